Background: an optimization exercise with open tools, aiming at small area and a short achievable clock period. Do not read the settings as production practice.
At most, simulation tests tie the RTL to the original design; equivalence was not proved.
Runs are listed by start time; runs that overlapped did not see each other's results, and the first one shown may already differ from the original design.
Not every run is shown, and edits may drop behaviour that the tests do not exercise.
Only the layout flow was run in runs 4 to 10, 12, 18, 19 and 23; the RTL was not checked for function there.

==> flow/config.mk <==
export PLATFORM = sky130hd
export DESIGN_NAME = alu_top
export DESIGN_NICKNAME = alu_top
export VERILOG_FILES = /design/flow/design.v
export SDC_FILE = /design/flow/constraint.sdc
export NUM_CORES = 4
export LEC_CHECK = 0
export CAP_MARGIN = 20
export CORE_MARGIN = 2
export CORE_UTILIZATION = 40
export SLEW_MARGIN = 20
==> flow/constraint.sdc <==
create_clock -name core_clock -period 11.0 [get_ports {clk}]
set_input_delay 2.2000 -clock core_clock [delete_from_list [all_inputs] [get_ports {clk}]]
set_output_delay 2.2000 -clock core_clock [all_outputs]
set_load 0.01 [all_outputs]
==> flow/design.v <==
`timescale 1ns/100ps
package alu_flags_pkg;
    typedef struct packed {
        logic cy;    
        logic p;     
        logic ac;    
        logic z;
        logic s;
        logic v;     
    } alu_flags_t;
    typedef struct packed {
        logic                   valid;   
        logic [32-1:0] res;
        alu_flags_t             flags;   
        alu_flags_t             mask;    
        logic                   psz;     
    } alu_unit_out_t;
endpackage
`timescale 1ns/100ps
package alu_op_pkg;
    typedef enum logic [4:0] {
        ALU_OP_ADD   = 5'd0,
        ALU_OP_ADDC  = 5'd1,
        ALU_OP_INC   = 5'd2,
        ALU_OP_SUB   = 5'd3,
        ALU_OP_SUBC  = 5'd4,
        ALU_OP_CMP   = 5'd5,
        ALU_OP_DEC   = 5'd6,
        ALU_OP_NEG   = 5'd7,
        ALU_OP_AND   = 5'd8,
        ALU_OP_OR    = 5'd9,
        ALU_OP_XOR   = 5'd10,
        ALU_OP_NOT   = 5'd11,
        ALU_OP_SET1  = 5'd12,
        ALU_OP_CLR1  = 5'd13,
        ALU_OP_NOT1  = 5'd14,
        ALU_OP_TEST1 = 5'd15,
        ALU_OP_ROL   = 5'd16,
        ALU_OP_ROLC  = 5'd17,
        ALU_OP_ROR   = 5'd18,
        ALU_OP_RORC  = 5'd19,
        ALU_OP_SHL   = 5'd20,
        ALU_OP_SHR   = 5'd21,
        ALU_OP_SHRA  = 5'd22,
        ALU_OP_MULU  = 5'd23,
        ALU_OP_MUL   = 5'd24
    } alu_op_e;
    typedef struct packed {
        alu_op_e                  op;
        logic [16-1:0]   ta;
        logic [16-1:0]   tb;
        logic                     wide;      
        struct packed {
            logic cy;
            logic p;
            logic ac;
            logic z;
            logic s;
            logic v;
        }                         flags_in;
    } alu_req_t;
endpackage
`timescale 1ns/100ps
module alu_arith (
    input  alu_op_pkg::alu_req_t          req,
    output alu_flags_pkg::alu_unit_out_t  unit_out
);
    logic                   hit;
    logic                   is_sub;
    logic                   keep_cy;    
    logic                   carry_in;
    logic [16-1:0] a_op;
    logic [16-1:0] b_op;
    logic [16-1:0] a_m;
    logic [16-1:0] b_m;
    logic [16:0]   sum;
    logic [4:0]             nib;
    logic                   top_a;
    logic                   top_b;
    logic                   top_r;
    logic                   ovf;
    always_comb begin
        hit      = 1'b1;
        is_sub   = 1'b0;
        keep_cy  = 1'b0;
        carry_in = 1'b0;
        a_op     = req.ta;
        b_op     = req.tb;
        case (req.op)
            alu_op_pkg::ALU_OP_ADD: ;
            alu_op_pkg::ALU_OP_ADDC: carry_in = req.flags_in.cy;
            alu_op_pkg::ALU_OP_INC: begin
                b_op    = 16'd1;
                keep_cy = 1'b1;
            end
            alu_op_pkg::ALU_OP_SUB, alu_op_pkg::ALU_OP_CMP: is_sub = 1'b1;
            alu_op_pkg::ALU_OP_SUBC: begin
                is_sub   = 1'b1;
                carry_in = req.flags_in.cy;      
            end
            alu_op_pkg::ALU_OP_DEC: begin
                is_sub  = 1'b1;
                b_op    = 16'd1;
                keep_cy = 1'b1;
            end
            alu_op_pkg::ALU_OP_NEG: begin
                is_sub = 1'b1;
                a_op   = '0;
                b_op   = req.ta;
            end
            default: hit = 1'b0;
        endcase
    end
    assign a_m = req.wide ? a_op : {8'd0, a_op[8-1:0]};
    assign b_m = req.wide ? b_op : {8'd0, b_op[8-1:0]};
    assign sum = is_sub ? ({1'b0, a_m} - {1'b0, b_m} - {16'd0, carry_in})
                        : ({1'b0, a_m} + {1'b0, b_m} + {16'd0, carry_in});
    assign nib = is_sub ? ({1'b0, a_m[3:0]} - {1'b0, b_m[3:0]} - {4'd0, carry_in})
                        : ({1'b0, a_m[3:0]} + {1'b0, b_m[3:0]} + {4'd0, carry_in});
    assign top_a = req.wide ? a_op[15] : a_op[7];
    assign top_b = req.wide ? b_op[15] : b_op[7];
    assign top_r = req.wide ? sum[15] : sum[7];
    assign ovf   = is_sub ? ((top_a ^ top_b) & (top_a ^ top_r))
                          : ((top_a ^ top_r) & (top_b ^ top_r));
    always_comb begin
        unit_out          = '0;
        unit_out.valid    = hit;
        unit_out.res      = {16'd0, sum[16-1:0]};
        unit_out.flags.cy = req.wide ? sum[16] : sum[8];
        unit_out.flags.ac = nib[4];
        unit_out.flags.v  = ovf;
        unit_out.mask.cy  = ~keep_cy;
        unit_out.mask.ac  = 1'b1;
        unit_out.mask.v   = 1'b1;
        unit_out.psz      = 1'b1;
    end
endmodule
`timescale 1ns/100ps
module alu_logic (
    input  alu_op_pkg::alu_req_t          req,
    output alu_flags_pkg::alu_unit_out_t  unit_out
);
    logic [4-1:0] bit_idx;
    logic [16-1:0]    bit_mask;
    assign bit_idx  = req.wide ? req.tb[4-1:0] : {1'b0, req.tb[2:0]};
    assign bit_mask = 16'd1 << bit_idx;
    always_comb begin
        unit_out       = '0;
        unit_out.valid = 1'b1;
        case (req.op)
            alu_op_pkg::ALU_OP_AND, alu_op_pkg::ALU_OP_OR, alu_op_pkg::ALU_OP_XOR: begin
                if (req.op == alu_op_pkg::ALU_OP_AND)
                    unit_out.res[15:0] = req.ta & req.tb;
                else if (req.op == alu_op_pkg::ALU_OP_OR)
                    unit_out.res[15:0] = req.ta | req.tb;
                else
                    unit_out.res[15:0] = req.ta ^ req.tb;
                unit_out.mask.cy = 1'b1;     
                unit_out.mask.ac = 1'b1;
                unit_out.mask.v  = 1'b1;
                unit_out.psz     = 1'b1;
            end
            alu_op_pkg::ALU_OP_NOT:  unit_out.res[15:0] = ~req.ta;
            alu_op_pkg::ALU_OP_SET1: unit_out.res[15:0] = req.ta | bit_mask;
            alu_op_pkg::ALU_OP_CLR1: unit_out.res[15:0] = req.ta & ~bit_mask;
            alu_op_pkg::ALU_OP_NOT1: unit_out.res[15:0] = req.ta ^ bit_mask;
            alu_op_pkg::ALU_OP_TEST1: begin
                unit_out.res[15:0] = req.ta & bit_mask;
                unit_out.flags.z   = ~|(req.ta & bit_mask);
                unit_out.mask.z    = 1'b1;
                unit_out.mask.cy   = 1'b1;
                unit_out.mask.v    = 1'b1;
            end
            default: unit_out.valid = 1'b0;
        endcase
    end
endmodule
`timescale 1ns/100ps
module alu_shift (
    input  alu_op_pkg::alu_req_t          req,
    output alu_flags_pkg::alu_unit_out_t  unit_out
);
    logic [5-1:0]    cnt;
    logic [5-1:0]    rc_w;       
    logic [5-1:0]    rc_b;       
    logic [16-1:0]   ta_m;
    logic [16-1:0]   ta_s;
    logic [2*16-1:0] dbl_w;
    logic [2*8-1:0] dbl_b;
    logic [2*16+1:0] rc34;
    logic [2*8+1:0] rc18;
    logic [16:0]     t17;
    logic [16-1:0]   res;
    logic                     cy;
    logic                     v_zero;
    logic                     is_shift;
    logic                     top_a;
    logic                     top_r;
    assign cnt  = req.tb[5-1:0];
    assign rc_w = cnt % 5'd17;
    assign rc_b = cnt % 5'd9;
    assign ta_m = req.wide ? req.ta : {8'd0, req.ta[7:0]};
    assign ta_s = req.wide ? req.ta : {{8{req.ta[7]}}, req.ta[7:0]};
    always_comb begin
        dbl_w          = '0;
        dbl_b          = '0;
        rc34           = '0;
        rc18           = '0;
        t17            = '0;
        res            = '0;
        cy             = req.flags_in.cy;
        v_zero         = 1'b0;
        is_shift       = 1'b0;
        unit_out       = '0;
        unit_out.valid = 1'b1;
        case (req.op)
            alu_op_pkg::ALU_OP_ROL, alu_op_pkg::ALU_OP_ROR: begin
                if (req.op == alu_op_pkg::ALU_OP_ROL) begin
                    dbl_w = {req.ta, req.ta} << cnt[3:0];
                    dbl_b = {req.ta[7:0], req.ta[7:0]} << cnt[2:0];
                    res   = req.wide ? dbl_w[31:16] : {8'd0, dbl_b[15:8]};
                    cy    = res[0];      
                end else begin
                    dbl_w = {req.ta, req.ta} >> cnt[3:0];
                    dbl_b = {req.ta[7:0], req.ta[7:0]} >> cnt[2:0];
                    res   = req.wide ? dbl_w[15:0] : {8'd0, dbl_b[7:0]};
                    cy    = req.wide ? res[15] : res[7];
                end
            end
            alu_op_pkg::ALU_OP_ROLC, alu_op_pkg::ALU_OP_RORC: begin
                rc34 = {req.flags_in.cy, req.ta, req.flags_in.cy, req.ta};
                rc18 = {req.flags_in.cy, req.ta[7:0], req.flags_in.cy, req.ta[7:0]};
                if (req.op == alu_op_pkg::ALU_OP_ROLC) begin
                    rc34 = rc34 << rc_w;
                    rc18 = rc18 << rc_b;
                    rc34[16:0] = rc34[33:17];
                    rc18[8:0]  = rc18[17:9];
                end else begin
                    rc34 = rc34 >> rc_w;
                    rc18 = rc18 >> rc_b;
                end
                res = req.wide ? rc34[15:0] : {8'd0, rc18[7:0]};
                cy  = req.wide ? rc34[16] : rc18[8];
            end
            alu_op_pkg::ALU_OP_SHL: begin
                t17      = {1'b0, ta_m} << cnt;
                res      = t17[15:0];
                cy       = req.wide ? t17[16] : t17[8];
                is_shift = 1'b1;
            end
            alu_op_pkg::ALU_OP_SHR: begin
                t17      = {ta_m, 1'b0} >> cnt;
                res      = t17[16:1];
                cy       = t17[0];
                is_shift = 1'b1;
            end
            alu_op_pkg::ALU_OP_SHRA: begin
                t17      = $signed({ta_s, 1'b0}) >>> cnt;
                res      = t17[16:1];
                cy       = t17[0];
                v_zero   = 1'b1;
                is_shift = 1'b1;
            end
            default: unit_out.valid = 1'b0;
        endcase
        top_a = req.wide ? req.ta[15] : req.ta[7];
        top_r = req.wide ? res[15] : res[7];
        unit_out.res      = {16'd0, res};
        unit_out.flags.cy = cy;
        unit_out.flags.v  = ~v_zero & (top_a ^ top_r);
        unit_out.mask.cy  = cnt != '0;      
        unit_out.mask.v   = 1'b1;
        unit_out.psz      = is_shift;
    end
endmodule
`timescale 1ns/100ps
module alu_mul (
    input  alu_op_pkg::alu_req_t          req,
    output alu_flags_pkg::alu_unit_out_t  unit_out
);
    logic        [32-1:0]   uprod_w;
    logic        [2*8-1:0] uprod_b;
    logic signed [32-1:0]   sprod_w;
    logic signed [2*8-1:0] sprod_b;
    logic                            ovf;
    assign uprod_w = req.ta * req.tb;
    assign uprod_b = req.ta[7:0] * req.tb[7:0];
    assign sprod_w = $signed(req.ta) * $signed(req.tb);
    assign sprod_b = $signed(req.ta[7:0]) * $signed(req.tb[7:0]);
    always_comb begin
        unit_out       = '0;
        unit_out.valid = 1'b1;
        ovf            = 1'b0;
        case (req.op)
            alu_op_pkg::ALU_OP_MULU: begin
                unit_out.res = req.wide ? uprod_w : {16'd0, uprod_b};
                ovf = req.wide ? |uprod_w[31:16] : |uprod_b[15:8];
            end
            alu_op_pkg::ALU_OP_MUL: begin
                unit_out.res = req.wide ? sprod_w : {16'd0, sprod_b};
                ovf = req.wide ? (sprod_w[31:16] != {16{sprod_w[15]}})
                               : (sprod_b[15:8] != {8{sprod_b[7]}});
            end
            default: unit_out.valid = 1'b0;
        endcase
        unit_out.flags.cy = ovf;
        unit_out.flags.v  = ovf;
        unit_out.mask.cy  = 1'b1;
        unit_out.mask.v   = 1'b1;
    end
endmodule
`timescale 1ns/100ps
module alu_result_reg (
    input  logic                         clk,
    input  logic                         reset,
    input  logic                         ce,
    input  logic                         execute,
    input  logic                         wide,
    input  alu_flags_pkg::alu_flags_t    flags_in,
    input  alu_flags_pkg::alu_unit_out_t arith_out,
    input  alu_flags_pkg::alu_unit_out_t logic_out,
    input  alu_flags_pkg::alu_unit_out_t shift_out,
    input  alu_flags_pkg::alu_unit_out_t mul_out,
    output logic [32-1:0]       result,
    output alu_flags_pkg::alu_flags_t    flags,
    output logic                         done
);
    alu_flags_pkg::alu_unit_out_t sel;
    alu_flags_pkg::alu_flags_t    next_flags;
    logic [32-1:0]       next_result;
    logic                         hit;
    logic                         accept;
    always_comb begin
        if (arith_out.valid)
            sel = arith_out;
        else if (logic_out.valid)
            sel = logic_out;
        else if (shift_out.valid)
            sel = shift_out;
        else
            sel = mul_out;
    end
    assign hit    = arith_out.valid | logic_out.valid | shift_out.valid | mul_out.valid;
    assign accept = ce & execute & hit;
    always_comb begin
        if (mul_out.valid)
            next_result = sel.res;           
        else if (wide)
            next_result = {16'd0, sel.res[16-1:0]};
        else
            next_result = {24'd0, sel.res[8-1:0]};
        next_flags = (flags_in & ~sel.mask) | (sel.flags & sel.mask);
        if (sel.psz) begin
            next_flags.p = ~^next_result[7:0];   
            next_flags.s = wide ? next_result[15] : next_result[7];
            next_flags.z = wide ? (next_result[15:0] == '0) : (next_result[7:0] == '0);
        end
    end
    always_ff @(posedge clk) begin
        if (reset) begin
            result <= '0;
            flags  <= '0;
            done   <= 1'b0;
        end else begin
            done <= accept;      
            if (accept) begin
                result <= next_result;
                flags  <= next_flags;
            end
        end
    end
endmodule
`timescale 1ns/100ps
module alu_top (
    input  logic                      clk,
    input  logic                      reset,
    input  logic                      ce,
    input  logic                      execute,
    input  logic [4:0]                operation,
    input  logic [16-1:0]    ta,
    input  logic [16-1:0]    tb,
    input  logic                      wide,
    input  logic [5:0]                flags_in,
    output logic [32-1:0]    result,
    output logic [5:0]                flags,
    output logic                      done
);
    alu_op_pkg::alu_req_t         req;
    alu_flags_pkg::alu_unit_out_t arith_out;
    alu_flags_pkg::alu_unit_out_t logic_out;
    alu_flags_pkg::alu_unit_out_t shift_out;
    alu_flags_pkg::alu_unit_out_t mul_out;
    always_comb begin
        req.op       = alu_op_pkg::alu_op_e'(operation);
        req.ta       = ta;
        req.tb       = tb;
        req.wide     = wide;
        req.flags_in = flags_in;
    end
    alu_arith u_arith (.req(req), .unit_out(arith_out));
    alu_logic u_logic (.req(req), .unit_out(logic_out));
    alu_shift u_shift (.req(req), .unit_out(shift_out));
    alu_mul   u_mul   (.req(req), .unit_out(mul_out));
    alu_result_reg u_result_reg (
        .clk       (clk),
        .reset     (reset),
        .ce        (ce),
        .execute   (execute),
        .wide      (wide),
        .flags_in  (flags_in),
        .arith_out (arith_out),
        .logic_out (logic_out),
        .shift_out (shift_out),
        .mul_out   (mul_out),
        .result    (result),
        .flags     (flags),
        .done      (done)
    );
endmodule
==> flow/run.sh <==
#!/bin/bash
# synth_recipe.tcl (not shown) runs the flow's synth.tcl, then flattens the netlist and writes it again
# the make line also repeats each setting of config.mk as NAME=value (left out here)
make -C /OpenROAD-flow-scripts/flow DESIGN_CONFIG=/design/flow/config.mk WORK_HOME=/design/flow/orfs CLKGATE_MAP_FILE= SYNTH_SCRIPT=/design/flow/synth_recipe.tcl finish
==> flow_metrics.tcl, run 1 <==
set metrics [dict create \
    status "timing/DRC/antenna clean" \
    max_slew_margin 0.204 \
    drv_cap 0 \
    syn_area_sq_mm 0.0341 \
    skew_ns 0 \
    slew_viol_final 0 \
    area_growth_syn_to_layout_pct 8.21 \
    synthCells 4461 \
    cp-start-kind "primary input" \
    gp_congestion 1.05 \
    antenna_left 0 \
    drcViolationCount 0 \
    fin_nets 5323 \
    fmax_mhz 94.7 \
    drt_iter0_markers 3746 \
    cts_tree "done" \
    crit_type "in -> reg" \
    routed_wirelength_um 146000 \
    hpwlAfterDp_um 119000 \
    drive_gt1_frac 0.0680 \
    hp-class "reg -> reg" \
    post_cts_buffers 0 \
    period_needed_ns 10.56 \
    synth.avg_cell_area_sq_um 7.64 \
    setup_violations 0 \
    numCtsBuffers 5 \
    fin_setup_tns_ns 0 \
    rows 107 \
    synth_cell_types 103 \
    antenna_found_initial 6 \
    grt-ovfl-total 0 \
    cts_sinks 39 \
    grt_pass1_wl_um 218000 \
    grt_pass1_vias 33700 \
    yosysWarningCount 6 \
    ys_seq_elements 39 \
    die_y_um 296 \
    ys_async_sr_fraction 0 \
    cts_root_buf "clkbuf_16" \
    start_util 0.402 \
    via_per_inst 6.07 \
    clk_pin_slew_ns 0.07 \
    ys_seq_area_frac 0.0229 \
    finalCritPeriodShare 0.960 \
    rsz0062_at_grt "no" \
    report.final.hold_viol_count 0 \
    grt_usage 0.332 \
    tightestPinTransition_ns 1.18 \
    ctsResizeCount 0 \
    die_w_um 296 \
    cp.required_ns 11.18 \
    cp_max_fo 7 \
    arrival_ns 10.74 \
    core_region_area_sq_mm 0.0847 \
    clk_path_buf_depth 2 \
    dr.pass1.iters 8 \
    hold_buffers 0 \
    synthFlopType "dfxtp_1" \
    synth-edff-count 0 \
    wl_per_cell_um 25.9 \
    synth_fp_nets 5313 \
    io_pins 87 \
    filler_cell_count 8730 \
    grt_max_degree 83 \
    numPortBuffers 86 \
    via_count 34100 \
    cp-end-kind "register" \
    clkLatencyLatePin_ns 0.33 \
    htreeDepth 2 \
    design.die.area_sq_mm 0.0876 \
]
-- kinds of logic (layout without fill, tap and decap cells) --
family	count (synthesis)	after routing	synth area share
compound gates	1103	1103	0.219
xor+xnor	115	115	0.0295
mux	179	179	0.0609
simple gates	1225	1225	0.159
flops	39	39	0.0229
fa+ha+maj	804	804	0.395
buf+inv	996	1007	0.113
other cells	0	4	0
-- path summary, 6_finish.rpt --
path | start | to | slack [ns] | cells past startpoint
worst max register to register | u_result_reg.flags[2] | u_result_reg.flags[2] | 9.93 | 5
worst min register to register | u_result_reg.result[10] | u_result_reg.result[10] | 0.46 | 2
worst max-delay path | ta[10] | u_result_reg.flags[5] | 0.44 | 28
worst min-delay path | u_result_reg.result[10] | u_result_reg.result[10] | 0.46 | 2
-- state kept, by name (all words and copies together), names as in the netlist --
register / cells
u_result_reg.done: 1
u_result_reg.flags: 6
u_result_reg.result: 32
-- worst max-delay path, cell delays in order --
cell             delay, ns
clkdlybuf4s50_1       0.67
clkinv_1              0.42
nor2_1                0.26
fa_1                  0.49
inv_1                 0.09
fa_1                  0.44
fa_1                  0.55
inv_1                 0.06
fa_1                  0.54
fa_1                  0.57
inv_1                 0.07
fa_1                  0.52
inv_1                 0.06
ha_1                  0.38
a21oi_1               0.20
o211ai_1              0.20
a21oi_1               0.24
nor3b_1               0.35
a21o_1                0.23
xnor2_1               0.10
or3_1                 0.30
or4_1                 0.47
a2111oi_1             0.39
buf_4                 0.18
o22ai_1               0.16
buf_4                 0.24
a221oi_1              0.26
nor4_1                0.07
-- layer usage --
| layer | vias to the layer above | wire (um) | global-route usage |
|---|---|---|---|
| met5 | - | 34 | 0 |
| met4 | 4 | 11000 | 0.209 |
| met3 | 474 | 15300 | 0.0807 |
| met2 | 1865 | 62700 | 0.505 |
| met1 | 16500 | 56500 | 0.421 |
| li1 | 15200 | - | - |
-- Yosys cell counts (32+ instances only) --
library cell	n	area, sq um
nor3_1	86	430
a22oi_1	41	308
nand3_1	70	350
o21ai_0	183	916
o22ai_1	89	557
a211oi_1	88	661
a21oi_1	242	1210
ha_1	349	4370
fa_1	455	9110
dfxtp_1	39	781
nor2_1	426	1600
mux2_2	36	405
nand2_1	427	1600
xnor2_1	85	744
inv_1	723	2710
nand2b_1	33	206
a221oi_1	35	307
mux2i_1	124	1240
o211ai_1	58	435
buf_1	57	214
clkbuf_1	147	552
buf_2	36	180
a31oi_1	32	200
a21o_1	45	338
-- area by class of cell --
class | instances | area [sq um] | share of cell area
Clock inverter | 3 | 43.8 | 0.00119
Multi-Input combinational cell | 3426 | 29500 | 0.801
Sequential cell | 39 | 781 | 0.0212
Inverter | 740 | 2780 | 0.0753
Antenna cell | 4 | 10.0 | 0.000271
Tap cell | 1144 | 1430 | 0.0388
Timing Repair Buffer | 259 | 2180 | 0.0592
Clock buffer | 5 | 125 | 0.00339
-- metrics by stage --
stage	instances	worst slack, ns	utilization	hold WS (ns)	area [sq um]
2_1_floorplan	4461	0.675	-	0.478	34100
3_3_place_gp	5608	0.214	0.433	0.444	36700
3_5_place_dp	5608	0.230	0.433	0.449	36700
4_1_cts	5616	0.513	0.435	0.459	36900
5_1_grt	5617	0.0110	0.435	0.478	36900
6_report	5620	0.442	0.435	0.459	36900
-- cell usage in the layout, fill, tap and decap left out, drive strengths merged, types with 29 or more instances in the layout --
cell | synthesis | layout
a31oi | 33 | 33
nand2b | 34 | 34
a21o | 45 | 45
o21ai | 198 | 198
o22ai | 89 | 89
a221oi | 36 | 36
o211ai | 59 | 59
mux2i | 124 | 124
mux2 | 36 | 36
ha | 349 | 349
fa | 455 | 455
a21oi | 244 | 244
nor4 | 29 | 29
xor2 | 30 | 30
dfxtp | 39 | 39
nand2 | 428 | 428
nand3 | 70 | 70
inv | 724 | 724
xnor2 | 85 | 85
nor2 | 427 | 427
clkdlybuf4s50 | 0 | 76
a22oi | 41 | 41
nor3 | 88 | 88
a211oi | 90 | 90
buf | 109 | 183
Power of run 1 is not shown: the default activity estimate is doubtful for this run.
==> inputs of run 2 (changes only) <==
==> flow/design.v (replaced) <==
`timescale 1ns/100ps
package alu_flags_pkg;
    typedef struct packed {
        logic cy;    
        logic p;     
        logic ac;    
        logic z;
        logic s;
        logic v;     
    } alu_flags_t;
    typedef struct packed {
        logic                   valid;   
        logic [32-1:0] res;
        alu_flags_t             flags;   
        alu_flags_t             mask;    
        logic                   psz;     
    } alu_unit_out_t;
endpackage
`timescale 1ns/100ps
package alu_op_pkg;
    typedef enum logic [4:0] {
        ALU_OP_ADD   = 5'd0,
        ALU_OP_ADDC  = 5'd1,
        ALU_OP_INC   = 5'd2,
        ALU_OP_SUB   = 5'd3,
        ALU_OP_SUBC  = 5'd4,
        ALU_OP_CMP   = 5'd5,
        ALU_OP_DEC   = 5'd6,
        ALU_OP_NEG   = 5'd7,
        ALU_OP_AND   = 5'd8,
        ALU_OP_OR    = 5'd9,
        ALU_OP_XOR   = 5'd10,
        ALU_OP_NOT   = 5'd11,
        ALU_OP_SET1  = 5'd12,
        ALU_OP_CLR1  = 5'd13,
        ALU_OP_NOT1  = 5'd14,
        ALU_OP_TEST1 = 5'd15,
        ALU_OP_ROL   = 5'd16,
        ALU_OP_ROLC  = 5'd17,
        ALU_OP_ROR   = 5'd18,
        ALU_OP_RORC  = 5'd19,
        ALU_OP_SHL   = 5'd20,
        ALU_OP_SHR   = 5'd21,
        ALU_OP_SHRA  = 5'd22,
        ALU_OP_MULU  = 5'd23,
        ALU_OP_MUL   = 5'd24
    } alu_op_e;
    typedef struct packed {
        alu_op_e                  op;
        logic [16-1:0]   ta;
        logic [16-1:0]   tb;
        logic                     wide;      
        struct packed {
            logic cy;
            logic p;
            logic ac;
            logic z;
            logic s;
            logic v;
        }                         flags_in;
    } alu_req_t;
endpackage
`timescale 1ns/100ps
`timescale 1ns/100ps
`timescale 1ns/100ps
module alu_shamt (
    input  logic        wide,
    input  logic [4:0]  cnt,
    output logic [15:0] oh_shl,
    output logic [15:0] oh_shr,
    output logic [15:0] oh_rol,
    output logic [15:0] oh_ror,
    output logic [15:0] oh_rolc,
    output logic [15:0] oh_rorc,
    output logic        rot_nz       
);
    logic [5:0] idx;
    assign idx = {wide, cnt};
    assign oh_shl[0] = idx == 6'd0 | idx == 6'd16 | idx == 6'd32 | idx == 6'd48;
    assign oh_shl[1] = idx == 6'd1 | idx == 6'd17 | idx == 6'd33 | idx == 6'd49;
    assign oh_shl[2] = idx == 6'd2 | idx == 6'd18 | idx == 6'd34 | idx == 6'd50;
    assign oh_shl[3] = idx == 6'd3 | idx == 6'd19 | idx == 6'd35 | idx == 6'd51;
    assign oh_shl[4] = idx == 6'd4 | idx == 6'd20 | idx == 6'd36 | idx == 6'd52;
    assign oh_shl[5] = idx == 6'd5 | idx == 6'd21 | idx == 6'd37 | idx == 6'd53;
    assign oh_shl[6] = idx == 6'd6 | idx == 6'd22 | idx == 6'd38 | idx == 6'd54;
    assign oh_shl[7] = idx == 6'd7 | idx == 6'd23 | idx == 6'd39 | idx == 6'd55;
    assign oh_shl[8] = idx == 6'd8 | idx == 6'd24 | idx == 6'd40 | idx == 6'd56;
    assign oh_shl[9] = idx == 6'd9 | idx == 6'd25 | idx == 6'd41 | idx == 6'd57;
    assign oh_shl[10] = idx == 6'd10 | idx == 6'd26 | idx == 6'd42 | idx == 6'd58;
    assign oh_shl[11] = idx == 6'd11 | idx == 6'd27 | idx == 6'd43 | idx == 6'd59;
    assign oh_shl[12] = idx == 6'd12 | idx == 6'd28 | idx == 6'd44 | idx == 6'd60;
    assign oh_shl[13] = idx == 6'd13 | idx == 6'd29 | idx == 6'd45 | idx == 6'd61;
    assign oh_shl[14] = idx == 6'd14 | idx == 6'd30 | idx == 6'd46 | idx == 6'd62;
    assign oh_shl[15] = idx == 6'd15 | idx == 6'd31 | idx == 6'd47 | idx == 6'd63;
    assign oh_shr[0] = idx == 6'd0 | idx == 6'd16 | idx == 6'd17 | idx == 6'd18 | idx == 6'd19 | idx == 6'd20 | idx == 6'd21 | idx == 6'd22 | idx == 6'd23 | idx == 6'd24 | idx == 6'd25 | idx == 6'd26 | idx == 6'd27 | idx == 6'd28 | idx == 6'd29 | idx == 6'd30 | idx == 6'd31 | idx == 6'd32 | idx == 6'd48 | idx == 6'd49 | idx == 6'd50 | idx == 6'd51 | idx == 6'd52 | idx == 6'd53 | idx == 6'd54 | idx == 6'd55 | idx == 6'd56 | idx == 6'd57 | idx == 6'd58 | idx == 6'd59 | idx == 6'd60 | idx == 6'd61 | idx == 6'd62 | idx == 6'd63;
    assign oh_shr[1] = idx == 6'd15 | idx == 6'd47;
    assign oh_shr[2] = idx == 6'd14 | idx == 6'd46;
    assign oh_shr[3] = idx == 6'd13 | idx == 6'd45;
    assign oh_shr[4] = idx == 6'd12 | idx == 6'd44;
    assign oh_shr[5] = idx == 6'd11 | idx == 6'd43;
    assign oh_shr[6] = idx == 6'd10 | idx == 6'd42;
    assign oh_shr[7] = idx == 6'd9 | idx == 6'd41;
    assign oh_shr[8] = idx == 6'd8 | idx == 6'd40;
    assign oh_shr[9] = idx == 6'd7 | idx == 6'd39;
    assign oh_shr[10] = idx == 6'd6 | idx == 6'd38;
    assign oh_shr[11] = idx == 6'd5 | idx == 6'd37;
    assign oh_shr[12] = idx == 6'd4 | idx == 6'd36;
    assign oh_shr[13] = idx == 6'd3 | idx == 6'd35;
    assign oh_shr[14] = idx == 6'd2 | idx == 6'd34;
    assign oh_shr[15] = idx == 6'd1 | idx == 6'd33;
    assign oh_rol[0] = idx == 6'd32 | idx == 6'd48;
    assign oh_rol[1] = idx == 6'd33 | idx == 6'd49;
    assign oh_rol[2] = idx == 6'd34 | idx == 6'd50;
    assign oh_rol[3] = idx == 6'd35 | idx == 6'd51;
    assign oh_rol[4] = idx == 6'd36 | idx == 6'd52;
    assign oh_rol[5] = idx == 6'd37 | idx == 6'd53;
    assign oh_rol[6] = idx == 6'd38 | idx == 6'd54;
    assign oh_rol[7] = idx == 6'd39 | idx == 6'd55;
    assign oh_rol[8] = idx == 6'd0 | idx == 6'd8 | idx == 6'd16 | idx == 6'd24 | idx == 6'd40 | idx == 6'd56;
    assign oh_rol[9] = idx == 6'd1 | idx == 6'd9 | idx == 6'd17 | idx == 6'd25 | idx == 6'd41 | idx == 6'd57;
    assign oh_rol[10] = idx == 6'd2 | idx == 6'd10 | idx == 6'd18 | idx == 6'd26 | idx == 6'd42 | idx == 6'd58;
    assign oh_rol[11] = idx == 6'd3 | idx == 6'd11 | idx == 6'd19 | idx == 6'd27 | idx == 6'd43 | idx == 6'd59;
    assign oh_rol[12] = idx == 6'd4 | idx == 6'd12 | idx == 6'd20 | idx == 6'd28 | idx == 6'd44 | idx == 6'd60;
    assign oh_rol[13] = idx == 6'd5 | idx == 6'd13 | idx == 6'd21 | idx == 6'd29 | idx == 6'd45 | idx == 6'd61;
    assign oh_rol[14] = idx == 6'd6 | idx == 6'd14 | idx == 6'd22 | idx == 6'd30 | idx == 6'd46 | idx == 6'd62;
    assign oh_rol[15] = idx == 6'd7 | idx == 6'd15 | idx == 6'd23 | idx == 6'd31 | idx == 6'd47 | idx == 6'd63;
    assign oh_ror[0] = idx == 6'd32 | idx == 6'd48;
    assign oh_ror[1] = idx == 6'd47 | idx == 6'd63;
    assign oh_ror[2] = idx == 6'd46 | idx == 6'd62;
    assign oh_ror[3] = idx == 6'd45 | idx == 6'd61;
    assign oh_ror[4] = idx == 6'd44 | idx == 6'd60;
    assign oh_ror[5] = idx == 6'd43 | idx == 6'd59;
    assign oh_ror[6] = idx == 6'd42 | idx == 6'd58;
    assign oh_ror[7] = idx == 6'd41 | idx == 6'd57;
    assign oh_ror[8] = idx == 6'd0 | idx == 6'd8 | idx == 6'd16 | idx == 6'd24 | idx == 6'd40 | idx == 6'd56;
    assign oh_ror[9] = idx == 6'd7 | idx == 6'd15 | idx == 6'd23 | idx == 6'd31 | idx == 6'd39 | idx == 6'd55;
    assign oh_ror[10] = idx == 6'd6 | idx == 6'd14 | idx == 6'd22 | idx == 6'd30 | idx == 6'd38 | idx == 6'd54;
    assign oh_ror[11] = idx == 6'd5 | idx == 6'd13 | idx == 6'd21 | idx == 6'd29 | idx == 6'd37 | idx == 6'd53;
    assign oh_ror[12] = idx == 6'd4 | idx == 6'd12 | idx == 6'd20 | idx == 6'd28 | idx == 6'd36 | idx == 6'd52;
    assign oh_ror[13] = idx == 6'd3 | idx == 6'd11 | idx == 6'd19 | idx == 6'd27 | idx == 6'd35 | idx == 6'd51;
    assign oh_ror[14] = idx == 6'd2 | idx == 6'd10 | idx == 6'd18 | idx == 6'd26 | idx == 6'd34 | idx == 6'd50;
    assign oh_ror[15] = idx == 6'd1 | idx == 6'd9 | idx == 6'd17 | idx == 6'd25 | idx == 6'd33 | idx == 6'd49;
    assign oh_rolc[0] = idx == 6'd0 | idx == 6'd9 | idx == 6'd18 | idx == 6'd27 | idx == 6'd32 | idx == 6'd33 | idx == 6'd49 | idx == 6'd50;
    assign oh_rolc[1] = idx == 6'd34 | idx == 6'd51;
    assign oh_rolc[2] = idx == 6'd35 | idx == 6'd52;
    assign oh_rolc[3] = idx == 6'd36 | idx == 6'd53;
    assign oh_rolc[4] = idx == 6'd37 | idx == 6'd54;
    assign oh_rolc[5] = idx == 6'd38 | idx == 6'd55;
    assign oh_rolc[6] = idx == 6'd39 | idx == 6'd56;
    assign oh_rolc[7] = idx == 6'd40 | idx == 6'd57;
    assign oh_rolc[8] = idx == 6'd1 | idx == 6'd10 | idx == 6'd19 | idx == 6'd28 | idx == 6'd41 | idx == 6'd58;
    assign oh_rolc[9] = idx == 6'd2 | idx == 6'd11 | idx == 6'd20 | idx == 6'd29 | idx == 6'd42 | idx == 6'd59;
    assign oh_rolc[10] = idx == 6'd3 | idx == 6'd12 | idx == 6'd21 | idx == 6'd30 | idx == 6'd43 | idx == 6'd60;
    assign oh_rolc[11] = idx == 6'd4 | idx == 6'd13 | idx == 6'd22 | idx == 6'd31 | idx == 6'd44 | idx == 6'd61;
    assign oh_rolc[12] = idx == 6'd5 | idx == 6'd14 | idx == 6'd23 | idx == 6'd45 | idx == 6'd62;
    assign oh_rolc[13] = idx == 6'd6 | idx == 6'd15 | idx == 6'd24 | idx == 6'd46 | idx == 6'd63;
    assign oh_rolc[14] = idx == 6'd7 | idx == 6'd16 | idx == 6'd25 | idx == 6'd47;
    assign oh_rolc[15] = idx == 6'd8 | idx == 6'd17 | idx == 6'd26 | idx == 6'd48;
    assign oh_rorc[0] = idx == 6'd0 | idx == 6'd9 | idx == 6'd18 | idx == 6'd27 | idx == 6'd32 | idx == 6'd48 | idx == 6'd49;
    assign oh_rorc[1] = idx == 6'd47;
    assign oh_rorc[2] = idx == 6'd46 | idx == 6'd63;
    assign oh_rorc[3] = idx == 6'd45 | idx == 6'd62;
    assign oh_rorc[4] = idx == 6'd44 | idx == 6'd61;
    assign oh_rorc[5] = idx == 6'd43 | idx == 6'd60;
    assign oh_rorc[6] = idx == 6'd42 | idx == 6'd59;
    assign oh_rorc[7] = idx == 6'd41 | idx == 6'd58;
    assign oh_rorc[8] = idx == 6'd8 | idx == 6'd17 | idx == 6'd26 | idx == 6'd40 | idx == 6'd57;
    assign oh_rorc[9] = idx == 6'd7 | idx == 6'd16 | idx == 6'd25 | idx == 6'd39 | idx == 6'd56;
    assign oh_rorc[10] = idx == 6'd6 | idx == 6'd15 | idx == 6'd24 | idx == 6'd38 | idx == 6'd55;
    assign oh_rorc[11] = idx == 6'd5 | idx == 6'd14 | idx == 6'd23 | idx == 6'd37 | idx == 6'd54;
    assign oh_rorc[12] = idx == 6'd4 | idx == 6'd13 | idx == 6'd22 | idx == 6'd31 | idx == 6'd36 | idx == 6'd53;
    assign oh_rorc[13] = idx == 6'd3 | idx == 6'd12 | idx == 6'd21 | idx == 6'd30 | idx == 6'd35 | idx == 6'd52;
    assign oh_rorc[14] = idx == 6'd2 | idx == 6'd11 | idx == 6'd20 | idx == 6'd29 | idx == 6'd34 | idx == 6'd51;
    assign oh_rorc[15] = idx == 6'd1 | idx == 6'd10 | idx == 6'd19 | idx == 6'd28 | idx == 6'd33 | idx == 6'd50;
    assign rot_nz = idx == 6'd1 | idx == 6'd2 | idx == 6'd3 | idx == 6'd4 | idx == 6'd5 | idx == 6'd6 | idx == 6'd7 | idx == 6'd8 | idx == 6'd10 | idx == 6'd11 | idx == 6'd12 | idx == 6'd13 | idx == 6'd14 | idx == 6'd15 | idx == 6'd16 | idx == 6'd17 | idx == 6'd19 | idx == 6'd20 | idx == 6'd21 | idx == 6'd22 | idx == 6'd23 | idx == 6'd24 | idx == 6'd25 | idx == 6'd26 | idx == 6'd28 | idx == 6'd29 | idx == 6'd30 | idx == 6'd31 | idx == 6'd33 | idx == 6'd34 | idx == 6'd35 | idx == 6'd36 | idx == 6'd37 | idx == 6'd38 | idx == 6'd39 | idx == 6'd40 | idx == 6'd41 | idx == 6'd42 | idx == 6'd43 | idx == 6'd44 | idx == 6'd45 | idx == 6'd46 | idx == 6'd47 | idx == 6'd48 | idx == 6'd50 | idx == 6'd51 | idx == 6'd52 | idx == 6'd53 | idx == 6'd54 | idx == 6'd55 | idx == 6'd56 | idx == 6'd57 | idx == 6'd58 | idx == 6'd59 | idx == 6'd60 | idx == 6'd61 | idx == 6'd62 | idx == 6'd63;
endmodule
`timescale 1ns/100ps
module alu_mul16 (
    input  logic [15:0] a,
    input  logic [15:0] b,
    input  logic        sa,
    input  logic        sb,
    output logic [31:0] p
);
    logic pp1;
    logic pp2;
    logic pp3;
    logic pp4;
    logic pp5;
    logic pp6;
    logic pp7;
    logic pp8;
    logic pp9;
    logic pp10;
    logic pp11;
    logic pp12;
    logic pp13;
    logic pp14;
    logic pp15;
    logic pp16;
    logic pp17;
    logic pp18;
    logic pp19;
    logic pp20;
    logic pp21;
    logic pp22;
    logic pp23;
    logic pp24;
    logic pp25;
    logic pp26;
    logic pp27;
    logic pp28;
    logic pp29;
    logic pp30;
    logic pp31;
    logic pp32;
    logic pp33;
    logic pp34;
    logic pp35;
    logic pp36;
    logic pp37;
    logic pp38;
    logic pp39;
    logic pp40;
    logic pp41;
    logic pp42;
    logic pp43;
    logic pp44;
    logic pp45;
    logic pp46;
    logic pp47;
    logic pp48;
    logic pp49;
    logic pp50;
    logic pp51;
    logic pp52;
    logic pp53;
    logic pp54;
    logic pp55;
    logic pp56;
    logic pp57;
    logic pp58;
    logic pp59;
    logic pp60;
    logic pp61;
    logic pp62;
    logic pp63;
    logic pp64;
    logic pp65;
    logic pp66;
    logic pp67;
    logic pp68;
    logic pp69;
    logic pp70;
    logic pp71;
    logic pp72;
    logic pp73;
    logic pp74;
    logic pp75;
    logic pp76;
    logic pp77;
    logic pp78;
    logic pp79;
    logic pp80;
    logic pp81;
    logic pp82;
    logic pp83;
    logic pp84;
    logic pp85;
    logic pp86;
    logic pp87;
    logic pp88;
    logic pp89;
    logic pp90;
    logic pp91;
    logic pp92;
    logic pp93;
    logic pp94;
    logic pp95;
    logic pp96;
    logic pp97;
    logic pp98;
    logic pp99;
    logic pp100;
    logic pp101;
    logic pp102;
    logic pp103;
    logic pp104;
    logic pp105;
    logic pp106;
    logic pp107;
    logic pp108;
    logic pp109;
    logic pp110;
    logic pp111;
    logic pp112;
    logic pp113;
    logic pp114;
    logic pp115;
    logic pp116;
    logic pp117;
    logic pp118;
    logic pp119;
    logic pp120;
    logic pp121;
    logic pp122;
    logic pp123;
    logic pp124;
    logic pp125;
    logic pp126;
    logic pp127;
    logic pp128;
    logic pp129;
    logic pp130;
    logic pp131;
    logic pp132;
    logic pp133;
    logic pp134;
    logic pp135;
    logic pp136;
    logic pp137;
    logic pp138;
    logic pp139;
    logic pp140;
    logic pp141;
    logic pp142;
    logic pp143;
    logic pp144;
    logic pp145;
    logic pp146;
    logic pp147;
    logic pp148;
    logic pp149;
    logic pp150;
    logic pp151;
    logic pp152;
    logic pp153;
    logic pp154;
    logic pp155;
    logic pp156;
    logic pp157;
    logic pp158;
    logic pp159;
    logic pp160;
    logic pp161;
    logic pp162;
    logic pp163;
    logic pp164;
    logic pp165;
    logic pp166;
    logic pp167;
    logic pp168;
    logic pp169;
    logic pp170;
    logic pp171;
    logic pp172;
    logic pp173;
    logic pp174;
    logic pp175;
    logic pp176;
    logic pp177;
    logic pp178;
    logic pp179;
    logic pp180;
    logic pp181;
    logic pp182;
    logic pp183;
    logic pp184;
    logic pp185;
    logic pp186;
    logic pp187;
    logic pp188;
    logic pp189;
    logic pp190;
    logic pp191;
    logic pp192;
    logic pp193;
    logic pp194;
    logic pp195;
    logic pp196;
    logic pp197;
    logic pp198;
    logic pp199;
    logic pp200;
    logic pp201;
    logic pp202;
    logic pp203;
    logic pp204;
    logic pp205;
    logic pp206;
    logic pp207;
    logic pp208;
    logic pp209;
    logic pp210;
    logic pp211;
    logic pp212;
    logic pp213;
    logic pp214;
    logic pp215;
    logic pp216;
    logic pp217;
    logic pp218;
    logic pp219;
    logic pp220;
    logic pp221;
    logic pp222;
    logic pp223;
    logic pp224;
    logic pp225;
    logic pp226;
    logic pp227;
    logic pp228;
    logic pp229;
    logic pp230;
    logic pp231;
    logic pp232;
    logic pp233;
    logic pp234;
    logic pp235;
    logic pp236;
    logic pp237;
    logic pp238;
    logic pp239;
    logic pp240;
    logic pp241;
    logic pp242;
    logic pp243;
    logic pp244;
    logic pp245;
    logic pp246;
    logic pp247;
    logic pp248;
    logic pp249;
    logic pp250;
    logic pp251;
    logic pp252;
    logic pp253;
    logic pp254;
    logic pp255;
    logic pp256;
    logic k15;
    logic k16;
    logic k31;
    logic s257;
    logic c258;
    logic s259;
    logic c260;
    logic s261;
    logic c262;
    logic s263;
    logic c264;
    logic s265;
    logic c266;
    logic s267;
    logic c268;
    logic s269;
    logic c270;
    logic s271;
    logic c272;
    logic s273;
    logic c274;
    logic s275;
    logic c276;
    logic s277;
    logic c278;
    logic s279;
    logic c280;
    logic s281;
    logic c282;
    logic s283;
    logic c284;
    logic s285;
    logic c286;
    logic s287;
    logic c288;
    logic s289;
    logic c290;
    logic s291;
    logic c292;
    logic s293;
    logic c294;
    logic s295;
    logic c296;
    logic s297;
    logic c298;
    logic s299;
    logic c300;
    logic s301;
    logic c302;
    logic s303;
    logic c304;
    logic s305;
    logic c306;
    logic s307;
    logic c308;
    logic s309;
    logic c310;
    logic s311;
    logic c312;
    logic s313;
    logic c314;
    logic s315;
    logic c316;
    logic s317;
    logic c318;
    logic s319;
    logic c320;
    logic s321;
    logic c322;
    logic s323;
    logic c324;
    logic s325;
    logic c326;
    logic s327;
    logic c328;
    logic s329;
    logic c330;
    logic s331;
    logic c332;
    logic s333;
    logic c334;
    logic s335;
    logic c336;
    logic s337;
    logic c338;
    logic s339;
    logic c340;
    logic s341;
    logic c342;
    logic s343;
    logic c344;
    logic s345;
    logic c346;
    logic s347;
    logic c348;
    logic s349;
    logic c350;
    logic s351;
    logic c352;
    logic s353;
    logic c354;
    logic s355;
    logic c356;
    logic s357;
    logic c358;
    logic s359;
    logic c360;
    logic s361;
    logic c362;
    logic s363;
    logic c364;
    logic s365;
    logic c366;
    logic s367;
    logic c368;
    logic s369;
    logic c370;
    logic s371;
    logic c372;
    logic s373;
    logic c374;
    logic s375;
    logic c376;
    logic s377;
    logic c378;
    logic s379;
    logic c380;
    logic s381;
    logic c382;
    logic s383;
    logic c384;
    logic s385;
    logic c386;
    logic s387;
    logic c388;
    logic s389;
    logic c390;
    logic s391;
    logic c392;
    logic s393;
    logic c394;
    logic s395;
    logic c396;
    logic s397;
    logic c398;
    logic s399;
    logic c400;
    logic s401;
    logic c402;
    logic s403;
    logic c404;
    logic s405;
    logic c406;
    logic s407;
    logic c408;
    logic s409;
    logic c410;
    logic s411;
    logic c412;
    logic s413;
    logic c414;
    logic s415;
    logic c416;
    logic s417;
    logic c418;
    logic s419;
    logic c420;
    logic s421;
    logic c422;
    logic s423;
    logic c424;
    logic s425;
    logic c426;
    logic s427;
    logic c428;
    logic s429;
    logic c430;
    logic s431;
    logic c432;
    logic s433;
    logic c434;
    logic s435;
    logic c436;
    logic s437;
    logic c438;
    logic s439;
    logic c440;
    logic s441;
    logic c442;
    logic s443;
    logic c444;
    logic s445;
    logic c446;
    logic s447;
    logic c448;
    logic s449;
    logic c450;
    logic s451;
    logic c452;
    logic s453;
    logic c454;
    logic s455;
    logic c456;
    logic s457;
    logic c458;
    logic s459;
    logic c460;
    logic s461;
    logic c462;
    logic s463;
    logic c464;
    logic s465;
    logic c466;
    logic s467;
    logic c468;
    logic s469;
    logic c470;
    logic s471;
    logic c472;
    logic s473;
    logic c474;
    logic s475;
    logic c476;
    logic s477;
    logic c478;
    logic s479;
    logic c480;
    logic s481;
    logic c482;
    logic s483;
    logic c484;
    logic s485;
    logic c486;
    logic s487;
    logic c488;
    logic s489;
    logic c490;
    logic s491;
    logic c492;
    logic s493;
    logic c494;
    logic s495;
    logic c496;
    logic s497;
    logic c498;
    logic s499;
    logic c500;
    logic s501;
    logic c502;
    logic s503;
    logic c504;
    logic s505;
    logic c506;
    logic s507;
    logic c508;
    logic s509;
    logic c510;
    logic s511;
    logic c512;
    logic s513;
    logic c514;
    logic s515;
    logic c516;
    logic s517;
    logic c518;
    logic s519;
    logic c520;
    logic s521;
    logic c522;
    logic s523;
    logic c524;
    logic s525;
    logic c526;
    logic s527;
    logic c528;
    logic s529;
    logic c530;
    logic s531;
    logic c532;
    logic s533;
    logic c534;
    logic s535;
    logic c536;
    logic s537;
    logic c538;
    logic s539;
    logic c540;
    logic s541;
    logic c542;
    logic s543;
    logic c544;
    logic s545;
    logic c546;
    logic s547;
    logic c548;
    logic s549;
    logic c550;
    logic s551;
    logic c552;
    logic s553;
    logic c554;
    logic s555;
    logic c556;
    logic s557;
    logic c558;
    logic s559;
    logic c560;
    logic s561;
    logic c562;
    logic s563;
    logic c564;
    logic s565;
    logic c566;
    logic s567;
    logic c568;
    logic s569;
    logic c570;
    logic s571;
    logic c572;
    logic s573;
    logic c574;
    logic s575;
    logic c576;
    logic s577;
    logic c578;
    logic s579;
    logic c580;
    logic s581;
    logic c582;
    logic s583;
    logic c584;
    logic s585;
    logic c586;
    logic s587;
    logic c588;
    logic s589;
    logic c590;
    logic s591;
    logic c592;
    logic s593;
    logic c594;
    logic s595;
    logic c596;
    logic s597;
    logic c598;
    logic s599;
    logic c600;
    logic s601;
    logic c602;
    logic s603;
    logic c604;
    logic s605;
    logic c606;
    logic s607;
    logic c608;
    logic s609;
    logic c610;
    logic s611;
    logic c612;
    logic s613;
    logic c614;
    logic s615;
    logic c616;
    logic s617;
    logic c618;
    logic s619;
    logic c620;
    logic s621;
    logic c622;
    logic s623;
    logic c624;
    logic s625;
    logic c626;
    logic s627;
    logic c628;
    logic s629;
    logic c630;
    logic s631;
    logic c632;
    logic s633;
    logic c634;
    logic s635;
    logic c636;
    logic s637;
    logic c638;
    logic s639;
    logic c640;
    logic s641;
    logic c642;
    logic s643;
    logic c644;
    logic s645;
    logic c646;
    logic s647;
    logic c648;
    logic s649;
    logic c650;
    logic s651;
    logic c652;
    logic s653;
    logic c654;
    logic s655;
    logic c656;
    logic s657;
    logic c658;
    logic s659;
    logic c660;
    logic s661;
    logic c662;
    logic s663;
    logic c664;
    logic s665;
    logic c666;
    logic s667;
    logic c668;
    logic s669;
    logic c670;
    logic s671;
    logic c672;
    logic s673;
    logic c674;
    logic s675;
    logic c676;
    assign pp1 = a[0] & b[0];
    assign pp2 = a[0] & b[1];
    assign pp3 = a[0] & b[2];
    assign pp4 = a[0] & b[3];
    assign pp5 = a[0] & b[4];
    assign pp6 = a[0] & b[5];
    assign pp7 = a[0] & b[6];
    assign pp8 = a[0] & b[7];
    assign pp9 = a[0] & b[8];
    assign pp10 = a[0] & b[9];
    assign pp11 = a[0] & b[10];
    assign pp12 = a[0] & b[11];
    assign pp13 = a[0] & b[12];
    assign pp14 = a[0] & b[13];
    assign pp15 = a[0] & b[14];
    assign pp16 = (a[0] & b[15]) ^ sb;
    assign pp17 = a[1] & b[0];
    assign pp18 = a[1] & b[1];
    assign pp19 = a[1] & b[2];
    assign pp20 = a[1] & b[3];
    assign pp21 = a[1] & b[4];
    assign pp22 = a[1] & b[5];
    assign pp23 = a[1] & b[6];
    assign pp24 = a[1] & b[7];
    assign pp25 = a[1] & b[8];
    assign pp26 = a[1] & b[9];
    assign pp27 = a[1] & b[10];
    assign pp28 = a[1] & b[11];
    assign pp29 = a[1] & b[12];
    assign pp30 = a[1] & b[13];
    assign pp31 = a[1] & b[14];
    assign pp32 = (a[1] & b[15]) ^ sb;
    assign pp33 = a[2] & b[0];
    assign pp34 = a[2] & b[1];
    assign pp35 = a[2] & b[2];
    assign pp36 = a[2] & b[3];
    assign pp37 = a[2] & b[4];
    assign pp38 = a[2] & b[5];
    assign pp39 = a[2] & b[6];
    assign pp40 = a[2] & b[7];
    assign pp41 = a[2] & b[8];
    assign pp42 = a[2] & b[9];
    assign pp43 = a[2] & b[10];
    assign pp44 = a[2] & b[11];
    assign pp45 = a[2] & b[12];
    assign pp46 = a[2] & b[13];
    assign pp47 = a[2] & b[14];
    assign pp48 = (a[2] & b[15]) ^ sb;
    assign pp49 = a[3] & b[0];
    assign pp50 = a[3] & b[1];
    assign pp51 = a[3] & b[2];
    assign pp52 = a[3] & b[3];
    assign pp53 = a[3] & b[4];
    assign pp54 = a[3] & b[5];
    assign pp55 = a[3] & b[6];
    assign pp56 = a[3] & b[7];
    assign pp57 = a[3] & b[8];
    assign pp58 = a[3] & b[9];
    assign pp59 = a[3] & b[10];
    assign pp60 = a[3] & b[11];
    assign pp61 = a[3] & b[12];
    assign pp62 = a[3] & b[13];
    assign pp63 = a[3] & b[14];
    assign pp64 = (a[3] & b[15]) ^ sb;
    assign pp65 = a[4] & b[0];
    assign pp66 = a[4] & b[1];
    assign pp67 = a[4] & b[2];
    assign pp68 = a[4] & b[3];
    assign pp69 = a[4] & b[4];
    assign pp70 = a[4] & b[5];
    assign pp71 = a[4] & b[6];
    assign pp72 = a[4] & b[7];
    assign pp73 = a[4] & b[8];
    assign pp74 = a[4] & b[9];
    assign pp75 = a[4] & b[10];
    assign pp76 = a[4] & b[11];
    assign pp77 = a[4] & b[12];
    assign pp78 = a[4] & b[13];
    assign pp79 = a[4] & b[14];
    assign pp80 = (a[4] & b[15]) ^ sb;
    assign pp81 = a[5] & b[0];
    assign pp82 = a[5] & b[1];
    assign pp83 = a[5] & b[2];
    assign pp84 = a[5] & b[3];
    assign pp85 = a[5] & b[4];
    assign pp86 = a[5] & b[5];
    assign pp87 = a[5] & b[6];
    assign pp88 = a[5] & b[7];
    assign pp89 = a[5] & b[8];
    assign pp90 = a[5] & b[9];
    assign pp91 = a[5] & b[10];
    assign pp92 = a[5] & b[11];
    assign pp93 = a[5] & b[12];
    assign pp94 = a[5] & b[13];
    assign pp95 = a[5] & b[14];
    assign pp96 = (a[5] & b[15]) ^ sb;
    assign pp97 = a[6] & b[0];
    assign pp98 = a[6] & b[1];
    assign pp99 = a[6] & b[2];
    assign pp100 = a[6] & b[3];
    assign pp101 = a[6] & b[4];
    assign pp102 = a[6] & b[5];
    assign pp103 = a[6] & b[6];
    assign pp104 = a[6] & b[7];
    assign pp105 = a[6] & b[8];
    assign pp106 = a[6] & b[9];
    assign pp107 = a[6] & b[10];
    assign pp108 = a[6] & b[11];
    assign pp109 = a[6] & b[12];
    assign pp110 = a[6] & b[13];
    assign pp111 = a[6] & b[14];
    assign pp112 = (a[6] & b[15]) ^ sb;
    assign pp113 = a[7] & b[0];
    assign pp114 = a[7] & b[1];
    assign pp115 = a[7] & b[2];
    assign pp116 = a[7] & b[3];
    assign pp117 = a[7] & b[4];
    assign pp118 = a[7] & b[5];
    assign pp119 = a[7] & b[6];
    assign pp120 = a[7] & b[7];
    assign pp121 = a[7] & b[8];
    assign pp122 = a[7] & b[9];
    assign pp123 = a[7] & b[10];
    assign pp124 = a[7] & b[11];
    assign pp125 = a[7] & b[12];
    assign pp126 = a[7] & b[13];
    assign pp127 = a[7] & b[14];
    assign pp128 = (a[7] & b[15]) ^ sb;
    assign pp129 = a[8] & b[0];
    assign pp130 = a[8] & b[1];
    assign pp131 = a[8] & b[2];
    assign pp132 = a[8] & b[3];
    assign pp133 = a[8] & b[4];
    assign pp134 = a[8] & b[5];
    assign pp135 = a[8] & b[6];
    assign pp136 = a[8] & b[7];
    assign pp137 = a[8] & b[8];
    assign pp138 = a[8] & b[9];
    assign pp139 = a[8] & b[10];
    assign pp140 = a[8] & b[11];
    assign pp141 = a[8] & b[12];
    assign pp142 = a[8] & b[13];
    assign pp143 = a[8] & b[14];
    assign pp144 = (a[8] & b[15]) ^ sb;
    assign pp145 = a[9] & b[0];
    assign pp146 = a[9] & b[1];
    assign pp147 = a[9] & b[2];
    assign pp148 = a[9] & b[3];
    assign pp149 = a[9] & b[4];
    assign pp150 = a[9] & b[5];
    assign pp151 = a[9] & b[6];
    assign pp152 = a[9] & b[7];
    assign pp153 = a[9] & b[8];
    assign pp154 = a[9] & b[9];
    assign pp155 = a[9] & b[10];
    assign pp156 = a[9] & b[11];
    assign pp157 = a[9] & b[12];
    assign pp158 = a[9] & b[13];
    assign pp159 = a[9] & b[14];
    assign pp160 = (a[9] & b[15]) ^ sb;
    assign pp161 = a[10] & b[0];
    assign pp162 = a[10] & b[1];
    assign pp163 = a[10] & b[2];
    assign pp164 = a[10] & b[3];
    assign pp165 = a[10] & b[4];
    assign pp166 = a[10] & b[5];
    assign pp167 = a[10] & b[6];
    assign pp168 = a[10] & b[7];
    assign pp169 = a[10] & b[8];
    assign pp170 = a[10] & b[9];
    assign pp171 = a[10] & b[10];
    assign pp172 = a[10] & b[11];
    assign pp173 = a[10] & b[12];
    assign pp174 = a[10] & b[13];
    assign pp175 = a[10] & b[14];
    assign pp176 = (a[10] & b[15]) ^ sb;
    assign pp177 = a[11] & b[0];
    assign pp178 = a[11] & b[1];
    assign pp179 = a[11] & b[2];
    assign pp180 = a[11] & b[3];
    assign pp181 = a[11] & b[4];
    assign pp182 = a[11] & b[5];
    assign pp183 = a[11] & b[6];
    assign pp184 = a[11] & b[7];
    assign pp185 = a[11] & b[8];
    assign pp186 = a[11] & b[9];
    assign pp187 = a[11] & b[10];
    assign pp188 = a[11] & b[11];
    assign pp189 = a[11] & b[12];
    assign pp190 = a[11] & b[13];
    assign pp191 = a[11] & b[14];
    assign pp192 = (a[11] & b[15]) ^ sb;
    assign pp193 = a[12] & b[0];
    assign pp194 = a[12] & b[1];
    assign pp195 = a[12] & b[2];
    assign pp196 = a[12] & b[3];
    assign pp197 = a[12] & b[4];
    assign pp198 = a[12] & b[5];
    assign pp199 = a[12] & b[6];
    assign pp200 = a[12] & b[7];
    assign pp201 = a[12] & b[8];
    assign pp202 = a[12] & b[9];
    assign pp203 = a[12] & b[10];
    assign pp204 = a[12] & b[11];
    assign pp205 = a[12] & b[12];
    assign pp206 = a[12] & b[13];
    assign pp207 = a[12] & b[14];
    assign pp208 = (a[12] & b[15]) ^ sb;
    assign pp209 = a[13] & b[0];
    assign pp210 = a[13] & b[1];
    assign pp211 = a[13] & b[2];
    assign pp212 = a[13] & b[3];
    assign pp213 = a[13] & b[4];
    assign pp214 = a[13] & b[5];
    assign pp215 = a[13] & b[6];
    assign pp216 = a[13] & b[7];
    assign pp217 = a[13] & b[8];
    assign pp218 = a[13] & b[9];
    assign pp219 = a[13] & b[10];
    assign pp220 = a[13] & b[11];
    assign pp221 = a[13] & b[12];
    assign pp222 = a[13] & b[13];
    assign pp223 = a[13] & b[14];
    assign pp224 = (a[13] & b[15]) ^ sb;
    assign pp225 = a[14] & b[0];
    assign pp226 = a[14] & b[1];
    assign pp227 = a[14] & b[2];
    assign pp228 = a[14] & b[3];
    assign pp229 = a[14] & b[4];
    assign pp230 = a[14] & b[5];
    assign pp231 = a[14] & b[6];
    assign pp232 = a[14] & b[7];
    assign pp233 = a[14] & b[8];
    assign pp234 = a[14] & b[9];
    assign pp235 = a[14] & b[10];
    assign pp236 = a[14] & b[11];
    assign pp237 = a[14] & b[12];
    assign pp238 = a[14] & b[13];
    assign pp239 = a[14] & b[14];
    assign pp240 = (a[14] & b[15]) ^ sb;
    assign pp241 = (a[15] & b[0]) ^ sa;
    assign pp242 = (a[15] & b[1]) ^ sa;
    assign pp243 = (a[15] & b[2]) ^ sa;
    assign pp244 = (a[15] & b[3]) ^ sa;
    assign pp245 = (a[15] & b[4]) ^ sa;
    assign pp246 = (a[15] & b[5]) ^ sa;
    assign pp247 = (a[15] & b[6]) ^ sa;
    assign pp248 = (a[15] & b[7]) ^ sa;
    assign pp249 = (a[15] & b[8]) ^ sa;
    assign pp250 = (a[15] & b[9]) ^ sa;
    assign pp251 = (a[15] & b[10]) ^ sa;
    assign pp252 = (a[15] & b[11]) ^ sa;
    assign pp253 = (a[15] & b[12]) ^ sa;
    assign pp254 = (a[15] & b[13]) ^ sa;
    assign pp255 = (a[15] & b[14]) ^ sa;
    assign pp256 = (a[15] & b[15]) ^ sa ^ sb;
    assign k15 = sa ^ sb;
    assign k16 = sa & sb;
    assign k31 = sa | sb;
    assign s257 = pp14 ^ pp29;
    assign c258 = pp14 & pp29;
    assign s259 = pp15 ^ pp30 ^ pp45;
    assign c260 = (pp15 & pp30) | (pp15 & pp45) | (pp30 & pp45);
    assign s261 = pp60 ^ pp75;
    assign c262 = pp60 & pp75;
    assign s263 = k15 ^ pp16 ^ pp31;
    assign c264 = (k15 & pp16) | (k15 & pp31) | (pp16 & pp31);
    assign s265 = pp46 ^ pp61 ^ pp76;
    assign c266 = (pp46 & pp61) | (pp46 & pp76) | (pp61 & pp76);
    assign s267 = pp91 ^ pp106 ^ pp121;
    assign c268 = (pp91 & pp106) | (pp91 & pp121) | (pp106 & pp121);
    assign s269 = k16 ^ pp32 ^ pp47;
    assign c270 = (k16 & pp32) | (k16 & pp47) | (pp32 & pp47);
    assign s271 = pp62 ^ pp77 ^ pp92;
    assign c272 = (pp62 & pp77) | (pp62 & pp92) | (pp77 & pp92);
    assign s273 = pp107 ^ pp122 ^ pp137;
    assign c274 = (pp107 & pp122) | (pp107 & pp137) | (pp122 & pp137);
    assign s275 = pp48 ^ pp63 ^ pp78;
    assign c276 = (pp48 & pp63) | (pp48 & pp78) | (pp63 & pp78);
    assign s277 = pp93 ^ pp108 ^ pp123;
    assign c278 = (pp93 & pp108) | (pp93 & pp123) | (pp108 & pp123);
    assign s279 = pp64 ^ pp79 ^ pp94;
    assign c280 = (pp64 & pp79) | (pp64 & pp94) | (pp79 & pp94);
    assign s281 = pp10 ^ pp25;
    assign c282 = pp10 & pp25;
    assign s283 = pp11 ^ pp26 ^ pp41;
    assign c284 = (pp11 & pp26) | (pp11 & pp41) | (pp26 & pp41);
    assign s285 = pp56 ^ pp71;
    assign c286 = pp56 & pp71;
    assign s287 = pp12 ^ pp27 ^ pp42;
    assign c288 = (pp12 & pp27) | (pp12 & pp42) | (pp27 & pp42);
    assign s289 = pp57 ^ pp72 ^ pp87;
    assign c290 = (pp57 & pp72) | (pp57 & pp87) | (pp72 & pp87);
    assign s291 = pp102 ^ pp117;
    assign c292 = pp102 & pp117;
    assign s293 = pp13 ^ pp28 ^ pp43;
    assign c294 = (pp13 & pp28) | (pp13 & pp43) | (pp28 & pp43);
    assign s295 = pp58 ^ pp73 ^ pp88;
    assign c296 = (pp58 & pp73) | (pp58 & pp88) | (pp73 & pp88);
    assign s297 = pp103 ^ pp118 ^ pp133;
    assign c298 = (pp103 & pp118) | (pp103 & pp133) | (pp118 & pp133);
    assign s299 = pp148 ^ pp163;
    assign c300 = pp148 & pp163;
    assign s301 = pp44 ^ pp59 ^ pp74;
    assign c302 = (pp44 & pp59) | (pp44 & pp74) | (pp59 & pp74);
    assign s303 = pp89 ^ pp104 ^ pp119;
    assign c304 = (pp89 & pp104) | (pp89 & pp119) | (pp104 & pp119);
    assign s305 = pp134 ^ pp149 ^ pp164;
    assign c306 = (pp134 & pp149) | (pp134 & pp164) | (pp149 & pp164);
    assign s307 = pp179 ^ pp194 ^ pp209;
    assign c308 = (pp179 & pp194) | (pp179 & pp209) | (pp194 & pp209);
    assign s309 = pp90 ^ pp105 ^ pp120;
    assign c310 = (pp90 & pp105) | (pp90 & pp120) | (pp105 & pp120);
    assign s311 = pp135 ^ pp150 ^ pp165;
    assign c312 = (pp135 & pp150) | (pp135 & pp165) | (pp150 & pp165);
    assign s313 = pp180 ^ pp195 ^ pp210;
    assign c314 = (pp180 & pp195) | (pp180 & pp210) | (pp195 & pp210);
    assign s315 = pp225 ^ c258 ^ s261;
    assign c316 = (pp225 & c258) | (pp225 & s261) | (c258 & s261);
    assign s317 = pp136 ^ pp151 ^ pp166;
    assign c318 = (pp136 & pp151) | (pp136 & pp166) | (pp151 & pp166);
    assign s319 = pp181 ^ pp196 ^ pp211;
    assign c320 = (pp181 & pp196) | (pp181 & pp211) | (pp196 & pp211);
    assign s321 = pp226 ^ pp241 ^ c262;
    assign c322 = (pp226 & pp241) | (pp226 & c262) | (pp241 & c262);
    assign s323 = c260 ^ s263 ^ s265;
    assign c324 = (c260 & s263) | (c260 & s265) | (s263 & s265);
    assign s325 = pp152 ^ pp167 ^ pp182;
    assign c326 = (pp152 & pp167) | (pp152 & pp182) | (pp167 & pp182);
    assign s327 = pp197 ^ pp212 ^ pp227;
    assign c328 = (pp197 & pp212) | (pp197 & pp227) | (pp212 & pp227);
    assign s329 = pp242 ^ c264 ^ c266;
    assign c330 = (pp242 & c264) | (pp242 & c266) | (c264 & c266);
    assign s331 = c268 ^ s269 ^ s271;
    assign c332 = (c268 & s269) | (c268 & s271) | (s269 & s271);
    assign s333 = pp138 ^ pp153 ^ pp168;
    assign c334 = (pp138 & pp153) | (pp138 & pp168) | (pp153 & pp168);
    assign s335 = pp183 ^ pp198 ^ pp213;
    assign c336 = (pp183 & pp198) | (pp183 & pp213) | (pp198 & pp213);
    assign s337 = pp228 ^ pp243 ^ c270;
    assign c338 = (pp228 & pp243) | (pp228 & c270) | (pp243 & c270);
    assign s339 = c272 ^ c274 ^ s275;
    assign c340 = (c272 & c274) | (c272 & s275) | (c274 & s275);
    assign s341 = pp109 ^ pp124 ^ pp139;
    assign c342 = (pp109 & pp124) | (pp109 & pp139) | (pp124 & pp139);
    assign s343 = pp154 ^ pp169 ^ pp184;
    assign c344 = (pp154 & pp169) | (pp154 & pp184) | (pp169 & pp184);
    assign s345 = pp199 ^ pp214 ^ pp229;
    assign c346 = (pp199 & pp214) | (pp199 & pp229) | (pp214 & pp229);
    assign s347 = pp244 ^ c276 ^ c278;
    assign c348 = (pp244 & c276) | (pp244 & c278) | (c276 & c278);
    assign s349 = pp80 ^ pp95 ^ pp110;
    assign c350 = (pp80 & pp95) | (pp80 & pp110) | (pp95 & pp110);
    assign s351 = pp125 ^ pp140 ^ pp155;
    assign c352 = (pp125 & pp140) | (pp125 & pp155) | (pp140 & pp155);
    assign s353 = pp170 ^ pp185 ^ pp200;
    assign c354 = (pp170 & pp185) | (pp170 & pp200) | (pp185 & pp200);
    assign s355 = pp215 ^ pp230 ^ pp245;
    assign c356 = (pp215 & pp230) | (pp215 & pp245) | (pp230 & pp245);
    assign s357 = pp96 ^ pp111 ^ pp126;
    assign c358 = (pp96 & pp111) | (pp96 & pp126) | (pp111 & pp126);
    assign s359 = pp141 ^ pp156 ^ pp171;
    assign c360 = (pp141 & pp156) | (pp141 & pp171) | (pp156 & pp171);
    assign s361 = pp186 ^ pp201 ^ pp216;
    assign c362 = (pp186 & pp201) | (pp186 & pp216) | (pp201 & pp216);
    assign s363 = pp112 ^ pp127 ^ pp142;
    assign c364 = (pp112 & pp127) | (pp112 & pp142) | (pp127 & pp142);
    assign s365 = pp157 ^ pp172 ^ pp187;
    assign c366 = (pp157 & pp172) | (pp157 & pp187) | (pp172 & pp187);
    assign s367 = pp128 ^ pp143 ^ pp158;
    assign c368 = (pp128 & pp143) | (pp128 & pp158) | (pp143 & pp158);
    assign s369 = pp7 ^ pp22;
    assign c370 = pp7 & pp22;
    assign s371 = pp8 ^ pp23 ^ pp38;
    assign c372 = (pp8 & pp23) | (pp8 & pp38) | (pp23 & pp38);
    assign s373 = pp53 ^ pp68;
    assign c374 = pp53 & pp68;
    assign s375 = pp9 ^ pp24 ^ pp39;
    assign c376 = (pp9 & pp24) | (pp9 & pp39) | (pp24 & pp39);
    assign s377 = pp54 ^ pp69 ^ pp84;
    assign c378 = (pp54 & pp69) | (pp54 & pp84) | (pp69 & pp84);
    assign s379 = pp99 ^ pp114;
    assign c380 = pp99 & pp114;
    assign s381 = pp40 ^ pp55 ^ pp70;
    assign c382 = (pp40 & pp55) | (pp40 & pp70) | (pp55 & pp70);
    assign s383 = pp85 ^ pp100 ^ pp115;
    assign c384 = (pp85 & pp100) | (pp85 & pp115) | (pp100 & pp115);
    assign s385 = pp130 ^ pp145 ^ s281;
    assign c386 = (pp130 & pp145) | (pp130 & s281) | (pp145 & s281);
    assign s387 = pp86 ^ pp101 ^ pp116;
    assign c388 = (pp86 & pp101) | (pp86 & pp116) | (pp101 & pp116);
    assign s389 = pp131 ^ pp146 ^ pp161;
    assign c390 = (pp131 & pp146) | (pp131 & pp161) | (pp146 & pp161);
    assign s391 = c282 ^ s285 ^ s283;
    assign c392 = (c282 & s285) | (c282 & s283) | (s285 & s283);
    assign s393 = pp132 ^ pp147 ^ pp162;
    assign c394 = (pp132 & pp147) | (pp132 & pp162) | (pp147 & pp162);
    assign s395 = pp177 ^ c286 ^ s291;
    assign c396 = (pp177 & c286) | (pp177 & s291) | (c286 & s291);
    assign s397 = c284 ^ s287 ^ s289;
    assign c398 = (c284 & s287) | (c284 & s289) | (s287 & s289);
    assign s399 = pp178 ^ pp193 ^ c292;
    assign c400 = (pp178 & pp193) | (pp178 & c292) | (pp193 & c292);
    assign s401 = s299 ^ c288 ^ c290;
    assign c402 = (s299 & c288) | (s299 & c290) | (c288 & c290);
    assign s403 = s293 ^ s295 ^ s297;
    assign c404 = (s293 & s295) | (s293 & s297) | (s295 & s297);
    assign s405 = c300 ^ s257 ^ c294;
    assign c406 = (c300 & s257) | (c300 & c294) | (s257 & c294);
    assign s407 = c296 ^ c298 ^ s301;
    assign c408 = (c296 & c298) | (c296 & s301) | (c298 & s301);
    assign s409 = s303 ^ s305 ^ s307;
    assign c410 = (s303 & s305) | (s303 & s307) | (s305 & s307);
    assign s411 = c302 ^ c304 ^ c306;
    assign c412 = (c302 & c304) | (c302 & c306) | (c304 & c306);
    assign s413 = c308 ^ s259 ^ s309;
    assign c414 = (c308 & s259) | (c308 & s309) | (s259 & s309);
    assign s415 = s311 ^ s313 ^ s315;
    assign c416 = (s311 & s313) | (s311 & s315) | (s313 & s315);
    assign s417 = c310 ^ c312 ^ c314;
    assign c418 = (c310 & c312) | (c310 & c314) | (c312 & c314);
    assign s419 = s267 ^ s317 ^ s319;
    assign c420 = (s267 & s317) | (s267 & s319) | (s317 & s319);
    assign s421 = c316 ^ s321 ^ s323;
    assign c422 = (c316 & s321) | (c316 & s323) | (s321 & s323);
    assign s423 = c318 ^ c320 ^ s273;
    assign c424 = (c318 & c320) | (c318 & s273) | (c320 & s273);
    assign s425 = s325 ^ s327 ^ c322;
    assign c426 = (s325 & s327) | (s325 & c322) | (s327 & c322);
    assign s427 = s329 ^ c324 ^ s331;
    assign c428 = (s329 & c324) | (s329 & s331) | (c324 & s331);
    assign s429 = c326 ^ c328 ^ s277;
    assign c430 = (c326 & c328) | (c326 & s277) | (c328 & s277);
    assign s431 = s333 ^ s335 ^ c330;
    assign c432 = (s333 & s335) | (s333 & c330) | (s335 & c330);
    assign s433 = s337 ^ c332 ^ s339;
    assign c434 = (s337 & c332) | (s337 & s339) | (c332 & s339);
    assign s435 = c334 ^ c336 ^ s279;
    assign c436 = (c334 & c336) | (c334 & s279) | (c336 & s279);
    assign s437 = s341 ^ s343 ^ s345;
    assign c438 = (s341 & s343) | (s341 & s345) | (s343 & s345);
    assign s439 = c338 ^ s347 ^ c340;
    assign c440 = (c338 & s347) | (c338 & c340) | (s347 & c340);
    assign s441 = c280 ^ c342 ^ c344;
    assign c442 = (c280 & c342) | (c280 & c344) | (c342 & c344);
    assign s443 = c346 ^ s349 ^ s351;
    assign c444 = (c346 & s349) | (c346 & s351) | (s349 & s351);
    assign s445 = s353 ^ s355 ^ c348;
    assign c446 = (s353 & s355) | (s353 & c348) | (s355 & c348);
    assign s447 = pp231 ^ pp246 ^ c350;
    assign c448 = (pp231 & pp246) | (pp231 & c350) | (pp246 & c350);
    assign s449 = c352 ^ c354 ^ c356;
    assign c450 = (c352 & c354) | (c352 & c356) | (c354 & c356);
    assign s451 = s357 ^ s359 ^ s361;
    assign c452 = (s357 & s359) | (s357 & s361) | (s359 & s361);
    assign s453 = pp202 ^ pp217 ^ pp232;
    assign c454 = (pp202 & pp217) | (pp202 & pp232) | (pp217 & pp232);
    assign s455 = pp247 ^ c358 ^ c360;
    assign c456 = (pp247 & c358) | (pp247 & c360) | (c358 & c360);
    assign s457 = c362 ^ s363 ^ s365;
    assign c458 = (c362 & s363) | (c362 & s365) | (s363 & s365);
    assign s459 = pp173 ^ pp188 ^ pp203;
    assign c460 = (pp173 & pp188) | (pp173 & pp203) | (pp188 & pp203);
    assign s461 = pp218 ^ pp233 ^ pp248;
    assign c462 = (pp218 & pp233) | (pp218 & pp248) | (pp233 & pp248);
    assign s463 = c364 ^ c366 ^ s367;
    assign c464 = (c364 & c366) | (c364 & s367) | (c366 & s367);
    assign s465 = pp144 ^ pp159 ^ pp174;
    assign c466 = (pp144 & pp159) | (pp144 & pp174) | (pp159 & pp174);
    assign s467 = pp189 ^ pp204 ^ pp219;
    assign c468 = (pp189 & pp204) | (pp189 & pp219) | (pp204 & pp219);
    assign s469 = pp234 ^ pp249 ^ c368;
    assign c470 = (pp234 & pp249) | (pp234 & c368) | (pp249 & c368);
    assign s471 = pp160 ^ pp175 ^ pp190;
    assign c472 = (pp160 & pp175) | (pp160 & pp190) | (pp175 & pp190);
    assign s473 = pp205 ^ pp220 ^ pp235;
    assign c474 = (pp205 & pp220) | (pp205 & pp235) | (pp220 & pp235);
    assign s475 = pp176 ^ pp191 ^ pp206;
    assign c476 = (pp176 & pp191) | (pp176 & pp206) | (pp191 & pp206);
    assign s477 = pp5 ^ pp20;
    assign c478 = pp5 & pp20;
    assign s479 = pp6 ^ pp21 ^ pp36;
    assign c480 = (pp6 & pp21) | (pp6 & pp36) | (pp21 & pp36);
    assign s481 = pp51 ^ pp66;
    assign c482 = pp51 & pp66;
    assign s483 = pp37 ^ pp52 ^ pp67;
    assign c484 = (pp37 & pp52) | (pp37 & pp67) | (pp52 & pp67);
    assign s485 = pp82 ^ pp97 ^ s369;
    assign c486 = (pp82 & pp97) | (pp82 & s369) | (pp97 & s369);
    assign s487 = pp83 ^ pp98 ^ pp113;
    assign c488 = (pp83 & pp98) | (pp83 & pp113) | (pp98 & pp113);
    assign s489 = c370 ^ s373 ^ s371;
    assign c490 = (c370 & s373) | (c370 & s371) | (s373 & s371);
    assign s491 = pp129 ^ c374 ^ s379;
    assign c492 = (pp129 & c374) | (pp129 & s379) | (c374 & s379);
    assign s493 = c372 ^ s375 ^ s377;
    assign c494 = (c372 & s375) | (c372 & s377) | (s375 & s377);
    assign s495 = c380 ^ c376 ^ c378;
    assign c496 = (c380 & c376) | (c380 & c378) | (c376 & c378);
    assign s497 = s381 ^ s383 ^ s385;
    assign c498 = (s381 & s383) | (s381 & s385) | (s383 & s385);
    assign s499 = c382 ^ c384 ^ s387;
    assign c500 = (c382 & c384) | (c382 & s387) | (c384 & s387);
    assign s501 = s389 ^ c386 ^ s391;
    assign c502 = (s389 & c386) | (s389 & s391) | (c386 & s391);
    assign s503 = c388 ^ c390 ^ s393;
    assign c504 = (c388 & c390) | (c388 & s393) | (c390 & s393);
    assign s505 = s395 ^ c392 ^ s397;
    assign c506 = (s395 & c392) | (s395 & s397) | (c392 & s397);
    assign s507 = c394 ^ c396 ^ s399;
    assign c508 = (c394 & c396) | (c394 & s399) | (c396 & s399);
    assign s509 = s401 ^ c398 ^ s403;
    assign c510 = (s401 & c398) | (s401 & s403) | (c398 & s403);
    assign s511 = c400 ^ c402 ^ s405;
    assign c512 = (c400 & c402) | (c400 & s405) | (c402 & s405);
    assign s513 = c404 ^ s407 ^ s409;
    assign c514 = (c404 & s407) | (c404 & s409) | (s407 & s409);
    assign s515 = c406 ^ s411 ^ c408;
    assign c516 = (c406 & s411) | (c406 & c408) | (s411 & c408);
    assign s517 = c410 ^ s413 ^ s415;
    assign c518 = (c410 & s413) | (c410 & s415) | (s413 & s415);
    assign s519 = c412 ^ s417 ^ c414;
    assign c520 = (c412 & s417) | (c412 & c414) | (s417 & c414);
    assign s521 = s419 ^ c416 ^ s421;
    assign c522 = (s419 & c416) | (s419 & s421) | (c416 & s421);
    assign s523 = c418 ^ c420 ^ s423;
    assign c524 = (c418 & c420) | (c418 & s423) | (c420 & s423);
    assign s525 = s425 ^ c422 ^ s427;
    assign c526 = (s425 & c422) | (s425 & s427) | (c422 & s427);
    assign s527 = c424 ^ s429 ^ c426;
    assign c528 = (c424 & s429) | (c424 & c426) | (s429 & c426);
    assign s529 = s431 ^ c428 ^ s433;
    assign c530 = (s431 & c428) | (s431 & s433) | (c428 & s433);
    assign s531 = c430 ^ s435 ^ s437;
    assign c532 = (c430 & s435) | (c430 & s437) | (s435 & s437);
    assign s533 = c432 ^ s439 ^ c434;
    assign c534 = (c432 & s439) | (c432 & c434) | (s439 & c434);
    assign s535 = s441 ^ c436 ^ c438;
    assign c536 = (s441 & c436) | (s441 & c438) | (c436 & c438);
    assign s537 = s443 ^ c440 ^ s445;
    assign c538 = (s443 & c440) | (s443 & s445) | (c440 & s445);
    assign s539 = c442 ^ s447 ^ s449;
    assign c540 = (c442 & s447) | (c442 & s449) | (s447 & s449);
    assign s541 = c444 ^ s451 ^ c446;
    assign c542 = (c444 & s451) | (c444 & c446) | (s451 & c446);
    assign s543 = s453 ^ c448 ^ c450;
    assign c544 = (s453 & c448) | (s453 & c450) | (c448 & c450);
    assign s545 = s455 ^ c452 ^ s457;
    assign c546 = (s455 & c452) | (s455 & s457) | (c452 & s457);
    assign s547 = c454 ^ s459 ^ s461;
    assign c548 = (c454 & s459) | (c454 & s461) | (s459 & s461);
    assign s549 = c456 ^ c458 ^ s463;
    assign c550 = (c456 & c458) | (c456 & s463) | (c458 & s463);
    assign s551 = c460 ^ c462 ^ s465;
    assign c552 = (c460 & c462) | (c460 & s465) | (c462 & s465);
    assign s553 = s467 ^ s469 ^ c464;
    assign c554 = (s467 & s469) | (s467 & c464) | (s469 & c464);
    assign s555 = pp250 ^ c466 ^ c468;
    assign c556 = (pp250 & c466) | (pp250 & c468) | (c466 & c468);
    assign s557 = s471 ^ s473 ^ c470;
    assign c558 = (s471 & s473) | (s471 & c470) | (s473 & c470);
    assign s559 = pp221 ^ pp236 ^ pp251;
    assign c560 = (pp221 & pp236) | (pp221 & pp251) | (pp236 & pp251);
    assign s561 = c472 ^ c474 ^ s475;
    assign c562 = (c472 & c474) | (c472 & s475) | (c474 & s475);
    assign s563 = pp192 ^ pp207 ^ pp222;
    assign c564 = (pp192 & pp207) | (pp192 & pp222) | (pp207 & pp222);
    assign s565 = pp237 ^ pp252 ^ c476;
    assign c566 = (pp237 & pp252) | (pp237 & c476) | (pp252 & c476);
    assign s567 = pp208 ^ pp223 ^ pp238;
    assign c568 = (pp208 & pp223) | (pp208 & pp238) | (pp223 & pp238);
    assign s569 = pp4 ^ pp19;
    assign c570 = pp4 & pp19;
    assign s571 = pp35 ^ pp50 ^ pp65;
    assign c572 = (pp35 & pp50) | (pp35 & pp65) | (pp50 & pp65);
    assign s573 = pp81 ^ c478 ^ s481;
    assign c574 = (pp81 & c478) | (pp81 & s481) | (c478 & s481);
    assign s575 = c482 ^ c480 ^ s483;
    assign c576 = (c482 & c480) | (c482 & s483) | (c480 & s483);
    assign s577 = c484 ^ s487 ^ c486;
    assign c578 = (c484 & s487) | (c484 & c486) | (s487 & c486);
    assign s579 = c488 ^ s491 ^ c490;
    assign c580 = (c488 & s491) | (c488 & c490) | (s491 & c490);
    assign s581 = c492 ^ s495 ^ c494;
    assign c582 = (c492 & s495) | (c492 & c494) | (s495 & c494);
    assign s583 = c496 ^ s499 ^ c498;
    assign c584 = (c496 & s499) | (c496 & c498) | (s499 & c498);
    assign s585 = c500 ^ s503 ^ c502;
    assign c586 = (c500 & s503) | (c500 & c502) | (s503 & c502);
    assign s587 = c504 ^ s507 ^ c506;
    assign c588 = (c504 & s507) | (c504 & c506) | (s507 & c506);
    assign s589 = c508 ^ s511 ^ c510;
    assign c590 = (c508 & s511) | (c508 & c510) | (s511 & c510);
    assign s591 = c512 ^ s515 ^ c514;
    assign c592 = (c512 & s515) | (c512 & c514) | (s515 & c514);
    assign s593 = c516 ^ s519 ^ c518;
    assign c594 = (c516 & s519) | (c516 & c518) | (s519 & c518);
    assign s595 = c520 ^ s523 ^ c522;
    assign c596 = (c520 & s523) | (c520 & c522) | (s523 & c522);
    assign s597 = c524 ^ s527 ^ c526;
    assign c598 = (c524 & s527) | (c524 & c526) | (s527 & c526);
    assign s599 = c528 ^ s531 ^ s533;
    assign c600 = (c528 & s531) | (c528 & s533) | (s531 & s533);
    assign s601 = s535 ^ c532 ^ s537;
    assign c602 = (s535 & c532) | (s535 & s537) | (c532 & s537);
    assign s603 = c536 ^ s539 ^ s541;
    assign c604 = (c536 & s539) | (c536 & s541) | (s539 & s541);
    assign s605 = c540 ^ s543 ^ s545;
    assign c606 = (c540 & s543) | (c540 & s545) | (s543 & s545);
    assign s607 = s547 ^ c544 ^ c546;
    assign c608 = (s547 & c544) | (s547 & c546) | (c544 & c546);
    assign s609 = c548 ^ s551 ^ s553;
    assign c610 = (c548 & s551) | (c548 & s553) | (s551 & s553);
    assign s611 = s555 ^ c552 ^ c554;
    assign c612 = (s555 & c552) | (s555 & c554) | (c552 & c554);
    assign s613 = s559 ^ c556 ^ s561;
    assign c614 = (s559 & c556) | (s559 & s561) | (c556 & s561);
    assign s615 = c560 ^ s563 ^ s565;
    assign c616 = (c560 & s563) | (c560 & s565) | (s563 & s565);
    assign s617 = pp253 ^ c564 ^ s567;
    assign c618 = (pp253 & c564) | (pp253 & s567) | (c564 & s567);
    assign s619 = pp224 ^ pp239 ^ pp254;
    assign c620 = (pp224 & pp239) | (pp224 & pp254) | (pp239 & pp254);
    assign s621 = pp3 ^ pp18;
    assign c622 = pp3 & pp18;
    assign s623 = pp34 ^ pp49 ^ s569;
    assign c624 = (pp34 & pp49) | (pp34 & s569) | (pp49 & s569);
    assign s625 = c570 ^ s477 ^ s571;
    assign c626 = (c570 & s477) | (c570 & s571) | (s477 & s571);
    assign s627 = c572 ^ s479 ^ s573;
    assign c628 = (c572 & s479) | (c572 & s573) | (s479 & s573);
    assign s629 = c574 ^ s485 ^ s575;
    assign c630 = (c574 & s485) | (c574 & s575) | (s485 & s575);
    assign s631 = c576 ^ s489 ^ s577;
    assign c632 = (c576 & s489) | (c576 & s577) | (s489 & s577);
    assign s633 = s493 ^ c578 ^ s579;
    assign c634 = (s493 & c578) | (s493 & s579) | (c578 & s579);
    assign s635 = s497 ^ c580 ^ s581;
    assign c636 = (s497 & c580) | (s497 & s581) | (c580 & s581);
    assign s637 = c582 ^ s501 ^ s583;
    assign c638 = (c582 & s501) | (c582 & s583) | (s501 & s583);
    assign s639 = s505 ^ c584 ^ s585;
    assign c640 = (s505 & c584) | (s505 & s585) | (c584 & s585);
    assign s641 = s509 ^ c586 ^ s587;
    assign c642 = (s509 & c586) | (s509 & s587) | (c586 & s587);
    assign s643 = s513 ^ c588 ^ s589;
    assign c644 = (s513 & c588) | (s513 & s589) | (c588 & s589);
    assign s645 = s517 ^ c590 ^ s591;
    assign c646 = (s517 & c590) | (s517 & s591) | (c590 & s591);
    assign s647 = c592 ^ s521 ^ s593;
    assign c648 = (c592 & s521) | (c592 & s593) | (s521 & s593);
    assign s649 = s525 ^ c594 ^ s595;
    assign c650 = (s525 & c594) | (s525 & s595) | (c594 & s595);
    assign s651 = s529 ^ c596 ^ s597;
    assign c652 = (s529 & c596) | (s529 & s597) | (c596 & s597);
    assign s653 = c530 ^ c598 ^ s599;
    assign c654 = (c530 & c598) | (c530 & s599) | (c598 & s599);
    assign s655 = c534 ^ s601 ^ c600;
    assign c656 = (c534 & s601) | (c534 & c600) | (s601 & c600);
    assign s657 = c538 ^ c602 ^ s603;
    assign c658 = (c538 & c602) | (c538 & s603) | (c602 & s603);
    assign s659 = c542 ^ s605 ^ c604;
    assign c660 = (c542 & s605) | (c542 & c604) | (s605 & c604);
    assign s661 = s549 ^ s607 ^ c606;
    assign c662 = (s549 & s607) | (s549 & c606) | (s607 & c606);
    assign s663 = c550 ^ c608 ^ s609;
    assign c664 = (c550 & c608) | (c550 & s609) | (c608 & s609);
    assign s665 = s557 ^ s611 ^ c610;
    assign c666 = (s557 & s611) | (s557 & c610) | (s611 & c610);
    assign s667 = c558 ^ s613 ^ c612;
    assign c668 = (c558 & s613) | (c558 & c612) | (s613 & c612);
    assign s669 = c562 ^ s615 ^ c614;
    assign c670 = (c562 & s615) | (c562 & c614) | (s615 & c614);
    assign s671 = c566 ^ s617 ^ c616;
    assign c672 = (c566 & s617) | (c566 & c616) | (s617 & c616);
    assign s673 = c568 ^ s619 ^ c618;
    assign c674 = (c568 & s619) | (c568 & c618) | (s619 & c618);
    assign s675 = pp240 ^ pp255 ^ c620;
    assign c676 = (pp240 & pp255) | (pp240 & c620) | (pp255 & c620);
    logic [31:0] r0, r1;
    assign r0 = {k31, pp256, s675, s673, s671, s669, s667, s665, s663, s661, s659, s657, s655, s653, s651, s649, s647, s645, s643, s641, s639, s637, s635, s633, s631, s629, s627, s625, s623, pp33, pp2, pp1};
    assign r1 = {1'b0, c676, c674, c672, c670, c668, c666, c664, c662, c660, c658, c656, c654, c652, c650, c648, c646, c644, c642, c640, c638, c636, c634, c632, c630, c628, c626, c624, c622, s621, pp17, 1'b0};
    assign p = r0 + r1;
endmodule
`timescale 1ns/100ps
`timescale 1ns/100ps
module alu_top (
    input  logic                      clk,
    input  logic                      reset,
    input  logic                      ce,
    input  logic                      execute,
    input  logic [4:0]                operation,
    input  logic [16-1:0]    ta,
    input  logic [16-1:0]    tb,
    input  logic                      wide,
    input  logic [5:0]                flags_in,
    output logic [32-1:0]    result,
    output logic [5:0]                flags,
    output logic                      done
);
    localparam int CY = 5, P = 4, AC = 3, Z = 2, S = 1, V = 0;
    logic [4:0] op;
    logic       cy_in;
    assign op    = operation;
    assign cy_in = flags_in[CY];
    logic op_valid, is_arith, is_sub, use_c, incdec, is_neg;
    logic is_log3, is_test;
    logic is_rol, is_ror, is_rotc, is_shl, is_shr, is_shra, is_shift_any, is_mul, mul_signed;
    logic psz_op;
    assign op_valid   = op <= 5'd24;
    assign is_arith   = op <= 5'd7;
    assign is_sub     = op >= 5'd3 && op <= 5'd7;
    assign use_c      = op == 5'd1 || op == 5'd4;
    assign incdec     = op == 5'd2 || op == 5'd6;
    assign is_neg     = op == 5'd7;
    assign is_log3    = op >= 5'd8 && op <= 5'd10;
    assign is_test    = op == 5'd15;
    assign is_rol     = op == 5'd16;
    assign is_ror     = op == 5'd18;
    assign is_rotc    = op == 5'd17 || op == 5'd19;
    assign is_shl     = op == 5'd20;
    assign is_shr     = op == 5'd21;
    assign is_shra    = op == 5'd22;
    assign is_shift_any = op >= 5'd16 && op <= 5'd22;
    assign is_mul     = op == 5'd23 || op == 5'd24;
    assign mul_signed = op == 5'd24;
    assign psz_op     = is_arith | is_log3 | is_shl | is_shr | is_shra;
    logic [15:0] ax, ay, ayy, asum;
    logic        acin, c4, c8, c16;
    logic [16:0] asum17;
    assign ax   = is_neg ? 16'd0 : ta;
    assign ay   = incdec ? 16'd1 : (is_neg ? ta : tb);
    assign ayy  = ay ^ {16{is_sub}};
    assign acin = is_sub ^ (use_c & cy_in);
    assign asum17 = {1'b0, ax} + {1'b0, ayy} + {16'd0, acin};
    assign asum = asum17[15:0];
    assign c16  = asum17[16];
    assign c4   = asum[4] ^ ax[4] ^ ayy[4];
    assign c8   = asum[8] ^ ax[8] ^ ayy[8];
    logic ar_cy, ar_ac, ar_v;
    assign ar_cy = (wide ? c16 : c8) ^ is_sub;
    assign ar_ac = c4 ^ is_sub;
    assign ar_v  = wide ? ((ax[15] ^ asum[15]) & (ayy[15] ^ asum[15]))
                        : ((ax[7]  ^ asum[7])  & (ayy[7]  ^ asum[7]));
    logic [4:0]  cnt;
    logic        cnt_nz, cnt_ge17, r_nz;
    logic [15:0] oh_shl, oh_shr, oh_rol, oh_ror, oh_rolc, oh_rorc, oh_sh;
    logic [3:0]  bidx;
    logic [15:0] onehot;
    assign cnt      = tb[4:0];
    assign cnt_nz   = cnt != 5'd0;
    assign cnt_ge17 = cnt >= 5'd17;
    alu_shamt u_shamt (
        .wide(wide), .cnt(cnt),
        .oh_shl(oh_shl), .oh_shr(oh_shr), .oh_rol(oh_rol), .oh_ror(oh_ror),
        .oh_rolc(oh_rolc), .oh_rorc(oh_rorc), .rot_nz(r_nz)
    );
    assign oh_sh = ({16{is_shl}} & oh_shl)
                 | ({16{is_shr | is_shra}} & oh_shr)
                 | ({16{is_rol}} & oh_rol)
                 | ({16{is_ror}} & oh_ror)
                 | ({16{op == 5'd17}} & oh_rolc)
                 | ({16{op == 5'd19}} & oh_rorc);
    assign bidx   = wide ? tb[3:0] : {1'b0, tb[2:0]};
    assign onehot = 16'd1 << bidx;
    logic [15:0] lres;
    always_comb begin
        case (op[2:0])
            3'd0:    lres = ta & tb;          
            3'd1:    lres = ta | tb;          
            3'd2:    lres = ta ^ tb;          
            3'd3:    lres = ~ta;              
            3'd4:    lres = ta | onehot;      
            3'd5:    lres = ta & ~onehot;     
            3'd6:    lres = ta ^ onehot;      
            default: lres = ta & onehot;      
        endcase
    end
    logic [7:0]  a8;
    logic [15:0] ma, mb;
    logic        sa, sb;
    logic [31:0] prod;
    assign a8 = ta[7:0];
    always_comb begin
        if (wide)
            ma = ta;
        else if (is_mul)
            ma = {{8{mul_signed & ta[7]}}, a8};
        else if (is_shra)
            ma = {{8{ta[7]}}, a8};
        else if (is_rol || is_ror)
            ma = {a8, a8};
        else if (is_rotc)
            ma = {a8[6:0], cy_in, a8};
        else
            ma = {8'd0, a8};
    end
    assign mb = !is_mul ? oh_sh : wide ? tb : {{8{mul_signed & tb[7]}}, tb[7:0]};
    assign sa = mul_signed | is_shra;
    assign sb = mul_signed;
    alu_mul16 u_mul (.a(ma), .b(mb), .sa(sa), .sb(sb), .p(prod));
    logic        sel_lo, sel_lo1, sel_hi, sel_ci;
    logic [15:0] sres;
    logic        sh_cy, sh_v, sgn;
    always_comb begin
        sel_lo  = 1'b0;
        sel_lo1 = 1'b0;
        sel_hi  = 1'b0;
        sel_ci  = 1'b0;
        if (is_rol || is_ror) begin
            sel_lo = 1'b1;
            sel_hi = 1'b1;
        end else if (is_rotc) begin
            sel_lo  = !r_nz;
            sel_lo1 = r_nz;
            sel_hi  = r_nz;
            sel_ci  = r_nz;
        end else if (is_shl) begin
            sel_lo = !cnt[4];
        end else begin   
            sel_lo = !cnt_nz;
            sel_hi = cnt_nz;
        end
    end
    assign sres = ({16{sel_lo}}  & prod[15:0])
                | ({16{sel_lo1}} & {prod[14:0], 1'b0})
                | ({16{sel_hi}}  & prod[31:16])
                | ({16{sel_ci & cy_in}} & oh_sh);
    always_comb begin
        if (is_rol)
            sh_cy = prod[0] | prod[16];
        else if (is_ror)
            sh_cy = wide ? (prod[15] | prod[31]) : prod[23];
        else if (is_rotc)
            sh_cy = r_nz ? prod[15] : cy_in;
        else if (is_shl)
            sh_cy = wide ? (cnt[4] ? (cnt[3:0] == 4'd0) & ta[0] : prod[16])
                         : (!cnt[4] & prod[8]);
        else if (is_shr)
            sh_cy = !cnt_ge17 & prod[15];
        else
            sh_cy = prod[15];
    end
    assign sgn  = wide ? ta[15] : ta[7];
    assign sh_v = ~is_shra & (sgn ^ (wide ? sres[15] : sres[7]));
    logic m_ovf;
    assign m_ovf = wide ? (prod[31:16] != {16{mul_signed & prod[15]}})
                        : (prod[15:8]  != {8{mul_signed & prod[7]}});
    logic [15:0] r16;
    logic [31:0] next_result;
    logic [5:0]  next_flags;
    logic        pz, ps, pp;
    always_comb begin
        if (is_arith)       r16 = asum;
        else if (op[4])     r16 = sres;
        else                r16 = lres;
    end
    always_comb begin
        if (is_mul)
            next_result = wide ? prod : {16'd0, prod[15:0]};
        else if (wide)
            next_result = {16'd0, r16};
        else
            next_result = {24'd0, r16[7:0]};
    end
    assign pp = ~^r16[7:0];
    assign ps = wide ? r16[15] : r16[7];
    assign pz = wide ? (r16 == 16'd0) : (r16[7:0] == 8'd0);
    always_comb begin
        next_flags = flags_in;
        if (is_arith) begin
            if (!incdec) next_flags[CY] = ar_cy;
            next_flags[AC] = ar_ac;
            next_flags[V]  = ar_v;
        end
        if (is_log3) begin
            next_flags[CY] = 1'b0;
            next_flags[AC] = 1'b0;
            next_flags[V]  = 1'b0;
        end
        if (is_test) begin
            next_flags[CY] = 1'b0;
            next_flags[V]  = 1'b0;
            next_flags[Z]  = ~|(ta & onehot);
        end
        if (is_shift_any) begin
            if (cnt_nz) next_flags[CY] = sh_cy;
            next_flags[V] = sh_v;
        end
        if (is_mul) begin
            next_flags[CY] = m_ovf;
            next_flags[V]  = m_ovf;
        end
        if (psz_op) begin
            next_flags[P] = pp;
            next_flags[S] = ps;
            next_flags[Z] = pz;
        end
    end
    logic accept;
    assign accept = ce & execute & op_valid;
    always_ff @(posedge clk) begin
        if (reset) begin
            result <= '0;
            flags  <= '0;
            done   <= 1'b0;
        end else begin
            done <= accept;
            if (accept) begin
                result <= next_result;
                flags  <= next_flags;
            end
        end
    end
endmodule
--- a/flow/config.mk
+++ b/flow/config.mk
@@ -8,4 +8,5 @@
 export CAP_MARGIN = 20
 export CORE_MARGIN = 2
 export CORE_UTILIZATION = 40
+export SETUP_SLACK_MARGIN = 2.5
 export SLEW_MARGIN = 20
==> flow_metrics.tcl, run 2 <==
set metrics [dict create \
    wl_per_cell_um 26.0 \
    r2r_setup_slack_ns 10.22 \
    crit_top_cell "fa_1" \
    drcViolationCount 0 \
    syn_area_sq_mm 0.0160 \
    min-delay-start "flags[1]" \
    clk_pin_slew_ns 0.05 \
    cts_tree "done" \
    clk_path_buf_depth 2 \
    clkLatencyLatePin_ns 0.29 \
    ys_seq_elements 39 \
    tightestPinTransition_ns 1.19 \
    cp-end-kind "register" \
    synth-edff-count 0 \
    grt_max_degree 59 \
    max_slew_margin 0.199 \
    status "timing/DRC/antenna clean" \
    synth_cell_types 92 \
    fin_nets 2784 \
    final_common_cell "nand2_1" \
    largest_reg_flops 32 \
    ys_top_cells_by_area "fa_1 25%, nand2_1 6.4%, a21oi_1 5.2%" \
    die_y_um 204 \
    drive_gt1_frac 0.278 \
    ys_seq_area_frac 0.0488 \
    r2r.worst_path.cells 3 \
    numPortBuffers 86 \
    mostFrequentLayoutCells "247 x nand2_1, 238 x buf_4, 203 x inv_1, 190 x nor2_1, 172 x fa_1" \
    cts_sinks 39 \
    fmax_mhz 103 \
    synthCells 2241 \
    drv_cap 0 \
    finalInstanceArea_sq_mm 0.0220 \
    via_count 18800 \
    hpwlAfterDp_um 58600 \
    die_w_um 204 \
    hp-class "reg -> reg" \
    yosysTopAreaCell "fa_1" \
    regToRegEndpoint "flags[2]" \
    antenna_found_initial 4 \
    top_register "result" \
    post-place-ws_ns -0.244 \
    core_region_area_sq_mm 0.0396 \
    worst_slack_ns 1.30 \
    report.final.hold_viol_count 0 \
    min_path_cells 2 \
    slew_viol_final 0 \
    area_growth_syn_to_layout_pct 37.6 \
    numCtsBuffers 5 \
    cp.required_ns 11.16 \
    synth_top_area_frac 0.250 \
    reg.largest.list "result (32), flags (6), done (1)" \
    rsz0062_at_grt "yes" \
    crit_path_top_delay_cell "fa_1" \
    grt_pass1_wl_um 115000 \
    synth.most_common_cell "nand2_1" \
    placedInstanceArea_sq_mm 0.0185 \
    yosysWarningCount 1 \
    design.die.area_sq_mm 0.0416 \
    antenna_left 0 \
    grt-ovfl-total 0 \
    ys_async_sr_fraction 0 \
    synthFlopType "dfxtp_1" \
    rr_startpoint "flags[2]" \
    filler_cell_count 3711 \
    dp.cells 2838 \
    grt_pass1_vias 18000 \
    synth.avg_cell_area_sq_um 7.14 \
    htreeDepth 2 \
    start_util 0.404 \
    gp_congestion 1.00 \
    grt_usage 0.366 \
    synth_fp_nets 2552 \
    finalCritPeriodShare 0.882 \
    drt_iter0_markers 2203 \
    period_needed_ns 9.70 \
    cp_max_fo 7 \
    routed_wirelength_um 77900 \
    arrival_ns 9.86 \
    via_per_inst 6.26 \
    crit_type "in -> reg" \
    final_cells 3000 \
    rows 73 \
    dr.pass1.iters 6 \
    min_to "flags[1]" \
    skew_ns 0 \
    io_pins 87 \
    slowest_delay_ns 0.54 \
    cts_root_buf "clkbuf_16" \
    cp-start-kind "primary input" \
    ys_top_cells_by_count "272 x nand2_1, 220 x inv_1, 213 x nor2_1, 200 x fa_1, 166 x a21oi_1" \
    setup_violations 0 \
]
## run 2: cell types whose count changed in the layout (fill, tap and decap cells not counted), sizes merged, moves of 47 or more
cell,delta
and2,+91
a21oi,-78
buf,+139
mux2i,-114
a211oi,-59
inv,-505
nand2,-155
fa,-255
o211ai,-47
ha,-286
nor2,-213
o21ai,-75
## run 2: layout make-up
type / instances / area [sq um] / share of cell area
tap: 525 / 657 / 0.0298
clock buffer: 6 / 139 / 0.00630
sequential: 39 / 781 / 0.0354
timing repair buffer: 401 / 3790 / 0.172
inverter: 221 / 840 / 0.0381
clock inverter: 2 / 35.0 / 0.00159
antenna: 1 / 2.50 / 0.000114
multi-input combinational: 1805 / 15800 / 0.716
## run 2: worst max-delay path: cells and delay by family
family	cells	cell delay [ns]
AO/OA/AOI/OAI	10	2.52
adder cells (fa/ha/maj)	8	3.44
buffers and inverters	5	0.45
AND/OR/NAND/NOR	8	0.88
XOR/XNOR	2	0.33
## run 2: worst max-delay path by stage
stage,startpoint,slack (ns),endpoint
6_report,tb[1],1.30,flags[4]
5_1_grt,tb[1],1.16,flags[4]
4_1_cts,tb[0],1.55,flags[4]
3_5_place_dp,tb[3],-0.24,result[12]
3_3_place_gp,tb[3],-0.33,result[12]
2_1_floorplan,tb[0],1.68,flags[4]
## run 2: through the flow
step	utilization	setup TNS (ns)	hold slack [ns]
final	0.556	0	0.454
after global routing	0.556	0	0.488
after CTS	0.531	0	0.454
after detailed placement	0.466	-0.245	0.444
after global placement	0.466	-0.330	0.444
after floorplan	-	0	0.476
## run 2: what timing repair did
action / CTS / global route
pin swaps: 111 / 117
hold buffers: 0 / 0
resized for setup: 338 / 161
setup buffers: 108 / 40
setup endpoints to repair: 37 / 33
gates cloned: 4 / 1
## run 2: layer usage
layer | part of all wire | GRT usage | vias up
met5 | 0.00014 | 0 | -
met4 | 0.041 | 0.127 | 2
met3 | 0.11 | 0.0894 | 205
met2 | 0.43 | 0.543 | 1103
met1 | 0.42 | 0.516 | 9285
li1 | - | - | 8194
## run 2: logic make-up (layout without fill, tap and decap cells)
logic type | Yosys count | count (layout) | synth area share
other | 0 | 1 | 0
AO/OA/AOI/OAI | 638 | 639 | 0.265
AND/OR/NAND/NOR | 810 | 810 | 0.239
multiplexers | 12 | 12 | 0.00766
adder cells (fa/ha/maj) | 265 | 265 | 0.301
flip-flops | 39 | 39 | 0.0488
buffers and inverters | 398 | 630 | 0.0954
XOR/XNOR | 79 | 79 | 0.0432
Power of run 2 is not shown: the default activity estimate is doubtful for this run.
==> inputs of run 3 (changes only) <==
--- a/flow/config.mk
+++ b/flow/config.mk
@@ -8,5 +8,4 @@
 export CAP_MARGIN = 20
 export CORE_MARGIN = 2
 export CORE_UTILIZATION = 40
-export SETUP_SLACK_MARGIN = 2.5
 export SLEW_MARGIN = 20
==> flow_metrics.tcl, run 3 <==
set metrics [dict create \
    clk_path_buf_depth 2 \
    crit_path_top_delay_cell "nor3_1" \
    dr.pass1.iters 7 \
    hpwlAfterDp_um 58800 \
    via_count 18100 \
    yosysTopAreaCell "fa_1" \
    htreeDepth 2 \
    numCtsBuffers 5 \
    rsz0062_at_grt "no" \
    wl_per_cell_um 25.6 \
    status "timing/DRC/antenna clean" \
    grt_usage 0.349 \
    synth_fp_nets 2552 \
    grt-ovfl-total 0 \
    via_per_inst 6.27 \
    die_y_um 204 \
    synth_top_area_frac 0.250 \
    period_needed_ns 10.66 \
    reg.largest.list "result (32), flags (6), done (1)" \
    max_slew_margin 0.337 \
    drive_gt1_frac 0.113 \
    core_region_area_sq_mm 0.0396 \
    numPortBuffers 86 \
    synth_cell_types 92 \
    design.die.area_sq_mm 0.0416 \
    multiInputGateArea_sq_mm 0.0138 \
    synthFlopType "dfxtp_1" \
    top_register "result" \
    synthCells 2241 \
    tightestPinTransition_ns 0.987 \
    antenna_left 0 \
    synth-edff-count 0 \
    fin_setup_tns_ns 0 \
    final_common_cell "nand2_1" \
    hp-class "reg -> reg" \
    synth.most_common_cell "nand2_1" \
    slew_viol_final 0 \
    cts_sinks 39 \
    start_util 0.404 \
    clkLatencyLatePin_ns 0.28 \
    area_growth_syn_to_layout_pct 16.6 \
    crit_top_cell "fa_1" \
    grt_pass1_wl_um 110000 \
    drt_iter0_markers 2562 \
    antenna_found_initial 3 \
    clk_pin_slew_ns 0.06 \
    synth.avg_cell_area_sq_um 7.14 \
    gp_congestion 1.02 \
    report.final.hold_viol_count 0 \
    cp-start-kind "primary input" \
    drcViolationCount 0 \
    finalCritPeriodShare 0.970 \
    io_pins 87 \
    ys_top_cells_by_area "fa_1 25%, nand2_1 6.4%, a21oi_1 5.2%" \
    die_w_um 204 \
    largest_reg_flops 32 \
    slowest_delay_ns 0.73 \
    mostFrequentLayoutCells "272 x nand2_1, 220 x inv_1, 212 x nor2_1, 200 x fa_1, 189 x buf_4" \
    drv_cap 0 \
    setup_violations 0 \
    ys_async_sr_fraction 0 \
    hold_buffers 0 \
    grt_pass1_vias 16900 \
    grt_max_degree 50 \
    cp.required_ns 11.22 \
    ys_seq_elements 39 \
    cts_root_buf "clkbuf_16" \
    fin_nets 2664 \
    cp_max_fo 36 \
    cts_tree "done" \
    seq_area_sq_um 781 \
    crit_type "in -> reg" \
    ys_seq_area_frac 0.0488 \
    filler_cell_count 4139 \
    fmax_mhz 93.8 \
    cp-end-kind "register" \
    yosysWarningCount 1 \
    routed_wirelength_um 73600 \
    ys_top_cells_by_count "272 x nand2_1, 220 x inv_1, 213 x nor2_1, 200 x fa_1, 166 x a21oi_1" \
    syn_area_sq_mm 0.0160 \
    rows 73 \
    skew_ns 0 \
    arrival_ns 10.89 \
]
run 3: kinds of logic after synthesis:
kind of cell,Yosys count,share of synthesized area
and+or+nand+nor,810,0.239
AOI/OAI and AO/OA,638,0.265
buffers and inverters,398,0.0954
adders and majority gates,265,0.301
xor gates and xnor gates,79,0.0432
DFF,39,0.0488
muxes,12,0.00766
run 3: repair_timing:
| item | 4_1_cts | 5_1_grt |
|---|---|---|
| setup buffers | 0 | 2 |
| endpoints found under the setup margin | 1 | 8 |
| pin swaps | 0 | 5 |
| cloned | 0 | 0 |
| resized for setup | 1 | 34 |
run 3: through the flow:
stage / setup WS [ns] / instances / hold slack, ns / utilization / cell area (sq um)
after global routing: 0.000544 / 2879 / 0.488 / 0.471 / 18700
after floorplan: 0.753 / 2241 / 0.476 / - / 16000
after CTS: 0.00174 / 2877 / 0.458 / 0.467 / 18500
after detailed placement: -0.299 / 2869 / 0.448 / 0.462 / 18300
after global placement: -0.185 / 2869 / 0.441 / 0.462 / 18300
final: 0.335 / 2881 / 0.453 / 0.471 / 18700
run 3: critical path, delay by kind of cell:
kind / cells / cell delay (ns)
buffers and inverters: 7 / 1.29
AOI/OAI and AO/OA: 11 / 2.45
xor gates and xnor gates: 1 / 0.19
adders and majority gates: 7 / 2.85
and+or+nand+nor: 8 / 1.89
run 3: worst paths after layout:
check        startpoint  slack [ns]         to  cells past startpoint
min reg2reg   result[2]        0.45  result[2]                      2
max reg2reg    flags[2]       10.26   flags[2]                      3
max               tb[3]        0.34   flags[2]                     34
min           result[2]        0.45  result[2]                      2
run 3: per-layer routing:
metal	up-vias	track usage	wire length [um]
met1	8781	0.510	32100
met5	-	0	13
li1	7937	-	-
met4	2	0.106	2560
met3	181	0.0869	8880
met2	1159	0.503	30100
run 3: layout make-up:
cell class / count / area share
tap: 525 / 0.0352
antenna: 2 / 0.000268
inverter: 221 / 0.0444
multi-input combinational: 1804 / 0.742
clock buffer: 6 / 0.00744
clock inverter: 2 / 0.00188
timing repair buffer: 282 / 0.127
sequential: 39 / 0.0418
Power of run 3 is not shown: the default activity estimate is doubtful for this run.
==> inputs of run 4 (changes only) <==
--- a/flow/design.v
+++ b/flow/design.v
@@ -66,113 +66,189 @@
 module alu_shamt (
     input  logic        wide,
     input  logic [4:0]  cnt,
-    output logic [15:0] oh_shl,
-    output logic [15:0] oh_shr,
-    output logic [15:0] oh_rol,
-    output logic [15:0] oh_ror,
-    output logic [15:0] oh_rolc,
-    output logic [15:0] oh_rorc,
-    output logic        rot_nz       
+    input  logic        k_sh,
+    input  logic        k_rol,
+    input  logic        k_ror,
+    input  logic        k_rolc,
+    input  logic        k_rorc,
+    output logic [15:0] oh
 );
-    logic [5:0] idx;
-    assign idx = {wide, cnt};
-    assign oh_shl[0] = idx == 6'd0 | idx == 6'd16 | idx == 6'd32 | idx == 6'd48;
-    assign oh_shl[1] = idx == 6'd1 | idx == 6'd17 | idx == 6'd33 | idx == 6'd49;
-    assign oh_shl[2] = idx == 6'd2 | idx == 6'd18 | idx == 6'd34 | idx == 6'd50;
-    assign oh_shl[3] = idx == 6'd3 | idx == 6'd19 | idx == 6'd35 | idx == 6'd51;
-    assign oh_shl[4] = idx == 6'd4 | idx == 6'd20 | idx == 6'd36 | idx == 6'd52;
-    assign oh_shl[5] = idx == 6'd5 | idx == 6'd21 | idx == 6'd37 | idx == 6'd53;
-    assign oh_shl[6] = idx == 6'd6 | idx == 6'd22 | idx == 6'd38 | idx == 6'd54;
-    assign oh_shl[7] = idx == 6'd7 | idx == 6'd23 | idx == 6'd39 | idx == 6'd55;
-    assign oh_shl[8] = idx == 6'd8 | idx == 6'd24 | idx == 6'd40 | idx == 6'd56;
-    assign oh_shl[9] = idx == 6'd9 | idx == 6'd25 | idx == 6'd41 | idx == 6'd57;
-    assign oh_shl[10] = idx == 6'd10 | idx == 6'd26 | idx == 6'd42 | idx == 6'd58;
-    assign oh_shl[11] = idx == 6'd11 | idx == 6'd27 | idx == 6'd43 | idx == 6'd59;
-    assign oh_shl[12] = idx == 6'd12 | idx == 6'd28 | idx == 6'd44 | idx == 6'd60;
-    assign oh_shl[13] = idx == 6'd13 | idx == 6'd29 | idx == 6'd45 | idx == 6'd61;
-    assign oh_shl[14] = idx == 6'd14 | idx == 6'd30 | idx == 6'd46 | idx == 6'd62;
-    assign oh_shl[15] = idx == 6'd15 | idx == 6'd31 | idx == 6'd47 | idx == 6'd63;
-    assign oh_shr[0] = idx == 6'd0 | idx == 6'd16 | idx == 6'd17 | idx == 6'd18 | idx == 6'd19 | idx == 6'd20 | idx == 6'd21 | idx == 6'd22 | idx == 6'd23 | idx == 6'd24 | idx == 6'd25 | idx == 6'd26 | idx == 6'd27 | idx == 6'd28 | idx == 6'd29 | idx == 6'd30 | idx == 6'd31 | idx == 6'd32 | idx == 6'd48 | idx == 6'd49 | idx == 6'd50 | idx == 6'd51 | idx == 6'd52 | idx == 6'd53 | idx == 6'd54 | idx == 6'd55 | idx == 6'd56 | idx == 6'd57 | idx == 6'd58 | idx == 6'd59 | idx == 6'd60 | idx == 6'd61 | idx == 6'd62 | idx == 6'd63;
-    assign oh_shr[1] = idx == 6'd15 | idx == 6'd47;
-    assign oh_shr[2] = idx == 6'd14 | idx == 6'd46;
-    assign oh_shr[3] = idx == 6'd13 | idx == 6'd45;
-    assign oh_shr[4] = idx == 6'd12 | idx == 6'd44;
-    assign oh_shr[5] = idx == 6'd11 | idx == 6'd43;
-    assign oh_shr[6] = idx == 6'd10 | idx == 6'd42;
-    assign oh_shr[7] = idx == 6'd9 | idx == 6'd41;
-    assign oh_shr[8] = idx == 6'd8 | idx == 6'd40;
-    assign oh_shr[9] = idx == 6'd7 | idx == 6'd39;
-    assign oh_shr[10] = idx == 6'd6 | idx == 6'd38;
-    assign oh_shr[11] = idx == 6'd5 | idx == 6'd37;
-    assign oh_shr[12] = idx == 6'd4 | idx == 6'd36;
-    assign oh_shr[13] = idx == 6'd3 | idx == 6'd35;
-    assign oh_shr[14] = idx == 6'd2 | idx == 6'd34;
-    assign oh_shr[15] = idx == 6'd1 | idx == 6'd33;
-    assign oh_rol[0] = idx == 6'd32 | idx == 6'd48;
-    assign oh_rol[1] = idx == 6'd33 | idx == 6'd49;
-    assign oh_rol[2] = idx == 6'd34 | idx == 6'd50;
-    assign oh_rol[3] = idx == 6'd35 | idx == 6'd51;
-    assign oh_rol[4] = idx == 6'd36 | idx == 6'd52;
-    assign oh_rol[5] = idx == 6'd37 | idx == 6'd53;
-    assign oh_rol[6] = idx == 6'd38 | idx == 6'd54;
-    assign oh_rol[7] = idx == 6'd39 | idx == 6'd55;
-    assign oh_rol[8] = idx == 6'd0 | idx == 6'd8 | idx == 6'd16 | idx == 6'd24 | idx == 6'd40 | idx == 6'd56;
-    assign oh_rol[9] = idx == 6'd1 | idx == 6'd9 | idx == 6'd17 | idx == 6'd25 | idx == 6'd41 | idx == 6'd57;
-    assign oh_rol[10] = idx == 6'd2 | idx == 6'd10 | idx == 6'd18 | idx == 6'd26 | idx == 6'd42 | idx == 6'd58;
-    assign oh_rol[11] = idx == 6'd3 | idx == 6'd11 | idx == 6'd19 | idx == 6'd27 | idx == 6'd43 | idx == 6'd59;
-    assign oh_rol[12] = idx == 6'd4 | idx == 6'd12 | idx == 6'd20 | idx == 6'd28 | idx == 6'd44 | idx == 6'd60;
-    assign oh_rol[13] = idx == 6'd5 | idx == 6'd13 | idx == 6'd21 | idx == 6'd29 | idx == 6'd45 | idx == 6'd61;
-    assign oh_rol[14] = idx == 6'd6 | idx == 6'd14 | idx == 6'd22 | idx == 6'd30 | idx == 6'd46 | idx == 6'd62;
-    assign oh_rol[15] = idx == 6'd7 | idx == 6'd15 | idx == 6'd23 | idx == 6'd31 | idx == 6'd47 | idx == 6'd63;
-    assign oh_ror[0] = idx == 6'd32 | idx == 6'd48;
-    assign oh_ror[1] = idx == 6'd47 | idx == 6'd63;
-    assign oh_ror[2] = idx == 6'd46 | idx == 6'd62;
-    assign oh_ror[3] = idx == 6'd45 | idx == 6'd61;
-    assign oh_ror[4] = idx == 6'd44 | idx == 6'd60;
-    assign oh_ror[5] = idx == 6'd43 | idx == 6'd59;
-    assign oh_ror[6] = idx == 6'd42 | idx == 6'd58;
-    assign oh_ror[7] = idx == 6'd41 | idx == 6'd57;
-    assign oh_ror[8] = idx == 6'd0 | idx == 6'd8 | idx == 6'd16 | idx == 6'd24 | idx == 6'd40 | idx == 6'd56;
-    assign oh_ror[9] = idx == 6'd7 | idx == 6'd15 | idx == 6'd23 | idx == 6'd31 | idx == 6'd39 | idx == 6'd55;
-    assign oh_ror[10] = idx == 6'd6 | idx == 6'd14 | idx == 6'd22 | idx == 6'd30 | idx == 6'd38 | idx == 6'd54;
-    assign oh_ror[11] = idx == 6'd5 | idx == 6'd13 | idx == 6'd21 | idx == 6'd29 | idx == 6'd37 | idx == 6'd53;
-    assign oh_ror[12] = idx == 6'd4 | idx == 6'd12 | idx == 6'd20 | idx == 6'd28 | idx == 6'd36 | idx == 6'd52;
-    assign oh_ror[13] = idx == 6'd3 | idx == 6'd11 | idx == 6'd19 | idx == 6'd27 | idx == 6'd35 | idx == 6'd51;
-    assign oh_ror[14] = idx == 6'd2 | idx == 6'd10 | idx == 6'd18 | idx == 6'd26 | idx == 6'd34 | idx == 6'd50;
-    assign oh_ror[15] = idx == 6'd1 | idx == 6'd9 | idx == 6'd17 | idx == 6'd25 | idx == 6'd33 | idx == 6'd49;
-    assign oh_rolc[0] = idx == 6'd0 | idx == 6'd9 | idx == 6'd18 | idx == 6'd27 | idx == 6'd32 | idx == 6'd33 | idx == 6'd49 | idx == 6'd50;
-    assign oh_rolc[1] = idx == 6'd34 | idx == 6'd51;
-    assign oh_rolc[2] = idx == 6'd35 | idx == 6'd52;
-    assign oh_rolc[3] = idx == 6'd36 | idx == 6'd53;
-    assign oh_rolc[4] = idx == 6'd37 | idx == 6'd54;
-    assign oh_rolc[5] = idx == 6'd38 | idx == 6'd55;
-    assign oh_rolc[6] = idx == 6'd39 | idx == 6'd56;
-    assign oh_rolc[7] = idx == 6'd40 | idx == 6'd57;
-    assign oh_rolc[8] = idx == 6'd1 | idx == 6'd10 | idx == 6'd19 | idx == 6'd28 | idx == 6'd41 | idx == 6'd58;
-    assign oh_rolc[9] = idx == 6'd2 | idx == 6'd11 | idx == 6'd20 | idx == 6'd29 | idx == 6'd42 | idx == 6'd59;
-    assign oh_rolc[10] = idx == 6'd3 | idx == 6'd12 | idx == 6'd21 | idx == 6'd30 | idx == 6'd43 | idx == 6'd60;
-    assign oh_rolc[11] = idx == 6'd4 | idx == 6'd13 | idx == 6'd22 | idx == 6'd31 | idx == 6'd44 | idx == 6'd61;
-    assign oh_rolc[12] = idx == 6'd5 | idx == 6'd14 | idx == 6'd23 | idx == 6'd45 | idx == 6'd62;
-    assign oh_rolc[13] = idx == 6'd6 | idx == 6'd15 | idx == 6'd24 | idx == 6'd46 | idx == 6'd63;
-    assign oh_rolc[14] = idx == 6'd7 | idx == 6'd16 | idx == 6'd25 | idx == 6'd47;
-    assign oh_rolc[15] = idx == 6'd8 | idx == 6'd17 | idx == 6'd26 | idx == 6'd48;
-    assign oh_rorc[0] = idx == 6'd0 | idx == 6'd9 | idx == 6'd18 | idx == 6'd27 | idx == 6'd32 | idx == 6'd48 | idx == 6'd49;
-    assign oh_rorc[1] = idx == 6'd47;
-    assign oh_rorc[2] = idx == 6'd46 | idx == 6'd63;
-    assign oh_rorc[3] = idx == 6'd45 | idx == 6'd62;
-    assign oh_rorc[4] = idx == 6'd44 | idx == 6'd61;
-    assign oh_rorc[5] = idx == 6'd43 | idx == 6'd60;
-    assign oh_rorc[6] = idx == 6'd42 | idx == 6'd59;
-    assign oh_rorc[7] = idx == 6'd41 | idx == 6'd58;
-    assign oh_rorc[8] = idx == 6'd8 | idx == 6'd17 | idx == 6'd26 | idx == 6'd40 | idx == 6'd57;
-    assign oh_rorc[9] = idx == 6'd7 | idx == 6'd16 | idx == 6'd25 | idx == 6'd39 | idx == 6'd56;
-    assign oh_rorc[10] = idx == 6'd6 | idx == 6'd15 | idx == 6'd24 | idx == 6'd38 | idx == 6'd55;
-    assign oh_rorc[11] = idx == 6'd5 | idx == 6'd14 | idx == 6'd23 | idx == 6'd37 | idx == 6'd54;
-    assign oh_rorc[12] = idx == 6'd4 | idx == 6'd13 | idx == 6'd22 | idx == 6'd31 | idx == 6'd36 | idx == 6'd53;
-    assign oh_rorc[13] = idx == 6'd3 | idx == 6'd12 | idx == 6'd21 | idx == 6'd30 | idx == 6'd35 | idx == 6'd52;
-    assign oh_rorc[14] = idx == 6'd2 | idx == 6'd11 | idx == 6'd20 | idx == 6'd29 | idx == 6'd34 | idx == 6'd51;
-    assign oh_rorc[15] = idx == 6'd1 | idx == 6'd10 | idx == 6'd19 | idx == 6'd28 | idx == 6'd33 | idx == 6'd50;
-    assign rot_nz = idx == 6'd1 | idx == 6'd2 | idx == 6'd3 | idx == 6'd4 | idx == 6'd5 | idx == 6'd6 | idx == 6'd7 | idx == 6'd8 | idx == 6'd10 | idx == 6'd11 | idx == 6'd12 | idx == 6'd13 | idx == 6'd14 | idx == 6'd15 | idx == 6'd16 | idx == 6'd17 | idx == 6'd19 | idx == 6'd20 | idx == 6'd21 | idx == 6'd22 | idx == 6'd23 | idx == 6'd24 | idx == 6'd25 | idx == 6'd26 | idx == 6'd28 | idx == 6'd29 | idx == 6'd30 | idx == 6'd31 | idx == 6'd33 | idx == 6'd34 | idx == 6'd35 | idx == 6'd36 | idx == 6'd37 | idx == 6'd38 | idx == 6'd39 | idx == 6'd40 | idx == 6'd41 | idx == 6'd42 | idx == 6'd43 | idx == 6'd44 | idx == 6'd45 | idx == 6'd46 | idx == 6'd47 | idx == 6'd48 | idx == 6'd50 | idx == 6'd51 | idx == 6'd52 | idx == 6'd53 | idx == 6'd54 | idx == 6'd55 | idx == 6'd56 | idx == 6'd57 | idx == 6'd58 | idx == 6'd59 | idx == 6'd60 | idx == 6'd61 | idx == 6'd62 | idx == 6'd63;
+    logic [3:0] lo, hi;
+    logic [15:0] e;
+    logic [31:0] e5;
+    logic [7:0] e3;
+    assign lo = 4'd1 << cnt[1:0];
+    assign hi = 4'd1 << cnt[3:2];
+    assign e[0] = lo[0] & hi[0];
+    assign e[1] = lo[1] & hi[0];
+    assign e[2] = lo[2] & hi[0];
+    assign e[3] = lo[3] & hi[0];
+    assign e[4] = lo[0] & hi[1];
+    assign e[5] = lo[1] & hi[1];
+    assign e[6] = lo[2] & hi[1];
+    assign e[7] = lo[3] & hi[1];
+    assign e[8] = lo[0] & hi[2];
+    assign e[9] = lo[1] & hi[2];
+    assign e[10] = lo[2] & hi[2];
+    assign e[11] = lo[3] & hi[2];
+    assign e[12] = lo[0] & hi[3];
+    assign e[13] = lo[1] & hi[3];
+    assign e[14] = lo[2] & hi[3];
+    assign e[15] = lo[3] & hi[3];
+    assign e5[0] = e[0] & ~cnt[4];
+    assign e5[1] = e[1] & ~cnt[4];
+    assign e5[2] = e[2] & ~cnt[4];
+    assign e5[3] = e[3] & ~cnt[4];
+    assign e5[4] = e[4] & ~cnt[4];
+    assign e5[5] = e[5] & ~cnt[4];
+    assign e5[6] = e[6] & ~cnt[4];
+    assign e5[7] = e[7] & ~cnt[4];
+    assign e5[8] = e[8] & ~cnt[4];
+    assign e5[9] = e[9] & ~cnt[4];
+    assign e5[10] = e[10] & ~cnt[4];
+    assign e5[11] = e[11] & ~cnt[4];
+    assign e5[12] = e[12] & ~cnt[4];
+    assign e5[13] = e[13] & ~cnt[4];
+    assign e5[14] = e[14] & ~cnt[4];
+    assign e5[15] = e[15] & ~cnt[4];
+    assign e5[16] = e[0] & cnt[4];
+    assign e5[17] = e[1] & cnt[4];
+    assign e5[18] = e[2] & cnt[4];
+    assign e5[19] = e[3] & cnt[4];
+    assign e5[20] = e[4] & cnt[4];
+    assign e5[21] = e[5] & cnt[4];
+    assign e5[22] = e[6] & cnt[4];
+    assign e5[23] = e[7] & cnt[4];
+    assign e5[24] = e[8] & cnt[4];
+    assign e5[25] = e[9] & cnt[4];
+    assign e5[26] = e[10] & cnt[4];
+    assign e5[27] = e[11] & cnt[4];
+    assign e5[28] = e[12] & cnt[4];
+    assign e5[29] = e[13] & cnt[4];
+    assign e5[30] = e[14] & cnt[4];
+    assign e5[31] = e[15] & cnt[4];
+    assign e3[0] = e[0] | e[8];
+    assign e3[1] = e[1] | e[9];
+    assign e3[2] = e[2] | e[10];
+    assign e3[3] = e[3] | e[11];
+    assign e3[4] = e[4] | e[12];
+    assign e3[5] = e[5] | e[13];
+    assign e3[6] = e[6] | e[14];
+    assign e3[7] = e[7] | e[15];
+    assign oh[0] = (k_sh & e[0])
+                   | (k_rol & wide & e[0])
+                   | (k_ror & wide & e[0])
+                   | (k_rolc & ~wide & (e5[0] | e5[9] | e5[18] | e5[27]))
+                   | (k_rolc & wide & (e[1] | e5[0] | e5[18]))
+                   | (k_rorc & ~wide & (e5[0] | e5[9] | e5[18] | e5[27]))
+                   | (k_rorc & wide & (e[0] | e5[17]));
+    assign oh[1] = (k_sh & e[1])
+                   | (k_rol & wide & e[1])
+                   | (k_ror & wide & e[15])
+                   | (k_rolc & wide & (e5[2] | e5[19]))
+                   | (k_rorc & wide & e5[15]);
+    assign oh[2] = (k_sh & e[2])
+                   | (k_rol & wide & e[2])
+                   | (k_ror & wide & e[14])
+                   | (k_rolc & wide & (e5[3] | e5[20]))
+                   | (k_rorc & wide & (e5[14] | e5[31]));
+    assign oh[3] = (k_sh & e[3])
+                   | (k_rol & wide & e[3])
+                   | (k_ror & wide & e[13])
+                   | (k_rolc & wide & (e5[4] | e5[21]))
+                   | (k_rorc & wide & (e5[13] | e5[30]));
+    assign oh[4] = (k_sh & e[4])
+                   | (k_rol & wide & e[4])
+                   | (k_ror & wide & e[12])
+                   | (k_rolc & wide & (e5[5] | e5[22]))
+                   | (k_rorc & wide & (e5[12] | e5[29]));
+    assign oh[5] = (k_sh & e[5])
+                   | (k_rol & wide & e[5])
+                   | (k_ror & wide & e[11])
+                   | (k_rolc & wide & (e5[6] | e5[23]))
+                   | (k_rorc & wide & (e5[11] | e5[28]));
+    assign oh[6] = (k_sh & e[6])
+                   | (k_rol & wide & e[6])
+                   | (k_ror & wide & e[10])
+                   | (k_rolc & wide & (e5[7] | e5[24]))
+                   | (k_rorc & wide & (e5[10] | e5[27]));
+    assign oh[7] = (k_sh & e[7])
+                   | (k_rol & wide & e[7])
+                   | (k_ror & wide & e[9])
+                   | (k_rolc & wide & (e5[8] | e5[25]))
+                   | (k_rorc & wide & (e5[9] | e5[26]));
+    assign oh[8] = (k_sh & e[8])
+                   | (k_rol & ~wide & e3[0])
+                   | (k_rol & wide & e[8])
+                   | (k_ror & ~wide & e3[0])
+                   | (k_ror & wide & e[8])
+                   | (k_rolc & ~wide & (e5[1] | e5[10] | e5[19] | e5[28]))
+                   | (k_rolc & wide & (e5[9] | e5[26]))
+                   | (k_rorc & ~wide & (e5[8] | e5[17] | e5[26]))
+                   | (k_rorc & wide & (e5[8] | e5[25]));
+    assign oh[9] = (k_sh & e[9])
+                   | (k_rol & ~wide & e3[1])
+                   | (k_rol & wide & e[9])
+                   | (k_ror & ~wide & e3[7])
+                   | (k_ror & wide & e[7])
+                   | (k_rolc & ~wide & (e5[2] | e5[11] | e5[20] | e5[29]))
+                   | (k_rolc & wide & (e5[10] | e5[27]))
+                   | (k_rorc & ~wide & (e5[7] | e5[16] | e5[25]))
+                   | (k_rorc & wide & (e5[7] | e5[24]));
+    assign oh[10] = (k_sh & e[10])
+                   | (k_rol & ~wide & e3[2])
+                   | (k_rol & wide & e[10])
+                   | (k_ror & ~wide & e3[6])
+                   | (k_ror & wide & e[6])
+                   | (k_rolc & ~wide & (e5[3] | e5[12] | e5[21] | e5[30]))
+                   | (k_rolc & wide & (e5[11] | e5[28]))
+                   | (k_rorc & ~wide & (e5[6] | e5[15] | e5[24]))
+                   | (k_rorc & wide & (e5[6] | e5[23]));
+    assign oh[11] = (k_sh & e[11])
+                   | (k_rol & ~wide & e3[3])
+                   | (k_rol & wide & e[11])
+                   | (k_ror & ~wide & e3[5])
+                   | (k_ror & wide & e[5])
+                   | (k_rolc & ~wide & (e5[4] | e5[13] | e5[22] | e5[31]))
+                   | (k_rolc & wide & (e5[12] | e5[29]))
+                   | (k_rorc & ~wide & (e5[5] | e5[14] | e5[23]))
+                   | (k_rorc & wide & (e5[5] | e5[22]));
+    assign oh[12] = (k_sh & e[12])
+                   | (k_rol & ~wide & e3[4])
+                   | (k_rol & wide & e[12])
+                   | (k_ror & ~wide & e3[4])
+                   | (k_ror & wide & e[4])
+                   | (k_rolc & ~wide & (e5[5] | e5[14] | e5[23]))
+                   | (k_rolc & wide & (e5[13] | e5[30]))
+                   | (k_rorc & ~wide & (e5[4] | e5[13] | e5[22] | e5[31]))
+                   | (k_rorc & wide & (e5[4] | e5[21]));
+    assign oh[13] = (k_sh & e[13])
+                   | (k_rol & ~wide & e3[5])
+                   | (k_rol & wide & e[13])
+                   | (k_ror & ~wide & e3[3])
+                   | (k_ror & wide & e[3])
+                   | (k_rolc & ~wide & (e5[6] | e5[15] | e5[24]))
+                   | (k_rolc & wide & (e5[14] | e5[31]))
+                   | (k_rorc & ~wide & (e5[3] | e5[12] | e5[21] | e5[30]))
+                   | (k_rorc & wide & (e5[3] | e5[20]));
+    assign oh[14] = (k_sh & e[14])
+                   | (k_rol & ~wide & e3[6])
+                   | (k_rol & wide & e[14])
+                   | (k_ror & ~wide & e3[2])
+                   | (k_ror & wide & e[2])
+                   | (k_rolc & ~wide & (e5[7] | e5[16] | e5[25]))
+                   | (k_rolc & wide & e5[15])
+                   | (k_rorc & ~wide & (e5[2] | e5[11] | e5[20] | e5[29]))
+                   | (k_rorc & wide & (e5[2] | e5[19]));
+    assign oh[15] = (k_sh & e[15])
+                   | (k_rol & ~wide & e3[7])
+                   | (k_rol & wide & e[15])
+                   | (k_ror & ~wide & e3[1])
+                   | (k_ror & wide & e[1])
+                   | (k_rolc & ~wide & (e5[8] | e5[17] | e5[26]))
+                   | (k_rolc & wide & e5[16])
+                   | (k_rorc & ~wide & (e5[1] | e5[10] | e5[19] | e5[28]))
+                   | (k_rorc & wide & (e5[1] | e5[18]));
 endmodule
 `timescale 1ns/100ps
 module alu_mul16 (
@@ -1567,91 +1643,94 @@
     assign op    = operation;
     assign cy_in = flags_in[CY];
     logic op_valid, is_arith, is_sub, use_c, incdec, is_neg;
-    logic is_log3, is_test;
-    logic is_rol, is_ror, is_rotc, is_shl, is_shr, is_shra, is_shift_any, is_mul, mul_signed;
-    logic psz_op;
-    assign op_valid   = op <= 5'd24;
-    assign is_arith   = op <= 5'd7;
-    assign is_sub     = op >= 5'd3 && op <= 5'd7;
-    assign use_c      = op == 5'd1 || op == 5'd4;
-    assign incdec     = op == 5'd2 || op == 5'd6;
-    assign is_neg     = op == 5'd7;
-    assign is_log3    = op >= 5'd8 && op <= 5'd10;
-    assign is_test    = op == 5'd15;
-    assign is_rol     = op == 5'd16;
-    assign is_ror     = op == 5'd18;
-    assign is_rotc    = op == 5'd17 || op == 5'd19;
-    assign is_shl     = op == 5'd20;
-    assign is_shr     = op == 5'd21;
-    assign is_shra    = op == 5'd22;
-    assign is_shift_any = op >= 5'd16 && op <= 5'd22;
-    assign is_mul     = op == 5'd23 || op == 5'd24;
-    assign mul_signed = op == 5'd24;
-    assign psz_op     = is_arith | is_log3 | is_shl | is_shr | is_shra;
+    logic is_log3, is_test, is_logic;
+    logic is_rol, is_ror, is_rolc, is_rorc, is_rot, is_rotc;
+    logic is_shl, is_shr, is_shra, is_shr_any, is_shift, is_shift_any;
+    logic is_mul, mul_signed;
+    assign op_valid     = op <= 5'd24;
+    assign is_arith     = op <= 5'd7;
+    assign is_sub       = op >= 5'd3 && op <= 5'd7;
+    assign use_c        = op == 5'd1 || op == 5'd4;
+    assign incdec       = op == 5'd2 || op == 5'd6;
+    assign is_neg       = op == 5'd7;
+    assign is_logic     = op >= 5'd8 && op <= 5'd15;
+    assign is_log3      = op >= 5'd8 && op <= 5'd10;
+    assign is_test      = op == 5'd15;
+    assign is_rol       = op == 5'd16;
+    assign is_rolc      = op == 5'd17;
+    assign is_ror       = op == 5'd18;
+    assign is_rorc      = op == 5'd19;
+    assign is_rot       = is_rol | is_ror;
+    assign is_rotc      = is_rolc | is_rorc;
+    assign is_shl       = op == 5'd20;
+    assign is_shr       = op == 5'd21;
+    assign is_shra      = op == 5'd22;
+    assign is_shr_any   = is_shr | is_shra;
+    assign is_shift     = is_shl | is_shr_any;                
+    assign is_shift_any = op >= 5'd16 && op <= 5'd22;         
+    assign is_mul       = op == 5'd23 || op == 5'd24;
+    assign mul_signed   = op == 5'd24;
     logic [15:0] ax, ay, ayy, asum;
     logic        acin, c4, c8, c16;
     logic [16:0] asum17;
-    assign ax   = is_neg ? 16'd0 : ta;
-    assign ay   = incdec ? 16'd1 : (is_neg ? ta : tb);
-    assign ayy  = ay ^ {16{is_sub}};
-    assign acin = is_sub ^ (use_c & cy_in);
+    assign ax     = is_neg ? 16'd0 : ta;
+    assign ay     = incdec ? 16'd1 : (is_neg ? ta : tb);
+    assign ayy    = ay ^ {16{is_sub}};
+    assign acin   = is_sub ^ (use_c & cy_in);
     assign asum17 = {1'b0, ax} + {1'b0, ayy} + {16'd0, acin};
-    assign asum = asum17[15:0];
-    assign c16  = asum17[16];
-    assign c4   = asum[4] ^ ax[4] ^ ayy[4];
-    assign c8   = asum[8] ^ ax[8] ^ ayy[8];
+    assign asum   = asum17[15:0];
+    assign c16    = asum17[16];
+    assign c4     = asum[4] ^ ax[4] ^ ayy[4];
+    assign c8     = asum[8] ^ ax[8] ^ ayy[8];
     logic ar_cy, ar_ac, ar_v;
     assign ar_cy = (wide ? c16 : c8) ^ is_sub;
     assign ar_ac = c4 ^ is_sub;
     assign ar_v  = wide ? ((ax[15] ^ asum[15]) & (ayy[15] ^ asum[15]))
                         : ((ax[7]  ^ asum[7])  & (ayy[7]  ^ asum[7]));
-    logic [4:0]  cnt;
-    logic        cnt_nz, cnt_ge17, r_nz;
-    logic [15:0] oh_shl, oh_shr, oh_rol, oh_ror, oh_rolc, oh_rorc, oh_sh;
     logic [3:0]  bidx;
-    logic [15:0] onehot;
-    assign cnt      = tb[4:0];
-    assign cnt_nz   = cnt != 5'd0;
-    assign cnt_ge17 = cnt >= 5'd17;
-    alu_shamt u_shamt (
-        .wide(wide), .cnt(cnt),
-        .oh_shl(oh_shl), .oh_shr(oh_shr), .oh_rol(oh_rol), .oh_ror(oh_ror),
-        .oh_rolc(oh_rolc), .oh_rorc(oh_rorc), .rot_nz(r_nz)
-    );
-    assign oh_sh = ({16{is_shl}} & oh_shl)
-                 | ({16{is_shr | is_shra}} & oh_shr)
-                 | ({16{is_rol}} & oh_rol)
-                 | ({16{is_ror}} & oh_ror)
-                 | ({16{op == 5'd17}} & oh_rolc)
-                 | ({16{op == 5'd19}} & oh_rorc);
-    assign bidx   = wide ? tb[3:0] : {1'b0, tb[2:0]};
-    assign onehot = 16'd1 << bidx;
-    logic [15:0] lres;
+    logic [15:0] bmask, lres;
+    assign bidx  = wide ? tb[3:0] : {1'b0, tb[2:0]};
+    assign bmask = 16'd1 << bidx;
     always_comb begin
         case (op[2:0])
             3'd0:    lres = ta & tb;          
             3'd1:    lres = ta | tb;          
             3'd2:    lres = ta ^ tb;          
             3'd3:    lres = ~ta;              
-            3'd4:    lres = ta | onehot;      
-            3'd5:    lres = ta & ~onehot;     
-            3'd6:    lres = ta ^ onehot;      
-            default: lres = ta & onehot;      
+            3'd4:    lres = ta | bmask;       
+            3'd5:    lres = ta & ~bmask;      
+            3'd6:    lres = ta ^ bmask;       
+            default: lres = ta & bmask;       
         endcase
     end
+    logic [4:0]  cnt;
+    logic        cnt_nz, cnt_ge16, r_nz, sgn;
     logic [7:0]  a8;
-    logic [15:0] ma, mb;
-    logic        sa, sb;
+    logic [15:0] a_rev, oh_sh, ma, mb;
     logic [31:0] prod;
-    assign a8 = ta[7:0];
+    assign cnt      = tb[4:0];
+    assign cnt_nz   = cnt != 5'd0;
+    assign cnt_ge16 = cnt[4];
+    assign r_nz     = wide ? (cnt != 5'd0 && cnt != 5'd17)
+                           : (cnt != 5'd0 && cnt != 5'd9 && cnt != 5'd18 && cnt != 5'd27);
+    assign a8       = ta[7:0];
+    assign sgn      = wide ? ta[15] : ta[7];
+    always_comb
+        for (int i = 0; i < 16; i++)
+            a_rev[i] = wide ? ta[15 - i] : (i < 8 ? ta[7 - i] : 1'b0);
+    alu_shamt u_shamt (
+        .wide(wide), .cnt(cnt),
+        .k_sh(is_shift), .k_rol(is_rol), .k_ror(is_ror),
+        .k_rolc(is_rolc), .k_rorc(is_rorc), .oh(oh_sh)
+    );
     always_comb begin
-        if (wide)
+        if (is_shr_any)
+            ma = a_rev;
+        else if (wide)
             ma = ta;
         else if (is_mul)
             ma = {{8{mul_signed & ta[7]}}, a8};
-        else if (is_shra)
-            ma = {{8{ta[7]}}, a8};
-        else if (is_rol || is_ror)
+        else if (is_rot)
             ma = {a8, a8};
         else if (is_rotc)
             ma = {a8[6:0], cy_in, a8};
@@ -1659,65 +1738,63 @@
             ma = {8'd0, a8};
     end
     assign mb = !is_mul ? oh_sh : wide ? tb : {{8{mul_signed & tb[7]}}, tb[7:0]};
-    assign sa = mul_signed | is_shra;
-    assign sb = mul_signed;
-    alu_mul16 u_mul (.a(ma), .b(mb), .sa(sa), .sb(sb), .p(prod));
-    logic        sel_lo, sel_lo1, sel_hi, sel_ci;
-    logic [15:0] sres;
-    logic        sh_cy, sh_v, sgn;
+    alu_mul16 u_mul (.a(ma), .b(mb), .sa(mul_signed), .sb(mul_signed), .p(prod));
+    logic [15:0] fill, p_rev, shres;
+    logic        fill_bit, sh_cy;
+    assign fill_bit = is_shra & sgn;
+    always_comb
+        for (int i = 0; i < 16; i++)
+            fill[i] = fill_bit & (wide ? (cnt + 5'(i) >= 5'd16 || cnt_ge16)
+                                       : (i < 8 && (cnt + 5'(i) >= 5'd8 || cnt_ge16)));
+    always_comb
+        for (int i = 0; i < 16; i++)
+            p_rev[i] = wide ? prod[15 - i] : (i < 8 ? prod[7 - i] : 1'b0);
+    assign shres = cnt_ge16 ? fill
+                 : is_shl   ? prod[15:0]
+                 : (p_rev | fill);
     always_comb begin
-        sel_lo  = 1'b0;
-        sel_lo1 = 1'b0;
-        sel_hi  = 1'b0;
-        sel_ci  = 1'b0;
-        if (is_rol || is_ror) begin
-            sel_lo = 1'b1;
-            sel_hi = 1'b1;
-        end else if (is_rotc) begin
-            sel_lo  = !r_nz;
-            sel_lo1 = r_nz;
-            sel_hi  = r_nz;
-            sel_ci  = r_nz;
-        end else if (is_shl) begin
-            sel_lo = !cnt[4];
-        end else begin   
-            sel_lo = !cnt_nz;
-            sel_hi = cnt_nz;
-        end
+        if (is_shl)
+            sh_cy = wide ? (cnt_ge16 ? (cnt[3:0] == 4'd0) & ta[0] : prod[16])
+                         : (!cnt_ge16 & prod[8]);
+        else if (cnt_ge16)
+            sh_cy = is_shra ? sgn : (wide & cnt[3:0] == 4'd0 & ta[15]);
+        else if (is_shra & !wide & cnt[3])
+            sh_cy = sgn;
+        else
+            sh_cy = wide ? prod[16] : prod[8];
+    end
+    logic [15:0] rres;
+    logic        rot_cy, rot_v;
+    always_comb begin
+        if (is_rot)
+            rres = prod[15:0] | prod[31:16];
+        else if (!r_nz)
+            rres = prod[15:0];
+        else
+            rres = {prod[14:0], 1'b0} | prod[31:16] | ({16{cy_in}} & oh_sh);
     end
-    assign sres = ({16{sel_lo}}  & prod[15:0])
-                | ({16{sel_lo1}} & {prod[14:0], 1'b0})
-                | ({16{sel_hi}}  & prod[31:16])
-                | ({16{sel_ci & cy_in}} & oh_sh);
     always_comb begin
         if (is_rol)
-            sh_cy = prod[0] | prod[16];
+            rot_cy = prod[0] | prod[16];
         else if (is_ror)
-            sh_cy = wide ? (prod[15] | prod[31]) : prod[23];
-        else if (is_rotc)
-            sh_cy = r_nz ? prod[15] : cy_in;
-        else if (is_shl)
-            sh_cy = wide ? (cnt[4] ? (cnt[3:0] == 4'd0) & ta[0] : prod[16])
-                         : (!cnt[4] & prod[8]);
-        else if (is_shr)
-            sh_cy = !cnt_ge17 & prod[15];
+            rot_cy = wide ? (prod[15] | prod[31]) : prod[23];
         else
-            sh_cy = prod[15];
+            rot_cy = r_nz ? prod[15] : cy_in;
     end
-    assign sgn  = wide ? ta[15] : ta[7];
-    assign sh_v = ~is_shra & (sgn ^ (wide ? sres[15] : sres[7]));
+    assign rot_v = sgn ^ (wide ? rres[15] : rres[7]);
     logic m_ovf;
     assign m_ovf = wide ? (prod[31:16] != {16{mul_signed & prod[15]}})
                         : (prod[15:8]  != {8{mul_signed & prod[7]}});
-    logic [15:0] r16;
+    logic [15:0] r16e, r16;
     logic [31:0] next_result;
     logic [5:0]  next_flags;
     logic        pz, ps, pp;
     always_comb begin
-        if (is_arith)       r16 = asum;
-        else if (op[4])     r16 = sres;
-        else                r16 = lres;
+        if (is_arith)      r16e = asum;
+        else if (op[4])    r16e = shres;
+        else               r16e = lres;
     end
+    assign r16 = is_rot | is_rotc ? rres : r16e;
     always_comb begin
         if (is_mul)
             next_result = wide ? prod : {16'd0, prod[15:0]};
@@ -1726,9 +1803,9 @@
         else
             next_result = {24'd0, r16[7:0]};
     end
-    assign pp = ~^r16[7:0];
-    assign ps = wide ? r16[15] : r16[7];
-    assign pz = wide ? (r16 == 16'd0) : (r16[7:0] == 8'd0);
+    assign pp = ~^r16e[7:0];
+    assign ps = wide ? r16e[15] : r16e[7];
+    assign pz = wide ? (r16e == 16'd0) : (r16e[7:0] == 8'd0);
     always_comb begin
         next_flags = flags_in;
         if (is_arith) begin
@@ -1744,21 +1821,25 @@
         if (is_test) begin
             next_flags[CY] = 1'b0;
             next_flags[V]  = 1'b0;
-            next_flags[Z]  = ~|(ta & onehot);
+            next_flags[Z]  = ~|(ta & bmask);
         end
-        if (is_shift_any) begin
+        if (is_shift) begin
             if (cnt_nz) next_flags[CY] = sh_cy;
-            next_flags[V] = sh_v;
-        end
-        if (is_mul) begin
-            next_flags[CY] = m_ovf;
-            next_flags[V]  = m_ovf;
+            next_flags[V] = ~is_shra & (sgn ^ ps);
         end
-        if (psz_op) begin
+        if (is_arith | is_log3 | is_shift) begin
             next_flags[P] = pp;
             next_flags[S] = ps;
             next_flags[Z] = pz;
         end
+        if (is_rot | is_rotc) begin
+            if (cnt_nz) next_flags[CY] = rot_cy;
+            next_flags[V] = rot_v;
+        end
+        if (is_mul) begin
+            next_flags[CY] = m_ovf;
+            next_flags[V]  = m_ovf;
+        end
     end
     logic accept;
     assign accept = ce & execute & op_valid;
==> flow_metrics.tcl, run 4 <==
set metrics [dict create \
    fmax_mhz 93.3 \
    ys_seq_area_frac 0.0456 \
    via_count 19900 \
    synth_cell_types 99 \
    wl_per_cell_um 27.8 \
    clk_pin_slew_ns 0.06 \
    grt-ovfl-total 0 \
    multiInputGateArea_sq_mm 0.0148 \
    muxShareOfSynthArea 0.0175 \
    cts_sinks 39 \
    cp-end-kind "register" \
    synth-simple-area-share 0.230 \
    crit_path_top_delay_cell "clkdlybuf4s50_1" \
    synthAdderAreaFrac 0.285 \
    filler_cell_count 4416 \
    start_util 0.407 \
    ys_top_cells_by_count "341 x nor2_1, 251 x nand2_1, 229 x inv_1, 198 x fa_1, 182 x a21oi_1" \
    yosysTopAreaCell "fa_1" \
    design.die.area_sq_mm 0.0445 \
    synth-edff-count 0 \
    report.final.hold_viol_count 0 \
    cts_tree "done" \
    fin_setup_tns_ns 0 \
    htreeDepth 2 \
    cts_root_buf "clkbuf_16" \
    syn_area_sq_mm 0.0171 \
    crit_type "in -> reg" \
    fin_nets 2860 \
    via_per_inst 6.45 \
    synth_fp_nets 2760 \
    skew_ns 0 \
    grt_pass1_wl_um 128000 \
    core_region_area_sq_mm 0.0421 \
    drv_cap 0 \
    reg.largest.list "result (32), flags (6), done (1)" \
    hp-class "reg -> reg" \
    synthCells 2440 \
    drcViolationCount 0 \
    top_register "result" \
    rows 75 \
    ys_async_sr_fraction 0 \
    die_w_um 211 \
    finalCritPeriodShare 0.975 \
    io_pins 87 \
    gp_congestion 1.02 \
    area_growth_syn_to_layout_pct 14.2 \
    antenna_left 0 \
    yosysWarningCount 1 \
    max_slew_margin 0.245 \
    setup_violations 0 \
    grt_max_degree 62 \
    synth.avg_cell_area_sq_um 7.02 \
    grt_usage 0.382 \
    period_needed_ns 10.72 \
    ys_seq_elements 39 \
    slowest_delay_ns 0.66 \
    tightestPinTransition_ns 1.12 \
    ys_top_cells_by_area "fa_1 23%, nor2_1 7.5%, nand2_1 5.5%" \
    synth-compound-area-share 0.280 \
    synth.most_common_cell "nor2_1" \
    cp-start-kind "primary input" \
    hpwlAfterDp_um 67400 \
    mostFrequentLayoutCells "341 x nor2_1, 251 x nand2_1, 229 x inv_1, 198 x fa_1, 186 x buf_4" \
    clkLatencyLatePin_ns 0.28 \
    numCtsBuffers 5 \
    die_y_um 211 \
    drive_gt1_frac 0.0992 \
    grt_pass1_vias 19500 \
    status "timing/DRC/antenna clean" \
    synthFlopType "dfxtp_1" \
    rsz0062_at_grt "no" \
    final_common_cell "nor2_1" \
    routed_wirelength_um 85700 \
    antenna_found_initial 2 \
    dr.pass1.iters 7 \
    cp.required_ns 11.20 \
    synth_comb_area_leader "adder cells" \
    drt_iter0_markers 2425 \
    largest_reg_flops 32 \
    slew_viol_final 0 \
    synth_top_area_frac 0.231 \
    seq_area_sq_um 781 \
    synthXorXnorAreaFrac 0.0460 \
    cp_max_fo 7 \
    numPortBuffers 86 \
    arrival_ns 10.93 \
    clk_path_buf_depth 2 \
    crit_top_cell "fa_1" \
]
-- run 4: cell types whose count changed after synthesis, sizes merged, moves of 13 or more --
cell and change:
a21oi +21, and2 -86, buf +23, clkbuf -17, mux2i +14, nand2 -22, nand2b +27, nor2 +130
nor3 +17, o211ai +14, o21ai +13, o22ai +15, xnor2 +14
-- run 4: what timing repair did --
item,in CTS,in global routing
endpoints found under the setup margin,0,3
setup buffers,0,0
hold buffers,0,0
gates resized for setup,0,6
-- run 4: cells by family after synthesis --
| family | Yosys count |
|---|---|
| AO/OA/AOI/OAI | 724 |
| XOR/XNOR | 87 |
| adder cells (fa/ha/maj) | 272 |
| buffers and inverters | 417 |
| flip-flops | 39 |
| multiplexers | 29 |
| AND/OR/NAND/NOR | 872 |
-- run 4: routing by layer --
| metal | GRT usage | vias up | part of all wire | wire (um) |
|---|---|---|---|---|
| li1 | - | 8658 | - | - |
| met1 | 0.490 | 9596 | 0.39 | 33500 |
| met2 | 0.591 | 1278 | 0.43 | 37000 |
| met3 | 0.0818 | 338 | 0.10 | 8700 |
| met4 | 0.232 | 2 | 0.075 | 6380 |
| met5 | 0 | - | 0.00015 | 13 |
-- run 4: area by class of cell --
| type | instances | area share |
|---|---|---|
| Sequential cell | 39 | 0.0399 |
| Inverter | 234 | 0.0449 |
| Timing Repair Buffer | 276 | 0.118 |
| Tap cell | 539 | 0.0345 |
| Antenna cell | 1 | 0.000128 |
| Clock buffer | 6 | 0.00710 |
| Clock inverter | 2 | 0.00179 |
| Multi-Input combinational cell | 1984 | 0.754 |
-- run 4: path summary, 6_finish.rpt --
check,start,slack (ns),endpoint,cells after the start
hold reg to reg,result[7],0.48,result[7],2
setup / recovery,operation[4],0.28,flags[2],32
setup reg to reg,flags[0],9.87,flags[0],4
hold / removal,result[7],0.48,result[7],2
-- run 4: critical path: cells and delay by family --
kind | cells | cell delay, ns
simple gates | 12 | 2.50
fa+ha+maj | 6 | 2.58
xor+xnor | 1 | 0.20
compound gates | 10 | 2.42
buf+inv | 3 | 0.99
-- run 4: through the flow --
step	area, sq um	hold WS, ns	instances	setup slack, ns	util
floorplan	17100	0.481	2440	1.03	-
global placement	19400	0.448	3072	0.116	0.460
detailed placement	19400	0.461	3072	0.189	0.460
CTS	19500	0.473	3080	0.455	0.464
global route	19600	0.503	3080	0.00329	0.464
finish	19600	0.479	3081	0.279	0.464
Power of run 4 is not shown: the default activity estimate is doubtful for this run.
--- run 5: outline of the changes from run 4 ---
flow/design.v: 1859 -> 2008 lines; modules unchanged: 0
  alu_shamt: edited, 187 -> 204 lines
  alu_mul16: edited, 1370 -> 1496 lines, shown in part
  alu_top: edited, 234 -> 240 lines
==> module alu_shamt as of run 5 <==
module alu_shamt (
    input  logic        wide,
    input  logic [4:0]  cnt,
    input  logic        k_shl,
    input  logic        k_shr,
    input  logic        k_rol,
    input  logic        k_ror,
    input  logic        k_rolc,
    input  logic        k_rorc,
    output logic [15:0] oh
);
    logic [3:0] lo, hi;
    logic [15:0] e;
    logic [31:0] e5;
    logic [7:0] e3;
    assign lo = 4'd1 << cnt[1:0];
    assign hi = 4'd1 << cnt[3:2];
    assign e[0] = lo[0] & hi[0];
    assign e[1] = lo[1] & hi[0];
    assign e[2] = lo[2] & hi[0];
    assign e[3] = lo[3] & hi[0];
    assign e[4] = lo[0] & hi[1];
    assign e[5] = lo[1] & hi[1];
    assign e[6] = lo[2] & hi[1];
    assign e[7] = lo[3] & hi[1];
    assign e[8] = lo[0] & hi[2];
    assign e[9] = lo[1] & hi[2];
    assign e[10] = lo[2] & hi[2];
    assign e[11] = lo[3] & hi[2];
    assign e[12] = lo[0] & hi[3];
    assign e[13] = lo[1] & hi[3];
    assign e[14] = lo[2] & hi[3];
    assign e[15] = lo[3] & hi[3];
    assign e5[0] = e[0] & ~cnt[4];
    assign e5[1] = e[1] & ~cnt[4];
    assign e5[2] = e[2] & ~cnt[4];
    assign e5[3] = e[3] & ~cnt[4];
    assign e5[4] = e[4] & ~cnt[4];
    assign e5[5] = e[5] & ~cnt[4];
    assign e5[6] = e[6] & ~cnt[4];
    assign e5[7] = e[7] & ~cnt[4];
    assign e5[8] = e[8] & ~cnt[4];
    assign e5[9] = e[9] & ~cnt[4];
    assign e5[10] = e[10] & ~cnt[4];
    assign e5[11] = e[11] & ~cnt[4];
    assign e5[12] = e[12] & ~cnt[4];
    assign e5[13] = e[13] & ~cnt[4];
    assign e5[14] = e[14] & ~cnt[4];
    assign e5[15] = e[15] & ~cnt[4];
    assign e5[16] = e[0] & cnt[4];
    assign e5[17] = e[1] & cnt[4];
    assign e5[18] = e[2] & cnt[4];
    assign e5[19] = e[3] & cnt[4];
    assign e5[20] = e[4] & cnt[4];
    assign e5[21] = e[5] & cnt[4];
    assign e5[22] = e[6] & cnt[4];
    assign e5[23] = e[7] & cnt[4];
    assign e5[24] = e[8] & cnt[4];
    assign e5[25] = e[9] & cnt[4];
    assign e5[26] = e[10] & cnt[4];
    assign e5[27] = e[11] & cnt[4];
    assign e5[28] = e[12] & cnt[4];
    assign e5[29] = e[13] & cnt[4];
    assign e5[30] = e[14] & cnt[4];
    assign e5[31] = e[15] & cnt[4];
    assign e3[0] = e[0] | e[8];
    assign e3[1] = e[1] | e[9];
    assign e3[2] = e[2] | e[10];
    assign e3[3] = e[3] | e[11];
    assign e3[4] = e[4] | e[12];
    assign e3[5] = e[5] | e[13];
    assign e3[6] = e[6] | e[14];
    assign e3[7] = e[7] | e[15];
    assign oh[0] = (k_shl & e[0])
                   | (k_shr & (cnt[4] | e5[0]))
                   | (k_rol & wide & e[0])
                   | (k_ror & wide & e[0])
                   | (k_rolc & ~wide & (e5[0] | e5[9] | e5[18] | e5[27]))
                   | (k_rolc & wide & (e[1] | e5[0] | e5[18]))
                   | (k_rorc & ~wide & (e5[0] | e5[9] | e5[18] | e5[27]))
                   | (k_rorc & wide & (e[0] | e5[17]));
    assign oh[1] = (k_shl & e[1])
                   | (k_shr & e5[15])
                   | (k_rol & wide & e[1])
                   | (k_ror & wide & e[15])
                   | (k_rolc & wide & (e5[2] | e5[19]))
                   | (k_rorc & wide & e5[15]);
    assign oh[2] = (k_shl & e[2])
                   | (k_shr & e5[14])
                   | (k_rol & wide & e[2])
                   | (k_ror & wide & e[14])
                   | (k_rolc & wide & (e5[3] | e5[20]))
                   | (k_rorc & wide & (e5[14] | e5[31]));
    assign oh[3] = (k_shl & e[3])
                   | (k_shr & e5[13])
                   | (k_rol & wide & e[3])
                   | (k_ror & wide & e[13])
                   | (k_rolc & wide & (e5[4] | e5[21]))
                   | (k_rorc & wide & (e5[13] | e5[30]));
    assign oh[4] = (k_shl & e[4])
                   | (k_shr & e5[12])
                   | (k_rol & wide & e[4])
                   | (k_ror & wide & e[12])
                   | (k_rolc & wide & (e5[5] | e5[22]))
                   | (k_rorc & wide & (e5[12] | e5[29]));
    assign oh[5] = (k_shl & e[5])
                   | (k_shr & e5[11])
                   | (k_rol & wide & e[5])
                   | (k_ror & wide & e[11])
                   | (k_rolc & wide & (e5[6] | e5[23]))
                   | (k_rorc & wide & (e5[11] | e5[28]));
    assign oh[6] = (k_shl & e[6])
                   | (k_shr & e5[10])
                   | (k_rol & wide & e[6])
                   | (k_ror & wide & e[10])
                   | (k_rolc & wide & (e5[7] | e5[24]))
                   | (k_rorc & wide & (e5[10] | e5[27]));
    assign oh[7] = (k_shl & e[7])
                   | (k_shr & e5[9])
                   | (k_rol & wide & e[7])
                   | (k_ror & wide & e[9])
                   | (k_rolc & wide & (e5[8] | e5[25]))
                   | (k_rorc & wide & (e5[9] | e5[26]));
    assign oh[8] = (k_shl & e[8])
                   | (k_shr & e5[8])
                   | (k_rol & ~wide & e3[0])
                   | (k_rol & wide & e[8])
                   | (k_ror & ~wide & e3[0])
                   | (k_ror & wide & e[8])
                   | (k_rolc & ~wide & (e5[1] | e5[10] | e5[19] | e5[28]))
                   | (k_rolc & wide & (e5[9] | e5[26]))
                   | (k_rorc & ~wide & (e5[8] | e5[17] | e5[26]))
                   | (k_rorc & wide & (e5[8] | e5[25]));
    assign oh[9] = (k_shl & e[9])
                   | (k_shr & e5[7])
                   | (k_rol & ~wide & e3[1])
                   | (k_rol & wide & e[9])
                   | (k_ror & ~wide & e3[7])
                   | (k_ror & wide & e[7])
                   | (k_rolc & ~wide & (e5[2] | e5[11] | e5[20] | e5[29]))
                   | (k_rolc & wide & (e5[10] | e5[27]))
                   | (k_rorc & ~wide & (e5[7] | e5[16] | e5[25]))
                   | (k_rorc & wide & (e5[7] | e5[24]));
    assign oh[10] = (k_shl & e[10])
                   | (k_shr & e5[6])
                   | (k_rol & ~wide & e3[2])
                   | (k_rol & wide & e[10])
                   | (k_ror & ~wide & e3[6])
                   | (k_ror & wide & e[6])
                   | (k_rolc & ~wide & (e5[3] | e5[12] | e5[21] | e5[30]))
                   | (k_rolc & wide & (e5[11] | e5[28]))
                   | (k_rorc & ~wide & (e5[6] | e5[15] | e5[24]))
                   | (k_rorc & wide & (e5[6] | e5[23]));
    assign oh[11] = (k_shl & e[11])
                   | (k_shr & e5[5])
                   | (k_rol & ~wide & e3[3])
                   | (k_rol & wide & e[11])
                   | (k_ror & ~wide & e3[5])
                   | (k_ror & wide & e[5])
                   | (k_rolc & ~wide & (e5[4] | e5[13] | e5[22] | e5[31]))
                   | (k_rolc & wide & (e5[12] | e5[29]))
                   | (k_rorc & ~wide & (e5[5] | e5[14] | e5[23]))
                   | (k_rorc & wide & (e5[5] | e5[22]));
    assign oh[12] = (k_shl & e[12])
                   | (k_shr & e5[4])
                   | (k_rol & ~wide & e3[4])
                   | (k_rol & wide & e[12])
                   | (k_ror & ~wide & e3[4])
                   | (k_ror & wide & e[4])
                   | (k_rolc & ~wide & (e5[5] | e5[14] | e5[23]))
                   | (k_rolc & wide & (e5[13] | e5[30]))
                   | (k_rorc & ~wide & (e5[4] | e5[13] | e5[22] | e5[31]))
                   | (k_rorc & wide & (e5[4] | e5[21]));
    assign oh[13] = (k_shl & e[13])
                   | (k_shr & e5[3])
                   | (k_rol & ~wide & e3[5])
                   | (k_rol & wide & e[13])
                   | (k_ror & ~wide & e3[3])
                   | (k_ror & wide & e[3])
                   | (k_rolc & ~wide & (e5[6] | e5[15] | e5[24]))
                   | (k_rolc & wide & (e5[14] | e5[31]))
                   | (k_rorc & ~wide & (e5[3] | e5[12] | e5[21] | e5[30]))
                   | (k_rorc & wide & (e5[3] | e5[20]));
    assign oh[14] = (k_shl & e[14])
                   | (k_shr & e5[2])
                   | (k_rol & ~wide & e3[6])
                   | (k_rol & wide & e[14])
                   | (k_ror & ~wide & e3[2])
                   | (k_ror & wide & e[2])
                   | (k_rolc & ~wide & (e5[7] | e5[16] | e5[25]))
                   | (k_rolc & wide & e5[15])
                   | (k_rorc & ~wide & (e5[2] | e5[11] | e5[20] | e5[29]))
                   | (k_rorc & wide & (e5[2] | e5[19]));
    assign oh[15] = (k_shl & e[15])
                   | (k_shr & e5[1])
                   | (k_rol & ~wide & e3[7])
                   | (k_rol & wide & e[15])
                   | (k_ror & ~wide & e3[1])
                   | (k_ror & wide & e[1])
                   | (k_rolc & ~wide & (e5[8] | e5[17] | e5[26]))
                   | (k_rolc & wide & e5[16])
                   | (k_rorc & ~wide & (e5[1] | e5[10] | e5[19] | e5[28]))
                   | (k_rorc & wide & (e5[1] | e5[18]));
endmodule
==> module alu_mul16, changes in run 5, first 88 of 989 lines <==
@@ -3,6 +3,8 @@
     input  logic [15:0] b,
     input  logic        sa,
     input  logic        sb,
+    input  logic [15:0] c,       
+    input  logic        ci,      
     output logic [31:0] p
 );
     logic pp1;
@@ -684,6 +686,68 @@
     logic c674;
     logic s675;
     logic c676;
+    logic s677;
+    logic c678;
+    logic s679;
+    logic c680;
+    logic s681;
+    logic c682;
+    logic s683;
+    logic c684;
+    logic s685;
+    logic c686;
+    logic s687;
+    logic c688;
+    logic s689;
+    logic c690;
+    logic s691;
+    logic c692;
+    logic s693;
+    logic c694;
+    logic s695;
+    logic c696;
+    logic s697;
+    logic c698;
+    logic s699;
+    logic c700;
+    logic s701;
+    logic c702;
+    logic s703;
+    logic c704;
+    logic s705;
+    logic c706;
+    logic s707;
+    logic c708;
+    logic s709;
+    logic c710;
+    logic s711;
+    logic c712;
+    logic s713;
+    logic c714;
+    logic s715;
+    logic c716;
+    logic s717;
+    logic c718;
+    logic s719;
+    logic c720;
+    logic s721;
+    logic c722;
+    logic s723;
+    logic c724;
+    logic s725;
+    logic c726;
+    logic s727;
+    logic c728;
+    logic s729;
+    logic c730;
+    logic s731;
+    logic c732;
+    logic s733;
+    logic c734;
+    logic s735;
+    logic c736;
+    logic s737;
+    logic c738;
     assign pp1 = a[0] & b[0];
     assign pp2 = a[0] & b[1];
     assign pp3 = a[0] & b[2];
@@ -943,428 +1007,490 @@
     assign k15 = sa ^ sb;
     assign k16 = sa & sb;
     assign k31 = sa | sb;
-    assign s257 = pp14 ^ pp29;
-    assign c258 = pp14 & pp29;
-    assign s259 = pp15 ^ pp30 ^ pp45;
-    assign c260 = (pp15 & pp30) | (pp15 & pp45) | (pp30 & pp45);
-    assign s261 = pp60 ^ pp75;
-    assign c262 = pp60 & pp75;
==> module alu_top as of run 5 <==
module alu_top (
    input  logic                      clk,
    input  logic                      reset,
    input  logic                      ce,
    input  logic                      execute,
    input  logic [4:0]                operation,
    input  logic [16-1:0]    ta,
    input  logic [16-1:0]    tb,
    input  logic                      wide,
    input  logic [5:0]                flags_in,
    output logic [32-1:0]    result,
    output logic [5:0]                flags,
    output logic                      done
);
    localparam int CY = 5, P = 4, AC = 3, Z = 2, S = 1, V = 0;
    logic [4:0] op;
    logic       cy_in;
    assign op    = operation;
    assign cy_in = flags_in[CY];
    logic op_valid, is_arith, is_sub, use_c, incdec, is_inc, is_dec, is_neg;
    logic is_log3, is_test;
    logic is_rol, is_ror, is_rolc, is_rorc, is_rot, is_rotc;
    logic is_shl, is_shr, is_shra, is_shift_any, is_mul, mul_signed, psz_op;
    assign op_valid     = op <= 5'd24;
    assign is_arith     = op <= 5'd7;
    assign is_sub       = op >= 5'd3 && op <= 5'd7;
    assign use_c        = op == 5'd1 || op == 5'd4;
    assign is_inc       = op == 5'd2;
    assign is_dec       = op == 5'd6;
    assign incdec       = is_inc | is_dec;
    assign is_neg       = op == 5'd7;
    assign is_log3      = op >= 5'd8 && op <= 5'd10;
    assign is_test      = op == 5'd15;
    assign is_rol       = op == 5'd16;
    assign is_rolc      = op == 5'd17;
    assign is_ror       = op == 5'd18;
    assign is_rorc      = op == 5'd19;
    assign is_rot       = is_rol | is_ror;
    assign is_rotc      = is_rolc | is_rorc;
    assign is_shl       = op == 5'd20;
    assign is_shr       = op == 5'd21;
    assign is_shra      = op == 5'd22;
    assign is_shift_any = op >= 5'd16 && op <= 5'd22;
    assign is_mul       = op == 5'd23 || op == 5'd24;
    assign mul_signed   = op == 5'd24;
    assign psz_op       = is_arith | is_log3 | is_shl | is_shr | is_shra;
    logic [3:0]  bidx;
    logic [15:0] bmask, b2, lres;
    logic [3:0]  tt;     
    assign bidx  = wide ? tb[3:0] : {1'b0, tb[2:0]};
    assign bmask = 16'd1 << bidx;
    assign b2    = op[2] ? bmask : tb;
    always_comb begin
        case (op[2:0])
            3'd0:    tt = 4'b1000;    
            3'd1:    tt = 4'b1110;    
            3'd2:    tt = 4'b0110;    
            3'd3:    tt = 4'b0011;    
            3'd4:    tt = 4'b1110;    
            3'd5:    tt = 4'b0100;    
            3'd6:    tt = 4'b0110;    
            default: tt = 4'b1000;    
        endcase
    end
    always_comb
        for (int i = 0; i < 16; i++)
            lres[i] = tt[{ta[i], b2[i]}];
    logic [4:0]  cnt;
    logic        cnt_nz, cnt_ge17, r_nz;
    logic [7:0]  a8;
    logic [15:0] oh_sh, ma, mb, mc, ax, ay;
    logic        mci;
    logic [31:0] prod;
    assign cnt      = tb[4:0];
    assign cnt_nz   = cnt != 5'd0;
    assign cnt_ge17 = cnt >= 5'd17;
    assign r_nz     = wide ? (cnt != 5'd0 && cnt != 5'd17)
                           : (cnt != 5'd0 && cnt != 5'd9 && cnt != 5'd18 && cnt != 5'd27);
    assign a8       = ta[7:0];
    alu_shamt u_shamt (
        .wide(wide), .cnt(cnt),
        .k_shl(is_shl), .k_shr(is_shr | is_shra), .k_rol(is_rol), .k_ror(is_ror),
        .k_rolc(is_rolc), .k_rorc(is_rorc), .oh(oh_sh)
    );
    always_comb begin
        if (wide)
            ma = ta;
        else if (is_mul)
            ma = {{8{mul_signed & ta[7]}}, a8};
        else if (is_shra)
            ma = {{8{ta[7]}}, a8};
        else if (is_rot)
            ma = {a8, a8};
        else if (is_rotc)
            ma = {a8[6:0], cy_in, a8};
        else
            ma = {8'd0, a8};
    end
    always_comb begin
        if (is_mul)
            mb = wide ? tb : {{8{mul_signed & tb[7]}}, tb[7:0]};
        else if (is_arith)
            mb = {15'd0, !is_neg};
        else
            mb = oh_sh;
    end
    always_comb begin
        if (is_neg)
            ay = ~ta;
        else if (is_inc)
            ay = 16'd0;
        else if (is_dec)
            ay = 16'hffff;
        else if (is_sub)
            ay = ~tb;
        else
            ay = tb;
    end
    assign ax  = is_neg ? 16'd0 : ta;
    assign mc  = !is_arith ? 16'd0 : wide ? ay : {8'd0, ay[7:0]};
    assign mci = is_arith & (is_inc | (is_sub & !is_dec) ^ (use_c & cy_in));
    alu_mul16 u_mul (.a(ma), .b(mb), .sa(mul_signed | is_shra), .sb(mul_signed),
                     .c(mc), .ci(mci), .p(prod));
    logic ar_cy, ar_ac, ar_v;
    assign ar_cy = (wide ? prod[16] : prod[8]) ^ is_sub;
    assign ar_ac = prod[4] ^ ax[4] ^ ay[4] ^ is_sub;
    assign ar_v  = wide ? ((ax[15] ^ prod[15]) & (ay[15] ^ prod[15]))
                        : ((ax[7]  ^ prod[7])  & (ay[7]  ^ prod[7]));
    logic        sel_lo, sel_lo1, sel_hi, sel_ci;
    logic [15:0] sres;
    logic        sh_cy, sh_v, sgn;
    always_comb begin
        sel_lo  = 1'b0;
        sel_lo1 = 1'b0;
        sel_hi  = 1'b0;
        sel_ci  = 1'b0;
        if (is_arith) begin
            sel_lo = 1'b1;
        end else if (is_rot) begin
            sel_lo = 1'b1;
            sel_hi = 1'b1;
        end else if (is_rotc) begin
            sel_lo  = !r_nz;
            sel_lo1 = r_nz;
            sel_hi  = r_nz;
            sel_ci  = r_nz;
        end else if (is_shl) begin
            sel_lo = !cnt[4];
        end else begin   
            sel_lo = !cnt_nz;
            sel_hi = cnt_nz;
        end
    end
    assign sres = ({16{sel_lo}}  & prod[15:0])
                | ({16{sel_lo1}} & {prod[14:0], 1'b0})
                | ({16{sel_hi}}  & prod[31:16])
                | ({16{sel_ci & cy_in}} & oh_sh);
    always_comb begin
        if (is_rol)
            sh_cy = prod[0] | prod[16];
        else if (is_ror)
            sh_cy = wide ? (prod[15] | prod[31]) : prod[23];
        else if (is_rotc)
            sh_cy = r_nz ? prod[15] : cy_in;
        else if (is_shl)
            sh_cy = wide ? (cnt[4] ? (cnt[3:0] == 4'd0) & ta[0] : prod[16])
                         : (!cnt[4] & prod[8]);
        else if (is_shr)
            sh_cy = !cnt_ge17 & prod[15];
        else
            sh_cy = prod[15];
    end
    assign sgn  = wide ? ta[15] : ta[7];
    assign sh_v = ~is_shra & (sgn ^ (wide ? sres[15] : sres[7]));
    logic m_ovf;
    assign m_ovf = wide ? (prod[31:16] != {16{mul_signed & prod[15]}})
                        : (prod[15:8]  != {8{mul_signed & prod[7]}});
    logic [15:0] r16;
    logic [31:0] next_result;
    logic [5:0]  next_flags;
    logic        pz, ps, pp;
    assign r16 = (is_arith | op[4]) ? sres : lres;
    always_comb begin
        if (is_mul)
            next_result = wide ? prod : {16'd0, prod[15:0]};
        else if (wide)
            next_result = {16'd0, r16};
        else
            next_result = {24'd0, r16[7:0]};
    end
    assign pp = ~^r16[7:0];
    assign ps = wide ? r16[15] : r16[7];
    assign pz = wide ? (r16 == 16'd0) : (r16[7:0] == 8'd0);
    always_comb begin
        next_flags = flags_in;
        if (is_arith) begin
            if (!incdec) next_flags[CY] = ar_cy;
            next_flags[AC] = ar_ac;
            next_flags[V]  = ar_v;
        end
        if (is_log3) begin
            next_flags[CY] = 1'b0;
            next_flags[AC] = 1'b0;
            next_flags[V]  = 1'b0;
        end
        if (is_test) begin
            next_flags[CY] = 1'b0;
            next_flags[V]  = 1'b0;
            next_flags[Z]  = ~|(ta & bmask);
        end
        if (is_shift_any) begin
            if (cnt_nz) next_flags[CY] = sh_cy;
            next_flags[V] = sh_v;
        end
        if (is_mul) begin
            next_flags[CY] = m_ovf;
            next_flags[V]  = m_ovf;
        end
        if (psz_op) begin
            next_flags[P] = pp;
            next_flags[S] = ps;
            next_flags[Z] = pz;
        end
    end
    logic accept;
    assign accept = ce & execute & op_valid;
    always_ff @(posedge clk) begin
        if (reset) begin
            result <= '0;
            flags  <= '0;
            done   <= 1'b0;
        end else begin
            done <= accept;
            if (accept) begin
                result <= next_result;
                flags  <= next_flags;
            end
        end
    end
endmodule
==> flow_metrics.tcl, run 5 <==
set metrics [dict create \
    status "timing/DRC/antenna clean" \
    slew_viol_final 0 \
    ys_top_cells_by_area "fa_1 27%, nand2_1 6.2%, inv_1 5.7%" \
    start_util 0.405 \
    drive_gt1_frac 0.135 \
    grt_usage 0.351 \
    reg.largest.list "result (32), flags (6), done (1)" \
    core_region_area_sq_mm 0.0386 \
    synthCells 2129 \
    via_per_inst 6.10 \
    report.final.hold_viol_count 0 \
    grt_pass1_vias 17500 \
    largest_reg_flops 32 \
    diodes 0 \
    htreeDepth 2 \
    top_register "result" \
    routed_wirelength_um 71600 \
    setup_violations 0 \
    synth.most_common_cell "nand2_1" \
    cts_root_buf "clkbuf_16" \
    mostFrequentLayoutCells "255 x nand2_1, 234 x inv_1, 234 x buf_4, 213 x fa_1, 181 x nor2_1" \
    hp-class "reg -> reg" \
    final_cells 2821 \
    drcViolationCount 0 \
    synthFlopType "dfxtp_1" \
    gp_congestion 1.04 \
    rsz0062_at_grt "no" \
    ys_seq_area_frac 0.0500 \
    design.die.area_sq_mm 0.0406 \
    skew_ns 0 \
    placedInstanceArea_sq_mm 0.0183 \
    final_common_cell "nand2_1" \
    max_slew_margin 0.293 \
    grt_pass1_wl_um 109000 \
    fin_setup_tns_ns 0 \
    ys_top_cells_by_count "256 x nand2_1, 235 x inv_1, 213 x fa_1, 185 x nor2_1, 141 x a21oi_1" \
    numPortBuffers 86 \
    die_w_um 202 \
    synth_cell_types 103 \
    cp.required_ns 11.18 \
    finalCritPeriodShare 0.970 \
    drt_iter0_markers 1719 \
    filler_cell_count 4055 \
    die_y_um 202 \
    ys_seq_elements 39 \
    synth_top_area_frac 0.273 \
    cpLargestDelayFamily "adder cells" \
    dr.pass1.iters 8 \
    synth.avg_cell_area_sq_um 7.33 \
    cp_max_fo 27 \
    crit_type "in -> reg" \
    period_needed_ns 10.67 \
    clkLatencyLatePin_ns 0.28 \
    synth-edff-count 0 \
    wl_per_cell_um 25.4 \
    post-place-ws_ns -0.0349 \
    yosysTopAreaCell "fa_1" \
    arrival_ns 10.86 \
    drv_cap 0 \
    grt_max_degree 45 \
    area_growth_syn_to_layout_pct 19.0 \
    rows 72 \
    numCtsBuffers 5 \
    crit_top_cell "fa_1" \
    grt-ovfl-total 0 \
    yosysWarningCount 1 \
    syn_area_sq_mm 0.0156 \
    clk_pin_slew_ns 0.06 \
    antenna_left 0 \
    tightestPinTransition_ns 1.05 \
    clk_path_buf_depth 2 \
    antenna_found_initial 0 \
    fmax_mhz 93.7 \
    ys_async_sr_fraction 0 \
    cts_sinks 39 \
    finalInstanceArea_sq_mm 0.0186 \
    cts_tree "done" \
    worst_slack_ns 0.328 \
    via_count 17200 \
    cp-end-kind "register" \
    cp-start-kind "primary input" \
    dp.cells 2809 \
    crit_path_top_delay_cell "clkdlybuf4s50_1" \
    synth_fp_nets 2455 \
    io_pins 87 \
    slowest_delay_ns 0.62 \
    fin_nets 2629 \
    hold_buffers 0 \
    hpwlAfterDp_um 57500 \
    path_buf_inv 7 \
]
## run 5: cell count changes after synthesis, moves of 16 or more
cell and delta:
a221oi_1 -16, nand2b_1 -17, xnor2_1 -23, mux2i_1 -19
a31oi_1 -17, nor2_1 -156, a21oi_1 -41, and2_1 +78
## run 5: logic make-up (layout without fill, tap and decap cells)
group / count (synthesis) / after routing / synth area share
AOI/OAI and AO/OA: 572 / 572 / 0.243
buffers and inverters: 401 / 575 / 0.101
and+or+nand+nor: 757 / 757 / 0.230
adders and majority gates: 279 / 279 / 0.326
DFF: 39 / 39 / 0.0500
muxes: 10 / 10 / 0.00834
xor gates and xnor gates: 71 / 71 / 0.0413
## run 5: final timing paths
kind	start	to	slack, ns	cells past startpoint
hold / removal	result[28]	result[28]	0.46	2
setup / recovery	tb[2]	flags[2]	0.33	30
setup reg to reg	flags[2]	flags[2]	9.69	5
hold reg to reg	result[28]	result[28]	0.46	2
## run 5: tightest hold or removal path, stage by stage (launching register included)
cell	delay (ns)
dfxtp_1	0.31
nand2_1	0.05
a21oi_1	0.05
## run 5: cell type report
cell class,count,area [sq um],area share
Tap cell,518,648,0.0349
Timing Repair Buffer,328,2740,0.148
Clock buffer,6,129,0.00694
Multi-Input combinational cell,1689,13300,0.718
Clock inverter,1,30.0,0.00162
Inverter,240,905,0.0487
Sequential cell,39,781,0.0421
## run 5: timing repair
action                                  CTS  global route
setup buffers                             0             4
gates resized for setup                   0            19
endpoints found under the setup margin    0             4
## run 5: layer usage
layer  routed length, um  GRT usage
met1               28300      0.449
met2               32800      0.580
met3                5620     0.0397
met4                4870      0.193
met5                   0          0
## run 5: metrics by stage
step / utilization / hold WS (ns)
finish: 0.481 / 0.463
global route: 0.481 / 0.497
CTS: 0.479 / 0.464
detailed placement: 0.475 / 0.457
global placement: 0.475 / 0.452
floorplan: - / 0.476
Power of run 5 is not shown: the default activity estimate is doubtful for this run.
==> inputs of run 6 (changes only) <==
--- a/flow/config.mk
+++ b/flow/config.mk
@@ -8,4 +8,5 @@
 export CAP_MARGIN = 20
 export CORE_MARGIN = 2
 export CORE_UTILIZATION = 40
+export GPL_TIMING_DRIVEN = 0
 export SLEW_MARGIN = 20
==> flow_metrics.tcl, run 6 <==
set metrics [dict create \
    clkLatencyLatePin_ns 0.28 \
    grt_usage 0.408 \
    crit_type "in -> reg" \
    cts_sinks 39 \
    max_slew_margin 0.208 \
    synth-edff-count 0 \
    syn_area_sq_mm 0.0156 \
    start_util 0.405 \
    reg.largest.list "result (32), flags (6), done (1)" \
    rows 72 \
    cp-start-kind "primary input" \
    largest_reg_flops 32 \
    report.final.hold_viol_count 0 \
    path_buf_inv 8 \
    synth.avg_cell_area_sq_um 7.33 \
    clk_path_buf_depth 2 \
    drive_gt1_frac 0.132 \
    cts_tree "done" \
    finalCritPeriodShare 0.981 \
    synth_comb_area_leader "adder cells" \
    min_path_cells 2 \
    drcViolationCount 0 \
    fin_nets 2588 \
    period_needed_ns 10.80 \
    rr_startpoint "flags[2]" \
    area_growth_syn_to_layout_pct 19.1 \
    synthAdderAreaFrac 0.326 \
    ys_top_cells_by_count "256 x nand2_1, 235 x inv_1, 213 x fa_1, 185 x nor2_1, 141 x a21oi_1" \
    cpLargestDelayFamily "adder cells" \
    io_pins 87 \
    grt_max_degree 13 \
    min-delay-start "result[27]" \
    hold_buffers 0 \
    cp.required_ns 11.18 \
    holdWs_ns 0.459 \
    hp-class "reg -> reg" \
    antenna_found_initial 1 \
    synthXorXnorAreaFrac 0.0413 \
    synth.most_common_cell "nand2_1" \
    synth-compound-area-share 0.243 \
    synth_top_area_frac 0.273 \
    die_w_um 202 \
    synth_cell_types 103 \
    cts_root_buf "clkbuf_16" \
    ys_async_sr_fraction 0 \
    synthFlopType "dfxtp_1" \
    slew_viol_final 0 \
    cp-end-kind "register" \
    htreeDepth 2 \
    via_per_inst 6.32 \
    fin_util 0.482 \
    numPortBuffers 82 \
    muxShareOfSynthArea 0.00834 \
    post-place-ws_ns -2.83 \
    via_count 17600 \
    cp_max_fo 10 \
    ys_seq_area_frac 0.0500 \
    fmax_mhz 92.6 \
    crit_path_top_delay_cell "fa_2" \
    final_common_cell "nand2_1" \
    status "timing/DRC/antenna clean" \
    skew_ns 0 \
    r2r_setup_slack_ns 9.66 \
    dr.pass1.iters 5 \
    core_region_area_sq_mm 0.0386 \
    finalInstanceArea_sq_mm 0.0186 \
    filler_cell_count 4081 \
    routed_wirelength_um 83000 \
    clk_pin_slew_ns 0.06 \
    crit_top_cell "fa_1" \
    yosysWarningCount 1 \
    r2r.worst_path.cells 5 \
    min_to "result[27]" \
    hpwlAfterDp_um 66200 \
    synth-simple-area-share 0.230 \
    drt_iter0_markers 1776 \
    drv_cap 0 \
    mostFrequentLayoutCells "252 x nand2_1, 235 x inv_1, 209 x fa_1, 174 x nor2_1, 129 x a21oi_1" \
    setup_violations 0 \
    synthCells 2129 \
    regToRegEndpoint "flags[2]" \
    startpoint "operation[2]" \
    grt-ovfl-total 0 \
    grt_pass1_wl_um 121000 \
    ys_top_cells_by_area "fa_1 27%, nand2_1 6.2%, inv_1 5.7%" \
    placedInstanceArea_sq_mm 0.0171 \
    top_register "result" \
    wl_per_cell_um 29.8 \
    yosysTopAreaCell "fa_1" \
    slowest_delay_ns 0.65 \
    arrival_ns 10.98 \
    worst_slack_ns 0.204 \
    design.die.area_sq_mm 0.0406 \
    numCtsBuffers 5 \
    antenna_left 0 \
    die_y_um 202 \
    grt_pass1_vias 17800 \
    gp_congestion 1.01 \
    tightestPinTransition_ns 1.18 \
    ys_seq_elements 39 \
    synth_fp_nets 2455 \
]
[run 6: changes by cell type in the layout (fill, tap and decap cells not counted), moves of 12 or more]
cell and delta:
clkbuf_4 +13, clkbuf_2 +24, buf_6 +13, buf_2 +14
buf_4 -163, clkbuf_1 +59, a21oi_1 -12
[run 6: through the flow]
step                TNS (ns)  std cells
floorplan                  0       2129
global placement      -72.97       2729
detailed placement    -58.72       2729
CTS                        0       2755
global route         -0.0291       2781
finish                     0       2782
[run 6: kinds of logic (layout without fill, tap and decap cells)]
| logic type | Yosys count | after routing |
|---|---|---|
| adders and majority gates | 279 | 279 |
| AOI/OAI and AO/OA | 572 | 572 |
| and+or+nand+nor | 757 | 757 |
| DFF | 39 | 39 |
| muxes | 10 | 10 |
| buffers and inverters | 401 | 535 |
| other | 0 | 1 |
| xor gates and xnor gates | 71 | 71 |
[run 6: worst max path at each step]
stage / slack (ns) / end / cells past startpoint
CTS: 0.005 / flags[2] / 32
global placement: -3.10 / flags[4] / 36
floorplan: 1.04 / flags[4] / 37
finish: 0.20 / flags[2] / 30
detailed placement: -2.83 / flags[4] / 36
global route: -0.03 / flags[4] / 37
[run 6: worst min-delay path: cells and delay by family, from the launching register on]
kind,cells,cell delay (ns)
AOI/OAI and AO/OA,1,0.05
DFF,1,0.31
and+or+nand+nor,1,0.05
[run 6: repair_timing]
| item | in CTS | in global routing |
|---|---|---|
| pin swaps | 20 | 26 |
| hold endpoints to repair | 0 | 0 |
| gates cloned | 0 | 1 |
| resized for setup | 175 | 137 |
| setup endpoints to repair | 37 | 12 |
| setup buffers | 25 | 28 |
[run 6: cell type report]
type	instances	area (sq um)	share of cell area
Antenna cell	1	2.50	0.000135
Inverter	240	912	0.0491
Buffer	151	856	0.0460
Sequential cell	39	781	0.0420
Multi-Input combinational cell	1689	14000	0.753
Clock buffer	6	129	0.00693
Tap cell	518	648	0.0349
Clock inverter	2	12.5	0.000673
Timing Repair Buffer	136	1250	0.0670
[run 6: metal layers]
layer / vias up / share of wire / GRT usage
met5: - / 0.00018 / 0
met4: 2 / 0.10 / 0.320
met3: 376 / 0.080 / 0.0640
met2: 1024 / 0.45 / 0.657
met1: 8669 / 0.37 / 0.486
li1: 7510 / - / -
Power of run 6 is not shown: the default activity estimate is doubtful for this run.
==> inputs of run 7 (changes only) <==
==> flow/flow/run.sh (new file) <==
#!/bin/bash
# The standard layout (standard.sh) with two changes:
# - synthesis runs Yosys's synth with -noabc (SYNTH_ARGS), so the full adders
#   are extracted from the design's own gates rather than from ABC's first
#   mapping, which leaves them in mixed polarity with inverters in between;
#   the registers, their names and cells are those of the standard synthesis
# - buffer_ports makes the port buffers from buf_2 cells instead of the slow
#   delay-buffer cell it picks by itself
# The make output goes to make_finish.log here; ORFS keeps each step's log
# under orfs/logs/.
set -euo pipefail
bash standard.sh "SYNTH_ARGS=-noabc" \
    "BUFFER_PORTS_ARGS=-buffer_cell sky130_fd_sc_hd__buf_2" finish > make_finish.log 2>&1
==> flow/standard.sh (new file) <==
#!/bin/bash
# synth_recipe.tcl (not shown) runs the flow's synth.tcl, then flattens the netlist and writes it again
# the make line also repeats each setting of config.mk as NAME=value (left out here)
make -C /OpenROAD-flow-scripts/flow DESIGN_CONFIG=/design/flow/config.mk WORK_HOME=/design/flow/orfs CLKGATE_MAP_FILE= SYNTH_SCRIPT=/design/flow/synth_recipe.tcl "${@:-finish}"
--- a/flow/config.mk
+++ b/flow/config.mk
@@ -5,8 +5,8 @@
 export SDC_FILE = /design/flow/constraint.sdc
 export NUM_CORES = 4
 export LEC_CHECK = 0
+export ABC_AREA = 1
 export CAP_MARGIN = 20
 export CORE_MARGIN = 2
 export CORE_UTILIZATION = 40
-export GPL_TIMING_DRIVEN = 0
 export SLEW_MARGIN = 20
removed: flow/run.sh
==> flow_metrics.tcl, run 7 <==
set metrics [dict create \
    largest_reg_flops 32 \
    die_y_um 201 \
    antenna_found_initial 0 \
    r2r_setup_slack_ns 10.24 \
    die_w_um 201 \
    htreeDepth 2 \
    synthFlopType "dfxtp_1" \
    final_common_cell "nand2_1" \
    grt-ovfl-total 0 \
    crit_path_top_delay_cell "nor2_1" \
    reg.largest.list "result (32), flags (6), done (1)" \
    synth_top_area_frac 0.274 \
    syn_area_sq_mm 0.0156 \
    startpoint "operation[0]" \
    ctsResizeCount 0 \
    ys_seq_elements 39 \
    rsz0062_at_grt "no" \
    synth-edff-count 0 \
    grt_usage 0.325 \
    max_slew_margin 0.410 \
    yosysWarningCount 1 \
    clk_path_buf_depth 2 \
    ys_seq_area_frac 0.0502 \
    fin_setup_tns_ns 0 \
    area_growth_syn_to_layout_pct 9.44 \
    drcViolationCount 0 \
    synth.most_common_cell "nand2_1" \
    via_count 16800 \
    diodes 0 \
    crit_type "in -> reg" \
    yosysTopAreaCell "fa_1" \
    synth_fp_nets 2803 \
    hold_buffers 0 \
    slew_viol_final 0 \
    hp-class "reg -> reg" \
    arrival_ns 10.58 \
    slowest_delay_ns 0.59 \
    mostFrequentLayoutCells "860 x nand2_1, 423 x inv_1, 213 x fa_1, 187 x nor2_1, 177 x nand3_1" \
    seq_area_sq_um 781 \
    rows 72 \
    drv_cap 0 \
    cp-start-kind "primary input" \
    crit_top_cell "nand2_1" \
    dr.pass1.iters 6 \
    core_region_area_sq_mm 0.0386 \
    ys_async_sr_fraction 0 \
    gp_congestion 1.03 \
    crit_path_end "flags[4]" \
    synth_cell_types 63 \
    post_cts_buffers 0 \
    setup_violations 0 \
    cts_tree "done" \
    status "timing/DRC/antenna clean" \
    ys_top_cells_by_area "fa_1 27%, nand2_1 21%, inv_1 10%" \
    numPortBuffers 86 \
    synth.avg_cell_area_sq_um 6.28 \
    filler_cell_count 4250 \
    drive_gt1_frac 0.104 \
    drt_iter0_markers 1623 \
    grt_pass1_wl_um 100000 \
    finalInstanceArea_sq_mm 0.0170 \
    tightestPinTransition_ns 0.884 \
    top_register "result" \
    design.die.area_sq_mm 0.0405 \
    cts_sinks 39 \
    fin_nets 2896 \
    finalCritPeriodShare 0.948 \
    clk_pin_slew_ns 0.06 \
    hpwlAfterDp_um 53900 \
    multiInputGateArea_sq_mm 0.0127 \
    fmax_mhz 95.9 \
    placedInstanceArea_sq_mm 0.0169 \
    report.final.hold_viol_count 0 \
    period_needed_ns 10.43 \
    routed_wirelength_um 65700 \
    regToRegEndpoint "result[10]" \
    wl_per_cell_um 21.3 \
    antenna_left 0 \
    skew_ns 0 \
    io_pins 87 \
    synthCells 2476 \
    rr_startpoint "result[10]" \
    dp.cells 3080 \
    grt_max_degree 45 \
    cp-end-kind "register" \
    cp.required_ns 11.15 \
    final_cells 3088 \
    grt_pass1_vias 16700 \
    r2r.worst_path.cells 4 \
    ys_top_cells_by_count "860 x nand2_1, 423 x inv_1, 213 x fa_1, 188 x nor2_1, 177 x nand3_1" \
    clkLatencyLatePin_ns 0.28 \
    via_per_inst 5.43 \
    cts_root_buf "clkbuf_16" \
    cp_max_fo 8 \
    numCtsBuffers 5 \
    start_util 0.403 \
]
## run 7: area by class of cell
type	count	share of cell area
Clock buffer	6	0.00757
Tap cell	518	0.0381
Sequential cell	39	0.0459
Inverter	443	0.0979
Clock inverter	2	0.000735
Timing Repair Buffer	175	0.0660
Multi-Input combinational cell	1905	0.744
## run 7: worst min-delay path by stage
stage / cells after the start / slack [ns] / end / startpoint
5_1_grt: 2 / 0.49 / result[23] / result[23]
4_1_cts: 2 / 0.46 / flags[1] / flags[1]
2_1_floorplan: 2 / 0.49 / flags[1] / flags[1]
6_report: 2 / 0.46 / result[28] / result[28]
3_5_place_dp: 2 / 0.45 / flags[1] / flags[1]
3_3_place_gp: 2 / 0.45 / flags[1] / flags[1]
## run 7: critical path: cells and delay by family
kind	cells	cell delay, ns
simple gates	17	2.83
buf+inv	4	0.49
xor+xnor	3	0.69
compound gates	6	0.56
fa+ha+maj	8	3.78
## run 7: logic make-up after synthesis
| group | share of synthesized area |
|---|---|
| simple gates | 0.354 |
| buf+inv | 0.136 |
| fa+ha+maj | 0.327 |
| compound gates | 0.0996 |
| xor+xnor | 0.0332 |
| flops | 0.0502 |
## run 7: through the flow
| step | setup slack [ns] | util | hold WS, ns |
|---|---|---|---|
| CTS | 0.665 | 0.441 | 0.463 |
| detailed placement | 0.404 | 0.438 | 0.454 |
| floorplan | 1.83 | - | 0.490 |
| finish | 0.572 | 0.441 | 0.461 |
| global placement | 0.367 | 0.438 | 0.451 |
| global route | 0.0308 | 0.441 | 0.486 |
## run 7: routing by layer
layer  GRT usage  share of wire  wire, um
met4       0.159          0.058      3790
met1       0.426           0.41     26700
met3      0.0371          0.082      5400
met5           0              0         0
met2       0.536           0.45     29900
Power of run 7 is not shown: the default activity estimate is doubtful for this run.
==> inputs of run 8 (changes only) <==
==> flow/run.sh (new file) <==
#!/bin/bash
# synth_recipe.tcl (not shown) runs the flow's synth.tcl, then flattens the netlist and writes it again
# the make line also repeats each setting of config.mk as NAME=value (left out here)
make -C /OpenROAD-flow-scripts/flow DESIGN_CONFIG=/design/flow/config.mk WORK_HOME=/design/flow/orfs CLKGATE_MAP_FILE= SYNTH_SCRIPT=/design/flow/synth_recipe.tcl finish
==> flow/config.mk (replaced) <==
export PLATFORM = sky130hd
export DESIGN_NAME = alu_top
export DESIGN_NICKNAME = alu_top
export VERILOG_FILES = /design/flow/design.v
export SDC_FILE = /design/flow/constraint.sdc
export NUM_CORES = 4
export LEC_CHECK = 0
export CAP_MARGIN = 10
export CORE_MARGIN = 2
export CORE_UTILIZATION = 55
export PLACE_DENSITY = 0.8
export SLEW_MARGIN = 10
removed: flow/flow/run.sh
removed: flow/standard.sh
==> flow_metrics.tcl, run 8 <==
set metrics [dict create \
    drcViolationCount 0 \
    finalCritPeriodShare 0.972 \
    htreeDepth 2 \
    grt-ovfl-total 0 \
    synthFlopType "dfxtp_1" \
    io_pins 87 \
    met1Wirelength_um 24400 \
    hold_buffers 0 \
    yosysWarningCount 1 \
    report.final.hold_viol_count 0 \
    crit_type "in -> reg" \
    synth.avg_cell_area_sq_um 7.33 \
    grt_usage 0.460 \
    fmax_mhz 93.5 \
    via_count 17400 \
    min_path_cells 2 \
    cp-start-kind "primary input" \
    min-delay-start "result[27]" \
    crit_path_top_delay_cell "clkdlybuf4s50_1" \
    synth_top_area_frac 0.273 \
    slew_viol_final 0 \
    cts_tree "done" \
    wl_met2_um 29500 \
    cts_sinks 39 \
    skew_ns 0 \
    cp_max_fo 22 \
    start_util 0.560 \
    max_slew_margin 0.0626 \
    core_region_area_sq_mm 0.0279 \
    numPortBuffers 86 \
    ys_top_cells_by_area "fa_1 27%, nand2_1 6.2%, inv_1 5.7%" \
    seq_area_sq_um 781 \
    filler_cell_count 2460 \
    hpwlAfterDp_um 53700 \
    slowest_delay_ns 0.63 \
    r2r_setup_slack_ns 9.67 \
    largest_reg_flops 32 \
    dp.cells 2627 \
    drive_gt1_frac 0.120 \
    grt_max_degree 49 \
    ys_seq_area_frac 0.0500 \
    die_w_um 172 \
    dr.pass1.iters 6 \
    hp-class "reg -> reg" \
    finalInstanceArea_sq_mm 0.0181 \
    diodes 0 \
    status "timing/DRC/antenna clean" \
    clk_path_buf_depth 2 \
    ys_async_sr_fraction 0 \
    wl_met3_um 7500 \
    cts_root_buf "clkbuf_16" \
    placedInstanceArea_sq_mm 0.0178 \
    rows 61 \
    numCtsBuffers 5 \
    mostFrequentLayoutCells "255 x nand2_1, 235 x inv_1, 213 x fa_1, 188 x buf_4, 182 x nor2_1" \
    setup_violations 0 \
    fin_nets 2584 \
    arrival_ns 10.89 \
    path_buf_inv 6 \
    grt_pass1_vias 17300 \
    reg.largest.list "result (32), flags (6), done (1)" \
    min_to "result[27]" \
    final_common_cell "nand2_1" \
    cp.required_ns 11.19 \
    routed_wirelength_um 67000 \
    r2r.worst_path.cells 5 \
    yosysTopAreaCell "fa_1" \
    crit_top_cell "fa_1" \
    wl_per_cell_um 25.4 \
    antenna_found_initial 0 \
    top_layer "met4" \
    rsz0062_at_grt "no" \
    synth_fp_nets 2455 \
    top_register "result" \
    cpLargestDelayFamily "adder cells" \
    clk_pin_slew_ns 0.06 \
    period_needed_ns 10.70 \
    final_cells 2637 \
    synthCells 2129 \
    synth_cell_types 103 \
    regToRegEndpoint "flags[2]" \
    ys_top_cells_by_count "256 x nand2_1, 235 x inv_1, 213 x fa_1, 185 x nor2_1, 141 x a21oi_1" \
    design.die.area_sq_mm 0.0297 \
    synth.most_common_cell "nand2_1" \
    multiInputGateArea_sq_mm 0.0133 \
    drt_iter0_markers 2389 \
    grt_pass1_wl_um 103000 \
    clkLatencyLatePin_ns 0.28 \
    synth-edff-count 0 \
    area_growth_syn_to_layout_pct 15.7 \
    ys_seq_elements 39 \
    via_per_inst 6.60 \
    cp-end-kind "register" \
    gp_congestion 1.07 \
    drv_cap 0 \
    rr_startpoint "flags[2]" \
    syn_area_sq_mm 0.0156 \
    tightestPinTransition_ns 1.40 \
    antenna_left 0 \
    die_y_um 172 \
]
[run 8: per-stage QoR]
| step | TNS (ns) | utilization | setup slack [ns] | hold slack, ns |
|---|---|---|---|---|
| after floorplan | 0 | - | 1.04 | 0.476 |
| after global placement | 0 | 0.639 | 0.158 | 0.441 |
| after detailed placement | -0.00566 | 0.639 | -0.00566 | 0.455 |
| after CTS | 0 | 0.644 | 0.264 | 0.463 |
| after global routing | 0 | 0.648 | 0.0112 | 0.498 |
| final | 0 | 0.648 | 0.304 | 0.460 |
[run 8: final cells by class]
class                           count  share of cell area
Clock buffer                        5             0.00693
Clock inverter                      3             0.00111
Inverter                          240              0.0499
Multi-Input combinational cell   1689               0.739
Sequential cell                    39              0.0433
Tap cell                          378              0.0262
Timing Repair Buffer              283               0.134
[run 8: how the worst max path moves through the flow]
stage                 start       end  slack, ns  depth (start not counted)
3_5_place_dp          tb[1]  flags[4]     -0.006                         35
2_1_floorplan  operation[1]  flags[4]       1.04                         37
3_3_place_gp          tb[0]  flags[2]       0.16                         31
6_report       operation[1]  flags[4]       0.30                         31
5_1_grt        operation[1]  flags[2]       0.01                         31
4_1_cts               tb[1]  flags[4]       0.26                         35
[run 8: worst reg2reg max path: cells and delay by family (launching register included)]
kind	cells	cell delay (ns)
flops	1	0.36
simple gates	4	0.59
compound gates	1	0.29
[run 8: layer usage]
metal | vias up | global-route usage
met5 | - | 0
met2 | 1246 | 0.715
met3 | 334 | 0.0927
met4 | 0 | 0.305
met1 | 8342 | 0.579
li1 | 7488 | -
[run 8: kinds of logic (layout without fill, tap and decap cells)]
logic type                 after synthesis  after routing  synth area share
adders and majority gates              279            279             0.326
xor gates and xnor gates                71             71            0.0413
DFF                                     39             39            0.0500
muxes                                   10             10           0.00834
and+or+nand+nor                        757            757             0.230
buffers and inverters                  401            531             0.101
AOI/OAI and AO/OA                      572            572             0.243
[run 8: repair_timing]
action	4_1_cts	5_1_grt
setup buffers	0	2
endpoints found under the setup margin	0	5
resized for setup	0	31
Power of run 8 is not shown: the default activity estimate is doubtful for this run.
==> inputs of run 9 (changes only) <==
--- a/flow/design.v
+++ b/flow/design.v
@@ -1762,7 +1762,156 @@
     logic [31:0] r0, r1;
     assign r0 = {k31, s737, s735, s733, s731, s729, s727, s725, s723, s721, s719, s717, s715, s713, s711, s709, s707, s705, s703, s701, s699, s697, s695, s693, s691, s689, s687, s685, s683, s681, s679, ci};
     assign r1 = {c738, c736, c734, c732, c730, c728, c726, c724, c722, c720, c718, c716, c714, c712, c710, c708, c706, c704, c702, c700, c698, c696, c694, c692, c690, c688, c686, c684, c682, c680, c678, s677};
-    assign p = r0 + r1;
+    logic [31:0] pg, gg, cc;
+    assign pg = r0 ^ r1;
+    assign gg = r0 & r1;
+    logic fg1; assign fg1 = gg[1] | (pg[1] & gg[0]);
+    logic fp1; assign fp1 = pg[1] & pg[0];
+    logic fg2; assign fg2 = gg[3] | (pg[3] & gg[2]);
+    logic fp2; assign fp2 = pg[3] & pg[2];
+    logic fg3; assign fg3 = gg[5] | (pg[5] & gg[4]);
+    logic fp3; assign fp3 = pg[5] & pg[4];
+    logic fg4; assign fg4 = gg[7] | (pg[7] & gg[6]);
+    logic fp4; assign fp4 = pg[7] & pg[6];
+    logic fg5; assign fg5 = gg[9] | (pg[9] & gg[8]);
+    logic fp5; assign fp5 = pg[9] & pg[8];
+    logic fg6; assign fg6 = gg[11] | (pg[11] & gg[10]);
+    logic fp6; assign fp6 = pg[11] & pg[10];
+    logic fg7; assign fg7 = gg[13] | (pg[13] & gg[12]);
+    logic fp7; assign fp7 = pg[13] & pg[12];
+    logic fg8; assign fg8 = gg[15] | (pg[15] & gg[14]);
+    logic fp8; assign fp8 = pg[15] & pg[14];
+    logic fg9; assign fg9 = gg[17] | (pg[17] & gg[16]);
+    logic fp9; assign fp9 = pg[17] & pg[16];
+    logic fg10; assign fg10 = gg[19] | (pg[19] & gg[18]);
+    logic fp10; assign fp10 = pg[19] & pg[18];
+    logic fg11; assign fg11 = gg[21] | (pg[21] & gg[20]);
+    logic fp11; assign fp11 = pg[21] & pg[20];
+    logic fg12; assign fg12 = gg[23] | (pg[23] & gg[22]);
+    logic fp12; assign fp12 = pg[23] & pg[22];
+    logic fg13; assign fg13 = gg[25] | (pg[25] & gg[24]);
+    logic fp13; assign fp13 = pg[25] & pg[24];
+    logic fg14; assign fg14 = gg[27] | (pg[27] & gg[26]);
+    logic fp14; assign fp14 = pg[27] & pg[26];
+    logic fg15; assign fg15 = gg[29] | (pg[29] & gg[28]);
+    logic fp15; assign fp15 = pg[29] & pg[28];
+    logic fg16; assign fg16 = gg[31] | (pg[31] & gg[30]);
+    logic fp16; assign fp16 = pg[31] & pg[30];
+    logic fg17; assign fg17 = fg2 | (fp2 & fg1);
+    logic fp17; assign fp17 = fp2 & fp1;
+    logic fg18; assign fg18 = fg3 | (fp3 & fg2);
+    logic fp18; assign fp18 = fp3 & fp2;
+    logic fg19; assign fg19 = fg4 | (fp4 & fg3);
+    logic fp19; assign fp19 = fp4 & fp3;
+    logic fg20; assign fg20 = fg5 | (fp5 & fg4);
+    logic fp20; assign fp20 = fp5 & fp4;
+    logic fg21; assign fg21 = fg6 | (fp6 & fg5);
+    logic fp21; assign fp21 = fp6 & fp5;
+    logic fg22; assign fg22 = fg7 | (fp7 & fg6);
+    logic fp22; assign fp22 = fp7 & fp6;
+    logic fg23; assign fg23 = fg8 | (fp8 & fg7);
+    logic fp23; assign fp23 = fp8 & fp7;
+    logic fg24; assign fg24 = fg9 | (fp9 & fg8);
+    logic fp24; assign fp24 = fp9 & fp8;
+    logic fg25; assign fg25 = fg10 | (fp10 & fg9);
+    logic fp25; assign fp25 = fp10 & fp9;
+    logic fg26; assign fg26 = fg11 | (fp11 & fg10);
+    logic fp26; assign fp26 = fp11 & fp10;
+    logic fg27; assign fg27 = fg12 | (fp12 & fg11);
+    logic fp27; assign fp27 = fp12 & fp11;
+    logic fg28; assign fg28 = fg13 | (fp13 & fg12);
+    logic fp28; assign fp28 = fp13 & fp12;
+    logic fg29; assign fg29 = fg14 | (fp14 & fg13);
+    logic fp29; assign fp29 = fp14 & fp13;
+    logic fg30; assign fg30 = fg15 | (fp15 & fg14);
+    logic fp30; assign fp30 = fp15 & fp14;
+    logic fg31; assign fg31 = fg16 | (fp16 & fg15);
+    logic fp31; assign fp31 = fp16 & fp15;
+    logic fg32; assign fg32 = fg18 | (fp18 & fg1);
+    logic fp32; assign fp32 = fp18 & fp1;
+    logic fg33; assign fg33 = fg19 | (fp19 & fg17);
+    logic fp33; assign fp33 = fp19 & fp17;
+    logic fg34; assign fg34 = fg20 | (fp20 & fg18);
+    logic fp34; assign fp34 = fp20 & fp18;
+    logic fg35; assign fg35 = fg21 | (fp21 & fg19);
+    logic fp35; assign fp35 = fp21 & fp19;
+    logic fg36; assign fg36 = fg22 | (fp22 & fg20);
+    logic fp36; assign fp36 = fp22 & fp20;
+    logic fg37; assign fg37 = fg23 | (fp23 & fg21);
+    logic fp37; assign fp37 = fp23 & fp21;
+    logic fg38; assign fg38 = fg24 | (fp24 & fg22);
+    logic fp38; assign fp38 = fp24 & fp22;
+    logic fg39; assign fg39 = fg25 | (fp25 & fg23);
+    logic fp39; assign fp39 = fp25 & fp23;
+    logic fg40; assign fg40 = fg26 | (fp26 & fg24);
+    logic fp40; assign fp40 = fp26 & fp24;
+    logic fg41; assign fg41 = fg27 | (fp27 & fg25);
+    logic fp41; assign fp41 = fp27 & fp25;
+    logic fg42; assign fg42 = fg28 | (fp28 & fg26);
+    logic fp42; assign fp42 = fp28 & fp26;
+    logic fg43; assign fg43 = fg29 | (fp29 & fg27);
+    logic fp43; assign fp43 = fp29 & fp27;
+    logic fg44; assign fg44 = fg30 | (fp30 & fg28);
+    logic fp44; assign fp44 = fp30 & fp28;
+    logic fg45; assign fg45 = fg31 | (fp31 & fg29);
+    logic fp45; assign fp45 = fp31 & fp29;
+    logic fg46; assign fg46 = fg34 | (fp34 & fg1);
+    logic fp46; assign fp46 = fp34 & fp1;
+    logic fg47; assign fg47 = fg35 | (fp35 & fg17);
+    logic fp47; assign fp47 = fp35 & fp17;
+    logic fg48; assign fg48 = fg36 | (fp36 & fg32);
+    logic fp48; assign fp48 = fp36 & fp32;
+    logic fg49; assign fg49 = fg37 | (fp37 & fg33);
+    logic fp49; assign fp49 = fp37 & fp33;
+    logic fg50; assign fg50 = fg38 | (fp38 & fg34);
+    logic fp50; assign fp50 = fp38 & fp34;
+    logic fg51; assign fg51 = fg39 | (fp39 & fg35);
+    logic fp51; assign fp51 = fp39 & fp35;
+    logic fg52; assign fg52 = fg40 | (fp40 & fg36);
+    logic fp52; assign fp52 = fp40 & fp36;
+    logic fg53; assign fg53 = fg41 | (fp41 & fg37);
+    logic fp53; assign fp53 = fp41 & fp37;
+    logic fg54; assign fg54 = fg42 | (fp42 & fg38);
+    logic fp54; assign fp54 = fp42 & fp38;
+    logic fg55; assign fg55 = fg43 | (fp43 & fg39);
+    logic fp55; assign fp55 = fp43 & fp39;
+    logic fg56; assign fg56 = fg44 | (fp44 & fg40);
+    logic fp56; assign fp56 = fp44 & fp40;
+    logic fg57; assign fg57 = fg45 | (fp45 & fg41);
+    logic fp57; assign fp57 = fp45 & fp41;
+    logic fg58; assign fg58 = fg50 | (fp50 & fg1);
+    logic fp58; assign fp58 = fp50 & fp1;
+    logic fg59; assign fg59 = fg51 | (fp51 & fg17);
+    logic fp59; assign fp59 = fp51 & fp17;
+    logic fg60; assign fg60 = fg52 | (fp52 & fg32);
+    logic fp60; assign fp60 = fp52 & fp32;
+    logic fg61; assign fg61 = fg53 | (fp53 & fg33);
+    logic fp61; assign fp61 = fp53 & fp33;
+    logic fg62; assign fg62 = fg54 | (fp54 & fg46);
+    logic fp62; assign fp62 = fp54 & fp46;
+    logic fg63; assign fg63 = fg55 | (fp55 & fg47);
+    logic fp63; assign fp63 = fp55 & fp47;
+    logic fg64; assign fg64 = fg56 | (fp56 & fg48);
+    logic fp64; assign fp64 = fp56 & fp48;
+    logic fg65; assign fg65 = fg57 | (fp57 & fg49);
+    logic fp65; assign fp65 = fp57 & fp49;
+    logic fg66; assign fg66 = gg[2] | (pg[2] & fg1);
+    logic fg67; assign fg67 = gg[4] | (pg[4] & fg17);
+    logic fg68; assign fg68 = gg[6] | (pg[6] & fg32);
+    logic fg69; assign fg69 = gg[8] | (pg[8] & fg33);
+    logic fg70; assign fg70 = gg[10] | (pg[10] & fg46);
+    logic fg71; assign fg71 = gg[12] | (pg[12] & fg47);
+    logic fg72; assign fg72 = gg[14] | (pg[14] & fg48);
+    logic fg73; assign fg73 = gg[16] | (pg[16] & fg49);
+    logic fg74; assign fg74 = gg[18] | (pg[18] & fg58);
+    logic fg75; assign fg75 = gg[20] | (pg[20] & fg59);
+    logic fg76; assign fg76 = gg[22] | (pg[22] & fg60);
+    logic fg77; assign fg77 = gg[24] | (pg[24] & fg61);
+    logic fg78; assign fg78 = gg[26] | (pg[26] & fg62);
+    logic fg79; assign fg79 = gg[28] | (pg[28] & fg63);
+    logic fg80; assign fg80 = gg[30] | (pg[30] & fg64);
+    assign cc = {fg80, fg64, fg79, fg63, fg78, fg62, fg77, fg61, fg76, fg60, fg75, fg59, fg74, fg58, fg73, fg49, fg72, fg48, fg71, fg47, fg70, fg46, fg69, fg33, fg68, fg32, fg67, fg17, fg66, fg1, gg[0], 1'b0};
+    assign p = pg ^ cc;
 endmodule
 `timescale 1ns/100ps
 `timescale 1ns/100ps
==> flow/flow/run.sh (new file) <==
#!/bin/bash
# The standard layout (standard.sh) with two changes:
# - synthesis runs Yosys's synth with -noabc (SYNTH_ARGS), so the full adders
#   are extracted from the design's own gates rather than from ABC's first
#   mapping, which leaves them in mixed polarity with inverters in between;
#   the registers, their names and cells are those of the standard synthesis
# - buffer_ports makes the port buffers from buf_2 cells instead of the slow
#   delay-buffer cell it picks by itself
# The make output goes to make_finish.log here; ORFS keeps each step's log
# under orfs/logs/.
set -euo pipefail
bash standard.sh "SYNTH_ARGS=-noabc" \
    "BUFFER_PORTS_ARGS=-buffer_cell sky130_fd_sc_hd__buf_2" finish > make_finish.log 2>&1
==> flow/standard.sh (new file) <==
#!/bin/bash
# synth_recipe.tcl (not shown) runs the flow's synth.tcl, then flattens the netlist and writes it again
# the make line also repeats each setting of config.mk as NAME=value (left out here)
make -C /OpenROAD-flow-scripts/flow DESIGN_CONFIG=/design/flow/config.mk WORK_HOME=/design/flow/orfs CLKGATE_MAP_FILE= SYNTH_SCRIPT=/design/flow/synth_recipe.tcl "${@:-finish}"
==> flow/config.mk (replaced) <==
export PLATFORM = sky130hd
export DESIGN_NAME = alu_top
export DESIGN_NICKNAME = alu_top
export VERILOG_FILES = /design/flow/design.v
export SDC_FILE = /design/flow/constraint.sdc
export NUM_CORES = 4
export LEC_CHECK = 0
export ABC_AREA = 1
export CAP_MARGIN = 20
export CORE_MARGIN = 2
export CORE_UTILIZATION = 40
export SLEW_MARGIN = 20
removed: flow/run.sh
==> flow_metrics.tcl, run 9 <==
set metrics [dict create \
    status "timing/DRC/antenna clean" \
    area_growth_syn_to_layout_pct 9.67 \
    wl_per_cell_um 22.9 \
    grt_max_degree 50 \
    met1_usage 0.425 \
    hpwlAfterDp_um 47900 \
    drt_iter0_markers 1441 \
    yosysWarningCount 1 \
    design.die.area_sq_mm 0.0365 \
    grtUsageMet3 0.0475 \
    synth.most_common_cell "nand2_1" \
    clk_pin_slew_ns 0.06 \
    clk_path_buf_depth 2 \
    start_util 0.406 \
    grt_pass1_vias 14700 \
    post_cts_buffers 0 \
    via_count 14600 \
    numCtsBuffers 5 \
    ys_seq_area_frac 0.0558 \
    arrival_ns 10.73 \
    die_y_um 191 \
    crit_type "in -> reg" \
    ys_top_cells_by_count "576 x nand2_1, 292 x inv_1, 228 x fa_1, 148 x nand3_1, 146 x nor2_1" \
    grt-ovfl-total 0 \
    muxShareOfSynthArea 0.000715 \
    hp-class "reg -> reg" \
    ys_top_cells_by_area "fa_1 33%, nand2_1 15%, inv_1 7.8%" \
    diodes 0 \
    routed_wirelength_um 58900 \
    busiest_layer "met2" \
    synth_top_area_frac 0.326 \
    yosysTopAreaCell "fa_1" \
    rows 68 \
    skew_ns 0 \
    die_w_um 191 \
    regToRegEndpoint "flags[0]" \
    antenna_found_initial 0 \
    synth-compound-area-share 0.121 \
    crit_top_cell "fa_1" \
    gp_congestion 1.04 \
    numPortBuffers 86 \
    drcViolationCount 0 \
    min-delay-start "result[18]" \
    synth-simple-area-share 0.286 \
    cts_tree "done" \
    synthAdderAreaFrac 0.384 \
    rr_startpoint "flags[0]" \
    drive_gt1_frac 0.120 \
    min_to "result[18]" \
    min_path_cells 2 \
    report.final.hold_viol_count 0 \
    slowest_delay_ns 0.63 \
    clkLatencyLatePin_ns 0.28 \
    cp.required_ns 11.17 \
    fin_nets 2457 \
    cp-end-kind "register" \
    synth_comb_area_leader "adder cells" \
    tightestPinTransition_ns 1.15 \
    cp-start-kind "primary input" \
    synth_fp_nets 2377 \
    crit_path_top_delay_cell "fa_1" \
    rsz0062_at_grt "no" \
    grtUsageMet2 0.532 \
    synth.avg_cell_area_sq_um 6.87 \
    synth_cell_types 56 \
    io_pins 87 \
    synthFlopType "dfxtp_1" \
    ys_seq_elements 39 \
    fmax_mhz 94.6 \
    synthCells 2037 \
    r2r_setup_slack_ns 10.31 \
    hold_buffers 0 \
    period_needed_ns 10.57 \
    fin_util 0.445 \
    mostFrequentLayoutCells "575 x nand2_1, 292 x inv_1, 228 x fa_1, 148 x nand3_1, 142 x nor2_1" \
    antenna_left 0 \
    htreeDepth 2 \
    drv_cap 0 \
    cts_root_buf "clkbuf_16" \
    grt_pass1_wl_um 88600 \
    syn_area_sq_mm 0.0140 \
    final_common_cell "nand2_1" \
    largest_reg_flops 32 \
    via_per_inst 5.67 \
    r2r.worst_path.cells 2 \
    synth-edff-count 0 \
    cts_sinks 39 \
    max_slew_margin 0.230 \
    core_region_area_sq_mm 0.0345 \
    top_register "result" \
    reg.largest.list "result (32), flags (6), done (1)" \
    grt_usage 0.325 \
    cp_max_fo 16 \
    slew_viol_final 0 \
    ys_async_sr_fraction 0 \
    synthXorXnorAreaFrac 0.0344 \
    dr.pass1.iters 6 \
    finalCritPeriodShare 0.961 \
    setup_violations 0 \
]
run 9: changes by cell type in the layout (fill, tap and decap cells not counted), moves of 40 or more:
cell,change
and2_1,-99
buf_2,+84
buf_4,-110
clkdlybuf4s50_1,-84
inv_1,+57
nand2_1,+320
nand3_1,+107
nor2_1,-40
nor3_1,-40
o21ai_0,-43
run 9: area by class of cell:
type | instances | area [sq um]
Multi-Input combinational cell | 1590 | 11600
Clock buffer | 6 | 139
Sequential cell | 39 | 781
Timing Repair Buffer | 167 | 1080
Tap cell | 455 | 569
Clock inverter | 1 | 5.00
Inverter | 314 | 1180
Fill cell | 3657 | 19100
run 9: worst max path at each step:
stage                            start        to
after global placement           tb[2]  flags[5]
final                     operation[2]  flags[5]
after detailed placement         tb[2]  flags[5]
after floorplan           operation[4]  flags[5]
after CTS                        tb[2]  flags[5]
after global routing      operation[2]  flags[5]
run 9: metrics by stage:
step | hold WS, ns | area (sq um) | setup WS (ns) | TNS, ns | instances
finish | 0.462 | 15300 | 0.434 | 0 | 2572
global route | 0.476 | 15300 | 0.0127 | 0 | 2572
CTS | 0.464 | 15300 | 0.229 | 0 | 2572
detailed placement | 0.454 | 15200 | -0.0333 | -0.0417 | 2565
global placement | 0.452 | 15200 | -0.103 | -0.178 | 2565
floorplan | 0.490 | 14000 | 1.44 | 0 | 2037
run 9: metal layers:
layer | wire (um) | vias to the layer above
met3 | 5050 | 144
met4 | 3160 | 0
met5 | 0 | -
met1 | 23500 | 7116
met2 | 27200 | 773
li1 | - | 6539
run 9: cells by family (layout without fill, tap and decap cells):
group	count (synthesis)	in the layout
fa+ha+maj	292	292
buf+inv	408	488
mux	1	1
simple gates	950	950
flops	39	39
xor+xnor	55	55
compound gates	292	292
run 9: what timing repair did:
action / in CTS / in global routing
resized for setup: 0 / 9
setup endpoints to repair: 0 / 6
endpoints found under the hold margin: 0 / 0
run 9: worst max-delay path, delay by kind of cell:
family | cells | cell delay (ns)
buf+inv | 4 | 0.65
simple gates | 15 | 2.42
fa+ha+maj | 8 | 4.01
compound gates | 8 | 1.43
Power of run 9 is not shown: the default activity estimate is doubtful for this run.
==> inputs of run 10 (changes only) <==
==> flow/design.v (replaced) <==
`timescale 1ns/100ps
package alu_flags_pkg;
    typedef struct packed {
        logic cy;    
        logic p;     
        logic ac;    
        logic z;
        logic s;
        logic v;     
    } alu_flags_t;
    typedef struct packed {
        logic                   valid;   
        logic [32-1:0] res;
        alu_flags_t             flags;   
        alu_flags_t             mask;    
        logic                   psz;     
    } alu_unit_out_t;
endpackage
`timescale 1ns/100ps
package alu_op_pkg;
    typedef enum logic [4:0] {
        ALU_OP_ADD   = 5'd0,
        ALU_OP_ADDC  = 5'd1,
        ALU_OP_INC   = 5'd2,
        ALU_OP_SUB   = 5'd3,
        ALU_OP_SUBC  = 5'd4,
        ALU_OP_CMP   = 5'd5,
        ALU_OP_DEC   = 5'd6,
        ALU_OP_NEG   = 5'd7,
        ALU_OP_AND   = 5'd8,
        ALU_OP_OR    = 5'd9,
        ALU_OP_XOR   = 5'd10,
        ALU_OP_NOT   = 5'd11,
        ALU_OP_SET1  = 5'd12,
        ALU_OP_CLR1  = 5'd13,
        ALU_OP_NOT1  = 5'd14,
        ALU_OP_TEST1 = 5'd15,
        ALU_OP_ROL   = 5'd16,
        ALU_OP_ROLC  = 5'd17,
        ALU_OP_ROR   = 5'd18,
        ALU_OP_RORC  = 5'd19,
        ALU_OP_SHL   = 5'd20,
        ALU_OP_SHR   = 5'd21,
        ALU_OP_SHRA  = 5'd22,
        ALU_OP_MULU  = 5'd23,
        ALU_OP_MUL   = 5'd24
    } alu_op_e;
    typedef struct packed {
        alu_op_e                  op;
        logic [16-1:0]   ta;
        logic [16-1:0]   tb;
        logic                     wide;      
        struct packed {
            logic cy;
            logic p;
            logic ac;
            logic z;
            logic s;
            logic v;
        }                         flags_in;
    } alu_req_t;
endpackage
`timescale 1ns/100ps
`timescale 1ns/100ps
`timescale 1ns/100ps
module alu_shamt (
    input  logic        wide,
    input  logic [4:0]  cnt,
    input  logic        k_shl,
    input  logic        k_shr,
    input  logic        k_rol,
    input  logic        k_ror,
    input  logic        k_rolc,
    input  logic        k_rorc,
    output logic [15:0] oh
);
    logic [3:0] lo, hi;
    logic [15:0] e;
    logic [31:0] e5;
    logic [7:0] e3;
    assign lo = 4'd1 << cnt[1:0];
    assign hi = 4'd1 << cnt[3:2];
    assign e[0] = lo[0] & hi[0];
    assign e[1] = lo[1] & hi[0];
    assign e[2] = lo[2] & hi[0];
    assign e[3] = lo[3] & hi[0];
    assign e[4] = lo[0] & hi[1];
    assign e[5] = lo[1] & hi[1];
    assign e[6] = lo[2] & hi[1];
    assign e[7] = lo[3] & hi[1];
    assign e[8] = lo[0] & hi[2];
    assign e[9] = lo[1] & hi[2];
    assign e[10] = lo[2] & hi[2];
    assign e[11] = lo[3] & hi[2];
    assign e[12] = lo[0] & hi[3];
    assign e[13] = lo[1] & hi[3];
    assign e[14] = lo[2] & hi[3];
    assign e[15] = lo[3] & hi[3];
    assign e5[0] = e[0] & ~cnt[4];
    assign e5[1] = e[1] & ~cnt[4];
    assign e5[2] = e[2] & ~cnt[4];
    assign e5[3] = e[3] & ~cnt[4];
    assign e5[4] = e[4] & ~cnt[4];
    assign e5[5] = e[5] & ~cnt[4];
    assign e5[6] = e[6] & ~cnt[4];
    assign e5[7] = e[7] & ~cnt[4];
    assign e5[8] = e[8] & ~cnt[4];
    assign e5[9] = e[9] & ~cnt[4];
    assign e5[10] = e[10] & ~cnt[4];
    assign e5[11] = e[11] & ~cnt[4];
    assign e5[12] = e[12] & ~cnt[4];
    assign e5[13] = e[13] & ~cnt[4];
    assign e5[14] = e[14] & ~cnt[4];
    assign e5[15] = e[15] & ~cnt[4];
    assign e5[16] = e[0] & cnt[4];
    assign e5[17] = e[1] & cnt[4];
    assign e5[18] = e[2] & cnt[4];
    assign e5[19] = e[3] & cnt[4];
    assign e5[20] = e[4] & cnt[4];
    assign e5[21] = e[5] & cnt[4];
    assign e5[22] = e[6] & cnt[4];
    assign e5[23] = e[7] & cnt[4];
    assign e5[24] = e[8] & cnt[4];
    assign e5[25] = e[9] & cnt[4];
    assign e5[26] = e[10] & cnt[4];
    assign e5[27] = e[11] & cnt[4];
    assign e5[28] = e[12] & cnt[4];
    assign e5[29] = e[13] & cnt[4];
    assign e5[30] = e[14] & cnt[4];
    assign e5[31] = e[15] & cnt[4];
    assign e3[0] = e[0] | e[8];
    assign e3[1] = e[1] | e[9];
    assign e3[2] = e[2] | e[10];
    assign e3[3] = e[3] | e[11];
    assign e3[4] = e[4] | e[12];
    assign e3[5] = e[5] | e[13];
    assign e3[6] = e[6] | e[14];
    assign e3[7] = e[7] | e[15];
    assign oh[0] = (k_shl & e[0])
                   | (k_shr & (cnt[4] | e5[0]))
                   | (k_rol & wide & e[0])
                   | (k_ror & wide & e[0])
                   | (k_rolc & ~wide & (e5[0] | e5[9] | e5[18] | e5[27]))
                   | (k_rolc & wide & (e[1] | e5[0] | e5[18]))
                   | (k_rorc & ~wide & (e5[0] | e5[9] | e5[18] | e5[27]))
                   | (k_rorc & wide & (e[0] | e5[17]));
    assign oh[1] = (k_shl & e[1])
                   | (k_shr & e5[15])
                   | (k_rol & wide & e[1])
                   | (k_ror & wide & e[15])
                   | (k_rolc & wide & (e5[2] | e5[19]))
                   | (k_rorc & wide & e5[15]);
    assign oh[2] = (k_shl & e[2])
                   | (k_shr & e5[14])
                   | (k_rol & wide & e[2])
                   | (k_ror & wide & e[14])
                   | (k_rolc & wide & (e5[3] | e5[20]))
                   | (k_rorc & wide & (e5[14] | e5[31]));
    assign oh[3] = (k_shl & e[3])
                   | (k_shr & e5[13])
                   | (k_rol & wide & e[3])
                   | (k_ror & wide & e[13])
                   | (k_rolc & wide & (e5[4] | e5[21]))
                   | (k_rorc & wide & (e5[13] | e5[30]));
    assign oh[4] = (k_shl & e[4])
                   | (k_shr & e5[12])
                   | (k_rol & wide & e[4])
                   | (k_ror & wide & e[12])
                   | (k_rolc & wide & (e5[5] | e5[22]))
                   | (k_rorc & wide & (e5[12] | e5[29]));
    assign oh[5] = (k_shl & e[5])
                   | (k_shr & e5[11])
                   | (k_rol & wide & e[5])
                   | (k_ror & wide & e[11])
                   | (k_rolc & wide & (e5[6] | e5[23]))
                   | (k_rorc & wide & (e5[11] | e5[28]));
    assign oh[6] = (k_shl & e[6])
                   | (k_shr & e5[10])
                   | (k_rol & wide & e[6])
                   | (k_ror & wide & e[10])
                   | (k_rolc & wide & (e5[7] | e5[24]))
                   | (k_rorc & wide & (e5[10] | e5[27]));
    assign oh[7] = (k_shl & e[7])
                   | (k_shr & e5[9])
                   | (k_rol & wide & e[7])
                   | (k_ror & wide & e[9])
                   | (k_rolc & wide & (e5[8] | e5[25]))
                   | (k_rorc & wide & (e5[9] | e5[26]));
    assign oh[8] = (k_shl & e[8])
                   | (k_shr & e5[8])
                   | (k_rol & ~wide & e3[0])
                   | (k_rol & wide & e[8])
                   | (k_ror & ~wide & e3[0])
                   | (k_ror & wide & e[8])
                   | (k_rolc & ~wide & (e5[1] | e5[10] | e5[19] | e5[28]))
                   | (k_rolc & wide & (e5[9] | e5[26]))
                   | (k_rorc & ~wide & (e5[8] | e5[17] | e5[26]))
                   | (k_rorc & wide & (e5[8] | e5[25]));
    assign oh[9] = (k_shl & e[9])
                   | (k_shr & e5[7])
                   | (k_rol & ~wide & e3[1])
                   | (k_rol & wide & e[9])
                   | (k_ror & ~wide & e3[7])
                   | (k_ror & wide & e[7])
                   | (k_rolc & ~wide & (e5[2] | e5[11] | e5[20] | e5[29]))
                   | (k_rolc & wide & (e5[10] | e5[27]))
                   | (k_rorc & ~wide & (e5[7] | e5[16] | e5[25]))
                   | (k_rorc & wide & (e5[7] | e5[24]));
    assign oh[10] = (k_shl & e[10])
                   | (k_shr & e5[6])
                   | (k_rol & ~wide & e3[2])
                   | (k_rol & wide & e[10])
                   | (k_ror & ~wide & e3[6])
                   | (k_ror & wide & e[6])
                   | (k_rolc & ~wide & (e5[3] | e5[12] | e5[21] | e5[30]))
                   | (k_rolc & wide & (e5[11] | e5[28]))
                   | (k_rorc & ~wide & (e5[6] | e5[15] | e5[24]))
                   | (k_rorc & wide & (e5[6] | e5[23]));
    assign oh[11] = (k_shl & e[11])
                   | (k_shr & e5[5])
                   | (k_rol & ~wide & e3[3])
                   | (k_rol & wide & e[11])
                   | (k_ror & ~wide & e3[5])
                   | (k_ror & wide & e[5])
                   | (k_rolc & ~wide & (e5[4] | e5[13] | e5[22] | e5[31]))
                   | (k_rolc & wide & (e5[12] | e5[29]))
                   | (k_rorc & ~wide & (e5[5] | e5[14] | e5[23]))
                   | (k_rorc & wide & (e5[5] | e5[22]));
    assign oh[12] = (k_shl & e[12])
                   | (k_shr & e5[4])
                   | (k_rol & ~wide & e3[4])
                   | (k_rol & wide & e[12])
                   | (k_ror & ~wide & e3[4])
                   | (k_ror & wide & e[4])
                   | (k_rolc & ~wide & (e5[5] | e5[14] | e5[23]))
                   | (k_rolc & wide & (e5[13] | e5[30]))
                   | (k_rorc & ~wide & (e5[4] | e5[13] | e5[22] | e5[31]))
                   | (k_rorc & wide & (e5[4] | e5[21]));
    assign oh[13] = (k_shl & e[13])
                   | (k_shr & e5[3])
                   | (k_rol & ~wide & e3[5])
                   | (k_rol & wide & e[13])
                   | (k_ror & ~wide & e3[3])
                   | (k_ror & wide & e[3])
                   | (k_rolc & ~wide & (e5[6] | e5[15] | e5[24]))
                   | (k_rolc & wide & (e5[14] | e5[31]))
                   | (k_rorc & ~wide & (e5[3] | e5[12] | e5[21] | e5[30]))
                   | (k_rorc & wide & (e5[3] | e5[20]));
    assign oh[14] = (k_shl & e[14])
                   | (k_shr & e5[2])
                   | (k_rol & ~wide & e3[6])
                   | (k_rol & wide & e[14])
                   | (k_ror & ~wide & e3[2])
                   | (k_ror & wide & e[2])
                   | (k_rolc & ~wide & (e5[7] | e5[16] | e5[25]))
                   | (k_rolc & wide & e5[15])
                   | (k_rorc & ~wide & (e5[2] | e5[11] | e5[20] | e5[29]))
                   | (k_rorc & wide & (e5[2] | e5[19]));
    assign oh[15] = (k_shl & e[15])
                   | (k_shr & e5[1])
                   | (k_rol & ~wide & e3[7])
                   | (k_rol & wide & e[15])
                   | (k_ror & ~wide & e3[1])
                   | (k_ror & wide & e[1])
                   | (k_rolc & ~wide & (e5[8] | e5[17] | e5[26]))
                   | (k_rolc & wide & e5[16])
                   | (k_rorc & ~wide & (e5[1] | e5[10] | e5[19] | e5[28]))
                   | (k_rorc & wide & (e5[1] | e5[18]));
endmodule
`timescale 1ns/100ps
module alu_mul16 (
    input  logic [15:0] a,
    input  logic [15:0] b,
    input  logic        sa,
    input  logic        sb,
    input  logic [15:0] c,       
    input  logic        ci,      
    output logic [31:0] p
);
    logic x16;
    logic bx;
    logic one1;
    logic two2;
    logic neg3;
    logic pp4;
    logic pp5;
    logic pp6;
    logic pp7;
    logic pp8;
    logic pp9;
    logic pp10;
    logic pp11;
    logic pp12;
    logic pp13;
    logic pp14;
    logic pp15;
    logic pp16;
    logic pp17;
    logic pp18;
    logic pp19;
    logic pp20;
    logic pp21;
    logic one22;
    logic two23;
    logic neg24;
    logic pp25;
    logic pp26;
    logic pp27;
    logic pp28;
    logic pp29;
    logic pp30;
    logic pp31;
    logic pp32;
    logic pp33;
    logic pp34;
    logic pp35;
    logic pp36;
    logic pp37;
    logic pp38;
    logic pp39;
    logic pp40;
    logic pp41;
    logic pp42;
    logic one43;
    logic two44;
    logic neg45;
    logic pp46;
    logic pp47;
    logic pp48;
    logic pp49;
    logic pp50;
    logic pp51;
    logic pp52;
    logic pp53;
    logic pp54;
    logic pp55;
    logic pp56;
    logic pp57;
    logic pp58;
    logic pp59;
    logic pp60;
    logic pp61;
    logic pp62;
    logic pp63;
    logic one64;
    logic two65;
    logic neg66;
    logic pp67;
    logic pp68;
    logic pp69;
    logic pp70;
    logic pp71;
    logic pp72;
    logic pp73;
    logic pp74;
    logic pp75;
    logic pp76;
    logic pp77;
    logic pp78;
    logic pp79;
    logic pp80;
    logic pp81;
    logic pp82;
    logic pp83;
    logic pp84;
    logic one85;
    logic two86;
    logic neg87;
    logic pp88;
    logic pp89;
    logic pp90;
    logic pp91;
    logic pp92;
    logic pp93;
    logic pp94;
    logic pp95;
    logic pp96;
    logic pp97;
    logic pp98;
    logic pp99;
    logic pp100;
    logic pp101;
    logic pp102;
    logic pp103;
    logic pp104;
    logic pp105;
    logic one106;
    logic two107;
    logic neg108;
    logic pp109;
    logic pp110;
    logic pp111;
    logic pp112;
    logic pp113;
    logic pp114;
    logic pp115;
    logic pp116;
    logic pp117;
    logic pp118;
    logic pp119;
    logic pp120;
    logic pp121;
    logic pp122;
    logic pp123;
    logic pp124;
    logic pp125;
    logic pp126;
    logic one127;
    logic two128;
    logic neg129;
    logic pp130;
    logic pp131;
    logic pp132;
    logic pp133;
    logic pp134;
    logic pp135;
    logic pp136;
    logic pp137;
    logic pp138;
    logic pp139;
    logic pp140;
    logic pp141;
    logic pp142;
    logic pp143;
    logic pp144;
    logic pp145;
    logic pp146;
    logic pp147;
    logic one148;
    logic two149;
    logic neg150;
    logic pp151;
    logic pp152;
    logic pp153;
    logic pp154;
    logic pp155;
    logic pp156;
    logic pp157;
    logic pp158;
    logic pp159;
    logic pp160;
    logic pp161;
    logic pp162;
    logic pp163;
    logic pp164;
    logic pp165;
    logic pp166;
    logic pp167;
    logic pp168;
    logic d8169;
    logic pp170;
    logic pp171;
    logic pp172;
    logic pp173;
    logic pp174;
    logic pp175;
    logic pp176;
    logic pp177;
    logic pp178;
    logic pp179;
    logic pp180;
    logic pp181;
    logic pp182;
    logic pp183;
    logic pp184;
    logic pp185;
    logic s186;
    logic c187;
    logic s188;
    logic c189;
    logic s190;
    logic c191;
    logic s192;
    logic c193;
    logic s194;
    logic c195;
    logic s196;
    logic c197;
    logic s198;
    logic c199;
    logic s200;
    logic c201;
    logic s202;
    logic c203;
    logic s204;
    logic c205;
    logic s206;
    logic c207;
    logic s208;
    logic c209;
    logic s210;
    logic c211;
    logic s212;
    logic c213;
    logic s214;
    logic c215;
    logic s216;
    logic c217;
    logic s218;
    logic c219;
    logic s220;
    logic c221;
    logic s222;
    logic c223;
    logic s224;
    logic c225;
    logic s226;
    logic c227;
    logic s228;
    logic c229;
    logic s230;
    logic c231;
    logic s232;
    logic c233;
    logic s234;
    logic c235;
    logic s236;
    logic c237;
    logic s238;
    logic c239;
    logic s240;
    logic c241;
    logic s242;
    logic c243;
    logic s244;
    logic c245;
    logic s246;
    logic c247;
    logic s248;
    logic c249;
    logic s250;
    logic c251;
    logic s252;
    logic c253;
    logic s254;
    logic c255;
    logic s256;
    logic c257;
    logic s258;
    logic c259;
    logic s260;
    logic c261;
    logic s262;
    logic c263;
    logic s264;
    logic c265;
    logic s266;
    logic c267;
    logic s268;
    logic c269;
    logic s270;
    logic c271;
    logic s272;
    logic c273;
    logic s274;
    logic c275;
    logic s276;
    logic c277;
    logic s278;
    logic c279;
    logic s280;
    logic c281;
    logic s282;
    logic c283;
    logic s284;
    logic c285;
    logic s286;
    logic c287;
    logic s288;
    logic c289;
    logic s290;
    logic c291;
    logic s292;
    logic c293;
    logic s294;
    logic c295;
    logic s296;
    logic c297;
    logic s298;
    logic c299;
    logic s300;
    logic c301;
    logic s302;
    logic c303;
    logic s304;
    logic c305;
    logic s306;
    logic c307;
    logic s308;
    logic c309;
    logic s310;
    logic c311;
    logic s312;
    logic c313;
    logic s314;
    logic c315;
    logic s316;
    logic c317;
    logic s318;
    logic c319;
    logic s320;
    logic c321;
    logic s322;
    logic c323;
    logic s324;
    logic c325;
    logic s326;
    logic c327;
    logic s328;
    logic c329;
    logic s330;
    logic c331;
    logic s332;
    logic c333;
    logic s334;
    logic c335;
    logic s336;
    logic c337;
    logic s338;
    logic c339;
    logic s340;
    logic c341;
    logic s342;
    logic c343;
    logic s344;
    logic c345;
    logic s346;
    logic c347;
    logic s348;
    logic c349;
    logic s350;
    logic c351;
    logic s352;
    logic c353;
    logic s354;
    logic c355;
    logic s356;
    logic c357;
    logic s358;
    logic c359;
    logic s360;
    logic c361;
    logic s362;
    logic c363;
    logic s364;
    logic c365;
    logic s366;
    logic c367;
    logic s368;
    logic c369;
    logic s370;
    logic c371;
    logic s372;
    logic c373;
    logic s374;
    logic c375;
    logic s376;
    logic c377;
    logic s378;
    logic c379;
    logic s380;
    logic c381;
    logic s382;
    logic c383;
    logic s384;
    logic c385;
    logic s386;
    logic c387;
    logic s388;
    logic c389;
    logic s390;
    logic c391;
    logic s392;
    logic c393;
    logic s394;
    logic c395;
    logic s396;
    logic c397;
    logic s398;
    logic c399;
    logic s400;
    logic c401;
    logic s402;
    logic c403;
    logic s404;
    logic c405;
    logic s406;
    logic c407;
    logic s408;
    logic c409;
    logic s410;
    logic c411;
    logic s412;
    logic c413;
    logic s414;
    logic c415;
    logic s416;
    logic c417;
    logic s418;
    logic c419;
    logic s420;
    logic c421;
    logic s422;
    logic c423;
    logic s424;
    logic c425;
    logic s426;
    logic c427;
    logic s428;
    logic c429;
    logic s430;
    logic c431;
    logic s432;
    logic c433;
    logic s434;
    logic c435;
    logic s436;
    logic c437;
    logic s438;
    logic c439;
    logic s440;
    logic c441;
    logic s442;
    logic c443;
    logic s444;
    logic c445;
    logic s446;
    logic c447;
    logic s448;
    logic c449;
    logic s450;
    logic c451;
    logic s452;
    logic c453;
    logic s454;
    logic c455;
    logic s456;
    logic c457;
    logic s458;
    logic c459;
    logic s460;
    logic c461;
    logic s462;
    logic c463;
    logic s464;
    logic c465;
    logic s466;
    logic c467;
    logic s468;
    logic c469;
    logic s470;
    logic c471;
    logic s472;
    logic c473;
    logic s474;
    logic c475;
    logic s476;
    logic c477;
    logic s478;
    logic c479;
    logic s480;
    logic c481;
    logic s482;
    logic c483;
    logic s484;
    logic c485;
    logic s486;
    logic c487;
    logic s488;
    logic c489;
    assign x16 = sa & a[15];
    assign bx = sb & b[15];
    assign one1 = b[0] ^ 1'b0;
    assign two2 = (b[1] & ~b[0] & ~1'b0) | (~b[1] & b[0] & 1'b0);
    assign neg3 = b[1];
    assign pp4 = ((one1 & a[0]) | (two2 & 1'b0)) ^ neg3;
    assign pp5 = ((one1 & a[1]) | (two2 & a[0])) ^ neg3;
    assign pp6 = ((one1 & a[2]) | (two2 & a[1])) ^ neg3;
    assign pp7 = ((one1 & a[3]) | (two2 & a[2])) ^ neg3;
    assign pp8 = ((one1 & a[4]) | (two2 & a[3])) ^ neg3;
    assign pp9 = ((one1 & a[5]) | (two2 & a[4])) ^ neg3;
    assign pp10 = ((one1 & a[6]) | (two2 & a[5])) ^ neg3;
    assign pp11 = ((one1 & a[7]) | (two2 & a[6])) ^ neg3;
    assign pp12 = ((one1 & a[8]) | (two2 & a[7])) ^ neg3;
    assign pp13 = ((one1 & a[9]) | (two2 & a[8])) ^ neg3;
    assign pp14 = ((one1 & a[10]) | (two2 & a[9])) ^ neg3;
    assign pp15 = ((one1 & a[11]) | (two2 & a[10])) ^ neg3;
    assign pp16 = ((one1 & a[12]) | (two2 & a[11])) ^ neg3;
    assign pp17 = ((one1 & a[13]) | (two2 & a[12])) ^ neg3;
    assign pp18 = ((one1 & a[14]) | (two2 & a[13])) ^ neg3;
    assign pp19 = ((one1 & a[15]) | (two2 & a[14])) ^ neg3;
    assign pp20 = ((one1 & x16) | (two2 & a[15])) ^ neg3;
    assign pp21 = ~(((one1 & x16) | (two2 & x16)) ^ neg3);
    assign one22 = b[2] ^ b[1];
    assign two23 = (b[3] & ~b[2] & ~b[1]) | (~b[3] & b[2] & b[1]);
    assign neg24 = b[3];
    assign pp25 = ((one22 & a[0]) | (two23 & 1'b0)) ^ neg24;
    assign pp26 = ((one22 & a[1]) | (two23 & a[0])) ^ neg24;
    assign pp27 = ((one22 & a[2]) | (two23 & a[1])) ^ neg24;
    assign pp28 = ((one22 & a[3]) | (two23 & a[2])) ^ neg24;
    assign pp29 = ((one22 & a[4]) | (two23 & a[3])) ^ neg24;
    assign pp30 = ((one22 & a[5]) | (two23 & a[4])) ^ neg24;
    assign pp31 = ((one22 & a[6]) | (two23 & a[5])) ^ neg24;
    assign pp32 = ((one22 & a[7]) | (two23 & a[6])) ^ neg24;
    assign pp33 = ((one22 & a[8]) | (two23 & a[7])) ^ neg24;
    assign pp34 = ((one22 & a[9]) | (two23 & a[8])) ^ neg24;
    assign pp35 = ((one22 & a[10]) | (two23 & a[9])) ^ neg24;
    assign pp36 = ((one22 & a[11]) | (two23 & a[10])) ^ neg24;
    assign pp37 = ((one22 & a[12]) | (two23 & a[11])) ^ neg24;
    assign pp38 = ((one22 & a[13]) | (two23 & a[12])) ^ neg24;
    assign pp39 = ((one22 & a[14]) | (two23 & a[13])) ^ neg24;
    assign pp40 = ((one22 & a[15]) | (two23 & a[14])) ^ neg24;
    assign pp41 = ((one22 & x16) | (two23 & a[15])) ^ neg24;
    assign pp42 = ~(((one22 & x16) | (two23 & x16)) ^ neg24);
    assign one43 = b[4] ^ b[3];
    assign two44 = (b[5] & ~b[4] & ~b[3]) | (~b[5] & b[4] & b[3]);
    assign neg45 = b[5];
    assign pp46 = ((one43 & a[0]) | (two44 & 1'b0)) ^ neg45;
    assign pp47 = ((one43 & a[1]) | (two44 & a[0])) ^ neg45;
    assign pp48 = ((one43 & a[2]) | (two44 & a[1])) ^ neg45;
    assign pp49 = ((one43 & a[3]) | (two44 & a[2])) ^ neg45;
    assign pp50 = ((one43 & a[4]) | (two44 & a[3])) ^ neg45;
    assign pp51 = ((one43 & a[5]) | (two44 & a[4])) ^ neg45;
    assign pp52 = ((one43 & a[6]) | (two44 & a[5])) ^ neg45;
    assign pp53 = ((one43 & a[7]) | (two44 & a[6])) ^ neg45;
    assign pp54 = ((one43 & a[8]) | (two44 & a[7])) ^ neg45;
    assign pp55 = ((one43 & a[9]) | (two44 & a[8])) ^ neg45;
    assign pp56 = ((one43 & a[10]) | (two44 & a[9])) ^ neg45;
    assign pp57 = ((one43 & a[11]) | (two44 & a[10])) ^ neg45;
    assign pp58 = ((one43 & a[12]) | (two44 & a[11])) ^ neg45;
    assign pp59 = ((one43 & a[13]) | (two44 & a[12])) ^ neg45;
    assign pp60 = ((one43 & a[14]) | (two44 & a[13])) ^ neg45;
    assign pp61 = ((one43 & a[15]) | (two44 & a[14])) ^ neg45;
    assign pp62 = ((one43 & x16) | (two44 & a[15])) ^ neg45;
    assign pp63 = ~(((one43 & x16) | (two44 & x16)) ^ neg45);
    assign one64 = b[6] ^ b[5];
    assign two65 = (b[7] & ~b[6] & ~b[5]) | (~b[7] & b[6] & b[5]);
    assign neg66 = b[7];
    assign pp67 = ((one64 & a[0]) | (two65 & 1'b0)) ^ neg66;
    assign pp68 = ((one64 & a[1]) | (two65 & a[0])) ^ neg66;
    assign pp69 = ((one64 & a[2]) | (two65 & a[1])) ^ neg66;
    assign pp70 = ((one64 & a[3]) | (two65 & a[2])) ^ neg66;
    assign pp71 = ((one64 & a[4]) | (two65 & a[3])) ^ neg66;
    assign pp72 = ((one64 & a[5]) | (two65 & a[4])) ^ neg66;
    assign pp73 = ((one64 & a[6]) | (two65 & a[5])) ^ neg66;
    assign pp74 = ((one64 & a[7]) | (two65 & a[6])) ^ neg66;
    assign pp75 = ((one64 & a[8]) | (two65 & a[7])) ^ neg66;
    assign pp76 = ((one64 & a[9]) | (two65 & a[8])) ^ neg66;
    assign pp77 = ((one64 & a[10]) | (two65 & a[9])) ^ neg66;
    assign pp78 = ((one64 & a[11]) | (two65 & a[10])) ^ neg66;
    assign pp79 = ((one64 & a[12]) | (two65 & a[11])) ^ neg66;
    assign pp80 = ((one64 & a[13]) | (two65 & a[12])) ^ neg66;
    assign pp81 = ((one64 & a[14]) | (two65 & a[13])) ^ neg66;
    assign pp82 = ((one64 & a[15]) | (two65 & a[14])) ^ neg66;
    assign pp83 = ((one64 & x16) | (two65 & a[15])) ^ neg66;
    assign pp84 = ~(((one64 & x16) | (two65 & x16)) ^ neg66);
    assign one85 = b[8] ^ b[7];
    assign two86 = (b[9] & ~b[8] & ~b[7]) | (~b[9] & b[8] & b[7]);
    assign neg87 = b[9];
    assign pp88 = ((one85 & a[0]) | (two86 & 1'b0)) ^ neg87;
    assign pp89 = ((one85 & a[1]) | (two86 & a[0])) ^ neg87;
    assign pp90 = ((one85 & a[2]) | (two86 & a[1])) ^ neg87;
    assign pp91 = ((one85 & a[3]) | (two86 & a[2])) ^ neg87;
    assign pp92 = ((one85 & a[4]) | (two86 & a[3])) ^ neg87;
    assign pp93 = ((one85 & a[5]) | (two86 & a[4])) ^ neg87;
    assign pp94 = ((one85 & a[6]) | (two86 & a[5])) ^ neg87;
    assign pp95 = ((one85 & a[7]) | (two86 & a[6])) ^ neg87;
    assign pp96 = ((one85 & a[8]) | (two86 & a[7])) ^ neg87;
    assign pp97 = ((one85 & a[9]) | (two86 & a[8])) ^ neg87;
    assign pp98 = ((one85 & a[10]) | (two86 & a[9])) ^ neg87;
    assign pp99 = ((one85 & a[11]) | (two86 & a[10])) ^ neg87;
    assign pp100 = ((one85 & a[12]) | (two86 & a[11])) ^ neg87;
    assign pp101 = ((one85 & a[13]) | (two86 & a[12])) ^ neg87;
    assign pp102 = ((one85 & a[14]) | (two86 & a[13])) ^ neg87;
    assign pp103 = ((one85 & a[15]) | (two86 & a[14])) ^ neg87;
    assign pp104 = ((one85 & x16) | (two86 & a[15])) ^ neg87;
    assign pp105 = ~(((one85 & x16) | (two86 & x16)) ^ neg87);
    assign one106 = b[10] ^ b[9];
    assign two107 = (b[11] & ~b[10] & ~b[9]) | (~b[11] & b[10] & b[9]);
    assign neg108 = b[11];
    assign pp109 = ((one106 & a[0]) | (two107 & 1'b0)) ^ neg108;
    assign pp110 = ((one106 & a[1]) | (two107 & a[0])) ^ neg108;
    assign pp111 = ((one106 & a[2]) | (two107 & a[1])) ^ neg108;
    assign pp112 = ((one106 & a[3]) | (two107 & a[2])) ^ neg108;
    assign pp113 = ((one106 & a[4]) | (two107 & a[3])) ^ neg108;
    assign pp114 = ((one106 & a[5]) | (two107 & a[4])) ^ neg108;
    assign pp115 = ((one106 & a[6]) | (two107 & a[5])) ^ neg108;
    assign pp116 = ((one106 & a[7]) | (two107 & a[6])) ^ neg108;
    assign pp117 = ((one106 & a[8]) | (two107 & a[7])) ^ neg108;
    assign pp118 = ((one106 & a[9]) | (two107 & a[8])) ^ neg108;
    assign pp119 = ((one106 & a[10]) | (two107 & a[9])) ^ neg108;
    assign pp120 = ((one106 & a[11]) | (two107 & a[10])) ^ neg108;
    assign pp121 = ((one106 & a[12]) | (two107 & a[11])) ^ neg108;
    assign pp122 = ((one106 & a[13]) | (two107 & a[12])) ^ neg108;
    assign pp123 = ((one106 & a[14]) | (two107 & a[13])) ^ neg108;
    assign pp124 = ((one106 & a[15]) | (two107 & a[14])) ^ neg108;
    assign pp125 = ((one106 & x16) | (two107 & a[15])) ^ neg108;
    assign pp126 = ~(((one106 & x16) | (two107 & x16)) ^ neg108);
    assign one127 = b[12] ^ b[11];
    assign two128 = (b[13] & ~b[12] & ~b[11]) | (~b[13] & b[12] & b[11]);
    assign neg129 = b[13];
    assign pp130 = ((one127 & a[0]) | (two128 & 1'b0)) ^ neg129;
    assign pp131 = ((one127 & a[1]) | (two128 & a[0])) ^ neg129;
    assign pp132 = ((one127 & a[2]) | (two128 & a[1])) ^ neg129;
    assign pp133 = ((one127 & a[3]) | (two128 & a[2])) ^ neg129;
    assign pp134 = ((one127 & a[4]) | (two128 & a[3])) ^ neg129;
    assign pp135 = ((one127 & a[5]) | (two128 & a[4])) ^ neg129;
    assign pp136 = ((one127 & a[6]) | (two128 & a[5])) ^ neg129;
    assign pp137 = ((one127 & a[7]) | (two128 & a[6])) ^ neg129;
    assign pp138 = ((one127 & a[8]) | (two128 & a[7])) ^ neg129;
    assign pp139 = ((one127 & a[9]) | (two128 & a[8])) ^ neg129;
    assign pp140 = ((one127 & a[10]) | (two128 & a[9])) ^ neg129;
    assign pp141 = ((one127 & a[11]) | (two128 & a[10])) ^ neg129;
    assign pp142 = ((one127 & a[12]) | (two128 & a[11])) ^ neg129;
    assign pp143 = ((one127 & a[13]) | (two128 & a[12])) ^ neg129;
    assign pp144 = ((one127 & a[14]) | (two128 & a[13])) ^ neg129;
    assign pp145 = ((one127 & a[15]) | (two128 & a[14])) ^ neg129;
    assign pp146 = ((one127 & x16) | (two128 & a[15])) ^ neg129;
    assign pp147 = ~(((one127 & x16) | (two128 & x16)) ^ neg129);
    assign one148 = b[14] ^ b[13];
    assign two149 = (b[15] & ~b[14] & ~b[13]) | (~b[15] & b[14] & b[13]);
    assign neg150 = b[15];
    assign pp151 = ((one148 & a[0]) | (two149 & 1'b0)) ^ neg150;
    assign pp152 = ((one148 & a[1]) | (two149 & a[0])) ^ neg150;
    assign pp153 = ((one148 & a[2]) | (two149 & a[1])) ^ neg150;
    assign pp154 = ((one148 & a[3]) | (two149 & a[2])) ^ neg150;
    assign pp155 = ((one148 & a[4]) | (two149 & a[3])) ^ neg150;
    assign pp156 = ((one148 & a[5]) | (two149 & a[4])) ^ neg150;
    assign pp157 = ((one148 & a[6]) | (two149 & a[5])) ^ neg150;
    assign pp158 = ((one148 & a[7]) | (two149 & a[6])) ^ neg150;
    assign pp159 = ((one148 & a[8]) | (two149 & a[7])) ^ neg150;
    assign pp160 = ((one148 & a[9]) | (two149 & a[8])) ^ neg150;
    assign pp161 = ((one148 & a[10]) | (two149 & a[9])) ^ neg150;
    assign pp162 = ((one148 & a[11]) | (two149 & a[10])) ^ neg150;
    assign pp163 = ((one148 & a[12]) | (two149 & a[11])) ^ neg150;
    assign pp164 = ((one148 & a[13]) | (two149 & a[12])) ^ neg150;
    assign pp165 = ((one148 & a[14]) | (two149 & a[13])) ^ neg150;
    assign pp166 = ((one148 & a[15]) | (two149 & a[14])) ^ neg150;
    assign pp167 = ((one148 & x16) | (two149 & a[15])) ^ neg150;
    assign pp168 = ~(((one148 & x16) | (two149 & x16)) ^ neg150);
    assign d8169 = b[15] & ~sb;
    assign pp170 = a[0] & d8169;
    assign pp171 = a[1] & d8169;
    assign pp172 = a[2] & d8169;
    assign pp173 = a[3] & d8169;
    assign pp174 = a[4] & d8169;
    assign pp175 = a[5] & d8169;
    assign pp176 = a[6] & d8169;
    assign pp177 = a[7] & d8169;
    assign pp178 = a[8] & d8169;
    assign pp179 = a[9] & d8169;
    assign pp180 = a[10] & d8169;
    assign pp181 = a[11] & d8169;
    assign pp182 = a[12] & d8169;
    assign pp183 = a[13] & d8169;
    assign pp184 = a[14] & d8169;
    assign pp185 = a[15] & d8169;
    assign s186 = neg150 ^ c[14];
    assign c187 = neg150 & c[14];
    assign s188 = c[15] ^ pp19;
    assign c189 = c[15] & pp19;
    assign s190 = pp170 ^ pp20;
    assign c191 = pp170 & pp20;
    assign s192 = 1'b1 ^ pp171 ^ pp21;
    assign c193 = (1'b1 & pp171) | (1'b1 & pp21) | (pp171 & pp21);
    assign s194 = 1'b1 ^ pp172;
    assign c195 = 1'b1 & pp172;
    assign s196 = neg87 ^ c[8];
    assign c197 = neg87 & c[8];
    assign s198 = c[9] ^ pp13;
    assign c199 = c[9] & pp13;
    assign s200 = neg108 ^ c[10] ^ pp14;
    assign c201 = (neg108 & c[10]) | (neg108 & pp14) | (c[10] & pp14);
    assign s202 = pp33 ^ pp52;
    assign c203 = pp33 & pp52;
    assign s204 = c[11] ^ pp15 ^ pp34;
    assign c205 = (c[11] & pp15) | (c[11] & pp34) | (pp15 & pp34);
    assign s206 = pp53 ^ pp72;
    assign c207 = pp53 & pp72;
    assign s208 = neg129 ^ c[12] ^ pp16;
    assign c209 = (neg129 & c[12]) | (neg129 & pp16) | (c[12] & pp16);
    assign s210 = pp35 ^ pp54 ^ pp73;
    assign c211 = (pp35 & pp54) | (pp35 & pp73) | (pp54 & pp73);
    assign s212 = pp92 ^ pp111;
    assign c213 = pp92 & pp111;
    assign s214 = c[13] ^ pp17 ^ pp36;
    assign c215 = (c[13] & pp17) | (c[13] & pp36) | (pp17 & pp36);
    assign s216 = pp55 ^ pp74 ^ pp93;
    assign c217 = (pp55 & pp74) | (pp55 & pp93) | (pp74 & pp93);
    assign s218 = pp112 ^ pp131;
    assign c219 = pp112 & pp131;
    assign s220 = pp18 ^ pp37 ^ pp56;
    assign c221 = (pp18 & pp37) | (pp18 & pp56) | (pp37 & pp56);
    assign s222 = pp75 ^ pp94 ^ pp113;
    assign c223 = (pp75 & pp94) | (pp75 & pp113) | (pp94 & pp113);
    assign s224 = pp132 ^ pp151 ^ s186;
    assign c225 = (pp132 & pp151) | (pp132 & s186) | (pp151 & s186);
    assign s226 = c187 ^ pp38 ^ pp57;
    assign c227 = (c187 & pp38) | (c187 & pp57) | (pp38 & pp57);
    assign s228 = pp76 ^ pp95 ^ pp114;
    assign c229 = (pp76 & pp95) | (pp76 & pp114) | (pp95 & pp114);
    assign s230 = pp133 ^ pp152 ^ s188;
    assign c231 = (pp133 & pp152) | (pp133 & s188) | (pp152 & s188);
    assign s232 = pp39 ^ pp58 ^ pp77;
    assign c233 = (pp39 & pp58) | (pp39 & pp77) | (pp58 & pp77);
    assign s234 = pp96 ^ pp115 ^ pp134;
    assign c235 = (pp96 & pp115) | (pp96 & pp134) | (pp115 & pp134);
    assign s236 = pp153 ^ c189 ^ s190;
    assign c237 = (pp153 & c189) | (pp153 & s190) | (c189 & s190);
    assign s238 = pp40 ^ pp59 ^ pp78;
    assign c239 = (pp40 & pp59) | (pp40 & pp78) | (pp59 & pp78);
    assign s240 = pp97 ^ pp116 ^ pp135;
    assign c241 = (pp97 & pp116) | (pp97 & pp135) | (pp116 & pp135);
    assign s242 = pp154 ^ c191 ^ s192;
    assign c243 = (pp154 & c191) | (pp154 & s192) | (c191 & s192);
    assign s244 = pp41 ^ pp60 ^ pp79;
    assign c245 = (pp41 & pp60) | (pp41 & pp79) | (pp60 & pp79);
    assign s246 = pp98 ^ pp117 ^ pp136;
    assign c247 = (pp98 & pp117) | (pp98 & pp136) | (pp117 & pp136);
    assign s248 = pp155 ^ s194 ^ c193;
    assign c249 = (pp155 & s194) | (pp155 & c193) | (s194 & c193);
    assign s250 = pp173 ^ c195 ^ pp42;
    assign c251 = (pp173 & c195) | (pp173 & pp42) | (c195 & pp42);
    assign s252 = pp61 ^ pp80 ^ pp99;
    assign c253 = (pp61 & pp80) | (pp61 & pp99) | (pp80 & pp99);
    assign s254 = pp118 ^ pp137 ^ pp156;
    assign c255 = (pp118 & pp137) | (pp118 & pp156) | (pp137 & pp156);
    assign s256 = 1'b1 ^ pp174 ^ pp62;
    assign c257 = (1'b1 & pp174) | (1'b1 & pp62) | (pp174 & pp62);
    assign s258 = pp81 ^ pp100 ^ pp119;
    assign c259 = (pp81 & pp100) | (pp81 & pp119) | (pp100 & pp119);
    assign s260 = pp138 ^ pp157;
    assign c261 = pp138 & pp157;
    assign s262 = pp175 ^ pp63 ^ pp82;
    assign c263 = (pp175 & pp63) | (pp175 & pp82) | (pp63 & pp82);
    assign s264 = pp101 ^ pp120 ^ pp139;
    assign c265 = (pp101 & pp120) | (pp101 & pp139) | (pp120 & pp139);
    assign s266 = 1'b1 ^ pp176 ^ pp83;
    assign c267 = (1'b1 & pp176) | (1'b1 & pp83) | (pp176 & pp83);
    assign s268 = pp102 ^ pp121;
    assign c269 = pp102 & pp121;
    assign s270 = pp177 ^ pp84 ^ pp103;
    assign c271 = (pp177 & pp84) | (pp177 & pp103) | (pp84 & pp103);
    assign s272 = 1'b1 ^ pp178;
    assign c273 = 1'b1 & pp178;
    assign s274 = neg45 ^ c[4];
    assign c275 = neg45 & c[4];
    assign s276 = c[5] ^ pp9;
    assign c277 = c[5] & pp9;
    assign s278 = neg66 ^ c[6] ^ pp10;
    assign c279 = (neg66 & c[6]) | (neg66 & pp10) | (c[6] & pp10);
    assign s280 = pp29 ^ pp48;
    assign c281 = pp29 & pp48;
    assign s282 = c[7] ^ pp11 ^ pp30;
    assign c283 = (c[7] & pp11) | (c[7] & pp30) | (pp11 & pp30);
    assign s284 = pp49 ^ pp68;
    assign c285 = pp49 & pp68;
    assign s286 = pp12 ^ pp31 ^ pp50;
    assign c287 = (pp12 & pp31) | (pp12 & pp50) | (pp31 & pp50);
    assign s288 = pp69 ^ pp88 ^ s196;
    assign c289 = (pp69 & pp88) | (pp69 & s196) | (pp88 & s196);
    assign s290 = c197 ^ pp32 ^ pp51;
    assign c291 = (c197 & pp32) | (c197 & pp51) | (pp32 & pp51);
    assign s292 = pp70 ^ pp89 ^ s198;
    assign c293 = (pp70 & pp89) | (pp70 & s198) | (pp89 & s198);
    assign s294 = pp71 ^ pp90 ^ pp109;
    assign c295 = (pp71 & pp90) | (pp71 & pp109) | (pp90 & pp109);
    assign s296 = c199 ^ s202 ^ s200;
    assign c297 = (c199 & s202) | (c199 & s200) | (s202 & s200);
    assign s298 = pp91 ^ pp110 ^ c203;
    assign c299 = (pp91 & pp110) | (pp91 & c203) | (pp110 & c203);
    assign s300 = s206 ^ c201 ^ s204;
    assign c301 = (s206 & c201) | (s206 & s204) | (c201 & s204);
    assign s302 = pp130 ^ c207 ^ s212;
    assign c303 = (pp130 & c207) | (pp130 & s212) | (c207 & s212);
    assign s304 = c205 ^ s208 ^ s210;
    assign c305 = (c205 & s208) | (c205 & s210) | (s208 & s210);
    assign s306 = c213 ^ s218 ^ c209;
    assign c307 = (c213 & s218) | (c213 & c209) | (s218 & c209);
    assign s308 = c211 ^ s214 ^ s216;
    assign c309 = (c211 & s214) | (c211 & s216) | (s214 & s216);
    assign s310 = c219 ^ c215 ^ c217;
    assign c311 = (c219 & c215) | (c219 & c217) | (c215 & c217);
    assign s312 = s220 ^ s222 ^ s224;
    assign c313 = (s220 & s222) | (s220 & s224) | (s222 & s224);
    assign s314 = c221 ^ c223 ^ c225;
    assign c315 = (c221 & c223) | (c221 & c225) | (c223 & c225);
    assign s316 = s226 ^ s228 ^ s230;
    assign c317 = (s226 & s228) | (s226 & s230) | (s228 & s230);
    assign s318 = c227 ^ c229 ^ s232;
    assign c319 = (c227 & c229) | (c227 & s232) | (c229 & s232);
    assign s320 = s234 ^ c231 ^ s236;
    assign c321 = (s234 & c231) | (s234 & s236) | (c231 & s236);
    assign s322 = c233 ^ c235 ^ s238;
    assign c323 = (c233 & c235) | (c233 & s238) | (c235 & s238);
    assign s324 = s240 ^ c237 ^ s242;
    assign c325 = (s240 & c237) | (s240 & s242) | (c237 & s242);
    assign s326 = c239 ^ c241 ^ s244;
    assign c327 = (c239 & c241) | (c239 & s244) | (c241 & s244);
    assign s328 = s246 ^ s248 ^ c243;
    assign c329 = (s246 & s248) | (s246 & c243) | (s248 & c243);
    assign s330 = c245 ^ c247 ^ s250;
    assign c331 = (c245 & c247) | (c245 & s250) | (c247 & s250);
    assign s332 = s252 ^ s254 ^ c249;
    assign c333 = (s252 & s254) | (s252 & c249) | (s254 & c249);
    assign s334 = s260 ^ c251 ^ c253;
    assign c335 = (s260 & c251) | (s260 & c253) | (c251 & c253);
    assign s336 = c255 ^ s256 ^ s258;
    assign c337 = (c255 & s256) | (c255 & s258) | (s256 & s258);
    assign s338 = pp158 ^ c261 ^ c257;
    assign c339 = (pp158 & c261) | (pp158 & c257) | (c261 & c257);
    assign s340 = c259 ^ s262 ^ s264;
    assign c341 = (c259 & s262) | (c259 & s264) | (s262 & s264);
    assign s342 = pp140 ^ pp159 ^ s268;
    assign c343 = (pp140 & pp159) | (pp140 & s268) | (pp159 & s268);
    assign s344 = c263 ^ c265 ^ s266;
    assign c345 = (c263 & c265) | (c263 & s266) | (c265 & s266);
    assign s346 = pp122 ^ pp141 ^ pp160;
    assign c347 = (pp122 & pp141) | (pp122 & pp160) | (pp141 & pp160);
    assign s348 = c269 ^ c267 ^ s270;
    assign c349 = (c269 & c267) | (c269 & s270) | (c267 & s270);
    assign s350 = pp104 ^ pp123 ^ pp142;
    assign c351 = (pp104 & pp123) | (pp104 & pp142) | (pp123 & pp142);
    assign s352 = pp161 ^ s272 ^ c271;
    assign c353 = (pp161 & s272) | (pp161 & c271) | (s272 & c271);
    assign s354 = pp179 ^ c273 ^ pp105;
    assign c355 = (pp179 & c273) | (pp179 & pp105) | (c273 & pp105);
    assign s356 = pp124 ^ pp143 ^ pp162;
    assign c357 = (pp124 & pp143) | (pp124 & pp162) | (pp143 & pp162);
    assign s358 = 1'b1 ^ pp180 ^ pp125;
    assign c359 = (1'b1 & pp180) | (1'b1 & pp125) | (pp180 & pp125);
    assign s360 = pp144 ^ pp163;
    assign c361 = pp144 & pp163;
    assign s362 = pp181 ^ pp126 ^ pp145;
    assign c363 = (pp181 & pp126) | (pp181 & pp145) | (pp126 & pp145);
    assign s364 = 1'b1 ^ pp182;
    assign c365 = 1'b1 & pp182;
    assign s366 = neg3 ^ c[0];
    assign c367 = neg3 & c[0];
    assign s368 = neg24 ^ c[2];
    assign c369 = neg24 & c[2];
    assign s370 = c[3] ^ pp7;
    assign c371 = c[3] & pp7;
    assign s372 = pp8 ^ pp27 ^ pp46;
    assign c373 = (pp8 & pp27) | (pp8 & pp46) | (pp27 & pp46);
    assign s374 = c275 ^ pp28 ^ pp47;
    assign c375 = (c275 & pp28) | (c275 & pp47) | (pp28 & pp47);
    assign s376 = pp67 ^ c277 ^ s280;
    assign c377 = (pp67 & c277) | (pp67 & s280) | (c277 & s280);
    assign s378 = c281 ^ s284 ^ c279;
    assign c379 = (c281 & s284) | (c281 & c279) | (s284 & c279);
    assign s380 = c285 ^ c283 ^ s286;
    assign c381 = (c285 & c283) | (c285 & s286) | (c283 & s286);
    assign s382 = c287 ^ c289 ^ s290;
    assign c383 = (c287 & c289) | (c287 & s290) | (c289 & s290);
    assign s384 = c291 ^ s294 ^ c293;
    assign c385 = (c291 & s294) | (c291 & c293) | (s294 & c293);
    assign s386 = c295 ^ s298 ^ c297;
    assign c387 = (c295 & s298) | (c295 & c297) | (s298 & c297);
    assign s388 = c299 ^ s302 ^ c301;
    assign c389 = (c299 & s302) | (c299 & c301) | (s302 & c301);
    assign s390 = c303 ^ s306 ^ c305;
    assign c391 = (c303 & s306) | (c303 & c305) | (s306 & c305);
    assign s392 = c307 ^ s310 ^ c309;
    assign c393 = (c307 & s310) | (c307 & c309) | (s310 & c309);
    assign s394 = c311 ^ s314 ^ c313;
    assign c395 = (c311 & s314) | (c311 & c313) | (s314 & c313);
    assign s396 = c315 ^ s318 ^ c317;
    assign c397 = (c315 & s318) | (c315 & c317) | (s318 & c317);
    assign s398 = c319 ^ s322 ^ c321;
    assign c399 = (c319 & s322) | (c319 & c321) | (s322 & c321);
    assign s400 = c323 ^ s326 ^ s328;
    assign c401 = (c323 & s326) | (c323 & s328) | (s326 & s328);
    assign s402 = c327 ^ s330 ^ s332;
    assign c403 = (c327 & s330) | (c327 & s332) | (s330 & s332);
    assign s404 = s334 ^ c331 ^ s336;
    assign c405 = (s334 & c331) | (s334 & s336) | (c331 & s336);
    assign s406 = c335 ^ s338 ^ c337;
    assign c407 = (c335 & s338) | (c335 & c337) | (s338 & c337);
    assign s408 = s342 ^ c339 ^ c341;
    assign c409 = (s342 & c339) | (s342 & c341) | (c339 & c341);
    assign s410 = s346 ^ c343 ^ c345;
    assign c411 = (s346 & c343) | (s346 & c345) | (c343 & c345);
    assign s412 = c347 ^ s350 ^ s352;
    assign c413 = (c347 & s350) | (c347 & s352) | (s350 & s352);
    assign s414 = c351 ^ s354 ^ s356;
    assign c415 = (c351 & s354) | (c351 & s356) | (s354 & s356);
    assign s416 = s360 ^ c355 ^ c357;
    assign c417 = (s360 & c355) | (s360 & c357) | (c355 & c357);
    assign s418 = pp164 ^ c361 ^ c359;
    assign c419 = (pp164 & c361) | (pp164 & c359) | (c361 & c359);
    assign s420 = pp146 ^ pp165 ^ s364;
    assign c421 = (pp146 & pp165) | (pp146 & s364) | (pp165 & s364);
    assign s422 = pp183 ^ c365 ^ pp147;
    assign c423 = (pp183 & c365) | (pp183 & pp147) | (c365 & pp147);
    assign s424 = 1'b1 ^ pp184;
    assign c425 = 1'b1 & pp184;
    assign s426 = ci ^ pp4;
    assign c427 = ci & pp4;
    assign s428 = c[1] ^ c367 ^ pp5;
    assign c429 = (c[1] & c367) | (c[1] & pp5) | (c367 & pp5);
    assign s430 = pp6 ^ pp25 ^ s368;
    assign c431 = (pp6 & pp25) | (pp6 & s368) | (pp25 & s368);
    assign s432 = c369 ^ pp26 ^ s370;
    assign c433 = (c369 & pp26) | (c369 & s370) | (pp26 & s370);
    assign s434 = s274 ^ c371 ^ s372;
    assign c435 = (s274 & c371) | (s274 & s372) | (c371 & s372);
    assign s436 = s276 ^ c373 ^ s374;
    assign c437 = (s276 & c373) | (s276 & s374) | (c373 & s374);
    assign s438 = c375 ^ s278 ^ s376;
    assign c439 = (c375 & s278) | (c375 & s376) | (s278 & s376);
    assign s440 = s282 ^ c377 ^ s378;
    assign c441 = (s282 & c377) | (s282 & s378) | (c377 & s378);
    assign s442 = s288 ^ c379 ^ s380;
    assign c443 = (s288 & c379) | (s288 & s380) | (c379 & s380);
    assign s444 = s292 ^ c381 ^ s382;
    assign c445 = (s292 & c381) | (s292 & s382) | (c381 & s382);
    assign s446 = c383 ^ s296 ^ s384;
    assign c447 = (c383 & s296) | (c383 & s384) | (s296 & s384);
    assign s448 = s300 ^ c385 ^ s386;
    assign c449 = (s300 & c385) | (s300 & s386) | (c385 & s386);
    assign s450 = s304 ^ c387 ^ s388;
    assign c451 = (s304 & c387) | (s304 & s388) | (c387 & s388);
    assign s452 = s308 ^ c389 ^ s390;
    assign c453 = (s308 & c389) | (s308 & s390) | (c389 & s390);
    assign s454 = s312 ^ c391 ^ s392;
    assign c455 = (s312 & c391) | (s312 & s392) | (c391 & s392);
    assign s456 = s316 ^ c393 ^ s394;
    assign c457 = (s316 & c393) | (s316 & s394) | (c393 & s394);
    assign s458 = s320 ^ c395 ^ s396;
    assign c459 = (s320 & c395) | (s320 & s396) | (c395 & s396);
    assign s460 = s324 ^ c397 ^ s398;
    assign c461 = (s324 & c397) | (s324 & s398) | (c397 & s398);
    assign s462 = c325 ^ c399 ^ s400;
    assign c463 = (c325 & c399) | (c325 & s400) | (c399 & s400);
    assign s464 = c329 ^ s402 ^ c401;
    assign c465 = (c329 & s402) | (c329 & c401) | (s402 & c401);
    assign s466 = c333 ^ s404 ^ c403;
    assign c467 = (c333 & s404) | (c333 & c403) | (s404 & c403);
    assign s468 = s340 ^ s406 ^ c405;
    assign c469 = (s340 & s406) | (s340 & c405) | (s406 & c405);
    assign s470 = s344 ^ c407 ^ s408;
    assign c471 = (s344 & c407) | (s344 & s408) | (c407 & s408);
    assign s472 = s348 ^ c409 ^ s410;
    assign c473 = (s348 & c409) | (s348 & s410) | (c409 & s410);
    assign s474 = c349 ^ c411 ^ s412;
    assign c475 = (c349 & c411) | (c349 & s412) | (c411 & s412);
    assign s476 = c353 ^ s414 ^ c413;
    assign c477 = (c353 & s414) | (c353 & c413) | (s414 & c413);
    assign s478 = s358 ^ s416 ^ c415;
    assign c479 = (s358 & s416) | (s358 & c415) | (s416 & c415);
    assign s480 = s362 ^ c417 ^ s418;
    assign c481 = (s362 & c417) | (s362 & s418) | (c417 & s418);
    assign s482 = c363 ^ s420 ^ c419;
    assign c483 = (c363 & s420) | (c363 & c419) | (s420 & c419);
    assign s484 = pp166 ^ c421 ^ s422;
    assign c485 = (pp166 & c421) | (pp166 & s422) | (c421 & s422);
    assign s486 = pp167 ^ s424 ^ c423;
    assign c487 = (pp167 & s424) | (pp167 & c423) | (s424 & c423);
    assign s488 = pp185 ^ c425 ^ pp168;
    assign c489 = (pp185 & c425) | (pp185 & pp168) | (c425 & pp168);
    logic [31:0] r0, r1;
    assign r0 = {s488, s486, s484, s482, s480, s478, s476, s474, s472, s470, s468, s466, s464, s462, s460, s458, s456, s454, s452, s450, s448, s446, s444, s442, s440, s438, s436, s434, s432, s430, s428, s366};
    assign r1 = {c487, c485, c483, c481, c479, c477, c475, c473, c471, c469, c467, c465, c463, c461, c459, c457, c455, c453, c451, c449, c447, c445, c443, c441, c439, c437, c435, c433, c431, c429, c427, s426};
    logic [31:0] pg, gg, cc;
    assign pg = r0 ^ r1;
    assign gg = r0 & r1;
    logic fg1; assign fg1 = gg[1] | (pg[1] & gg[0]);
    logic fp1; assign fp1 = pg[1] & pg[0];
    logic fg2; assign fg2 = gg[3] | (pg[3] & gg[2]);
    logic fp2; assign fp2 = pg[3] & pg[2];
    logic fg3; assign fg3 = gg[5] | (pg[5] & gg[4]);
    logic fp3; assign fp3 = pg[5] & pg[4];
    logic fg4; assign fg4 = gg[7] | (pg[7] & gg[6]);
    logic fp4; assign fp4 = pg[7] & pg[6];
    logic fg5; assign fg5 = gg[9] | (pg[9] & gg[8]);
    logic fp5; assign fp5 = pg[9] & pg[8];
    logic fg6; assign fg6 = gg[11] | (pg[11] & gg[10]);
    logic fp6; assign fp6 = pg[11] & pg[10];
    logic fg7; assign fg7 = gg[13] | (pg[13] & gg[12]);
    logic fp7; assign fp7 = pg[13] & pg[12];
    logic fg8; assign fg8 = gg[15] | (pg[15] & gg[14]);
    logic fp8; assign fp8 = pg[15] & pg[14];
    logic fg9; assign fg9 = gg[17] | (pg[17] & gg[16]);
    logic fp9; assign fp9 = pg[17] & pg[16];
    logic fg10; assign fg10 = gg[19] | (pg[19] & gg[18]);
    logic fp10; assign fp10 = pg[19] & pg[18];
    logic fg11; assign fg11 = gg[21] | (pg[21] & gg[20]);
    logic fp11; assign fp11 = pg[21] & pg[20];
    logic fg12; assign fg12 = gg[23] | (pg[23] & gg[22]);
    logic fp12; assign fp12 = pg[23] & pg[22];
    logic fg13; assign fg13 = gg[25] | (pg[25] & gg[24]);
    logic fp13; assign fp13 = pg[25] & pg[24];
    logic fg14; assign fg14 = gg[27] | (pg[27] & gg[26]);
    logic fp14; assign fp14 = pg[27] & pg[26];
    logic fg15; assign fg15 = gg[29] | (pg[29] & gg[28]);
    logic fp15; assign fp15 = pg[29] & pg[28];
    logic fg16; assign fg16 = gg[31] | (pg[31] & gg[30]);
    logic fp16; assign fp16 = pg[31] & pg[30];
    logic fg17; assign fg17 = fg2 | (fp2 & fg1);
    logic fp17; assign fp17 = fp2 & fp1;
    logic fg18; assign fg18 = fg4 | (fp4 & fg3);
    logic fp18; assign fp18 = fp4 & fp3;
    logic fg19; assign fg19 = fg6 | (fp6 & fg5);
    logic fp19; assign fp19 = fp6 & fp5;
    logic fg20; assign fg20 = fg8 | (fp8 & fg7);
    logic fp20; assign fp20 = fp8 & fp7;
    logic fg21; assign fg21 = fg10 | (fp10 & fg9);
    logic fp21; assign fp21 = fp10 & fp9;
    logic fg22; assign fg22 = fg12 | (fp12 & fg11);
    logic fp22; assign fp22 = fp12 & fp11;
    logic fg23; assign fg23 = fg14 | (fp14 & fg13);
    logic fp23; assign fp23 = fp14 & fp13;
    logic fg24; assign fg24 = fg16 | (fp16 & fg15);
    logic fp24; assign fp24 = fp16 & fp15;
    logic fg25; assign fg25 = fg18 | (fp18 & fg17);
    logic fp25; assign fp25 = fp18 & fp17;
    logic fg26; assign fg26 = fg20 | (fp20 & fg19);
    logic fp26; assign fp26 = fp20 & fp19;
    logic fg27; assign fg27 = fg22 | (fp22 & fg21);
    logic fp27; assign fp27 = fp22 & fp21;
    logic fg28; assign fg28 = fg24 | (fp24 & fg23);
    logic fp28; assign fp28 = fp24 & fp23;
    logic fg29; assign fg29 = fg26 | (fp26 & fg25);
    logic fp29; assign fp29 = fp26 & fp25;
    logic fg30; assign fg30 = fg28 | (fp28 & fg27);
    logic fp30; assign fp30 = fp28 & fp27;
    logic fg31; assign fg31 = fg30 | (fp30 & fg29);
    logic fp31; assign fp31 = fp30 & fp29;
    logic fg32; assign fg32 = fg27 | (fp27 & fg29);
    logic fp32; assign fp32 = fp27 & fp29;
    logic fg33; assign fg33 = fg19 | (fp19 & fg25);
    logic fp33; assign fp33 = fp19 & fp25;
    logic fg34; assign fg34 = fg21 | (fp21 & fg29);
    logic fp34; assign fp34 = fp21 & fp29;
    logic fg35; assign fg35 = fg23 | (fp23 & fg32);
    logic fp35; assign fp35 = fp23 & fp32;
    logic fg36; assign fg36 = fg3 | (fp3 & fg17);
    logic fp36; assign fp36 = fp3 & fp17;
    logic fg37; assign fg37 = fg5 | (fp5 & fg25);
    logic fp37; assign fp37 = fp5 & fp25;
    logic fg38; assign fg38 = fg7 | (fp7 & fg33);
    logic fp38; assign fp38 = fp7 & fp33;
    logic fg39; assign fg39 = fg9 | (fp9 & fg29);
    logic fp39; assign fp39 = fp9 & fp29;
    logic fg40; assign fg40 = fg11 | (fp11 & fg34);
    logic fp40; assign fp40 = fp11 & fp34;
    logic fg41; assign fg41 = fg13 | (fp13 & fg32);
    logic fp41; assign fp41 = fp13 & fp32;
    logic fg42; assign fg42 = fg15 | (fp15 & fg35);
    logic fp42; assign fp42 = fp15 & fp35;
    logic fg43; assign fg43 = gg[2] | (pg[2] & fg1);
    logic fp43; assign fp43 = pg[2] & fp1;
    logic fg44; assign fg44 = gg[4] | (pg[4] & fg17);
    logic fp44; assign fp44 = pg[4] & fp17;
    logic fg45; assign fg45 = gg[6] | (pg[6] & fg36);
    logic fp45; assign fp45 = pg[6] & fp36;
    logic fg46; assign fg46 = gg[8] | (pg[8] & fg25);
    logic fp46; assign fp46 = pg[8] & fp25;
    logic fg47; assign fg47 = gg[10] | (pg[10] & fg37);
    logic fp47; assign fp47 = pg[10] & fp37;
    logic fg48; assign fg48 = gg[12] | (pg[12] & fg33);
    logic fp48; assign fp48 = pg[12] & fp33;
    logic fg49; assign fg49 = gg[14] | (pg[14] & fg38);
    logic fp49; assign fp49 = pg[14] & fp38;
    logic fg50; assign fg50 = gg[16] | (pg[16] & fg29);
    logic fp50; assign fp50 = pg[16] & fp29;
    logic fg51; assign fg51 = gg[18] | (pg[18] & fg39);
    logic fp51; assign fp51 = pg[18] & fp39;
    logic fg52; assign fg52 = gg[20] | (pg[20] & fg34);
    logic fp52; assign fp52 = pg[20] & fp34;
    logic fg53; assign fg53 = gg[22] | (pg[22] & fg40);
    logic fp53; assign fp53 = pg[22] & fp40;
    logic fg54; assign fg54 = gg[24] | (pg[24] & fg32);
    logic fp54; assign fp54 = pg[24] & fp32;
    logic fg55; assign fg55 = gg[26] | (pg[26] & fg41);
    logic fp55; assign fp55 = pg[26] & fp41;
    logic fg56; assign fg56 = gg[28] | (pg[28] & fg35);
    logic fp56; assign fp56 = pg[28] & fp35;
    logic fg57; assign fg57 = gg[30] | (pg[30] & fg42);
    logic fp57; assign fp57 = pg[30] & fp42;
    assign cc = {fg57, fg42, fg56, fg35, fg55, fg41, fg54, fg32, fg53, fg40, fg52, fg34, fg51, fg39, fg50, fg29, fg49, fg38, fg48, fg33, fg47, fg37, fg46, fg25, fg45, fg36, fg44, fg17, fg43, fg1, gg[0], 1'b0};
    assign p = pg ^ cc;
endmodule
`timescale 1ns/100ps
`timescale 1ns/100ps
module alu_top (
    input  logic                      clk,
    input  logic                      reset,
    input  logic                      ce,
    input  logic                      execute,
    input  logic [4:0]                operation,
    input  logic [16-1:0]    ta,
    input  logic [16-1:0]    tb,
    input  logic                      wide,
    input  logic [5:0]                flags_in,
    output logic [32-1:0]    result,
    output logic [5:0]                flags,
    output logic                      done
);
    localparam int CY = 5, P = 4, AC = 3, Z = 2, S = 1, V = 0;
    logic [4:0] op;
    logic       cy_in;
    assign op    = operation;
    assign cy_in = flags_in[CY];
    logic op_valid, is_arith, is_sub, use_c, incdec, is_inc, is_dec, is_neg;
    logic is_log3, is_test;
    logic is_rol, is_ror, is_rolc, is_rorc, is_rot, is_rotc;
    logic is_shl, is_shr, is_shra, is_shift_any, is_mul, mul_signed, psz_op;
    assign op_valid     = op <= 5'd24;
    assign is_arith     = op <= 5'd7;
    assign is_sub       = op >= 5'd3 && op <= 5'd7;
    assign use_c        = op == 5'd1 || op == 5'd4;
    assign is_inc       = op == 5'd2;
    assign is_dec       = op == 5'd6;
    assign incdec       = is_inc | is_dec;
    assign is_neg       = op == 5'd7;
    assign is_log3      = op >= 5'd8 && op <= 5'd10;
    assign is_test      = op == 5'd15;
    assign is_rol       = op == 5'd16;
    assign is_rolc      = op == 5'd17;
    assign is_ror       = op == 5'd18;
    assign is_rorc      = op == 5'd19;
    assign is_rot       = is_rol | is_ror;
    assign is_rotc      = is_rolc | is_rorc;
    assign is_shl       = op == 5'd20;
    assign is_shr       = op == 5'd21;
    assign is_shra      = op == 5'd22;
    assign is_shift_any = op >= 5'd16 && op <= 5'd22;
    assign is_mul       = op == 5'd23 || op == 5'd24;
    assign mul_signed   = op == 5'd24;
    assign psz_op       = is_arith | is_log3 | is_shl | is_shr | is_shra;
    logic [3:0]  bidx;
    logic [15:0] bmask, b2, lres;
    logic [3:0]  tt;     
    assign bidx  = wide ? tb[3:0] : {1'b0, tb[2:0]};
    assign bmask = 16'd1 << bidx;
    assign b2    = op[2] ? bmask : tb;
    always_comb begin
        case (op[2:0])
            3'd0:    tt = 4'b1000;    
            3'd1:    tt = 4'b1110;    
            3'd2:    tt = 4'b0110;    
            3'd3:    tt = 4'b0011;    
            3'd4:    tt = 4'b1110;    
            3'd5:    tt = 4'b0100;    
            3'd6:    tt = 4'b0110;    
            default: tt = 4'b1000;    
        endcase
    end
    always_comb
        for (int i = 0; i < 16; i++)
            lres[i] = tt[{ta[i], b2[i]}];
    logic [4:0]  cnt;
    logic        cnt_nz, cnt_ge17, r_nz;
    logic [7:0]  a8;
    logic [15:0] oh_sh, ma, mb, mc, ax, ay;
    logic        mci;
    logic [31:0] prod;
    assign cnt      = tb[4:0];
    assign cnt_nz   = cnt != 5'd0;
    assign cnt_ge17 = cnt >= 5'd17;
    assign r_nz     = wide ? (cnt != 5'd0 && cnt != 5'd17)
                           : (cnt != 5'd0 && cnt != 5'd9 && cnt != 5'd18 && cnt != 5'd27);
    assign a8       = ta[7:0];
    alu_shamt u_shamt (
        .wide(wide), .cnt(cnt),
        .k_shl(is_shl), .k_shr(is_shr | is_shra), .k_rol(is_rol), .k_ror(is_ror),
        .k_rolc(is_rolc), .k_rorc(is_rorc), .oh(oh_sh)
    );
    always_comb begin
        if (wide)
            ma = ta;
        else if (is_mul)
            ma = {{8{mul_signed & ta[7]}}, a8};
        else if (is_shra)
            ma = {{8{ta[7]}}, a8};
        else if (is_rot)
            ma = {a8, a8};
        else if (is_rotc)
            ma = {a8[6:0], cy_in, a8};
        else
            ma = {8'd0, a8};
    end
    always_comb begin
        if (is_mul)
            mb = wide ? tb : {{8{mul_signed & tb[7]}}, tb[7:0]};
        else if (is_arith)
            mb = {15'd0, !is_neg};
        else
            mb = oh_sh;
    end
    always_comb begin
        if (is_neg)
            ay = ~ta;
        else if (is_inc)
            ay = 16'd0;
        else if (is_dec)
            ay = 16'hffff;
        else if (is_sub)
            ay = ~tb;
        else
            ay = tb;
    end
    assign ax  = is_neg ? 16'd0 : ta;
    assign mc  = !is_arith ? 16'd0 : wide ? ay : {8'd0, ay[7:0]};
    assign mci = is_arith & (is_inc | (is_sub & !is_dec) ^ (use_c & cy_in));
    alu_mul16 u_mul (.a(ma), .b(mb), .sa(mul_signed | is_shra), .sb(mul_signed),
                     .c(mc), .ci(mci), .p(prod));
    logic ar_cy, ar_ac, ar_v;
    assign ar_cy = (wide ? prod[16] : prod[8]) ^ is_sub;
    assign ar_ac = prod[4] ^ ax[4] ^ ay[4] ^ is_sub;
    assign ar_v  = wide ? ((ax[15] ^ prod[15]) & (ay[15] ^ prod[15]))
                        : ((ax[7]  ^ prod[7])  & (ay[7]  ^ prod[7]));
    logic        sel_lo, sel_lo1, sel_hi, sel_ci;
    logic [15:0] sres;
    logic        sh_cy, sh_v, sgn;
    always_comb begin
        sel_lo  = 1'b0;
        sel_lo1 = 1'b0;
        sel_hi  = 1'b0;
        sel_ci  = 1'b0;
        if (is_arith) begin
            sel_lo = 1'b1;
        end else if (is_rot) begin
            sel_lo = 1'b1;
            sel_hi = 1'b1;
        end else if (is_rotc) begin
            sel_lo  = !r_nz;
            sel_lo1 = r_nz;
            sel_hi  = r_nz;
            sel_ci  = r_nz;
        end else if (is_shl) begin
            sel_lo = !cnt[4];
        end else begin   
            sel_lo = !cnt_nz;
            sel_hi = cnt_nz;
        end
    end
    assign sres = ({16{sel_lo}}  & prod[15:0])
                | ({16{sel_lo1}} & {prod[14:0], 1'b0})
                | ({16{sel_hi}}  & prod[31:16])
                | ({16{sel_ci & cy_in}} & oh_sh);
    always_comb begin
        if (is_rol)
            sh_cy = prod[0] | prod[16];
        else if (is_ror)
            sh_cy = wide ? (prod[15] | prod[31]) : prod[23];
        else if (is_rotc)
            sh_cy = r_nz ? prod[15] : cy_in;
        else if (is_shl)
            sh_cy = wide ? (cnt[4] ? (cnt[3:0] == 4'd0) & ta[0] : prod[16])
                         : (!cnt[4] & prod[8]);
        else if (is_shr)
            sh_cy = !cnt_ge17 & prod[15];
        else
            sh_cy = prod[15];
    end
    assign sgn  = wide ? ta[15] : ta[7];
    assign sh_v = ~is_shra & (sgn ^ (wide ? sres[15] : sres[7]));
    logic m_ovf;
    assign m_ovf = wide ? (prod[31:16] != {16{mul_signed & prod[15]}})
                        : (prod[15:8]  != {8{mul_signed & prod[7]}});
    logic [15:0] r16;
    logic [31:0] next_result;
    logic [5:0]  next_flags;
    logic        pz, ps, pp;
    assign r16 = (is_arith | op[4]) ? sres : lres;
    always_comb begin
        if (is_mul)
            next_result = wide ? prod : {16'd0, prod[15:0]};
        else if (wide)
            next_result = {16'd0, r16};
        else
            next_result = {24'd0, r16[7:0]};
    end
    assign pp = ~^r16[7:0];
    assign ps = wide ? r16[15] : r16[7];
    assign pz = wide ? (r16 == 16'd0) : (r16[7:0] == 8'd0);
    always_comb begin
        next_flags = flags_in;
        if (is_arith) begin
            if (!incdec) next_flags[CY] = ar_cy;
            next_flags[AC] = ar_ac;
            next_flags[V]  = ar_v;
        end
        if (is_log3) begin
            next_flags[CY] = 1'b0;
            next_flags[AC] = 1'b0;
            next_flags[V]  = 1'b0;
        end
        if (is_test) begin
            next_flags[CY] = 1'b0;
            next_flags[V]  = 1'b0;
            next_flags[Z]  = ~|(ta & bmask);
        end
        if (is_shift_any) begin
            if (cnt_nz) next_flags[CY] = sh_cy;
            next_flags[V] = sh_v;
        end
        if (is_mul) begin
            next_flags[CY] = m_ovf;
            next_flags[V]  = m_ovf;
        end
        if (psz_op) begin
            next_flags[P] = pp;
            next_flags[S] = ps;
            next_flags[Z] = pz;
        end
    end
    logic accept;
    assign accept = ce & execute & op_valid;
    always_ff @(posedge clk) begin
        if (reset) begin
            result <= '0;
            flags  <= '0;
            done   <= 1'b0;
        end else begin
            done <= accept;
            if (accept) begin
                result <= next_result;
                flags  <= next_flags;
            end
        end
    end
endmodule
==> flow_metrics.tcl, run 10 <==
set metrics [dict create \
    cp.required_ns 11.17 \
    antenna_found_initial 0 \
    numPortBuffers 86 \
    synthCells 1823 \
    drv_cap 0 \
    mostFrequentLayoutCells "365 x nand2_1, 178 x buf_4, 154 x xor2_1, 143 x inv_1, 139 x fa_1" \
    yosysTopAreaCell "fa_1" \
    skew_ns 0 \
    ys_seq_area_frac 0.0598 \
    dr.pass1.iters 5 \
    htreeDepth 2 \
    synthFlopType "dfxtp_1" \
    synth_cell_types 65 \
    grt_pass1_vias 14200 \
    slew_viol_final 0 \
    hpwlAfterDp_um 50100 \
    cts_tree "done" \
    slowest_delay_ns 0.53 \
    hp-class "reg -> reg" \
    ys_top_cells_by_area "fa_1 21%, nand2_1 10%, xor2_1 10%" \
    grt_usage 0.362 \
    reg.largest.list "result (32), flags (6), done (1)" \
    crit_type "in -> reg" \
    die_w_um 185 \
    clk_pin_slew_ns 0.05 \
    wl_per_cell_um 25.4 \
    rows 66 \
    grt_pass1_wl_um 91400 \
    synthAdderAreaFrac 0.269 \
    cts_root_buf "clkbuf_16" \
    period_needed_ns 10.51 \
    area_growth_syn_to_layout_pct 15.6 \
    ys_top_cells_by_count "365 x nand2_1, 154 x xor2_1, 143 x inv_1, 139 x fa_1, 122 x o22ai_1" \
    synth_top_area_frac 0.213 \
    synthXorXnorAreaFrac 0.111 \
    cp_max_fo 14 \
    crit_top_cell "nand2_1" \
    largest_reg_flops 32 \
    clkLatencyLatePin_ns 0.28 \
    ys_async_sr_fraction 0 \
    via_count 14800 \
    io_pins 87 \
    cp-end-kind "register" \
    muxShareOfSynthArea 0 \
    report.final.hold_viol_count 0 \
    gp_congestion 1.03 \
    r2r.worst_path.cells 1 \
    cp-start-kind "primary input" \
    die_y_um 185 \
    synth.avg_cell_area_sq_um 7.16 \
    drive_gt1_frac 0.213 \
    top_register "result" \
    cts_sinks 39 \
    via_per_inst 6.06 \
    design.die.area_sq_mm 0.0341 \
    clk_path_buf_depth 2 \
    fin_nets 2239 \
    crit_path_top_delay_cell "fa_1" \
    syn_area_sq_mm 0.0131 \
    fin_util 0.466 \
    grt-ovfl-total 0 \
    drt_iter0_markers 1721 \
    arrival_ns 10.68 \
    antenna_left 0 \
    synth-simple-area-share 0.222 \
    yosysWarningCount 1 \
    numCtsBuffers 5 \
    finalCritPeriodShare 0.955 \
    synth-compound-area-share 0.243 \
    routed_wirelength_um 61800 \
    synth_comb_area_leader "adder cells" \
    max_slew_margin 0.358 \
    worst_slack_ns 0.491 \
    regToRegEndpoint "result[10]" \
    start_util 0.403 \
    final_common_cell "nand2_1" \
    drcViolationCount 0 \
    post-place-ws_ns -0.211 \
    min_to "result[3]" \
    rsz0062_at_grt "no" \
    min_path_cells 2 \
    synth-edff-count 0 \
    setup_violations 0 \
    ys_seq_elements 39 \
    min-delay-start "result[3]" \
    grt_max_degree 48 \
    r2r_setup_slack_ns 10.30 \
    diodes 0 \
    rr_startpoint "result[10]" \
    tightestPinTransition_ns 0.955 \
    status "timing/DRC/antenna clean" \
    synth.most_common_cell "nand2_1" \
    core_region_area_sq_mm 0.0324 \
    fmax_mhz 95.2 \
    synth_fp_nets 2068 \
]
## run 10: changes by cell type after synthesis, sizes merged, moves of 12 or more
cell / change
o21ai: +40
nand2: -205
nor3: +12
a21oi: -13
xor2: +104
nor2: -34
o22ai: +135
nand3: -70
inv: -134
fa: -89
o211ai: +15
## run 10: area by class of cell
cell class                 instances  area (sq um)
tap                              442           553
inverter                         183           694
multi-input combinational       1498         11100
sequential                        39           781
clock inverter                     1          7.51
clock buffer                       7           153
fill                            3429         17300
timing repair buffer             267          1830
## run 10: worst max path at each step
stage,start,end,slack [ns],cells past startpoint
after floorplan,operation[0],flags[4],1.52,40
after global placement,tb[0],flags[4],-0.32,40
after detailed placement,tb[0],flags[4],-0.21,40
after CTS,tb[0],flags[4],0.08,40
after global routing,tb[2],flags[5],0.001,44
final,operation[2],flags[5],0.49,43
## run 10: critical path, delay by kind of cell
kind	cells	cell delay, ns
AO/OA/AOI/OAI	11	1.66
XOR/XNOR	2	0.42
adder cells (fa/ha/maj)	6	2.82
buffers and inverters	7	0.88
AND/OR/NAND/NOR	17	2.67
## run 10: through the flow
step	instance area (sq um)	instances	hold slack, ns	TNS, ns
floorplan	13100	1823	0.490	0
detailed placement	14900	2424	0.452	-0.545
CTS	15000	2432	0.461	0
global route	15100	2437	0.474	0
global placement	14900	2424	0.449	-0.927
finish	15100	2437	0.460	0
## run 10: kinds of logic (layout without fill, tap and decap cells)
family / count (synthesis) / count (layout)
xor+xnor: 164 / 164
fa+ha+maj: 197 / 197
flops: 39 / 39
compound gates: 487 / 487
buf+inv: 286 / 458
simple gates: 650 / 650
## run 10: timing repair
| item | 4_1_cts | 5_1_grt |
|---|---|---|
| setup endpoints to repair | 0 | 10 |
| resized for setup | 0 | 11 |
| setup buffers | 0 | 5 |
| hold buffers | 0 | 0 |
## run 10: per-layer routing
| metal | vias up | global-route usage | routed length [um] |
|---|---|---|---|
| li1 | 6544 | - | - |
| met1 | 7159 | 0.512 | 26400 |
| met2 | 921 | 0.568 | 26900 |
| met3 | 136 | 0.0494 | 6140 |
| met4 | 0 | 0.121 | 2330 |
| met5 | - | 0 | 0 |
Power of run 10 is not shown: the default activity estimate is doubtful for this run.
==> inputs of run 11 (changes only) <==
--- a/flow/design.v
+++ b/flow/design.v
@@ -1266,7 +1266,6 @@
     assign pg = r0 ^ r1;
     assign gg = r0 & r1;
     logic fg1; assign fg1 = gg[1] | (pg[1] & gg[0]);
-    logic fp1; assign fp1 = pg[1] & pg[0];
     logic fg2; assign fg2 = gg[3] | (pg[3] & gg[2]);
     logic fp2; assign fp2 = pg[3] & pg[2];
     logic fg3; assign fg3 = gg[5] | (pg[5] & gg[4]);
@@ -1297,89 +1296,105 @@
     logic fp15; assign fp15 = pg[29] & pg[28];
     logic fg16; assign fg16 = gg[31] | (pg[31] & gg[30]);
     logic fp16; assign fp16 = pg[31] & pg[30];
-    logic fg17; assign fg17 = fg2 | (fp2 & fg1);
-    logic fp17; assign fp17 = fp2 & fp1;
-    logic fg18; assign fg18 = fg4 | (fp4 & fg3);
-    logic fp18; assign fp18 = fp4 & fp3;
-    logic fg19; assign fg19 = fg6 | (fp6 & fg5);
-    logic fp19; assign fp19 = fp6 & fp5;
-    logic fg20; assign fg20 = fg8 | (fp8 & fg7);
-    logic fp20; assign fp20 = fp8 & fp7;
-    logic fg21; assign fg21 = fg10 | (fp10 & fg9);
-    logic fp21; assign fp21 = fp10 & fp9;
-    logic fg22; assign fg22 = fg12 | (fp12 & fg11);
-    logic fp22; assign fp22 = fp12 & fp11;
-    logic fg23; assign fg23 = fg14 | (fp14 & fg13);
-    logic fp23; assign fp23 = fp14 & fp13;
-    logic fg24; assign fg24 = fg16 | (fp16 & fg15);
-    logic fp24; assign fp24 = fp16 & fp15;
-    logic fg25; assign fg25 = fg18 | (fp18 & fg17);
-    logic fp25; assign fp25 = fp18 & fp17;
-    logic fg26; assign fg26 = fg20 | (fp20 & fg19);
-    logic fp26; assign fp26 = fp20 & fp19;
-    logic fg27; assign fg27 = fg22 | (fp22 & fg21);
-    logic fp27; assign fp27 = fp22 & fp21;
-    logic fg28; assign fg28 = fg24 | (fp24 & fg23);
-    logic fp28; assign fp28 = fp24 & fp23;
-    logic fg29; assign fg29 = fg26 | (fp26 & fg25);
-    logic fp29; assign fp29 = fp26 & fp25;
-    logic fg30; assign fg30 = fg28 | (fp28 & fg27);
-    logic fp30; assign fp30 = fp28 & fp27;
-    logic fg31; assign fg31 = fg30 | (fp30 & fg29);
-    logic fp31; assign fp31 = fp30 & fp29;
-    logic fg32; assign fg32 = fg27 | (fp27 & fg29);
-    logic fp32; assign fp32 = fp27 & fp29;
-    logic fg33; assign fg33 = fg19 | (fp19 & fg25);
-    logic fp33; assign fp33 = fp19 & fp25;
-    logic fg34; assign fg34 = fg21 | (fp21 & fg29);
-    logic fp34; assign fp34 = fp21 & fp29;
-    logic fg35; assign fg35 = fg23 | (fp23 & fg32);
-    logic fp35; assign fp35 = fp23 & fp32;
-    logic fg36; assign fg36 = fg3 | (fp3 & fg17);
-    logic fp36; assign fp36 = fp3 & fp17;
-    logic fg37; assign fg37 = fg5 | (fp5 & fg25);
-    logic fp37; assign fp37 = fp5 & fp25;
-    logic fg38; assign fg38 = fg7 | (fp7 & fg33);
-    logic fp38; assign fp38 = fp7 & fp33;
-    logic fg39; assign fg39 = fg9 | (fp9 & fg29);
-    logic fp39; assign fp39 = fp9 & fp29;
-    logic fg40; assign fg40 = fg11 | (fp11 & fg34);
-    logic fp40; assign fp40 = fp11 & fp34;
-    logic fg41; assign fg41 = fg13 | (fp13 & fg32);
-    logic fp41; assign fp41 = fp13 & fp32;
-    logic fg42; assign fg42 = fg15 | (fp15 & fg35);
-    logic fp42; assign fp42 = fp15 & fp35;
-    logic fg43; assign fg43 = gg[2] | (pg[2] & fg1);
-    logic fp43; assign fp43 = pg[2] & fp1;
-    logic fg44; assign fg44 = gg[4] | (pg[4] & fg17);
-    logic fp44; assign fp44 = pg[4] & fp17;
-    logic fg45; assign fg45 = gg[6] | (pg[6] & fg36);
-    logic fp45; assign fp45 = pg[6] & fp36;
-    logic fg46; assign fg46 = gg[8] | (pg[8] & fg25);
-    logic fp46; assign fp46 = pg[8] & fp25;
-    logic fg47; assign fg47 = gg[10] | (pg[10] & fg37);
-    logic fp47; assign fp47 = pg[10] & fp37;
-    logic fg48; assign fg48 = gg[12] | (pg[12] & fg33);
-    logic fp48; assign fp48 = pg[12] & fp33;
-    logic fg49; assign fg49 = gg[14] | (pg[14] & fg38);
-    logic fp49; assign fp49 = pg[14] & fp38;
-    logic fg50; assign fg50 = gg[16] | (pg[16] & fg29);
-    logic fp50; assign fp50 = pg[16] & fp29;
-    logic fg51; assign fg51 = gg[18] | (pg[18] & fg39);
-    logic fp51; assign fp51 = pg[18] & fp39;
-    logic fg52; assign fg52 = gg[20] | (pg[20] & fg34);
-    logic fp52; assign fp52 = pg[20] & fp34;
-    logic fg53; assign fg53 = gg[22] | (pg[22] & fg40);
-    logic fp53; assign fp53 = pg[22] & fp40;
-    logic fg54; assign fg54 = gg[24] | (pg[24] & fg32);
-    logic fp54; assign fp54 = pg[24] & fp32;
-    logic fg55; assign fg55 = gg[26] | (pg[26] & fg41);
-    logic fp55; assign fp55 = pg[26] & fp41;
-    logic fg56; assign fg56 = gg[28] | (pg[28] & fg35);
-    logic fp56; assign fp56 = pg[28] & fp35;
-    logic fg57; assign fg57 = gg[30] | (pg[30] & fg42);
-    logic fp57; assign fp57 = pg[30] & fp42;
-    assign cc = {fg57, fg42, fg56, fg35, fg55, fg41, fg54, fg32, fg53, fg40, fg52, fg34, fg51, fg39, fg50, fg29, fg49, fg38, fg48, fg33, fg47, fg37, fg46, fg25, fg45, fg36, fg44, fg17, fg43, fg1, gg[0], 1'b0};
+    logic fg17; assign fg17 = gg[2] | (pg[2] & fg1);
+    logic fg18; assign fg18 = fg2 | (fp2 & fg1);
+    logic fg19; assign fg19 = gg[6] | (pg[6] & fg3);
+    logic fp19; assign fp19 = pg[6] & fp3;
+    logic fg20; assign fg20 = fg4 | (fp4 & fg3);
+    logic fp20; assign fp20 = fp4 & fp3;
+    logic fg21; assign fg21 = gg[10] | (pg[10] & fg5);
+    logic fp21; assign fp21 = pg[10] & fp5;
+    logic fg22; assign fg22 = fg6 | (fp6 & fg5);
+    logic fp22; assign fp22 = fp6 & fp5;
+    logic fg23; assign fg23 = gg[14] | (pg[14] & fg7);
+    logic fp23; assign fp23 = pg[14] & fp7;
+    logic fg24; assign fg24 = fg8 | (fp8 & fg7);
+    logic fp24; assign fp24 = fp8 & fp7;
+    logic fg25; assign fg25 = gg[18] | (pg[18] & fg9);
+    logic fp25; assign fp25 = pg[18] & fp9;
+    logic fg26; assign fg26 = fg10 | (fp10 & fg9);
+    logic fp26; assign fp26 = fp10 & fp9;
+    logic fg27; assign fg27 = gg[22] | (pg[22] & fg11);
+    logic fp27; assign fp27 = pg[22] & fp11;
+    logic fg28; assign fg28 = fg12 | (fp12 & fg11);
+    logic fp28; assign fp28 = fp12 & fp11;
+    logic fg29; assign fg29 = gg[26] | (pg[26] & fg13);
+    logic fp29; assign fp29 = pg[26] & fp13;
+    logic fg30; assign fg30 = fg14 | (fp14 & fg13);
+    logic fp30; assign fp30 = fp14 & fp13;
+    logic fg31; assign fg31 = gg[30] | (pg[30] & fg15);
+    logic fp31; assign fp31 = pg[30] & fp15;
+    logic fg32; assign fg32 = fg16 | (fp16 & fg15);
+    logic fp32; assign fp32 = fp16 & fp15;
+    logic fg33; assign fg33 = gg[4] | (pg[4] & fg18);
+    logic fg34; assign fg34 = fg3 | (fp3 & fg18);
+    logic fg35; assign fg35 = fg19 | (fp19 & fg18);
+    logic fg36; assign fg36 = fg20 | (fp20 & fg18);
+    logic fg37; assign fg37 = gg[12] | (pg[12] & fg22);
+    logic fp37; assign fp37 = pg[12] & fp22;
+    logic fg38; assign fg38 = fg7 | (fp7 & fg22);
+    logic fp38; assign fp38 = fp7 & fp22;
+    logic fg39; assign fg39 = fg23 | (fp23 & fg22);
+    logic fp39; assign fp39 = fp23 & fp22;
+    logic fg40; assign fg40 = fg24 | (fp24 & fg22);
+    logic fp40; assign fp40 = fp24 & fp22;
+    logic fg41; assign fg41 = gg[20] | (pg[20] & fg26);
+    logic fp41; assign fp41 = pg[20] & fp26;
+    logic fg42; assign fg42 = fg11 | (fp11 & fg26);
+    logic fp42; assign fp42 = fp11 & fp26;
+    logic fg43; assign fg43 = fg27 | (fp27 & fg26);
+    logic fp43; assign fp43 = fp27 & fp26;
+    logic fg44; assign fg44 = fg28 | (fp28 & fg26);
+    logic fp44; assign fp44 = fp28 & fp26;
+    logic fg45; assign fg45 = gg[28] | (pg[28] & fg30);
+    logic fp45; assign fp45 = pg[28] & fp30;
+    logic fg46; assign fg46 = fg15 | (fp15 & fg30);
+    logic fp46; assign fp46 = fp15 & fp30;
+    logic fg47; assign fg47 = fg31 | (fp31 & fg30);
+    logic fp47; assign fp47 = fp31 & fp30;
+    logic fg48; assign fg48 = fg32 | (fp32 & fg30);
+    logic fp48; assign fp48 = fp32 & fp30;
+    logic fg49; assign fg49 = gg[8] | (pg[8] & fg36);
+    logic fg50; assign fg50 = fg5 | (fp5 & fg36);
+    logic fg51; assign fg51 = fg21 | (fp21 & fg36);
+    logic fg52; assign fg52 = fg22 | (fp22 & fg36);
+    logic fg53; assign fg53 = fg37 | (fp37 & fg36);
+    logic fg54; assign fg54 = fg38 | (fp38 & fg36);
+    logic fg55; assign fg55 = fg39 | (fp39 & fg36);
+    logic fg56; assign fg56 = fg40 | (fp40 & fg36);
+    logic fg57; assign fg57 = gg[24] | (pg[24] & fg44);
+    logic fp57; assign fp57 = pg[24] & fp44;
+    logic fg58; assign fg58 = fg13 | (fp13 & fg44);
+    logic fp58; assign fp58 = fp13 & fp44;
+    logic fg59; assign fg59 = fg29 | (fp29 & fg44);
+    logic fp59; assign fp59 = fp29 & fp44;
+    logic fg60; assign fg60 = fg30 | (fp30 & fg44);
+    logic fp60; assign fp60 = fp30 & fp44;
+    logic fg61; assign fg61 = fg45 | (fp45 & fg44);
+    logic fp61; assign fp61 = fp45 & fp44;
+    logic fg62; assign fg62 = fg46 | (fp46 & fg44);
+    logic fp62; assign fp62 = fp46 & fp44;
+    logic fg63; assign fg63 = fg47 | (fp47 & fg44);
+    logic fp63; assign fp63 = fp47 & fp44;
+    logic fg64; assign fg64 = fg48 | (fp48 & fg44);
+    logic fp64; assign fp64 = fp48 & fp44;
+    logic fg65; assign fg65 = gg[16] | (pg[16] & fg56);
+    logic fg66; assign fg66 = fg9 | (fp9 & fg56);
+    logic fg67; assign fg67 = fg25 | (fp25 & fg56);
+    logic fg68; assign fg68 = fg26 | (fp26 & fg56);
+    logic fg69; assign fg69 = fg41 | (fp41 & fg56);
+    logic fg70; assign fg70 = fg42 | (fp42 & fg56);
+    logic fg71; assign fg71 = fg43 | (fp43 & fg56);
+    logic fg72; assign fg72 = fg44 | (fp44 & fg56);
+    logic fg73; assign fg73 = fg57 | (fp57 & fg56);
+    logic fg74; assign fg74 = fg58 | (fp58 & fg56);
+    logic fg75; assign fg75 = fg59 | (fp59 & fg56);
+    logic fg76; assign fg76 = fg60 | (fp60 & fg56);
+    logic fg77; assign fg77 = fg61 | (fp61 & fg56);
+    logic fg78; assign fg78 = fg62 | (fp62 & fg56);
+    logic fg79; assign fg79 = fg63 | (fp63 & fg56);
+    logic fg80; assign fg80 = fg64 | (fp64 & fg56);
+    assign cc = {fg79, fg78, fg77, fg76, fg75, fg74, fg73, fg72, fg71, fg70, fg69, fg68, fg67, fg66, fg65, fg56, fg55, fg54, fg53, fg52, fg51, fg50, fg49, fg36, fg35, fg34, fg33, fg18, fg17, fg1, gg[0], 1'b0};
     assign p = pg ^ cc;
 endmodule
 `timescale 1ns/100ps
==> flow_metrics.tcl, run 11 <==
set metrics [dict create \
    synthFlopType "dfxtp_1" \
    die_y_um 186 \
    top_register "result" \
    routed_wirelength_um 62100 \
    dr.pass1.iters 6 \
    reg.largest.list "result (32), flags (6), done (1)" \
    ys_top_cells_by_count "416 x nand2_1, 172 x inv_1, 152 x xor2_1, 146 x o22ai_1, 138 x nor2_1" \
    skew_ns 0 \
    wl_per_cell_um 25.2 \
    synth_comb_area_leader "simple AND/OR/NAND/NOR gates" \
    drcViolationCount 0 \
    drt_iter0_markers 1489 \
    cts_sinks 39 \
    setup_violations 0 \
    muxShareOfSynthArea 0 \
    ys_seq_area_frac 0.0590 \
    hp-class "reg -> reg" \
    numCtsBuffers 5 \
    fin_setup_tns_ns 0 \
    grt_usage 0.360 \
    cp_max_fo 22 \
    cts_root_buf "clkbuf_16" \
    synthAdderAreaFrac 0.249 \
    mostFrequentLayoutCells "416 x nand2_1, 172 x inv_1, 152 x xor2_1, 146 x o22ai_1, 137 x nor2_1" \
    core_region_area_sq_mm 0.0325 \
    yosysWarningCount 1 \
    gp_congestion 1.08 \
    rows 66 \
    status "timing/DRC/antenna clean" \
    crit_top_cell "nand2_1" \
    largest_reg_flops 32 \
    clk_pin_slew_ns 0.06 \
    area_growth_syn_to_layout_pct 9.04 \
    clk_path_buf_depth 2 \
    synthCells 1952 \
    synth-simple-area-share 0.264 \
    design.die.area_sq_mm 0.0346 \
    grt_pass1_wl_um 92400 \
    rsz0062_at_grt "no" \
    io_pins 87 \
    hold_buffers 0 \
    synth.avg_cell_area_sq_um 6.78 \
    drive_gt1_frac 0.139 \
    via_per_inst 6.13 \
    fin_nets 2252 \
    final_common_cell "nand2_1" \
    clkLatencyLatePin_ns 0.28 \
    ys_seq_elements 39 \
    synth_top_area_frac 0.194 \
    max_slew_margin 0.330 \
    report.final.hold_viol_count 0 \
    ys_top_cells_by_area "fa_1 19%, nand2_1 12%, xor2_1 10%" \
    htreeDepth 2 \
    grt_pass1_vias 14800 \
    hpwlAfterDp_um 50100 \
    tightestPinTransition_ns 0.998 \
    ys_async_sr_fraction 0 \
    arrival_ns 10.54 \
    synth.most_common_cell "nand2_1" \
    syn_area_sq_mm 0.0132 \
    fmax_mhz 96.2 \
    post-place-ws_ns 0.279 \
    via_count 15100 \
    cp.required_ns 11.14 \
    antenna_left 0 \
    yosysTopAreaCell "fa_1" \
    holdWs_ns 0.463 \
    grt-ovfl-total 0 \
    slowest_delay_ns 0.62 \
    start_util 0.407 \
    cp-end-kind "register" \
    synth-edff-count 0 \
    worst_slack_ns 0.603 \
    crit_type "in -> reg" \
    cp-start-kind "primary input" \
    die_w_um 186 \
    period_needed_ns 10.40 \
    crit_path_top_delay_cell "o211ai_2" \
    drv_cap 0 \
    antenna_found_initial 1 \
    synth-compound-area-share 0.224 \
    grt_max_degree 44 \
    synth_cell_types 63 \
    synth_fp_nets 2187 \
    slew_viol_final 0 \
    finalCritPeriodShare 0.945 \
    numPortBuffers 86 \
    cts_tree "done" \
    synthXorXnorAreaFrac 0.107 \
]
run 11: cell types whose count changed in the layout (fill, tap and decap cells not counted), sizes merged, moves of 7 or more:
| cell | before | now |
|---|---|---|
| a21oi | 124 | 117 |
| a221oi | 13 | 6 |
| a22oi | 4 | 12 |
| buf | 266 | 163 |
| fa | 139 | 128 |
| inv | 177 | 197 |
| nand2 | 384 | 433 |
| nand3 | 82 | 145 |
| nor2 | 131 | 165 |
| nor3 | 21 | 12 |
| o21ai | 124 | 98 |
run 11: worst paths after layout:
check,startpoint,endpoint,slack (ns),cells after the start
max,operation[3],flags[4],0.60,41
min,result[28],result[28],0.46,2
max reg2reg,result[1],result[1],10.32,2
min reg2reg,result[28],result[28],0.46,2
run 11: through the flow:
stage	area, sq um	utilization	cells
after floorplan	13200	-	1952
after CTS	14400	0.443	2460
final	14400	0.444	2462
after detailed placement	14300	0.439	2452
after global placement	14300	0.439	2452
after global routing	14400	0.443	2460
run 11: repair_timing:
item | CTS | global route
endpoints found under the setup margin | 0 | 1
gates resized for setup | 0 | 1
setup buffers | 0 | 0
run 11: area by class of cell:
| type | instances | area [sq um] |
|---|---|---|
| clock inverters | 1 | 5.00 |
| diodes | 2 | 5.00 |
| fillers | 3536 | 18100 |
| clock buffers | 7 | 133 |
| multi-input cells | 1603 | 11200 |
| flip-flops and latches | 39 | 781 |
| well taps | 442 | 553 |
| inverters | 205 | 772 |
| repair buffers | 163 | 1010 |
run 11: layer usage:
layer  share of wire  global-route usage  vias up
met2            0.45               0.584      875
li1                -                   -     6733
met3           0.083              0.0569      212
met4           0.070               0.204        0
met5               0                   0        -
met1            0.40               0.454     7279
run 11: logic make-up (layout without fill, tap and decap cells):
logic type | Yosys count | in the layout
other cells | 0 | 2
simple gates | 785 | 785
buf+inv | 310 | 376
flops | 39 | 39
xor+xnor | 161 | 161
compound gates | 470 | 470
fa+ha+maj | 187 | 187
run 11: worst max-delay path, delay by kind of cell:
kind,cells,cell delay (ns)
and+or+nand+nor,16,2.26
AOI/OAI and AO/OA,8,1.43
buffers and inverters,7,1.21
xor gates and xnor gates,4,0.79
adders and majority gates,6,2.64
Power of run 11 is not shown: the default activity estimate is doubtful for this run.
==> inputs of run 12 (changes only) <==
--- a/flow/design.v
+++ b/flow/design.v
@@ -74,10 +74,13 @@
     input  logic        k_rorc,
     output logic [15:0] oh
 );
-    logic [3:0] lo, hi;
-    logic [15:0] e;
-    logic [31:0] e5;
-    logic [7:0] e3;
+    logic [3:0]  lo, hi;
+    logic [15:0] e;       
+    logic [7:0]  e3;      
+    logic [31:0] e5;      
+    logic [16:0] r17;     
+    logic [8:0]  r9;      
+    logic [15:0] o_shl, o_shr, o_rolw, o_rolb, o_rorw, o_rorb, o_rlcw, o_rlcb, o_rrcw, o_rrcb;
     assign lo = 4'd1 << cnt[1:0];
     assign hi = 4'd1 << cnt[3:2];
     assign e[0] = lo[0] & hi[0];
@@ -96,6 +99,14 @@
     assign e[13] = lo[1] & hi[3];
     assign e[14] = lo[2] & hi[3];
     assign e[15] = lo[3] & hi[3];
+    assign e3[0] = e[0] | e[8];
+    assign e3[1] = e[1] | e[9];
+    assign e3[2] = e[2] | e[10];
+    assign e3[3] = e[3] | e[11];
+    assign e3[4] = e[4] | e[12];
+    assign e3[5] = e[5] | e[13];
+    assign e3[6] = e[6] | e[14];
+    assign e3[7] = e[7] | e[15];
     assign e5[0] = e[0] & ~cnt[4];
     assign e5[1] = e[1] & ~cnt[4];
     assign e5[2] = e[2] & ~cnt[4];
@@ -128,144 +139,197 @@
     assign e5[29] = e[13] & cnt[4];
     assign e5[30] = e[14] & cnt[4];
     assign e5[31] = e[15] & cnt[4];
-    assign e3[0] = e[0] | e[8];
-    assign e3[1] = e[1] | e[9];
-    assign e3[2] = e[2] | e[10];
-    assign e3[3] = e[3] | e[11];
-    assign e3[4] = e[4] | e[12];
-    assign e3[5] = e[5] | e[13];
-    assign e3[6] = e[6] | e[14];
-    assign e3[7] = e[7] | e[15];
-    assign oh[0] = (k_shl & e[0])
-                   | (k_shr & (cnt[4] | e5[0]))
-                   | (k_rol & wide & e[0])
-                   | (k_ror & wide & e[0])
-                   | (k_rolc & ~wide & (e5[0] | e5[9] | e5[18] | e5[27]))
-                   | (k_rolc & wide & (e[1] | e5[0] | e5[18]))
-                   | (k_rorc & ~wide & (e5[0] | e5[9] | e5[18] | e5[27]))
-                   | (k_rorc & wide & (e[0] | e5[17]));
-    assign oh[1] = (k_shl & e[1])
-                   | (k_shr & e5[15])
-                   | (k_rol & wide & e[1])
-                   | (k_ror & wide & e[15])
-                   | (k_rolc & wide & (e5[2] | e5[19]))
-                   | (k_rorc & wide & e5[15]);
-    assign oh[2] = (k_shl & e[2])
-                   | (k_shr & e5[14])
-                   | (k_rol & wide & e[2])
-                   | (k_ror & wide & e[14])
-                   | (k_rolc & wide & (e5[3] | e5[20]))
-                   | (k_rorc & wide & (e5[14] | e5[31]));
-    assign oh[3] = (k_shl & e[3])
-                   | (k_shr & e5[13])
-                   | (k_rol & wide & e[3])
-                   | (k_ror & wide & e[13])
-                   | (k_rolc & wide & (e5[4] | e5[21]))
-                   | (k_rorc & wide & (e5[13] | e5[30]));
-    assign oh[4] = (k_shl & e[4])
-                   | (k_shr & e5[12])
-                   | (k_rol & wide & e[4])
-                   | (k_ror & wide & e[12])
-                   | (k_rolc & wide & (e5[5] | e5[22]))
-                   | (k_rorc & wide & (e5[12] | e5[29]));
-    assign oh[5] = (k_shl & e[5])
-                   | (k_shr & e5[11])
-                   | (k_rol & wide & e[5])
-                   | (k_ror & wide & e[11])
-                   | (k_rolc & wide & (e5[6] | e5[23]))
-                   | (k_rorc & wide & (e5[11] | e5[28]));
-    assign oh[6] = (k_shl & e[6])
-                   | (k_shr & e5[10])
-                   | (k_rol & wide & e[6])
-                   | (k_ror & wide & e[10])
-                   | (k_rolc & wide & (e5[7] | e5[24]))
-                   | (k_rorc & wide & (e5[10] | e5[27]));
-    assign oh[7] = (k_shl & e[7])
-                   | (k_shr & e5[9])
-                   | (k_rol & wide & e[7])
-                   | (k_ror & wide & e[9])
-                   | (k_rolc & wide & (e5[8] | e5[25]))
-                   | (k_rorc & wide & (e5[9] | e5[26]));
-    assign oh[8] = (k_shl & e[8])
-                   | (k_shr & e5[8])
-                   | (k_rol & ~wide & e3[0])
-                   | (k_rol & wide & e[8])
-                   | (k_ror & ~wide & e3[0])
-                   | (k_ror & wide & e[8])
-                   | (k_rolc & ~wide & (e5[1] | e5[10] | e5[19] | e5[28]))
-                   | (k_rolc & wide & (e5[9] | e5[26]))
-                   | (k_rorc & ~wide & (e5[8] | e5[17] | e5[26]))
-                   | (k_rorc & wide & (e5[8] | e5[25]));
-    assign oh[9] = (k_shl & e[9])
-                   | (k_shr & e5[7])
-                   | (k_rol & ~wide & e3[1])
-                   | (k_rol & wide & e[9])
-                   | (k_ror & ~wide & e3[7])
-                   | (k_ror & wide & e[7])
-                   | (k_rolc & ~wide & (e5[2] | e5[11] | e5[20] | e5[29]))
-                   | (k_rolc & wide & (e5[10] | e5[27]))
-                   | (k_rorc & ~wide & (e5[7] | e5[16] | e5[25]))
-                   | (k_rorc & wide & (e5[7] | e5[24]));
-    assign oh[10] = (k_shl & e[10])
-                   | (k_shr & e5[6])
-                   | (k_rol & ~wide & e3[2])
-                   | (k_rol & wide & e[10])
-                   | (k_ror & ~wide & e3[6])
-                   | (k_ror & wide & e[6])
-                   | (k_rolc & ~wide & (e5[3] | e5[12] | e5[21] | e5[30]))
-                   | (k_rolc & wide & (e5[11] | e5[28]))
-                   | (k_rorc & ~wide & (e5[6] | e5[15] | e5[24]))
-                   | (k_rorc & wide & (e5[6] | e5[23]));
-    assign oh[11] = (k_shl & e[11])
-                   | (k_shr & e5[5])
-                   | (k_rol & ~wide & e3[3])
-                   | (k_rol & wide & e[11])
-                   | (k_ror & ~wide & e3[5])
-                   | (k_ror & wide & e[5])
-                   | (k_rolc & ~wide & (e5[4] | e5[13] | e5[22] | e5[31]))
-                   | (k_rolc & wide & (e5[12] | e5[29]))
-                   | (k_rorc & ~wide & (e5[5] | e5[14] | e5[23]))
-                   | (k_rorc & wide & (e5[5] | e5[22]));
-    assign oh[12] = (k_shl & e[12])
-                   | (k_shr & e5[4])
-                   | (k_rol & ~wide & e3[4])
-                   | (k_rol & wide & e[12])
-                   | (k_ror & ~wide & e3[4])
-                   | (k_ror & wide & e[4])
-                   | (k_rolc & ~wide & (e5[5] | e5[14] | e5[23]))
-                   | (k_rolc & wide & (e5[13] | e5[30]))
-                   | (k_rorc & ~wide & (e5[4] | e5[13] | e5[22] | e5[31]))
-                   | (k_rorc & wide & (e5[4] | e5[21]));
-    assign oh[13] = (k_shl & e[13])
-                   | (k_shr & e5[3])
-                   | (k_rol & ~wide & e3[5])
-                   | (k_rol & wide & e[13])
-                   | (k_ror & ~wide & e3[3])
-                   | (k_ror & wide & e[3])
-                   | (k_rolc & ~wide & (e5[6] | e5[15] | e5[24]))
-                   | (k_rolc & wide & (e5[14] | e5[31]))
-                   | (k_rorc & ~wide & (e5[3] | e5[12] | e5[21] | e5[30]))
-                   | (k_rorc & wide & (e5[3] | e5[20]));
-    assign oh[14] = (k_shl & e[14])
-                   | (k_shr & e5[2])
-                   | (k_rol & ~wide & e3[6])
-                   | (k_rol & wide & e[14])
-                   | (k_ror & ~wide & e3[2])
-                   | (k_ror & wide & e[2])
-                   | (k_rolc & ~wide & (e5[7] | e5[16] | e5[25]))
-                   | (k_rolc & wide & e5[15])
-                   | (k_rorc & ~wide & (e5[2] | e5[11] | e5[20] | e5[29]))
-                   | (k_rorc & wide & (e5[2] | e5[19]));
-    assign oh[15] = (k_shl & e[15])
-                   | (k_shr & e5[1])
-                   | (k_rol & ~wide & e3[7])
-                   | (k_rol & wide & e[15])
-                   | (k_ror & ~wide & e3[1])
-                   | (k_ror & wide & e[1])
-                   | (k_rolc & ~wide & (e5[8] | e5[17] | e5[26]))
-                   | (k_rolc & wide & e5[16])
-                   | (k_rorc & ~wide & (e5[1] | e5[10] | e5[19] | e5[28]))
-                   | (k_rorc & wide & (e5[1] | e5[18]));
+    assign r17[0] = e5[0] | e5[17];
+    assign r17[1] = e5[1] | e5[18];
+    assign r17[2] = e5[2] | e5[19];
+    assign r17[3] = e5[3] | e5[20];
+    assign r17[4] = e5[4] | e5[21];
+    assign r17[5] = e5[5] | e5[22];
+    assign r17[6] = e5[6] | e5[23];
+    assign r17[7] = e5[7] | e5[24];
+    assign r17[8] = e5[8] | e5[25];
+    assign r17[9] = e5[9] | e5[26];
+    assign r17[10] = e5[10] | e5[27];
+    assign r17[11] = e5[11] | e5[28];
+    assign r17[12] = e5[12] | e5[29];
+    assign r17[13] = e5[13] | e5[30];
+    assign r17[14] = e5[14] | e5[31];
+    assign r17[15] = e5[15];
+    assign r17[16] = e5[16];
+    assign r9[0] = e5[0] | e5[9] | e5[18] | e5[27];
+    assign r9[1] = e5[1] | e5[10] | e5[19] | e5[28];
+    assign r9[2] = e5[2] | e5[11] | e5[20] | e5[29];
+    assign r9[3] = e5[3] | e5[12] | e5[21] | e5[30];
+    assign r9[4] = e5[4] | e5[13] | e5[22] | e5[31];
+    assign r9[5] = e5[5] | e5[14] | e5[23];
+    assign r9[6] = e5[6] | e5[15] | e5[24];
+    assign r9[7] = e5[7] | e5[16] | e5[25];
+    assign r9[8] = e5[8] | e5[17] | e5[26];
+    assign o_shl[0] = e[0];
+    assign o_shl[1] = e[1];
+    assign o_shl[2] = e[2];
+    assign o_shl[3] = e[3];
+    assign o_shl[4] = e[4];
+    assign o_shl[5] = e[5];
+    assign o_shl[6] = e[6];
+    assign o_shl[7] = e[7];
+    assign o_shl[8] = e[8];
+    assign o_shl[9] = e[9];
+    assign o_shl[10] = e[10];
+    assign o_shl[11] = e[11];
+    assign o_shl[12] = e[12];
+    assign o_shl[13] = e[13];
+    assign o_shl[14] = e[14];
+    assign o_shl[15] = e[15];
+    assign o_shr[0] = cnt[4] | e[0];
+    assign o_shr[1] = ~cnt[4] & e[15];
+    assign o_shr[2] = ~cnt[4] & e[14];
+    assign o_shr[3] = ~cnt[4] & e[13];
+    assign o_shr[4] = ~cnt[4] & e[12];
+    assign o_shr[5] = ~cnt[4] & e[11];
+    assign o_shr[6] = ~cnt[4] & e[10];
+    assign o_shr[7] = ~cnt[4] & e[9];
+    assign o_shr[8] = ~cnt[4] & e[8];
+    assign o_shr[9] = ~cnt[4] & e[7];
+    assign o_shr[10] = ~cnt[4] & e[6];
+    assign o_shr[11] = ~cnt[4] & e[5];
+    assign o_shr[12] = ~cnt[4] & e[4];
+    assign o_shr[13] = ~cnt[4] & e[3];
+    assign o_shr[14] = ~cnt[4] & e[2];
+    assign o_shr[15] = ~cnt[4] & e[1];
+    assign o_rolw[0] = e[0];
+    assign o_rolw[1] = e[1];
+    assign o_rolw[2] = e[2];
+    assign o_rolw[3] = e[3];
+    assign o_rolw[4] = e[4];
+    assign o_rolw[5] = e[5];
+    assign o_rolw[6] = e[6];
+    assign o_rolw[7] = e[7];
+    assign o_rolw[8] = e[8];
+    assign o_rolw[9] = e[9];
+    assign o_rolw[10] = e[10];
+    assign o_rolw[11] = e[11];
+    assign o_rolw[12] = e[12];
+    assign o_rolw[13] = e[13];
+    assign o_rolw[14] = e[14];
+    assign o_rolw[15] = e[15];
+    assign o_rolb[0] = 1'b0;
+    assign o_rolb[1] = 1'b0;
+    assign o_rolb[2] = 1'b0;
+    assign o_rolb[3] = 1'b0;
+    assign o_rolb[4] = 1'b0;
+    assign o_rolb[5] = 1'b0;
+    assign o_rolb[6] = 1'b0;
+    assign o_rolb[7] = 1'b0;
+    assign o_rolb[8] = e3[0];
+    assign o_rolb[9] = e3[1];
+    assign o_rolb[10] = e3[2];
+    assign o_rolb[11] = e3[3];
+    assign o_rolb[12] = e3[4];
+    assign o_rolb[13] = e3[5];
+    assign o_rolb[14] = e3[6];
+    assign o_rolb[15] = e3[7];
+    assign o_rorw[0] = e[0];
+    assign o_rorw[1] = e[15];
+    assign o_rorw[2] = e[14];
+    assign o_rorw[3] = e[13];
+    assign o_rorw[4] = e[12];
+    assign o_rorw[5] = e[11];
+    assign o_rorw[6] = e[10];
+    assign o_rorw[7] = e[9];
+    assign o_rorw[8] = e[8];
+    assign o_rorw[9] = e[7];
+    assign o_rorw[10] = e[6];
+    assign o_rorw[11] = e[5];
+    assign o_rorw[12] = e[4];
+    assign o_rorw[13] = e[3];
+    assign o_rorw[14] = e[2];
+    assign o_rorw[15] = e[1];
+    assign o_rorb[0] = 1'b0;
+    assign o_rorb[1] = 1'b0;
+    assign o_rorb[2] = 1'b0;
+    assign o_rorb[3] = 1'b0;
+    assign o_rorb[4] = 1'b0;
+    assign o_rorb[5] = 1'b0;
+    assign o_rorb[6] = 1'b0;
+    assign o_rorb[7] = 1'b0;
+    assign o_rorb[8] = e3[0];
+    assign o_rorb[9] = e3[7];
+    assign o_rorb[10] = e3[6];
+    assign o_rorb[11] = e3[5];
+    assign o_rorb[12] = e3[4];
+    assign o_rorb[13] = e3[3];
+    assign o_rorb[14] = e3[2];
+    assign o_rorb[15] = e3[1];
+    assign o_rlcw[0] = r17[1] | r17[0];
+    assign o_rlcw[1] = r17[2];
+    assign o_rlcw[2] = r17[3];
+    assign o_rlcw[3] = r17[4];
+    assign o_rlcw[4] = r17[5];
+    assign o_rlcw[5] = r17[6];
+    assign o_rlcw[6] = r17[7];
+    assign o_rlcw[7] = r17[8];
+    assign o_rlcw[8] = r17[9];
+    assign o_rlcw[9] = r17[10];
+    assign o_rlcw[10] = r17[11];
+    assign o_rlcw[11] = r17[12];
+    assign o_rlcw[12] = r17[13];
+    assign o_rlcw[13] = r17[14];
+    assign o_rlcw[14] = r17[15];
+    assign o_rlcw[15] = r17[16];
+    assign o_rrcw[0] = r17[0] | r17[16];
+    assign o_rrcw[1] = r17[15];
+    assign o_rrcw[2] = r17[14];
+    assign o_rrcw[3] = r17[13];
+    assign o_rrcw[4] = r17[12];
+    assign o_rrcw[5] = r17[11];
+    assign o_rrcw[6] = r17[10];
+    assign o_rrcw[7] = r17[9];
+    assign o_rrcw[8] = r17[8];
+    assign o_rrcw[9] = r17[7];
+    assign o_rrcw[10] = r17[6];
+    assign o_rrcw[11] = r17[5];
+    assign o_rrcw[12] = r17[4];
+    assign o_rrcw[13] = r17[3];
+    assign o_rrcw[14] = r17[2];
+    assign o_rrcw[15] = r17[1];
+    assign o_rlcb[0] = r9[0];
+    assign o_rlcb[1] = 1'b0;
+    assign o_rlcb[2] = 1'b0;
+    assign o_rlcb[3] = 1'b0;
+    assign o_rlcb[4] = 1'b0;
+    assign o_rlcb[5] = 1'b0;
+    assign o_rlcb[6] = 1'b0;
+    assign o_rlcb[7] = 1'b0;
+    assign o_rlcb[8] = r9[1];
+    assign o_rlcb[9] = r9[2];
+    assign o_rlcb[10] = r9[3];
+    assign o_rlcb[11] = r9[4];
+    assign o_rlcb[12] = r9[5];
+    assign o_rlcb[13] = r9[6];
+    assign o_rlcb[14] = r9[7];
+    assign o_rlcb[15] = r9[8];
+    assign o_rrcb[0] = r9[0];
+    assign o_rrcb[1] = 1'b0;
+    assign o_rrcb[2] = 1'b0;
+    assign o_rrcb[3] = 1'b0;
+    assign o_rrcb[4] = 1'b0;
+    assign o_rrcb[5] = 1'b0;
+    assign o_rrcb[6] = 1'b0;
+    assign o_rrcb[7] = 1'b0;
+    assign o_rrcb[8] = r9[8];
+    assign o_rrcb[9] = r9[7];
+    assign o_rrcb[10] = r9[6];
+    assign o_rrcb[11] = r9[5];
+    assign o_rrcb[12] = r9[4];
+    assign o_rrcb[13] = r9[3];
+    assign o_rrcb[14] = r9[2];
+    assign o_rrcb[15] = r9[1];
+    assign oh = ({16{k_shl}} & o_shl) | ({16{k_shr}} & o_shr)
+              | ({16{k_rol & wide}} & o_rolw) | ({16{k_rol & ~wide}} & o_rolb)
+              | ({16{k_ror & wide}} & o_rorw) | ({16{k_ror & ~wide}} & o_rorb)
+              | ({16{k_rolc & wide}} & o_rlcw) | ({16{k_rolc & ~wide}} & o_rlcb)
+              | ({16{k_rorc & wide}} & o_rrcw) | ({16{k_rorc & ~wide}} & o_rrcb);
 endmodule
 `timescale 1ns/100ps
 module alu_mul16 (
==> flow_metrics.tcl, run 12 <==
set metrics [dict create \
    htreeDepth 2 \
    finalInstanceArea_sq_mm 0.0144 \
    routed_wirelength_um 62200 \
    design.die.area_sq_mm 0.0339 \
    clk_path_buf_depth 2 \
    seq_area_sq_um 781 \
    cp.required_ns 11.14 \
    ys_seq_area_frac 0.0601 \
    cts_tree "done" \
    largest_reg_flops 32 \
    drv_cap 0 \
    report.final.hold_viol_count 0 \
    placedInstanceArea_sq_mm 0.0143 \
    crit_type "in -> reg" \
    via_per_inst 6.04 \
    tightestPinTransition_ns 1.14 \
    ys_async_sr_fraction 0 \
    clkLatencyLatePin_ns 0.28 \
    wl_per_cell_um 25.1 \
    diodes 0 \
    die_w_um 184 \
    crit_top_cell "fa_1" \
    r2r_setup_slack_ns 10.33 \
    grt_max_degree 44 \
    fin_setup_tns_ns 0 \
    ys_top_cells_by_count "435 x nand2_1, 179 x inv_1, 159 x nor2_1, 147 x xor2_1, 136 x o22ai_1" \
    synth_top_area_frac 0.197 \
    numPortBuffers 86 \
    path_buf_inv 3 \
    min_to "result[5]" \
    synthFlopType "dfxtp_1" \
    holdWs_ns 0.461 \
    grt_usage 0.365 \
    finalCritPeriodShare 0.952 \
    synth_fp_nets 2190 \
    numCtsBuffers 5 \
    syn_area_sq_mm 0.0130 \
    max_slew_margin 0.242 \
    cpLargestDelayFamily "adder cells" \
    synth.most_common_cell "nand2_1" \
    slew_viol_final 0 \
    clk_pin_slew_ns 0.06 \
    top_register "result" \
    hold_buffers 0 \
    area_growth_syn_to_layout_pct 11.1 \
    post_cts_buffers 0 \
    setup_violations 0 \
    rows 65 \
    drive_gt1_frac 0.130 \
    die_y_um 184 \
    drcViolationCount 0 \
    antenna_left 0 \
    fin_nets 2279 \
    grt_pass1_vias 14500 \
    synth.avg_cell_area_sq_um 6.64 \
    io_pins 87 \
    skew_ns 0 \
    arrival_ns 10.61 \
    grt_pass1_wl_um 92500 \
    synthCells 1955 \
    status "timing/DRC/antenna clean" \
    cp-end-kind "register" \
    min-delay-start "result[5]" \
    synth-edff-count 0 \
    regToRegEndpoint "flags[4]" \
    cp-start-kind "primary input" \
    cts_sinks 39 \
    drt_iter0_markers 1949 \
    yosysTopAreaCell "fa_1" \
    min_path_cells 2 \
    filler_cell_count 3421 \
    mostFrequentLayoutCells "435 x nand2_1, 179 x inv_1, 159 x nor2_1, 147 x xor2_1, 136 x o22ai_1" \
    final_common_cell "nand2_1" \
    ys_top_cells_by_area "fa_1 20%, nand2_1 13%, xor2_1 9.9%" \
    crit_path_top_delay_cell "o21ai_0" \
    start_util 0.408 \
    ys_seq_elements 39 \
    period_needed_ns 10.47 \
    core_region_area_sq_mm 0.0318 \
    reg.largest.list "result (32), flags (6), done (1)" \
    synth_cell_types 60 \
    cts_root_buf "clkbuf_16" \
    via_count 15000 \
    ctsResizeCount 0 \
    dr.pass1.iters 8 \
    grt-ovfl-total 0 \
    yosysWarningCount 1 \
    hpwlAfterDp_um 51300 \
    hp-class "reg -> reg" \
    multiInputGateArea_sq_mm 0.0109 \
    post-place-ws_ns 0.544 \
    fmax_mhz 95.5 \
    cp_max_fo 11 \
    rr_startpoint "flags[4]" \
    worst_slack_ns 0.529 \
    r2r.worst_path.cells 2 \
    slowest_delay_ns 0.67 \
    gp_congestion 1.10 \
    antenna_found_initial 1 \
    rsz0062_at_grt "no" \
]
[run 12: cell types whose count changed after synthesis, sizes merged, moves of 5 or more]
| cell | delta |
|---|---|
| nand3 | -11 |
| nand4 | +8 |
| o311ai | +7 |
| nor2 | +6 |
| a31oi | +6 |
| a21oi | +5 |
| nor3 | +14 |
| o21ai | -22 |
| o22ai | -16 |
| nand2 | +11 |
| o211ai | -7 |
[run 12: worst min-delay path, stage by stage, from the launching register on]
cell and delay, ns:
dfxtp_1 0.30, nand2_1 0.06, a21oi_1 0.05
[run 12: cells by family after synthesis]
family / Yosys count / synth area share
flops: 39 / 0.0601
fa+ha+maj: 187 / 0.254
xor+xnor: 160 / 0.108
buf+inv: 318 / 0.101
simple gates: 813 / 0.268
compound gates: 438 / 0.208
[run 12: final cells by class]
type / instances / share of cell area
Multi-Input combinational cell: 1598 / 0.756
Clock buffer: 5 / 0.00867
Timing Repair Buffer: 188 / 0.0846
Clock inverter: 3 / 0.00304
Tap cell: 435 / 0.0377
Inverter: 212 / 0.0553
Sequential cell: 39 / 0.0541
[run 12: how the worst max path moves through the flow]
stage | cells past startpoint | start | to | slack, ns
global placement | 34 | operation[4] | flags[4] | 0.42
CTS | 34 | operation[4] | flags[4] | 0.78
floorplan | 41 | operation[4] | flags[4] | 1.81
finish | 34 | operation[4] | flags[4] | 0.53
global route | 40 | operation[2] | flags[4] | 0.17
detailed placement | 34 | operation[4] | flags[4] | 0.54
[run 12: routing by layer]
layer	track usage	wire, um	vias to the layer above	part of all wire
met2	0.566	26800	897	0.43
li1	-	-	6749	-
met4	0.160	3060	2	0.049
met1	0.510	26500	7190	0.43
met5	0	9	-	0.00014
met3	0.0437	5930	150	0.095
[run 12: metrics by stage]
| stage | std cells | util |
|---|---|---|
| 3_3_place_gp | 2471 | 0.448 |
| 6_report | 2480 | 0.454 |
| 3_5_place_dp | 2472 | 0.448 |
| 4_1_cts | 2480 | 0.454 |
| 2_1_floorplan | 1955 | - |
| 5_1_grt | 2480 | 0.454 |
Power of run 12 is not shown: the default activity estimate is doubtful for this run.
--- run 13: outline of the changes from run 12 ---
flow/design.v: 1705 -> 1668 lines; modules unchanged: 1
  alu_mul16: edited, 1129 -> 1079 lines, shown in part
  alu_top: edited, 240 -> 253 lines
==> module alu_mul16, changes in run 13, first 94 of 1716 lines <==
@@ -1,17 +1,18 @@
 module alu_mul16 (
     input  logic [15:0] a,
-    input  logic [15:0] b,
     input  logic        sa,
-    input  logic        sb,
+    input  logic [7:0]  one,     
+    input  logic [7:0]  two,     
+    input  logic [7:0]  neg,     
+    input  logic        d8,      
     input  logic [15:0] c,       
     input  logic        ci,      
     output logic [31:0] p
 );
     logic x16;
-    logic bx;
-    logic one1;
-    logic two2;
-    logic neg3;
+    logic pp1;
+    logic pp2;
+    logic pp3;
     logic pp4;
     logic pp5;
     logic pp6;
@@ -30,9 +31,9 @@
     logic pp19;
     logic pp20;
     logic pp21;
-    logic one22;
-    logic two23;
-    logic neg24;
+    logic pp22;
+    logic pp23;
+    logic pp24;
     logic pp25;
     logic pp26;
     logic pp27;
@@ -51,9 +52,9 @@
     logic pp40;
     logic pp41;
     logic pp42;
-    logic one43;
-    logic two44;
-    logic neg45;
+    logic pp43;
+    logic pp44;
+    logic pp45;
     logic pp46;
     logic pp47;
     logic pp48;
@@ -72,9 +73,9 @@
     logic pp61;
     logic pp62;
     logic pp63;
-    logic one64;
-    logic two65;
-    logic neg66;
+    logic pp64;
+    logic pp65;
+    logic pp66;
     logic pp67;
     logic pp68;
     logic pp69;
@@ -93,9 +94,9 @@
     logic pp82;
     logic pp83;
     logic pp84;
-    logic one85;
-    logic two86;
-    logic neg87;
+    logic pp85;
+    logic pp86;
+    logic pp87;
     logic pp88;
     logic pp89;
     logic pp90;
@@ -114,9 +115,9 @@
     logic pp103;
     logic pp104;
     logic pp105;
-    logic one106;
-    logic two107;
-    logic neg108;
+    logic pp106;
+    logic pp107;
+    logic pp108;
     logic pp109;
     logic pp110;
     logic pp111;
@@ -135,9 +136,9 @@
     logic pp124;
     logic pp125;
     logic pp126;
==> module alu_top, changes in run 13 <==
@@ -68,7 +68,7 @@
     logic [4:0]  cnt;
     logic        cnt_nz, cnt_ge17, r_nz;
     logic [7:0]  a8;
-    logic [15:0] oh_sh, ma, mb, mc, ax, ay;
+    logic [15:0] oh_sh, ma, mc, ax, ay;
     logic        mci;
     logic [31:0] prod;
     assign cnt      = tb[4:0];
@@ -96,14 +96,26 @@
         else
             ma = {8'd0, a8};
     end
-    always_comb begin
-        if (is_mul)
-            mb = wide ? tb : {{8{mul_signed & tb[7]}}, tb[7:0]};
-        else if (is_arith)
-            mb = {15'd0, !is_neg};
-        else
-            mb = oh_sh;
-    end
+    logic [15:0] tbx;
+    logic [16:0] bx;
+    logic [7:0]  one_m, two_m, neg_m, bone, btwo, bneg;
+    logic        bd8;
+    assign tbx = wide ? tb : {{8{mul_signed & tb[7]}}, tb[7:0]};
+    assign bx  = {mul_signed & tbx[15], tbx};
+    always_comb
+        for (int i = 0; i < 8; i++) begin
+            one_m[i] = bx[2 * i] ^ (i == 0 ? 1'b0 : bx[2 * i - 1]);
+            two_m[i] = ( bx[2 * i + 1] & ~bx[2 * i] & ~(i == 0 ? 1'b0 : bx[2 * i - 1]))
+                     | (~bx[2 * i + 1] &  bx[2 * i] &  (i == 0 ? 1'b0 : bx[2 * i - 1]));
+            neg_m[i] = bx[2 * i + 1];
+        end
+    always_comb
+        for (int i = 0; i < 8; i++) begin
+            bone[i] = is_mul ? one_m[i] : oh_sh[2 * i] | (i == 0 && is_arith && !is_neg);
+            btwo[i] = is_mul ? two_m[i] : oh_sh[2 * i + 1];
+            bneg[i] = is_mul & neg_m[i];
+        end
+    assign bd8 = is_mul & tbx[15] & ~mul_signed;
     always_comb begin
         if (is_neg)
             ay = ~ta;
@@ -119,7 +131,8 @@
     assign ax  = is_neg ? 16'd0 : ta;
     assign mc  = !is_arith ? 16'd0 : wide ? ay : {8'd0, ay[7:0]};
     assign mci = is_arith & (is_inc | (is_sub & !is_dec) ^ (use_c & cy_in));
-    alu_mul16 u_mul (.a(ma), .b(mb), .sa(mul_signed | is_shra), .sb(mul_signed),
+    alu_mul16 u_mul (.a(ma), .sa(mul_signed | is_shra),
+                     .one(bone), .two(btwo), .neg(bneg), .d8(bd8),
                      .c(mc), .ci(mci), .p(prod));
     logic ar_cy, ar_ac, ar_v;
     assign ar_cy = (wide ? prod[16] : prod[8]) ^ is_sub;
==> flow_metrics.tcl, run 13 <==
set metrics [dict create \
    synth-edff-count 0 \
    crit_type "in -> reg" \
    filler_cell_count 3329 \
    cp_max_fo 17 \
    final_cells 2365 \
    mostFrequentLayoutCells "385 x nand2_1, 186 x inv_1, 155 x xor2_1, 142 x nor2_1, 139 x o22ai_1" \
    synth.avg_cell_area_sq_um 6.73 \
    skew_ns 0 \
    synthCells 1891 \
    ys_top_cells_by_count "385 x nand2_1, 186 x inv_1, 155 x xor2_1, 146 x nor2_1, 139 x o22ai_1" \
    clkLatencyLatePin_ns 0.28 \
    final_common_cell "nand2_1" \
    seq_area_sq_um 781 \
    drv_cap 0 \
    finalInstanceArea_sq_mm 0.0140 \
    crit_top_cell "nand2_1" \
    drive_gt1_frac 0.112 \
    antenna_found_initial 0 \
    routed_wirelength_um 57600 \
    fin_setup_tns_ns 0 \
    finalCritPeriodShare 0.949 \
    gp_congestion 1.06 \
    slowest_delay_ns 0.97 \
    core_region_area_sq_mm 0.0314 \
    rows 65 \
    grt_usage 0.345 \
    arrival_ns 10.65 \
    numPortBuffers 86 \
    ys_seq_elements 39 \
    via_per_inst 6.21 \
    largest_reg_flops 32 \
    tightestPinTransition_ns 1.07 \
    via_count 14700 \
    fmax_mhz 95.8 \
    clk_pin_slew_ns 0.06 \
    area_growth_syn_to_layout_pct 10.3 \
    placedInstanceArea_sq_mm 0.0138 \
    fin_util 0.447 \
    multiInputGateArea_sq_mm 0.0108 \
    ys_seq_area_frac 0.0614 \
    dp.cells 2356 \
    htreeDepth 2 \
    synth_top_area_frac 0.201 \
    max_slew_margin 0.286 \
    diodes 0 \
    yosysTopAreaCell "fa_1" \
    setup_violations 0 \
    dr.pass1.iters 6 \
    cts_sinks 39 \
    yosysWarningCount 1 \
    io_pins 87 \
    grt_pass1_vias 14200 \
    rsz0062_at_grt "no" \
    slew_viol_final 0 \
    cts_root_buf "clkbuf_16" \
    synth.most_common_cell "nand2_1" \
    die_w_um 182 \
    cp-end-kind "register" \
    die_y_um 182 \
    cp-start-kind "primary input" \
    antenna_left 0 \
    synth_cell_types 58 \
    fin_nets 2201 \
    cp.required_ns 11.21 \
    hpwlAfterDp_um 46300 \
    top_register "result" \
    crit_path_top_delay_cell "a221oi_1" \
    status "timing/DRC/antenna clean" \
    report.final.hold_viol_count 0 \
    syn_area_sq_mm 0.0127 \
    start_util 0.405 \
    drt_iter0_markers 1688 \
    design.die.area_sq_mm 0.0332 \
    hp-class "reg -> reg" \
    clk_path_buf_depth 2 \
    wl_per_cell_um 24.4 \
    ys_top_cells_by_area "fa_1 20%, nand2_1 11%, xor2_1 11%" \
    drcViolationCount 0 \
    synthFlopType "dfxtp_1" \
    reg.largest.list "result (32), flags (6), done (1)" \
    grt-ovfl-total 0 \
    grt_pass1_wl_um 87500 \
    period_needed_ns 10.44 \
    cts_tree "done" \
    numCtsBuffers 5 \
    ys_async_sr_fraction 0 \
    synth_fp_nets 2130 \
    grt_max_degree 39 \
]
run 13: cells by family (layout without fill, tap and decap cells):
group	after synthesis	in the layout	synth area share
compound gates	464	464	0.228
xor+xnor	162	162	0.112
fa+ha+maj	191	191	0.263
buf+inv	307	379	0.0939
flops	39	39	0.0614
simple gates	728	728	0.242
run 13: critical path: cells and delay by family:
family          cells  cell delay, ns
buf+inv             6            0.90
simple gates        9            1.35
fa+ha+maj           7            3.11
xor+xnor            4            0.94
compound gates     10            2.13
run 13: cell type report:
cell class | instances | area share
clock buffer | 6 | 0.00990
clock inverter | 2 | 0.00250
inverter | 209 | 0.0559
multi-input combinational | 1545 | 0.767
sequential | 39 | 0.0557
tap | 402 | 0.0359
timing repair buffer | 162 | 0.0728
run 13: layer usage:
layer,GRT usage,part of all wire,vias to the layer above
li1,-,-,6567
met1,0.459,0.41,7011
met2,0.544,0.44,927
met3,0.0449,0.087,175
met4,0.186,0.063,0
met5,0,0,-
run 13: path summary, 6_finish.rpt:
path	from	end	slack [ns]	cells past startpoint
setup / recovery	operation[3]	flags[4]	0.56	36
hold / removal	result[24]	result[24]	0.46	2
setup reg to reg	flags[5]	flags[5]	10.28	4
hold reg to reg	result[24]	result[24]	0.46	2
run 13: per-stage QoR:
step | setup WS, ns | hold WS, ns
finish | 0.558 | 0.461
global placement | 0.290 | 0.454
detailed placement | 0.297 | 0.454
global route | 0.101 | 0.478
CTS | 0.561 | 0.464
floorplan | 1.97 | 0.490
run 13: what timing repair did:
| item | in CTS | in global routing |
|---|---|---|
| setup buffers | 0 | 0 |
| hold buffers | 0 | 0 |
| endpoints found under the setup margin | 0 | 1 |
| gates resized for setup | 0 | 1 |
| endpoints found under the hold margin | 0 | 0 |
Power of run 13 is not shown: the default activity estimate is doubtful for this run.
==> inputs of run 14 (changes only) <==
--- a/flow/config.mk
+++ b/flow/config.mk
@@ -6,7 +6,8 @@
 export NUM_CORES = 4
 export LEC_CHECK = 0
 export ABC_AREA = 1
-export CAP_MARGIN = 20
+export CAP_MARGIN = 10
 export CORE_MARGIN = 2
-export CORE_UTILIZATION = 40
-export SLEW_MARGIN = 20
+export CORE_UTILIZATION = 55
+export PLACE_DENSITY = 0.8
+export SLEW_MARGIN = 10
==> flow_metrics.tcl, run 14 <==
set metrics [dict create \
    status "timing/DRC/antenna clean" \
    synthAdderAreaFrac 0.263 \
    synth_comb_area_leader "adder cells" \
    mostFrequentLayoutCells "385 x nand2_1, 186 x inv_1, 154 x xor2_1, 141 x nor2_1, 139 x o22ai_1" \
    crit_path_top_delay_cell "a221oi_1" \
    synthCells 1891 \
    cp_max_fo 18 \
    r2r.worst_path.cells 4 \
    design.die.area_sq_mm 0.0244 \
    ys_seq_elements 39 \
    synthFlopType "dfxtp_1" \
    max_slew_margin 0.294 \
    period_needed_ns 10.47 \
    area_growth_syn_to_layout_pct 8.16 \
    synth-compound-area-share 0.228 \
    hold_buffers 0 \
    cp-end-kind "register" \
    clk_pin_slew_ns 0.06 \
    htreeDepth 2 \
    core_region_area_sq_mm 0.0226 \
    slowest_delay_ns 0.85 \
    start_util 0.562 \
    arrival_ns 10.61 \
    ys_seq_area_frac 0.0614 \
    cpLargestDelayFamily "adder cells" \
    top_register "result" \
    numCtsBuffers 5 \
    cts_tree "done" \
    dr.pass1.iters 9 \
    drt_iter0_markers 2134 \
    hpwlAfterDp_um 45000 \
    finalCritPeriodShare 0.951 \
    grt_pass1_wl_um 84200 \
    crit_type "in -> reg" \
    grt_usage 0.456 \
    synth-simple-area-share 0.242 \
    synthXorXnorAreaFrac 0.112 \
    ys_top_cells_by_area "fa_1 20%, nand2_1 11%, xor2_1 11%" \
    cts_root_buf "clkbuf_16" \
    min_path_cells 2 \
    rsz0062_at_grt "no" \
    routed_wirelength_um 56300 \
    final_common_cell "nand2_1" \
    reg.largest.list "result (32), flags (6), done (1)" \
    drive_gt1_frac 0.106 \
    yosysWarningCount 1 \
    setup_violations 0 \
    largest_reg_flops 32 \
    antenna_found_initial 0 \
    drv_cap 0 \
    ctsResizeCount 0 \
    grt-ovfl-total 0 \
    fin_nets 2183 \
    numPortBuffers 86 \
    synth_fp_nets 2130 \
    die_w_um 156 \
    cp-start-kind "primary input" \
    path_buf_inv 9 \
    clk_path_buf_depth 2 \
    synth_cell_types 58 \
    fmax_mhz 95.6 \
    grt_pass1_vias 14200 \
    rows 55 \
    skew_ns 0 \
    diodes 0 \
    io_pins 87 \
    report.final.hold_viol_count 0 \
    die_y_um 156 \
    cts_sinks 39 \
    via_count 15000 \
    gp_congestion 1.08 \
    synth-edff-count 0 \
    cp.required_ns 11.14 \
    ys_async_sr_fraction 0 \
    crit_top_cell "inv_1" \
    fin_setup_tns_ns 0 \
    via_per_inst 6.74 \
    ys_top_cells_by_count "385 x nand2_1, 186 x inv_1, 155 x xor2_1, 146 x nor2_1, 139 x o22ai_1" \
    synth_top_area_frac 0.201 \
    synth.avg_cell_area_sq_um 6.73 \
    wl_per_cell_um 25.2 \
    clkLatencyLatePin_ns 0.28 \
    antenna_left 0 \
    tightestPinTransition_ns 1.05 \
    crit_cells 38 \
    muxShareOfSynthArea 0 \
    slew_viol_final 0 \
    yosysTopAreaCell "fa_1" \
    hp-class "reg -> reg" \
    multiInputGateArea_sq_mm 0.0108 \
    filler_cell_count 2141 \
    drcViolationCount 0 \
    syn_area_sq_mm 0.0127 \
    synth.most_common_cell "nand2_1" \
    seq_area_sq_um 781 \
    grt_max_degree 37 \
    post_cts_buffers 0 \
]
==> run 14: path summary, 6_finish.rpt <==
| kind | to | slack (ns) | from |
|---|---|---|---|
| max reg2reg | flags[5] | 10.31 | flags[5] |
| min reg2reg | result[27] | 0.46 | result[27] |
| max | flags[4] | 0.53 | operation[2] |
| min | result[27] | 0.46 | result[27] |
==> run 14: routing by layer <==
| metal | track usage | up-vias | routed length (um) |
|---|---|---|---|
| met1 | 0.563 | 6989 | 20100 |
| met4 | 0.300 | 0 | 4900 |
| li1 | - | 6536 | - |
| met5 | 0 | - | 0 |
| met2 | 0.709 | 1189 | 24000 |
| met3 | 0.113 | 320 | 7280 |
==> run 14: kinds of logic (layout without fill, tap and decap cells) <==
group | Yosys count | in the layout
compound gates | 464 | 464
xor+xnor | 162 | 162
fa+ha+maj | 191 | 191
buf+inv | 307 | 361
flops | 39 | 39
simple gates | 728 | 728
==> run 14: area by class of cell <==
type | instances | area share
Timing Repair Buffer | 144 | 0.0639
Multi-Input combinational cell | 1545 | 0.784
Tap cell | 285 | 0.0259
Inverter | 209 | 0.0570
Sequential cell | 39 | 0.0568
Clock buffer | 5 | 0.00910
Clock inverter | 3 | 0.00318
==> run 14: worst min-delay path: stages, from the launching register on <==
cell and delay [ns]:
dfxtp_1 0.30, nand2_1 0.06, a21oi_1 0.05
==> run 14: stage by stage <==
stage | setup slack, ns | utilization | cell area (sq um) | cells | hold WS [ns]
floorplan | 1.97 | - | 12700 | 1891 | 0.490
global placement | 0.152 | 0.599 | 13600 | 2222 | 0.450
detailed placement | 0.0690 | 0.599 | 13600 | 2222 | 0.453
CTS | 0.332 | 0.606 | 13700 | 2230 | 0.462
global route | 0.0613 | 0.608 | 13800 | 2230 | 0.476
finish | 0.535 | 0.608 | 13800 | 2230 | 0.461
Power of run 14 is not shown: the default activity estimate is doubtful for this run.
==> inputs of run 15 (changes only) <==
==> flow/flow/run.sh (replaced) <==
#!/bin/bash
# The standard layout (standard.sh) with two changes:
# - synthesis runs Yosys's synth with -noabc (SYNTH_ARGS), so the full adders
#   are extracted from the design's own gates rather than from ABC's first
#   mapping, which leaves them in mixed polarity with inverters in between;
#   the registers, their names and cells are those of the standard synthesis
# - buffer_ports makes the port buffers from buf_1 cells instead of the slow
#   delay-buffer cell it picks by itself
# The make output goes to make_finish.log here; ORFS keeps each step's log
# under orfs/logs/.
set -euo pipefail
bash standard.sh "SYNTH_ARGS=-noabc" \
    "BUFFER_PORTS_ARGS=-buffer_cell sky130_fd_sc_hd__buf_1" finish > make_finish.log 2>&1
--- a/flow/config.mk
+++ b/flow/config.mk
@@ -6,8 +6,7 @@
 export NUM_CORES = 4
 export LEC_CHECK = 0
 export ABC_AREA = 1
-export CAP_MARGIN = 10
+export CAP_MARGIN = 20
 export CORE_MARGIN = 2
-export CORE_UTILIZATION = 55
-export PLACE_DENSITY = 0.8
-export SLEW_MARGIN = 10
+export CORE_UTILIZATION = 40
+export SLEW_MARGIN = 20
==> flow_metrics.tcl, run 15 <==
set metrics [dict create \
    synthFlopType "dfxtp_1" \
    filler_cell_count 3362 \
    core_region_area_sq_mm 0.0314 \
    seq_area_sq_um 781 \
    placedInstanceArea_sq_mm 0.0138 \
    slowest_delay_ns 0.70 \
    cts_root_buf "clkbuf_16" \
    path_buf_inv 4 \
    via_per_inst 6.20 \
    antenna_left 0 \
    via_count 14700 \
    fmax_mhz 95.2 \
    period_needed_ns 10.51 \
    htreeDepth 2 \
    grt-ovfl-total 0 \
    die_w_um 182 \
    yosysWarningCount 1 \
    cts_sinks 39 \
    cp-start-kind "primary input" \
    crit_top_cell "nand2_1" \
    die_y_um 182 \
    cpLargestDelayFamily "adder cells" \
    cp_max_fo 9 \
    synth.avg_cell_area_sq_um 6.73 \
    fin_nets 2212 \
    min-delay-start "result[28]" \
    synth_top_area_frac 0.201 \
    drv_cap 0 \
    cts_tree "done" \
    clkLatencyLatePin_ns 0.28 \
    wl_per_cell_um 25.4 \
    regToRegEndpoint "result[9]" \
    reg.largest.list "result (32), flags (6), done (1)" \
    finalCritPeriodShare 0.955 \
    hold_buffers 0 \
    ys_top_cells_by_area "fa_1 20%, nand2_1 11%, xor2_1 11%" \
    rows 65 \
    syn_area_sq_mm 0.0127 \
    cp-end-kind "register" \
    finalInstanceArea_sq_mm 0.0140 \
    rsz0062_at_grt "no" \
    final_common_cell "nand2_1" \
    hp-class "reg -> reg" \
    max_slew_margin 0.346 \
    arrival_ns 10.72 \
    antenna_found_initial 0 \
    ys_top_cells_by_count "385 x nand2_1, 186 x inv_1, 155 x xor2_1, 146 x nor2_1, 139 x o22ai_1" \
    crit_path_top_delay_cell "a221oi_1" \
    yosysTopAreaCell "fa_1" \
    grt_usage 0.360 \
    dr.pass1.iters 6 \
    report.final.hold_viol_count 0 \
    setup_violations 0 \
    grt_pass1_wl_um 89900 \
    synth_fp_nets 2130 \
    grt_max_degree 37 \
    ys_seq_elements 39 \
    fin_setup_tns_ns 0 \
    ys_async_sr_fraction 0 \
    numCtsBuffers 5 \
    ctsResizeCount 0 \
    drt_iter0_markers 1801 \
    clk_pin_slew_ns 0.06 \
    rr_startpoint "result[9]" \
    routed_wirelength_um 60300 \
    hpwlAfterDp_um 48600 \
    drive_gt1_frac 0.0735 \
    r2r_setup_slack_ns 10.32 \
    post_cts_buffers 0 \
    crit_type "in -> reg" \
    start_util 0.405 \
    min_to "result[28]" \
    status "timing/DRC/antenna clean" \
    synth-edff-count 0 \
    tightestPinTransition_ns 0.979 \
    numPortBuffers 86 \
    io_pins 87 \
    design.die.area_sq_mm 0.0332 \
    slew_viol_final 0 \
    r2r.worst_path.cells 2 \
    synth_cell_types 58 \
    synthCells 1891 \
    largest_reg_flops 32 \
    drcViolationCount 0 \
    cp.required_ns 11.21 \
    top_register "result" \
    gp_congestion 1.04 \
    area_growth_syn_to_layout_pct 10.2 \
    ys_seq_area_frac 0.0614 \
    multiInputGateArea_sq_mm 0.0108 \
    synth.most_common_cell "nand2_1" \
    skew_ns 0 \
    min_path_cells 2 \
    clk_path_buf_depth 2 \
    grt_pass1_vias 14000 \
    mostFrequentLayoutCells "385 x nand2_1, 186 x inv_1, 155 x xor2_1, 142 x nor2_1, 139 x o22ai_1" \
]
run 15: layout make-up:
class	instances	area share
clock inverter	2	0.00250
timing repair buffer	173	0.0719
inverter	209	0.0560
tap	402	0.0359
multi-input combinational	1545	0.768
clock buffer	6	0.00991
sequential	39	0.0557
antenna	1	0.000179
run 15: worst max path at each step:
stage / from / end / slack (ns) / depth (start not counted)
after detailed placement: tb[0] / flags[4] / 0.53 / 33
after global placement: tb[0] / flags[4] / 0.48 / 39
after global routing: tb[0] / flags[4] / 0.29 / 33
final: tb[0] / flags[4] / 0.49 / 33
after floorplan: wide / flags[4] / 1.97 / 33
after CTS: tb[0] / flags[4] / 0.77 / 33
run 15: routing by layer:
metal,vias to the layer above,track usage,wire (um)
li1,6589,-,-
met1,7123,0.484,24900
met2,856,0.575,26800
met3,174,0.0469,5190
met4,0,0.167,3410
met5,-,0,0
run 15: cell families (layout without fill, tap and decap cells):
kind of cell / after synthesis / count (layout) / share of synthesized area
adder cells (fa/ha/maj): 191 / 191 / 0.263
buffers and inverters: 307 / 390 / 0.0939
AO/OA/AOI/OAI: 464 / 464 / 0.228
XOR/XNOR: 162 / 162 / 0.112
other: 0 / 1 / 0
AND/OR/NAND/NOR: 728 / 728 / 0.242
flip-flops: 39 / 39 / 0.0614
run 15: stage by stage:
step / hold WS [ns] / worst slack [ns] / instances / utilization
after global routing: 0.482 / 0.291 / 2376 / 0.446
after global placement: 0.452 / 0.475 / 2367 / 0.440
after floorplan: 0.490 / 1.97 / 1891 / -
final: 0.466 / 0.495 / 2377 / 0.446
after detailed placement: 0.459 / 0.532 / 2367 / 0.440
after CTS: 0.467 / 0.775 / 2375 / 0.445
run 15: worst register-to-register path, delay by kind of cell, from the launching register on:
| kind | cells | cell delay, ns |
|---|---|---|
| flip-flops | 1 | 0.31 |
| AO/OA/AOI/OAI | 2 | 0.26 |
Power of run 15 is not shown: the default activity estimate is doubtful for this run.
==> inputs of run 16 (changes only) <==
==> flow/flow/run.sh (replaced) <==
#!/bin/bash
# The standard layout (standard.sh) with two changes:
# - synthesis runs Yosys's synth with -noabc (SYNTH_ARGS), so the full adders
#   are extracted from the design's own gates rather than from ABC's first
#   mapping, which leaves them in mixed polarity with inverters in between;
#   the registers, their names and cells are those of the standard synthesis
# - buffer_ports makes the port buffers from buf_2 cells instead of the slow
#   delay-buffer cell it picks by itself
# The make output goes to make_finish.log here; ORFS keeps each step's log
# under orfs/logs/.
set -euo pipefail
bash standard.sh "SYNTH_ARGS=-noabc" \
    "BUFFER_PORTS_ARGS=-buffer_cell sky130_fd_sc_hd__buf_2" finish > make_finish.log 2>&1
--- a/flow/config.mk
+++ b/flow/config.mk
@@ -9,4 +9,5 @@
 export CAP_MARGIN = 20
 export CORE_MARGIN = 2
 export CORE_UTILIZATION = 40
+export SETUP_SLACK_MARGIN = 2.0
 export SLEW_MARGIN = 20
==> flow_metrics.tcl, run 16 <==
set metrics [dict create \
    antenna_found_initial 0 \
    yosysTopAreaCell "fa_1" \
    max_slew_margin 0.209 \
    report.final.hold_viol_count 0 \
    syn_area_sq_mm 0.0127 \
    via_per_inst 6.27 \
    tightestPinTransition_ns 1.18 \
    crit_type "in -> reg" \
    dr.pass1.iters 7 \
    area_growth_syn_to_layout_pct 23.4 \
    synth.avg_cell_area_sq_um 6.73 \
    cp-start-kind "primary input" \
    grt_max_degree 36 \
    drv_cap 0 \
    grt_pass1_vias 14200 \
    yosysWarningCount 1 \
    arrival_ns 9.02 \
    reg.largest.list "result (32), flags (6), done (1)" \
    regToRegEndpoint "flags[5]" \
    synth_top_area_frac 0.201 \
    holdWs_ns 0.459 \
    clk_pin_slew_ns 0.05 \
    hp-class "reg -> reg" \
    ys_seq_area_frac 0.0614 \
    cts_root_buf "clkbuf_16" \
    rsz0062_at_grt "yes" \
    synth_cell_types 58 \
    fin_setup_tns_ns 0 \
    cts_sinks 39 \
    gp_congestion 1.05 \
    core_region_area_sq_mm 0.0314 \
    numPortBuffers 86 \
    drt_iter0_markers 1641 \
    antenna_left 0 \
    filler_cell_count 3160 \
    min_path_cells 2 \
    ys_top_cells_by_area "fa_1 20%, nand2_1 11%, xor2_1 11%" \
    synth-edff-count 0 \
    die_w_um 182 \
    hold_buffers 0 \
    ys_top_cells_by_count "385 x nand2_1, 186 x inv_1, 155 x xor2_1, 146 x nor2_1, 139 x o22ai_1" \
    final_common_cell "nand2_1" \
    cp_max_fo 6 \
    top_register "result" \
    clk_path_buf_depth 2 \
    crit_top_cell "fa_1" \
    htreeDepth 2 \
    finalCritPeriodShare 0.808 \
    period_needed_ns 8.88 \
    rows 65 \
    grt_usage 0.356 \
    wl_per_cell_um 25.2 \
    r2r_setup_slack_ns 10.30 \
    fmax_mhz 113 \
    routed_wirelength_um 61600 \
    ys_seq_elements 39 \
    synthFlopType "dfxtp_1" \
    via_count 15300 \
    skew_ns 0 \
    drcViolationCount 0 \
    grt-ovfl-total 0 \
    grt_pass1_wl_um 89800 \
    numCtsBuffers 5 \
    start_util 0.405 \
    hpwlAfterDp_um 47100 \
    slowest_delay_ns 0.49 \
    crit_path_top_delay_cell "fa_1" \
    mostFrequentLayoutCells "359 x nand2_1, 160 x inv_1, 150 x xor2_1, 133 x o22ai_1, 128 x buf_4" \
    drive_gt1_frac 0.226 \
    min-delay-start "result[26]" \
    ys_async_sr_fraction 0 \
    cp.required_ns 11.14 \
    synthCells 1891 \
    die_y_um 182 \
    r2r.worst_path.cells 4 \
    status "timing/DRC/antenna clean" \
    rr_startpoint "flags[5]" \
    min_to "result[26]" \
    cp-end-kind "register" \
    clkLatencyLatePin_ns 0.27 \
    diodes 0 \
    fin_nets 2277 \
    cts_tree "done" \
    synth_fp_nets 2130 \
    largest_reg_flops 32 \
    design.die.area_sq_mm 0.0332 \
    slew_viol_final 0 \
    io_pins 87 \
    setup_violations 0 \
    synth.most_common_cell "nand2_1" \
]
==> run 16: cell counts after synthesis <==
Identical to the previous run, type by type.
==> run 16: final cells by class <==
cell class / instances / area, sq um / area share
clock buffer: 6 / 139 / 0.00885
clock inverter: 1 / 5.00 / 0.000319
inverter: 209 / 842 / 0.0537
multi-input combinational: 1545 / 11700 / 0.743
sequential: 39 / 781 / 0.0498
tap: 402 / 503 / 0.0321
timing repair buffer: 237 / 1760 / 0.112
timing repair inverter: 1 / 6.26 / 0.000399
==> run 16: worst max-delay path by stage <==
stage	start	to	slack [ns]	cells after the start
floorplan	wide	flags[4]	2.05	31
global placement	operation[2]	flags[4]	0.37	37
detailed placement	operation[2]	flags[4]	0.43	37
CTS	operation[0]	flags[5]	2.01	32
global route	tb[0]	flags[4]	1.89	36
finish	operation[1]	flags[4]	2.12	32
==> run 16: metrics by stage <==
stage	util	cell area [sq um]	worst slack (ns)	std cells
after floorplan	-	12700	2.05	1891
after global placement	0.439	13800	0.369	2350
after detailed placement	0.439	13800	0.426	2350
after CTS	0.465	14600	2.01	2390
after global routing	0.500	15700	1.89	2440
final	0.500	15700	2.12	2440
==> run 16: repair_timing <==
item                       CTS  global route
pin swaps                   13            67
gates cloned                 1             1
setup endpoints to repair   36            13
resized for setup          102           175
setup buffers               32            49
==> run 16: worst max-delay path: cells and delay by family <==
family / cells / cell delay (ns)
AND/OR/NAND/NOR: 6 / 0.79
XOR/XNOR: 4 / 0.80
buffers and inverters: 4 / 0.65
adder cells (fa/ha/maj): 7 / 2.99
AO/OA/AOI/OAI: 11 / 1.57
==> run 16: routing by layer <==
metal  vias up  track usage  share of wire
met5         -            0              0
met4         0        0.165          0.063
met3       243       0.0509           0.11
met2      1092        0.563           0.43
met1      7243        0.481           0.40
li1       6723            -              -
==> run 16: cell families after synthesis <==
group / share of synthesized area
AO/OA/AOI/OAI: 0.228
XOR/XNOR: 0.112
adder cells (fa/ha/maj): 0.263
buffers and inverters: 0.0939
flip-flops: 0.0614
AND/OR/NAND/NOR: 0.242
Power of run 16 is not shown: the default activity estimate is doubtful for this run.
==> inputs of run 17 (changes only) <==
--- a/flow/config.mk
+++ b/flow/config.mk
@@ -9,5 +9,5 @@
 export CAP_MARGIN = 20
 export CORE_MARGIN = 2
 export CORE_UTILIZATION = 40
-export SETUP_SLACK_MARGIN = 2.0
+export SETUP_SLACK_MARGIN = 1.0
 export SLEW_MARGIN = 20
==> flow_metrics.tcl, run 17 <==
set metrics [dict create \
    ys_seq_area_frac 0.0614 \
    yosysWarningCount 1 \
    slew_viol_final 0 \
    status "timing/DRC/antenna clean" \
    via_per_inst 6.20 \
    synthXorXnorAreaFrac 0.112 \
    synth-edff-count 0 \
    syn_area_sq_mm 0.0127 \
    grt_usage 0.345 \
    cp-end-kind "register" \
    reg.largest.list "result (32), flags (6), done (1)" \
    ys_seq_elements 39 \
    area_growth_syn_to_layout_pct 11.7 \
    clk_path_buf_depth 2 \
    ys_top_cells_by_count "385 x nand2_1, 186 x inv_1, 155 x xor2_1, 146 x nor2_1, 139 x o22ai_1" \
    drv_cap 0 \
    setup_violations 0 \
    grt_pass1_vias 14300 \
    drcViolationCount 0 \
    die_y_um 182 \
    via_count 14700 \
    grt_pass1_wl_um 87500 \
    fin_setup_tns_ns 0 \
    slowest_delay_ns 0.63 \
    io_pins 87 \
    routed_wirelength_um 57800 \
    post-place-ws_ns 0.297 \
    htreeDepth 2 \
    gp_congestion 1.06 \
    ys_async_sr_fraction 0 \
    cp-start-kind "primary input" \
    antenna_left 0 \
    cp_max_fo 17 \
    grt-ovfl-total 0 \
    synthCells 1891 \
    fin_nets 2209 \
    design.die.area_sq_mm 0.0332 \
    ys_top_cells_by_area "fa_1 20%, nand2_1 11%, xor2_1 11%" \
    fmax_mhz 104 \
    rows 65 \
    grt_max_degree 39 \
    numPortBuffers 86 \
    synth_fp_nets 2130 \
    cts_sinks 39 \
    cts_root_buf "clkbuf_16" \
    multiInputGateArea_sq_mm 0.0109 \
    max_slew_margin 0.347 \
    die_w_um 182 \
    numCtsBuffers 5 \
    clk_pin_slew_ns 0.06 \
    antenna_found_initial 0 \
    hp-class "reg -> reg" \
    crit_path_top_delay_cell "fa_1" \
    top_register "result" \
    crit_type "in -> reg" \
    arrival_ns 9.78 \
    mostFrequentLayoutCells "382 x nand2_1, 183 x inv_1, 154 x xor2_1, 139 x o22ai_1, 136 x nor2_1" \
    core_region_area_sq_mm 0.0314 \
    seq_area_sq_um 781 \
    start_util 0.405 \
    synthAdderAreaFrac 0.263 \
    yosysTopAreaCell "fa_1" \
    worst_slack_ns 1.43 \
    diodes 0 \
    dp.cells 2356 \
    wl_per_cell_um 24.3 \
    hpwlAfterDp_um 46300 \
    synth.most_common_cell "nand2_1" \
    cpLargestDelayFamily "adder cells" \
    muxShareOfSynthArea 0 \
    synthFlopType "dfxtp_1" \
    finalCritPeriodShare 0.870 \
    drive_gt1_frac 0.125 \
    largest_reg_flops 32 \
    rsz0062_at_grt "no" \
    synth_top_area_frac 0.201 \
    final_cells 2373 \
    skew_ns 0 \
    report.final.hold_viol_count 0 \
    synth.avg_cell_area_sq_um 6.73 \
    tightestPinTransition_ns 0.980 \
    cts_tree "done" \
    placedInstanceArea_sq_mm 0.0138 \
    filler_cell_count 3321 \
    cp.required_ns 11.21 \
    synth_comb_area_leader "adder cells" \
    dr.pass1.iters 7 \
    synth-compound-area-share 0.228 \
    finalInstanceArea_sq_mm 0.0142 \
    final_common_cell "nand2_1" \
    path_buf_inv 6 \
    drt_iter0_markers 1716 \
    synth-simple-area-share 0.242 \
    synth_cell_types 58 \
    period_needed_ns 9.57 \
    clkLatencyLatePin_ns 0.28 \
]
run 17: cell counts after synthesis:
Identical to the previous run, type by type.
run 17: final cells by class:
cell class / instances / area share
Inverter: 209 / 0.0559
Clock inverter: 2 / 0.00247
Tap cell: 402 / 0.0354
Clock buffer: 6 / 0.00977
Timing Repair Buffer: 170 / 0.0763
Multi-Input combinational cell: 1545 / 0.765
Sequential cell: 39 / 0.0549
run 17: repair_timing:
item                       CTS  global route
hold buffers                 0             0
setup endpoints to repair    1             8
pin swaps                    0             2
cloned                       0             0
resized for setup            6            26
setup buffers                1             7
run 17: worst min-delay path: stages, from the launching register on:
cell     delay (ns)
dfxtp_1        0.30
nand2_1        0.06
a21oi_1        0.05
run 17: metrics by stage:
stage,hold slack (ns),util
global route,0.478,0.453
detailed placement,0.454,0.440
CTS,0.464,0.447
finish,0.460,0.453
floorplan,0.490,-
global placement,0.454,0.440
run 17: path summary, 6_finish.rpt:
path | from | to | slack (ns) | cells after the start
worst max-delay path | operation[0] | flags[4] | 1.43 | 36
worst min-delay path | result[24] | result[24] | 0.46 | 2
worst min register to register | result[24] | result[24] | 0.46 | 2
worst max register to register | flags[5] | flags[5] | 10.28 | 4
run 17: layer usage:
layer	vias up	GRT usage	wire length, um
met3	185	0.0459	5480
met5	-	0	0
met1	7022	0.458	23200
met2	922	0.543	25400
li1	6581	-	-
met4	0	0.189	3680
run 17: kinds of logic after synthesis:
logic type | Yosys count
AND/OR/NAND/NOR | 728
AO/OA/AOI/OAI | 464
buffers and inverters | 307
adder cells (fa/ha/maj) | 191
XOR/XNOR | 162
flip-flops | 39
Power of run 17 is not shown: the default activity estimate is doubtful for this run.
==> inputs of run 18 (changes only) <==
--- a/flow/design.v
+++ b/flow/design.v
@@ -1616,7 +1616,12 @@
         else
             next_result = {24'd0, r16[7:0]};
     end
-    assign pp = ~^r16[7:0];
+    logic pp_lo, pp_hi;
+    assign pp_lo = ~^prod[7:0];
+    assign pp_hi = ~^prod[23:16];
+    assign pp = !(is_arith | op[4])        ? ~^lres[7:0]
+              : (is_shl & cnt[4])          ? 1'b1
+              : ((is_shr | is_shra) & cnt_nz) ? pp_hi : pp_lo;
     assign ps = wide ? r16[15] : r16[7];
     assign pz = wide ? (r16 == 16'd0) : (r16[7:0] == 8'd0);
     always_comb begin
==> flow_metrics.tcl, run 18 <==
set metrics [dict create \
    status "timing/DRC/antenna clean" \
    cp-start-kind "primary input" \
    routed_wirelength_um 60500 \
    gp_congestion 1.07 \
    via_per_inst 6.11 \
    fin_setup_tns_ns 0 \
    cp.required_ns 11.21 \
    yosysWarningCount 1 \
    clk_pin_slew_ns 0.06 \
    slew_viol_final 0 \
    grt_max_degree 36 \
    arrival_ns 9.91 \
    crit_path_top_delay_cell "fa_1" \
    max_slew_margin 0.428 \
    regToRegEndpoint "flags[2]" \
    crit_top_cell "nand2_1" \
    final_common_cell "nand2_1" \
    period_needed_ns 9.70 \
    hp-class "reg -> reg" \
    fmax_mhz 103 \
    core_region_area_sq_mm 0.0333 \
    start_util 0.403 \
    area_growth_syn_to_layout_pct 9.09 \
    r2r.worst_path.cells 2 \
    top_register "result" \
    dp.cells 2516 \
    slowest_delay_ns 0.55 \
    final_cells 2531 \
    synth.avg_cell_area_sq_um 6.61 \
    ys_seq_elements 39 \
    synth_top_area_frac 0.191 \
    fin_nets 2316 \
    synth.most_common_cell "nand2_1" \
    synth_cell_types 59 \
    drcViolationCount 0 \
    crit_path_end "flags[5]" \
    clkLatencyLatePin_ns 0.28 \
    grt_pass1_wl_um 90500 \
    tightestPinTransition_ns 0.855 \
    dr.pass1.iters 7 \
    grt_pass1_vias 14300 \
    wl_per_cell_um 23.9 \
    synth-edff-count 0 \
    rr_startpoint "flags[2]" \
    via_count 15500 \
    startpoint "tb[4]" \
    synth_fp_nets 2265 \
    hpwlAfterDp_um 47800 \
    numCtsBuffers 5 \
    seq_area_sq_um 781 \
    finalInstanceArea_sq_mm 0.0146 \
    filler_cell_count 3564 \
    worst_slack_ns 1.30 \
    cts_tree "done" \
    drive_gt1_frac 0.117 \
    rows 67 \
    synthCells 2030 \
    largest_reg_flops 32 \
    antenna_left 0 \
    ys_seq_area_frac 0.0582 \
    die_w_um 187 \
    design.die.area_sq_mm 0.0350 \
    ys_async_sr_fraction 0 \
    post-place-ws_ns 0.830 \
    drv_cap 0 \
    report.final.hold_viol_count 0 \
    multiInputGateArea_sq_mm 0.0114 \
    finalCritPeriodShare 0.882 \
    cp_max_fo 18 \
    ys_top_cells_by_count "481 x nand2_1, 186 x inv_1, 178 x xor2_1, 146 x nor2_1, 138 x o22ai_1" \
    cts_sinks 39 \
    syn_area_sq_mm 0.0134 \
    placedInstanceArea_sq_mm 0.0143 \
    numPortBuffers 86 \
    io_pins 87 \
    clk_path_buf_depth 2 \
    grt_usage 0.335 \
    antenna_found_initial 2 \
    htreeDepth 2 \
    rsz0062_at_grt "no" \
    mostFrequentLayoutCells "481 x nand2_1, 185 x inv_1, 176 x xor2_1, 143 x nor2_1, 138 x o22ai_1" \
    reg.largest.list "result (32), flags (6), done (1)" \
    synthFlopType "dfxtp_1" \
    crit_type "in -> reg" \
    setup_violations 0 \
    r2r_setup_slack_ns 10.32 \
    die_y_um 187 \
    cts_root_buf "clkbuf_16" \
    drt_iter0_markers 2066 \
    grt-ovfl-total 0 \
    ys_top_cells_by_area "fa_1 19%, nand2_1 13%, xor2_1 12%" \
    cp-end-kind "register" \
    skew_ns 0 \
    yosysTopAreaCell "fa_1" \
]
## run 18: final cells by class
class / instances / share of cell area
clock buffers: 5 / 0.00855
well taps: 448 / 0.0383
multi-input cells: 1677 / 0.782
clock inverters: 3 / 0.00137
inverters: 215 / 0.0565
repair buffers: 143 / 0.0597
diodes: 1 / 0.000171
flip-flops and latches: 39 / 0.0533
## run 18: per-stage QoR
| step | utilization | hold WS [ns] |
|---|---|---|
| after floorplan | - | 0.490 |
| after detailed placement | 0.431 | 0.452 |
| final | 0.440 | 0.460 |
| after CTS | 0.435 | 0.461 |
| after global routing | 0.440 | 0.480 |
| after global placement | 0.431 | 0.450 |
## run 18: how the worst min path moves through the flow
| stage | from | to | slack (ns) | cells after the start |
|---|---|---|---|---|
| finish | result[3] | result[3] | 0.46 | 2 |
| global route | result[3] | result[3] | 0.48 | 2 |
| CTS | result[3] | result[3] | 0.46 | 2 |
| detailed placement | result[3] | result[3] | 0.45 | 2 |
| global placement | result[4] | result[4] | 0.45 | 2 |
| floorplan | result[26] | result[26] | 0.49 | 2 |
## run 18: routing by layer
metal,global-route usage,up-vias,part of all wire
met2,0.478,1133,0.40
met3,0.0822,173,0.13
met5,0,-,0.00025
met4,0.127,2,0.044
li1,-,6876,-
met1,0.484,7293,0.43
## run 18: kinds of logic (layout without fill, tap and decap cells)
kind of cell | after synthesis | count (layout) | share of synthesized area
compound gates | 459 | 459 | 0.208
xor+xnor | 192 | 192 | 0.125
fa+ha+maj | 187 | 187 | 0.246
buf+inv | 314 | 366 | 0.0944
flops | 39 | 39 | 0.0582
other cells | 0 | 1 | 0
simple gates | 839 | 839 | 0.268
## run 18: timing repair
action | CTS | global route
hold buffers | 0 | 0
resized for setup | 0 | 17
setup endpoints to repair | 0 | 15
hold endpoints to repair | 0 | 0
setup buffers | 0 | 6
## run 18: worst max-delay path, delay by kind of cell
family,cells,cell delay (ns)
compound gates,5,0.93
buf+inv,5,1.34
fa+ha+maj,6,2.92
xor+xnor,2,0.40
simple gates,15,2.06
Power of run 18 is not shown: the default activity estimate is doubtful for this run.
==> inputs of run 19 (changes only) <==
--- a/flow/design.v
+++ b/flow/design.v
@@ -1310,105 +1310,113 @@
     logic fp15; assign fp15 = pg[29] & pg[28];
     logic fg16; assign fg16 = gg[31] | (pg[31] & gg[30]);
     logic fp16; assign fp16 = pg[31] & pg[30];
-    logic fg17; assign fg17 = gg[2] | (pg[2] & fg1);
-    logic fg18; assign fg18 = fg2 | (fp2 & fg1);
-    logic fg19; assign fg19 = gg[6] | (pg[6] & fg3);
-    logic fp19; assign fp19 = pg[6] & fp3;
-    logic fg20; assign fg20 = fg4 | (fp4 & fg3);
-    logic fp20; assign fp20 = fp4 & fp3;
-    logic fg21; assign fg21 = gg[10] | (pg[10] & fg5);
-    logic fp21; assign fp21 = pg[10] & fp5;
-    logic fg22; assign fg22 = fg6 | (fp6 & fg5);
-    logic fp22; assign fp22 = fp6 & fp5;
-    logic fg23; assign fg23 = gg[14] | (pg[14] & fg7);
-    logic fp23; assign fp23 = pg[14] & fp7;
-    logic fg24; assign fg24 = fg8 | (fp8 & fg7);
-    logic fp24; assign fp24 = fp8 & fp7;
-    logic fg25; assign fg25 = gg[18] | (pg[18] & fg9);
-    logic fp25; assign fp25 = pg[18] & fp9;
-    logic fg26; assign fg26 = fg10 | (fp10 & fg9);
-    logic fp26; assign fp26 = fp10 & fp9;
-    logic fg27; assign fg27 = gg[22] | (pg[22] & fg11);
-    logic fp27; assign fp27 = pg[22] & fp11;
-    logic fg28; assign fg28 = fg12 | (fp12 & fg11);
-    logic fp28; assign fp28 = fp12 & fp11;
-    logic fg29; assign fg29 = gg[26] | (pg[26] & fg13);
-    logic fp29; assign fp29 = pg[26] & fp13;
-    logic fg30; assign fg30 = fg14 | (fp14 & fg13);
-    logic fp30; assign fp30 = fp14 & fp13;
-    logic fg31; assign fg31 = gg[30] | (pg[30] & fg15);
-    logic fp31; assign fp31 = pg[30] & fp15;
-    logic fg32; assign fg32 = fg16 | (fp16 & fg15);
-    logic fp32; assign fp32 = fp16 & fp15;
-    logic fg33; assign fg33 = gg[4] | (pg[4] & fg18);
-    logic fg34; assign fg34 = fg3 | (fp3 & fg18);
-    logic fg35; assign fg35 = fg19 | (fp19 & fg18);
-    logic fg36; assign fg36 = fg20 | (fp20 & fg18);
-    logic fg37; assign fg37 = gg[12] | (pg[12] & fg22);
-    logic fp37; assign fp37 = pg[12] & fp22;
-    logic fg38; assign fg38 = fg7 | (fp7 & fg22);
-    logic fp38; assign fp38 = fp7 & fp22;
-    logic fg39; assign fg39 = fg23 | (fp23 & fg22);
-    logic fp39; assign fp39 = fp23 & fp22;
-    logic fg40; assign fg40 = fg24 | (fp24 & fg22);
-    logic fp40; assign fp40 = fp24 & fp22;
-    logic fg41; assign fg41 = gg[20] | (pg[20] & fg26);
-    logic fp41; assign fp41 = pg[20] & fp26;
-    logic fg42; assign fg42 = fg11 | (fp11 & fg26);
-    logic fp42; assign fp42 = fp11 & fp26;
-    logic fg43; assign fg43 = fg27 | (fp27 & fg26);
-    logic fp43; assign fp43 = fp27 & fp26;
-    logic fg44; assign fg44 = fg28 | (fp28 & fg26);
-    logic fp44; assign fp44 = fp28 & fp26;
-    logic fg45; assign fg45 = gg[28] | (pg[28] & fg30);
-    logic fp45; assign fp45 = pg[28] & fp30;
-    logic fg46; assign fg46 = fg15 | (fp15 & fg30);
-    logic fp46; assign fp46 = fp15 & fp30;
-    logic fg47; assign fg47 = fg31 | (fp31 & fg30);
-    logic fp47; assign fp47 = fp31 & fp30;
-    logic fg48; assign fg48 = fg32 | (fp32 & fg30);
-    logic fp48; assign fp48 = fp32 & fp30;
-    logic fg49; assign fg49 = gg[8] | (pg[8] & fg36);
-    logic fg50; assign fg50 = fg5 | (fp5 & fg36);
-    logic fg51; assign fg51 = fg21 | (fp21 & fg36);
-    logic fg52; assign fg52 = fg22 | (fp22 & fg36);
-    logic fg53; assign fg53 = fg37 | (fp37 & fg36);
-    logic fg54; assign fg54 = fg38 | (fp38 & fg36);
-    logic fg55; assign fg55 = fg39 | (fp39 & fg36);
-    logic fg56; assign fg56 = fg40 | (fp40 & fg36);
-    logic fg57; assign fg57 = gg[24] | (pg[24] & fg44);
-    logic fp57; assign fp57 = pg[24] & fp44;
-    logic fg58; assign fg58 = fg13 | (fp13 & fg44);
-    logic fp58; assign fp58 = fp13 & fp44;
-    logic fg59; assign fg59 = fg29 | (fp29 & fg44);
-    logic fp59; assign fp59 = fp29 & fp44;
-    logic fg60; assign fg60 = fg30 | (fp30 & fg44);
-    logic fp60; assign fp60 = fp30 & fp44;
-    logic fg61; assign fg61 = fg45 | (fp45 & fg44);
-    logic fp61; assign fp61 = fp45 & fp44;
-    logic fg62; assign fg62 = fg46 | (fp46 & fg44);
-    logic fp62; assign fp62 = fp46 & fp44;
-    logic fg63; assign fg63 = fg47 | (fp47 & fg44);
-    logic fp63; assign fp63 = fp47 & fp44;
-    logic fg64; assign fg64 = fg48 | (fp48 & fg44);
-    logic fp64; assign fp64 = fp48 & fp44;
-    logic fg65; assign fg65 = gg[16] | (pg[16] & fg56);
-    logic fg66; assign fg66 = fg9 | (fp9 & fg56);
-    logic fg67; assign fg67 = fg25 | (fp25 & fg56);
-    logic fg68; assign fg68 = fg26 | (fp26 & fg56);
-    logic fg69; assign fg69 = fg41 | (fp41 & fg56);
-    logic fg70; assign fg70 = fg42 | (fp42 & fg56);
-    logic fg71; assign fg71 = fg43 | (fp43 & fg56);
-    logic fg72; assign fg72 = fg44 | (fp44 & fg56);
-    logic fg73; assign fg73 = fg57 | (fp57 & fg56);
-    logic fg74; assign fg74 = fg58 | (fp58 & fg56);
-    logic fg75; assign fg75 = fg59 | (fp59 & fg56);
-    logic fg76; assign fg76 = fg60 | (fp60 & fg56);
-    logic fg77; assign fg77 = fg61 | (fp61 & fg56);
-    logic fg78; assign fg78 = fg62 | (fp62 & fg56);
-    logic fg79; assign fg79 = fg63 | (fp63 & fg56);
-    logic fg80; assign fg80 = fg64 | (fp64 & fg56);
-    assign cc = {fg79, fg78, fg77, fg76, fg75, fg74, fg73, fg72, fg71, fg70, fg69, fg68, fg67, fg66, fg65, fg56, fg55, fg54, fg53, fg52, fg51, fg50, fg49, fg36, fg35, fg34, fg33, fg18, fg17, fg1, gg[0], 1'b0};
+    logic fg17; assign fg17 = gg[2] | (pg[2] & gg[1]);
+    logic fp17; assign fp17 = pg[2] & pg[1];
+    logic fg18; assign fg18 = fg17 | (fp17 & gg[0]);
+    logic fg19; assign fg19 = fg2 | (fp2 & fg1);
+    logic fg20; assign fg20 = gg[6] | (pg[6] & fg3);
+    logic fp20; assign fp20 = pg[6] & fp3;
+    logic fg21; assign fg21 = fg4 | (fp4 & fg3);
+    logic fp21; assign fp21 = fp4 & fp3;
+    logic fg22; assign fg22 = gg[10] | (pg[10] & fg5);
+    logic fp22; assign fp22 = pg[10] & fp5;
+    logic fg23; assign fg23 = fg6 | (fp6 & fg5);
+    logic fp23; assign fp23 = fp6 & fp5;
+    logic fg24; assign fg24 = gg[14] | (pg[14] & fg7);
+    logic fp24; assign fp24 = pg[14] & fp7;
+    logic fg25; assign fg25 = fg8 | (fp8 & fg7);
+    logic fp25; assign fp25 = fp8 & fp7;
+    logic fg26; assign fg26 = gg[18] | (pg[18] & fg9);
+    logic fp26; assign fp26 = pg[18] & fp9;
+    logic fg27; assign fg27 = fg10 | (fp10 & fg9);
+    logic fp27; assign fp27 = fp10 & fp9;
+    logic fg28; assign fg28 = gg[22] | (pg[22] & fg11);
+    logic fp28; assign fp28 = pg[22] & fp11;
+    logic fg29; assign fg29 = fg12 | (fp12 & fg11);
+    logic fp29; assign fp29 = fp12 & fp11;
+    logic fg30; assign fg30 = gg[26] | (pg[26] & fg13);
+    logic fp30; assign fp30 = pg[26] & fp13;
+    logic fg31; assign fg31 = fg14 | (fp14 & fg13);
+    logic fp31; assign fp31 = fp14 & fp13;
+    logic fg32; assign fg32 = gg[30] | (pg[30] & fg15);
+    logic fp32; assign fp32 = pg[30] & fp15;
+    logic fg33; assign fg33 = fg16 | (fp16 & fg15);
+    logic fp33; assign fp33 = fp16 & fp15;
+    logic fg34; assign fg34 = gg[4] | (pg[4] & gg[3]);
+    logic fp34; assign fp34 = pg[4] & pg[3];
+    logic fg35; assign fg35 = fg34 | (fp34 & fg18);
+    logic fg36; assign fg36 = fg3 | (fp3 & fg19);
+    logic fg37; assign fg37 = fg20 | (fp20 & fg19);
+    logic fg38; assign fg38 = fg21 | (fp21 & fg19);
+    logic fg39; assign fg39 = gg[12] | (pg[12] & fg23);
+    logic fp39; assign fp39 = pg[12] & fp23;
+    logic fg40; assign fg40 = fg7 | (fp7 & fg23);
+    logic fp40; assign fp40 = fp7 & fp23;
+    logic fg41; assign fg41 = fg24 | (fp24 & fg23);
+    logic fp41; assign fp41 = fp24 & fp23;
+    logic fg42; assign fg42 = fg25 | (fp25 & fg23);
+    logic fp42; assign fp42 = fp25 & fp23;
+    logic fg43; assign fg43 = gg[20] | (pg[20] & fg27);
+    logic fp43; assign fp43 = pg[20] & fp27;
+    logic fg44; assign fg44 = fg11 | (fp11 & fg27);
+    logic fp44; assign fp44 = fp11 & fp27;
+    logic fg45; assign fg45 = fg28 | (fp28 & fg27);
+    logic fp45; assign fp45 = fp28 & fp27;
+    logic fg46; assign fg46 = fg29 | (fp29 & fg27);
+    logic fp46; assign fp46 = fp29 & fp27;
+    logic fg47; assign fg47 = gg[28] | (pg[28] & fg31);
+    logic fp47; assign fp47 = pg[28] & fp31;
+    logic fg48; assign fg48 = fg15 | (fp15 & fg31);
+    logic fp48; assign fp48 = fp15 & fp31;
+    logic fg49; assign fg49 = fg32 | (fp32 & fg31);
+    logic fp49; assign fp49 = fp32 & fp31;
+    logic fg50; assign fg50 = fg33 | (fp33 & fg31);
+    logic fp50; assign fp50 = fp33 & fp31;
+    logic fg51; assign fg51 = gg[8] | (pg[8] & gg[7]);
+    logic fp51; assign fp51 = pg[8] & pg[7];
+    logic fg52; assign fg52 = fg51 | (fp51 & fg37);
+    logic fg53; assign fg53 = fg5 | (fp5 & fg38);
+    logic fg54; assign fg54 = fg22 | (fp22 & fg38);
+    logic fg55; assign fg55 = fg23 | (fp23 & fg38);
+    logic fg56; assign fg56 = fg39 | (fp39 & fg38);
+    logic fg57; assign fg57 = fg40 | (fp40 & fg38);
+    logic fg58; assign fg58 = fg41 | (fp41 & fg38);
+    logic fg59; assign fg59 = fg42 | (fp42 & fg38);
+    logic fg60; assign fg60 = gg[24] | (pg[24] & fg46);
+    logic fp60; assign fp60 = pg[24] & fp46;
+    logic fg61; assign fg61 = fg13 | (fp13 & fg46);
+    logic fp61; assign fp61 = fp13 & fp46;
+    logic fg62; assign fg62 = fg30 | (fp30 & fg46);
+    logic fp62; assign fp62 = fp30 & fp46;
+    logic fg63; assign fg63 = fg31 | (fp31 & fg46);
+    logic fp63; assign fp63 = fp31 & fp46;
+    logic fg64; assign fg64 = fg47 | (fp47 & fg46);
+    logic fp64; assign fp64 = fp47 & fp46;
+    logic fg65; assign fg65 = fg48 | (fp48 & fg46);
+    logic fp65; assign fp65 = fp48 & fp46;
+    logic fg66; assign fg66 = fg49 | (fp49 & fg46);
+    logic fp66; assign fp66 = fp49 & fp46;
+    logic fg67; assign fg67 = fg50 | (fp50 & fg46);
+    logic fp67; assign fp67 = fp50 & fp46;
+    logic fg68; assign fg68 = gg[16] | (pg[16] & gg[15]);
+    logic fp68; assign fp68 = pg[16] & pg[15];
+    logic fg69; assign fg69 = fg68 | (fp68 & fg58);
+    logic fg70; assign fg70 = fg9 | (fp9 & fg59);
+    logic fg71; assign fg71 = fg26 | (fp26 & fg59);
+    logic fg72; assign fg72 = fg27 | (fp27 & fg59);
+    logic fg73; assign fg73 = fg43 | (fp43 & fg59);
+    logic fg74; assign fg74 = fg44 | (fp44 & fg59);
+    logic fg75; assign fg75 = fg45 | (fp45 & fg59);
+    logic fg76; assign fg76 = fg46 | (fp46 & fg59);
+    logic fg77; assign fg77 = fg60 | (fp60 & fg59);
+    logic fg78; assign fg78 = fg61 | (fp61 & fg59);
+    logic fg79; assign fg79 = fg62 | (fp62 & fg59);
+    logic fg80; assign fg80 = fg63 | (fp63 & fg59);
+    logic fg81; assign fg81 = fg64 | (fp64 & fg59);
+    logic fg82; assign fg82 = fg65 | (fp65 & fg59);
+    logic fg83; assign fg83 = fg66 | (fp66 & fg59);
+    logic fg84; assign fg84 = fg67 | (fp67 & fg59);
+    assign cc = {fg83, fg82, fg81, fg80, fg79, fg78, fg77, fg76, fg75, fg74, fg73, fg72, fg71, fg70, fg69, fg59, fg58, fg57, fg56, fg55, fg54, fg53, fg52, fg38, fg37, fg36, fg35, fg19, fg18, fg1, gg[0], 1'b0};
     assign p = pg ^ cc;
 endmodule
 `timescale 1ns/100ps
@@ -1616,12 +1624,7 @@
         else
             next_result = {24'd0, r16[7:0]};
     end
-    logic pp_lo, pp_hi;
-    assign pp_lo = ~^prod[7:0];
-    assign pp_hi = ~^prod[23:16];
-    assign pp = !(is_arith | op[4])        ? ~^lres[7:0]
-              : (is_shl & cnt[4])          ? 1'b1
-              : ((is_shr | is_shra) & cnt_nz) ? pp_hi : pp_lo;
+    assign pp = ~^r16[7:0];
     assign ps = wide ? r16[15] : r16[7];
     assign pz = wide ? (r16 == 16'd0) : (r16[7:0] == 8'd0);
     always_comb begin
==> flow_metrics.tcl, run 19 <==
set metrics [dict create \
    status "timing/DRC/antenna clean" \
    synth_cell_types 67 \
    numCtsBuffers 5 \
    report.final.hold_viol_count 0 \
    drive_gt1_frac 0.135 \
    antenna_found_initial 1 \
    clkLatencyLatePin_ns 0.27 \
    yosysWarningCount 1 \
    gp_congestion 1.06 \
    mostFrequentLayoutCells "420 x nand2_1, 183 x inv_1, 173 x xor2_1, 149 x nor2_1, 140 x o22ai_1" \
    core_region_area_sq_mm 0.0325 \
    wl_per_cell_um 25.3 \
    ys_async_sr_fraction 0 \
    cp.required_ns 11.15 \
    crit_path_top_delay_cell "fa_1" \
    cts_sinks 39 \
    drt_iter0_markers 1813 \
    ys_seq_elements 39 \
    holdWs_ns 0.461 \
    final_common_cell "nand2_1" \
    clk_path_buf_depth 2 \
    placedInstanceArea_sq_mm 0.0144 \
    max_slew_margin 0.305 \
    fin_nets 2300 \
    fin_setup_tns_ns 0 \
    grt_pass1_vias 14600 \
    skew_ns 0 \
    fmax_mhz 103 \
    crit_type "in -> reg" \
    grt_max_degree 43 \
    finalCritPeriodShare 0.884 \
    diodes 0 \
    drcViolationCount 0 \
    io_pins 87 \
    design.die.area_sq_mm 0.0346 \
    routed_wirelength_um 63300 \
    synthFlopType "dfxtp_1" \
    synth_fp_nets 2223 \
    die_w_um 186 \
    hold_buffers 0 \
    grt-ovfl-total 0 \
    drv_cap 0 \
    via_per_inst 6.08 \
    cp_max_fo 21 \
    ys_top_cells_by_area "fa_1 19%, nand2_1 12%, xor2_1 11%" \
    area_growth_syn_to_layout_pct 10.4 \
    synthCells 1987 \
    slew_viol_final 0 \
    synth_top_area_frac 0.187 \
    crit_top_cell "nand2_1" \
    hpwlAfterDp_um 50900 \
    ys_top_cells_by_count "420 x nand2_1, 183 x inv_1, 173 x xor2_1, 153 x nor2_1, 140 x o22ai_1" \
    htreeDepth 2 \
    synth.avg_cell_area_sq_um 6.67 \
    arrival_ns 9.87 \
    yosysTopAreaCell "fa_1" \
    cts_tree "done" \
    finalInstanceArea_sq_mm 0.0146 \
    post-place-ws_ns 0.461 \
    syn_area_sq_mm 0.0132 \
    worst_slack_ns 1.27 \
    grt_usage 0.365 \
    synth-edff-count 0 \
    cts_root_buf "clkbuf_16" \
    hp-class "reg -> reg" \
    startpoint "wide" \
    slowest_delay_ns 0.52 \
    largest_reg_flops 32 \
    antenna_left 0 \
    cp-start-kind "primary input" \
    numPortBuffers 86 \
    top_register "result" \
    rows 66 \
    dr.pass1.iters 5 \
    grt_pass1_wl_um 93500 \
    reg.largest.list "result (32), flags (6), done (1)" \
    rr_startpoint "result[13]" \
    start_util 0.407 \
    min-delay-start "result[21]" \
    setup_violations 0 \
    die_y_um 186 \
    clk_pin_slew_ns 0.06 \
    via_count 15300 \
    ys_seq_area_frac 0.0589 \
    tightestPinTransition_ns 1.04 \
    rsz0062_at_grt "yes" \
    synth.most_common_cell "nand2_1" \
    period_needed_ns 9.73 \
    cp-end-kind "register" \
]
run 19: cell types whose count changed after synthesis, moves of 6 or more:
cell,before,now
nor2_2,14,21
a21oi_1,112,132
nand3_1,117,104
inv_2,19,25
clkbuf_1,45,58
nor2_1,146,153
nand2_1,481,420
buf_2,36,23
a32o_1,0,6
xnor2_1,14,7
run 19: area by class of cell:
type | count | area, sq um
Inverter | 217 | 817
Sequential cell | 39 | 781
Clock inverter | 2 | 12.5
Clock buffer | 6 | 129
Multi-Input combinational cell | 1636 | 11300
Tap cell | 442 | 553
Timing Repair Buffer | 165 | 1020
Fill cell | 3531 | 17900
run 19: final timing paths:
path	end	slack, ns	cells past startpoint
max	flags[4]	1.27	35
min	result[21]	0.46	2
min reg2reg	result[21]	0.46	2
max reg2reg	result[13]	10.21	3
run 19: layer usage:
metal | share of wire | track usage | vias to the layer above
met5 | 0.00025 | 0 | -
met4 | 0.061 | 0.192 | 2
met3 | 0.096 | 0.0626 | 207
met2 | 0.42 | 0.560 | 929
met1 | 0.42 | 0.491 | 7286
li1 | - | - | 6829
run 19: worst max-delay path, delay by kind of cell:
family | cells | cell delay, ns
AND/OR/NAND/NOR | 12 | 1.87
buffers and inverters | 7 | 1.58
XOR/XNOR | 3 | 0.52
AO/OA/AOI/OAI | 7 | 1.00
adder cells (fa/ha/maj) | 6 | 2.65
run 19: logic make-up after synthesis:
| group | Yosys count | synth area share |
|---|---|---|
| xor gates and xnor gates | 180 | 0.119 |
| muxes | 1 | 0.000756 |
| buffers and inverters | 312 | 0.0928 |
| DFF | 39 | 0.0589 |
| adders and majority gates | 188 | 0.248 |
| and+or+nand+nor | 785 | 0.261 |
| AOI/OAI and AO/OA | 482 | 0.220 |
run 19: repair_timing:
action,in CTS,in global routing
pin swaps,0,0
setup buffers,0,3
setup endpoints to repair,6,7
resized for setup,1,12
run 19: per-stage QoR:
stage / utilization / std cells
4_1_cts: 0.447 / 2504
2_1_floorplan: - / 1987
6_report: 0.449 / 2507
5_1_grt: 0.449 / 2507
3_3_place_gp: 0.442 / 2496
3_5_place_dp: 0.442 / 2496
Power of run 19 is not shown: the default activity estimate is doubtful for this run.
==> inputs of run 20 (changes only) <==
==> flow/design.v: back to that of run 13 <==
--- a/flow/config.mk
+++ b/flow/config.mk
@@ -5,7 +5,6 @@
 export SDC_FILE = /design/flow/constraint.sdc
 export NUM_CORES = 4
 export LEC_CHECK = 0
-export ABC_AREA = 1
 export CAP_MARGIN = 20
 export CORE_MARGIN = 2
 export CORE_UTILIZATION = 40
==> flow_metrics.tcl, run 20 <==
set metrics [dict create \
    seq_area_sq_um 781 \
    report.final.hold_viol_count 0 \
    setup_violations 0 \
    antenna_found_initial 6 \
    dr.pass1.iters 6 \
    r2r_setup_slack_ns 9.45 \
    ys_async_sr_fraction 0 \
    cts_sinks 39 \
    synth_top_area_frac 0.181 \
    drcViolationCount 0 \
    routed_wirelength_um 69400 \
    cp-end-kind "register" \
    ys_seq_elements 39 \
    drt_iter0_markers 2207 \
    ys_seq_area_frac 0.0553 \
    clk_path_buf_depth 2 \
    crit_path_top_delay_cell "or4b_4" \
    synth.most_common_cell "nor2_1" \
    start_util 0.408 \
    hp-class "reg -> reg" \
    min_path_cells 2 \
    largest_reg_flops 32 \
    io_pins 87 \
    multiInputGateArea_sq_mm 0.0131 \
    r2r.worst_path.cells 5 \
    htreeDepth 2 \
    wl_per_cell_um 27.7 \
    fmax_mhz 102 \
    cp-start-kind "primary input" \
    yosysWarningCount 1 \
    slowest_delay_ns 0.58 \
    numPortBuffers 86 \
    grt_pass1_wl_um 100000 \
    design.die.area_sq_mm 0.0368 \
    synth_fp_nets 2135 \
    clk_pin_slew_ns 0.06 \
    ys_top_cells_by_count "178 x nor2_1, 159 x xnor2_1, 158 x a22oi_1, 149 x nand2_1, 133 x a21oi_1" \
    synthCells 1896 \
    grt-ovfl-total 0 \
    finalCritPeriodShare 0.895 \
    max_slew_margin 0.233 \
    numCtsBuffers 5 \
    dp.cells 2453 \
    gp_congestion 1.06 \
    status "timing/DRC/antenna clean" \
    grt_pass1_vias 15100 \
    cp_max_fo 18 \
    fin_util 0.501 \
    tightestPinTransition_ns 1.14 \
    slew_viol_final 0 \
    synth-edff-count 0 \
    grt_max_degree 63 \
    rows 68 \
    hpwlAfterDp_um 53700 \
    synth_cell_types 103 \
    cp.required_ns 11.20 \
    final_common_cell "buf_4" \
    antenna_left 0 \
    post-place-ws_ns 0.0663 \
    worst_slack_ns 1.15 \
    fin_setup_tns_ns 0 \
    synthFlopType "dfxtp_1" \
    crit_type "in -> reg" \
    core_region_area_sq_mm 0.0346 \
    hold_buffers 0 \
    cts_root_buf "clkbuf_16" \
    arrival_ns 10.04 \
    area_growth_syn_to_layout_pct 22.8 \
    final_cells 2510 \
    mostFrequentLayoutCells "230 x buf_4, 169 x nor2_1, 153 x xnor2_1, 151 x a22oi_1, 144 x nand2_1" \
    skew_ns 0 \
    fin_nets 2288 \
    filler_cell_count 3472 \
    die_w_um 192 \
    die_y_um 192 \
    clkLatencyLatePin_ns 0.28 \
    rsz0062_at_grt "no" \
    via_count 16500 \
    grt_usage 0.366 \
    drv_cap 0 \
    period_needed_ns 9.85 \
    yosysTopAreaCell "fa_1" \
    synth.avg_cell_area_sq_um 7.45 \
    drive_gt1_frac 0.255 \
    reg.largest.list "result (32), flags (6), done (1)" \
    via_per_inst 6.57 \
    top_register "result" \
    syn_area_sq_mm 0.0141 \
    cts_tree "done" \
    ys_top_cells_by_area "fa_1 18%, xnor2_1 9.9%, a22oi_1 8.4%" \
]
[run 20: layout make-up]
| class | instances | share of cell area |
|---|---|---|
| multi-input cells | 1610 | 0.753 |
| clock inverters | 2 | 0.000721 |
| flip-flops and latches | 39 | 0.0450 |
| well taps | 455 | 0.0328 |
| clock buffers | 6 | 0.00742 |
| inverters | 55 | 0.0128 |
| diodes | 5 | 0.000721 |
| repair buffers | 338 | 0.148 |
[run 20: kinds of logic after synthesis]
family | synth area share
DFF | 0.0553
xor gates and xnor gates | 0.116
and+or+nand+nor | 0.191
muxes | 0.00576
AOI/OAI and AO/OA | 0.315
adders and majority gates | 0.245
buffers and inverters | 0.0720
[run 20: layer usage]
layer | share of wire | track usage | up-vias | routed length, um
met5 | 0 | 0 | - | 0
met4 | 0.036 | 0.116 | 0 | 2480
met3 | 0.12 | 0.0800 | 155 | 8040
met2 | 0.42 | 0.544 | 1055 | 29500
met1 | 0.42 | 0.524 | 8066 | 29500
li1 | - | - | 7222 | -
[run 20: path summary, 6_finish.rpt]
check	end	startpoint
min reg2reg	result[5]	result[5]
min	result[5]	result[5]
max reg2reg	flags[2]	flags[2]
max	flags[2]	operation[2]
[run 20: critical path: cells and delay by family]
kind                       cells  cell delay (ns)
AOI/OAI and AO/OA              9             2.39
xor gates and xnor gates       2             0.40
adders and majority gates      5             1.90
buffers and inverters          4             0.71
muxes                          1             0.26
and+or+nand+nor               10             2.14
[run 20: metrics by stage]
stage	hold slack (ns)	area (sq um)
finish	0.447	17400
detailed placement	0.442	16000
CTS	0.447	16400
global placement	0.439	16000
global route	0.486	17400
floorplan	0.476	14100
[run 20: timing repair]
| action | in CTS | in global routing |
|---|---|---|
| gates resized for setup | 41 | 176 |
| pin swaps | 9 | 118 |
| setup buffers | 16 | 27 |
| cloned | 0 | 1 |
| endpoints found under the setup margin | 10 | 10 |
Power of run 20 is not shown: the default activity estimate is doubtful for this run.
==> inputs of run 21 (changes only) <==
--- a/flow/config.mk
+++ b/flow/config.mk
@@ -5,8 +5,9 @@
 export SDC_FILE = /design/flow/constraint.sdc
 export NUM_CORES = 4
 export LEC_CHECK = 0
+export ABC_AREA = 1
 export CAP_MARGIN = 20
 export CORE_MARGIN = 2
 export CORE_UTILIZATION = 40
-export SETUP_SLACK_MARGIN = 1.0
+export SETUP_SLACK_MARGIN = 1.6
 export SLEW_MARGIN = 20
==> flow_metrics.tcl, run 21 <==
set metrics [dict create \
    status "timing/DRC/antenna clean" \
    period_needed_ns 9.13 \
    start_util 0.405 \
    hpwlAfterDp_um 46300 \
    fin_setup_tns_ns 0 \
    arrival_ns 9.27 \
    routed_wirelength_um 58300 \
    top_register "result" \
    max_slew_margin 0.352 \
    mostFrequentLayoutCells "374 x nand2_1, 172 x inv_1, 154 x xor2_1, 139 x o22ai_1, 128 x nor2_1" \
    report.final.hold_viol_count 0 \
    worst_slack_ns 1.87 \
    wl_per_cell_um 24.3 \
    rows 65 \
    hp-class "reg -> reg" \
    largest_reg_flops 32 \
    htreeDepth 2 \
    diodes 0 \
    ys_top_cells_by_area "fa_1 20%, nand2_1 11%, xor2_1 11%" \
    ys_top_cells_by_count "385 x nand2_1, 186 x inv_1, 155 x xor2_1, 146 x nor2_1, 139 x o22ai_1" \
    post-place-ws_ns 0.297 \
    final_cells 2403 \
    antenna_left 0 \
    cts_sinks 39 \
    synth_cell_types 58 \
    clk_pin_slew_ns 0.06 \
    fin_nets 2239 \
    synth.most_common_cell "nand2_1" \
    fmax_mhz 109 \
    drcViolationCount 0 \
    synth_top_area_frac 0.201 \
    cts_root_buf "clkbuf_16" \
    reg.largest.list "result (32), flags (6), done (1)" \
    cp.required_ns 11.14 \
    tightestPinTransition_ns 0.972 \
    dp.cells 2356 \
    cp_max_fo 9 \
    crit_top_cell "nand2_1" \
    ys_seq_elements 39 \
    cp-start-kind "primary input" \
    grt_usage 0.345 \
    skew_ns 0 \
    grtUsageMet3 0.0401 \
    syn_area_sq_mm 0.0127 \
    synthCells 1891 \
    dr.pass1.iters 6 \
    finalCritPeriodShare 0.830 \
    design.die.area_sq_mm 0.0332 \
    fin_util 0.469 \
    antenna_found_initial 0 \
    busiest_layer "met2" \
    grt_max_degree 39 \
    grt_pass1_vias 14300 \
    grt-ovfl-total 0 \
    crit_type "in -> reg" \
    via_count 15000 \
    drive_gt1_frac 0.162 \
    crit_path_top_delay_cell "fa_1" \
    grt_pass1_wl_um 87600 \
    gp_congestion 1.06 \
    cpLargestDelayFamily "adder cells" \
    cp-end-kind "register" \
    slowest_delay_ns 0.60 \
    drt_iter0_markers 1649 \
    area_growth_syn_to_layout_pct 15.9 \
    die_y_um 182 \
    io_pins 87 \
    synthFlopType "dfxtp_1" \
    die_w_um 182 \
    clkLatencyLatePin_ns 0.28 \
    clk_path_buf_depth 2 \
    ys_seq_area_frac 0.0614 \
    numCtsBuffers 5 \
    synth.avg_cell_area_sq_um 6.73 \
    final_common_cell "nand2_1" \
    yosysTopAreaCell "fa_1" \
    path_buf_inv 5 \
    ys_async_sr_fraction 0 \
    via_per_inst 6.22 \
    synth_fp_nets 2130 \
    synth-edff-count 0 \
    met1_usage 0.463 \
    slew_viol_final 0 \
    rsz0062_at_grt "yes" \
    setup_violations 0 \
    grtUsageMet2 0.547 \
    numPortBuffers 86 \
    core_region_area_sq_mm 0.0314 \
    drv_cap 0 \
    cts_tree "done" \
    yosysWarningCount 1 \
]
## run 21: cell types whose count changed in the layout (fill, tap and decap cells not counted), moves of 123 or more
cell	change
xor2_1	+129
nand2_1	+230
inv_1	+130
o22ai_1	+128
a22oi_1	-134
buf_4	-123
xnor2_1	-147
## run 21: worst register-to-register path: cells and delay by family, from the launching register on
| kind | cells | cell delay (ns) |
|---|---|---|
| buffers and inverters | 1 | 0.03 |
| and+or+nand+nor | 3 | 0.25 |
| DFF | 1 | 0.32 |
## run 21: path summary, 6_finish.rpt
| kind | slack (ns) | start | to | cells past startpoint |
|---|---|---|---|---|
| min | 0.46 | result[24] | result[24] | 2 |
| min reg2reg | 0.46 | result[24] | result[24] | 2 |
| max | 1.87 | tb[1] | flags[4] | 34 |
| max reg2reg | 10.29 | flags[5] | flags[5] | 4 |
## run 21: repair_timing
| item | 4_1_cts | 5_1_grt |
|---|---|---|
| setup buffers | 8 | 29 |
| gates cloned | 0 | 1 |
| hold buffers | 0 | 0 |
| gates resized for setup | 36 | 68 |
| pin swaps | 3 | 15 |
| endpoints found under the setup margin | 21 | 9 |
## run 21: area by class of cell
type | instances | area [sq um]
clock inverters | 2 | 35.0
well taps | 402 | 503
repair buffers | 199 | 1340
flip-flops and latches | 39 | 781
fillers | 3281 | 16700
clock buffers | 6 | 139
multi-input cells | 1546 | 11100
inverters | 209 | 830
## run 21: cells by family after synthesis
family / Yosys count / synth area share
buffers and inverters: 307 / 0.0939
AND/OR/NAND/NOR: 728 / 0.242
adder cells (fa/ha/maj): 191 / 0.263
XOR/XNOR: 162 / 0.112
AO/OA/AOI/OAI: 464 / 0.228
flip-flops: 39 / 0.0614
## run 21: per-layer routing
| layer | part of all wire | vias to the layer above | routed length [um] |
|---|---|---|---|
| li1 | - | 6645 | - |
| met3 | 0.092 | 194 | 5370 |
| met4 | 0.064 | 0 | 3700 |
| met1 | 0.40 | 7154 | 23500 |
| met2 | 0.44 | 959 | 25700 |
| met5 | 0 | - | 0 |
## run 21: metrics by stage
stage                     area (sq um)  hold slack, ns
final                            14700           0.461
after global routing             14700           0.478
after CTS                        14200           0.464
after detailed placement         13800           0.454
after global placement           13800           0.454
after floorplan                  12700           0.490
Power of run 21 is not shown: the default activity estimate is doubtful for this run.
==> inputs of run 22 (changes only) <==
--- a/flow/config.mk
+++ b/flow/config.mk
@@ -9,5 +9,5 @@
 export CAP_MARGIN = 20
 export CORE_MARGIN = 2
 export CORE_UTILIZATION = 40
-export SETUP_SLACK_MARGIN = 1.6
+export SETUP_SLACK_MARGIN = 1.3
 export SLEW_MARGIN = 20
==> flow_metrics.tcl, run 22 <==
set metrics [dict create \
    numCtsBuffers 5 \
    final_common_cell "nand2_1" \
    cts_root_buf "clkbuf_16" \
    io_pins 87 \
    drt_iter0_markers 1789 \
    largest_reg_flops 32 \
    skew_ns 0 \
    ys_seq_elements 39 \
    rr_startpoint "flags[5]" \
    synthCells 1891 \
    synth-edff-count 0 \
    filler_cell_count 3303 \
    grt_pass1_vias 14300 \
    yosysWarningCount 1 \
    synth_top_area_frac 0.201 \
    antenna_left 0 \
    drv_cap 0 \
    via_per_inst 6.20 \
    synth.avg_cell_area_sq_um 6.73 \
    start_util 0.405 \
    finalInstanceArea_sq_mm 0.0145 \
    status "timing/DRC/antenna clean" \
    seq_area_sq_um 781 \
    design.die.area_sq_mm 0.0332 \
    routed_wirelength_um 57800 \
    grt-ovfl-total 0 \
    grt_usage 0.345 \
    fin_setup_tns_ns 0 \
    numPortBuffers 86 \
    via_count 14800 \
    slew_viol_final 0 \
    mostFrequentLayoutCells "378 x nand2_1, 177 x inv_1, 154 x xor2_1, 138 x o22ai_1, 131 x nor2_1" \
    core_region_area_sq_mm 0.0314 \
    htreeDepth 2 \
    slowest_delay_ns 0.63 \
    syn_area_sq_mm 0.0127 \
    crit_cells 36 \
    cp-end-kind "register" \
    top_register "result" \
    setup_violations 0 \
    gp_congestion 1.06 \
    die_w_um 182 \
    rows 65 \
    grt_max_degree 39 \
    fin_util 0.462 \
    synth_fp_nets 2130 \
    fmax_mhz 107 \
    r2r.worst_path.cells 4 \
    period_needed_ns 9.30 \
    yosysTopAreaCell "fa_1" \
    ys_top_cells_by_count "385 x nand2_1, 186 x inv_1, 155 x xor2_1, 146 x nor2_1, 139 x o22ai_1" \
    clk_path_buf_depth 2 \
    diodes 0 \
    worst_slack_ns 1.70 \
    finalCritPeriodShare 0.846 \
    cts_tree "done" \
    post-place-ws_ns 0.297 \
    antenna_found_initial 0 \
    max_slew_margin 0.297 \
    crit_path_top_delay_cell "fa_2" \
    cp.required_ns 11.14 \
    ys_seq_area_frac 0.0614 \
    clk_pin_slew_ns 0.06 \
    hold_buffers 0 \
    drive_gt1_frac 0.146 \
    startpoint "operation[0]" \
    cp_max_fo 17 \
    regToRegEndpoint "flags[5]" \
    tightestPinTransition_ns 1.05 \
    synthFlopType "dfxtp_1" \
    fin_nets 2225 \
    crit_type "in -> reg" \
    min-delay-start "result[24]" \
    cpLargestDelayFamily "adder cells" \
    area_growth_syn_to_layout_pct 13.9 \
    path_buf_inv 7 \
    ys_async_sr_fraction 0 \
    hp-class "reg -> reg" \
    ys_top_cells_by_area "fa_1 20%, nand2_1 11%, xor2_1 11%" \
    rsz0062_at_grt "no" \
    drcViolationCount 0 \
    hpwlAfterDp_um 46300 \
    r2r_setup_slack_ns 10.28 \
    dr.pass1.iters 6 \
    report.final.hold_viol_count 0 \
    synth_cell_types 58 \
    arrival_ns 9.45 \
    clkLatencyLatePin_ns 0.28 \
    wl_per_cell_um 24.2 \
    cts_sinks 39 \
    grt_pass1_wl_um 87600 \
    synth.most_common_cell "nand2_1" \
    reg.largest.list "result (32), flags (6), done (1)" \
    placedInstanceArea_sq_mm 0.0138 \
    crit_path_end "flags[4]" \
    multiInputGateArea_sq_mm 0.0110 \
    die_y_um 182 \
    cp-start-kind "primary input" \
]
[run 22: cell families (layout without fill, tap and decap cells)]
group                    count (synthesis)  count (layout)  share of synthesized area
flip-flops                              39              39                     0.0614
AO/OA/AOI/OAI                          464             464                      0.228
XOR/XNOR                               162             162                      0.112
adder cells (fa/ha/maj)                191             191                      0.263
buffers and inverters                  307             403                     0.0939
AND/OR/NAND/NOR                        728             728                      0.242
[run 22: area by class of cell]
class                      count  area share
sequential                    39      0.0539
inverter                     209      0.0558
timing repair buffer         186      0.0841
clock inverter                 2     0.00242
multi-input combinational   1545       0.760
clock buffer                   6     0.00958
tap                          402      0.0347
[run 22: worst register-to-register path: stages (launching register included)]
cell     delay (ns)
dfxtp_1        0.33
nor2_1         0.12
nor2_1         0.06
nand2_1        0.09
inv_1          0.03
[run 22: per-layer routing]
metal | track usage | part of all wire
met4 | 0.183 | 0.067
met1 | 0.459 | 0.41
met5 | 0 | 0
met2 | 0.546 | 0.44
met3 | 0.0463 | 0.090
[run 22: repair_timing]
| item | CTS | global route |
|---|---|---|
| pin swaps | 0 | 11 |
| setup endpoints to repair | 10 | 11 |
| setup buffers | 3 | 21 |
| gates resized for setup | 10 | 63 |
[run 22: how the worst min path moves through the flow]
stage                 endpoint  slack (ns)  cells after the start
global placement    result[28]        0.45                      2
finish              result[24]        0.46                      2
floorplan             flags[1]        0.49                      2
global route          flags[1]        0.48                      2
detailed placement  result[24]        0.45                      2
CTS                 result[24]        0.46                      2
[run 22: metrics by stage]
stage | instances | hold slack (ns)
after floorplan | 1891 | 0.490
after global placement | 2356 | 0.454
after detailed placement | 2356 | 0.454
after CTS | 2367 | 0.464
after global routing | 2389 | 0.478
final | 2389 | 0.462
Power of run 22 is not shown: the default activity estimate is doubtful for this run.
==> inputs of run 23 (changes only) <==
--- a/flow/design.v
+++ b/flow/design.v
@@ -1526,8 +1526,8 @@
         end
     always_comb
         for (int i = 0; i < 8; i++) begin
-            bone[i] = is_mul ? one_m[i] : oh_sh[2 * i] | (i == 0 && is_arith && !is_neg);
-            btwo[i] = is_mul ? two_m[i] : oh_sh[2 * i + 1];
+            bone[i] = (is_mul & one_m[i]) | oh_sh[2 * i] | (i == 0 && is_arith && !is_neg);
+            btwo[i] = (is_mul & two_m[i]) | oh_sh[2 * i + 1];
             bneg[i] = is_mul & neg_m[i];
         end
     assign bd8 = is_mul & tbx[15] & ~mul_signed;
==> flow_metrics.tcl, run 23 <==
set metrics [dict create \
    status "timing/DRC/antenna clean" \
    synth.most_common_cell "nand2_1" \
    fin_nets 2232 \
    drcViolationCount 0 \
    rsz0062_at_grt "no" \
    ys_seq_area_frac 0.0599 \
    ys_top_cells_by_count "399 x nand2_1, 181 x inv_1, 151 x xor2_1, 149 x o22ai_1, 130 x nor2_1" \
    cp-start-kind "primary input" \
    htreeDepth 2 \
    mostFrequentLayoutCells "395 x nand2_1, 175 x inv_1, 150 x xor2_1, 148 x o22ai_1, 127 x fa_1" \
    cp-end-kind "register" \
    cts_tree "done" \
    routed_wirelength_um 60200 \
    synth_cell_types 64 \
    cts_sinks 39 \
    antenna_found_initial 0 \
    via_count 15000 \
    synth.avg_cell_area_sq_um 6.78 \
    max_slew_margin 0.328 \
    synth_top_area_frac 0.197 \
    setup_violations 0 \
    placedInstanceArea_sq_mm 0.0139 \
    top_register "result" \
    numPortBuffers 86 \
    area_growth_syn_to_layout_pct 11.8 \
    drv_cap 0 \
    clk_path_buf_depth 2 \
    ys_top_cells_by_area "fa_1 20%, nand2_1 11%, xor2_1 10%" \
    wl_per_cell_um 24.7 \
    synth-edff-count 0 \
    via_per_inst 6.15 \
    synthCells 1922 \
    period_needed_ns 9.37 \
    drt_iter0_markers 1820 \
    grt-ovfl-total 0 \
    report.final.hold_viol_count 0 \
    clkLatencyLatePin_ns 0.28 \
    largest_reg_flops 32 \
    hpwlAfterDp_um 47400 \
    slowest_delay_ns 0.70 \
    fmax_mhz 107 \
    yosysWarningCount 1 \
    io_pins 87 \
    grt_pass1_vias 14300 \
    drive_gt1_frac 0.146 \
    cp.required_ns 11.20 \
    final_common_cell "nand2_1" \
    arrival_ns 9.57 \
    core_region_area_sq_mm 0.0323 \
    dr.pass1.iters 6 \
    clk_pin_slew_ns 0.05 \
    skew_ns 0 \
    reg.largest.list "result (32), flags (6), done (1)" \
    ys_seq_elements 39 \
    grt_pass1_wl_um 89500 \
    crit_type "in -> reg" \
    fin_setup_tns_ns 0 \
    hp-class "reg -> reg" \
    design.die.area_sq_mm 0.0340 \
    numCtsBuffers 5 \
    crit_path_top_delay_cell "fa_2" \
    synth_fp_nets 2161 \
    cp_max_fo 17 \
    syn_area_sq_mm 0.0130 \
    die_y_um 184 \
    finalCritPeriodShare 0.851 \
    start_util 0.403 \
    cts_root_buf "clkbuf_16" \
    grt_max_degree 33 \
    ys_async_sr_fraction 0 \
    slew_viol_final 0 \
    rows 66 \
    grt_usage 0.351 \
    die_w_um 184 \
    yosysTopAreaCell "fa_1" \
    tightestPinTransition_ns 1.01 \
    finalInstanceArea_sq_mm 0.0146 \
    gp_congestion 1.01 \
    antenna_left 0 \
    synthFlopType "dfxtp_1" \
]
-- run 23: cell families (layout without fill, tap and decap cells) --
| logic type | Yosys count | in the layout | share of synthesized area |
|---|---|---|---|
| other | 0 | 1 | 0 |
| AOI/OAI and AO/OA | 476 | 476 | 0.224 |
| and+or+nand+nor | 753 | 754 | 0.259 |
| DFF | 39 | 39 | 0.0599 |
| buffers and inverters | 304 | 374 | 0.0931 |
| adders and majority gates | 191 | 191 | 0.257 |
| xor gates and xnor gates | 159 | 159 | 0.107 |
-- run 23: area by class of cell --
cell class,instances,area [sq um]
antenna,1,2.50
clock buffer,6,139
clock inverter,1,5.00
fill,3398,17700
inverter,206,806
multi-input combinational,1580,11200
sequential,39,781
tap,442,553
timing repair buffer,160,1050
timing repair inverter,1,7.51
-- run 23: timing repair --
action / CTS / global route
cloned: 0 / 2
hold endpoints to repair: 0 / 0
hold buffers: 0 / 0
resized for setup: 5 / 49
setup buffers: 0 / 24
setup endpoints to repair: 3 / 6
pin swaps: 0 / 7
-- run 23: metrics by stage --
step                      hold slack, ns  utilization  std cells  setup WS (ns)
after detailed placement           0.454        0.432       2402          0.678
after global routing               0.481        0.451       2435           1.29
after CTS                          0.462        0.438       2409           1.32
after floorplan                    0.490            -       1922           2.20
after global placement             0.452        0.432       2402          0.820
final                              0.462        0.451       2436           1.63
-- run 23: path summary, 6_finish.rpt --
kind | start | endpoint | slack (ns) | depth (start not counted)
worst max register to register | result[8] | result[8] | 10.33 | 2
worst max-delay path | wide | flags[4] | 1.63 | 32
worst min register to register | result[25] | result[25] | 0.46 | 2
worst min-delay path | result[25] | result[25] | 0.46 | 2
-- run 23: per-layer routing --
metal,track usage,part of all wire
met1,0.464,0.41
met2,0.559,0.44
met3,0.0385,0.084
met4,0.198,0.071
met5,0,0
-- run 23: worst max-delay path: cells and delay by family --
| kind | cells | cell delay, ns |
|---|---|---|
| buffers and inverters | 3 | 0.78 |
| AO/OA/AOI/OAI | 11 | 1.78 |
| AND/OR/NAND/NOR | 8 | 1.10 |
| adder cells (fa/ha/maj) | 7 | 3.24 |
| XOR/XNOR | 3 | 0.48 |
Power of run 23 is not shown: the default activity estimate is doubtful for this run.

afterwards: timing with drivers on the ports:
In the flow no input, the clock included, has a driving cell. The finished layouts below were timed again as built, in two steps. Step 1 (the two cells are an assumption about what drives the block):
set clk [get_ports {clk}]
set_driving_cell -lib_cell sky130_fd_sc_hd__clkbuf_16 $clk
set_driving_cell -lib_cell sky130_fd_sc_hd__buf_2 [delete_from_list [all_inputs] $clk]
Step 2 moves the port delays by t, midway between the first and last clock arrival at a register: inputs arrive t later, outputs are due t later. That takes back most of the time a late clock gives input paths. Three values: no drivers, after step 1, after step 2; two values: the first two.
run	t (ns)	setup WS [ns]	worst setup path at the end	latest minus earliest clock arrival (ns)	cell pins on the clock port's net
run 1	0.379	0.442 / 0.349 / -0.029	input to register	0.021 / 0.021	1
run 2	0.314	1.298 / 1.273 / 0.959	input to register	0.008 / 0.008	1
run 3	0.305	0.335 / 0.340 / 0.034	input to register	0.004 / 0.005	1
run 4	0.315	0.279 / 0.290 / -0.025	input to register	0.006 / 0.006	1
run 5	0.315	0.328 / 0.334 / 0.019	input to register	0.006 / 0.006	1
run 6	0.305	0.204 / 0.210 / -0.095	input to register	0.004 / 0.004	1
run 7	0.316	0.572 / 0.591 / 0.275	input to register	0.006 / 0.006	1
run 8	0.316	0.304 / 0.310 / -0.005	input to register	0.009 / 0.009	1
run 9	0.314	0.434 / 0.445 / 0.131	input to register	0.003 / 0.003	1
run 10	0.306	0.491 / 0.500 / 0.194	input to register	0.003 / 0.004	1
run 11	0.306	0.603 / 0.602 / 0.295	input to register	0.003 / 0.003	1
run 12	0.319	0.529 / 0.543 / 0.224	input to register	0.004 / 0.003	1
run 13	0.316	0.558 / 0.571 / 0.255	input to register	0.005 / 0.005	1
run 14	0.307	0.535 / 0.540 / 0.233	input to register	0.002 / 0.003	1
run 15	0.315	0.495 / 0.507 / 0.192	input to register	0.006 / 0.005	1
run 16	0.308	2.117 / 2.120 / 1.812	input to register	0.002 / 0.002	1
run 17	0.318	1.425 / 1.436 / 1.118	input to register	0.005 / 0.005	1
run 18	0.312	1.299 / 1.311 / 0.999	input to register	0.007 / 0.007	1
run 19	0.316	1.275 / 1.283 / 0.967	input to register	0.008 / 0.008	1
run 20	0.311	1.155 / 1.156 / 0.845	input to register	0.007 / 0.007	1
run 21	0.316	1.867 / 1.875 / 1.560	input to register	0.006 / 0.005	1
run 22	0.317	1.696 / 1.707 / 1.390	input to register	0.005 / 0.005	1
run 23	0.314	1.635 / 1.635 / 1.321	input to register	0.004 / 0.003	1
Met with ideal ports but missed after step 2: setup timing in run 1, run 4, run 6 and run 8. The setup slack of run 1, which loses most, moves by -0.093 ns with the drivers and by -0.471 ns with both steps.
